What follows belongs to an exercise in optimizing a design on an open flow for small area, a short achievable clock period and few clock cycles per item; a production flow would make more cautious choices. RTL that was checked went through simulation tests only; none was proved equivalent to the original. Runs are listed by start time; runs that overlapped did not see each other's results, and the first one shown may already differ from the original design. The series may have gaps, and a smaller design here may also do less where the tests do not look. Function not checked in runs 3 to 8, 13, 14, 17, 22, 26 and 28: the RTL went through the layout flow alone. No activity file was given, so power comes from the tool's default toggle rates.

## flow/design.v

```verilog
package lmps_pkg;
  localparam int COLUMNS_DEF  = 8;
  localparam int CHANNELS_DEF = 15;
  localparam int PIXELS_DEF   = 5;
  localparam int OP_W       = 2;
  localparam int COORD_W    = 3;
  localparam int BYTE_W     = 8;
  localparam int DRIVE_W    = 15;
  localparam int IN_DATA_W  = 32;
  localparam int OUT_DATA_W = 24;
  localparam logic [3:0] TICK_LAST = 4'd15;
  localparam logic [OP_W-1:0] OP_TICK  = 2'd0;
  localparam logic [OP_W-1:0] OP_WRITE = 2'd1;
  localparam logic [OP_W-1:0] OP_CLEAR = 2'd2;
  localparam logic [OP_W-1:0] OP_NOP   = 2'd3;
  localparam logic [1:0] ACT_NONE  = 2'd0;
  localparam logic [1:0] ACT_SHIFT = 2'd1;
  localparam logic [1:0] ACT_RESET = 2'd2;
endpackage
module lmps_ram #(
  parameter int COLUMNS = 8,
  parameter int PIXELS  = 5,
  parameter int PW      = 24
) (
  input  logic                       clk,
  input  logic                       rst,
  input  logic                       we,
  input  logic [2:0]                 wcol,
  input  logic [2:0]                 wpix,
  input  logic [PW-1:0]              wdata,
  input  logic                       clr,
  input  logic [COLUMNS-1:0]         rsel,
  output logic [PIXELS*PW-1:0]       rdata,
  output logic [PIXELS-1:0]          rvalid
);
  logic [PW-1:0]     mem [COLUMNS][PIXELS];
  logic [PIXELS-1:0] vld [COLUMNS];
  always_ff @(posedge clk) begin
    for (int c = 0; c < COLUMNS; c++) begin
      for (int p = 0; p < PIXELS; p++) begin
        if (we && wcol == 3'(c) && wpix == 3'(p)) begin
          mem[c][p] <= wdata;
        end
      end
    end
  end
  always_ff @(posedge clk) begin
    for (int c = 0; c < COLUMNS; c++) begin
      for (int p = 0; p < PIXELS; p++) begin
        if (rst || clr) begin
          vld[c][p] <= 1'b0;
        end else if (we && wcol == 3'(c) && wpix == 3'(p)) begin
          vld[c][p] <= 1'b1;
        end
      end
    end
  end
  always_comb begin
    rdata  = '0;
    rvalid = '0;
    for (int c = 0; c < COLUMNS; c++) begin
      for (int p = 0; p < PIXELS; p++) begin
        rdata[p*PW +: PW] = rdata[p*PW +: PW] | (mem[c][p] & {PW{rsel[c]}});
      end
      rvalid = rvalid | (vld[c] & {PIXELS{rsel[c]}});
    end
  end
endmodule
module lmps_seq (
  input  logic [7:0] s,
  input  logic [3:0] t,
  output logic       on
);
  assign on = ({1'b0, s} >= {5'b0, t}) && ({1'b0, s} <= {5'b0, t} + 9'd14);
endmodule
module led_matrix_pwm_scanner #(
  parameter int COLUMNS  = lmps_pkg::COLUMNS_DEF,
  parameter int CHANNELS = lmps_pkg::CHANNELS_DEF
) (
  input  logic                              clk,
  input  logic                              rst,
  input  logic                              s_tvalid,
  output logic                              s_tready,
  input  logic [lmps_pkg::IN_DATA_W-1:0]    s_tdata,
  input  logic [lmps_pkg::OP_W-1:0]         s_tuser,
  output logic                              m_tvalid,
  input  logic                              m_tready,
  output logic [lmps_pkg::OUT_DATA_W-1:0]   m_tdata
);
  localparam int PIXELS = lmps_pkg::PIXELS_DEF;
  localparam int PW     = 3 * lmps_pkg::BYTE_W;
  localparam int RW     = lmps_pkg::DRIVE_W + 2;
  logic              in_rdy;
  logic              cmd_v;
  logic [1:0]        cmd_op;
  logic [2:0]        cmd_col;
  logic [2:0]        cmd_row;
  logic [PW-1:0]     cmd_pix;
  logic [3:0]        tick_pos;
  logic [COLUMNS-1:0] col_oh;
  logic [PIXELS*PW-1:0] snap;
  logic [PIXELS-1:0] snap_vld;
  logic [RW-1:0]     out_d;
  logic              sk_v;
  logic [RW-1:0]     sk_d;
  logic              exec;
  logic              is_tick;
  logic              reload;
  logic              do_write;
  logic              do_clear;
  logic [3:0]        tick_new;
  logic [PIXELS*PW-1:0] col_data;
  logic [PIXELS-1:0] col_vld;
  logic [CHANNELS-1:0] drive;
  logic [1:0]        action;
  logic [RW-1:0]     res;
  logic              cmd_v_nx;
  logic              sk_v_nx;
  assign s_tready = in_rdy;
  assign m_tdata  = {7'b0000000, out_d};
  assign exec     = cmd_v && !sk_v;
  assign is_tick  = exec && (cmd_op == lmps_pkg::OP_TICK);
  assign reload   = is_tick && (tick_pos == lmps_pkg::TICK_LAST);
  assign do_write = exec && (cmd_op == lmps_pkg::OP_WRITE);
  assign do_clear = exec && (cmd_op == lmps_pkg::OP_CLEAR);
  assign tick_new = (cmd_op == lmps_pkg::OP_TICK) ? tick_pos + 4'd1 : tick_pos;
  lmps_ram #(
    .COLUMNS (COLUMNS),
    .PIXELS  (PIXELS),
    .PW      (PW)
  ) u_frame (
    .clk    (clk),
    .rst    (rst),
    .we     (do_write),
    .wcol   (cmd_col),
    .wpix   (cmd_row),
    .wdata  (cmd_pix),
    .clr    (do_clear),
    .rsel   (col_oh),
    .rdata  (col_data),
    .rvalid (col_vld)
  );
  for (genvar k = 0; k < CHANNELS; k++) begin : g_drive
    logic [7:0] fb;
    logic       on;
    assign fb = col_data[8*k +: 8];
    lmps_seq u_cmp (
      .s  (snap[8*k +: 8]),
      .t  (tick_new),
      .on (on)
    );
    assign drive[k] = reload ? (col_vld[k/3] && (fb[7:4] == 4'd0) && (fb[3:0] != 4'd0))
                             : (snap_vld[k/3] && on);
  end
  assign action = !reload   ? lmps_pkg::ACT_NONE :
                  col_oh[COLUMNS-1] ? lmps_pkg::ACT_RESET : lmps_pkg::ACT_SHIFT;
  assign res    = {action, drive};
  assign cmd_v_nx = in_rdy ? s_tvalid : (cmd_v && !exec);
  assign sk_v_nx  = (!m_tvalid || m_tready) ? 1'b0 : (sk_v || exec);
  always_ff @(posedge clk) begin
    if (rst) begin
      cmd_v  <= 1'b0;
      in_rdy <= 1'b1;
    end else begin
      cmd_v  <= cmd_v_nx;
      in_rdy <= !(cmd_v_nx && sk_v_nx);
    end
  end
  always_ff @(posedge clk) begin
    if (in_rdy) begin
      cmd_op  <= s_tuser;
      cmd_col <= s_tdata[2:0];
      cmd_row <= s_tdata[5:3];
      cmd_pix <= {s_tdata[29:22], s_tdata[13:6], s_tdata[21:14]};
    end
  end
  always_ff @(posedge clk) begin
    if (rst) begin
      tick_pos <= '0;
      col_oh   <= COLUMNS'(1);
      snap_vld <= '0;
    end else if (is_tick) begin
      tick_pos <= reload ? 4'd1 : tick_new;
      if (reload) begin
        col_oh   <= {col_oh[COLUMNS-2:0], col_oh[COLUMNS-1]};
        snap_vld <= col_vld;
      end
    end
  end
  always_ff @(posedge clk) begin
    if (reload) begin
      snap <= col_data;
    end
  end
  always_ff @(posedge clk) begin
    if (rst) begin
      m_tvalid <= 1'b0;
      sk_v     <= 1'b0;
    end else begin
      m_tvalid <= (m_tvalid && !m_tready) || sk_v || exec;
      sk_v     <= sk_v_nx;
    end
  end
  always_ff @(posedge clk) begin
    if (!m_tvalid || m_tready) begin
      out_d <= sk_v ? sk_d : res;
    end
    if (exec) begin
      sk_d <= res;
    end
  end
endmodule
```

## flow/run.sh

```bash
#!/bin/bash
# synth_recipe.tcl (not shown) runs the flow's synth.tcl, then flattens the netlist and writes it again
# the make line also repeats each setting of config.mk as NAME=value (left out here)
make -C /OpenROAD-flow-scripts/flow DESIGN_CONFIG=/design/flow/config.mk WORK_HOME=/design/flow/orfs CLKGATE_MAP_FILE= SYNTH_SCRIPT=/design/flow/synth_recipe.tcl finish
```

## flow/config.mk

```make
export PLATFORM = sky130hd
export DESIGN_NAME = led_matrix_pwm_scanner
export DESIGN_NICKNAME = led_matrix_pwm_scanner
export VERILOG_FILES = /design/flow/design.v
export SDC_FILE = /design/flow/constraint.sdc
export NUM_CORES = 4
export LEC_CHECK = 0
export CAP_MARGIN = 20
export CORE_MARGIN = 2
export CORE_UTILIZATION = 40
export SLEW_MARGIN = 20
```

## flow/constraint.sdc

```tcl
create_clock -name core_clock -period 7.0 [get_ports {clk}]
set_input_delay 1.4000 -clock core_clock [delete_from_list [all_inputs] [get_ports {clk}]]
set_output_delay 1.4000 -clock core_clock [all_outputs]
set_load 0.01 [all_outputs]
```

==> results.py, run 1 <==
metrics = {
    "outcome": {
        "status": "no timing/DRC/antenna violations",
    },
    "pwr": {
        "powerDensity_nw_per_um2": 277,
        "leakagePower_nw": 16.2,
        "vdd_drop_max_mv": 0.232,
        "totalPowerFinal_mw": 14.4,
    },
    "detailed_routing": {
        "drt-total-wl_mm": 127,
        "wl_per_cell_um": 29.2,
        "drt_first_iter_violations": 3044,
        "final_antenna_net_count": 0,
        "dr.pass1.iters": 5,
        "viasPerCell": 6.06,
        "post-route-drc-count": 0,
        "vias": 26200,
    },
    "layout": {
        "area_growth_pct": 14.6,
        "utilization": 0.462,
        "fin_area_um2": 51900,
        "num-nets-final": 2865,
        "drive_above_1_share": 0.127,
        "instances_no_fill": 4332,
        "fillers": 9457,
    },
    "yosys": {
        "synth_top_area_frac": 0.760,
        "ys_seq_area_frac": 0.787,
        "syn_area_um2": 45300,
        "synth_edf_count": 1146,
        "yosysWarningCount": 4,
        "avgSynthCellArea_um2": 17.5,
        "yosysMostFrequentCell": "edfxtp_1",
        "yosys.area.top_type": "edfxtp_1",
        "synth.distinct_cells": 60,
        "synth-main-ff-cell": "edfxtp_1",
        "synth-seq-cells": 1207,
        "synthTopCellsByCount": "edfxtp_1 (1,146), a22oi_1 (498), nand4_1 (123), ha_1 (97), nor2_1 (80)",
        "synthTopCellsByArea": "edfxtp_1 (76%), a22oi_1 (8.3%), dfxtp_1 (2.7%), ha_1 (2.7%), nand4_1 (1.7%)",
        "syn_inst": 2589,
        "synthArstFlopShare": 0,
    },
    "global_routing": {
        "grt_usage": 0.215,
        "grt_pass1_vias": 26400,
        "grt_max_degree": 90,
        "antenna_found_initial": 5,
        "grt-ovfl-total": 0,
        "grt_pass1_wl_mm": 181,
    },
    "critical_path": {
        "worst_setup_path_end_kind": "flop",
        "start_kind": "flop",
        "crit_type": "reg -> reg",
        "cp_slowest_stage_delay_ns": 0.94,
        "cp_num_buf_inv": 1,
        "required_ns": 7.45,
        "critPathArrivalTime_ns": 5.61,
        "crit_chain": "or2_1, or3_1, nand2_1, xnor2_2, buf_4, ha_1, and4_1, a2111oi_0, o221ai_1, o2bb2ai_2, mux2_2",
        "critical_path.top_delay_family": "simple AND/OR/NAND/NOR gates",
        "crit_path_max_fanout": 12,
        "critPathSlowestCell": "or3_1",
    },
    "placement": {
        "dpl-instance-area_um2": 48100,
        "numPortBuffers": 54,
        "dp_hpwl_mm": 65.8,
        "gp_congestion": 0.826,
        "dpl.cell_count": 4111,
        "pre_cts_slack_ns": 2.07,
    },
    "clocking": {
        "cts_hold_buf": 0,
        "cts_repair_resize_count": 0,
        "cts.path.max_buffers": 3,
        "insertion_delay_ns": 0.70,
        "cts_tree": "done",
        "cts_max_level": 3,
        "root_buffer": "clkbuf_16",
        "cts_sinks": 1207,
        "postCtsSetupBuffers": 0,
        "cts_buffers": 117,
        "clk_pin_slew_worst_paths_ns": 0.06,
    },
    "die": {
        "initial_core_util": 0.403,
        "fp.dieH_um": 340,
        "core-area_um2": 112000,
        "dieArea_um2": 116000,
        "dieWidth_um": 340,
        "ios": 64,
        "rows": 123,
    },
    "sta": {
        "slew-limit-headroom": 0.238,
        "whs_ns": 0.465,
        "fmaxAchievable_ghz": 0.194,
        "setup_slack_ns": 1.84,
        "worst_pin_slew_ns": 1.14,
        "tns_ns": 0,
        "hold_viol_final": 0,
        "rsz0062_at_grt": "false",
        "fin_crit_ns": 5.16,
        "slew_viol_final": 0,
        "finalCritPeriodShare": 0.736,
        "fin_skew_ns": 0.0285,
        "setup_viol": 0,
    },
    "worst_hold_path": {
        "hold_path.class": "reg -> reg",
    },
    "flow_run": {
        "drv_cap": 0,
    },
}
## flip-flops by register name, indices dropped and copies added, names as in the netlist
register     flops
m_tvalid         1
cmd_pix         24
cmd_col          3
sk_d            17
in_rdy           1
cmd_op           2
u_frame.mem    960
cmd_v            1
tick_pos         4
out_d           17
cmd_row          3
snap_vld         5
u_frame.vld     40
col_oh           8
sk_v             1
snap           120
## per-layer routing
layer  part of all wire  GRT usage
met5                  0          0
met4              0.032     0.0726
met3              0.097     0.0419
met2               0.46      0.343
met1               0.41      0.296
## cells in the final DEF (no fill, tap or decap), types with 30 or more instances in the layout
cell type / count
a21oi_1: 51
a22oi_1: 498
buf_4: 101
clkbuf_1: 30
clkbuf_16: 118
clkdlybuf4s50_1: 54
dfxtp_1: 52
edfxtp_1: 1146
ha_1: 97
nand2_1: 43
nand4_1: 123
nor2_1: 40
nor2_2: 40
o21a_1: 45
## final timing paths
path,start,endpoint,slack (ns),cells past startpoint
worst max-delay path,cmd_op[1]$_DFFE_PP_,out_d[5]$_DFFE_PP_,1.84,11
worst min-delay path,u_frame.vld[0][4]$_SDFFE_PP0P_,u_frame.vld[0][4]$_SDFFE_PP0P_,0.47,1
worst max register to register,cmd_op[1]$_DFFE_PP_,out_d[5]$_DFFE_PP_,1.84,11
worst min register to register,u_frame.vld[0][4]$_SDFFE_PP0P_,u_frame.vld[0][4]$_SDFFE_PP0P_,0.47,1
## power by group
part | leakage (nW) | switching [mW] | internal (mW) | total [mW]
registers | 10.9 | 0.0171 | 7.90 | 7.92
logic | 3.48 | 0.182 | 0.0573 | 0.239
clock network | 1.86 | 2.62 | 3.57 | 6.19
## cells by family after synthesis
logic type / Yosys count / synth area share
fa+ha+maj: 98 / 0.0270
xor+xnor: 4 / 0.000774
simple gates: 396 / 0.0495
mux: 10 / 0.00249
flops: 1207 / 0.787
compound gates: 705 / 0.117
buf+inv: 168 / 0.0161
other cells: 1 / 0.0000829
## final cells by class
type,instances,area [µm²],area share
Sequential cell,1207,35700,0.688
Multi-Input combinational cell,1220,9080,0.175
Clock buffer,155,3160,0.0610
Tap cell,1500,1880,0.0362
Timing Repair Buffer,158,1360,0.0262
Clock inverter,65,627,0.0121
Inverter,26,103,0.00198
Antenna cell,1,2.50,0.0000482
Testbench counts, summed over its fixed seeds: cycles 12,016, items 12,000.
==> run 2, diff against run 1 <==
--- a/flow/design.v
+++ b/flow/design.v
@@ -22,3 +22,3 @@
   parameter int PIXELS  = 5,
-  parameter int PW      = 24
+  parameter int PW      = 15
 ) (
@@ -68,4 +68,15 @@
 endmodule
+module lmps_enc (
+  input  logic [7:0] s,
+  output logic [4:0] code
+);
+  logic lo;
+  logic hi;
+  assign lo   = (s[7:4] == 4'd0) && (s[3:0] != 4'd0);
+  assign hi   = (s[7:4] == 4'd1) && (s[3:0] <= 4'd13);
+  assign code = hi ? {1'b1, s[3:0] + 4'd2} :
+                lo ? {1'b0, s[3:0]} : 5'd0;
+endmodule
 module lmps_seq (
-  input  logic [7:0] s,
+  input  logic [4:0] code,
   input  logic [3:0] t,
@@ -73,3 +84,3 @@
 );
-  assign on = ({1'b0, s} >= {5'b0, t}) && ({1'b0, s} <= {5'b0, t} + 9'd14);
+  assign on = code[4] ? (t >= code[3:0]) : (t <= code[3:0]);
 endmodule
@@ -90,3 +101,3 @@
   localparam int PIXELS = lmps_pkg::PIXELS_DEF;
-  localparam int PW     = 3 * lmps_pkg::BYTE_W;
+  localparam int PW     = 15;
   localparam int RW     = lmps_pkg::DRIVE_W + 2;
@@ -98,2 +109,3 @@
   logic [PW-1:0]     cmd_pix;
+  logic [PW-1:0]     in_pix;
   logic [3:0]        tick_pos;
@@ -104,3 +116,3 @@
   logic              sk_v;
-  logic [RW-1:0]     sk_d;
+  logic [1:0]        sk_act;
   logic              exec;
@@ -115,3 +127,2 @@
   logic [1:0]        action;
-  logic [RW-1:0]     res;
   logic              cmd_v_nx;
@@ -125,3 +136,6 @@
   assign do_clear = exec && (cmd_op == lmps_pkg::OP_CLEAR);
-  assign tick_new = (cmd_op == lmps_pkg::OP_TICK) ? tick_pos + 4'd1 : tick_pos;
+  assign tick_new = is_tick ? tick_pos + 4'd1 : tick_pos;
+  lmps_enc u_enc_b (.s(s_tdata[21:14]), .code(in_pix[4:0]));
+  lmps_enc u_enc_r (.s(s_tdata[13:6]),  .code(in_pix[9:5]));
+  lmps_enc u_enc_g (.s(s_tdata[29:22]), .code(in_pix[14:10]));
   lmps_ram #(
@@ -143,11 +157,11 @@
   for (genvar k = 0; k < CHANNELS; k++) begin : g_drive
-    logic [7:0] fb;
+    logic [4:0] fc;
     logic       on;
-    assign fb = col_data[8*k +: 8];
+    assign fc = col_data[5*k +: 5];
     lmps_seq u_cmp (
-      .s  (snap[8*k +: 8]),
-      .t  (tick_new),
-      .on (on)
+      .code (snap[5*k +: 5]),
+      .t    (tick_new),
+      .on   (on)
     );
-    assign drive[k] = reload ? (col_vld[k/3] && (fb[7:4] == 4'd0) && (fb[3:0] != 4'd0))
+    assign drive[k] = reload ? (col_vld[k/3] && !fc[4] && (fc[3:0] != 4'd0))
                              : (snap_vld[k/3] && on);
@@ -156,3 +170,2 @@
                   col_oh[COLUMNS-1] ? lmps_pkg::ACT_RESET : lmps_pkg::ACT_SHIFT;
-  assign res    = {action, drive};
   assign cmd_v_nx = in_rdy ? s_tvalid : (cmd_v && !exec);
@@ -173,3 +186,3 @@
       cmd_row <= s_tdata[5:3];
-      cmd_pix <= {s_tdata[29:22], s_tdata[13:6], s_tdata[21:14]};
+      cmd_pix <= in_pix;
     end
@@ -205,8 +218,8 @@
     if (!m_tvalid || m_tready) begin
-      out_d <= sk_v ? sk_d : res;
+      out_d <= {sk_v ? sk_act : action, drive};
     end
     if (exec) begin
-      sk_d <= res;
-    end
-  end
-endmodule
+      sk_act <= action;
+    end
+  end
+endmodule
==> results.py, run 2 <==
metrics = {
    "outcome": {
        "status": "no timing/DRC/antenna violations",
    },
    "global_routing": {
        "grt_max_degree": 62,
        "grt_pass1_wl_mm": 107,
        "grt-ovfl-total": 0,
        "antenna_found_initial": 0,
        "grt_usage": 0.194,
        "grt_pass1_vias": 16500,
    },
    "detailed_routing": {
        "dr.pass1.iters": 6,
        "vias": 16400,
        "wl_per_cell_um": 25.1,
        "drt-total-wl_mm": 72.0,
        "post-route-drc-count": 0,
        "viasPerCell": 5.73,
        "final_antenna_net_count": 0,
        "drt_first_iter_violations": 1610,
    },
    "yosys": {
        "synth_top_area_frac": 0.739,
        "yosys.area.top_type": "edfxtp_1",
        "synth_edf_count": 717,
        "synth.distinct_cells": 46,
        "ys_seq_area_frac": 0.781,
        "avgSynthCellArea_um2": 16.9,
        "syn_inst": 1727,
        "synth-main-ff-cell": "edfxtp_1",
        "synthArstFlopShare": 0,
        "yosysMostFrequentCell": "edfxtp_1",
        "synthTopCellsByArea": "edfxtp_1 (74%), a22oi_1 (8.2%), dfxtp_1 (4.2%), ha_1 (2.7%), nand4_1 (2.0%)",
        "synth-seq-cells": 778,
        "yosysWarningCount": 4,
        "synthTopCellsByCount": "edfxtp_1 (717), a22oi_1 (320), nand4_1 (91), ha_1 (64), dfxtp_1 (61)",
        "syn_area_um2": 29100,
    },
    "layout": {
        "fillers": 5984,
        "largest_register_ffs": 600,
        "drive_above_1_share": 0.109,
        "num-nets-final": 1954,
        "diodes": 0,
        "final_cell_mix": "edfxtp_1 (717), a22oi_1 (320), nand4_1 (91), clkbuf_16 (81), buf_4 (70)",
        "layout_commonest_cell": "edfxtp_1",
        "largest_register": "u_frame.mem",
        "area_growth_pct": 15.6,
        "fin_area_um2": 33700,
        "reg_top3": "u_frame.mem x600, snap x75, u_frame.vld x40",
    },
    "sta": {
        "whs_ns": 0.464,
        "worst_pin_slew_ns": 0.940,
        "fin_crit_ns": 3.44,
        "rsz0062_at_grt": "false",
        "setup_viol": 0,
        "fmaxAchievable_ghz": 0.290,
        "slew_viol_final": 0,
        "setup_slack_ns": 3.56,
        "finalCritPeriodShare": 0.492,
        "tns_ns": 0,
        "fin_skew_ns": 0.0182,
        "hold_viol_final": 0,
        "slew-limit-headroom": 0.373,
    },
    "pwr": {
        "vdd_drop_max_mv": 0.180,
        "totalPowerFinal_mw": 9.36,
        "leakagePower_nw": 10.2,
        "powerDensity_nw_per_um2": 278,
    },
    "placement": {
        "dp_hpwl_mm": 37.9,
        "gp_congestion": 0.752,
        "numPortBuffers": 54,
        "dpl-instance-area_um2": 31100,
        "pre_cts_slack_ns": 3.58,
    },
    "clocking": {
        "cts_hold_buf": 0,
        "insertion_delay_ns": 0.62,
        "root_buffer": "clkbuf_16",
        "clk_pin_slew_worst_paths_ns": 0.06,
        "cts_tree": "done",
        "cts_repair_resize_count": 0,
        "postCtsSetupBuffers": 0,
        "cts_max_level": 3,
        "cts.path.max_buffers": 3,
        "cts_sinks": 778,
        "cts_buffers": 80,
    },
    "die": {
        "fp.dieH_um": 274,
        "ios": 64,
        "dieWidth_um": 274,
        "initial_core_util": 0.406,
        "core-area_um2": 71700,
        "dieArea_um2": 75000,
        "rows": 98,
    },
    "critical_path": {
        "cp-endpoint": "s_tready",
        "cp-startpoint": "in_rdy$_SDFF_PP1_",
        "required_ns": 5.60,
        "reg2reg_depth": 5,
        "start_kind": "flop",
        "crit_type": "reg -> out",
        "cp_slowest_stage_delay_ns": 0.62,
        "worst_setup_path_end_kind": "primary output",
        "r2r-start": "cmd_op[1]$_DFFE_PP_",
        "rrSetupSlack_ns": 3.59,
        "crit_chain": "buf_4, clkdlybuf4s50_1",
        "crit_path_max_fanout": 23,
        "critPathArrivalTime_ns": 2.04,
        "critPathSlowestCell": "clkdlybuf4s50_1",
        "rr_endpoint": "out_d[13]$_DFFE_PP_",
    },
    "worst_hold_path": {
        "hold_path_depth": 1,
        "hold_path.class": "reg -> reg",
    },
    "flow_run": {
        "drv_cap": 0,
    },
}
==> run 2: cell count changes in the layout (fill, tap and decap cells not counted), moves of 19 or more <==
| cell | change |
|---|---|
| clkbuf_16 | -37 |
| inv_1 | +34 |
| nand4_1 | -32 |
| buf_4 | -31 |
| edfxtp_1 | -429 |
| ha_1 | -33 |
| a22oi_1 | -178 |
| or4_1 | -20 |
| nor2_2 | -40 |
| a21oi_1 | -19 |
==> run 2: how the worst min path moves through the flow <==
stage / from / to / slack (ns)
2_1_floorplan: u_frame.vld[1][0]$_SDFFE_PP0P_ / u_frame.vld[1][0]$_SDFFE_PP0P_ / 0.44
3_3_place_gp: u_frame.vld[7][4]$_SDFFE_PP0P_ / u_frame.vld[7][4]$_SDFFE_PP0P_ / 0.45
3_5_place_dp: u_frame.vld[1][3]$_SDFFE_PP0P_ / u_frame.vld[1][3]$_SDFFE_PP0P_ / 0.45
4_1_cts: u_frame.vld[6][3]$_SDFFE_PP0P_ / u_frame.vld[6][3]$_SDFFE_PP0P_ / 0.47
5_1_grt: u_frame.vld[5][4]$_SDFFE_PP0P_ / u_frame.vld[5][4]$_SDFFE_PP0P_ / 0.48
6_report: u_frame.vld[4][3]$_SDFFE_PP0P_ / u_frame.vld[4][3]$_SDFFE_PP0P_ / 0.46
==> run 2: worst max-delay path: cells and delay by family, from the launching register on <==
kind,cells,cell delay [ns]
DFF,1,0.39
buffers and inverters,2,0.99
==> run 2: power by group <==
part           switching, mW  leakage [nW]  internal, mW
Combinational         0.0819          2.58        0.0442
Sequential            0.0121          6.31          5.05
Clock                   1.69          1.26          2.48
==> run 2: cell families after synthesis <==
logic type | count (synthesis) | synth area share
flip-flops | 778 | 0.781
AO/OA/AOI/OAI | 467 | 0.118
AND/OR/NAND/NOR | 259 | 0.0487
buffers and inverters | 148 | 0.0212
adder cells (fa/ha/maj) | 64 | 0.0275
XOR/XNOR | 6 | 0.00180
multiplexers | 4 | 0.00142
other | 1 | 0.000129
==> run 2: final cells by class <==
cell class / count / area (µm²) / share of cell area
well taps: 950 / 1190 / 0.0353
repair buffers: 125 / 1090 / 0.0325
flip-flops and latches: 778 / 22800 / 0.676
clock inverters: 42 / 437 / 0.0130
inverters: 60 / 230 / 0.00683
clock buffers: 105 / 2140 / 0.0634
multi-input cells: 807 / 5820 / 0.173
==> run 2: metrics by stage <==
stage          std cells  utilization
2_1_floorplan       1733            -
4_1_cts             2866        0.469
5_1_grt             2867        0.470
3_3_place_gp        2719        0.433
3_5_place_dp        2719        0.433
6_report            2867        0.470
==> run 2: layer usage <==
| metal | track usage | part of all wire | up-vias |
|---|---|---|---|
| met1 | 0.260 | 0.42 | 8414 |
| met2 | 0.326 | 0.50 | 613 |
| li1 | - | - | 7287 |
| met4 | 0.0614 | 0.022 | 0 |
| met5 | 0 | 0 | - |
| met3 | 0.0273 | 0.065 | 121 |
Testbench counts for the RTL of run 2, summed over its fixed seeds: cycles 12,016, items 12,000.
==> run 3, diff against run 2 <==
--- a/flow/design.v
+++ b/flow/design.v
@@ -74,5 +74,5 @@
   logic hi;
-  assign lo   = (s[7:4] == 4'd0) && (s[3:0] != 4'd0);
+  assign lo   = (s[7:4] == 4'd0);
   assign hi   = (s[7:4] == 4'd1) && (s[3:0] <= 4'd13);
-  assign code = hi ? {1'b1, s[3:0] + 4'd2} :
+  assign code = hi ? {1'b1, s[3:0] + 4'd1} :
                 lo ? {1'b0, s[3:0]} : 5'd0;
@@ -84,3 +84,3 @@
 );
-  assign on = code[4] ? (t >= code[3:0]) : (t <= code[3:0]);
+  assign on = code[4] ^ (t <= code[3:0]);
 endmodule
@@ -104,7 +104,2 @@
   logic              in_rdy;
-  logic              cmd_v;
-  logic [1:0]        cmd_op;
-  logic [2:0]        cmd_col;
-  logic [2:0]        cmd_row;
-  logic [PW-1:0]     cmd_pix;
   logic [PW-1:0]     in_pix;
@@ -127,3 +122,2 @@
   logic [1:0]        action;
-  logic              cmd_v_nx;
   logic              sk_v_nx;
@@ -131,7 +125,7 @@
   assign m_tdata  = {7'b0000000, out_d};
-  assign exec     = cmd_v && !sk_v;
-  assign is_tick  = exec && (cmd_op == lmps_pkg::OP_TICK);
+  assign exec     = s_tvalid && in_rdy;
+  assign is_tick  = exec && (s_tuser == lmps_pkg::OP_TICK);
   assign reload   = is_tick && (tick_pos == lmps_pkg::TICK_LAST);
-  assign do_write = exec && (cmd_op == lmps_pkg::OP_WRITE);
-  assign do_clear = exec && (cmd_op == lmps_pkg::OP_CLEAR);
+  assign do_write = exec && (s_tuser == lmps_pkg::OP_WRITE);
+  assign do_clear = exec && (s_tuser == lmps_pkg::OP_CLEAR);
   assign tick_new = is_tick ? tick_pos + 4'd1 : tick_pos;
@@ -148,5 +142,5 @@
     .we     (do_write),
-    .wcol   (cmd_col),
-    .wpix   (cmd_row),
-    .wdata  (cmd_pix),
+    .wcol   (s_tdata[2:0]),
+    .wpix   (s_tdata[5:3]),
+    .wdata  (in_pix),
     .clr    (do_clear),
@@ -170,21 +164,2 @@
                   col_oh[COLUMNS-1] ? lmps_pkg::ACT_RESET : lmps_pkg::ACT_SHIFT;
-  assign cmd_v_nx = in_rdy ? s_tvalid : (cmd_v && !exec);
-  assign sk_v_nx  = (!m_tvalid || m_tready) ? 1'b0 : (sk_v || exec);
-  always_ff @(posedge clk) begin
-    if (rst) begin
-      cmd_v  <= 1'b0;
-      in_rdy <= 1'b1;
-    end else begin
-      cmd_v  <= cmd_v_nx;
-      in_rdy <= !(cmd_v_nx && sk_v_nx);
-    end
-  end
-  always_ff @(posedge clk) begin
-    if (in_rdy) begin
-      cmd_op  <= s_tuser;
-      cmd_col <= s_tdata[2:0];
-      cmd_row <= s_tdata[5:3];
-      cmd_pix <= in_pix;
-    end
-  end
   always_ff @(posedge clk) begin
@@ -207,2 +182,3 @@
   end
+  assign sk_v_nx = m_tvalid && !m_tready && (sk_v || exec);
   always_ff @(posedge clk) begin
@@ -211,2 +187,3 @@
       sk_v     <= 1'b0;
+      in_rdy   <= 1'b1;
     end else begin
@@ -214,2 +191,3 @@
       sk_v     <= sk_v_nx;
+      in_rdy   <= !sk_v_nx;
     end
--- a/flow/config.mk
+++ b/flow/config.mk
@@ -10,2 +10,3 @@
 export CORE_UTILIZATION = 40
+export SETUP_SLACK_MARGIN = 4.5
 export SLEW_MARGIN = 20
==> results.py, run 3 <==
metrics = {
    "layout": {
        "num-nets-final": 2116,
        "final_cell_mix": "edfxtp_1 (694), a22oi_1 (320), buf_4 (102), nand4_1 (91), clkbuf_16 (81)",
        "layout_commonest_cell": "edfxtp_1",
        "multi_input_area_um2": 7780,
        "fillers": 5511,
        "largest_register": "u_frame.mem",
        "drive_above_1_share": 0.265,
        "regArea_um2": 22100,
        "area_growth_pct": 28.7,
        "reg_top3": "u_frame.mem x600, snap x75, u_frame.vld x40",
        "largest_register_ffs": 600,
    },
    "clocking": {
        "clk_pin_slew_worst_paths_ns": 0.06,
        "cts_sinks": 754,
        "cts.path.max_buffers": 3,
        "cts_max_level": 3,
        "cts_tree": "done",
        "cts_buffers": 75,
        "root_buffer": "clkbuf_16",
        "insertion_delay_ns": 0.62,
    },
    "pwr": {
        "leakagePower_nw": 13.3,
        "powerDensity_nw_per_um2": 247,
        "totalPowerFinal_mw": 9.05,
        "vdd_drop_max_mv": 0.154,
    },
    "sta": {
        "hold_viol_final": 0,
        "rsz0062_at_grt": "true",
        "tns_ns": 0,
        "fmaxAchievable_ghz": 0.320,
        "fin_crit_ns": 3.12,
        "slew-limit-headroom": 0.327,
        "finalCritPeriodShare": 0.446,
        "slew_viol_final": 0,
        "setup_viol": 0,
        "fin_skew_ns": 0.0249,
        "worst_pin_slew_ns": 1.01,
    },
    "critical_path": {
        "critPathArrivalTime_ns": 3.47,
        "crit_chain": "buf_6, and4bb_4, nand4_1, xnor2_4, buf_6, ha_1, nand4_1, o21ai_1, a21oi_1, xor2_1, o21ai_1",
        "cp-endpoint": "out_d[5]$_DFFE_PN_",
        "worst_setup_path_end_kind": "flop",
        "reg2reg_depth": 6,
        "rr_endpoint": "out_d[5]$_DFFE_PN_",
        "cp-startpoint": "s_tuser[0]",
        "critPathSlowestCell": "and4bb_4",
        "r2r-start": "col_oh[6]$_SDFFE_PP0P_",
        "crit_type": "in -> reg",
        "cp_slowest_stage_delay_ns": 0.38,
        "start_kind": "input port",
        "rrSetupSlack_ns": 4.11,
        "crit_path_max_fanout": 5,
        "required_ns": 7.35,
    },
    "yosys": {
        "synthTopCellsByArea": "edfxtp_1 (73%), a22oi_1 (8.4%), dfxtp_1 (4.2%), ha_1 (3.1%), nand4_1 (2.0%)",
        "synth_edf_count": 694,
        "yosysWarningCount": 4,
        "yosys.area.top_type": "edfxtp_1",
        "synth.distinct_cells": 41,
        "synthTopCellsByCount": "edfxtp_1 (694), a22oi_1 (320), nand4_1 (91), ha_1 (70), dfxtp_1 (60)",
        "avgSynthCellArea_um2": 16.5,
        "synth-main-ff-cell": "edfxtp_1",
        "synthArstFlopShare": 0,
        "ys_seq_area_frac": 0.774,
        "yosysMostFrequentCell": "edfxtp_1",
        "synth_top_area_frac": 0.732,
        "syn_area_um2": 28500,
        "synth-seq-cells": 754,
        "syn_inst": 1724,
    },
    "global_routing": {
        "grt_usage": 0.245,
        "grt_pass1_wl_mm": 128,
        "antenna_found_initial": 5,
        "grt-ovfl-total": 0,
        "grt_max_degree": 57,
        "grt_pass1_vias": 17900,
    },
    "die": {
        "initial_core_util": 0.405,
        "rows": 97,
        "fp.dieH_um": 271,
        "dieArea_um2": 73300,
        "dieWidth_um": 271,
        "ios": 64,
        "core-area_um2": 70300,
    },
    "detailed_routing": {
        "drt_first_iter_violations": 2666,
        "drt-total-wl_mm": 92.6,
        "viasPerCell": 6.16,
        "post-route-drc-count": 0,
        "vias": 18500,
        "dr.pass1.iters": 6,
        "final_antenna_net_count": 0,
        "wl_per_cell_um": 30.8,
    },
    "flow_run": {
        "drv_cap": 0,
    },
    "placement": {
        "gp_congestion": 0.766,
        "numPortBuffers": 54,
        "dp_hpwl_mm": 38.2,
    },
    "worst_hold_path": {
        "hold_path.class": "reg -> reg",
    },
    "outcome": {
        "status": "no timing/DRC/antenna violations",
    },
}
## run 3: cell types whose count changed after synthesis, sizes merged, moves of 8 or more
cell | before | now
a31o | 10 | 0
o31ai | 10 | 1
xor2 | 3 | 14
o21ai | 7 | 43
buf | 61 | 46
a21o | 12 | 0
or3 | 6 | 16
edfxtp | 717 | 694
and4 | 0 | 8
clkbuf | 27 | 45
## run 3: logic make-up (layout without fill, tap and decap cells)
kind of cell	Yosys count	after routing	share of synthesized area
AOI/OAI and AO/OA	453	495	0.113
xor gates and xnor gates	21	21	0.00646
adders and majority gates	70	70	0.0308
buffers and inverters	148	443	0.0211
DFF	754	754	0.774
muxes	1	1	0.000396
other	1	9	0.000132
and+or+nand+nor	276	277	0.0536
## run 3: worst max-delay path: cells and delay by family
kind	cells	cell delay, ns
xor gates and xnor gates	2	0.52
and+or+nand+nor	3	0.68
buffers and inverters	2	0.29
adders and majority gates	1	0.25
AOI/OAI and AO/OA	3	0.32
## run 3: final cells by class
cell class                 count  area share
sequential                   754       0.603
timing repair inverter         9     0.00184
clock inverter                28     0.00574
inverter                      57     0.00769
tap                          940      0.0321
clock buffer                 109      0.0579
antenna                        2    0.000137
multi-input combinational    871       0.212
timing repair buffer         240      0.0795
## run 3: routing by layer
metal  up-vias  global-route usage  wire length, µm
li1       7641                   -                -
met4         0               0.103             4040
met5         -                   0                0
met2      1207               0.382            42500
met1      9463               0.335            36100
met3       227              0.0489             9990
## run 3: where the power goes
part	internal, mW	switching (mW)
logic	0.113	0.203
registers	4.88	0.00533
clock network	2.21	1.64
total	7.21	1.84
## run 3: worst min-delay path by stage
stage               slack, ns  cells after the start                        endpoint                            from
floorplan                0.44                      1  u_frame.vld[1][3]$_SDFFE_PP0P_  u_frame.vld[1][3]$_SDFFE_PP0P_
global placement         0.45                      1  u_frame.vld[5][3]$_SDFFE_PP0P_  u_frame.vld[5][3]$_SDFFE_PP0P_
detailed placement       0.45                      1  u_frame.vld[4][0]$_SDFFE_PP0P_  u_frame.vld[4][0]$_SDFFE_PP0P_
CTS                      0.47                      1  u_frame.vld[3][0]$_SDFFE_PP0P_  u_frame.vld[3][0]$_SDFFE_PP0P_
global route             0.47                      1  u_frame.vld[5][1]$_SDFFE_PP0P_  u_frame.vld[5][1]$_SDFFE_PP0P_
finish                   0.46                      1  u_frame.vld[3][0]$_SDFFE_PP0P_  u_frame.vld[3][0]$_SDFFE_PP0P_
## run 3: repair_timing
| item | in CTS | in global routing |
|---|---|---|
| endpoints found under the setup margin | 1370 | 878 |
| cloned | 48 | 8 |
| pin swaps | 106 | 59 |
| resized for setup | 296 | 77 |
| setup buffers | 128 | 39 |
| hold buffers | 0 | 0 |
## run 3: per-stage QoR
step	hold slack, ns	utilization	instance area, µm²	worst slack (ns)	std cells
5_1_grt	0.474	0.521	36600	3.83	3008
3_3_place_gp	0.447	0.438	30800	1.97	2648
6_report	0.463	0.521	36600	3.88	3010
3_5_place_dp	0.454	0.438	30800	1.94	2648
2_1_floorplan	0.441	-	29400	3.52	1730
4_1_cts	0.467	0.510	35800	3.89	2961
==> run 4, diff against run 3 <==
--- a/flow/design.v
+++ b/flow/design.v
@@ -84,3 +84,10 @@
 );
-  assign on = code[4] ^ (t <= code[3:0]);
+  logic [3:0] w;
+  logic       le;
+  assign w  = code[3:0];
+  assign le = (!t[3] && w[3]) || ((t[3] == w[3]) &&
+              ((!t[2] && w[2]) || ((t[2] == w[2]) &&
+              ((!t[1] && w[1]) || ((t[1] == w[1]) &&
+              (!t[0] || w[0]))))));
+  assign on = code[4] ^ le;
 endmodule
--- a/flow/config.mk
+++ b/flow/config.mk
@@ -10,3 +10,2 @@
 export CORE_UTILIZATION = 40
-export SETUP_SLACK_MARGIN = 4.5
 export SLEW_MARGIN = 20
==> results.py, run 4 <==
metrics = {
    "outcome": {
        "status": "no timing/DRC/antenna violations",
    },
    "pwr": {
        "leakagePower_nw": 11.6,
        "powerDensity_nw_per_um2": 279,
        "vdd_drop_max_mv": 0.167,
    },
    "critical_path": {
        "critPathArrivalTime_ns": 5.00,
        "r2r-start": "in_rdy$_SDFF_PP1_",
        "crit_path_max_fanout": 16,
        "crit_type": "in -> reg",
        "crit_chain": "clkdlybuf4s50_1, and4bb_1, nand2_1, xor2_4, ha_1, nor3_1, a2111oi_0, o21ai_0, a41o_1",
        "reg2reg_depth": 8,
        "critical_path.top_delay_family": "compound AO/OA/AOI/OAI gates",
        "worst_setup_path_end_kind": "flop",
        "start_kind": "input port",
        "cp_slowest_stage_delay_ns": 0.90,
        "required_ns": 7.35,
        "rrSetupSlack_ns": 3.44,
        "cp_num_buf_inv": 1,
        "critPathSlowestCell": "xor2_4",
        "rr_endpoint": "out_d[13]$_DFFE_PN_",
    },
    "yosys": {
        "syn_area_um2": 28200,
        "avgSynthCellArea_um2": 16.8,
        "synthTopCellsByCount": "edfxtp_1 (694), a22oi_1 (320), clkbuf_1 (80), nand4_1 (77), nor2_1 (65)",
        "synth-seq-cells": 754,
        "synth.distinct_cells": 42,
        "ys_seq_area_frac": 0.782,
        "synthTopCellsByArea": "edfxtp_1 (74%), a22oi_1 (8.5%), dfxtp_1 (4.3%), ha_1 (2.4%), nand4_1 (1.7%)",
        "synthArstFlopShare": 0,
        "synth_edf_count": 694,
        "yosysWarningCount": 4,
        "syn_inst": 1673,
        "yosys.area.top_type": "edfxtp_1",
        "yosysMostFrequentCell": "edfxtp_1",
        "synth_top_area_frac": 0.740,
        "synth-main-ff-cell": "edfxtp_1",
    },
    "clocking": {
        "cts.path.max_buffers": 3,
        "clk_pin_slew_worst_paths_ns": 0.06,
        "insertion_delay_ns": 0.61,
        "cts_tree": "done",
        "cts_sinks": 754,
        "postCtsSetupBuffers": 0,
        "cts_max_level": 3,
        "cts_buffers": 78,
        "root_buffer": "clkbuf_16",
        "cts_repair_resize_count": 0,
        "cts_hold_buf": 0,
    },
    "die": {
        "dieArea_um2": 72600,
        "ios": 64,
        "core-area_um2": 69900,
        "fp.dieH_um": 269,
        "initial_core_util": 0.403,
        "rows": 97,
        "dieWidth_um": 269,
    },
    "layout": {
        "reg_top3": "u_frame.mem x600, snap x75, u_frame.vld x40",
        "fin_area_um2": 32700,
        "final_cell_mix": "edfxtp_1 (694), a22oi_1 (320), clkbuf_16 (81), nand4_1 (77), buf_4 (68)",
        "largest_register_ffs": 600,
        "area_growth_pct": 16.2,
        "fillers": 5906,
        "drive_above_1_share": 0.114,
        "num-nets-final": 1882,
        "layout_commonest_cell": "edfxtp_1",
        "largest_register": "u_frame.mem",
    },
    "sta": {
        "hold_viol_final": 0,
        "setup_slack_ns": 2.35,
        "slew-limit-headroom": 0.233,
        "rsz0062_at_grt": "false",
        "tns_ns": 0,
        "fin_skew_ns": 0.0197,
        "slew_viol_final": 0,
        "setup_viol": 0,
        "fin_crit_ns": 4.65,
        "worst_pin_slew_ns": 1.15,
        "finalCritPeriodShare": 0.664,
        "fmaxAchievable_ghz": 0.215,
    },
    "detailed_routing": {
        "final_antenna_net_count": 0,
        "drt-total-wl_mm": 72.1,
        "post-route-drc-count": 0,
        "viasPerCell": 5.81,
        "vias": 16200,
        "drt_first_iter_violations": 1899,
        "dr.pass1.iters": 5,
        "wl_per_cell_um": 25.9,
    },
    "global_routing": {
        "grt-ovfl-total": 0,
        "grt_usage": 0.197,
        "grtUsageMet3": 0.0330,
        "grt_pass1_vias": 16200,
        "antenna_found_initial": 3,
        "grt_pass1_wl_mm": 106,
        "grt_max_degree": 65,
        "gr-usage-met1": 0.275,
        "top_usage_layer": "met2",
        "grt_util_met2": 0.317,
    },
    "placement": {
        "dpl-instance-area_um2": 30200,
        "pre_cts_slack_ns": 1.76,
        "numPortBuffers": 54,
        "gp_congestion": 0.765,
        "dp_hpwl_mm": 37.0,
    },
    "worst_hold_path": {
        "hold_path_depth": 1,
        "min_from": "u_frame.vld[5][0]$_SDFFE_PP0P_",
        "min_to": "u_frame.vld[5][0]$_SDFFE_PP0P_",
        "hold_path.class": "reg -> reg",
    },
    "flow_run": {
        "drv_cap": 0,
    },
}
-- run 4: cell count changes after synthesis, sizes merged, moves of 13 or more --
cell and delta:
a2111oi +15, nor2b -13, nor3 +46, o21ai -15, a41o +20, clkbuf +35
buf -34, ha -15, a21oi -13, nand4 -14, inv -30
-- run 4: how the worst max path moves through the flow --
stage,startpoint,endpoint,slack (ns),cells past startpoint
6_report,s_tuser[1],out_d[13]$_DFFE_PN_,2.35,9
5_1_grt,s_tuser[1],out_d[10]$_DFFE_PN_,2.13,9
4_1_cts,s_tuser[1],out_d[10]$_DFFE_PN_,2.39,9
3_5_place_dp,s_tuser[1],out_d[10]$_DFFE_PN_,1.76,9
3_3_place_gp,s_tuser[1],out_d[10]$_DFFE_PN_,1.88,9
2_1_floorplan,s_tdata[23],u_frame.mem[0][12]$_DFFE_PP_,2.43,7
-- run 4: power breakdown --
group | internal (mW) | switching, mW | total [mW]
logic | 0.0437 | 0.0943 | 0.138
clock network | 2.47 | 1.62 | 4.10
registers | 4.89 | 0.00725 | 4.89
-- run 4: layer usage --
layer | vias to the layer above | share of wire
met1 | 8340 | 0.43
met2 | 663 | 0.47
met3 | 97 | 0.078
met4 | 0 | 0.020
li1 | 7103 | -
met5 | - | 0
-- run 4: cell families (layout without fill, tap and decap cells) --
family	Yosys count	after routing	synth area share
compound gates	449	449	0.120
xor+xnor	3	3	0.00160
fa+ha+maj	55	55	0.0244
buf+inv	120	287	0.0174
flops	754	754	0.782
mux	1	1	0.000355
other cells	1	9	0.000133
simple gates	290	290	0.0536
-- run 4: final cells by class --
| class | instances | area (µm²) | share of cell area |
|---|---|---|---|
| flip-flops and latches | 754 | 22100 | 0.674 |
| multi-input cells | 805 | 5800 | 0.177 |
| clock buffers | 112 | 2200 | 0.0673 |
| well taps | 940 | 1180 | 0.0359 |
| repair buffers | 122 | 1050 | 0.0321 |
| clock inverters | 25 | 319 | 0.00975 |
| inverters | 28 | 106 | 0.00325 |
| diodes | 2 | 5.00 | 0.000153 |
-- run 4: metrics by stage --
step | power (mW) | hold WS (ns) | std cells | utilization
floorplan | 5.05 | 0.441 | 1679 | -
detailed placement | 5.13 | 0.454 | 2649 | 0.432
CTS | 9.19 | 0.466 | 2786 | 0.468
global placement | 5.12 | 0.447 | 2649 | 0.432
global route | 9.38 | 0.474 | 2786 | 0.468
finish | 9.13 | 0.467 | 2788 | 0.468
-- run 4: worst reg2reg max path, cell delays in order, from the launching register on --
cell and delay (ns):
dfxtp_1 0.34, and4bb_1 0.48, nand2_1 0.21, xor2_4 0.90, ha_1 0.35, nor3_1 0.07
a2111oi_0 0.55, o21ai_0 0.16, a41o_1 0.26
==> run 5, diff against run 4 <==
--- a/flow/config.mk
+++ b/flow/config.mk
@@ -10,2 +10,4 @@
 export CORE_UTILIZATION = 40
+export SETUP_SLACK_MARGIN = 4.5
 export SLEW_MARGIN = 20
+export TNS_END_PERCENT = 0
==> results.py, run 5 <==
metrics = {
    "detailed_routing": {
        "drt-total-wl_mm": 72.8,
        "post-route-drc-count": 0,
        "drt_first_iter_violations": 1752,
        "wl_per_cell_um": 25.9,
        "dr.pass1.iters": 5,
        "viasPerCell": 5.86,
        "vias": 16400,
        "final_antenna_net_count": 0,
    },
    "sta": {
        "setup_viol": 0,
        "finalCritPeriodShare": 0.484,
        "slew-limit-headroom": 0.286,
        "fin_crit_ns": 3.39,
        "hold_viol_final": 0,
        "rsz0062_at_grt": "true",
        "slew_viol_final": 0,
        "worst_pin_slew_ns": 1.07,
        "whs_ns": 0.465,
        "fmaxAchievable_ghz": 0.295,
        "tns_ns": 0,
        "fin_skew_ns": 0.0201,
    },
    "yosys": {
        "syn_area_um2": 28200,
        "yosys.area.top_type": "edfxtp_1",
        "synth-seq-cells": 754,
        "synthTopCellsByCount": "edfxtp_1 (694), a22oi_1 (320), clkbuf_1 (80), nand4_1 (77), nor2_1 (65)",
        "synth_edf_count": 694,
        "yosysMostFrequentCell": "edfxtp_1",
        "synth.distinct_cells": 42,
        "synthArstFlopShare": 0,
        "ys_seq_area_frac": 0.782,
        "avgSynthCellArea_um2": 16.8,
        "synth-main-ff-cell": "edfxtp_1",
        "synthTopCellsByArea": "edfxtp_1 (74%), a22oi_1 (8.5%), dfxtp_1 (4.3%), ha_1 (2.4%), nand4_1 (1.7%)",
        "yosysWarningCount": 4,
        "synth_top_area_frac": 0.740,
        "syn_inst": 1673,
    },
    "pwr": {
        "vdd_drop_max_mv": 0.178,
        "leakagePower_nw": 11.8,
        "powerDensity_nw_per_um2": 269,
    },
    "die": {
        "dieArea_um2": 72600,
        "dieWidth_um": 269,
        "core-area_um2": 69900,
        "rows": 97,
        "initial_core_util": 0.403,
        "fp.dieH_um": 269,
        "ios": 64,
    },
    "critical_path": {
        "crit_path_max_fanout": 7,
        "cp-startpoint": "s_tuser[1]",
        "crit_type": "in -> reg",
        "r2r-start": "tick_pos[0]$_SDFFE_PP0N_",
        "reg2reg_depth": 9,
        "worst_setup_path_end_kind": "flop",
        "start_kind": "input port",
        "required_ns": 7.34,
        "critPathArrivalTime_ns": 3.73,
    },
    "placement": {
        "gp_congestion": 0.779,
        "dp_hpwl_mm": 37.1,
        "dpl.cell_count": 2649,
        "numPortBuffers": 54,
    },
    "clocking": {
        "cts.path.max_buffers": 3,
        "cts_sinks": 754,
        "cts_tree": "done",
        "cts_max_level": 3,
        "cts_hold_buf": 0,
        "root_buffer": "clkbuf_16",
        "clk_pin_slew_worst_paths_ns": 0.06,
        "insertion_delay_ns": 0.61,
        "cts_buffers": 75,
    },
    "layout": {
        "largest_register_ffs": 600,
        "largest_register": "u_frame.mem",
        "area_growth_pct": 18.0,
        "fillers": 5889,
        "multi_input_area_um2": 6120,
        "reg_top3": "u_frame.mem x600, snap x75, u_frame.vld x40",
        "drive_above_1_share": 0.143,
        "instances_no_fill": 2807,
        "final_cell_mix": "edfxtp_1 (694), a22oi_1 (320), clkbuf_16 (79), nand4_1 (77), buf_4 (68)",
        "num-nets-final": 1899,
        "layout_commonest_cell": "edfxtp_1",
        "regArea_um2": 22100,
    },
    "global_routing": {
        "grt_pass1_wl_mm": 107,
        "grt_usage": 0.199,
        "grt-ovfl-total": 0,
        "grt_max_degree": 64,
        "antenna_found_initial": 0,
        "grt_pass1_vias": 16200,
    },
    "worst_hold_path": {
        "min_from": "u_frame.vld[2][1]$_SDFFE_PP0P_",
        "hold_path_depth": 1,
        "hold_path.class": "reg -> reg",
    },
    "outcome": {
        "status": "no timing/DRC/antenna violations",
    },
    "flow_run": {
        "drv_cap": 0,
    },
}
run 5: cell types whose count changed in the layout (fill, tap and decap cells not counted), sizes merged:
cell / previous run / this run
buf: 68 / 88
clkbuf: 112 / 102
clkinv: 17 / 27
clkdlybuf4s50: 54 / 48
bufinv: 8 / 6
clkinvlp: 1 / 3
clkdlybuf4s15: 0 / 1
diode: 2 / 3
dlygate4sd2: 0 / 1
dlymetal6s2s: 0 / 1
inv: 27 / 28
run 5: logic make-up (layout without fill, tap and decap cells):
logic type,count (synthesis),in the layout,synth area share
AND/OR/NAND/NOR,290,290,0.0536
buffers and inverters,120,305,0.0174
adder cells (fa/ha/maj),55,55,0.0244
flip-flops,754,754,0.782
other,1,10,0.000133
multiplexers,1,1,0.000355
AO/OA/AOI/OAI,449,449,0.120
XOR/XNOR,3,3,0.00160
run 5: final cells by class:
type | count | share of cell area
antenna | 3 | 0.000226
timing repair buffer | 142 | 0.0412
tap | 940 | 0.0354
multi-input combinational | 805 | 0.184
clock inverter | 36 | 0.00960
sequential | 754 | 0.664
clock buffer | 99 | 0.0623
inverter | 28 | 0.00320
run 5: path summary, 6_finish.rpt:
check	end	slack, ns
worst max-delay path	out_d[5]$_DFFE_PN_	3.61
worst min register to register	u_frame.vld[2][1]$_SDFFE_PP0P_	0.47
worst min-delay path	u_frame.vld[2][1]$_SDFFE_PP0P_	0.47
worst max register to register	out_d[1]$_DFFE_PN_	4.16
run 5: power by group:
group          switching (mW)  internal [mW]  leakage (nW)
registers             0.00587           4.88          8.08
logic                  0.0995         0.0506          2.55
clock network            1.61           2.30          1.16
run 5: routing by layer:
| layer | up-vias | wire [µm] | GRT usage |
|---|---|---|---|
| li1 | 7151 | - | - |
| met4 | 0 | 1110 | 0.0504 |
| met1 | 8475 | 31100 | 0.277 |
| met5 | - | 0 | 0 |
| met2 | 737 | 34600 | 0.322 |
| met3 | 85 | 5920 | 0.0369 |
run 5: what timing repair did:
item                                    in CTS  in global routing
setup buffers                               18                  1
pin swaps                                   17                  7
resized for setup                           64                 14
endpoints found under the setup margin    1371               1365
gates cloned                                 1                  0
run 5: worst max-delay path: stages:
cell and delay (ns):
buf_6 0.11, and4bb_4 0.36, buf_6 0.12, mux2i_4 0.28
buf_12 0.19, buf_8 0.12, ha_4 0.19, nor3_2 0.21
a2111oi_4 0.06, or3_1 0.38, a41o_1 0.30
run 5: per-stage QoR:
| step | power, mW | setup slack, ns | utilization | instance area [µm²] |
|---|---|---|---|---|
| 2_1_floorplan | 5.05 | 3.43 | - | 28400 |
| 3_5_place_dp | 5.13 | 1.70 | 0.433 | 30300 |
| 5_1_grt | 9.20 | 3.57 | 0.475 | 33200 |
| 4_1_cts | 9.01 | 3.69 | 0.474 | 33100 |
| 6_report | 8.95 | 3.61 | 0.476 | 33200 |
| 3_3_place_gp | 5.12 | 1.82 | 0.433 | 30300 |
==> run 6, diff against run 5 <==
--- a/flow/design.v
+++ b/flow/design.v
@@ -82,12 +82,16 @@
   input  logic [3:0] t,
-  output logic       on
+  output logic       on_hold,
+  output logic       on_tick
 );
   logic [3:0] w;
-  logic       le;
+  logic       lt;
+  logic       eq;
   assign w  = code[3:0];
-  assign le = (!t[3] && w[3]) || ((t[3] == w[3]) &&
+  assign eq = (t == w);
+  assign lt = (!t[3] && w[3]) || ((t[3] == w[3]) &&
               ((!t[2] && w[2]) || ((t[2] == w[2]) &&
               ((!t[1] && w[1]) || ((t[1] == w[1]) &&
-              (!t[0] || w[0]))))));
-  assign on = code[4] ^ le;
+              (!t[0] && w[0]))))));
+  assign on_tick = code[4] ^ lt;
+  assign on_hold = code[4] ^ (lt || eq);
 endmodule
@@ -124,3 +128,2 @@
   logic              do_clear;
-  logic [3:0]        tick_new;
   logic [PIXELS*PW-1:0] col_data;
@@ -137,3 +140,2 @@
   assign do_clear = exec && (s_tuser == lmps_pkg::OP_CLEAR);
-  assign tick_new = is_tick ? tick_pos + 4'd1 : tick_pos;
   lmps_enc u_enc_b (.s(s_tdata[21:14]), .code(in_pix[4:0]));
@@ -159,11 +161,14 @@
     logic [4:0] fc;
-    logic       on;
+    logic       on_hold;
+    logic       on_tick;
     assign fc = col_data[5*k +: 5];
     lmps_seq u_cmp (
-      .code (snap[5*k +: 5]),
-      .t    (tick_new),
-      .on   (on)
+      .code    (snap[5*k +: 5]),
+      .t       (tick_pos),
+      .on_hold (on_hold),
+      .on_tick (on_tick)
     );
-    assign drive[k] = reload ? (col_vld[k/3] && !fc[4] && (fc[3:0] != 4'd0))
-                             : (snap_vld[k/3] && on);
+    assign drive[k] = reload  ? (col_vld[k/3] && !fc[4] && (fc[3:0] != 4'd0)) :
+                      is_tick ? (snap_vld[k/3] && on_tick)
+                              : (snap_vld[k/3] && on_hold);
   end
@@ -177,3 +182,3 @@
     end else if (is_tick) begin
-      tick_pos <= reload ? 4'd1 : tick_new;
+      tick_pos <= reload ? 4'd1 : tick_pos + 4'd1;
       if (reload) begin
==> results.py, run 6 <==
metrics = {
    "pwr": {
        "p_clk_frac": 0.439,
        "p_int_mw": 7.28,
        "pwr-share-comb": 0.024,
        "pwr-share-seq": 0.536,
        "swShare": 0.201,
        "totalPowerFinal_mw": 9.11,
        "powerDensity_nw_per_um2": 259,
        "switching_power_mw": 1.83,
        "vdd_drop_max_mv": 0.155,
        "leakagePower_nw": 12.5,
    },
    "yosys": {
        "synth_edf_count": 694,
        "avgSynthCellArea_um2": 17.1,
        "synthArstFlopShare": 0,
        "synth-main-ff-cell": "edfxtp_1",
        "yosys.area.top_type": "edfxtp_1",
        "synthTopCellsByArea": "edfxtp_1 (72%), a22oi_1 (8.4%), dfxtp_1 (4.2%), ha_1 (3.0%), nand4_1 (2.0%)",
        "syn_inst": 1679,
        "yosysWarningCount": 4,
        "syn_area_um2": 28800,
        "synth.distinct_cells": 59,
        "synth-seq-cells": 754,
        "ys_seq_area_frac": 0.766,
        "yosysMostFrequentCell": "edfxtp_1",
        "synthTopCellsByCount": "edfxtp_1 (694), a22oi_1 (320), nand4_1 (93), ha_1 (70), dfxtp_1 (60)",
        "synth_top_area_frac": 0.724,
    },
    "worst_hold_path": {
        "hold_path.class": "reg -> reg",
        "hold_path_depth": 1,
    },
    "layout": {
        "final_cell_mix": "edfxtp_1 (694), a22oi_1 (320), nand4_1 (93), clkbuf_16 (79), ha_1 (70)",
        "reg_top3": "u_frame.mem x600, snap x75, u_frame.vld x40",
        "largest_register": "u_frame.mem",
        "num-nets-final": 1994,
        "layout_commonest_cell": "edfxtp_1",
        "largest_register_ffs": 600,
        "diodes": 0,
        "fillers": 5798,
        "instances_no_fill": 2892,
        "area_growth_pct": 22.3,
        "drive_above_1_share": 0.193,
        "utilization": 0.493,
    },
    "clocking": {
        "cts.path.max_buffers": 3,
        "clk_pin_slew_worst_paths_ns": 0.06,
        "cts_buffers": 76,
        "cts_max_level": 3,
        "cts_sinks": 754,
        "cts_tree": "done",
        "cts_hold_buf": 0,
        "root_buffer": "clkbuf_16",
        "insertion_delay_ns": 0.63,
    },
    "critical_path": {
        "required_ns": 7.33,
        "cp.depth": 5,
        "cp_num_buf_inv": 1,
        "critPathSlowestCell": "o211ai_1",
        "critPathArrivalTime_ns": 3.05,
        "worst_setup_path_end_kind": "flop",
        "crit_chain": "buf_2, and4b_4, nand2_8, or3b_1, o211ai_1",
        "cp_slowest_stage_delay_ns": 0.55,
        "crit_type": "in -> reg",
        "start_kind": "input port",
        "critical_path.top_delay_family": "simple AND/OR/NAND/NOR gates",
        "crit_path_max_fanout": 7,
        "reg2reg_depth": 5,
    },
    "die": {
        "dieArea_um2": 74100,
        "ios": 64,
        "core-area_um2": 71400,
        "rows": 98,
        "dieWidth_um": 272,
        "fp.dieH_um": 272,
        "initial_core_util": 0.403,
    },
    "placement": {
        "dp_hpwl_mm": 39.9,
        "dpl.cell_count": 2630,
        "numPortBuffers": 54,
        "gp_congestion": 0.759,
    },
    "detailed_routing": {
        "wl_met1_mm": 34.6,
        "viasPerCell": 6.20,
        "drt-total-wl_mm": 86.5,
        "wl_per_cell_um": 29.9,
        "vias": 17900,
        "wl_met3_mm": 10.4,
        "post-route-drc-count": 0,
        "top_layer": "met5",
        "wl_met2_mm": 39.1,
        "dr.pass1.iters": 7,
        "final_antenna_net_count": 0,
        "drt_first_iter_violations": 2366,
    },
    "sta": {
        "fin_crit_ns": 2.71,
        "tns_ns": 0,
        "fin_skew_ns": 0.0288,
        "finalCritPeriodShare": 0.387,
        "fmaxAchievable_ghz": 0.369,
        "rsz0062_at_grt": "true",
        "worst_pin_slew_ns": 0.757,
        "slew_viol_final": 0,
        "slew-limit-headroom": 0.495,
        "hold_viol_final": 0,
        "setup_viol": 0,
    },
    "global_routing": {
        "grt_max_degree": 52,
        "grt_pass1_vias": 17400,
        "antenna_found_initial": 7,
        "grt_usage": 0.227,
        "grt_pass1_wl_mm": 122,
        "grt-ovfl-total": 0,
    },
    "flow_run": {
        "drv_cap": 0,
    },
    "outcome": {
        "status": "no timing/DRC/antenna violations",
    },
}
## run 6: changes by cell type after synthesis, moves of 14 or more
cell and delta:
buf_6 +31, or3_1 -14, clkbuf_1 -59, nand4_1 +16
a41o_1 -20, ha_1 +15, nor3_1 -47, buf_2 +27
o21ai_0 -19
## run 6: power groups by stage
stage / clock network, mW / registers [mW] / logic [mW]
finish: 4.00 / 4.89 / 0.223
global route: 4.22 / 4.89 / 0.231
CTS: 4.05 / 4.89 / 0.207
detailed placement: 0 / 4.98 / 0.148
global placement: 0 / 4.98 / 0.142
floorplan: 0 / 4.99 / 0.0648
## run 6: final cells by class
cell class / instances / area [µm²] / area share
flip-flops and latches: 754 / 22100 / 0.628
multi-input cells: 845 / 7040 / 0.200
repair buffers: 190 / 2280 / 0.0647
clock buffers: 96 / 2050 / 0.0583
well taps: 950 / 1190 / 0.0338
clock inverters: 38 / 382 / 0.0108
inverters: 17 / 150 / 0.00427
repair inverters: 2 / 17.5 / 0.000498
## run 6: path summary, 6_finish.rpt
| kind | slack [ns] | end | start |
|---|---|---|---|
| setup / recovery | 4.29 | out_d[5]$_DFFE_PN_ | s_tuser[0] |
| hold / removal | 0.47 | u_frame.vld[4][4]$_SDFFE_PP0P_ | u_frame.vld[4][4]$_SDFFE_PP0P_ |
| setup reg to reg | 4.38 | out_d[5]$_DFFE_PN_ | col_oh[6]$_SDFFE_PP0P_ |
| hold reg to reg | 0.47 | u_frame.vld[4][4]$_SDFFE_PP0P_ | u_frame.vld[4][4]$_SDFFE_PP0P_ |
## run 6: stage by stage
step / worst slack [ns] / area (µm²) / hold WS [ns]
finish: 4.29 / 35200 / 0.467
global route: 4.26 / 35200 / 0.479
CTS: 4.25 / 34900 / 0.466
detailed placement: 2.25 / 30400 / 0.454
global placement: 2.28 / 30300 / 0.447
floorplan: 4.08 / 29000 / 0.441
## run 6: metal layers
layer	GRT usage	vias to the layer above
met4	0.0736	2
met2	0.349	1143
met1	0.318	9149
met5	0	-
li1	-	7456
met3	0.0562	181
## run 6: cell families (layout without fill, tap and decap cells)
group	after synthesis	in the layout	share of synthesized area
other	1	7	0.000130
xor gates and xnor gates	5	5	0.00152
AOI/OAI and AO/OA	477	500	0.123
adders and majority gates	70	70	0.0304
and+or+nand+nor	262	263	0.0530
buffers and inverters	110	343	0.0254
DFF	754	754	0.766
## run 6: worst register-to-register path: cells and delay by family, from the launching register on
family,cells,cell delay [ns]
compound gates,2,0.72
flops,1,0.62
simple gates,2,0.61
buf+inv,1,0.38
## run 6: what timing repair did
action,4_1_cts,5_1_grt
pin swaps,66,8
cloned,23,3
setup buffers,94,8
setup endpoints to repair,1366,1198
gates resized for setup,176,46
==> run 7, diff against run 6 <==
--- a/flow/config.mk
+++ b/flow/config.mk
@@ -10,2 +10,3 @@
 export CORE_UTILIZATION = 40
+export CTS_BUF_LIST = sky130_fd_sc_hd__clkbuf_4
 export SETUP_SLACK_MARGIN = 4.5
==> results.py, run 7 <==
metrics = {
    "clocking": {
        "cts_sinks": 754,
        "clk_pin_slew_worst_paths_ns": 0.06,
        "insertion_delay_ns": 1.04,
        "cts_tree": "done",
        "cts_max_level": 4,
        "cts_buffers": 184,
        "root_buffer": "clkbuf_4",
        "cts.path.max_buffers": 3,
    },
    "yosys": {
        "synth_top_area_frac": 0.724,
        "yosysMostFrequentCell": "edfxtp_1",
        "synth.distinct_cells": 59,
        "synth_edf_count": 694,
        "synthTopCellsByCount": "edfxtp_1 (694), a22oi_1 (320), nand4_1 (93), ha_1 (70), dfxtp_1 (60)",
        "syn_inst": 1679,
        "synthTopCellsByArea": "edfxtp_1 (72%), a22oi_1 (8.4%), dfxtp_1 (4.2%), ha_1 (3.0%), nand4_1 (2.0%)",
        "synthArstFlopShare": 0,
        "ys_seq_area_frac": 0.766,
        "yosysWarningCount": 4,
        "syn_area_um2": 28800,
        "synth-seq-cells": 754,
        "synth-main-ff-cell": "edfxtp_1",
        "yosys.area.top_type": "edfxtp_1",
        "avgSynthCellArea_um2": 17.1,
    },
    "detailed_routing": {
        "drt-total-wl_mm": 75.8,
        "drt_first_iter_violations": 1883,
        "vias": 17500,
        "final_antenna_net_count": 0,
        "wl_per_cell_um": 25.0,
        "dr.pass1.iters": 6,
        "post-route-drc-count": 0,
        "viasPerCell": 5.77,
    },
    "pwr": {
        "swShare": 0.213,
        "vdd_drop_max_mv": 0.113,
        "p_int_mw": 6.84,
        "pwr-share-comb": 0.018,
        "switching_power_mw": 1.85,
        "powerDensity_nw_per_um2": 256,
        "p_clk_frac": 0.420,
        "pwr-share-seq": 0.562,
        "leakagePower_nw": 12.1,
    },
    "sta": {
        "fin_skew_ns": 0.0463,
        "slew_viol_final": 0,
        "slew-limit-headroom": 0.348,
        "worst_pin_slew_ns": 0.975,
        "fin_crit_ns": 3.12,
        "rsz0062_at_grt": "true",
        "finalCritPeriodShare": 0.446,
        "whs_ns": 0.467,
        "setup_viol": 0,
        "hold_viol_final": 0,
        "tns_ns": 0,
        "fmaxAchievable_ghz": 0.321,
    },
    "critical_path": {
        "crit_type": "in -> reg",
        "cp-startpoint": "s_tuser[1]",
        "r2r-start": "col_oh[6]$_SDFFE_PP0P_",
        "crit_path_max_fanout": 16,
        "reg2reg_depth": 5,
        "critPathArrivalTime_ns": 3.79,
        "rr_endpoint": "out_d[5]$_DFFE_PN_",
        "start_kind": "input port",
        "rrSetupSlack_ns": 3.97,
        "required_ns": 7.67,
        "worst_setup_path_end_kind": "flop",
    },
    "worst_hold_path": {
        "min_to": "u_frame.vld[4][1]$_SDFFE_PP0P_",
        "hold_path.class": "reg -> reg",
        "min_from": "u_frame.vld[4][1]$_SDFFE_PP0P_",
        "hold_path_depth": 1,
    },
    "global_routing": {
        "grt_usage": 0.203,
        "top_usage_layer": "met2",
        "antenna_found_initial": 4,
        "grtUsageMet3": 0.0424,
        "grt_pass1_vias": 17400,
        "grt_pass1_wl_mm": 110,
        "grt_max_degree": 52,
        "gr-usage-met1": 0.287,
        "grt_util_met2": 0.315,
        "grt-ovfl-total": 0,
    },
    "die": {
        "rows": 98,
        "initial_core_util": 0.403,
        "core-area_um2": 71400,
        "fp.dieH_um": 272,
        "dieArea_um2": 74100,
        "ios": 64,
        "dieWidth_um": 272,
    },
    "layout": {
        "drive_above_1_share": 0.217,
        "area_growth_pct": 17.9,
        "largest_register": "u_frame.mem",
        "layout_commonest_cell": "edfxtp_1",
        "num-nets-final": 2029,
        "reg_top3": "u_frame.mem x600, snap x75, u_frame.vld x40",
        "final_cell_mix": "edfxtp_1 (694), a22oi_1 (320), clkbuf_4 (267), nand4_1 (93), ha_1 (70)",
        "largest_register_ffs": 600,
    },
    "outcome": {
        "status": "no timing/DRC/antenna violations",
    },
    "placement": {
        "dp_hpwl_mm": 39.9,
        "gp_congestion": 0.759,
        "numPortBuffers": 54,
    },
    "flow_run": {
        "drv_cap": 0,
    },
}
## run 7: cell counts after synthesis
Identical to the previous run, type by type.
## run 7: logic make-up after synthesis
logic type / synth area share
AO/OA/AOI/OAI: 0.123
XOR/XNOR: 0.00152
adder cells (fa/ha/maj): 0.0304
buffers and inverters: 0.0254
flip-flops: 0.766
other: 0.000130
AND/OR/NAND/NOR: 0.0530
## run 7: cell type report
cell class | count | area, µm²
clock buffers | 267 | 2000
well taps | 950 | 1190
clock inverters | 76 | 413
inverters | 17 | 83.8
repair buffers | 143 | 1700
fillers | 6101 | 37400
diodes | 9 | 22.5
flip-flops and latches | 754 | 22100
multi-input cells | 821 | 6440
## run 7: through the flow
step           setup WS (ns)  power [mW]  cell area, µm²  instances   util
2_1_floorplan           4.08        5.05           29000       1685      -
3_3_place_gp            2.28        5.13           30300       2625  0.425
3_5_place_dp            2.25        5.13           30400       2630  0.427
4_1_cts                 3.80        8.77           33200       2986  0.465
5_1_grt                 3.80        9.01           33900       3035  0.475
6_report                3.88        8.69           33900       3037  0.475
## run 7: what timing repair did
action,4_1_cts,5_1_grt
setup buffers,13,40
setup endpoints to repair,1060,1209
pin swaps,10,28
hold buffers,0,0
endpoints found under the hold margin,0,0
gates resized for setup,67,7
## run 7: power groups by stage
stage | clock (mW) | sequential, mW | combinational, mW
floorplan | 0 | 4.99 | 0.0648
global placement | 0 | 4.98 | 0.142
detailed placement | 0 | 4.98 | 0.148
CTS | 3.73 | 4.89 | 0.150
global route | 3.96 | 4.88 | 0.167
finish | 3.65 | 4.89 | 0.157
## run 7: worst max-delay path by stage
stage | endpoint | slack [ns] | depth (start not counted)
finish | u_frame.mem[30][2]$_DFFE_PP_ | 3.88 | 5
global route | m_tdata[1] | 3.80 | 1
CTS | m_tdata[6] | 3.80 | 1
detailed placement | out_d[1]$_DFFE_PN_ | 2.25 | 7
global placement | out_d[1]$_DFFE_PN_ | 2.28 | 7
floorplan | u_frame.mem[35][0]$_DFFE_PP_ | 4.08 | 4
## run 7: worst max-delay path, stage by stage
cell and delay [ns]:
clkdlybuf4s50_1 0.53, and4b_1 0.70, nand3_1 0.58, nor2_2 0.22, buf_4 0.34
## run 7: layer usage
| metal | share of wire | wire, µm |
|---|---|---|
| met1 | 0.43 | 32700 |
| met2 | 0.46 | 35200 |
| met3 | 0.088 | 6680 |
| met4 | 0.016 | 1180 |
| met5 | 0 | 0 |
==> run 8, diff against run 7 <==
--- a/flow/config.mk
+++ b/flow/config.mk
@@ -10,3 +10,4 @@
 export CORE_UTILIZATION = 40
-export CTS_BUF_LIST = sky130_fd_sc_hd__clkbuf_4
+export CTS_BUF_LIST = sky130_fd_sc_hd__clkbuf_8
+export CTS_CLUSTER_SIZE = 30
 export SETUP_SLACK_MARGIN = 4.5
==> results.py, run 8 <==
metrics = {
    "outcome": {
        "status": "no timing/DRC/antenna violations",
    },
    "pwr": {
        "vdd_drop_max_mv": 0.135,
        "totalPowerFinal_mw": 8.53,
        "powerDensity_nw_per_um2": 249,
        "leakagePower_nw": 12.3,
    },
    "global_routing": {
        "top_usage_layer": "met2",
        "grt_usage": 0.215,
        "grt_max_degree": 52,
        "grt_pass1_vias": 17400,
        "grt_pass1_wl_mm": 117,
        "gr-usage-met1": 0.305,
        "antenna_found_initial": 2,
        "grtUsageMet3": 0.0464,
        "grt-ovfl-total": 0,
        "grt_util_met2": 0.337,
    },
    "clocking": {
        "cts_tree": "done",
        "cts.path.max_buffers": 3,
        "cts_max_level": 3,
        "clk_pin_slew_worst_paths_ns": 0.06,
        "cts_sinks": 754,
        "root_buffer": "clkbuf_8",
        "cts_buffers": 118,
        "insertion_delay_ns": 0.75,
    },
    "die": {
        "rows": 98,
        "ios": 64,
        "dieArea_um2": 74100,
        "initial_core_util": 0.403,
        "dieWidth_um": 272,
        "core-area_um2": 71400,
        "fp.dieH_um": 272,
    },
    "layout": {
        "largest_register": "u_frame.mem",
        "fillers": 5965,
        "fin_area_um2": 34200,
        "reg_top3": "u_frame.mem x600, snap x75, u_frame.vld x40",
        "drive_above_1_share": 0.180,
        "area_growth_pct": 19.0,
        "final_cell_mix": "edfxtp_1 (694), a22oi_1 (320), clkbuf_8 (128), nand4_1 (93), ha_1 (70)",
        "layout_commonest_cell": "edfxtp_1",
        "utilization": 0.480,
        "regArea_um2": 22100,
        "largest_register_ffs": 600,
        "multi_input_area_um2": 6740,
        "num-nets-final": 1994,
    },
    "detailed_routing": {
        "viasPerCell": 5.93,
        "dr.pass1.iters": 5,
        "post-route-drc-count": 0,
        "drt-total-wl_mm": 80.2,
        "wl_per_cell_um": 27.3,
        "vias": 17400,
        "final_antenna_net_count": 0,
        "drt_first_iter_violations": 1827,
    },
    "placement": {
        "dp_hpwl_mm": 39.9,
        "gp_congestion": 0.759,
        "numPortBuffers": 54,
        "pre_cts_slack_ns": 2.25,
        "dpl-instance-area_um2": 30400,
    },
    "yosys": {
        "avgSynthCellArea_um2": 17.1,
        "synthTopCellsByArea": "edfxtp_1 (72%), a22oi_1 (8.4%), dfxtp_1 (4.2%), ha_1 (3.0%), nand4_1 (2.0%)",
        "yosys.area.top_type": "edfxtp_1",
        "ys_seq_area_frac": 0.766,
        "yosysWarningCount": 4,
        "syn_inst": 1679,
        "synth.distinct_cells": 59,
        "synth-seq-cells": 754,
        "synth_top_area_frac": 0.724,
        "yosysMostFrequentCell": "edfxtp_1",
        "syn_area_um2": 28800,
        "synth-main-ff-cell": "edfxtp_1",
        "synthTopCellsByCount": "edfxtp_1 (694), a22oi_1 (320), nand4_1 (93), ha_1 (70), dfxtp_1 (60)",
        "synthArstFlopShare": 0,
        "synth_edf_count": 694,
    },
    "critical_path": {
        "worst_setup_path_end_kind": "flop",
        "r2r-start": "col_oh[6]$_SDFFE_PP0P_",
        "required_ns": 7.42,
        "rr_endpoint": "out_d[5]$_DFFE_PN_",
        "cp_num_buf_inv": 1,
        "crit_chain": "dlygate4sd2_1, and4b_4, nand2_8, or3b_1, o211ai_1",
        "cp_slowest_stage_delay_ns": 0.57,
        "crit_type": "in -> reg",
        "reg2reg_depth": 5,
        "crit_path_max_fanout": 6,
        "rrSetupSlack_ns": 4.18,
        "critPathArrivalTime_ns": 3.25,
        "start_kind": "input port",
        "critical_path.top_delay_family": "simple AND/OR/NAND/NOR gates",
        "critPathSlowestCell": "o211ai_1",
    },
    "sta": {
        "worst_pin_slew_ns": 0.826,
        "hold_viol_final": 0,
        "fin_skew_ns": 0.0489,
        "fin_crit_ns": 2.83,
        "fmaxAchievable_ghz": 0.353,
        "slew-limit-headroom": 0.449,
        "setup_viol": 0,
        "tns_ns": 0,
        "setup_slack_ns": 4.17,
        "rsz0062_at_grt": "true",
        "slew_viol_final": 0,
        "finalCritPeriodShare": 0.404,
    },
    "worst_hold_path": {
        "min_from": "u_frame.vld[4][1]$_SDFFE_PP0P_",
        "hold_path_depth": 1,
        "hold_path.class": "reg -> reg",
        "min_to": "u_frame.vld[4][1]$_SDFFE_PP0P_",
    },
    "flow_run": {
        "drv_cap": 0,
    },
}
## run 8: metal layers
layer,up-vias,share of wire
li1,7427,-
met2,882,0.46
met3,131,0.090
met1,8985,0.43
met4,0,0.020
met5,-,0
## run 8: worst max path at each step
| stage | start | endpoint | slack (ns) | cells after the start |
|---|---|---|---|---|
| 2_1_floorplan | s_tuser[1] | u_frame.mem[35][0]$_DFFE_PP_ | 4.08 | 4 |
| 3_3_place_gp | s_tuser[1] | out_d[1]$_DFFE_PN_ | 2.28 | 7 |
| 3_5_place_dp | s_tuser[1] | out_d[1]$_DFFE_PN_ | 2.25 | 7 |
| 4_1_cts | out_d[6]$_DFFE_PN_ | m_tdata[6] | 4.12 | 1 |
| 5_1_grt | out_d[6]$_DFFE_PN_ | m_tdata[6] | 4.13 | 1 |
| 6_report | s_tuser[0] | out_d[5]$_DFFE_PN_ | 4.17 | 5 |
## run 8: kinds of logic after synthesis
| group | Yosys count | synth area share |
|---|---|---|
| buf+inv | 110 | 0.0254 |
| simple gates | 262 | 0.0530 |
| fa+ha+maj | 70 | 0.0304 |
| flops | 754 | 0.766 |
| xor+xnor | 5 | 0.00152 |
| other cells | 1 | 0.000130 |
| compound gates | 477 | 0.123 |
## run 8: power breakdown
group / switching [mW] / internal, mW
registers: 0.00346 / 4.89
clock network: 1.69 / 1.76
logic: 0.130 / 0.0541
## run 8: what timing repair did
action                     4_1_cts  5_1_grt
hold buffers                     0        0
setup endpoints to repair     1366     1243
setup buffers                   69        6
pin swaps                       54        4
hold endpoints to repair         0        0
gates cloned                    11        0
gates resized for setup        113       18
## run 8: cell type report
cell class,instances,area share
Antenna cell,2,0.000146
Clock buffer,128,0.0515
Clock inverter,91,0.0134
Inverter,17,0.00395
Multi-Input combinational cell,832,0.197
Sequential cell,754,0.645
Tap cell,950,0.0347
Timing Repair Buffer,163,0.0546
## run 8: metrics by stage
step,hold slack [ns],cells
2_1_floorplan,0.441,1685
3_3_place_gp,0.447,2625
3_5_place_dp,0.454,2630
4_1_cts,0.468,2929
5_1_grt,0.480,2936
6_report,0.465,2937
==> run 9, diff against run 8 <==
--- a/flow/design.v
+++ b/flow/design.v
@@ -115,2 +115,7 @@
   logic              in_rdy;
+  logic              cmd_v;
+  logic [1:0]        cmd_op;
+  logic [2:0]        cmd_col;
+  logic [2:0]        cmd_row;
+  logic [PW-1:0]     cmd_pix;
   logic [PW-1:0]     in_pix;
@@ -132,2 +137,3 @@
   logic [1:0]        action;
+  logic              cmd_v_nx;
   logic              sk_v_nx;
@@ -135,7 +141,7 @@
   assign m_tdata  = {7'b0000000, out_d};
-  assign exec     = s_tvalid && in_rdy;
-  assign is_tick  = exec && (s_tuser == lmps_pkg::OP_TICK);
+  assign exec     = cmd_v && !sk_v;
+  assign is_tick  = exec && (cmd_op == lmps_pkg::OP_TICK);
   assign reload   = is_tick && (tick_pos == lmps_pkg::TICK_LAST);
-  assign do_write = exec && (s_tuser == lmps_pkg::OP_WRITE);
-  assign do_clear = exec && (s_tuser == lmps_pkg::OP_CLEAR);
+  assign do_write = exec && (cmd_op == lmps_pkg::OP_WRITE);
+  assign do_clear = exec && (cmd_op == lmps_pkg::OP_CLEAR);
   lmps_enc u_enc_b (.s(s_tdata[21:14]), .code(in_pix[4:0]));
@@ -151,5 +157,5 @@
     .we     (do_write),
-    .wcol   (s_tdata[2:0]),
-    .wpix   (s_tdata[5:3]),
-    .wdata  (in_pix),
+    .wcol   (cmd_col),
+    .wpix   (cmd_row),
+    .wdata  (cmd_pix),
     .clr    (do_clear),
@@ -176,2 +182,21 @@
                   col_oh[COLUMNS-1] ? lmps_pkg::ACT_RESET : lmps_pkg::ACT_SHIFT;
+  assign cmd_v_nx = in_rdy ? s_tvalid : (cmd_v && !exec);
+  assign sk_v_nx  = (!m_tvalid || m_tready) ? 1'b0 : (sk_v || exec);
+  always_ff @(posedge clk) begin
+    if (rst) begin
+      cmd_v  <= 1'b0;
+      in_rdy <= 1'b1;
+    end else begin
+      cmd_v  <= cmd_v_nx;
+      in_rdy <= !(cmd_v_nx && sk_v_nx);
+    end
+  end
+  always_ff @(posedge clk) begin
+    if (in_rdy) begin
+      cmd_op  <= s_tuser;
+      cmd_col <= s_tdata[2:0];
+      cmd_row <= s_tdata[5:3];
+      cmd_pix <= in_pix;
+    end
+  end
   always_ff @(posedge clk) begin
@@ -194,3 +219,2 @@
   end
-  assign sk_v_nx = m_tvalid && !m_tready && (sk_v || exec);
   always_ff @(posedge clk) begin
@@ -199,3 +223,2 @@
       sk_v     <= 1'b0;
-      in_rdy   <= 1'b1;
     end else begin
@@ -203,3 +226,2 @@
       sk_v     <= sk_v_nx;
-      in_rdy   <= !sk_v_nx;
     end
--- a/flow/config.mk
+++ b/flow/config.mk
@@ -10,4 +10,2 @@
 export CORE_UTILIZATION = 40
-export CTS_BUF_LIST = sky130_fd_sc_hd__clkbuf_8
-export CTS_CLUSTER_SIZE = 30
 export SETUP_SLACK_MARGIN = 4.5
==> results.py, run 9 <==
metrics = {
    "critical_path": {
        "cp-startpoint": "in_rdy$_SDFF_PP1_",
        "rrSetupSlack_ns": 4.38,
        "r2r-start": "col_oh[3]$_SDFFE_PP0P_",
        "reg2reg_depth": 5,
        "critPathArrivalTime_ns": 1.24,
        "crit_path_max_fanout": 2,
        "rr_endpoint": "out_d[9]$_DFFE_PP_",
        "crit_type": "reg -> out",
        "required_ns": 5.60,
        "cp-endpoint": "s_tready",
        "worst_setup_path_end_kind": "primary output",
        "start_kind": "flop",
    },
    "yosys": {
        "synth-adder-area-share": 0.0297,
        "yosys-mux-area-fraction": 0,
        "yosysWarningCount": 4,
        "ys_seq_area_frac": 0.771,
        "synth_comb_area_leader": "compound AO/OA/AOI/OAI gates",
        "synthArstFlopShare": 0,
        "yosysMostFrequentCell": "edfxtp_1",
        "synth-seq-cells": 778,
        "avgSynthCellArea_um2": 16.8,
        "synth_top_area_frac": 0.729,
        "synth-simple-area-share": 0.0597,
        "synth-main-ff-cell": "edfxtp_1",
        "synth_edf_count": 717,
        "synthTopCellsByArea": "edfxtp_1 (73%), a22oi_1 (8.1%), dfxtp_1 (4.1%), ha_1 (3.0%), nand4_1 (2.0%)",
        "synth-compound-area-share": 0.121,
        "synthTopCellsByCount": "edfxtp_1 (717), a22oi_1 (320), nand4_1 (93), nor2_1 (75), ha_1 (70)",
        "syn_inst": 1754,
        "synth.distinct_cells": 63,
        "syn_area_um2": 29500,
        "synth_xor_area_frac": 0.00148,
        "yosys.area.top_type": "edfxtp_1",
    },
    "pwr": {
        "vdd_drop_max_mv": 0.196,
        "leakagePower_nw": 10.4,
        "powerDensity_nw_per_um2": 270,
    },
    "clocking": {
        "cts_tree": "done",
        "cts_max_level": 3,
        "cts.path.max_buffers": 3,
        "cts_buffers": 79,
        "cts_hold_buf": 0,
        "root_buffer": "clkbuf_16",
        "insertion_delay_ns": 0.62,
        "cts_sinks": 778,
        "clk_pin_slew_worst_paths_ns": 0.06,
    },
    "placement": {
        "numPortBuffers": 54,
        "gp_congestion": 0.776,
        "dp_hpwl_mm": 40.7,
    },
    "sta": {
        "whs_ns": 0.468,
        "slew_viol_final": 0,
        "finalCritPeriodShare": 0.377,
        "fin_crit_ns": 2.64,
        "slew-limit-headroom": 0.375,
        "tns_ns": 0,
        "fmaxAchievable_ghz": 0.379,
        "fin_skew_ns": 0.0303,
        "hold_viol_final": 0,
        "rsz0062_at_grt": "true",
        "worst_pin_slew_ns": 0.927,
        "setup_viol": 0,
    },
    "detailed_routing": {
        "top_layer": "met4",
        "drt_first_iter_violations": 2056,
        "wl_per_cell_um": 26.8,
        "wl_met3_mm": 6.44,
        "post-route-drc-count": 0,
        "viasPerCell": 5.88,
        "drt-total-wl_mm": 77.8,
        "dr.pass1.iters": 5,
        "wl_met2_mm": 37.7,
        "wl_met1_mm": 32.1,
        "vias": 17100,
        "final_antenna_net_count": 0,
    },
    "die": {
        "dieArea_um2": 76000,
        "ios": 64,
        "core-area_um2": 73000,
        "rows": 99,
        "initial_core_util": 0.405,
        "dieWidth_um": 276,
        "fp.dieH_um": 276,
    },
    "global_routing": {
        "grt_max_degree": 67,
        "grt_pass1_vias": 17000,
        "grt_usage": 0.204,
        "grt-ovfl-total": 0,
        "antenna_found_initial": 3,
        "grt_pass1_wl_mm": 112,
    },
    "flow_run": {
        "drv_cap": 0,
    },
    "layout": {
        "largest_register_ffs": 600,
        "layout_commonest_cell": "edfxtp_1",
        "reg_top3": "u_frame.mem x600, snap x75, u_frame.vld x40",
        "num-nets-final": 1997,
        "fillers": 6122,
        "largest_register": "u_frame.mem",
        "drive_above_1_share": 0.125,
        "area_growth_pct": 16.1,
        "final_cell_mix": "edfxtp_1 (717), a22oi_1 (320), nand4_1 (93), clkbuf_16 (81), nor2_1 (75)",
        "diodes": 0,
    },
    "outcome": {
        "status": "no timing/DRC/antenna violations",
    },
    "worst_hold_path": {
        "hold_path.class": "reg -> reg",
    },
}
[run 9: cell types whose count changed in the layout (fill, tap and decap cells not counted), moves of 18 or more]
cell / previous run / this run
edfxtp_1: 694 / 717
nor2_1: 13 / 75
a21oi_1: 22 / 42
o21a_1: 52 / 32
clkbuf_1: 0 / 24
clkbuf_16: 0 / 81
dlygate4sd2_1: 18 / 0
nor2_4: 38 / 0
clkbuf_8: 128 / 2
buf_12: 38 / 6
inv_1: 69 / 10
[run 9: metal layers]
| layer | vias up | global-route usage |
|---|---|---|
| met4 | 0 | 0.0581 |
| met1 | 8757 | 0.274 |
| met2 | 764 | 0.339 |
| met5 | - | 0 |
| li1 | 7481 | - |
| met3 | 102 | 0.0403 |
[run 9: cells by family (layout without fill, tap and decap cells)]
kind of cell,count (synthesis),count (layout)
xor+xnor,5,5
flops,778,778
fa+ha+maj,70,70
simple gates,311,311
other cells,1,7
compound gates,478,478
buf+inv,111,299
[run 9: critical path: stages, from the launching register on]
cell     delay, ns
dfxtp_4       0.35
buf_12        0.14
buf_6         0.12
[run 9: worst min path at each step]
stage | startpoint | end | slack [ns] | cells after the start
2_1_floorplan | u_frame.vld[4][2]$_SDFFE_PP0P_ | u_frame.vld[4][2]$_SDFFE_PP0P_ | 0.44 | 2
3_3_place_gp | u_frame.vld[0][4]$_SDFFE_PP0P_ | u_frame.vld[0][4]$_SDFFE_PP0P_ | 0.45 | 1
3_5_place_dp | u_frame.vld[2][4]$_SDFFE_PP0P_ | u_frame.vld[2][4]$_SDFFE_PP0P_ | 0.46 | 1
4_1_cts | u_frame.vld[3][1]$_SDFFE_PP0P_ | u_frame.vld[3][1]$_SDFFE_PP0P_ | 0.47 | 1
5_1_grt | u_frame.vld[3][1]$_SDFFE_PP0P_ | u_frame.vld[3][1]$_SDFFE_PP0P_ | 0.48 | 1
6_report | u_frame.vld[1][1]$_SDFFE_PP0P_ | u_frame.vld[1][1]$_SDFFE_PP0P_ | 0.47 | 1
[run 9: area by class of cell]
| cell class | instances | area (µm²) | share of cell area |
|---|---|---|---|
| Clock inverter | 33 | 333 | 0.00971 |
| Sequential cell | 778 | 22800 | 0.665 |
| Timing Repair Buffer | 144 | 1350 | 0.0395 |
| Inverter | 15 | 83.8 | 0.00244 |
| Tap cell | 959 | 1200 | 0.0350 |
| Multi-Input combinational cell | 871 | 6390 | 0.186 |
| Clock buffer | 107 | 2140 | 0.0625 |
[run 9: power breakdown]
| part | internal (mW) | switching (mW) |
|---|---|---|
| clock | 2.37 | 1.69 |
| sequential | 5.05 | 0.0121 |
| combinational | 0.0426 | 0.0938 |
[run 9: what timing repair did]
action,4_1_cts,5_1_grt
pin swaps,1,3
gates resized for setup,78,24
setup buffers,11,4
setup endpoints to repair,160,183
gates cloned,1,0
endpoints found under the hold margin,0,0
[run 9: through the flow]
| step | instance area, µm² | instances | worst slack [ns] | util | power, mW |
|---|---|---|---|---|---|
| final | 34300 | 2907 | 4.36 | 0.470 | 9.26 |
| after global placement | 31400 | 2751 | 3.69 | 0.431 | 5.29 |
| after CTS | 34200 | 2903 | 4.34 | 0.468 | 9.31 |
| after floorplan | 29600 | 1760 | 4.47 | - | 5.22 |
| after detailed placement | 31400 | 2751 | 3.65 | 0.431 | 5.30 |
| after global routing | 34300 | 2907 | 4.33 | 0.470 | 9.50 |
Testbench counts for the RTL of run 9, summed over its fixed seeds: cycles 12,016, items 12,000.
==> run 10, diff against run 9 <==
--- a/flow/config.mk
+++ b/flow/config.mk
@@ -10,2 +10,4 @@
 export CORE_UTILIZATION = 40
+export CTS_CLUSTER_DIAMETER = 60
+export CTS_CLUSTER_SIZE = 40
 export SETUP_SLACK_MARGIN = 4.5
==> results.py, run 10 <==
metrics = {
    "global_routing": {
        "antenna_found_initial": 3,
        "grt_usage": 0.201,
        "grt-ovfl-total": 0,
        "grt_pass1_wl_mm": 111,
        "grt_max_degree": 67,
        "grt_pass1_vias": 16600,
    },
    "placement": {
        "dpl-instance-area_um2": 31400,
        "pre_cts_slack_ns": 3.65,
        "dp_hpwl_mm": 40.7,
        "gp_congestion": 0.776,
        "numPortBuffers": 54,
    },
    "critical_path": {
        "rrSetupSlack_ns": 4.35,
        "critPathArrivalTime_ns": 1.26,
        "worst_setup_path_end_kind": "primary output",
        "required_ns": 5.60,
        "crit_type": "reg -> out",
        "start_kind": "flop",
        "crit_path_max_fanout": 2,
    },
    "yosys": {
        "syn_inst": 1754,
        "synthTopCellsByArea": "edfxtp_1 (73%), a22oi_1 (8.1%), dfxtp_1 (4.1%), ha_1 (3.0%), nand4_1 (2.0%)",
        "syn_area_um2": 29500,
        "synth-seq-cells": 778,
        "synth-simple-area-share": 0.0597,
        "synth-adder-area-share": 0.0297,
        "synth_top_area_frac": 0.729,
        "yosys-mux-area-fraction": 0,
        "synthTopCellsByCount": "edfxtp_1 (717), a22oi_1 (320), nand4_1 (93), nor2_1 (75), ha_1 (70)",
        "ys_seq_area_frac": 0.771,
        "synth-main-ff-cell": "edfxtp_1",
        "synth_xor_area_frac": 0.00148,
        "synth_edf_count": 717,
        "yosys.area.top_type": "edfxtp_1",
        "synthArstFlopShare": 0,
        "synth.distinct_cells": 63,
        "yosysMostFrequentCell": "edfxtp_1",
        "yosysWarningCount": 4,
        "synth-compound-area-share": 0.121,
        "synth_comb_area_leader": "compound AO/OA/AOI/OAI gates",
        "avgSynthCellArea_um2": 16.8,
    },
    "pwr": {
        "pwr-share-comb": 0.016,
        "p_int_mw": 6.49,
        "powerDensity_nw_per_um2": 248,
        "p_clk_frac": 0.377,
        "vdd_drop_max_mv": 0.264,
        "switching_power_mw": 1.83,
        "swShare": 0.220,
        "pwr-share-seq": 0.607,
        "leakagePower_nw": 9.97,
    },
    "detailed_routing": {
        "viasPerCell": 5.91,
        "drt-total-wl_mm": 76.8,
        "top_layer": "met4",
        "wl_met3_mm": 6.48,
        "dr.pass1.iters": 5,
        "drt_first_iter_violations": 1849,
        "vias": 16900,
        "wl_met1_mm": 31.8,
        "final_antenna_net_count": 0,
        "wl_per_cell_um": 26.9,
        "wl_met2_mm": 37.1,
        "post-route-drc-count": 0,
    },
    "layout": {
        "largest_register": "u_frame.mem",
        "reg_top3": "u_frame.mem x600, snap x75, u_frame.vld x40",
        "largest_register_ffs": 600,
        "num-nets-final": 1965,
        "multi_input_area_um2": 6380,
        "utilization": 0.459,
        "fin_area_um2": 33500,
        "regArea_um2": 22800,
        "fillers": 6178,
        "layout_commonest_cell": "edfxtp_1",
        "area_growth_pct": 13.5,
        "drive_above_1_share": 0.119,
        "final_cell_mix": "edfxtp_1 (717), a22oi_1 (320), nand4_1 (93), buf_4 (76), nor2_1 (75)",
    },
    "sta": {
        "setup_viol": 0,
        "fin_skew_ns": 0.0390,
        "rsz0062_at_grt": "true",
        "setup_slack_ns": 4.34,
        "whs_ns": 0.473,
        "tns_ns": 0,
        "slew-limit-headroom": 0.396,
        "worst_pin_slew_ns": 0.897,
        "finalCritPeriodShare": 0.380,
        "fin_crit_ns": 2.66,
        "hold_viol_final": 0,
        "slew_viol_final": 0,
        "fmaxAchievable_ghz": 0.376,
    },
    "clocking": {
        "insertion_delay_ns": 0.64,
        "cts_buffers": 46,
        "cts_max_level": 2,
        "root_buffer": "clkbuf_16",
        "cts.path.max_buffers": 3,
        "cts_sinks": 778,
        "cts_tree": "done",
        "clk_pin_slew_worst_paths_ns": 0.09,
    },
    "worst_hold_path": {
        "hold_path.class": "reg -> reg",
    },
    "die": {
        "initial_core_util": 0.405,
        "rows": 99,
        "dieArea_um2": 76000,
        "ios": 64,
        "dieWidth_um": 276,
        "fp.dieH_um": 276,
        "core-area_um2": 73000,
    },
    "flow_run": {
        "drv_cap": 0,
    },
    "outcome": {
        "status": "no timing/DRC/antenna violations",
    },
}
## run 10: cell counts after synthesis
Identical to the previous run, type by type.
## run 10: area by class of cell
type	count	area share
Sequential cell	778	0.680
Clock buffer	49	0.0366
Inverter	15	0.00250
Tap cell	959	0.0358
Clock inverter	37	0.0148
Antenna cell	1	0.0000747
Timing Repair Buffer	145	0.0399
Multi-Input combinational cell	871	0.191
## run 10: power groups by stage
stage / Combinational (mW) / Sequential (mW) / Clock [mW]
floorplan: 0.0410 / 5.18 / 0
global placement: 0.130 / 5.16 / 0
detailed placement: 0.134 / 5.16 / 0
CTS: 0.133 / 5.06 / 3.18
global route: 0.147 / 5.06 / 3.34
finish: 0.136 / 5.06 / 3.14
## run 10: worst paths after layout
path | from | cells past startpoint | endpoint
min reg2reg | u_frame.vld[1][3]$_SDFFE_PP0P_ | 1 | u_frame.vld[1][3]$_SDFFE_PP0P_
min | u_frame.vld[1][3]$_SDFFE_PP0P_ | 1 | u_frame.vld[1][3]$_SDFFE_PP0P_
max | in_rdy$_SDFF_PP1_ | 2 | s_tready
max reg2reg | tick_pos[3]$_SDFFE_PP0P_ | 7 | out_d[14]$_DFFE_PP_
## run 10: stage by stage
step	cells	power, mW
2_1_floorplan	1760	5.22
3_3_place_gp	2751	5.29
3_5_place_dp	2751	5.30
4_1_cts	2850	8.37
5_1_grt	2854	8.54
6_report	2855	8.33
## run 10: worst max-delay path, cell delays in order (launching register included)
cell     delay [ns]
dfxtp_4        0.36
buf_12         0.14
buf_6          0.12
## run 10: per-layer routing
layer  up-vias  track usage
li1       7406            -
met1      8642        0.274
met2       734        0.335
met3        89       0.0398
met4         0       0.0439
met5         -            0
## run 10: timing repair
item	in CTS	in global routing
endpoints found under the setup margin	163	163
cloned	1	0
setup buffers	12	4
hold buffers	0	0
resized for setup	78	19
hold endpoints to repair	0	0
pin swaps	1	2
## run 10: cell families after synthesis
logic type	count (synthesis)
AO/OA/AOI/OAI	478
XOR/XNOR	5
adder cells (fa/ha/maj)	70
buffers and inverters	111
flip-flops	778
other	1
AND/OR/NAND/NOR	311
==> run 11, diff against run 10 <==
--- a/flow/config.mk
+++ b/flow/config.mk
@@ -10,4 +10,4 @@
 export CORE_UTILIZATION = 40
-export CTS_CLUSTER_DIAMETER = 60
-export CTS_CLUSTER_SIZE = 40
+export CTS_CLUSTER_DIAMETER = 100
+export CTS_CLUSTER_SIZE = 30
 export SETUP_SLACK_MARGIN = 4.5
==> results.py, run 11 <==
metrics = {
    "global_routing": {
        "gr-usage-met1": 0.279,
        "grt_util_met2": 0.338,
        "antenna_found_initial": 2,
        "grtUsageMet3": 0.0239,
        "grt-ovfl-total": 0,
        "grt_usage": 0.198,
        "grt_pass1_wl_mm": 110,
        "top_usage_layer": "met2",
        "grt_max_degree": 67,
        "grt_pass1_vias": 16400,
    },
    "layout": {
        "fin_area_um2": 32700,
        "instances_no_fill": 2825,
        "reg_top3": "u_frame.mem x600, snap x75, u_frame.vld x40",
        "utilization": 0.448,
        "largest_register": "u_frame.mem",
        "drive_above_1_share": 0.0949,
        "final_cell_mix": "edfxtp_1 (717), a22oi_1 (320), nand4_1 (93), buf_4 (76), nor2_1 (75)",
        "layout_commonest_cell": "edfxtp_1",
        "num-nets-final": 1949,
        "area_growth_pct": 10.7,
        "largest_register_ffs": 600,
    },
    "critical_path": {
        "crit_path_max_fanout": 2,
        "start_kind": "flop",
        "critPathArrivalTime_ns": 1.26,
        "critPathSlowestCell": "dfxtp_4",
        "required_ns": 5.60,
        "crit_chain": "buf_12, buf_6",
        "worst_setup_path_end_kind": "primary output",
        "crit_type": "reg -> out",
        "cp_slowest_stage_delay_ns": 0.37,
    },
    "die": {
        "ios": 64,
        "dieArea_um2": 76000,
        "dieWidth_um": 276,
        "initial_core_util": 0.405,
        "fp.dieH_um": 276,
        "core-area_um2": 73000,
        "rows": 99,
    },
    "sta": {
        "worst_pin_slew_ns": 0.909,
        "slew-limit-headroom": 0.388,
        "finalCritPeriodShare": 0.380,
        "fin_crit_ns": 2.66,
        "hold_viol_final": 0,
        "setup_viol": 0,
        "fmaxAchievable_ghz": 0.376,
        "tns_ns": 0,
        "slew_viol_final": 0,
        "fin_skew_ns": 0.0184,
        "rsz0062_at_grt": "true",
    },
    "placement": {
        "numPortBuffers": 54,
        "dp_hpwl_mm": 40.7,
        "dpl-instance-area_um2": 31400,
        "dpl.cell_count": 2751,
        "gp_congestion": 0.776,
    },
    "pwr": {
        "powerDensity_nw_per_um2": 227,
        "p_clk_frac": 0.301,
        "vdd_drop_max_mv": 0.229,
        "p_int_mw": 5.98,
        "switching_power_mw": 1.45,
        "pwr-share-comb": 0.018,
        "leakagePower_nw": 9.57,
        "pwr-share-seq": 0.681,
        "swShare": 0.195,
        "totalPowerFinal_mw": 7.42,
    },
    "detailed_routing": {
        "drt_first_iter_violations": 1807,
        "viasPerCell": 5.93,
        "wl_per_cell_um": 27.0,
        "dr.pass1.iters": 6,
        "final_antenna_net_count": 0,
        "vias": 16800,
        "post-route-drc-count": 0,
        "drt-total-wl_mm": 76.3,
    },
    "clocking": {
        "clk_pin_slew_worst_paths_ns": 0.11,
        "cts_sinks": 778,
        "cts_max_level": 1,
        "root_buffer": "clkbuf_16",
        "cts.path.max_buffers": 3,
        "cts_buffers": 30,
        "cts_tree": "done",
        "insertion_delay_ns": 0.63,
    },
    "worst_hold_path": {
        "hold_path.class": "reg -> reg",
    },
    "flow_run": {
        "drv_cap": 0,
    },
    "yosys": {
        "synthTopCellsByCount": "edfxtp_1 (717), a22oi_1 (320), nand4_1 (93), nor2_1 (75), ha_1 (70)",
        "synthTopCellsByArea": "edfxtp_1 (73%), a22oi_1 (8.1%), dfxtp_1 (4.1%), ha_1 (3.0%), nand4_1 (2.0%)",
        "synth_edf_count": 717,
        "synth-main-ff-cell": "edfxtp_1",
        "yosysMostFrequentCell": "edfxtp_1",
        "yosysWarningCount": 4,
        "syn_inst": 1754,
        "ys_seq_area_frac": 0.771,
        "avgSynthCellArea_um2": 16.8,
        "synth-seq-cells": 778,
        "synthArstFlopShare": 0,
        "synth.distinct_cells": 63,
        "synth_top_area_frac": 0.729,
        "syn_area_um2": 29500,
        "yosys.area.top_type": "edfxtp_1",
    },
    "outcome": {
        "status": "no timing/DRC/antenna violations",
    },
}
[run 11: cell counts after synthesis]
No cell type changed its count.
[run 11: area by class of cell]
cell class / instances / area [µm²]
Sequential cell: 778 / 22800
Tap cell: 959 / 1200
Fill cell: 6267 / 40300
Clock buffer: 52 / 855
Clock inverter: 4 / 63.8
Inverter: 15 / 83.8
Antenna cell: 1 / 2.50
Timing Repair Buffer: 145 / 1330
Multi-Input combinational cell: 871 / 6370
[run 11: path summary, 6_finish.rpt]
path / depth (start not counted) / slack, ns / startpoint / endpoint
worst max-delay path: 2 / 4.34 / in_rdy$_SDFF_PP1_ / s_tready
worst min-delay path: 1 / 0.48 / u_frame.vld[3][1]$_SDFFE_PP0P_ / u_frame.vld[3][1]$_SDFFE_PP0P_
worst max register to register: 7 / 4.38 / tick_pos[3]$_SDFFE_PP0P_ / out_d[14]$_DFFE_PP_
worst min register to register: 1 / 0.48 / u_frame.vld[3][1]$_SDFFE_PP0P_ / u_frame.vld[3][1]$_SDFFE_PP0P_
[run 11: logic make-up (layout without fill, tap and decap cells)]
family                   after synthesis  count (layout)  share of synthesized area
other                                  1               8                   0.000127
buffers and inverters                111             216                     0.0177
flip-flops                           778             778                      0.771
AO/OA/AOI/OAI                        478             478                      0.121
XOR/XNOR                               5               5                    0.00148
AND/OR/NAND/NOR                      311             311                     0.0597
adder cells (fa/ha/maj)               70              70                     0.0297
[run 11: through the flow]
step           hold slack, ns  worst slack (ns)
3_3_place_gp            0.447              3.69
6_report                0.479              4.34
3_5_place_dp            0.456              3.65
4_1_cts                 0.482              4.30
5_1_grt                 0.490              4.30
2_1_floorplan           0.437              4.47
[run 11: timing repair]
| action | CTS | global route |
|---|---|---|
| gates resized for setup | 77 | 17 |
| hold buffers | 0 | 0 |
| pin swaps | 0 | 1 |
| endpoints found under the setup margin | 162 | 181 |
| cloned | 1 | 0 |
| setup buffers | 12 | 4 |
[run 11: worst max-delay path, delay by kind of cell, from the launching register on]
| family | cells | cell delay (ns) |
|---|---|---|
| flip-flops | 1 | 0.37 |
| buffers and inverters | 2 | 0.26 |
[run 11: routing by layer]
layer  vias up  wire [µm]
li1       7340          -
met1      8705      32500
met2       664      37400
met3        53       5610
met4         0        829
met5         -          0
[run 11: power by group through the flow]
stage | sequential (mW) | combinational, mW | clock [mW]
after global placement | 5.16 | 0.130 | 0
after floorplan | 5.18 | 0.0410 | 0
after global routing | 5.06 | 0.146 | 2.42
after detailed placement | 5.16 | 0.134 | 0
after CTS | 5.06 | 0.133 | 2.27
final | 5.06 | 0.135 | 2.23
==> run 12, diff against run 11 <==
--- a/flow/config.mk
+++ b/flow/config.mk
@@ -9,3 +9,3 @@
 export CORE_MARGIN = 2
-export CORE_UTILIZATION = 40
+export CORE_UTILIZATION = 65
 export CTS_CLUSTER_DIAMETER = 100
==> results.py, run 12 <==
metrics = {
    "outcome": {
        "status": "no timing/DRC/antenna violations",
    },
    "layout": {
        "fillers": 2936,
        "final_cell_mix": "edfxtp_1 (717), a22oi_1 (320), nand4_1 (93), nor2_1 (74), ha_1 (70)",
        "utilization": 0.710,
        "area_growth_pct": 8.49,
        "num-nets-final": 1938,
        "largest_register": "u_frame.mem",
        "diodes": 0,
        "layout_commonest_cell": "edfxtp_1",
        "largest_register_ffs": 600,
        "reg_top3": "u_frame.mem x600, snap x75, u_frame.vld x40",
        "drive_above_1_share": 0.0859,
    },
    "worst_hold_path": {
        "min_from": "u_frame.vld[0][4]$_SDFFE_PP0P_",
        "hold_path_depth": 1,
        "hold_path.class": "reg -> reg",
        "min_to": "u_frame.vld[0][4]$_SDFFE_PP0P_",
    },
    "critical_path": {
        "reg2reg_depth": 5,
        "required_ns": 7.37,
        "r2r-start": "col_oh[0]$_SDFFE_PP1P_",
        "rrSetupSlack_ns": 4.34,
        "crit_type": "reg -> reg",
        "critPathArrivalTime_ns": 3.03,
        "crit_path_max_fanout": 45,
        "rr_endpoint": "out_d[10]$_DFFE_PP_",
        "worst_setup_path_end_kind": "flop",
        "start_kind": "flop",
    },
    "detailed_routing": {
        "drt_first_iter_violations": 2166,
        "final_antenna_net_count": 0,
        "post-route-drc-count": 0,
        "viasPerCell": 6.90,
        "vias": 16900,
        "wl_per_cell_um": 29.5,
        "dr.pass1.iters": 5,
        "drt-total-wl_mm": 72.4,
    },
    "yosys": {
        "synth-seq-cells": 778,
        "synth_xor_area_frac": 0.00148,
        "yosysWarningCount": 4,
        "synth.distinct_cells": 63,
        "synth_edf_count": 717,
        "yosys.area.top_type": "edfxtp_1",
        "yosysMostFrequentCell": "edfxtp_1",
        "synthTopCellsByArea": "edfxtp_1 (73%), a22oi_1 (8.1%), dfxtp_1 (4.1%), ha_1 (3.0%), nand4_1 (2.0%)",
        "synth-main-ff-cell": "edfxtp_1",
        "synth_comb_area_leader": "compound AO/OA/AOI/OAI gates",
        "avgSynthCellArea_um2": 16.8,
        "synth-adder-area-share": 0.0297,
        "synth_top_area_frac": 0.729,
        "synthTopCellsByCount": "edfxtp_1 (717), a22oi_1 (320), nand4_1 (93), nor2_1 (75), ha_1 (70)",
        "synth-compound-area-share": 0.121,
        "synthArstFlopShare": 0,
        "syn_inst": 1754,
        "syn_area_um2": 29500,
        "synth-simple-area-share": 0.0597,
        "ys_seq_area_frac": 0.771,
        "yosys-mux-area-fraction": 0,
    },
    "clocking": {
        "cts_tree": "done",
        "cts_max_level": 1,
        "cts.path.max_buffers": 3,
        "root_buffer": "clkbuf_16",
        "clk_pin_slew_worst_paths_ns": 0.12,
        "cts_buffers": 29,
        "cts_sinks": 778,
        "insertion_delay_ns": 0.63,
    },
    "sta": {
        "whs_ns": 0.481,
        "setup_viol": 0,
        "worst_pin_slew_ns": 1.03,
        "slew-limit-headroom": 0.316,
        "finalCritPeriodShare": 0.380,
        "slew_viol_final": 0,
        "hold_viol_final": 0,
        "fin_crit_ns": 2.66,
        "tns_ns": 0,
        "rsz0062_at_grt": "true",
        "fin_skew_ns": 0.0227,
        "fmaxAchievable_ghz": 0.376,
    },
    "pwr": {
        "vdd_drop_max_mv": 0.322,
        "pwr-share-seq": 0.694,
        "leakagePower_nw": 9.46,
        "swShare": 0.191,
        "p_clk_frac": 0.288,
        "switching_power_mw": 1.40,
        "pwr-share-comb": 0.018,
        "powerDensity_nw_per_um2": 228,
        "p_int_mw": 5.89,
    },
    "placement": {
        "numPortBuffers": 54,
        "gp_congestion": 0.813,
        "dp_hpwl_mm": 39.2,
    },
    "global_routing": {
        "grt_pass1_vias": 16700,
        "antenna_found_initial": 1,
        "grt_max_degree": 52,
        "grt-ovfl-total": 0,
        "grt_usage": 0.306,
        "grt_pass1_wl_mm": 105,
    },
    "die": {
        "core-area_um2": 45100,
        "dieWidth_um": 217,
        "initial_core_util": 0.655,
        "rows": 78,
        "fp.dieH_um": 217,
        "ios": 64,
        "dieArea_um2": 47100,
    },
    "flow_run": {
        "drv_cap": 0,
    },
}
run 12: area by class of cell:
cell class                      count  area, µm²  area share
Sequential cell                   778      22800       0.711
Multi-Input combinational cell    871       6380       0.199
Inverter                           15       65.1     0.00203
Clock buffer                       53        826      0.0258
Timing Repair Buffer              135       1230      0.0384
Tap cell                          600        751      0.0234
run 12: critical path, stage by stage (launching register included):
cell	delay, ns
dfxtp_4	0.64
buf_6	0.45
a22oi_1	0.18
nand4_1	0.21
or3b_1	0.37
o221ai_1	0.46
run 12: worst max path at each step:
stage,startpoint,endpoint,slack [ns],cells after the start
floorplan,s_tdata[23],cmd_pix[11]$_DFFE_PP_,4.47,5
global placement,s_tdata[22],cmd_pix[11]$_DFFE_PP_,3.80,6
detailed placement,s_tdata[14],cmd_pix[1]$_DFFE_PP_,3.74,6
CTS,out_d[1]$_DFFE_PP_,m_tdata[1],4.27,1
global route,out_d[2]$_DFFE_PP_,m_tdata[2],4.33,1
finish,col_oh[0]$_SDFFE_PP1P_,out_d[10]$_DFFE_PP_,4.34,5
run 12: cell families after synthesis:
group / Yosys count
other: 1
buffers and inverters: 111
flip-flops: 778
adder cells (fa/ha/maj): 70
AND/OR/NAND/NOR: 311
AO/OA/AOI/OAI: 478
XOR/XNOR: 5
run 12: timing repair:
| item | 4_1_cts | 5_1_grt |
|---|---|---|
| gates resized for setup | 32 | 45 |
| setup buffers | 5 | 4 |
| setup endpoints to repair | 106 | 165 |
| hold buffers | 0 | 0 |
| endpoints found under the hold margin | 0 | 0 |
| pin swaps | 1 | 0 |
run 12: power groups by stage:
stage / registers (mW) / logic, mW / clock network [mW]
floorplan: 5.18 / 0.0410 / 0
global placement: 5.16 / 0.125 / 0
detailed placement: 5.16 / 0.130 / 0
CTS: 5.06 / 0.128 / 2.12
global route: 5.06 / 0.140 / 2.25
finish: 5.06 / 0.131 / 2.10
run 12: through the flow:
stage	instance area (µm²)	total power, mW	setup slack, ns	instances
after CTS	31900	7.30	4.27	2448
after global routing	32000	7.45	4.33	2452
after detailed placement	31000	5.29	3.74	2390
final	32000	7.29	4.34	2452
after floorplan	29600	5.22	4.47	1760
after global placement	31000	5.29	3.80	2390
run 12: layer usage:
layer	part of all wire	track usage	vias to the layer above
met5	0	0	-
met2	0.48	0.505	900
li1	-	-	7326
met1	0.40	0.446	8595
met4	0.022	0.0804	0
met3	0.091	0.0316	101
==> run 13, diff against run 12 <==
--- a/flow/design.v
+++ b/flow/design.v
@@ -116,6 +116,3 @@
   logic              cmd_v;
-  logic [1:0]        cmd_op;
-  logic [2:0]        cmd_col;
-  logic [2:0]        cmd_row;
-  logic [PW-1:0]     cmd_pix;
+  logic              cmd_tick;
   logic [PW-1:0]     in_pix;
@@ -142,6 +139,6 @@
   assign exec     = cmd_v && !sk_v;
-  assign is_tick  = exec && (cmd_op == lmps_pkg::OP_TICK);
+  assign is_tick  = exec && cmd_tick;
   assign reload   = is_tick && (tick_pos == lmps_pkg::TICK_LAST);
-  assign do_write = exec && (cmd_op == lmps_pkg::OP_WRITE);
-  assign do_clear = exec && (cmd_op == lmps_pkg::OP_CLEAR);
+  assign do_write = s_tvalid && in_rdy && (s_tuser == lmps_pkg::OP_WRITE);
+  assign do_clear = s_tvalid && in_rdy && (s_tuser == lmps_pkg::OP_CLEAR);
   lmps_enc u_enc_b (.s(s_tdata[21:14]), .code(in_pix[4:0]));
@@ -157,5 +154,5 @@
     .we     (do_write),
-    .wcol   (cmd_col),
-    .wpix   (cmd_row),
-    .wdata  (cmd_pix),
+    .wcol   (s_tdata[2:0]),
+    .wpix   (s_tdata[5:3]),
+    .wdata  (in_pix),
     .clr    (do_clear),
@@ -195,6 +192,3 @@
     if (in_rdy) begin
-      cmd_op  <= s_tuser;
-      cmd_col <= s_tdata[2:0];
-      cmd_row <= s_tdata[5:3];
-      cmd_pix <= in_pix;
+      cmd_tick <= (s_tuser == lmps_pkg::OP_TICK);
     end
--- a/flow/config.mk
+++ b/flow/config.mk
@@ -9,3 +9,3 @@
 export CORE_MARGIN = 2
-export CORE_UTILIZATION = 65
+export CORE_UTILIZATION = 40
 export CTS_CLUSTER_DIAMETER = 100
==> results.py, run 13 <==
metrics = {
    "detailed_routing": {
        "top_layer": "met5",
        "wl_met1_mm": 34.4,
        "wl_per_cell_um": 28.9,
        "wl_met2_mm": 38.5,
        "dr.pass1.iters": 5,
        "drt-total-wl_mm": 83.0,
        "viasPerCell": 6.11,
        "wl_met3_mm": 8.32,
        "vias": 17500,
        "drt_first_iter_violations": 2093,
        "final_antenna_net_count": 0,
        "post-route-drc-count": 0,
    },
    "yosys": {
        "ys_seq_area_frac": 0.768,
        "synthArstFlopShare": 0,
        "avgSynthCellArea_um2": 16.6,
        "synth-main-ff-cell": "edfxtp_1",
        "synthTopCellsByCount": "edfxtp_1 (695), a22oi_1 (320), nand4_1 (82), nor2_1 (79), ha_1 (70)",
        "yosys.area.top_type": "edfxtp_1",
        "synth_top_area_frac": 0.726,
        "syn_area_um2": 28700,
        "syn_inst": 1727,
        "synth-seq-cells": 756,
        "yosysWarningCount": 4,
        "synthTopCellsByArea": "edfxtp_1 (73%), a22oi_1 (8.4%), dfxtp_1 (4.2%), ha_1 (3.0%), nand4_1 (1.8%)",
        "synth_edf_count": 695,
        "synth.distinct_cells": 44,
        "yosysMostFrequentCell": "edfxtp_1",
    },
    "critical_path": {
        "cp_slowest_stage_delay_ns": 0.34,
        "required_ns": 7.36,
        "rrSetupSlack_ns": 4.39,
        "critPathArrivalTime_ns": 3.02,
        "crit_type": "in -> reg",
        "start_kind": "input port",
        "cp_num_buf_inv": 4,
        "critPathSlowestCell": "o311ai_4",
        "reg2reg_depth": 7,
        "r2r-start": "tick_pos[2]$_SDFFE_PP0P_",
        "worst_setup_path_end_kind": "flop",
        "rr_endpoint": "out_d[13]$_DFFE_PP_",
        "critical_path.top_delay_family": "buffers and inverters",
        "crit_chain": "clkbuf_4, inv_1, ha_1, o311ai_4, buf_4, o21bai_1, a21o_1, buf_12",
        "crit_path_max_fanout": 40,
    },
    "layout": {
        "largest_register": "u_frame.mem",
        "final_cell_mix": "edfxtp_1 (695), a22oi_1 (320), nand4_1 (82), buf_4 (81), ha_1 (69)",
        "num-nets-final": 2003,
        "fillers": 6000,
        "layout_commonest_cell": "edfxtp_1",
        "largest_register_ffs": 600,
        "area_growth_pct": 17.1,
        "reg_top3": "u_frame.mem x600, snap x75, u_frame.vld x40",
        "drive_above_1_share": 0.172,
    },
    "die": {
        "ios": 64,
        "fp.dieH_um": 272,
        "dieArea_um2": 74000,
        "initial_core_util": 0.403,
        "rows": 98,
        "dieWidth_um": 272,
        "core-area_um2": 71400,
    },
    "clocking": {
        "insertion_delay_ns": 0.64,
        "clk_pin_slew_worst_paths_ns": 0.11,
        "cts_max_level": 1,
        "cts.path.max_buffers": 3,
        "root_buffer": "clkbuf_16",
        "cts_hold_buf": 0,
        "cts_tree": "done",
        "cts_sinks": 756,
        "cts_buffers": 29,
    },
    "global_routing": {
        "grt_pass1_wl_mm": 116,
        "grt-ovfl-total": 0,
        "antenna_found_initial": 3,
        "grt_max_degree": 83,
        "grt_pass1_vias": 17000,
        "grt_usage": 0.214,
    },
    "placement": {
        "pre_cts_slack_ns": 2.43,
        "numPortBuffers": 54,
        "dp_hpwl_mm": 39.4,
        "gp_congestion": 0.786,
    },
    "sta": {
        "hold_viol_final": 0,
        "slew-limit-headroom": 0.488,
        "finalCritPeriodShare": 0.379,
        "worst_pin_slew_ns": 0.769,
        "setup_slack_ns": 4.35,
        "tns_ns": 0,
        "slew_viol_final": 0,
        "rsz0062_at_grt": "true",
        "setup_viol": 0,
        "fmaxAchievable_ghz": 0.377,
        "fin_skew_ns": 0.0289,
        "fin_crit_ns": 2.65,
    },
    "worst_hold_path": {
        "hold_path.class": "reg -> reg",
        "min_to": "u_frame.vld[1][0]$_SDFFE_PP0P_",
        "hold_path_depth": 1,
        "min_from": "u_frame.vld[1][0]$_SDFFE_PP0P_",
    },
    "pwr": {
        "powerDensity_nw_per_um2": 215,
        "vdd_drop_max_mv": 0.186,
        "totalPowerFinal_mw": 7.22,
        "leakagePower_nw": 11.9,
    },
    "flow_run": {
        "drv_cap": 0,
    },
    "outcome": {
        "status": "no timing/DRC/antenna violations",
    },
}
[run 13: cell count changes after synthesis, sizes merged, moves of 8 or more]
cell	previous run	this run
nor3	5	35
o21ai	13	36
edfxtp	717	695
a21oi	43	30
and3	4	17
buf	66	79
clkbuf	30	18
nor4bb	0	12
nand4	93	82
a21o	14	5
o32ai	6	15
o211ai	8	0
o21a	32	40
[run 13: cell families after synthesis]
logic type                 count (synthesis)  share of synthesized area
and+or+nand+nor                          324                     0.0629
other                                      1                   0.000130
adders and majority gates                 70                     0.0305
xor gates and xnor gates                   5                    0.00152
AOI/OAI and AO/OA                        459                      0.115
DFF                                      756                      0.768
buffers and inverters                    112                     0.0215
[run 13: per-stage QoR]
stage / util / hold slack [ns] / cell area [µm²] / cells
final: 0.472 / 0.478 / 33700 / 2868
after global routing: 0.472 / 0.489 / 33700 / 2866
after CTS: 0.466 / 0.480 / 33300 / 2849
after detailed placement: 0.429 / 0.454 / 30600 / 2680
after global placement: 0.428 / 0.447 / 30600 / 2678
after floorplan: - / 0.441 / 29000 / 1733
[run 13: worst max-delay path by stage]
| stage | depth (start not counted) | slack [ns] | to | start |
|---|---|---|---|---|
| final | 8 | 4.35 | u_frame.mem[8][12]$_DFFE_PP_ | s_tdata[23] |
| after global routing | 9 | 4.32 | u_frame.mem[8][2]$_DFFE_PP_ | s_tdata[15] |
| after CTS | 1 | 4.34 | m_tdata[3] | out_d[3]$_DFFE_PP_ |
| after detailed placement | 4 | 2.43 | u_frame.mem[19][12]$_DFFE_PP_ | s_tvalid |
| after global placement | 4 | 2.52 | u_frame.mem[15][5]$_DFFE_PP_ | s_tvalid |
| after floorplan | 4 | 4.04 | u_frame.mem[35][0]$_DFFE_PP_ | s_tuser[1] |
[run 13: report_power, final]
group | internal [mW] | leakage [nW] | switching (mW)
combinational | 0.0695 | 3.35 | 0.145
sequential | 4.89 | 8.10 | 0.00231
clock | 0.803 | 0.398 | 1.32
total | 5.76 | 11.9 | 1.46
[run 13: cell type report]
cell class,count,area [µm²],share of cell area
flip-flops and latches,756,22100,0.657
multi-input cells,880,6920,0.206
repair buffers,210,2440,0.0725
well taps,950,1190,0.0353
clock buffers,50,805,0.0239
inverters,15,125,0.00372
clock inverters,2,38.8,0.00115
repair inverters,3,26.3,0.000780
diodes,2,5.00,0.000149
[run 13: repair_timing]
action,in CTS,in global routing
pin swaps,57,13
cloned,15,11
setup endpoints to repair,1334,1212
setup buffers,102,6
resized for setup,195,57
[run 13: per-layer routing]
metal  GRT usage  up-vias
met3      0.0351      117
met2       0.345      922
met1       0.307     9033
met4      0.0492        2
li1            -     7441
met5           0        -
==> run 14, diff against run 13 <==
--- a/flow/config.mk
+++ b/flow/config.mk
@@ -9,3 +9,3 @@
 export CORE_MARGIN = 2
-export CORE_UTILIZATION = 40
+export CORE_UTILIZATION = 65
 export CTS_CLUSTER_DIAMETER = 100
==> results.py, run 14 <==
metrics = {
    "outcome": {
        "status": "no timing/DRC/antenna violations",
    },
    "critical_path": {
        "cp_slowest_stage_delay_ns": 0.63,
        "worst_setup_path_end_kind": "flop",
        "crit_path_max_fanout": 16,
        "start_kind": "input port",
        "crit_chain": "clkdlybuf4s50_1, or3_4, nor2_2, buf_8",
        "critPathSlowestCell": "clkdlybuf4s50_1",
        "rrSetupSlack_ns": 4.36,
        "critPathArrivalTime_ns": 3.03,
        "reg2reg_depth": 5,
        "required_ns": 7.31,
        "crit_type": "in -> reg",
    },
    "sta": {
        "tns_ns": 0,
        "worst_pin_slew_ns": 1.08,
        "fin_crit_ns": 2.72,
        "fin_skew_ns": 0.0320,
        "whs_ns": 0.478,
        "setup_viol": 0,
        "hold_viol_final": 0,
        "fmaxAchievable_ghz": 0.368,
        "slew_viol_final": 0,
        "finalCritPeriodShare": 0.388,
        "rsz0062_at_grt": "true",
        "slew-limit-headroom": 0.278,
    },
    "die": {
        "initial_core_util": 0.654,
        "rows": 77,
        "core-area_um2": 43900,
        "dieArea_um2": 45900,
        "fp.dieH_um": 214,
        "ios": 64,
        "dieWidth_um": 214,
    },
    "yosys": {
        "synth-compound-area-share": 0.115,
        "synth_edf_count": 695,
        "syn_area_um2": 28700,
        "synthArstFlopShare": 0,
        "synth-seq-cells": 756,
        "yosysWarningCount": 4,
        "synthTopCellsByCount": "edfxtp_1 (695), a22oi_1 (320), nand4_1 (82), nor2_1 (79), ha_1 (70)",
        "yosys-mux-area-fraction": 0,
        "yosys.area.top_type": "edfxtp_1",
        "yosysMostFrequentCell": "edfxtp_1",
        "synth_xor_area_frac": 0.00152,
        "avgSynthCellArea_um2": 16.6,
        "synth-main-ff-cell": "edfxtp_1",
        "ys_seq_area_frac": 0.768,
        "synth-adder-area-share": 0.0305,
        "synth-simple-area-share": 0.0629,
        "synth_top_area_frac": 0.726,
        "synth.distinct_cells": 44,
        "synth_comb_area_leader": "compound AO/OA/AOI/OAI gates",
        "synthTopCellsByArea": "edfxtp_1 (73%), a22oi_1 (8.4%), dfxtp_1 (4.2%), ha_1 (3.0%), nand4_1 (1.8%)",
        "syn_inst": 1727,
    },
    "global_routing": {
        "grt_pass1_vias": 17200,
        "antenna_found_initial": 1,
        "grt-ovfl-total": 0,
        "grt_pass1_wl_mm": 114,
        "grt_max_degree": 57,
        "grt_usage": 0.343,
    },
    "detailed_routing": {
        "post-route-drc-count": 0,
        "final_antenna_net_count": 0,
        "drt_first_iter_violations": 2490,
        "vias": 17800,
        "drt-total-wl_mm": 79.8,
        "viasPerCell": 7.12,
        "dr.pass1.iters": 6,
        "wl_per_cell_um": 31.9,
    },
    "layout": {
        "area_growth_pct": 15.2,
        "drive_above_1_share": 0.172,
        "num-nets-final": 1997,
        "instances_no_fill": 2505,
        "final_cell_mix": "edfxtp_1 (695), a22oi_1 (320), buf_4 (86), nand4_1 (82), ha_1 (70)",
        "fillers": 2627,
        "layout_commonest_cell": "edfxtp_1",
        "reg_top3": "u_frame.mem x600, snap x75, u_frame.vld x40",
        "largest_register_ffs": 600,
        "largest_register": "u_frame.mem",
    },
    "pwr": {
        "leakagePower_nw": 11.8,
        "vdd_drop_max_mv": 0.213,
        "p_int_mw": 5.76,
        "pwr-share-seq": 0.679,
        "p_clk_frac": 0.293,
        "powerDensity_nw_per_um2": 218,
        "totalPowerFinal_mw": 7.21,
        "pwr-share-comb": 0.029,
        "switching_power_mw": 1.45,
        "swShare": 0.201,
    },
    "placement": {
        "gp_congestion": 0.793,
        "dpl.cell_count": 2316,
        "dp_hpwl_mm": 37.7,
        "numPortBuffers": 54,
    },
    "clocking": {
        "insertion_delay_ns": 0.64,
        "root_buffer": "clkbuf_16",
        "clk_pin_slew_worst_paths_ns": 0.11,
        "cts_tree": "done",
        "cts_buffers": 29,
        "cts.path.max_buffers": 3,
        "cts_max_level": 1,
        "cts_sinks": 756,
        "cts_hold_buf": 0,
    },
    "flow_run": {
        "drv_cap": 0,
    },
    "worst_hold_path": {
        "hold_path.class": "reg -> reg",
        "hold_path_depth": 1,
    },
}
==> run 14: cell type report <==
| type | instances | area [µm²] | area share |
|---|---|---|---|
| antenna | 1 | 2.50 | 0.0000756 |
| clock buffer | 52 | 812 | 0.0245 |
| clock inverter | 2 | 38.8 | 0.00117 |
| inverter | 15 | 136 | 0.00412 |
| multi-input combinational | 882 | 7000 | 0.211 |
| sequential | 756 | 22100 | 0.668 |
| tap | 592 | 741 | 0.0224 |
| timing repair buffer | 202 | 2230 | 0.0674 |
| timing repair inverter | 3 | 26.3 | 0.000794 |
==> run 14: stage by stage <==
step                      setup WS [ns]  instance area, µm²   util
after floorplan                    4.04               29000      -
after global placement             2.51               30100  0.684
after detailed placement           2.45               30100  0.685
after CTS                          4.35               32900  0.749
after global routing               4.30               33100  0.754
final                              4.28               33100  0.754
==> run 14: what timing repair did <==
| item | 4_1_cts | 5_1_grt |
|---|---|---|
| endpoints found under the setup margin | 1360 | 1225 |
| pin swaps | 62 | 9 |
| setup buffers | 101 | 10 |
| gates cloned | 20 | 3 |
| gates resized for setup | 214 | 32 |
==> run 14: worst paths after layout <==
| check | end | start |
|---|---|---|
| setup reg to reg | out_d[13]$_DFFE_PP_ | col_oh[4]$_SDFFE_PP0P_ |
| setup / recovery | u_frame.mem[25][9]$_DFFE_PP_ | s_tdata[3] |
| hold / removal | u_frame.vld[3][4]$_SDFFE_PP0P_ | u_frame.vld[3][4]$_SDFFE_PP0P_ |
| hold reg to reg | u_frame.vld[3][4]$_SDFFE_PP0P_ | u_frame.vld[3][4]$_SDFFE_PP0P_ |
==> run 14: cells by family (layout without fill, tap and decap cells) <==
logic type      Yosys count  in the layout
flops                   756            756
compound gates          459            476
simple gates            324            324
buf+inv                 112            274
fa+ha+maj                70             70
xor+xnor                  5              5
other cells               1              8
==> run 14: per-layer routing <==
metal / up-vias / part of all wire / track usage
met1: 9063 / 0.38 / 0.500
li1: 7413 / - / -
met5: - / 0 / 0
met4: 0 / 0.034 / 0.109
met2: 1193 / 0.46 / 0.536
met3: 174 / 0.12 / 0.0616
==> run 14: worst max-delay path: cells and delay by family <==
family,cells,cell delay [ns]
buffers and inverters,2,0.89
AND/OR/NAND/NOR,2,0.72
==> run 14: power groups by stage <==
| stage | clock [mW] | combinational, mW | sequential (mW) |
|---|---|---|---|
| floorplan | 0 | 0.0633 | 5.00 |
| global placement | 0 | 0.138 | 4.99 |
| detailed placement | 0 | 0.143 | 4.99 |
| CTS | 2.11 | 0.192 | 4.89 |
| global route | 2.25 | 0.212 | 4.89 |
| finish | 2.11 | 0.207 | 4.89 |
==> run 15, diff against run 14 <==
--- a/flow/design.v
+++ b/flow/design.v
@@ -116,3 +116,6 @@
   logic              cmd_v;
-  logic              cmd_tick;
+  logic [1:0]        cmd_op;
+  logic [2:0]        cmd_col;
+  logic [2:0]        cmd_row;
+  logic [PW-1:0]     cmd_pix;
   logic [PW-1:0]     in_pix;
@@ -139,6 +142,6 @@
   assign exec     = cmd_v && !sk_v;
-  assign is_tick  = exec && cmd_tick;
+  assign is_tick  = exec && (cmd_op == lmps_pkg::OP_TICK);
   assign reload   = is_tick && (tick_pos == lmps_pkg::TICK_LAST);
-  assign do_write = s_tvalid && in_rdy && (s_tuser == lmps_pkg::OP_WRITE);
-  assign do_clear = s_tvalid && in_rdy && (s_tuser == lmps_pkg::OP_CLEAR);
+  assign do_write = exec && (cmd_op == lmps_pkg::OP_WRITE);
+  assign do_clear = exec && (cmd_op == lmps_pkg::OP_CLEAR);
   lmps_enc u_enc_b (.s(s_tdata[21:14]), .code(in_pix[4:0]));
@@ -154,5 +157,5 @@
     .we     (do_write),
-    .wcol   (s_tdata[2:0]),
-    .wpix   (s_tdata[5:3]),
-    .wdata  (in_pix),
+    .wcol   (cmd_col),
+    .wpix   (cmd_row),
+    .wdata  (cmd_pix),
     .clr    (do_clear),
@@ -192,3 +195,6 @@
     if (in_rdy) begin
-      cmd_tick <= (s_tuser == lmps_pkg::OP_TICK);
+      cmd_op  <= s_tuser;
+      cmd_col <= s_tdata[2:0];
+      cmd_row <= s_tdata[5:3];
+      cmd_pix <= in_pix;
     end
--- a/flow/config.mk
+++ b/flow/config.mk
@@ -7,5 +7,6 @@
 export LEC_CHECK = 0
+export ABC_CLOCK_PERIOD_IN_PS = 2500
 export CAP_MARGIN = 20
 export CORE_MARGIN = 2
-export CORE_UTILIZATION = 65
+export CORE_UTILIZATION = 40
 export CTS_CLUSTER_DIAMETER = 100
==> results.py, run 15 <==
metrics = {
    "outcome": {
        "status": "no timing/DRC/antenna violations",
    },
    "die": {
        "ios": 64,
        "initial_core_util": 0.405,
        "core-area_um2": 73000,
        "dieWidth_um": 276,
        "fp.dieH_um": 276,
        "rows": 99,
        "dieArea_um2": 76000,
    },
    "global_routing": {
        "grt_usage": 0.198,
        "grt-ovfl-total": 0,
        "grt_max_degree": 67,
        "grt_pass1_wl_mm": 110,
        "antenna_found_initial": 2,
        "grt_pass1_vias": 16400,
    },
    "detailed_routing": {
        "viasPerCell": 5.93,
        "final_antenna_net_count": 0,
        "dr.pass1.iters": 6,
        "wl_per_cell_um": 27.0,
        "drt-total-wl_mm": 76.3,
        "drt_first_iter_violations": 1807,
        "post-route-drc-count": 0,
        "vias": 16800,
    },
    "critical_path": {
        "critical_path.top_delay_family": "flip-flops",
        "cp_slowest_stage_delay_ns": 0.37,
        "r2r-start": "tick_pos[3]$_SDFFE_PP0P_",
        "critPathArrivalTime_ns": 1.26,
        "start_kind": "flop",
        "critPathSlowestCell": "dfxtp_4",
        "crit_path_max_fanout": 2,
        "crit_type": "reg -> out",
        "cp-startpoint": "in_rdy$_SDFF_PP1_",
        "crit_chain": "buf_12, buf_6",
        "cp-endpoint": "s_tready",
        "cp.depth": 2,
        "required_ns": 5.60,
        "rrSetupSlack_ns": 4.38,
        "reg2reg_depth": 7,
        "worst_setup_path_end_kind": "primary output",
        "rr_endpoint": "out_d[14]$_DFFE_PP_",
        "cp_num_buf_inv": 2,
    },
    "pwr": {
        "swShare": 0.195,
        "totalPowerFinal_mw": 7.42,
        "switching_power_mw": 1.45,
        "vdd_drop_max_mv": 0.229,
        "pwr-share-comb": 0.018,
        "p_clk_frac": 0.301,
        "pwr-share-seq": 0.681,
        "p_int_mw": 5.98,
        "powerDensity_nw_per_um2": 227,
        "leakagePower_nw": 9.57,
    },
    "clocking": {
        "insertion_delay_ns": 0.63,
        "root_buffer": "clkbuf_16",
        "cts_sinks": 778,
        "clk_pin_slew_worst_paths_ns": 0.11,
        "cts.path.max_buffers": 3,
        "cts_tree": "done",
        "cts_buffers": 30,
        "cts_max_level": 1,
    },
    "sta": {
        "fmaxAchievable_ghz": 0.376,
        "fin_crit_ns": 2.66,
        "slew_viol_final": 0,
        "rsz0062_at_grt": "true",
        "setup_viol": 0,
        "finalCritPeriodShare": 0.380,
        "tns_ns": 0,
        "fin_skew_ns": 0.0184,
        "slew-limit-headroom": 0.388,
        "whs_ns": 0.479,
        "worst_pin_slew_ns": 0.909,
        "hold_viol_final": 0,
    },
    "flow_run": {
        "drv_cap": 0,
    },
    "yosys": {
        "synth-main-ff-cell": "edfxtp_1",
        "synth_top_area_frac": 0.729,
        "synth.distinct_cells": 63,
        "synthTopCellsByCount": "edfxtp_1 (717), a22oi_1 (320), nand4_1 (93), nor2_1 (75), ha_1 (70)",
        "synth-seq-cells": 778,
        "synth_edf_count": 717,
        "yosysWarningCount": 4,
        "yosysMostFrequentCell": "edfxtp_1",
        "ys_seq_area_frac": 0.771,
        "avgSynthCellArea_um2": 16.8,
        "synthTopCellsByArea": "edfxtp_1 (73%), a22oi_1 (8.1%), dfxtp_1 (4.1%), ha_1 (3.0%), nand4_1 (2.0%)",
        "syn_inst": 1754,
        "syn_area_um2": 29500,
        "synthArstFlopShare": 0,
        "yosys.area.top_type": "edfxtp_1",
    },
    "placement": {
        "numPortBuffers": 54,
        "gp_congestion": 0.776,
        "dp_hpwl_mm": 40.7,
    },
    "worst_hold_path": {
        "min_from": "u_frame.vld[3][1]$_SDFFE_PP0P_",
        "hold_path.class": "reg -> reg",
    },
    "layout": {
        "final_cell_mix": "edfxtp_1 (717), a22oi_1 (320), nand4_1 (93), buf_4 (76), nor2_1 (75)",
        "num-nets-final": 1949,
        "drive_above_1_share": 0.0949,
        "layout_commonest_cell": "edfxtp_1",
        "largest_register_ffs": 600,
        "largest_register": "u_frame.mem",
        "reg_top3": "u_frame.mem x600, snap x75, u_frame.vld x40",
        "utilization": 0.448,
        "area_growth_pct": 10.7,
    },
}
==> run 15: final cells by class <==
| type | instances | area (µm²) |
|---|---|---|
| Fill cell | 6267 | 40300 |
| Inverter | 15 | 83.8 |
| Antenna cell | 1 | 2.50 |
| Timing Repair Buffer | 145 | 1330 |
| Sequential cell | 778 | 22800 |
| Clock inverter | 4 | 63.8 |
| Tap cell | 959 | 1200 |
| Multi-Input combinational cell | 871 | 6370 |
| Clock buffer | 52 | 855 |
==> run 15: worst min path at each step <==
stage	end	slack [ns]	depth (start not counted)
floorplan	u_frame.vld[4][2]$_SDFFE_PP0P_	0.44	2
detailed placement	u_frame.vld[2][4]$_SDFFE_PP0P_	0.46	1
global placement	u_frame.vld[0][4]$_SDFFE_PP0P_	0.45	1
finish	u_frame.vld[3][1]$_SDFFE_PP0P_	0.48	1
global route	u_frame.vld[3][1]$_SDFFE_PP0P_	0.49	1
CTS	u_frame.vld[1][3]$_SDFFE_PP0P_	0.48	1
==> run 15: power groups by stage <==
| stage | clock (mW) | combinational (mW) | sequential, mW |
|---|---|---|---|
| floorplan | 0 | 0.0410 | 5.18 |
| global placement | 0 | 0.130 | 5.16 |
| detailed placement | 0 | 0.134 | 5.16 |
| CTS | 2.27 | 0.133 | 5.06 |
| global route | 2.42 | 0.146 | 5.06 |
| finish | 2.23 | 0.135 | 5.06 |
==> run 15: cells by family (layout without fill, tap and decap cells) <==
| logic type | Yosys count | in the layout | share of synthesized area |
|---|---|---|---|
| AO/OA/AOI/OAI | 478 | 478 | 0.121 |
| buffers and inverters | 111 | 216 | 0.0177 |
| flip-flops | 778 | 778 | 0.771 |
| XOR/XNOR | 5 | 5 | 0.00148 |
| adder cells (fa/ha/maj) | 70 | 70 | 0.0297 |
| other | 1 | 8 | 0.000127 |
| AND/OR/NAND/NOR | 311 | 311 | 0.0597 |
==> run 15: worst register-to-register path, stage by stage (launching register included) <==
cell and delay (ns):
dfxtp_1 0.43, clkinvlp_4 0.35, buf_4 0.35, ha_1 0.38, nand4_1 0.10, o21a_1 0.20, and3b_1 0.19, o32ai_4 0.39
==> run 15: layer usage <==
layer  part of all wire  GRT usage
met2               0.49      0.338
met4              0.011     0.0313
met3              0.074     0.0239
met5                  0          0
met1               0.43      0.279
==> run 15: stage by stage <==
step                      instance area [µm²]  std cells  setup slack (ns)
after floorplan                         29600       1760              4.47
after global placement                  31400       2751              3.69
after detailed placement                31400       2751              3.65
after CTS                               32600       2820              4.30
after global routing                    32700       2824              4.30
final                                   32700       2825              4.34
==> run 15: what timing repair did <==
action                     4_1_cts  5_1_grt
resized for setup               77       17
hold buffers                     0        0
pin swaps                        0        1
setup buffers                   12        4
setup endpoints to repair      162      181
cloned                           1        0
Testbench counts for the RTL of run 15, summed over its fixed seeds: cycles 12,016, items 12,000.
==> run 16, diff against run 15 <==
--- a/flow/config.mk
+++ b/flow/config.mk
@@ -7,3 +7,2 @@
 export LEC_CHECK = 0
-export ABC_CLOCK_PERIOD_IN_PS = 2500
 export CAP_MARGIN = 20
@@ -13,3 +12,3 @@
 export CTS_CLUSTER_SIZE = 30
-export SETUP_SLACK_MARGIN = 4.5
+export SETUP_SLACK_MARGIN = 4.3
 export SLEW_MARGIN = 20
==> results.py, run 16 <==
metrics = {
    "die": {
        "ios": 64,
        "dieArea_um2": 76000,
        "dieWidth_um": 276,
        "rows": 99,
        "fp.dieH_um": 276,
        "initial_core_util": 0.405,
        "core-area_um2": 73000,
    },
    "critical_path": {
        "cp_slowest_stage_delay_ns": 0.54,
        "required_ns": 5.60,
        "worst_setup_path_end_kind": "primary output",
        "critPathSlowestCell": "clkdlybuf4s50_1",
        "crit_path_max_fanout": 1,
        "start_kind": "flop",
        "crit_chain": "clkdlybuf4s50_1",
        "crit_type": "reg -> out",
        "critPathArrivalTime_ns": 1.52,
        "cp_num_buf_inv": 1,
        "critical_path.top_delay_family": "buffers and inverters",
    },
    "detailed_routing": {
        "dr.pass1.iters": 6,
        "wl_per_cell_um": 26.7,
        "vias": 16600,
        "drt-total-wl_mm": 74.8,
        "drt_first_iter_violations": 1887,
        "viasPerCell": 5.90,
        "final_antenna_net_count": 0,
        "post-route-drc-count": 0,
    },
    "clocking": {
        "cts_max_level": 1,
        "postCtsSetupBuffers": 0,
        "clk_pin_slew_worst_paths_ns": 0.12,
        "cts_tree": "done",
        "cts_buffers": 30,
        "cts_hold_buf": 0,
        "cts.path.max_buffers": 3,
        "cts_sinks": 778,
        "root_buffer": "clkbuf_16",
        "insertion_delay_ns": 0.64,
    },
    "yosys": {
        "synthTopCellsByCount": "edfxtp_1 (717), a22oi_1 (320), nand4_1 (93), nor2_1 (75), ha_1 (70)",
        "syn_area_um2": 29500,
        "yosys.area.top_type": "edfxtp_1",
        "synthTopCellsByArea": "edfxtp_1 (73%), a22oi_1 (8.1%), dfxtp_1 (4.1%), ha_1 (3.0%), nand4_1 (2.0%)",
        "yosys-mux-area-fraction": 0,
        "synth_comb_area_leader": "compound AO/OA/AOI/OAI gates",
        "yosysWarningCount": 4,
        "syn_inst": 1754,
        "yosysMostFrequentCell": "edfxtp_1",
        "synth_xor_area_frac": 0.00148,
        "synth-simple-area-share": 0.0597,
        "synth-main-ff-cell": "edfxtp_1",
        "avgSynthCellArea_um2": 16.8,
        "ys_seq_area_frac": 0.771,
        "synth_edf_count": 717,
        "synthArstFlopShare": 0,
        "synth-adder-area-share": 0.0297,
        "synth_top_area_frac": 0.729,
        "synth.distinct_cells": 63,
        "synth-compound-area-share": 0.121,
        "synth-seq-cells": 778,
    },
    "global_routing": {
        "grt_pass1_vias": 16400,
        "grt_max_degree": 61,
        "antenna_found_initial": 4,
        "grt_usage": 0.194,
        "grt-ovfl-total": 0,
        "grt_pass1_wl_mm": 108,
    },
    "sta": {
        "finalCritPeriodShare": 0.418,
        "setup_viol": 0,
        "slew-limit-headroom": 0.317,
        "worst_pin_slew_ns": 1.02,
        "hold_viol_final": 0,
        "slew_viol_final": 0,
        "fmaxAchievable_ghz": 0.342,
        "tns_ns": 0,
        "setup_slack_ns": 4.08,
        "fin_crit_ns": 2.92,
        "rsz0062_at_grt": "true",
        "fin_skew_ns": 0.0251,
    },
    "layout": {
        "final_cell_mix": "edfxtp_1 (717), a22oi_1 (320), nand4_1 (93), nor2_1 (72), ha_1 (70)",
        "instances_no_fill": 2807,
        "multi_input_area_um2": 6300,
        "largest_register_ffs": 600,
        "reg_top3": "u_frame.mem x600, snap x75, u_frame.vld x40",
        "drive_above_1_share": 0.0737,
        "regArea_um2": 22800,
        "area_growth_pct": 9.48,
        "utilization": 0.443,
        "num-nets-final": 1930,
        "largest_register": "u_frame.mem",
        "layout_commonest_cell": "edfxtp_1",
        "fillers": 6315,
    },
    "placement": {
        "gp_congestion": 0.794,
        "dpl.cell_count": 2749,
        "dp_hpwl_mm": 41.5,
        "pre_cts_slack_ns": 3.60,
        "numPortBuffers": 54,
    },
    "worst_hold_path": {
        "hold_path.class": "reg -> reg",
    },
    "pwr": {
        "leakagePower_nw": 9.41,
        "totalPowerFinal_mw": 7.40,
        "powerDensity_nw_per_um2": 229,
        "vdd_drop_max_mv": 0.192,
    },
    "outcome": {
        "status": "no timing/DRC/antenna violations",
    },
    "flow_run": {
        "drv_cap": 0,
    },
}
==> run 16: cell types whose count changed in the layout (fill, tap and decap cells not counted), sizes merged, moves of 4 or more <==
cell           previous run  this run
clkdlybuf4s15             7         0
inv                      13        17
clkbuf                   56        52
clkdlybuf4s50            35        45
dlygate4sd2               0         9
buf                      98        72
clkinvlp                  4         0
==> run 16: timing repair <==
item / in CTS / in global routing
cloned: 0 / 0
gates resized for setup: 14 / 4
endpoints found under the setup margin: 76 / 154
==> run 16: cells by family after synthesis <==
group / count (synthesis)
buf+inv: 111
simple gates: 311
other cells: 1
xor+xnor: 5
fa+ha+maj: 70
flops: 778
compound gates: 478
==> run 16: metrics by stage <==
step	area (µm²)	hold WS, ns
2_1_floorplan	29500	0.437
3_3_place_gp	31400	0.447
3_5_place_dp	31400	0.455
4_1_cts	32300	0.482
5_1_grt	32300	0.498
6_report	32300	0.483
==> run 16: area by class of cell <==
cell class              instances  share of cell area
repair buffers                126              0.0336
multi-input cells             871               0.195
clock buffers                  52              0.0264
diodes                          2            0.000155
clock inverters                 4             0.00124
flip-flops and latches        778               0.705
well taps                     959              0.0371
inverters                      15             0.00178
==> run 16: where the power goes <==
group	total (mW)	internal, mW	switching [mW]
combinational	0.133	0.0416	0.0909
sequential	5.06	5.04	0.0116
clock	2.21	0.854	1.35
==> run 16: path summary, 6_finish.rpt <==
kind | from | to | slack, ns | depth (start not counted)
max reg2reg | cmd_op[1]$_DFFE_PP_ | u_frame.mem[20][4]$_DFFE_PP_ | 4.09 | 4
max | out_d[8]$_DFFE_PP_ | m_tdata[8] | 4.08 | 1
min reg2reg | u_frame.vld[2][1]$_SDFFE_PP0P_ | u_frame.vld[2][1]$_SDFFE_PP0P_ | 0.48 | 1
min | u_frame.vld[2][1]$_SDFFE_PP0P_ | u_frame.vld[2][1]$_SDFFE_PP0P_ | 0.48 | 1
==> run 16: per-layer routing <==
metal	vias to the layer above	GRT usage	wire, µm
met3	72	0.0166	5010
li1	7298	-	-
met2	579	0.338	37100
met5	-	0	0
met1	8605	0.269	31700
met4	0	0.0361	1060
==> run 17, diff against run 16 <==
--- a/flow/design.v
+++ b/flow/design.v
@@ -82,16 +82,8 @@
   input  logic [3:0] t,
-  output logic       on_hold,
-  output logic       on_tick
-);
-  logic [3:0] w;
-  logic       lt;
-  logic       eq;
-  assign w  = code[3:0];
-  assign eq = (t == w);
-  assign lt = (!t[3] && w[3]) || ((t[3] == w[3]) &&
-              ((!t[2] && w[2]) || ((t[2] == w[2]) &&
-              ((!t[1] && w[1]) || ((t[1] == w[1]) &&
-              (!t[0] && w[0]))))));
-  assign on_tick = code[4] ^ lt;
-  assign on_hold = code[4] ^ (lt || eq);
+  input  logic       adv,
+  output logic       on
+);
+  logic [4:0] diff;
+  assign diff = {1'b0, code[3:0]} - {1'b0, t} - {4'b0000, adv};
+  assign on   = code[4] ^ !diff[4];
 endmodule
@@ -167,14 +159,12 @@
     logic [4:0] fc;
-    logic       on_hold;
-    logic       on_tick;
+    logic       on;
     assign fc = col_data[5*k +: 5];
     lmps_seq u_cmp (
-      .code    (snap[5*k +: 5]),
-      .t       (tick_pos),
-      .on_hold (on_hold),
-      .on_tick (on_tick)
+      .code (snap[5*k +: 5]),
+      .t    (tick_pos),
+      .adv  (is_tick),
+      .on   (on)
     );
-    assign drive[k] = reload  ? (col_vld[k/3] && !fc[4] && (fc[3:0] != 4'd0)) :
-                      is_tick ? (snap_vld[k/3] && on_tick)
-                              : (snap_vld[k/3] && on_hold);
+    assign drive[k] = reload ? (col_vld[k/3] && !fc[4] && (fc[3:0] != 4'd0))
+                             : (snap_vld[k/3] && on);
   end
--- a/flow/config.mk
+++ b/flow/config.mk
@@ -12,3 +12,3 @@
 export CTS_CLUSTER_SIZE = 30
-export SETUP_SLACK_MARGIN = 4.3
+export SETUP_SLACK_MARGIN = 4.5
 export SLEW_MARGIN = 20
==> results.py, run 17 <==
metrics = {
    "placement": {
        "dpl-instance-area_um2": 31200,
        "dpl.cell_count": 2745,
        "dp_hpwl_mm": 38.4,
        "gp_congestion": 0.755,
        "numPortBuffers": 54,
    },
    "critical_path": {
        "cp-endpoint": "m_tdata[3]",
        "reg2reg_depth": 11,
        "cp_slowest_stage_delay_ns": 0.53,
        "r2r-start": "cmd_op[1]$_DFFE_PP_",
        "crit_chain": "buf_2",
        "cp.depth": 1,
        "rr_endpoint": "out_d[1]$_DFFE_PP_",
        "cp_num_buf_inv": 1,
        "crit_path_max_fanout": 1,
        "required_ns": 5.60,
        "critPathSlowestCell": "edfxtp_1",
        "cp-startpoint": "out_d[3]$_DFFE_PP_",
        "rrSetupSlack_ns": 4.31,
        "critPathArrivalTime_ns": 1.36,
        "crit_type": "reg -> out",
        "start_kind": "flop",
        "critical_path.top_delay_family": "flip-flops",
        "worst_setup_path_end_kind": "primary output",
    },
    "detailed_routing": {
        "wl_per_cell_um": 26.1,
        "viasPerCell": 5.74,
        "vias": 16100,
        "final_antenna_net_count": 0,
        "drt_first_iter_violations": 1824,
        "dr.pass1.iters": 5,
        "drt-total-wl_mm": 73.3,
        "post-route-drc-count": 0,
    },
    "global_routing": {
        "grt_pass1_wl_mm": 106,
        "grt_max_degree": 55,
        "grt_util_met2": 0.326,
        "grt_usage": 0.193,
        "antenna_found_initial": 2,
        "gr-usage-met1": 0.270,
        "grt-ovfl-total": 0,
        "grt_pass1_vias": 15800,
        "grtUsageMet3": 0.0221,
        "top_usage_layer": "met2",
    },
    "pwr": {
        "totalPowerFinal_mw": 7.43,
        "powerDensity_nw_per_um2": 230,
        "leakagePower_nw": 9.42,
        "vdd_drop_max_mv": 0.176,
    },
    "die": {
        "rows": 99,
        "initial_core_util": 0.402,
        "core-area_um2": 72700,
        "dieWidth_um": 274,
        "dieArea_um2": 75300,
        "ios": 64,
        "fp.dieH_um": 274,
    },
    "yosys": {
        "synth_top_area_frac": 0.736,
        "syn_area_um2": 29200,
        "synth-main-ff-cell": "edfxtp_1",
        "synth_edf_count": 717,
        "synth.distinct_cells": 40,
        "syn_inst": 1747,
        "synthArstFlopShare": 0,
        "synthTopCellsByArea": "edfxtp_1 (74%), a22oi_1 (8.2%), dfxtp_1 (4.2%), ha_1 (3.0%), nand4_1 (1.7%)",
        "ys_seq_area_frac": 0.778,
        "yosysMostFrequentCell": "edfxtp_1",
        "synth-seq-cells": 778,
        "synthTopCellsByCount": "edfxtp_1 (717), a22oi_1 (320), nand4_1 (81), inv_1 (75), ha_1 (71)",
        "yosys.area.top_type": "edfxtp_1",
        "avgSynthCellArea_um2": 16.7,
        "yosysWarningCount": 4,
    },
    "layout": {
        "largest_register_ffs": 600,
        "fillers": 6221,
        "layout_commonest_cell": "edfxtp_1",
        "area_growth_pct": 10.5,
        "multi_input_area_um2": 5890,
        "drive_above_1_share": 0.0793,
        "instances_no_fill": 2812,
        "final_cell_mix": "edfxtp_1 (717), a22oi_1 (320), nand4_1 (81), inv_1 (74)",
        "regArea_um2": 22800,
        "fin_area_um2": 32300,
        "num-nets-final": 1938,
        "diodes": 0,
        "largest_register": "u_frame.mem",
        "reg_top3": "u_frame.mem x600, snap x75, u_frame.vld x40",
    },
    "clocking": {
        "cts.path.max_buffers": 3,
        "clk_pin_slew_worst_paths_ns": 0.11,
        "cts_sinks": 778,
        "cts_hold_buf": 0,
        "root_buffer": "clkbuf_16",
        "insertion_delay_ns": 0.64,
        "cts_max_level": 1,
        "cts_tree": "done",
        "cts_buffers": 30,
    },
    "sta": {
        "tns_ns": 0,
        "hold_viol_final": 0,
        "finalCritPeriodShare": 0.394,
        "fin_skew_ns": 0.0276,
        "whs_ns": 0.479,
        "slew_viol_final": 0,
        "worst_pin_slew_ns": 0.887,
        "setup_viol": 0,
        "rsz0062_at_grt": "true",
        "fmaxAchievable_ghz": 0.363,
        "slew-limit-headroom": 0.408,
        "fin_crit_ns": 2.76,
    },
    "outcome": {
        "status": "no timing/DRC/antenna violations",
    },
    "worst_hold_path": {
        "hold_path.class": "reg -> reg",
        "min_from": "u_frame.vld[4][2]$_SDFFE_PP0P_",
    },
    "flow_run": {
        "drv_cap": 0,
    },
}
## run 17: cell count changes after synthesis, moves of 15 or more
cell,delta
inv_1,+60
xnor2_1,+28
buf_2,-26
nor2_1,-22
nand2_1,+15
## run 17: kinds of logic after synthesis
group,Yosys count,share of synthesized area
buffers and inverters,167,0.0233
multiplexers,1,0.000342
AND/OR/NAND/NOR,254,0.0470
other,1,0.000128
AO/OA/AOI/OAI,440,0.110
flip-flops,778,0.778
adder cells (fa/ha/maj),71,0.0304
XOR/XNOR,35,0.0105
## run 17: layout make-up
class,instances,area share
flip-flops and latches,778,0.705
multi-input cells,808,0.182
repair buffers,135,0.0378
well taps,959,0.0371
clock buffers,54,0.0276
inverters,76,0.00921
clock inverters,2,0.000813
## run 17: worst min path at each step
stage	end	slack [ns]	cells after the start
5_1_grt	u_frame.vld[5][1]$_SDFFE_PP0P_	0.49	1
3_3_place_gp	u_frame.vld[7][4]$_SDFFE_PP0P_	0.45	1
2_1_floorplan	u_frame.vld[0][1]$_SDFFE_PP0P_	0.44	1
4_1_cts	u_frame.vld[4][2]$_SDFFE_PP0P_	0.48	1
3_5_place_dp	u_frame.vld[4][2]$_SDFFE_PP0P_	0.45	1
6_report	u_frame.vld[4][2]$_SDFFE_PP0P_	0.48	1
## run 17: power breakdown
part / internal [mW] / switching, mW
logic: 0.0517 / 0.0967
registers: 5.04 / 0.00946
clock network: 0.885 / 1.34
## run 17: per-layer routing
metal | up-vias | routed length, µm
met1 | 8313 | 31200
met3 | 82 | 5180
met5 | - | 0
met4 | 0 | 1310
met2 | 627 | 35700
li1 | 7106 | -
## run 17: timing repair
action	in CTS	in global routing
endpoints found under the hold margin	0	0
gates resized for setup	56	5
setup buffers	7	2
setup endpoints to repair	461	374
gates cloned	1	0
pin swaps	3	1
## run 17: stage by stage
stage	util	setup WS, ns
after floorplan	-	4.49
after global placement	0.429	3.64
after detailed placement	0.429	3.56
after CTS	0.444	4.21
after global routing	0.444	4.19
final	0.444	4.24
## run 17: worst register-to-register path: cells and delay by family (launching register included)
kind                     cells  cell delay, ns
AO/OA/AOI/OAI                3            0.59
XOR/XNOR                     1            0.10
adder cells (fa/ha/maj)      2            0.55
buffers and inverters        2            0.24
flip-flops                   1            0.57
AND/OR/NAND/NOR              3            0.38
==> run 18, diff against run 17 <==
--- a/flow/design.v
+++ b/flow/design.v
@@ -82,8 +82,16 @@
   input  logic [3:0] t,
-  input  logic       adv,
-  output logic       on
-);
-  logic [4:0] diff;
-  assign diff = {1'b0, code[3:0]} - {1'b0, t} - {4'b0000, adv};
-  assign on   = code[4] ^ !diff[4];
+  output logic       on_hold,
+  output logic       on_tick
+);
+  logic [3:0] w;
+  logic       lt;
+  logic       eq;
+  assign w  = code[3:0];
+  assign eq = (t == w);
+  assign lt = (!t[3] && w[3]) || ((t[3] == w[3]) &&
+              ((!t[2] && w[2]) || ((t[2] == w[2]) &&
+              ((!t[1] && w[1]) || ((t[1] == w[1]) &&
+              (!t[0] && w[0]))))));
+  assign on_tick = code[4] ^ lt;
+  assign on_hold = code[4] ^ (lt || eq);
 endmodule
@@ -159,12 +167,14 @@
     logic [4:0] fc;
-    logic       on;
+    logic       on_hold;
+    logic       on_tick;
     assign fc = col_data[5*k +: 5];
     lmps_seq u_cmp (
-      .code (snap[5*k +: 5]),
-      .t    (tick_pos),
-      .adv  (is_tick),
-      .on   (on)
+      .code    (snap[5*k +: 5]),
+      .t       (tick_pos),
+      .on_hold (on_hold),
+      .on_tick (on_tick)
     );
-    assign drive[k] = reload ? (col_vld[k/3] && !fc[4] && (fc[3:0] != 4'd0))
-                             : (snap_vld[k/3] && on);
+    assign drive[k] = reload  ? (col_vld[k/3] && !fc[4] && (fc[3:0] != 4'd0)) :
+                      is_tick ? (snap_vld[k/3] && on_tick)
+                              : (snap_vld[k/3] && on_hold);
   end
--- a/flow/config.mk
+++ b/flow/config.mk
@@ -12,3 +12,3 @@
 export CTS_CLUSTER_SIZE = 30
-export SETUP_SLACK_MARGIN = 4.5
+export SETUP_SLACK_MARGIN = 5
 export SLEW_MARGIN = 20
==> results.py, run 18 <==
metrics = {
    "critical_path": {
        "cp-startpoint": "in_rdy$_SDFF_PP1_",
        "critPathSlowestCell": "dfxtp_4",
        "crit_type": "reg -> out",
        "reg2reg_depth": 5,
        "cp-endpoint": "s_tready",
        "cp_slowest_stage_delay_ns": 0.37,
        "crit_chain": "buf_12, clkdlybuf4s15_2",
        "rrSetupSlack_ns": 4.32,
        "critPathArrivalTime_ns": 1.37,
        "rr_endpoint": "out_d[4]$_DFFE_PP_",
        "required_ns": 5.60,
        "r2r-start": "col_oh[2]$_SDFFE_PP0P_",
        "crit_path_max_fanout": 2,
        "worst_setup_path_end_kind": "primary output",
        "start_kind": "flop",
    },
    "yosys": {
        "syn_area_um2": 29500,
        "synthTopCellsByCount": "edfxtp_1 (717), a22oi_1 (320), nand4_1 (93), nor2_1 (75), ha_1 (70)",
        "synth-main-ff-cell": "edfxtp_1",
        "syn_inst": 1754,
        "synth.distinct_cells": 63,
        "synthArstFlopShare": 0,
        "synthTopCellsByArea": "edfxtp_1 (73%), a22oi_1 (8.1%), dfxtp_1 (4.1%), ha_1 (3.0%), nand4_1 (2.0%)",
        "avgSynthCellArea_um2": 16.8,
        "synth-seq-cells": 778,
        "yosysMostFrequentCell": "edfxtp_1",
        "ys_seq_area_frac": 0.771,
        "synth_edf_count": 717,
        "yosys.area.top_type": "edfxtp_1",
        "synth_top_area_frac": 0.729,
        "yosysWarningCount": 4,
    },
    "sta": {
        "slew_viol_final": 0,
        "setup_slack_ns": 4.23,
        "finalCritPeriodShare": 0.395,
        "hold_viol_final": 0,
        "fmaxAchievable_ghz": 0.361,
        "rsz0062_at_grt": "true",
        "fin_skew_ns": 0.0243,
        "worst_pin_slew_ns": 1.09,
        "slew-limit-headroom": 0.275,
        "setup_viol": 0,
        "fin_crit_ns": 2.77,
        "tns_ns": 0,
    },
    "layout": {
        "largest_register": "u_frame.mem",
        "layout_commonest_cell": "edfxtp_1",
        "utilization": 0.446,
        "regArea_um2": 22800,
        "largest_register_ffs": 600,
        "reg_top3": "u_frame.mem x600, snap x75, u_frame.vld x40",
        "fin_area_um2": 32600,
        "drive_above_1_share": 0.0863,
        "fillers": 6268,
        "area_growth_pct": 10.3,
        "final_cell_mix": "edfxtp_1 (717), a22oi_1 (320), nand4_1 (93), nor2_1 (75), buf_4 (71)",
        "multi_input_area_um2": 6390,
        "num-nets-final": 1938,
    },
    "detailed_routing": {
        "wl_per_cell_um": 27.0,
        "drt_first_iter_violations": 1827,
        "dr.pass1.iters": 7,
        "vias": 16700,
        "viasPerCell": 5.95,
        "post-route-drc-count": 0,
        "final_antenna_net_count": 0,
        "drt-total-wl_mm": 76.1,
    },
    "clocking": {
        "clk_pin_slew_worst_paths_ns": 0.11,
        "cts.path.max_buffers": 3,
        "root_buffer": "clkbuf_16",
        "cts_tree": "done",
        "cts_hold_buf": 0,
        "cts_max_level": 1,
        "cts_sinks": 778,
        "cts_buffers": 30,
        "insertion_delay_ns": 0.63,
    },
    "pwr": {
        "p_int_mw": 5.94,
        "swShare": 0.196,
        "switching_power_mw": 1.45,
        "pwr-share-seq": 0.684,
        "powerDensity_nw_per_um2": 227,
        "leakagePower_nw": 9.52,
        "p_clk_frac": 0.297,
        "vdd_drop_max_mv": 0.212,
        "pwr-share-comb": 0.019,
    },
    "die": {
        "fp.dieH_um": 276,
        "initial_core_util": 0.405,
        "dieArea_um2": 76000,
        "rows": 99,
        "dieWidth_um": 276,
        "core-area_um2": 73000,
        "ios": 64,
    },
    "placement": {
        "pre_cts_slack_ns": 3.80,
        "numPortBuffers": 54,
        "dp_hpwl_mm": 41.3,
        "gp_congestion": 0.774,
        "dpl-instance-area_um2": 31600,
    },
    "global_routing": {
        "grt_pass1_wl_mm": 110,
        "grt_pass1_vias": 16600,
        "antenna_found_initial": 1,
        "grt_usage": 0.197,
        "grt-ovfl-total": 0,
        "grt_max_degree": 57,
    },
    "outcome": {
        "status": "no timing/DRC/antenna violations",
    },
    "worst_hold_path": {
        "hold_path.class": "reg -> reg",
    },
    "flow_run": {
        "drv_cap": 0,
    },
}
==> run 18: cell count changes in the layout (fill, tap and decap cells not counted), sizes merged, moves of 11 or more <==
cell,delta
nand2,-14
nor2,+22
nand4,+11
xnor2,-28
a21oi,+13
or3b,+13
inv,-62
==> run 18: routing by layer <==
metal	GRT usage	up-vias	routed length [µm]	part of all wire
met5	0	-	0	0
met4	0.0456	0	1440	0.019
met3	0.0287	78	5940	0.078
met2	0.332	667	36700	0.48
met1	0.273	8670	32000	0.42
li1	-	7318	-	-
==> run 18: logic make-up after synthesis <==
| kind of cell | synth area share |
|---|---|
| fa+ha+maj | 0.0297 |
| xor+xnor | 0.00148 |
| buf+inv | 0.0177 |
| simple gates | 0.0597 |
| compound gates | 0.121 |
| flops | 0.771 |
| other cells | 0.000127 |
==> run 18: final cells by class <==
type / instances / area share
multi-input cells: 871 / 0.196
repair buffers: 134 / 0.0369
diodes: 1 / 0.0000768
well taps: 959 / 0.0368
clock buffers: 53 / 0.0264
inverters: 15 / 0.00296
flip-flops and latches: 778 / 0.700
clock inverters: 3 / 0.00111
==> run 18: worst min-delay path by stage <==
stage	start	to	slack, ns	depth (start not counted)
6_report	u_frame.vld[1][3]$_SDFFE_PP0P_	u_frame.vld[1][3]$_SDFFE_PP0P_	0.48	1
5_1_grt	u_frame.vld[4][0]$_SDFFE_PP0P_	u_frame.vld[4][0]$_SDFFE_PP0P_	0.50	2
4_1_cts	u_frame.vld[1][3]$_SDFFE_PP0P_	u_frame.vld[1][3]$_SDFFE_PP0P_	0.48	1
3_5_place_dp	u_frame.vld[1][3]$_SDFFE_PP0P_	u_frame.vld[1][3]$_SDFFE_PP0P_	0.45	1
3_3_place_gp	u_frame.vld[1][1]$_SDFFE_PP0P_	u_frame.vld[1][1]$_SDFFE_PP0P_	0.45	1
2_1_floorplan	u_frame.vld[4][2]$_SDFFE_PP0P_	u_frame.vld[4][2]$_SDFFE_PP0P_	0.44	2
==> run 18: what timing repair did <==
action                                  CTS  global route
setup buffers                             3             2
resized for setup                        40             4
gates cloned                              1             0
endpoints found under the setup margin  871           867
pin swaps                                 1             0
==> run 18: per-stage QoR <==
stage | hold WS [ns] | total power [mW] | cells
finish | 0.478 | 7.40 | 2814
global route | 0.501 | 7.60 | 2813
CTS | 0.480 | 7.43 | 2811
detailed placement | 0.454 | 5.30 | 2751
global placement | 0.448 | 5.30 | 2751
floorplan | 0.437 | 5.23 | 1760
==> run 18: worst max-delay path: cells and delay by family, from the launching register on <==
family / cells / cell delay [ns]
flops: 1 / 0.37
buf+inv: 2 / 0.36
==> run 18: power by group through the flow <==
| stage | Clock [mW] | Sequential (mW) | Combinational (mW) |
|---|---|---|---|
| 2_1_floorplan | 0 | 5.18 | 0.0454 |
| 3_3_place_gp | 0 | 5.16 | 0.134 |
| 3_5_place_dp | 0 | 5.16 | 0.140 |
| 4_1_cts | 2.24 | 5.06 | 0.138 |
| 5_1_grt | 2.39 | 5.06 | 0.148 |
| 6_report | 2.20 | 5.06 | 0.138 |
Testbench counts for the RTL of run 18, summed over its fixed seeds: cycles 12,016, items 12,000.
==> run 19, diff against run 18 <==
--- a/flow/design.v
+++ b/flow/design.v
@@ -126,2 +126,3 @@
   logic [RW-1:0]     out_d;
+  logic              rdy_int;
   logic              sk_v;
@@ -141,2 +142,3 @@
   assign m_tdata  = {7'b0000000, out_d};
+  assign rdy_int  = !(cmd_v && sk_v);
   assign exec     = cmd_v && !sk_v;
@@ -182,3 +184,3 @@
                   col_oh[COLUMNS-1] ? lmps_pkg::ACT_RESET : lmps_pkg::ACT_SHIFT;
-  assign cmd_v_nx = in_rdy ? s_tvalid : (cmd_v && !exec);
+  assign cmd_v_nx = rdy_int ? s_tvalid : (cmd_v && !exec);
   assign sk_v_nx  = (!m_tvalid || m_tready) ? 1'b0 : (sk_v || exec);
@@ -194,3 +196,3 @@
   always_ff @(posedge clk) begin
-    if (in_rdy) begin
+    if (rdy_int) begin
       cmd_op  <= s_tuser;
--- a/flow/config.mk
+++ b/flow/config.mk
@@ -12,3 +12,3 @@
 export CTS_CLUSTER_SIZE = 30
-export SETUP_SLACK_MARGIN = 5
+export SETUP_SLACK_MARGIN = 4.6
 export SLEW_MARGIN = 20
==> results.py, run 19 <==
metrics = {
    "outcome": {
        "status": "no timing/DRC/antenna violations",
    },
    "sta": {
        "tns_ns": 0,
        "fmaxAchievable_ghz": 0.379,
        "worst_pin_slew_ns": 1.06,
        "slew_viol_final": 0,
        "fin_skew_ns": 0.0328,
        "slew-limit-headroom": 0.291,
        "rsz0062_at_grt": "true",
        "finalCritPeriodShare": 0.377,
        "setup_viol": 0,
        "hold_viol_final": 0,
        "fin_crit_ns": 2.64,
    },
    "die": {
        "ios": 64,
        "core-area_um2": 73000,
        "rows": 99,
        "fp.dieH_um": 275,
        "initial_core_util": 0.404,
        "dieWidth_um": 275,
        "dieArea_um2": 75800,
    },
    "yosys": {
        "yosys-mux-area-fraction": 0,
        "syn_area_um2": 29400,
        "yosys.area.top_type": "edfxtp_1",
        "synthArstFlopShare": 0,
        "synthTopCellsByCount": "edfxtp_1 (717), a22oi_1 (320), nand4_1 (93), nor2_1 (74), ha_1 (70)",
        "syn_inst": 1753,
        "synth_top_area_frac": 0.731,
        "synth-seq-cells": 778,
        "synth-adder-area-share": 0.0297,
        "synth_comb_area_leader": "compound AO/OA/AOI/OAI gates",
        "synth.distinct_cells": 62,
        "synth-simple-area-share": 0.0593,
        "synth_xor_area_frac": 0.00149,
        "synth-compound-area-share": 0.119,
        "synth_edf_count": 717,
        "synth-main-ff-cell": "edfxtp_1",
        "yosysWarningCount": 4,
        "avgSynthCellArea_um2": 16.8,
        "yosysMostFrequentCell": "edfxtp_1",
        "synthTopCellsByArea": "edfxtp_1 (73%), a22oi_1 (8.2%), dfxtp_1 (4.1%), ha_1 (3.0%), nand4_1 (2.0%)",
        "ys_seq_area_frac": 0.773,
    },
    "detailed_routing": {
        "vias": 16700,
        "post-route-drc-count": 0,
        "drt-total-wl_mm": 76.8,
        "dr.pass1.iters": 5,
        "viasPerCell": 5.93,
        "final_antenna_net_count": 0,
        "wl_per_cell_um": 27.2,
        "drt_first_iter_violations": 1745,
    },
    "clocking": {
        "cts_sinks": 778,
        "cts_max_level": 1,
        "cts_tree": "done",
        "cts_hold_buf": 0,
        "root_buffer": "clkbuf_16",
        "clk_pin_slew_worst_paths_ns": 0.11,
        "cts.path.max_buffers": 3,
        "cts_buffers": 30,
        "insertion_delay_ns": 0.65,
    },
    "pwr": {
        "pwr-share-comb": 0.018,
        "p_clk_frac": 0.304,
        "leakagePower_nw": 11.0,
        "p_int_mw": 6.00,
        "switching_power_mw": 1.45,
        "swShare": 0.194,
        "powerDensity_nw_per_um2": 228,
        "pwr-share-seq": 0.678,
        "vdd_drop_max_mv": 0.214,
    },
    "layout": {
        "final_cell_mix": "edfxtp_1 (717), a22oi_1 (320), nand4_1 (93), nor2_1 (73), buf_4 (71)",
        "largest_register": "u_frame.mem",
        "num-nets-final": 1942,
        "fin_area_um2": 32600,
        "drive_above_1_share": 0.0926,
        "reg_top3": "u_frame.mem x600, snap x75, u_frame.vld x40",
        "utilization": 0.447,
        "layout_commonest_cell": "edfxtp_1",
        "largest_register_ffs": 600,
        "area_growth_pct": 10.7,
    },
    "critical_path": {
        "cp-startpoint": "out_d[10]$_DFFE_PP_",
        "rrSetupSlack_ns": 4.39,
        "reg2reg_depth": 6,
        "critical_path.top_delay_family": "flip-flops",
        "critPathArrivalTime_ns": 1.24,
        "start_kind": "flop",
        "r2r-start": "tick_pos[0]$_SDFFE_PP0P_",
        "cp_num_buf_inv": 1,
        "required_ns": 5.60,
        "cp_slowest_stage_delay_ns": 0.42,
        "crit_chain": "buf_2",
        "critPathSlowestCell": "edfxtp_1",
        "crit_path_max_fanout": 1,
        "crit_type": "reg -> out",
        "rr_endpoint": "out_d[13]$_DFFE_PP_",
        "worst_setup_path_end_kind": "primary output",
    },
    "placement": {
        "dpl-instance-area_um2": 31400,
        "dp_hpwl_mm": 41.0,
        "numPortBuffers": 54,
        "gp_congestion": 0.791,
    },
    "global_routing": {
        "grt_pass1_wl_mm": 110,
        "antenna_found_initial": 1,
        "grt_usage": 0.200,
        "grt_max_degree": 56,
        "grt_pass1_vias": 16700,
        "grt-ovfl-total": 0,
    },
    "flow_run": {
        "drv_cap": 0,
    },
    "worst_hold_path": {
        "hold_path_depth": 1,
        "min_to": "u_frame.vld[2][4]$_SDFFE_PP0P_",
        "hold_path.class": "reg -> reg",
        "min_from": "u_frame.vld[2][4]$_SDFFE_PP0P_",
    },
}
-- run 19: power by group through the flow --
stage	logic (mW)	registers, mW	clock network [mW]
after floorplan	0.0412	5.17	0
after global placement	0.127	5.16	0
after detailed placement	0.132	5.16	0
after CTS	0.129	5.05	2.29
after global routing	0.141	5.05	2.44
final	0.131	5.05	2.26
-- run 19: logic make-up (layout without fill, tap and decap cells) --
family,after synthesis,after routing
other,1,9
AO/OA/AOI/OAI,478,478
AND/OR/NAND/NOR,309,309
XOR/XNOR,5,5
buffers and inverters,112,211
adder cells (fa/ha/maj),70,70
flip-flops,778,778
-- run 19: final cells by class --
cell class                      count  area, µm²
Antenna cell                        2       5.00
Clock buffer                       54        926
Clock inverter                      2       22.5
Fill cell                        6268      40400
Inverter                           15       65.1
Multi-Input combinational cell    869       6330
Sequential cell                   778      22800
Tap cell                          959       1200
Timing Repair Buffer              140       1260
-- run 19: how the worst max path moves through the flow --
stage / to / slack [ns] / cells past startpoint
6_report: m_tdata[10] / 4.36 / 1
5_1_grt: m_tdata[10] / 4.33 / 1
4_1_cts: m_tdata[7] / 4.34 / 1
3_5_place_dp: cmd_pix[1]$_DFFE_PN_ / 3.83 / 6
3_3_place_gp: u_frame.vld[1][1]$_SDFFE_PP0P_ / 3.88 / 4
2_1_floorplan: cmd_pix[11]$_DFFE_PN_ / 4.57 / 5
-- run 19: repair_timing --
item,CTS,global route
gates resized for setup,88,9
setup endpoints to repair,258,557
endpoints found under the hold margin,0,0
setup buffers,7,5
cloned,0,0
-- run 19: metal layers --
metal,up-vias,wire (µm),track usage,share of wire
li1,7334,-,-,-
met1,8586,31500,0.263,0.41
met2,691,37500,0.342,0.49
met3,117,6050,0.0359,0.079
met4,2,1760,0.0529,0.023
met5,-,13,0,0.00017
-- run 19: per-stage QoR --
step	instances	power [mW]	setup WS, ns	hold WS [ns]
floorplan	1759	5.22	4.57	0.437
detailed placement	2749	5.29	3.83	0.455
finish	2819	7.44	4.36	0.484
global route	2817	7.63	4.33	0.496
CTS	2812	7.47	4.34	0.484
global placement	2749	5.28	3.88	0.448
Testbench counts for the RTL of run 19, summed over its fixed seeds: cycles 12,016, items 12,000.
==> run 20, diff against run 19 <==
--- a/flow/config.mk
+++ b/flow/config.mk
@@ -9,6 +9,6 @@
 export CORE_MARGIN = 2
-export CORE_UTILIZATION = 40
+export CORE_UTILIZATION = 55
 export CTS_CLUSTER_DIAMETER = 100
 export CTS_CLUSTER_SIZE = 30
-export SETUP_SLACK_MARGIN = 4.6
+export SETUP_SLACK_MARGIN = 4.5
 export SLEW_MARGIN = 20
==> results.py, run 20 <==
metrics = {
    "outcome": {
        "status": "no timing/DRC/antenna violations",
    },
    "placement": {
        "dp_hpwl_mm": 40.2,
        "numPortBuffers": 54,
        "dpl.cell_count": 2477,
        "gp_congestion": 0.798,
        "pre_cts_slack_ns": 3.71,
    },
    "global_routing": {
        "grt_util_met2": 0.440,
        "grt_usage": 0.273,
        "grt_pass1_wl_mm": 110,
        "grt_pass1_vias": 16400,
        "grt_max_degree": 55,
        "top_usage_layer": "met2",
        "grt-ovfl-total": 0,
        "grtUsageMet3": 0.0242,
        "gr-usage-met1": 0.409,
        "antenna_found_initial": 3,
    },
    "worst_hold_path": {
        "min_to": "u_frame.vld[1][2]$_SDFFE_PP0P_",
        "min_from": "u_frame.vld[1][2]$_SDFFE_PP0P_",
        "hold_path.class": "reg -> reg",
        "hold_path_depth": 1,
    },
    "layout": {
        "largest_register_ffs": 600,
        "fillers": 3907,
        "diodes": 0,
        "largest_register": "u_frame.mem",
        "reg_top3": "u_frame.mem x600, snap x75, u_frame.vld x40",
        "area_growth_pct": 9.21,
        "instances_no_fill": 2548,
        "drive_above_1_share": 0.0919,
        "final_cell_mix": "edfxtp_1 (717), a22oi_1 (320), nand4_1 (93), nor2_1 (74), buf_4 (73)",
        "num-nets-final": 1945,
        "layout_commonest_cell": "edfxtp_1",
    },
    "clocking": {
        "insertion_delay_ns": 0.65,
        "cts_max_level": 1,
        "cts_tree": "done",
        "cts.path.max_buffers": 3,
        "root_buffer": "clkbuf_16",
        "cts_sinks": 778,
        "cts_hold_buf": 0,
        "clk_pin_slew_worst_paths_ns": 0.12,
        "cts_buffers": 29,
    },
    "pwr": {
        "powerDensity_nw_per_um2": 228,
        "vdd_drop_max_mv": 0.174,
        "leakagePower_nw": 11.0,
    },
    "sta": {
        "whs_ns": 0.481,
        "fin_skew_ns": 0.0222,
        "fmaxAchievable_ghz": 0.382,
        "tns_ns": 0,
        "rsz0062_at_grt": "true",
        "slew-limit-headroom": 0.291,
        "fin_crit_ns": 2.62,
        "slew_viol_final": 0,
        "finalCritPeriodShare": 0.374,
        "hold_viol_final": 0,
        "setup_slack_ns": 4.38,
        "setup_viol": 0,
        "worst_pin_slew_ns": 1.06,
    },
    "die": {
        "dieWidth_um": 235,
        "fp.dieH_um": 235,
        "core-area_um2": 52800,
        "ios": 64,
        "initial_core_util": 0.558,
        "rows": 84,
        "dieArea_um2": 55400,
    },
    "detailed_routing": {
        "post-route-drc-count": 0,
        "vias": 16900,
        "dr.pass1.iters": 5,
        "drt_first_iter_violations": 2072,
        "final_antenna_net_count": 0,
        "wl_per_cell_um": 30.0,
        "drt-total-wl_mm": 76.4,
        "viasPerCell": 6.63,
    },
    "flow_run": {
        "drv_cap": 0,
    },
    "critical_path": {
        "critPathArrivalTime_ns": 2.98,
        "worst_setup_path_end_kind": "flop",
        "r2r-start": "col_oh[5]$_SDFFE_PP0P_",
        "rr_endpoint": "out_d[10]$_DFFE_PP_",
        "rrSetupSlack_ns": 4.38,
        "reg2reg_depth": 5,
        "required_ns": 7.36,
        "start_kind": "flop",
        "crit_path_max_fanout": 48,
        "crit_type": "reg -> reg",
    },
    "yosys": {
        "synth.distinct_cells": 62,
        "syn_inst": 1753,
        "synth-seq-cells": 778,
        "yosys.area.top_type": "edfxtp_1",
        "synth-main-ff-cell": "edfxtp_1",
        "syn_area_um2": 29400,
        "synthTopCellsByCount": "edfxtp_1 (717), a22oi_1 (320), nand4_1 (93), nor2_1 (74), ha_1 (70)",
        "synth_top_area_frac": 0.731,
        "avgSynthCellArea_um2": 16.8,
        "ys_seq_area_frac": 0.773,
        "synthTopCellsByArea": "edfxtp_1 (73%), a22oi_1 (8.2%), dfxtp_1 (4.1%), ha_1 (3.0%), nand4_1 (2.0%)",
        "yosysMostFrequentCell": "edfxtp_1",
        "synthArstFlopShare": 0,
        "synth_edf_count": 717,
        "yosysWarningCount": 4,
    },
}
## run 20: final cells by class
class / instances / area (µm²) / share of cell area
multi-input cells: 869 / 6310 / 0.196
clock inverters: 2 / 26.3 / 0.000817
flip-flops and latches: 778 / 22800 / 0.708
repair buffers: 144 / 1300 / 0.0404
well taps: 688 / 861 / 0.0268
clock buffers: 52 / 812 / 0.0253
inverters: 15 / 70.1 / 0.00218
## run 20: worst max-delay path by stage
stage	to	cells after the start	start	slack [ns]
3_3_place_gp	cmd_pix[1]$_DFFE_PN_	6	s_tdata[14]	3.77
2_1_floorplan	cmd_pix[11]$_DFFE_PN_	5	s_tdata[23]	4.47
4_1_cts	m_tdata[3]	1	out_d[3]$_DFFE_PP_	4.30
6_report	out_d[10]$_DFFE_PP_	5	col_oh[5]$_SDFFE_PP0P_	4.38
5_1_grt	m_tdata[0]	1	out_d[0]$_DFFE_PP_	4.38
3_5_place_dp	cmd_pix[11]$_DFFE_PN_	6	s_tdata[22]	3.71
## run 20: worst max-delay path, stage by stage, from the launching register on
cell	delay (ns)
dfxtp_4	0.67
buf_8	0.45
a22oi_1	0.18
nand4_1	0.22
or3b_1	0.36
o221ai_1	0.45
## run 20: metal layers
metal | vias to the layer above | routed length [µm] | part of all wire
li1 | 7331 | - | -
met4 | 2 | 1780 | 0.023
met1 | 8757 | 32900 | 0.43
met3 | 95 | 5570 | 0.073
met5 | - | 13 | 0.00017
met2 | 707 | 36100 | 0.47
## run 20: logic make-up (layout without fill, tap and decap cells)
family                     count (synthesis)  in the layout  share of synthesized area
AOI/OAI and AO/OA                        478            478                      0.119
xor gates and xnor gates                   5              5                    0.00149
adders and majority gates                 70             70                     0.0297
buffers and inverters                    112            213                     0.0175
DFF                                      778            778                      0.773
other                                      1              7                   0.000127
and+or+nand+nor                          309            309                     0.0593
## run 20: power breakdown
group | leakage, nW | total [mW] | switching (mW) | internal (mW)
Clock | 0.402 | 2.15 | 1.33 | 0.819
Combinational | 2.61 | 0.127 | 0.0871 | 0.0396
Sequential | 7.98 | 5.05 | 0.0116 | 5.04
## run 20: what timing repair did
action,CTS,global route
gates resized for setup,52,42
setup endpoints to repair,89,159
gates cloned,0,0
pin swaps,0,3
setup buffers,7,10
## run 20: per-stage QoR
stage | cell area, µm² | utilization | power (mW)
4_1_cts | 32100 | 0.608 | 7.35
2_1_floorplan | 29500 | - | 5.21
6_report | 32200 | 0.610 | 7.33
3_3_place_gp | 31000 | 0.588 | 5.28
5_1_grt | 32200 | 0.610 | 7.52
3_5_place_dp | 31000 | 0.588 | 5.29
==> run 21, diff against run 20 <==
--- a/flow/config.mk
+++ b/flow/config.mk
@@ -9,3 +9,3 @@
 export CORE_MARGIN = 2
-export CORE_UTILIZATION = 55
+export CORE_UTILIZATION = 40
 export CTS_CLUSTER_DIAMETER = 100
==> results.py, run 21 <==
metrics = {
    "yosys": {
        "synth_edf_count": 717,
        "yosysWarningCount": 4,
        "yosysMostFrequentCell": "edfxtp_1",
        "synthTopCellsByArea": "edfxtp_1 (73%), a22oi_1 (8.2%), dfxtp_1 (4.1%), ha_1 (3.0%), nand4_1 (2.0%)",
        "synthArstFlopShare": 0,
        "synth-seq-cells": 778,
        "avgSynthCellArea_um2": 16.8,
        "ys_seq_area_frac": 0.773,
        "synth_top_area_frac": 0.731,
        "synth.distinct_cells": 62,
        "synth-main-ff-cell": "edfxtp_1",
        "yosys.area.top_type": "edfxtp_1",
        "syn_inst": 1753,
        "synthTopCellsByCount": "edfxtp_1 (717), a22oi_1 (320), nand4_1 (93), nor2_1 (74), ha_1 (70)",
        "syn_area_um2": 29400,
    },
    "layout": {
        "num-nets-final": 1941,
        "utilization": 0.445,
        "largest_register_ffs": 600,
        "reg_top3": "u_frame.mem x600, snap x75, u_frame.vld x40",
        "drive_above_1_share": 0.0889,
        "layout_commonest_cell": "edfxtp_1",
        "diodes": 0,
        "fin_area_um2": 32400,
        "instances_no_fill": 2816,
        "largest_register": "u_frame.mem",
        "final_cell_mix": "edfxtp_1 (717), a22oi_1 (320), nand4_1 (93), nor2_1 (74), buf_4 (73)",
        "area_growth_pct": 10.2,
    },
    "placement": {
        "gp_congestion": 0.793,
        "dpl-instance-area_um2": 31400,
        "numPortBuffers": 54,
        "dpl.cell_count": 2749,
        "pre_cts_slack_ns": 3.73,
        "dp_hpwl_mm": 41.0,
    },
    "sta": {
        "slew_viol_final": 0,
        "fin_crit_ns": 2.61,
        "hold_viol_final": 0,
        "rsz0062_at_grt": "true",
        "setup_viol": 0,
        "fmaxAchievable_ghz": 0.383,
        "finalCritPeriodShare": 0.373,
        "setup_slack_ns": 4.39,
        "fin_skew_ns": 0.0290,
        "tns_ns": 0,
        "slew-limit-headroom": 0.322,
        "worst_pin_slew_ns": 1.02,
    },
    "global_routing": {
        "grt-ovfl-total": 0,
        "grt_pass1_wl_mm": 110,
        "grt_max_degree": 62,
        "antenna_found_initial": 1,
        "grt_pass1_vias": 16500,
        "grt_usage": 0.198,
    },
    "die": {
        "core-area_um2": 73000,
        "fp.dieH_um": 275,
        "dieArea_um2": 75800,
        "rows": 99,
        "dieWidth_um": 275,
        "ios": 64,
        "initial_core_util": 0.404,
    },
    "critical_path": {
        "crit_path_max_fanout": 1,
        "cp_num_buf_inv": 1,
        "start_kind": "flop",
        "cp_slowest_stage_delay_ns": 0.40,
        "critPathArrivalTime_ns": 1.21,
        "worst_setup_path_end_kind": "primary output",
        "crit_chain": "buf_2",
        "crit_type": "reg -> out",
        "required_ns": 5.60,
        "critPathSlowestCell": "edfxtp_1",
        "critical_path.top_delay_family": "flip-flops",
    },
    "pwr": {
        "swShare": 0.197,
        "leakagePower_nw": 11.0,
        "switching_power_mw": 1.45,
        "pwr-share-comb": 0.017,
        "vdd_drop_max_mv": 0.203,
        "p_int_mw": 5.93,
        "powerDensity_nw_per_um2": 227,
        "p_clk_frac": 0.298,
        "pwr-share-seq": 0.685,
    },
    "clocking": {
        "cts_sinks": 778,
        "cts_hold_buf": 0,
        "cts_max_level": 1,
        "cts_buffers": 30,
        "root_buffer": "clkbuf_16",
        "cts.path.max_buffers": 3,
        "insertion_delay_ns": 0.65,
        "clk_pin_slew_worst_paths_ns": 0.12,
        "cts_tree": "done",
    },
    "detailed_routing": {
        "vias": 16900,
        "post-route-drc-count": 0,
        "wl_per_cell_um": 27.2,
        "dr.pass1.iters": 5,
        "viasPerCell": 5.99,
        "final_antenna_net_count": 0,
        "drt_first_iter_violations": 2034,
        "drt-total-wl_mm": 76.6,
    },
    "worst_hold_path": {
        "hold_path.class": "reg -> reg",
    },
    "flow_run": {
        "drv_cap": 0,
    },
    "outcome": {
        "status": "no timing/DRC/antenna violations",
    },
}
-- run 21: cell counts after synthesis --
Identical to the previous run, type by type.
-- run 21: logic make-up (layout without fill, tap and decap cells) --
logic type                 Yosys count  in the layout  share of synthesized area
DFF                                778            778                      0.773
AOI/OAI and AO/OA                  478            478                      0.119
and+or+nand+nor                    309            309                     0.0593
buffers and inverters              112            210                     0.0175
adders and majority gates           70             70                     0.0297
xor gates and xnor gates             5              5                    0.00149
other                                1              7                   0.000127
-- run 21: area by class of cell --
class / count / area (µm²)
inverters: 15 / 61.3
multi-input cells: 869 / 6300
flip-flops and latches: 778 / 22800
fillers: 6278 / 40500
clock inverters: 4 / 50.0
well taps: 959 / 1200
repair buffers: 139 / 1210
clock buffers: 52 / 843
-- run 21: metal layers --
metal / track usage / wire length [µm] / vias to the layer above / part of all wire
li1: - / - / 7329 / -
met1: 0.274 / 32300 / 8719 / 0.42
met2: 0.342 / 37200 / 720 / 0.49
met3: 0.0208 / 5550 / 88 / 0.073
met4: 0.0417 / 1580 / 0 / 0.021
met5: 0 / 0 / - / 0
-- run 21: path summary, 6_finish.rpt --
kind | startpoint | endpoint | slack, ns | cells past startpoint
worst min-delay path | u_frame.vld[2][3]$_SDFFE_PP0P_ | u_frame.vld[2][3]$_SDFFE_PP0P_ | 0.48 | 1
worst max register to register | col_oh[2]$_SDFFE_PP0P_ | out_d[4]$_DFFE_PP_ | 4.41 | 5
worst max-delay path | out_d[11]$_DFFE_PP_ | m_tdata[11] | 4.39 | 1
worst min register to register | u_frame.vld[2][3]$_SDFFE_PP0P_ | u_frame.vld[2][3]$_SDFFE_PP0P_ | 0.48 | 1
-- run 21: power groups by stage --
stage / clock (mW) / combinational (mW) / sequential (mW)
detailed placement: 0 / 0.129 / 5.16
floorplan: 0 / 0.0390 / 5.17
global route: 2.37 / 0.138 / 5.05
CTS: 2.24 / 0.127 / 5.05
global placement: 0 / 0.124 / 5.16
finish: 2.20 / 0.129 / 5.05
-- run 21: through the flow --
step                hold WS [ns]  total power, mW
floorplan                  0.437             5.21
global placement           0.447             5.28
detailed placement         0.457             5.29
CTS                        0.484             7.42
global route               0.499             7.56
finish                     0.482             7.38
-- run 21: timing repair --
action,CTS,global route
setup endpoints to repair,70,454
setup buffers,4,7
gates resized for setup,53,26
==> run 22, diff against run 21 <==
--- a/flow/design.v
+++ b/flow/design.v
@@ -82,16 +82,8 @@
   input  logic [3:0] t,
-  output logic       on_hold,
-  output logic       on_tick
-);
-  logic [3:0] w;
-  logic       lt;
-  logic       eq;
-  assign w  = code[3:0];
-  assign eq = (t == w);
-  assign lt = (!t[3] && w[3]) || ((t[3] == w[3]) &&
-              ((!t[2] && w[2]) || ((t[2] == w[2]) &&
-              ((!t[1] && w[1]) || ((t[1] == w[1]) &&
-              (!t[0] && w[0]))))));
-  assign on_tick = code[4] ^ lt;
-  assign on_hold = code[4] ^ (lt || eq);
+  input  logic       adv,
+  output logic       on
+);
+  logic [4:0] diff;
+  assign diff = {1'b0, code[3:0]} - {1'b0, t} - {4'b0000, adv};
+  assign on   = code[4] ^ !diff[4];
 endmodule
@@ -169,14 +161,12 @@
     logic [4:0] fc;
-    logic       on_hold;
-    logic       on_tick;
+    logic       on;
     assign fc = col_data[5*k +: 5];
     lmps_seq u_cmp (
-      .code    (snap[5*k +: 5]),
-      .t       (tick_pos),
-      .on_hold (on_hold),
-      .on_tick (on_tick)
+      .code (snap[5*k +: 5]),
+      .t    (tick_pos),
+      .adv  (is_tick),
+      .on   (on)
     );
-    assign drive[k] = reload  ? (col_vld[k/3] && !fc[4] && (fc[3:0] != 4'd0)) :
-                      is_tick ? (snap_vld[k/3] && on_tick)
-                              : (snap_vld[k/3] && on_hold);
+    assign drive[k] = reload ? (col_vld[k/3] && !fc[4] && (fc[3:0] != 4'd0))
+                             : (snap_vld[k/3] && on);
   end
==> results.py, run 22 <==
metrics = {
    "pwr": {
        "p_int_mw": 5.96,
        "pwr-share-seq": 0.680,
        "pwr-share-comb": 0.020,
        "p_clk_frac": 0.301,
        "leakagePower_nw": 11.1,
        "switching_power_mw": 1.46,
        "powerDensity_nw_per_um2": 231,
        "vdd_drop_max_mv": 0.216,
        "swShare": 0.197,
    },
    "yosys": {
        "avgSynthCellArea_um2": 16.8,
        "ys_seq_area_frac": 0.778,
        "yosysWarningCount": 4,
        "synth_xor_area_frac": 0.0105,
        "synth-main-ff-cell": "edfxtp_1",
        "synth_comb_area_leader": "compound AO/OA/AOI/OAI gates",
        "yosysMostFrequentCell": "edfxtp_1",
        "synthTopCellsByCount": "edfxtp_1 (717), a22oi_1 (320), nand4_1 (81), inv_1 (75), ha_1 (71)",
        "synth.distinct_cells": 40,
        "yosys-mux-area-fraction": 0.000342,
        "synth-simple-area-share": 0.0469,
        "synth-compound-area-share": 0.110,
        "syn_area_um2": 29200,
        "synth-adder-area-share": 0.0304,
        "yosys.area.top_type": "edfxtp_1",
        "synth_edf_count": 717,
        "syn_inst": 1745,
        "synth_top_area_frac": 0.736,
        "synthArstFlopShare": 0,
        "synth-seq-cells": 778,
        "synthTopCellsByArea": "edfxtp_1 (74%), a22oi_1 (8.2%), dfxtp_1 (4.2%), ha_1 (3.0%), nand4_1 (1.7%)",
    },
    "clocking": {
        "clk_pin_slew_worst_paths_ns": 0.11,
        "insertion_delay_ns": 0.64,
        "cts_tree": "done",
        "cts.path.max_buffers": 3,
        "cts_max_level": 1,
        "cts_sinks": 778,
        "cts_buffers": 30,
        "cts_hold_buf": 0,
        "root_buffer": "clkbuf_16",
    },
    "die": {
        "dieWidth_um": 274,
        "core-area_um2": 72700,
        "ios": 64,
        "fp.dieH_um": 274,
        "initial_core_util": 0.402,
        "rows": 99,
        "dieArea_um2": 75300,
    },
    "sta": {
        "slew-limit-headroom": 0.387,
        "slew_viol_final": 0,
        "fmaxAchievable_ghz": 0.363,
        "hold_viol_final": 0,
        "worst_pin_slew_ns": 0.919,
        "fin_skew_ns": 0.0183,
        "rsz0062_at_grt": "true",
        "tns_ns": 0,
        "setup_viol": 0,
        "fin_crit_ns": 2.76,
        "finalCritPeriodShare": 0.394,
        "whs_ns": 0.476,
        "setup_slack_ns": 4.24,
    },
    "layout": {
        "layout_commonest_cell": "edfxtp_1",
        "largest_register_ffs": 600,
        "diodes": 0,
        "num-nets-final": 1929,
        "fin_area_um2": 32200,
        "multi_input_area_um2": 5860,
        "largest_register": "u_frame.mem",
        "reg_top3": "u_frame.mem x600, snap x75, u_frame.vld x40",
        "regArea_um2": 22800,
        "final_cell_mix": "edfxtp_1 (717), a22oi_1 (320), nand4_1 (81), inv_1 (74), ha_1 (70)",
        "fillers": 6288,
        "area_growth_pct": 10.1,
        "drive_above_1_share": 0.0754,
    },
    "detailed_routing": {
        "drt_first_iter_violations": 1905,
        "final_antenna_net_count": 0,
        "post-route-drc-count": 0,
        "wl_per_cell_um": 26.0,
        "dr.pass1.iters": 5,
        "vias": 16400,
        "viasPerCell": 5.83,
        "drt-total-wl_mm": 72.8,
    },
    "global_routing": {
        "grt-ovfl-total": 0,
        "grt_max_degree": 52,
        "grt_usage": 0.192,
        "grt_pass1_wl_mm": 106,
        "grt_pass1_vias": 15800,
        "antenna_found_initial": 3,
    },
    "critical_path": {
        "crit_type": "reg -> out",
        "crit_path_max_fanout": 1,
        "critPathArrivalTime_ns": 1.36,
        "start_kind": "flop",
        "r2r-start": "col_oh[6]$_SDFFE_PP0P_",
        "worst_setup_path_end_kind": "primary output",
        "rrSetupSlack_ns": 4.32,
        "crit_chain": "buf_2",
        "cp_slowest_stage_delay_ns": 0.52,
        "critPathSlowestCell": "edfxtp_1",
        "critical_path.top_delay_family": "flip-flops",
        "rr_endpoint": "out_d[14]$_DFFE_PP_",
        "required_ns": 5.60,
        "reg2reg_depth": 5,
        "cp_num_buf_inv": 1,
    },
    "flow_run": {
        "drv_cap": 0,
    },
    "worst_hold_path": {
        "min_to": "u_frame.vld[3][1]$_SDFFE_PP0P_",
        "hold_path_depth": 1,
        "min_from": "u_frame.vld[3][1]$_SDFFE_PP0P_",
        "hold_path.class": "reg -> reg",
    },
    "placement": {
        "dpl-instance-area_um2": 31200,
        "gp_congestion": 0.782,
        "numPortBuffers": 54,
        "dp_hpwl_mm": 38.5,
        "pre_cts_slack_ns": 3.53,
    },
    "outcome": {
        "status": "no timing/DRC/antenna violations",
    },
}
## run 22: changes by cell type in the layout (fill, tap and decap cells not counted), moves of 13 or more
cell      before  now
clkbuf_2      14    0
inv_1         13   74
nand2_1       42   58
nor2_1        74   50
o32ai_1        2   15
or3b_1        14    0
xnor2_1        2   30
## run 22: worst max-delay path by stage
stage                              from                 end  cells past startpoint
2_1_floorplan           sk_v$_SDFF_PP0_  out_d[3]$_DFFE_PP_                     12
3_3_place_gp   tick_pos[2]$_SDFFE_PP0P_  out_d[6]$_DFFE_PP_                      5
3_5_place_dp   tick_pos[2]$_SDFFE_PP0P_  out_d[8]$_DFFE_PP_                      5
4_1_cts              out_d[8]$_DFFE_PP_          m_tdata[8]                      1
5_1_grt              out_d[8]$_DFFE_PP_          m_tdata[8]                      1
6_report             out_d[1]$_DFFE_PP_          m_tdata[1]                      1
## run 22: routing by layer
layer  part of all wire  global-route usage
met2               0.47               0.313
met3              0.076              0.0212
met1               0.44               0.280
met4              0.019              0.0390
met5                  0                   0
## run 22: cell families (layout without fill, tap and decap cells)
| kind of cell | count (synthesis) | after routing |
|---|---|---|
| xor gates and xnor gates | 35 | 35 |
| buffers and inverters | 167 | 260 |
| other | 1 | 7 |
| muxes | 1 | 1 |
| DFF | 778 | 778 |
| and+or+nand+nor | 252 | 252 |
| adders and majority gates | 71 | 71 |
| AOI/OAI and AO/OA | 440 | 440 |
## run 22: final cells by class
class,instances,area share
flip-flops and latches,778,0.708
clock inverters,3,0.00105
multi-input cells,806,0.182
repair buffers,128,0.0349
inverters,76,0.00925
clock buffers,53,0.0273
well taps,959,0.0373
## run 22: power groups by stage
stage / Combinational (mW) / Sequential, mW / Clock, mW
final: 0.146 / 5.05 / 2.23
after global routing: 0.157 / 5.05 / 2.42
after CTS: 0.145 / 5.05 / 2.27
after detailed placement: 0.145 / 5.16 / 0
after global placement: 0.138 / 5.15 / 0
after floorplan: 0.0458 / 5.17 / 0
## run 22: per-stage QoR
stage,instances,utilization,power [mW]
after floorplan,1751,-,5.22
after global placement,2743,0.429,5.29
after detailed placement,2743,0.429,5.30
after CTS,2802,0.442,7.46
after global routing,2803,0.443,7.63
final,2803,0.443,7.43
## run 22: repair_timing
item | in CTS | in global routing
setup buffers | 3 | 1
pin swaps | 2 | 1
hold endpoints to repair | 0 | 0
gates cloned | 0 | 0
endpoints found under the setup margin | 136 | 489
resized for setup | 52 | 8
==> run 23, diff against run 22 <==
--- a/flow/design.v
+++ b/flow/design.v
@@ -82,8 +82,16 @@
   input  logic [3:0] t,
-  input  logic       adv,
-  output logic       on
-);
-  logic [4:0] diff;
-  assign diff = {1'b0, code[3:0]} - {1'b0, t} - {4'b0000, adv};
-  assign on   = code[4] ^ !diff[4];
+  output logic       on_hold,
+  output logic       on_tick
+);
+  logic [3:0] w;
+  logic       lt;
+  logic       eq;
+  assign w  = code[3:0];
+  assign eq = (t == w);
+  assign lt = (!t[3] && w[3]) || ((t[3] == w[3]) &&
+              ((!t[2] && w[2]) || ((t[2] == w[2]) &&
+              ((!t[1] && w[1]) || ((t[1] == w[1]) &&
+              (!t[0] && w[0]))))));
+  assign on_tick = code[4] ^ lt;
+  assign on_hold = code[4] ^ (lt || eq);
 endmodule
@@ -161,12 +169,14 @@
     logic [4:0] fc;
-    logic       on;
+    logic       on_hold;
+    logic       on_tick;
     assign fc = col_data[5*k +: 5];
     lmps_seq u_cmp (
-      .code (snap[5*k +: 5]),
-      .t    (tick_pos),
-      .adv  (is_tick),
-      .on   (on)
+      .code    (snap[5*k +: 5]),
+      .t       (tick_pos),
+      .on_hold (on_hold),
+      .on_tick (on_tick)
     );
-    assign drive[k] = reload ? (col_vld[k/3] && !fc[4] && (fc[3:0] != 4'd0))
-                             : (snap_vld[k/3] && on);
+    assign drive[k] = reload  ? (col_vld[k/3] && !fc[4] && (fc[3:0] != 4'd0)) :
+                      is_tick ? (snap_vld[k/3] && on_tick)
+                              : (snap_vld[k/3] && on_hold);
   end
--- a/flow/config.mk
+++ b/flow/config.mk
@@ -12,2 +12,3 @@
 export CTS_CLUSTER_SIZE = 30
+export PLACE_DENSITY = 0.75
 export SETUP_SLACK_MARGIN = 4.5
==> results.py, run 23 <==
metrics = {
    "die": {
        "rows": 99,
        "core-area_um2": 73000,
        "ios": 64,
        "fp.dieH_um": 275,
        "dieWidth_um": 275,
        "initial_core_util": 0.404,
        "dieArea_um2": 75800,
    },
    "layout": {
        "drive_above_1_share": 0.0801,
        "fillers": 6130,
        "final_cell_mix": "edfxtp_1 (717), a22oi_1 (320), nand4_1 (93), ha_1 (70)",
        "reg_top3": "u_frame.mem x600, snap x75, u_frame.vld x40",
        "layout_commonest_cell": "edfxtp_1",
        "num-nets-final": 1932,
        "largest_register_ffs": 600,
        "largest_register": "u_frame.mem",
        "area_growth_pct": 10.1,
    },
    "sta": {
        "worst_pin_slew_ns": 1.03,
        "slew-limit-headroom": 0.314,
        "fin_crit_ns": 2.71,
        "fmaxAchievable_ghz": 0.369,
        "setup_viol": 0,
        "setup_slack_ns": 4.29,
        "slew_viol_final": 0,
        "whs_ns": 0.484,
        "tns_ns": 0,
        "hold_viol_final": 0,
        "fin_skew_ns": 0.0282,
        "rsz0062_at_grt": "true",
        "finalCritPeriodShare": 0.387,
    },
    "yosys": {
        "syn_inst": 1753,
        "synth-main-ff-cell": "edfxtp_1",
        "yosysMostFrequentCell": "edfxtp_1",
        "synthArstFlopShare": 0,
        "synth_edf_count": 717,
        "synthTopCellsByCount": "edfxtp_1 (717), a22oi_1 (320), nand4_1 (93), nor2_1 (74), ha_1 (70)",
        "synth.distinct_cells": 62,
        "avgSynthCellArea_um2": 16.8,
        "synth-seq-cells": 778,
        "ys_seq_area_frac": 0.773,
        "yosysWarningCount": 4,
        "yosys.area.top_type": "edfxtp_1",
        "synth_top_area_frac": 0.731,
        "syn_area_um2": 29400,
        "synthTopCellsByArea": "edfxtp_1 (73%), a22oi_1 (8.2%), dfxtp_1 (4.1%), ha_1 (3.0%), nand4_1 (2.0%)",
    },
    "placement": {
        "gp_congestion": 0.842,
        "pre_cts_slack_ns": 3.71,
        "numPortBuffers": 54,
        "dp_hpwl_mm": 39.7,
    },
    "detailed_routing": {
        "viasPerCell": 6.08,
        "final_antenna_net_count": 0,
        "wl_per_cell_um": 25.7,
        "dr.pass1.iters": 6,
        "vias": 17100,
        "drt-total-wl_mm": 72.2,
        "drt_first_iter_violations": 2110,
        "post-route-drc-count": 0,
    },
    "worst_hold_path": {
        "hold_path.class": "reg -> reg",
        "min_to": "u_frame.vld[2][4]$_SDFFE_PP0P_",
        "hold_path_depth": 1,
        "min_from": "u_frame.vld[2][4]$_SDFFE_PP0P_",
    },
    "critical_path": {
        "critical_path.top_delay_family": "simple AND/OR/NAND/NOR gates",
        "rr_endpoint": "out_d[3]$_DFFE_PP_",
        "crit_path_max_fanout": 54,
        "crit_chain": "buf_8, a22oi_1, nand4_1, or3b_1, o32ai_1",
        "worst_setup_path_end_kind": "flop",
        "start_kind": "flop",
        "crit_type": "reg -> reg",
        "critPathArrivalTime_ns": 3.08,
        "rrSetupSlack_ns": 4.29,
        "cp_slowest_stage_delay_ns": 0.64,
        "critPathSlowestCell": "dfxtp_4",
        "required_ns": 7.37,
        "reg2reg_depth": 5,
        "cp_num_buf_inv": 1,
        "r2r-start": "col_oh[1]$_SDFFE_PP0P_",
    },
    "clocking": {
        "insertion_delay_ns": 0.65,
        "cts_sinks": 778,
        "root_buffer": "clkbuf_16",
        "cts.path.max_buffers": 3,
        "cts_max_level": 1,
        "clk_pin_slew_worst_paths_ns": 0.11,
        "cts_buffers": 29,
        "cts_tree": "done",
    },
    "flow_run": {
        "drv_cap": 0,
    },
    "outcome": {
        "status": "no timing/DRC/antenna violations",
    },
    "global_routing": {
        "grt_pass1_vias": 16700,
        "antenna_found_initial": 3,
        "grt-ovfl-total": 0,
        "grt_pass1_wl_mm": 106,
        "grt_max_degree": 59,
        "grt_usage": 0.188,
    },
    "pwr": {
        "leakagePower_nw": 10.9,
        "p_int_mw": 5.89,
        "switching_power_mw": 1.41,
        "p_clk_frac": 0.290,
        "vdd_drop_max_mv": 0.180,
        "powerDensity_nw_per_um2": 225,
        "pwr-share-comb": 0.018,
        "totalPowerFinal_mw": 7.29,
        "pwr-share-seq": 0.693,
        "swShare": 0.193,
    },
}
run 23: metal layers:
| layer | GRT usage | wire length [µm] |
|---|---|---|
| met5 | 0 | 12 |
| met4 | 0.0492 | 1560 |
| met3 | 0.0378 | 8500 |
| met2 | 0.316 | 35300 |
| met1 | 0.249 | 26800 |
run 23: kinds of logic (layout without fill, tap and decap cells):
group	count (synthesis)	after routing	synth area share
other cells	1	8	0.000127
fa+ha+maj	70	70	0.0297
flops	778	778	0.773
buf+inv	112	200	0.0175
simple gates	309	309	0.0593
compound gates	478	478	0.119
xor+xnor	5	5	0.00149
run 23: how the worst max path moves through the flow:
stage / startpoint / to / cells past startpoint
floorplan: s_tdata[23] / cmd_pix[11]$_DFFE_PN_ / 5
global route: cmd_op[0]$_DFFE_PN_ / u_frame.mem[36][3]$_DFFE_PP_ / 6
global placement: s_tdata[22] / cmd_pix[11]$_DFFE_PN_ / 6
finish: col_oh[1]$_SDFFE_PP0P_ / out_d[3]$_DFFE_PP_ / 5
detailed placement: s_tdata[14] / cmd_pix[1]$_DFFE_PN_ / 6
CTS: out_d[13]$_DFFE_PP_ / m_tdata[13] / 1
run 23: cell type report:
cell class,instances,area [µm²],area share
Sequential cell,778,22800,0.703
Clock inverter,2,23.8,0.000734
Timing Repair Buffer,131,1200,0.0371
Clock buffer,52,812,0.0251
Multi-Input combinational cell,869,6320,0.195
Inverter,15,68.8,0.00212
Tap cell,959,1200,0.0370
Antenna cell,1,2.50,0.0000772
run 23: power groups by stage:
stage / sequential, mW / combinational, mW / clock (mW)
6_report: 5.05 / 0.128 / 2.11
5_1_grt: 5.05 / 0.139 / 2.29
4_1_cts: 5.05 / 0.126 / 2.13
3_5_place_dp: 5.16 / 0.127 / 0
3_3_place_gp: 5.16 / 0.120 / 0
2_1_floorplan: 5.17 / 0.0390 / 0
run 23: timing repair:
item,4_1_cts,5_1_grt
hold buffers,0,0
setup buffers,3,9
gates resized for setup,64,9
endpoints found under the setup margin,295,402
pin swaps,0,5
gates cloned,0,0
run 23: worst register-to-register path, stage by stage (launching register included):
cell and delay (ns):
dfxtp_4 0.64, buf_8 0.46, a22oi_1 0.23, nand4_1 0.38, or3b_1 0.39, o32ai_1 0.32
run 23: metrics by stage:
step	util	instance area [µm²]	instances
after global routing	0.444	32400	2806
final	0.444	32400	2807
after CTS	0.442	32300	2797
after floorplan	-	29500	1759
after detailed placement	0.429	31300	2740
after global placement	0.429	31300	2740
Testbench counts for the RTL of run 23, summed over its fixed seeds: cycles 12,016, items 12,000.
==> run 24, diff against run 23 <==
--- a/flow/config.mk
+++ b/flow/config.mk
@@ -7,2 +7,3 @@
 export LEC_CHECK = 0
+export ABC_AREA = 1
 export CAP_MARGIN = 20
@@ -12,3 +13,2 @@
 export CTS_CLUSTER_SIZE = 30
-export PLACE_DENSITY = 0.75
 export SETUP_SLACK_MARGIN = 4.5
==> results.py, run 24 <==
metrics = {
    "detailed_routing": {
        "final_antenna_net_count": 0,
        "viasPerCell": 5.01,
        "vias": 19400,
        "drt_first_iter_violations": 1998,
        "post-route-drc-count": 0,
        "dr.pass1.iters": 8,
        "wl_per_cell_um": 20.0,
        "drt-total-wl_mm": 77.6,
    },
    "yosys": {
        "avgSynthCellArea_um2": 11.4,
        "synthArstFlopShare": 0,
        "synth-simple-area-share": 0.189,
        "yosys.area.top_type": "edfxtp_1",
        "synthTopCellsByCount": "nand2_1 (1,180), edfxtp_1 (717), nor2_1 (210), inv_1 (185), ha_1 (70)",
        "synth_top_area_frac": 0.685,
        "synth-adder-area-share": 0.0279,
        "yosysWarningCount": 4,
        "synth_comb_area_leader": "simple AND/OR/NAND/NOR gates",
        "yosysMostFrequentCell": "nand2_1",
        "synth.distinct_cells": 32,
        "synth_xor_area_frac": 0.00195,
        "syn_area_um2": 31400,
        "synth_edf_count": 717,
        "synthTopCellsByArea": "edfxtp_1 (69%), nand2_1 (14%), dfxtp_1 (3.9%), ha_1 (2.8%), nor2_1 (2.5%)",
        "syn_inst": 2758,
        "synth-compound-area-share": 0.0202,
        "synth-main-ff-cell": "edfxtp_1",
        "yosys-mux-area-fraction": 0,
        "ys_seq_area_frac": 0.724,
        "synth-seq-cells": 778,
    },
    "critical_path": {
        "cp-startpoint": "out_d[6]$_DFFE_PP_",
        "critPathArrivalTime_ns": 1.36,
        "crit_chain": "buf_2",
        "crit_path_max_fanout": 1,
        "worst_setup_path_end_kind": "primary output",
        "rr_endpoint": "u_frame.mem[26][3]$_DFFE_PP_",
        "start_kind": "flop",
        "cp.depth": 1,
        "required_ns": 5.60,
        "r2r-start": "sk_v$_SDFF_PP0_",
        "rrSetupSlack_ns": 4.34,
        "critical_path.top_delay_family": "flip-flops",
        "reg2reg_depth": 7,
        "cp_num_buf_inv": 1,
        "critPathSlowestCell": "edfxtp_1",
        "cp_slowest_stage_delay_ns": 0.53,
        "crit_type": "reg -> out",
        "cp-endpoint": "m_tdata[6]",
    },
    "sta": {
        "hold_viol_final": 0,
        "tns_ns": 0,
        "finalCritPeriodShare": 0.395,
        "fin_skew_ns": 0.0246,
        "slew_viol_final": 0,
        "setup_viol": 0,
        "fmaxAchievable_ghz": 0.362,
        "worst_pin_slew_ns": 1.10,
        "fin_crit_ns": 2.76,
        "slew-limit-headroom": 0.270,
        "rsz0062_at_grt": "true",
    },
    "pwr": {
        "leakagePower_nw": 12.8,
        "vdd_drop_max_mv": 0.223,
        "powerDensity_nw_per_um2": 217,
    },
    "layout": {
        "largest_register_ffs": 600,
        "final_cell_mix": "nand2_1 (1,180), edfxtp_1 (717), nor2_1 (207), inv_1 (174), ha_1 (70)",
        "diodes": 0,
        "drive_above_1_share": 0.0490,
        "fillers": 7111,
        "multi_input_area_um2": 7590,
        "layout_commonest_cell": "nand2_1",
        "num-nets-final": 2920,
        "largest_register": "u_frame.mem",
        "instances_no_fill": 3876,
        "area_growth_pct": 8.78,
        "regArea_um2": 22800,
        "reg_top3": "u_frame.mem x600, snap x75, u_frame.vld x40",
    },
    "clocking": {
        "cts_sinks": 778,
        "clk_pin_slew_worst_paths_ns": 0.11,
        "cts_buffers": 30,
        "cts_max_level": 1,
        "insertion_delay_ns": 0.64,
        "root_buffer": "clkbuf_16",
        "cts_tree": "done",
        "cts.path.max_buffers": 3,
    },
    "global_routing": {
        "grt_pass1_wl_mm": 114,
        "grt_usage": 0.189,
        "antenna_found_initial": 5,
        "grt_pass1_vias": 18400,
        "grt-ovfl-total": 0,
        "grt_max_degree": 68,
    },
    "flow_run": {
        "drv_cap": 0,
    },
    "placement": {
        "numPortBuffers": 54,
        "gp_congestion": 0.805,
        "dpl.cell_count": 3816,
        "dp_hpwl_mm": 42.7,
    },
    "die": {
        "rows": 102,
        "initial_core_util": 0.405,
        "dieArea_um2": 80800,
        "core-area_um2": 77600,
        "dieWidth_um": 284,
        "ios": 64,
        "fp.dieH_um": 284,
    },
    "worst_hold_path": {
        "hold_path.class": "reg -> reg",
    },
    "outcome": {
        "status": "no timing/DRC/antenna violations",
    },
}
==> run 24: how the worst min path moves through the flow <==
stage,from,end,slack (ns),cells past startpoint
finish,u_frame.vld[7][0]$_SDFFE_PP0P_,u_frame.vld[7][0]$_SDFFE_PP0P_,0.46,2
global route,u_frame.vld[1][1]$_SDFFE_PP0P_,u_frame.vld[1][1]$_SDFFE_PP0P_,0.47,2
CTS,u_frame.vld[7][0]$_SDFFE_PP0P_,u_frame.vld[7][0]$_SDFFE_PP0P_,0.46,2
detailed placement,u_frame.vld[7][0]$_SDFFE_PP0P_,u_frame.vld[7][0]$_SDFFE_PP0P_,0.44,2
global placement,u_frame.vld[6][0]$_SDFFE_PP0P_,u_frame.vld[6][0]$_SDFFE_PP0P_,0.44,2
floorplan,u_frame.vld[0][0]$_SDFFE_PP0P_,u_frame.vld[0][0]$_SDFFE_PP0P_,0.43,2
==> run 24: where the power goes <==
part	internal, mW	total, mW	switching [mW]
logic	0.0423	0.147	0.104
clock network	0.871	2.23	1.36
registers	5.04	5.05	0.0108
==> run 24: logic make-up (layout without fill, tap and decap cells) <==
logic type / after synthesis / count (layout)
compound gates: 112 / 112
xor+xnor: 7 / 7
fa+ha+maj: 70 / 70
buf+inv: 275 / 346
flops: 778 / 778
other cells: 1 / 7
simple gates: 1515 / 1516
==> run 24: timing repair <==
action	in CTS	in global routing
endpoints found under the setup margin	509	482
hold buffers	0	0
setup buffers	0	3
resized for setup	50	9
pin swaps	1	1
cloned	1	0
==> run 24: area by class of cell <==
| class | count | share of cell area |
|---|---|---|
| sequential | 778 | 0.666 |
| multi-input combinational | 1712 | 0.222 |
| tap | 1040 | 0.0381 |
| clock buffer | 51 | 0.0255 |
| timing repair buffer | 103 | 0.0254 |
| inverter | 187 | 0.0217 |
| clock inverter | 5 | 0.000988 |
==> run 24: per-layer routing <==
layer / routed length (µm) / global-route usage / share of wire / vias to the layer above
li1: - / - / - / 9206
met1: 34200 / 0.267 / 0.44 / 9449
met2: 36300 / 0.317 / 0.47 / 651
met3: 5590 / 0.0230 / 0.072 / 97
met4: 1490 / 0.0395 / 0.019 / 2
met5: 13 / 0 / 0.00017 / -
==> run 24: per-stage QoR <==
step	power [mW]	hold WS, ns	utilization	worst slack [ns]	cell area [µm²]
floorplan	5.22	0.430	-	4.64	31400
global placement	5.30	0.436	0.428	3.83	33200
detailed placement	5.31	0.440	0.428	3.78	33200
CTS	7.47	0.457	0.440	4.21	34100
global route	7.63	0.470	0.441	4.18	34200
finish	7.43	0.458	0.441	4.24	34200
==> run 25, diff against run 24 <==
--- a/flow/config.mk
+++ b/flow/config.mk
@@ -7,6 +7,5 @@
 export LEC_CHECK = 0
-export ABC_AREA = 1
 export CAP_MARGIN = 20
 export CORE_MARGIN = 2
-export CORE_UTILIZATION = 40
+export CORE_UTILIZATION = 45
 export CTS_CLUSTER_DIAMETER = 100
==> results.py, run 25 <==
metrics = {
    "yosys": {
        "syn_inst": 1753,
        "synth.distinct_cells": 62,
        "synthTopCellsByCount": "edfxtp_1 (717), a22oi_1 (320), nand4_1 (93), nor2_1 (74), ha_1 (70)",
        "yosysMostFrequentCell": "edfxtp_1",
        "ys_seq_area_frac": 0.773,
        "yosysWarningCount": 4,
        "synth-seq-cells": 778,
        "avgSynthCellArea_um2": 16.8,
        "synth-main-ff-cell": "edfxtp_1",
        "yosys.area.top_type": "edfxtp_1",
        "synth_top_area_frac": 0.731,
        "synthTopCellsByArea": "edfxtp_1 (73%), a22oi_1 (8.2%), dfxtp_1 (4.1%), ha_1 (3.0%), nand4_1 (2.0%)",
        "synth_edf_count": 717,
        "syn_area_um2": 29400,
        "synthArstFlopShare": 0,
    },
    "critical_path": {
        "cp_slowest_stage_delay_ns": 0.51,
        "reg2reg_depth": 5,
        "r2r-start": "col_oh[1]$_SDFFE_PP0P_",
        "cp-endpoint": "m_tdata[9]",
        "cp.depth": 1,
        "crit_type": "reg -> out",
        "crit_path_max_fanout": 1,
        "required_ns": 5.60,
        "cp_num_buf_inv": 1,
        "start_kind": "flop",
        "cp-startpoint": "out_d[9]$_DFFE_PP_",
        "critical_path.top_delay_family": "flip-flops",
        "critPathSlowestCell": "edfxtp_1",
        "critPathArrivalTime_ns": 1.34,
        "rr_endpoint": "out_d[4]$_DFFE_PP_",
        "rrSetupSlack_ns": 4.31,
        "worst_setup_path_end_kind": "primary output",
        "crit_chain": "buf_2",
    },
    "global_routing": {
        "grt_pass1_vias": 16200,
        "grt_max_degree": 66,
        "grt_usage": 0.217,
        "grt_pass1_wl_mm": 107,
        "antenna_found_initial": 2,
        "grt-ovfl-total": 0,
    },
    "sta": {
        "rsz0062_at_grt": "true",
        "slew_viol_final": 0,
        "fmaxAchievable_ghz": 0.365,
        "slew-limit-headroom": 0.412,
        "worst_pin_slew_ns": 0.881,
        "hold_viol_final": 0,
        "fin_skew_ns": 0.0369,
        "finalCritPeriodShare": 0.391,
        "fin_crit_ns": 2.74,
        "tns_ns": 0,
        "setup_viol": 0,
    },
    "detailed_routing": {
        "dr.pass1.iters": 6,
        "final_antenna_net_count": 0,
        "viasPerCell": 6.14,
        "post-route-drc-count": 0,
        "drt_first_iter_violations": 2007,
        "vias": 16600,
        "drt-total-wl_mm": 74.7,
        "wl_per_cell_um": 27.6,
    },
    "clocking": {
        "cts_sinks": 778,
        "cts_max_level": 1,
        "cts_hold_buf": 0,
        "cts_tree": "done",
        "root_buffer": "clkbuf_16",
        "cts.path.max_buffers": 3,
        "insertion_delay_ns": 0.64,
        "cts_buffers": 30,
        "clk_pin_slew_worst_paths_ns": 0.11,
    },
    "die": {
        "initial_core_util": 0.456,
        "rows": 93,
        "fp.dieH_um": 260,
        "core-area_um2": 64600,
        "dieArea_um2": 67500,
        "ios": 64,
        "dieWidth_um": 260,
    },
    "pwr": {
        "leakagePower_nw": 11.0,
        "p_int_mw": 5.96,
        "switching_power_mw": 1.43,
        "pwr-share-seq": 0.683,
        "p_clk_frac": 0.299,
        "swShare": 0.194,
        "pwr-share-comb": 0.017,
        "vdd_drop_max_mv": 0.186,
        "powerDensity_nw_per_um2": 228,
    },
    "layout": {
        "num-nets-final": 1936,
        "area_growth_pct": 9.85,
        "drive_above_1_share": 0.0740,
        "fin_area_um2": 32300,
        "largest_register_ffs": 600,
        "largest_register": "u_frame.mem",
        "reg_top3": "u_frame.mem x600, snap x75, u_frame.vld x40",
        "final_cell_mix": "edfxtp_1 (717), a22oi_1 (320), nand4_1 (93), nor2_1 (73), ha_1 (70)",
        "layout_commonest_cell": "edfxtp_1",
    },
    "placement": {
        "gp_congestion": 0.749,
        "numPortBuffers": 54,
        "dp_hpwl_mm": 39.8,
        "dpl-instance-area_um2": 31200,
    },
    "worst_hold_path": {
        "hold_path.class": "reg -> reg",
        "min_from": "u_frame.vld[1][3]$_SDFFE_PP0P_",
    },
    "flow_run": {
        "drv_cap": 0,
    },
    "outcome": {
        "status": "no timing/DRC/antenna violations",
    },
}
run 25: cells by family after synthesis:
| group | after synthesis | synth area share |
|---|---|---|
| xor gates and xnor gates | 5 | 0.00149 |
| other | 1 | 0.000127 |
| AOI/OAI and AO/OA | 478 | 0.119 |
| and+or+nand+nor | 309 | 0.0593 |
| adders and majority gates | 70 | 0.0297 |
| DFF | 778 | 0.773 |
| buffers and inverters | 112 | 0.0175 |
run 25: through the flow:
step	hold slack, ns	std cells	power [mW]	worst slack, ns	utilization
floorplan	0.437	1759	5.21	4.47	-
global placement	0.447	2645	5.28	3.75	0.484
detailed placement	0.454	2645	5.29	3.74	0.484
CTS	0.480	2704	7.43	4.22	0.499
global route	0.495	2707	7.59	4.22	0.501
finish	0.483	2709	7.39	4.26	0.501
run 25: layout make-up:
cell class / count / area (µm²)
clock buffer: 55 / 887
fill: 5278 / 32200
sequential: 778 / 22800
tap: 855 / 1070
inverter: 15 / 68.8
multi-input combinational: 869 / 6250
antenna: 2 / 5.00
timing repair buffer: 134 / 1250
clock inverter: 1 / 30.0
run 25: worst min-delay path by stage:
stage	end	slack, ns	depth (start not counted)
floorplan	u_frame.vld[5][0]$_SDFFE_PP0P_	0.44	2
global placement	u_frame.vld[3][3]$_SDFFE_PP0P_	0.45	1
detailed placement	u_frame.vld[0][1]$_SDFFE_PP0P_	0.45	1
CTS	u_frame.vld[0][3]$_SDFFE_PP0P_	0.48	1
global route	u_frame.vld[1][3]$_SDFFE_PP0P_	0.49	1
finish	u_frame.vld[1][3]$_SDFFE_PP0P_	0.48	1
run 25: layer usage:
metal / wire length (µm) / GRT usage / up-vias / part of all wire
met5: 0 / 0 / - / 0
met1: 31500 / 0.307 / 8543 / 0.42
met4: 1190 / 0.0444 / 0 / 0.016
met3: 5570 / 0.0207 / 83 / 0.075
met2: 36500 / 0.369 / 688 / 0.49
li1: - / - / 7318 / -
run 25: repair_timing:
| action | in CTS | in global routing |
|---|---|---|
| setup endpoints to repair | 156 | 303 |
| pin swaps | 0 | 0 |
| gates resized for setup | 37 | 13 |
| setup buffers | 3 | 3 |
| endpoints found under the hold margin | 0 | 0 |
run 25: power groups by stage:
stage               sequential (mW)  clock (mW)  combinational [mW]
floorplan                      5.17           0              0.0390
global placement               5.16           0               0.125
detailed placement             5.16           0               0.130
CTS                            5.05        2.25               0.128
global route                   5.05        2.40               0.137
finish                         5.05        2.21               0.128
==> run 26, diff against run 25 <==
--- a/flow/design.v
+++ b/flow/design.v
@@ -82,16 +82,8 @@
   input  logic [3:0] t,
-  output logic       on_hold,
-  output logic       on_tick
-);
-  logic [3:0] w;
-  logic       lt;
-  logic       eq;
-  assign w  = code[3:0];
-  assign eq = (t == w);
-  assign lt = (!t[3] && w[3]) || ((t[3] == w[3]) &&
-              ((!t[2] && w[2]) || ((t[2] == w[2]) &&
-              ((!t[1] && w[1]) || ((t[1] == w[1]) &&
-              (!t[0] && w[0]))))));
-  assign on_tick = code[4] ^ lt;
-  assign on_hold = code[4] ^ (lt || eq);
+  input  logic       adv,
+  output logic       on
+);
+  logic [4:0] diff;
+  assign diff = {1'b0, code[3:0]} - {1'b0, t} - {4'b0000, adv};
+  assign on   = code[4] ^ !diff[4];
 endmodule
@@ -169,14 +161,12 @@
     logic [4:0] fc;
-    logic       on_hold;
-    logic       on_tick;
+    logic       on;
     assign fc = col_data[5*k +: 5];
     lmps_seq u_cmp (
-      .code    (snap[5*k +: 5]),
-      .t       (tick_pos),
-      .on_hold (on_hold),
-      .on_tick (on_tick)
+      .code (snap[5*k +: 5]),
+      .t    (tick_pos),
+      .adv  (is_tick),
+      .on   (on)
     );
-    assign drive[k] = reload  ? (col_vld[k/3] && !fc[4] && (fc[3:0] != 4'd0)) :
-                      is_tick ? (snap_vld[k/3] && on_tick)
-                              : (snap_vld[k/3] && on_hold);
+    assign drive[k] = reload ? (col_vld[k/3] && !fc[4] && (fc[3:0] != 4'd0))
+                             : (snap_vld[k/3] && on);
   end
--- a/flow/config.mk
+++ b/flow/config.mk
@@ -9,6 +9,6 @@
 export CORE_MARGIN = 2
-export CORE_UTILIZATION = 45
+export CORE_UTILIZATION = 40
 export CTS_CLUSTER_DIAMETER = 100
 export CTS_CLUSTER_SIZE = 30
-export SETUP_SLACK_MARGIN = 4.5
+export SETUP_SLACK_MARGIN = 4.55
 export SLEW_MARGIN = 20
==> results.py, run 26 <==
metrics = {
    "layout": {
        "final_cell_mix": "edfxtp_1 (717), a22oi_1 (320), nand4_1 (81), inv_1 (74), buf_4 (72)",
        "layout_commonest_cell": "edfxtp_1",
        "diodes": 0,
        "drive_above_1_share": 0.0895,
        "largest_register_ffs": 600,
        "largest_register": "u_frame.mem",
        "reg_top3": "u_frame.mem x600, snap x75, u_frame.vld x40",
        "area_growth_pct": 10.7,
        "fillers": 6239,
        "num-nets-final": 1939,
    },
    "clocking": {
        "cts_sinks": 778,
        "cts_max_level": 1,
        "clk_pin_slew_worst_paths_ns": 0.12,
        "cts.path.max_buffers": 3,
        "root_buffer": "clkbuf_16",
        "cts_hold_buf": 0,
        "cts_buffers": 30,
        "insertion_delay_ns": 0.64,
        "cts_tree": "done",
    },
    "detailed_routing": {
        "drt-total-wl_mm": 75.7,
        "final_antenna_net_count": 0,
        "vias": 16400,
        "viasPerCell": 5.85,
        "dr.pass1.iters": 5,
        "wl_per_cell_um": 26.9,
        "post-route-drc-count": 0,
        "drt_first_iter_violations": 1889,
    },
    "yosys": {
        "synth.distinct_cells": 40,
        "synthTopCellsByCount": "edfxtp_1 (717), a22oi_1 (320), nand4_1 (81), inv_1 (75), ha_1 (71)",
        "yosys.area.top_type": "edfxtp_1",
        "synthTopCellsByArea": "edfxtp_1 (74%), a22oi_1 (8.2%), dfxtp_1 (4.2%), ha_1 (3.0%), nand4_1 (1.7%)",
        "synth_top_area_frac": 0.736,
        "synthArstFlopShare": 0,
        "syn_inst": 1745,
        "yosysMostFrequentCell": "edfxtp_1",
        "syn_area_um2": 29200,
        "avgSynthCellArea_um2": 16.8,
        "synth-seq-cells": 778,
        "ys_seq_area_frac": 0.778,
        "yosysWarningCount": 4,
        "synth_edf_count": 717,
        "synth-main-ff-cell": "edfxtp_1",
    },
    "die": {
        "dieArea_um2": 75300,
        "initial_core_util": 0.402,
        "core-area_um2": 72700,
        "fp.dieH_um": 274,
        "ios": 64,
        "rows": 99,
        "dieWidth_um": 274,
    },
    "sta": {
        "fmaxAchievable_ghz": 0.364,
        "setup_viol": 0,
        "fin_skew_ns": 0.0310,
        "slew_viol_final": 0,
        "hold_viol_final": 0,
        "tns_ns": 0,
        "finalCritPeriodShare": 0.393,
        "rsz0062_at_grt": "true",
        "worst_pin_slew_ns": 0.752,
        "slew-limit-headroom": 0.499,
        "fin_crit_ns": 2.75,
    },
    "pwr": {
        "leakagePower_nw": 11.1,
        "totalPowerFinal_mw": 7.40,
        "vdd_drop_max_mv": 0.215,
        "powerDensity_nw_per_um2": 229,
    },
    "critical_path": {
        "critical_path.top_delay_family": "flip-flops",
        "worst_setup_path_end_kind": "primary output",
        "crit_type": "reg -> out",
        "required_ns": 5.60,
        "critPathArrivalTime_ns": 1.35,
        "crit_path_max_fanout": 1,
        "crit_chain": "buf_2",
        "cp_num_buf_inv": 1,
        "cp_slowest_stage_delay_ns": 0.52,
        "critPathSlowestCell": "edfxtp_1",
        "start_kind": "flop",
    },
    "worst_hold_path": {
        "hold_path.class": "reg -> reg",
    },
    "placement": {
        "gp_congestion": 0.761,
        "dp_hpwl_mm": 38.6,
        "numPortBuffers": 54,
    },
    "flow_run": {
        "drv_cap": 0,
    },
    "outcome": {
        "status": "no timing/DRC/antenna violations",
    },
    "global_routing": {
        "grt-ovfl-total": 0,
        "grt_usage": 0.198,
        "grt_max_degree": 64,
        "grt_pass1_wl_mm": 108,
        "antenna_found_initial": 3,
        "grt_pass1_vias": 15900,
    },
}
==> run 26: worst paths after layout <==
check                           slack [ns]  depth (start not counted)                        endpoint                            from
worst min register to register        0.47                          1  u_frame.vld[2][0]$_SDFFE_PP0P_  u_frame.vld[2][0]$_SDFFE_PP0P_
worst min-delay path                  0.47                          1  u_frame.vld[2][0]$_SDFFE_PP0P_  u_frame.vld[2][0]$_SDFFE_PP0P_
worst max register to register        4.29                         12              out_d[9]$_DFFE_PP_                 sk_v$_SDFF_PP0_
worst max-delay path                  4.25                          1                      m_tdata[1]              out_d[1]$_DFFE_PP_
==> run 26: metrics by stage <==
step                       util  hold WS (ns)  area, µm²  setup slack [ns]  std cells
after global placement    0.430         0.447      31200              3.75       2742
after detailed placement  0.430         0.454      31200              3.69       2742
after floorplan               -         0.441      29300              4.55       1751
after global routing      0.445         0.483      32400              4.20       2813
after CTS                 0.443         0.476      32200              4.21       2804
final                     0.445         0.475      32400              4.25       2813
==> run 26: per-layer routing <==
layer | share of wire | vias up | global-route usage
met5 | 0.00017 | - | 0
met4 | 0.018 | 2 | 0.0412
li1 | - | 7113 | -
met2 | 0.47 | 759 | 0.325
met3 | 0.086 | 73 | 0.0263
met1 | 0.42 | 8500 | 0.282
==> run 26: logic make-up (layout without fill, tap and decap cells) <==
kind of cell / Yosys count / after routing / synth area share
DFF: 778 / 778 / 0.778
AOI/OAI and AO/OA: 440 / 440 / 0.110
and+or+nand+nor: 252 / 252 / 0.0469
buffers and inverters: 167 / 270 / 0.0236
adders and majority gates: 71 / 71 / 0.0304
xor gates and xnor gates: 35 / 35 / 0.0105
other: 1 / 7 / 0.000128
muxes: 1 / 1 / 0.000342
==> run 26: final cells by class <==
class | instances | area, µm² | area share
Timing Repair Buffer | 138 | 1250 | 0.0385
Tap cell | 959 | 1200 | 0.0371
Clock inverter | 4 | 37.5 | 0.00116
Clock buffer | 52 | 855 | 0.0264
Multi-Input combinational cell | 806 | 5940 | 0.183
Sequential cell | 778 | 22800 | 0.704
Inverter | 76 | 298 | 0.00920
==> run 26: power by group <==
group | switching [mW] | internal (mW)
sequential | 0.00882 | 5.04
clock | 1.35 | 0.853
combinational | 0.0984 | 0.0513
total | 1.46 | 5.94
==> run 26: repair_timing <==
| item | in CTS | in global routing |
|---|---|---|
| gates resized for setup | 43 | 16 |
| pin swaps | 3 | 9 |
| setup endpoints to repair | 177 | 643 |
| setup buffers | 6 | 9 |
==> run 26: worst register-to-register path, delay by kind of cell, from the launching register on <==
family,cells,cell delay (ns)
buf+inv,2,0.25
compound gates,3,0.46
flops,1,0.37
fa+ha+maj,2,0.55
xor+xnor,1,0.14
simple gates,4,0.67
==> run 27, diff against run 26 <==
--- a/flow/design.v
+++ b/flow/design.v
@@ -82,8 +82,16 @@
   input  logic [3:0] t,
-  input  logic       adv,
-  output logic       on
-);
-  logic [4:0] diff;
-  assign diff = {1'b0, code[3:0]} - {1'b0, t} - {4'b0000, adv};
-  assign on   = code[4] ^ !diff[4];
+  output logic       on_hold,
+  output logic       on_tick
+);
+  logic [3:0] w;
+  logic       lt;
+  logic       eq;
+  assign w  = code[3:0];
+  assign eq = (t == w);
+  assign lt = (!t[3] && w[3]) || ((t[3] == w[3]) &&
+              ((!t[2] && w[2]) || ((t[2] == w[2]) &&
+              ((!t[1] && w[1]) || ((t[1] == w[1]) &&
+              (!t[0] && w[0]))))));
+  assign on_tick = code[4] ^ lt;
+  assign on_hold = code[4] ^ (lt || eq);
 endmodule
@@ -161,12 +169,14 @@
     logic [4:0] fc;
-    logic       on;
+    logic       on_hold;
+    logic       on_tick;
     assign fc = col_data[5*k +: 5];
     lmps_seq u_cmp (
-      .code (snap[5*k +: 5]),
-      .t    (tick_pos),
-      .adv  (is_tick),
-      .on   (on)
+      .code    (snap[5*k +: 5]),
+      .t       (tick_pos),
+      .on_hold (on_hold),
+      .on_tick (on_tick)
     );
-    assign drive[k] = reload ? (col_vld[k/3] && !fc[4] && (fc[3:0] != 4'd0))
-                             : (snap_vld[k/3] && on);
+    assign drive[k] = reload  ? (col_vld[k/3] && !fc[4] && (fc[3:0] != 4'd0)) :
+                      is_tick ? (snap_vld[k/3] && on_tick)
+                              : (snap_vld[k/3] && on_hold);
   end
@@ -221,3 +231,5 @@
   always_ff @(posedge clk) begin
-    if (!m_tvalid || m_tready) begin
+    if (rst) begin
+      out_d <= '0;
+    end else if (!m_tvalid || m_tready) begin
       out_d <= {sk_v ? sk_act : action, drive};
--- a/flow/config.mk
+++ b/flow/config.mk
@@ -12,3 +12,3 @@
 export CTS_CLUSTER_SIZE = 30
-export SETUP_SLACK_MARGIN = 4.55
+export SETUP_SLACK_MARGIN = 4.5
 export SLEW_MARGIN = 20
==> results.py, run 27 <==
metrics = {
    "outcome": {
        "status": "no timing/DRC/antenna violations",
    },
    "layout": {
        "drive_above_1_share": 0.0892,
        "largest_register_ffs": 600,
        "final_cell_mix": "edfxtp_1 (700), a22oi_1 (320), nand4_1 (94), nor2_1 (89), buf_4 (73)",
        "instances_no_fill": 2831,
        "layout_commonest_cell": "edfxtp_1",
        "diodes": 0,
        "area_growth_pct": 9.97,
        "reg_top3": "u_frame.mem x600, snap x75, u_frame.vld x40",
        "multi_input_area_um2": 6210,
        "num-nets-final": 1958,
        "fillers": 6267,
        "regArea_um2": 22600,
        "utilization": 0.442,
        "largest_register": "u_frame.mem",
    },
    "yosys": {
        "syn_inst": 1772,
        "avgSynthCellArea_um2": 16.5,
        "synth-seq-cells": 778,
        "yosysWarningCount": 4,
        "synth_edf_count": 700,
        "synth-main-ff-cell": "edfxtp_1",
        "synthTopCellsByCount": "edfxtp_1 (700), a22oi_1 (320), nand4_1 (94), nor2_1 (89), dfxtp_1 (78)",
        "synthArstFlopShare": 0,
        "yosysMostFrequentCell": "edfxtp_1",
        "synthTopCellsByArea": "edfxtp_1 (72%), a22oi_1 (8.2%), dfxtp_1 (5.3%), ha_1 (3.0%), nand4_1 (2.0%)",
        "ys_seq_area_frac": 0.772,
        "synth_top_area_frac": 0.719,
        "syn_area_um2": 29200,
        "yosys.area.top_type": "edfxtp_1",
        "synth.distinct_cells": 50,
    },
    "die": {
        "dieArea_um2": 75300,
        "initial_core_util": 0.402,
        "rows": 99,
        "core-area_um2": 72700,
        "fp.dieH_um": 274,
        "dieWidth_um": 274,
        "ios": 64,
    },
    "detailed_routing": {
        "dr.pass1.iters": 5,
        "viasPerCell": 5.87,
        "post-route-drc-count": 0,
        "wl_per_cell_um": 26.4,
        "drt-total-wl_mm": 74.6,
        "drt_first_iter_violations": 1642,
        "vias": 16600,
        "final_antenna_net_count": 0,
    },
    "global_routing": {
        "grt_max_degree": 53,
        "grt_usage": 0.196,
        "antenna_found_initial": 1,
        "grt_pass1_vias": 16600,
        "grt_pass1_wl_mm": 108,
        "grt-ovfl-total": 0,
    },
    "sta": {
        "rsz0062_at_grt": "true",
        "slew_viol_final": 0,
        "slew-limit-headroom": 0.270,
        "fin_skew_ns": 0.0238,
        "fmaxAchievable_ghz": 0.386,
        "fin_crit_ns": 2.59,
        "finalCritPeriodShare": 0.370,
        "tns_ns": 0,
        "hold_viol_final": 0,
        "worst_pin_slew_ns": 1.09,
        "setup_viol": 0,
    },
    "flow_run": {
        "drv_cap": 0,
    },
    "critical_path": {
        "critPathSlowestCell": "dfxtp_1",
        "crit_chain": "clkdlybuf4s15_1",
        "required_ns": 5.60,
        "crit_path_max_fanout": 2,
        "critical_path.top_delay_family": "flip-flops",
        "worst_setup_path_end_kind": "primary output",
        "cp_num_buf_inv": 1,
        "critPathArrivalTime_ns": 1.19,
        "cp_slowest_stage_delay_ns": 0.34,
        "start_kind": "flop",
        "crit_type": "reg -> out",
    },
    "clocking": {
        "cts.path.max_buffers": 3,
        "root_buffer": "clkbuf_16",
        "cts_max_level": 1,
        "clk_pin_slew_worst_paths_ns": 0.11,
        "cts_buffers": 29,
        "cts_tree": "done",
        "cts_sinks": 778,
        "insertion_delay_ns": 0.63,
    },
    "pwr": {
        "powerDensity_nw_per_um2": 226,
        "totalPowerFinal_mw": 7.27,
        "vdd_drop_max_mv": 0.147,
        "leakagePower_nw": 10.8,
    },
    "placement": {
        "dp_hpwl_mm": 39.5,
        "gp_congestion": 0.784,
        "numPortBuffers": 54,
        "dpl.cell_count": 2762,
    },
    "worst_hold_path": {
        "hold_path.class": "reg -> reg",
    },
}
==> run 27: per-layer routing <==
layer,share of wire,track usage,wire (µm),vias to the layer above
met3,0.066,0.0259,4950,87
met1,0.42,0.262,31600,8614
li1,-,-,-,7348
met4,0.017,0.0416,1280,2
met5,0.00017,0,13,-
met2,0.49,0.342,36800,562
==> run 27: cell type report <==
cell class / count / share of cell area
inverters: 22 / 0.00284
repair buffers: 139 / 0.0371
well taps: 959 / 0.0373
multi-input cells: 880 / 0.193
clock buffers: 53 / 0.0257
flip-flops and latches: 778 / 0.704
==> run 27: worst register-to-register path: stages (launching register included) <==
cell and delay (ns):
dfxtp_1 0.43, nor2b_2 0.42, nor4b_4 0.43, nand3_1 0.38
nor2_1 0.22, buf_4 0.33
==> run 27: path summary, 6_finish.rpt <==
kind	start	end	slack, ns	depth (start not counted)
max	out_d[15]$_SDFFE_PP0P_	m_tdata[15]	4.41	1
min	u_frame.vld[7][2]$_SDFFE_PP0P_	u_frame.vld[7][2]$_SDFFE_PP0P_	0.48	1
max reg2reg	cmd_v$_SDFF_PP0_	u_frame.mem[17][14]$_DFFE_PP_	4.45	5
min reg2reg	u_frame.vld[7][2]$_SDFFE_PP0P_	u_frame.vld[7][2]$_SDFFE_PP0P_	0.48	1
==> run 27: metrics by stage <==
step                      setup WS (ns)  hold WS (ns)  instance area [µm²]
after floorplan                    4.58         0.441                29300
after CTS                          4.32         0.480                32100
after global routing               4.35         0.490                32200
after detailed placement           3.81         0.454                31200
after global placement             3.89         0.447                31200
final                              4.41         0.478                32200
==> run 27: kinds of logic after synthesis <==
family                   Yosys count  synth area share
flip-flops                       778             0.772
AO/OA/AOI/OAI                    492             0.124
AND/OR/NAND/NOR                  307            0.0557
buffers and inverters            120            0.0170
adder cells (fa/ha/maj)           70            0.0300
XOR/XNOR                           4           0.00120
other                              1          0.000128
==> run 27: power breakdown <==
part | switching, mW | internal [mW] | total [mW]
clock | 1.30 | 0.808 | 2.11
sequential | 0.0115 | 5.02 | 5.04
combinational | 0.0868 | 0.0381 | 0.125
total | 1.40 | 5.87 | 7.27
==> run 27: timing repair <==
action / 4_1_cts / 5_1_grt
setup buffers: 9 / 7
setup endpoints to repair: 577 / 437
hold buffers: 0 / 0
gates resized for setup: 52 / 36
Testbench counts for the RTL of run 27, summed over its fixed seeds: cycles 12,016, items 12,000.
==> run 28, diff against run 27 <==
--- a/flow/design.v
+++ b/flow/design.v
@@ -82,16 +82,8 @@
   input  logic [3:0] t,
-  output logic       on_hold,
-  output logic       on_tick
-);
-  logic [3:0] w;
-  logic       lt;
-  logic       eq;
-  assign w  = code[3:0];
-  assign eq = (t == w);
-  assign lt = (!t[3] && w[3]) || ((t[3] == w[3]) &&
-              ((!t[2] && w[2]) || ((t[2] == w[2]) &&
-              ((!t[1] && w[1]) || ((t[1] == w[1]) &&
-              (!t[0] && w[0]))))));
-  assign on_tick = code[4] ^ lt;
-  assign on_hold = code[4] ^ (lt || eq);
+  input  logic       adv,
+  output logic       on
+);
+  logic [4:0] diff;
+  assign diff = {1'b0, code[3:0]} - {1'b0, t} - {4'b0000, adv};
+  assign on   = code[4] ^ !diff[4];
 endmodule
@@ -169,14 +161,12 @@
     logic [4:0] fc;
-    logic       on_hold;
-    logic       on_tick;
+    logic       on;
     assign fc = col_data[5*k +: 5];
     lmps_seq u_cmp (
-      .code    (snap[5*k +: 5]),
-      .t       (tick_pos),
-      .on_hold (on_hold),
-      .on_tick (on_tick)
+      .code (snap[5*k +: 5]),
+      .t    (tick_pos),
+      .adv  (is_tick),
+      .on   (on)
     );
-    assign drive[k] = reload  ? (col_vld[k/3] && !fc[4] && (fc[3:0] != 4'd0)) :
-                      is_tick ? (snap_vld[k/3] && on_tick)
-                              : (snap_vld[k/3] && on_hold);
+    assign drive[k] = reload ? (col_vld[k/3] && !fc[4] && (fc[3:0] != 4'd0))
+                             : (snap_vld[k/3] && on);
   end
==> results.py, run 28 <==
metrics = {
    "sta": {
        "finalCritPeriodShare": 0.378,
        "hold_viol_final": 0,
        "worst_pin_slew_ns": 0.808,
        "fmaxAchievable_ghz": 0.378,
        "fin_skew_ns": 0.0331,
        "whs_ns": 0.479,
        "fin_crit_ns": 2.65,
        "slew_viol_final": 0,
        "tns_ns": 0,
        "rsz0062_at_grt": "true",
        "slew-limit-headroom": 0.461,
        "setup_viol": 0,
    },
    "detailed_routing": {
        "drt_first_iter_violations": 1702,
        "drt-total-wl_mm": 74.9,
        "wl_per_cell_um": 26.3,
        "final_antenna_net_count": 0,
        "viasPerCell": 5.77,
        "post-route-drc-count": 0,
        "vias": 16400,
        "dr.pass1.iters": 5,
    },
    "yosys": {
        "synth_top_area_frac": 0.713,
        "yosys.area.top_type": "edfxtp_1",
        "yosysMostFrequentCell": "edfxtp_1",
        "syn_inst": 1785,
        "synth_edf_count": 700,
        "synth-main-ff-cell": "edfxtp_1",
        "synth.distinct_cells": 39,
        "ys_seq_area_frac": 0.766,
        "synthTopCellsByCount": "edfxtp_1 (700), a22oi_1 (320), nand4_1 (82), dfxtp_1 (78), inv_1 (74)",
        "synthTopCellsByArea": "edfxtp_1 (71%), a22oi_1 (8.1%), dfxtp_1 (5.3%), ha_1 (3.0%), nand4_1 (1.7%)",
        "synth-seq-cells": 778,
        "avgSynthCellArea_um2": 16.5,
        "yosysWarningCount": 4,
        "synthArstFlopShare": 0,
        "syn_area_um2": 29500,
    },
    "layout": {
        "reg_top3": "u_frame.mem x600, snap x75, u_frame.vld x40",
        "drive_above_1_share": 0.0987,
        "largest_register_ffs": 600,
        "layout_commonest_cell": "edfxtp_1",
        "instances_no_fill": 2843,
        "largest_register": "u_frame.mem",
        "diodes": 0,
        "area_growth_pct": 9.79,
        "num-nets-final": 1969,
        "utilization": 0.444,
        "final_cell_mix": "edfxtp_1 (700), a22oi_1 (320), nand4_1 (82), inv_1 (72), buf_4 (71)",
    },
    "die": {
        "fp.dieH_um": 276,
        "initial_core_util": 0.404,
        "dieArea_um2": 75900,
        "dieWidth_um": 276,
        "core-area_um2": 73000,
        "ios": 64,
        "rows": 99,
    },
    "critical_path": {
        "crit_type": "in -> reg",
        "critPathSlowestCell": "clkdlybuf4s50_1",
        "required_ns": 7.58,
        "worst_setup_path_end_kind": "flop",
        "cp_slowest_stage_delay_ns": 0.44,
        "rrSetupSlack_ns": 4.36,
        "critical_path.top_delay_family": "simple AND/OR/NAND/NOR gates",
        "critPathArrivalTime_ns": 3.23,
        "cp_num_buf_inv": 2,
        "crit_chain": "clkdlybuf4s50_1, nand2b_1, nor2b_1, buf_4, nand3_1, nor3_1, a221o_1",
        "start_kind": "input port",
        "crit_path_max_fanout": 10,
    },
    "global_routing": {
        "grt_pass1_wl_mm": 108,
        "antenna_found_initial": 1,
        "grt_usage": 0.195,
        "grt-ovfl-total": 0,
        "grt_pass1_vias": 16100,
        "grt_max_degree": 65,
    },
    "placement": {
        "dpl.cell_count": 2777,
        "gp_congestion": 0.750,
        "numPortBuffers": 54,
        "dp_hpwl_mm": 39.9,
    },
    "outcome": {
        "status": "no timing/DRC/antenna violations",
    },
    "clocking": {
        "root_buffer": "clkbuf_16",
        "insertion_delay_ns": 0.64,
        "cts.path.max_buffers": 3,
        "cts_buffers": 30,
        "cts_hold_buf": 0,
        "clk_pin_slew_worst_paths_ns": 0.11,
        "cts_sinks": 778,
        "cts_tree": "done",
        "cts_max_level": 1,
    },
    "pwr": {
        "leakagePower_nw": 9.67,
        "powerDensity_nw_per_um2": 228,
        "vdd_drop_max_mv": 0.175,
    },
    "flow_run": {
        "drv_cap": 0,
    },
    "worst_hold_path": {
        "hold_path.class": "reg -> reg",
    },
}
[run 28: cell count changes after synthesis, moves of 13 or more]
cell | before | now
a221o_1 | 0 | 15
a311oi_1 | 14 | 1
buf_6 | 1 | 30
clkbuf_1 | 77 | 33
inv_1 | 21 | 74
nand2_1 | 38 | 52
nor2_1 | 89 | 64
o21ai_0 | 30 | 13
o41ai_1 | 15 | 0
xnor2_1 | 1 | 15
xor2_1 | 3 | 20
[run 28: metrics by stage]
stage / total power, mW / cell area, µm² / setup slack [ns]
final: 7.39 / 32400 / 4.35
after detailed placement: 5.28 / 31200 / 3.69
after floorplan: 5.20 / 29600 / 4.48
after global routing: 7.58 / 32400 / 4.24
after global placement: 5.27 / 31200 / 3.71
after CTS: 7.42 / 32300 / 4.36
[run 28: power breakdown]
group          switching (mW)  total [mW]  internal, mW
Combinational          0.0956       0.151        0.0550
Sequential            0.00827        5.03          5.02
Clock                    1.35        2.21         0.859
Total                    1.45        7.39          5.94
[run 28: layer usage]
layer	routed length, µm	GRT usage
met2	35700	0.324
met4	1570	0.0425
met3	6020	0.0262
met5	0	0
met1	31600	0.275
[run 28: cell type report]
cell class                 instances  area [µm²]
fill                            6326       40600
sequential                       778       22700
multi-input combinational        842        6110
timing repair buffer             134        1210
tap                              959        1200
clock buffer                      54         866
inverter                          74         285
clock inverter                     2        36.3
[run 28: kinds of logic after synthesis]
family,share of synthesized area
and+or+nand+nor,0.0525
adders and majority gates,0.0301
xor gates and xnor gates,0.0104
muxes,0.000340
buffers and inverters,0.0320
other,0.000127
DFF,0.766
AOI/OAI and AO/OA,0.109
[run 28: final timing paths]
path / startpoint / endpoint / depth (start not counted)
max: m_tready / out_d[6]$_SDFFE_PP0P_ / 7
min: u_frame.vld[1][0]$_SDFFE_PP0P_ / u_frame.vld[1][0]$_SDFFE_PP0P_ / 1
max reg2reg: cmd_op[1]$_DFFE_PN_ / u_frame.mem[26][12]$_DFFE_PP_ / 5
min reg2reg: u_frame.vld[1][0]$_SDFFE_PP0P_ / u_frame.vld[1][0]$_SDFFE_PP0P_ / 1
[run 28: what timing repair did]
item                                    4_1_cts  5_1_grt
gates resized for setup                     107        5
setup buffers                                 9        0
pin swaps                                     2        0
endpoints found under the setup margin      708      287
==> run 29, diff against run 28 <==
--- a/flow/design.v
+++ b/flow/design.v
@@ -82,8 +82,16 @@
   input  logic [3:0] t,
-  input  logic       adv,
-  output logic       on
-);
-  logic [4:0] diff;
-  assign diff = {1'b0, code[3:0]} - {1'b0, t} - {4'b0000, adv};
-  assign on   = code[4] ^ !diff[4];
+  output logic       on_hold,
+  output logic       on_tick
+);
+  logic [3:0] w;
+  logic       lt;
+  logic       eq;
+  assign w  = code[3:0];
+  assign eq = (t == w);
+  assign lt = (!t[3] && w[3]) || ((t[3] == w[3]) &&
+              ((!t[2] && w[2]) || ((t[2] == w[2]) &&
+              ((!t[1] && w[1]) || ((t[1] == w[1]) &&
+              (!t[0] && w[0]))))));
+  assign on_tick = code[4] ^ lt;
+  assign on_hold = code[4] ^ (lt || eq);
 endmodule
@@ -161,12 +169,14 @@
     logic [4:0] fc;
-    logic       on;
+    logic       on_hold;
+    logic       on_tick;
     assign fc = col_data[5*k +: 5];
     lmps_seq u_cmp (
-      .code (snap[5*k +: 5]),
-      .t    (tick_pos),
-      .adv  (is_tick),
-      .on   (on)
+      .code    (snap[5*k +: 5]),
+      .t       (tick_pos),
+      .on_hold (on_hold),
+      .on_tick (on_tick)
     );
-    assign drive[k] = reload ? (col_vld[k/3] && !fc[4] && (fc[3:0] != 4'd0))
-                             : (snap_vld[k/3] && on);
+    assign drive[k] = reload  ? (col_vld[k/3] && !fc[4] && (fc[3:0] != 4'd0)) :
+                      is_tick ? (snap_vld[k/3] && on_tick)
+                              : (snap_vld[k/3] && on_hold);
   end
--- a/flow/config.mk
+++ b/flow/config.mk
@@ -12,3 +12,3 @@
 export CTS_CLUSTER_SIZE = 30
-export SETUP_SLACK_MARGIN = 4.5
+export SETUP_SLACK_MARGIN = 4.6
 export SLEW_MARGIN = 20
==> results.py, run 29 <==
metrics = {
    "outcome": {
        "status": "no timing/DRC/antenna violations",
    },
    "sta": {
        "rsz0062_at_grt": "true",
        "hold_viol_final": 0,
        "fin_skew_ns": 0.0257,
        "worst_pin_slew_ns": 1.00,
        "finalCritPeriodShare": 0.364,
        "slew-limit-headroom": 0.331,
        "slew_viol_final": 0,
        "tns_ns": 0,
        "setup_viol": 0,
        "fin_crit_ns": 2.55,
        "fmaxAchievable_ghz": 0.393,
    },
    "critical_path": {
        "crit_type": "reg -> out",
        "start_kind": "flop",
        "critical_path.top_delay_family": "flip-flops",
        "worst_setup_path_end_kind": "primary output",
        "critPathArrivalTime_ns": 1.15,
        "required_ns": 5.60,
        "cp_num_buf_inv": 1,
        "cp_slowest_stage_delay_ns": 0.40,
        "critPathSlowestCell": "dfxtp_2",
        "crit_path_max_fanout": 2,
        "crit_chain": "buf_6",
    },
    "detailed_routing": {
        "final_antenna_net_count": 0,
        "drt-total-wl_mm": 75.1,
        "viasPerCell": 5.86,
        "wl_per_cell_um": 26.4,
        "drt_first_iter_violations": 1643,
        "dr.pass1.iters": 5,
        "post-route-drc-count": 0,
        "vias": 16700,
    },
    "yosys": {
        "yosysMostFrequentCell": "edfxtp_1",
        "synth_xor_area_frac": 0.00120,
        "synth-compound-area-share": 0.124,
        "yosys-mux-area-fraction": 0,
        "synth-adder-area-share": 0.0300,
        "synthTopCellsByArea": "edfxtp_1 (72%), a22oi_1 (8.2%), dfxtp_1 (5.3%), ha_1 (3.0%), nand4_1 (2.0%)",
        "ys_seq_area_frac": 0.772,
        "syn_inst": 1772,
        "synth_top_area_frac": 0.719,
        "synth-seq-cells": 778,
        "synth.distinct_cells": 50,
        "syn_area_um2": 29200,
        "avgSynthCellArea_um2": 16.5,
        "synth_edf_count": 700,
        "synth-main-ff-cell": "edfxtp_1",
        "yosys.area.top_type": "edfxtp_1",
        "synth_comb_area_leader": "compound AO/OA/AOI/OAI gates",
        "yosysWarningCount": 4,
        "synth-simple-area-share": 0.0557,
        "synthTopCellsByCount": "edfxtp_1 (700), a22oi_1 (320), nand4_1 (94), nor2_1 (89), dfxtp_1 (78)",
        "synthArstFlopShare": 0,
    },
    "clocking": {
        "insertion_delay_ns": 0.63,
        "cts_tree": "done",
        "cts_hold_buf": 0,
        "cts_max_level": 1,
        "cts.path.max_buffers": 3,
        "root_buffer": "clkbuf_16",
        "cts_buffers": 29,
        "cts_sinks": 778,
        "clk_pin_slew_worst_paths_ns": 0.11,
    },
    "layout": {
        "final_cell_mix": "edfxtp_1 (700), a22oi_1 (320), nand4_1 (94), nor2_1 (89), buf_4 (81)",
        "reg_top3": "u_frame.mem x600, snap x75, u_frame.vld x40",
        "drive_above_1_share": 0.102,
        "utilization": 0.446,
        "largest_register_ffs": 600,
        "area_growth_pct": 10.8,
        "layout_commonest_cell": "edfxtp_1",
        "num-nets-final": 1970,
        "largest_register": "u_frame.mem",
    },
    "global_routing": {
        "antenna_found_initial": 0,
        "grt-ovfl-total": 0,
        "grt_usage": 0.196,
        "grt_pass1_wl_mm": 108,
        "grt_max_degree": 53,
        "grt_pass1_vias": 16600,
    },
    "placement": {
        "gp_congestion": 0.784,
        "numPortBuffers": 54,
        "dp_hpwl_mm": 39.5,
    },
    "die": {
        "ios": 64,
        "dieArea_um2": 75300,
        "core-area_um2": 72700,
        "rows": 99,
        "dieWidth_um": 274,
        "fp.dieH_um": 274,
        "initial_core_util": 0.402,
    },
    "flow_run": {
        "drv_cap": 0,
    },
    "worst_hold_path": {
        "hold_path.class": "reg -> reg",
    },
    "pwr": {
        "vdd_drop_max_mv": 0.148,
        "powerDensity_nw_per_um2": 225,
        "leakagePower_nw": 10.9,
    },
}
[run 29: worst register-to-register path, cell delays in order, from the launching register on]
cell and delay, ns:
dfxtp_4 0.70, buf_4 0.55, a22oi_1 0.18, and4_1 0.32, nor3_1 0.19, o41ai_1 0.12, a311oi_1 0.27
[run 29: metal layers]
layer / global-route usage / wire (µm) / vias to the layer above
met4: 0.0420 / 1360 / 0
met3: 0.0261 / 4880 / 81
li1: - / - / 7375
met2: 0.342 / 36900 / 576
met5: 0 / 0 / -
met1: 0.262 / 31900 / 8636
[run 29: kinds of logic (layout without fill, tap and decap cells)]
kind of cell | after synthesis | in the layout
other cells | 1 | 8
flops | 778 | 778
simple gates | 307 | 307
fa+ha+maj | 70 | 70
compound gates | 492 | 492
buf+inv | 120 | 226
xor+xnor | 4 | 4
[run 29: repair_timing]
item / CTS / global route
endpoints found under the setup margin: 718 / 639
setup buffers: 14 / 14
gates resized for setup: 113 / 16
[run 29: report_power, final]
part | internal [mW] | leakage, nW | switching [mW] | total, mW
clock network | 0.808 | 0.392 | 1.30 | 2.11
logic | 0.0419 | 2.62 | 0.0878 | 0.130
registers | 5.02 | 7.93 | 0.0117 | 5.04
total | 5.88 | 10.9 | 1.40 | 7.27
[run 29: worst paths after layout]
| kind | from | to | slack, ns | depth (start not counted) |
|---|---|---|---|---|
| setup / recovery | out_d[10]$_SDFFE_PP0P_ | m_tdata[10] | 4.45 | 1 |
| hold / removal | u_frame.vld[0][3]$_SDFFE_PP0P_ | u_frame.vld[0][3]$_SDFFE_PP0P_ | 0.48 | 1 |
| setup reg to reg | col_oh[2]$_SDFFE_PP0P_ | out_d[5]$_SDFFE_PP0P_ | 4.57 | 6 |
| hold reg to reg | u_frame.vld[0][3]$_SDFFE_PP0P_ | u_frame.vld[0][3]$_SDFFE_PP0P_ | 0.48 | 1 |
[run 29: cell type report]
class	count	area [µm²]
antenna	1	2.50
clock buffer	53	826
fill	6245	40300
inverter	22	98.8
multi-input combinational	880	6230
sequential	778	22600
tap	959	1200
timing repair buffer	151	1400
[run 29: stage by stage]
stage / std cells / hold slack [ns] / instance area (µm²) / total power, mW / setup WS [ns]
floorplan: 1778 / 0.441 / 29300 / 5.20 / 4.58
global placement: 2762 / 0.447 / 31200 / 5.26 / 3.89
detailed placement: 2762 / 0.454 / 31200 / 5.27 / 3.81
CTS: 2829 / 0.480 / 32200 / 7.31 / 4.44
global route: 2843 / 0.490 / 32400 / 7.48 / 4.43
finish: 2844 / 0.479 / 32400 / 7.27 / 4.45
Testbench counts for the RTL of run 29, summed over its fixed seeds: cycles 12,016, items 12,000.
==> run 30, diff against run 29 <==
--- a/flow/config.mk
+++ b/flow/config.mk
@@ -11,4 +11,4 @@
 export CTS_CLUSTER_DIAMETER = 100
-export CTS_CLUSTER_SIZE = 30
-export SETUP_SLACK_MARGIN = 4.6
+export CTS_CLUSTER_SIZE = 26
+export SETUP_SLACK_MARGIN = 4.5
 export SLEW_MARGIN = 20
==> results.py, run 30 <==
metrics = {
    "layout": {
        "reg_top3": "u_frame.mem x600, snap x75, u_frame.vld x40",
        "largest_register": "u_frame.mem",
        "num-nets-final": 1963,
        "fin_area_um2": 32400,
        "final_cell_mix": "edfxtp_1 (700), a22oi_1 (320), nand4_1 (94), nor2_1 (89), buf_4 (72)",
        "fillers": 6234,
        "drive_above_1_share": 0.0856,
        "largest_register_ffs": 600,
        "area_growth_pct": 10.9,
        "layout_commonest_cell": "edfxtp_1",
    },
    "clocking": {
        "cts_buffers": 35,
        "clk_pin_slew_worst_paths_ns": 0.10,
        "cts_max_level": 2,
        "cts_sinks": 778,
        "cts_tree": "done",
        "insertion_delay_ns": 0.58,
        "root_buffer": "clkbuf_16",
        "cts.path.max_buffers": 3,
    },
    "yosys": {
        "yosysMostFrequentCell": "edfxtp_1",
        "avgSynthCellArea_um2": 16.5,
        "yosys.area.top_type": "edfxtp_1",
        "syn_inst": 1772,
        "synth-main-ff-cell": "edfxtp_1",
        "synthArstFlopShare": 0,
        "synth-seq-cells": 778,
        "synth_top_area_frac": 0.719,
        "synthTopCellsByCount": "edfxtp_1 (700), a22oi_1 (320), nand4_1 (94), nor2_1 (89), dfxtp_1 (78)",
        "ys_seq_area_frac": 0.772,
        "synthTopCellsByArea": "edfxtp_1 (72%), a22oi_1 (8.2%), dfxtp_1 (5.3%), ha_1 (3.0%), nand4_1 (2.0%)",
        "synth.distinct_cells": 50,
        "synth_edf_count": 700,
        "yosysWarningCount": 4,
        "syn_area_um2": 29200,
    },
    "critical_path": {
        "critPathSlowestCell": "dfxtp_2",
        "worst_setup_path_end_kind": "primary output",
        "crit_type": "reg -> out",
        "rr_endpoint": "snap[42]$_DFFE_PP_",
        "crit_chain": "clkdlybuf4s15_1",
        "critPathArrivalTime_ns": 1.20,
        "start_kind": "flop",
        "rrSetupSlack_ns": 4.49,
        "crit_path_max_fanout": 2,
        "reg2reg_depth": 4,
        "required_ns": 5.60,
        "critical_path.top_delay_family": "flip-flops",
        "cp_num_buf_inv": 1,
        "r2r-start": "cmd_op[1]$_DFFE_PN_",
        "cp_slowest_stage_delay_ns": 0.38,
    },
    "placement": {
        "dp_hpwl_mm": 39.5,
        "pre_cts_slack_ns": 3.81,
        "dpl-instance-area_um2": 31200,
        "gp_congestion": 0.784,
        "numPortBuffers": 54,
    },
    "sta": {
        "fin_crit_ns": 2.60,
        "fin_skew_ns": 0.0145,
        "worst_pin_slew_ns": 1.07,
        "setup_slack_ns": 4.40,
        "finalCritPeriodShare": 0.371,
        "tns_ns": 0,
        "hold_viol_final": 0,
        "fmaxAchievable_ghz": 0.385,
        "slew-limit-headroom": 0.289,
        "slew_viol_final": 0,
        "rsz0062_at_grt": "true",
        "whs_ns": 0.476,
        "setup_viol": 0,
    },
    "global_routing": {
        "antenna_found_initial": 0,
        "grt_max_degree": 53,
        "grt_usage": 0.197,
        "grt_pass1_wl_mm": 108,
        "grt_pass1_vias": 16600,
        "grt-ovfl-total": 0,
    },
    "flow_run": {
        "drv_cap": 0,
    },
    "die": {
        "core-area_um2": 72700,
        "dieArea_um2": 75300,
        "rows": 99,
        "fp.dieH_um": 274,
        "ios": 64,
        "dieWidth_um": 274,
        "initial_core_util": 0.402,
    },
    "pwr": {
        "vdd_drop_max_mv": 0.156,
        "powerDensity_nw_per_um2": 232,
        "leakagePower_nw": 10.9,
        "totalPowerFinal_mw": 7.52,
    },
    "detailed_routing": {
        "final_antenna_net_count": 0,
        "vias": 16700,
        "drt-total-wl_mm": 74.7,
        "wl_per_cell_um": 26.3,
        "post-route-drc-count": 0,
        "viasPerCell": 5.88,
        "dr.pass1.iters": 6,
        "drt_first_iter_violations": 1648,
    },
    "worst_hold_path": {
        "hold_path.class": "reg -> reg",
        "min_from": "u_frame.vld[5][2]$_SDFFE_PP0P_",
        "hold_path_depth": 1,
        "min_to": "u_frame.vld[5][2]$_SDFFE_PP0P_",
    },
    "outcome": {
        "status": "no timing/DRC/antenna violations",
    },
}
==> run 30: cell count changes in the layout (fill, tap and decap cells not counted), moves of 3 or more <==
| cell | delta |
|---|---|
| dfxtp_1 | +10 |
| buf_4 | -9 |
| dlygate4sd2_1 | +3 |
| buf_6 | -9 |
| clkbuf_16 | +8 |
| clkdlybuf4s15_1 | +10 |
| buf_2 | -10 |
| dfxtp_2 | -8 |
| clkbuf_2 | +5 |
==> run 30: cell families (layout without fill, tap and decap cells) <==
logic type                 count (synthesis)  after routing  share of synthesized area
AOI/OAI and AO/OA                        492            492                      0.124
xor gates and xnor gates                   4              4                    0.00120
adders and majority gates                 70             70                     0.0300
buffers and inverters                    120            223                     0.0170
DFF                                      778            778                      0.772
other                                      1              8                   0.000128
and+or+nand+nor                          307            307                     0.0557
==> run 30: cell type report <==
type	instances	area, µm²	area share
Antenna cell	1	2.50	0.0000772
Clock buffer	63	1030	0.0319
Inverter	22	91.3	0.00282
Multi-Input combinational cell	880	6220	0.192
Sequential cell	778	22600	0.698
Tap cell	959	1200	0.0370
Timing Repair Buffer	138	1250	0.0387
==> run 30: worst max path at each step <==
| stage | start | end | slack [ns] | cells after the start |
|---|---|---|---|---|
| 6_report | out_d[12]$_SDFFE_PP0P_ | m_tdata[12] | 4.40 | 1 |
| 5_1_grt | out_d[12]$_SDFFE_PP0P_ | m_tdata[12] | 4.36 | 1 |
| 4_1_cts | out_d[8]$_SDFFE_PP0P_ | m_tdata[8] | 4.32 | 1 |
| 3_5_place_dp | s_tdata[22] | cmd_pix[11]$_DFFE_PN_ | 3.81 | 7 |
| 3_3_place_gp | s_tdata[22] | cmd_pix[11]$_DFFE_PN_ | 3.89 | 7 |
| 2_1_floorplan | s_tdata[22] | cmd_pix[11]$_DFFE_PN_ | 4.58 | 6 |
==> run 30: power breakdown <==
group          internal, mW  switching, mW  leakage [nW]  total [mW]
Clock                  1.02           1.34         0.493        2.36
Combinational        0.0389         0.0864          2.51       0.125
Sequential             5.02         0.0118          7.92        5.04
Total                  6.08           1.44          10.9        7.52
==> run 30: what timing repair did <==
action                     4_1_cts  5_1_grt
setup endpoints to repair      560      438
gates resized for setup         35       29
setup buffers                    9        6
hold buffers                     0        0
cloned                           0        0
==> run 30: layer usage <==
layer,up-vias,track usage,share of wire
met1,8638,0.260,0.41
met2,596,0.343,0.50
li1,7364,-,-
met3,95,0.0326,0.073
met5,-,0,0
met4,0,0.0439,0.017
==> run 30: through the flow <==
stage,std cells,util
floorplan,1778,-
global placement,2762,0.428
detailed placement,2762,0.428
CTS,2834,0.445
global route,2840,0.446
finish,2841,0.446
==> run 31, diff against run 30 <==
--- a/flow/config.mk
+++ b/flow/config.mk
@@ -11,4 +11,4 @@
 export CTS_CLUSTER_DIAMETER = 100
-export CTS_CLUSTER_SIZE = 26
-export SETUP_SLACK_MARGIN = 4.5
+export CTS_CLUSTER_SIZE = 30
+export SETUP_SLACK_MARGIN = 5.0
 export SLEW_MARGIN = 20
==> results.py, run 31 <==
metrics = {
    "clocking": {
        "cts_buffers": 29,
        "cts_max_level": 1,
        "cts_tree": "done",
        "clk_pin_slew_worst_paths_ns": 0.11,
        "cts_sinks": 778,
        "cts_hold_buf": 0,
        "root_buffer": "clkbuf_16",
        "cts.path.max_buffers": 3,
        "insertion_delay_ns": 0.63,
    },
    "die": {
        "dieArea_um2": 75300,
        "dieWidth_um": 274,
        "core-area_um2": 72700,
        "rows": 99,
        "fp.dieH_um": 274,
        "ios": 64,
        "initial_core_util": 0.402,
    },
    "layout": {
        "utilization": 0.451,
        "fillers": 6187,
        "num-nets-final": 1965,
        "area_growth_pct": 12.2,
        "instances_no_fill": 2838,
        "fin_area_um2": 32800,
        "largest_register": "u_frame.mem",
        "layout_commonest_cell": "edfxtp_1",
        "final_cell_mix": "edfxtp_1 (700), a22oi_1 (320), nand4_1 (94), nor2_1 (66), ha_1 (64)",
        "reg_top3": "u_frame.mem x600, snap x75, u_frame.vld x40",
        "largest_register_ffs": 600,
        "drive_above_1_share": 0.122,
    },
    "critical_path": {
        "required_ns": 5.60,
        "start_kind": "flop",
        "crit_chain": "buf_6",
        "crit_path_max_fanout": 2,
        "worst_setup_path_end_kind": "primary output",
        "cp_num_buf_inv": 1,
        "rrSetupSlack_ns": 4.58,
        "critPathArrivalTime_ns": 1.13,
        "critical_path.top_delay_family": "flip-flops",
        "critPathSlowestCell": "dfxtp_4",
        "cp_slowest_stage_delay_ns": 0.40,
        "crit_type": "reg -> out",
    },
    "detailed_routing": {
        "vias": 16700,
        "wl_per_cell_um": 26.5,
        "final_antenna_net_count": 0,
        "viasPerCell": 5.89,
        "drt_first_iter_violations": 1737,
        "post-route-drc-count": 0,
        "drt-total-wl_mm": 75.3,
        "dr.pass1.iters": 6,
    },
    "global_routing": {
        "grt-ovfl-total": 0,
        "grt_pass1_wl_mm": 109,
        "antenna_found_initial": 0,
        "grt_usage": 0.197,
        "grt_pass1_vias": 16500,
        "grt_max_degree": 51,
    },
    "yosys": {
        "yosys.area.top_type": "edfxtp_1",
        "synth-seq-cells": 778,
        "avgSynthCellArea_um2": 16.5,
        "synth_top_area_frac": 0.719,
        "synthArstFlopShare": 0,
        "syn_area_um2": 29200,
        "synth_edf_count": 700,
        "synthTopCellsByArea": "edfxtp_1 (72%), a22oi_1 (8.2%), dfxtp_1 (5.3%), ha_1 (3.0%), nand4_1 (2.0%)",
        "ys_seq_area_frac": 0.772,
        "syn_inst": 1772,
        "synth-main-ff-cell": "edfxtp_1",
        "yosysWarningCount": 4,
        "synthTopCellsByCount": "edfxtp_1 (700), a22oi_1 (320), nand4_1 (94), nor2_1 (89), dfxtp_1 (78)",
        "yosysMostFrequentCell": "edfxtp_1",
        "synth.distinct_cells": 50,
    },
    "pwr": {
        "leakagePower_nw": 11.0,
        "powerDensity_nw_per_um2": 222,
        "vdd_drop_max_mv": 0.186,
    },
    "sta": {
        "tns_ns": 0,
        "fin_skew_ns": 0.0189,
        "setup_viol": 0,
        "slew_viol_final": 0,
        "fin_crit_ns": 2.53,
        "fmaxAchievable_ghz": 0.395,
        "hold_viol_final": 0,
        "whs_ns": 0.477,
        "worst_pin_slew_ns": 1.05,
        "slew-limit-headroom": 0.302,
        "finalCritPeriodShare": 0.362,
        "rsz0062_at_grt": "true",
    },
    "flow_run": {
        "drv_cap": 0,
    },
    "placement": {
        "dpl.cell_count": 2747,
        "dpl-instance-area_um2": 31200,
        "gp_congestion": 0.785,
        "numPortBuffers": 54,
        "dp_hpwl_mm": 39.6,
    },
    "outcome": {
        "status": "no timing/DRC/antenna violations",
    },
    "worst_hold_path": {
        "hold_path.class": "reg -> reg",
    },
}
## run 31: cell count changes in the layout (fill, tap and decap cells not counted), moves of 10 or more
cell and delta:
buf_12 +17, buf_2 +12, buf_4 -12, clkdlybuf4s15_1 -10, dfxtp_1 -10, inv_1 -10, nor2_1 -23, nor2_4 +21
## run 31: path summary, 6_finish.rpt
kind                                  startpoint                        endpoint  cells after the start
setup / recovery          out_d[11]$_SDFFE_PP0P_                     m_tdata[11]                      1
setup reg to reg             cmd_op[1]$_DFFE_PN_              snap[62]$_DFFE_PP_                      4
hold reg to reg   u_frame.vld[7][3]$_SDFFE_PP0P_  u_frame.vld[7][3]$_SDFFE_PP0P_                      1
hold / removal    u_frame.vld[7][3]$_SDFFE_PP0P_  u_frame.vld[7][3]$_SDFFE_PP0P_                      1
## run 31: layout make-up
type,instances,area [µm²],share of cell area
timing repair buffer,146,1530,0.0466
tap,959,1200,0.0366
antenna,1,2.50,0.0000763
clock buffer,52,822,0.0251
sequential,778,22600,0.690
multi-input combinational,880,6490,0.198
inverter,22,125,0.00381
## run 31: kinds of logic (layout without fill, tap and decap cells)
kind of cell / Yosys count / in the layout / synth area share
adder cells (fa/ha/maj): 70 / 70 / 0.0300
other: 1 / 8 / 0.000128
AND/OR/NAND/NOR: 307 / 307 / 0.0557
XOR/XNOR: 4 / 4 / 0.00120
flip-flops: 778 / 778 / 0.772
AO/OA/AOI/OAI: 492 / 492 / 0.124
buffers and inverters: 120 / 220 / 0.0170
## run 31: metrics by stage
step	setup slack, ns	total power [mW]
after CTS	4.45	7.30
after floorplan	4.69	5.20
after detailed placement	3.54	5.28
after global routing	4.45	7.47
after global placement	3.60	5.27
final	4.47	7.27
## run 31: metal layers
layer,global-route usage,wire [µm],part of all wire
met5,0,0,0
met2,0.336,36600,0.49
met3,0.0224,4860,0.065
met4,0.0393,1360,0.018
met1,0.272,32500,0.43
## run 31: timing repair
item	CTS	global route
setup buffers	33	5
pin swaps	19	0
setup endpoints to repair	851	786
gates resized for setup	138	17
## run 31: power by group
| group | internal [mW] | switching (mW) | total (mW) | leakage, nW |
|---|---|---|---|---|
| sequential | 5.02 | 0.0111 | 5.04 | 7.93 |
| combinational | 0.0429 | 0.0968 | 0.140 | 2.65 |
| clock | 0.805 | 1.29 | 2.09 | 0.391 |
==> run 32, diff against run 31 <==
--- a/flow/config.mk
+++ b/flow/config.mk
@@ -12,3 +12,3 @@
 export CTS_CLUSTER_SIZE = 30
-export SETUP_SLACK_MARGIN = 5.0
+export SETUP_SLACK_MARGIN = 4.75
 export SLEW_MARGIN = 20
==> results.py, run 32 <==
metrics = {
    "outcome": {
        "status": "no timing/DRC/antenna violations",
    },
    "die": {
        "ios": 64,
        "dieWidth_um": 274,
        "initial_core_util": 0.402,
        "rows": 99,
        "fp.dieH_um": 274,
        "dieArea_um2": 75300,
        "core-area_um2": 72700,
    },
    "worst_hold_path": {
        "min_from": "u_frame.vld[4][0]$_SDFFE_PP0P_",
        "hold_path.class": "reg -> reg",
    },
    "yosys": {
        "synth_edf_count": 700,
        "avgSynthCellArea_um2": 16.5,
        "yosysWarningCount": 4,
        "synth-seq-cells": 778,
        "ys_seq_area_frac": 0.772,
        "syn_area_um2": 29200,
        "synthTopCellsByCount": "edfxtp_1 (700), a22oi_1 (320), nand4_1 (94), nor2_1 (89), dfxtp_1 (78)",
        "syn_inst": 1772,
        "yosys.area.top_type": "edfxtp_1",
        "synth.distinct_cells": 50,
        "synth-main-ff-cell": "edfxtp_1",
        "yosysMostFrequentCell": "edfxtp_1",
        "synth_top_area_frac": 0.719,
        "synthArstFlopShare": 0,
        "synthTopCellsByArea": "edfxtp_1 (72%), a22oi_1 (8.2%), dfxtp_1 (5.3%), ha_1 (3.0%), nand4_1 (2.0%)",
    },
    "global_routing": {
        "grt_pass1_vias": 16400,
        "grt_pass1_wl_mm": 105,
        "antenna_found_initial": 1,
        "grt_usage": 0.190,
        "grt_max_degree": 51,
        "grt-ovfl-total": 0,
    },
    "clocking": {
        "clk_pin_slew_worst_paths_ns": 0.11,
        "cts_tree": "done",
        "cts.path.max_buffers": 3,
        "root_buffer": "clkbuf_16",
        "cts_buffers": 30,
        "cts_sinks": 778,
        "insertion_delay_ns": 0.62,
        "cts_hold_buf": 0,
        "cts_max_level": 1,
    },
    "layout": {
        "layout_commonest_cell": "edfxtp_1",
        "fin_area_um2": 32400,
        "area_growth_pct": 10.7,
        "diodes": 0,
        "largest_register": "u_frame.mem",
        "drive_above_1_share": 0.100,
        "largest_register_ffs": 600,
        "fillers": 6218,
        "instances_no_fill": 2832,
        "num-nets-final": 1958,
        "final_cell_mix": "edfxtp_1 (700), a22oi_1 (320), nand4_1 (94), nor2_1 (89), ha_1 (70)",
        "reg_top3": "u_frame.mem x600, snap x75, u_frame.vld x40",
    },
    "critical_path": {
        "cp_num_buf_inv": 1,
        "cp-startpoint": "out_d[9]$_SDFFE_PP0P_",
        "critPathArrivalTime_ns": 1.13,
        "crit_path_max_fanout": 2,
        "crit_type": "reg -> out",
        "crit_chain": "buf_6",
        "critical_path.top_delay_family": "flip-flops",
        "cp_slowest_stage_delay_ns": 0.39,
        "required_ns": 5.60,
        "r2r-start": "cmd_v$_SDFF_PP0_",
        "critPathSlowestCell": "dfxtp_4",
        "worst_setup_path_end_kind": "primary output",
        "start_kind": "flop",
        "rrSetupSlack_ns": 4.56,
    },
    "pwr": {
        "vdd_drop_max_mv": 0.176,
        "powerDensity_nw_per_um2": 228,
        "leakagePower_nw": 10.9,
    },
    "placement": {
        "numPortBuffers": 54,
        "gp_congestion": 0.790,
        "pre_cts_slack_ns": 3.25,
        "dpl.cell_count": 2761,
        "dp_hpwl_mm": 38.9,
        "dpl-instance-area_um2": 31200,
    },
    "sta": {
        "rsz0062_at_grt": "true",
        "tns_ns": 0,
        "hold_viol_final": 0,
        "slew_viol_final": 0,
        "setup_viol": 0,
        "setup_slack_ns": 4.47,
        "finalCritPeriodShare": 0.362,
        "fmaxAchievable_ghz": 0.395,
        "fin_skew_ns": 0.0131,
        "fin_crit_ns": 2.53,
        "worst_pin_slew_ns": 1.02,
        "slew-limit-headroom": 0.319,
    },
    "detailed_routing": {
        "viasPerCell": 5.86,
        "wl_per_cell_um": 25.7,
        "dr.pass1.iters": 5,
        "drt-total-wl_mm": 72.8,
        "drt_first_iter_violations": 1625,
        "post-route-drc-count": 0,
        "vias": 16600,
        "final_antenna_net_count": 0,
    },
    "flow_run": {
        "drv_cap": 0,
    },
}
[run 32: changes by cell type in the layout (fill, tap and decap cells not counted), sizes merged]
cell	previous run	this run
clkdlybuf4s50	29	32
nand3	16	17
diode	1	0
bufinv	0	1
dlymetal6s2s	5	2
clkinvlp	1	2
clkinv	1	3
buf	112	103
clkbuf	52	51
[run 32: logic make-up after synthesis]
family,after synthesis,share of synthesized area
AND/OR/NAND/NOR,307,0.0557
adder cells (fa/ha/maj),70,0.0300
other,1,0.000128
buffers and inverters,120,0.0170
flip-flops,778,0.772
AO/OA/AOI/OAI,492,0.124
XOR/XNOR,4,0.00120
[run 32: layer usage]
metal,global-route usage,wire length (µm),vias to the layer above
met5,0,0,-
met4,0.0343,1020,0
met3,0.0252,4800,76
met2,0.339,36600,558
met1,0.251,30300,8620
li1,-,-,7355
[run 32: report_power, final]
group	switching, mW	internal, mW	total, mW
clock network	1.32	0.907	2.23
logic	0.0880	0.0404	0.128
registers	0.0109	5.02	5.03
[run 32: final cells by class]
class / count / area, µm² / area share
clock buffer: 51 / 872 / 0.0269
clock inverter: 4 / 62.6 / 0.00193
inverter: 22 / 103 / 0.00317
multi-input combinational: 881 / 6260 / 0.193
sequential: 778 / 22600 / 0.699
tap: 959 / 1200 / 0.0371
timing repair buffer: 137 / 1240 / 0.0383
[run 32: repair_timing]
action	CTS	global route
endpoints found under the setup margin	779	739
setup buffers	14	1
gates cloned	1	0
pin swaps	1	1
resized for setup	123	11
[run 32: metrics by stage]
stage / power (mW) / util / hold slack, ns
2_1_floorplan: 5.20 / - / 0.441
3_3_place_gp: 5.26 / 0.429 / 0.447
3_5_place_dp: 5.27 / 0.429 / 0.454
6_report: 7.39 / 0.445 / 0.481
4_1_cts: 7.43 / 0.445 / 0.480
5_1_grt: 7.59 / 0.445 / 0.494
[run 32: path summary, 6_finish.rpt]
check / to / cells after the start
max: m_tdata[9] / 1
min: u_frame.vld[4][0]$_SDFFE_PP0P_ / 1
max reg2reg: u_frame.mem[18][2]$_DFFE_PP_ / 5
min reg2reg: u_frame.vld[4][0]$_SDFFE_PP0P_ / 1
==> run 33, diff against run 32 <==
--- a/flow/config.mk
+++ b/flow/config.mk
@@ -10,3 +10,3 @@
 export CORE_UTILIZATION = 40
-export CTS_CLUSTER_DIAMETER = 100
+export CTS_CLUSTER_DIAMETER = 150
 export CTS_CLUSTER_SIZE = 30
==> results.py, run 33 <==
metrics = {
    "die": {
        "core-area_um2": 72700,
        "ios": 64,
        "fp.dieH_um": 274,
        "dieArea_um2": 75300,
        "dieWidth_um": 274,
        "initial_core_util": 0.402,
        "rows": 99,
    },
    "yosys": {
        "synthTopCellsByCount": "edfxtp_1 (700), a22oi_1 (320), nand4_1 (94), nor2_1 (89), dfxtp_1 (78)",
        "synth-seq-cells": 778,
        "synth_top_area_frac": 0.719,
        "syn_area_um2": 29200,
        "syn_inst": 1772,
        "ys_seq_area_frac": 0.772,
        "yosysMostFrequentCell": "edfxtp_1",
        "avgSynthCellArea_um2": 16.5,
        "yosys.area.top_type": "edfxtp_1",
        "synth-main-ff-cell": "edfxtp_1",
        "synthArstFlopShare": 0,
        "synthTopCellsByArea": "edfxtp_1 (72%), a22oi_1 (8.2%), dfxtp_1 (5.3%), ha_1 (3.0%), nand4_1 (2.0%)",
        "synth_edf_count": 700,
        "synth.distinct_cells": 50,
        "yosysWarningCount": 4,
    },
    "detailed_routing": {
        "vias": 16600,
        "post-route-drc-count": 0,
        "viasPerCell": 5.86,
        "wl_per_cell_um": 25.7,
        "drt_first_iter_violations": 1549,
        "dr.pass1.iters": 5,
        "drt-total-wl_mm": 72.6,
        "final_antenna_net_count": 0,
    },
    "placement": {
        "dp_hpwl_mm": 38.9,
        "gp_congestion": 0.790,
        "numPortBuffers": 54,
    },
    "layout": {
        "area_growth_pct": 10.3,
        "layout_commonest_cell": "edfxtp_1",
        "fillers": 6247,
        "final_cell_mix": "edfxtp_1 (700), a22oi_1 (320), nand4_1 (94), nor2_1 (89), ha_1 (70)",
        "utilization": 0.443,
        "num-nets-final": 1957,
        "diodes": 0,
        "reg_top3": "u_frame.mem x600, snap x75, u_frame.vld x40",
        "drive_above_1_share": 0.0973,
        "multi_input_area_um2": 6260,
        "largest_register": "u_frame.mem",
        "regArea_um2": 22600,
        "largest_register_ffs": 600,
    },
    "clocking": {
        "insertion_delay_ns": 0.63,
        "cts_max_level": 1,
        "cts_sinks": 778,
        "cts.path.max_buffers": 3,
        "cts_buffers": 29,
        "clk_pin_slew_worst_paths_ns": 0.11,
        "cts_tree": "done",
        "root_buffer": "clkbuf_16",
    },
    "outcome": {
        "status": "no timing/DRC/antenna violations",
    },
    "critical_path": {
        "worst_setup_path_end_kind": "primary output",
        "critPathArrivalTime_ns": 1.13,
        "r2r-start": "cmd_v$_SDFF_PP0_",
        "cp.depth": 1,
        "critPathSlowestCell": "dfxtp_4",
        "cp-startpoint": "out_d[9]$_SDFFE_PP0P_",
        "crit_chain": "buf_6",
        "cp-endpoint": "m_tdata[9]",
        "critical_path.top_delay_family": "flip-flops",
        "required_ns": 5.60,
        "start_kind": "flop",
        "crit_type": "reg -> out",
        "rr_endpoint": "u_frame.mem[17][10]$_DFFE_PP_",
        "cp_slowest_stage_delay_ns": 0.38,
        "reg2reg_depth": 5,
        "rrSetupSlack_ns": 4.57,
        "crit_path_max_fanout": 2,
        "cp_num_buf_inv": 1,
    },
    "global_routing": {
        "grt_max_degree": 51,
        "grt-ovfl-total": 0,
        "grt_usage": 0.189,
        "grt_pass1_wl_mm": 105,
        "antenna_found_initial": 1,
        "grt_pass1_vias": 16300,
    },
    "pwr": {
        "powerDensity_nw_per_um2": 225,
        "leakagePower_nw": 10.8,
        "vdd_drop_max_mv": 0.130,
    },
    "sta": {
        "rsz0062_at_grt": "true",
        "hold_viol_final": 0,
        "slew-limit-headroom": 0.320,
        "fmaxAchievable_ghz": 0.395,
        "fin_crit_ns": 2.53,
        "tns_ns": 0,
        "slew_viol_final": 0,
        "finalCritPeriodShare": 0.362,
        "worst_pin_slew_ns": 1.02,
        "setup_viol": 0,
        "fin_skew_ns": 0.0187,
    },
    "flow_run": {
        "drv_cap": 0,
    },
    "worst_hold_path": {
        "hold_path.class": "reg -> reg",
    },
}
-- run 33: cell counts after synthesis --
No cell type changed its count.
-- run 33: worst min path at each step --
stage / start / to / slack, ns / depth (start not counted)
floorplan: u_frame.vld[1][2]$_SDFFE_PP0P_ / u_frame.vld[1][2]$_SDFFE_PP0P_ / 0.44 / 1
global placement: u_frame.vld[1][2]$_SDFFE_PP0P_ / u_frame.vld[1][2]$_SDFFE_PP0P_ / 0.45 / 1
detailed placement: u_frame.vld[4][0]$_SDFFE_PP0P_ / u_frame.vld[4][0]$_SDFFE_PP0P_ / 0.45 / 1
CTS: u_frame.vld[4][0]$_SDFFE_PP0P_ / u_frame.vld[4][0]$_SDFFE_PP0P_ / 0.48 / 1
global route: u_frame.vld[4][0]$_SDFFE_PP0P_ / u_frame.vld[4][0]$_SDFFE_PP0P_ / 0.49 / 1
finish: u_frame.vld[4][4]$_SDFFE_PP0P_ / u_frame.vld[4][4]$_SDFFE_PP0P_ / 0.48 / 1
-- run 33: layout make-up --
| type | count | share of cell area |
|---|---|---|
| Sequential cell | 778 | 0.702 |
| Multi-Input combinational cell | 881 | 0.194 |
| Timing Repair Buffer | 137 | 0.0378 |
| Tap cell | 959 | 0.0372 |
| Clock buffer | 53 | 0.0256 |
| Inverter | 22 | 0.00318 |
-- run 33: repair_timing --
item | CTS | global route
pin swaps | 1 | 1
resized for setup | 120 | 11
cloned | 1 | 0
setup buffers | 10 | 5
hold buffers | 0 | 0
hold endpoints to repair | 0 | 0
setup endpoints to repair | 776 | 732
-- run 33: cell families after synthesis --
family                     share of synthesized area
DFF                                            0.772
AOI/OAI and AO/OA                              0.124
and+or+nand+nor                               0.0557
buffers and inverters                         0.0170
adders and majority gates                     0.0300
xor gates and xnor gates                     0.00120
other                                       0.000128
-- run 33: worst reg2reg max path, cell delays in order, from the launching register on --
cell	delay, ns
dfxtp_1	0.45
nor2b_4	0.37
nor4b_4	0.42
nand3_1	0.35
nor2_1	0.18
buf_4	0.32
-- run 33: power by group --
group	leakage (nW)	total [mW]	switching (mW)	internal (mW)
combinational	2.51	0.128	0.0879	0.0402
sequential	7.93	5.04	0.0109	5.02
clock	0.392	2.11	1.30	0.808
-- run 33: per-stage QoR --
stage | worst slack (ns) | instances | total power, mW | hold slack (ns) | area [µm²]
3_5_place_dp | 3.25 | 2761 | 5.27 | 0.454 | 31200
4_1_cts | 4.44 | 2825 | 7.31 | 0.480 | 32200
3_3_place_gp | 3.32 | 2761 | 5.26 | 0.447 | 31200
6_report | 4.47 | 2830 | 7.27 | 0.480 | 32200
5_1_grt | 4.41 | 2830 | 7.46 | 0.494 | 32200
2_1_floorplan | 4.63 | 1778 | 5.20 | 0.441 | 29300
-- run 33: per-layer routing --
metal / vias up / global-route usage / part of all wire
li1: 7348 / - / -
met1: 8541 / 0.249 / 0.42
met2: 590 / 0.335 / 0.50
met3: 93 / 0.0255 / 0.067
met4: 0 / 0.0380 / 0.016
met5: - / 0 / 0
==> run 34, diff against run 33 <==
--- a/flow/config.mk
+++ b/flow/config.mk
@@ -10,4 +10,4 @@
 export CORE_UTILIZATION = 40
-export CTS_CLUSTER_DIAMETER = 150
-export CTS_CLUSTER_SIZE = 30
+export CTS_CLUSTER_DIAMETER = 70
+export CTS_CLUSTER_SIZE = 45
 export SETUP_SLACK_MARGIN = 4.75
==> results.py, run 34 <==
metrics = {
    "sta": {
        "setup_viol": 0,
        "fmaxAchievable_ghz": 0.403,
        "hold_viol_final": 0,
        "fin_skew_ns": 0.0283,
        "setup_slack_ns": 4.52,
        "slew-limit-headroom": 0.343,
        "rsz0062_at_grt": "true",
        "tns_ns": 0,
        "fin_crit_ns": 2.48,
        "finalCritPeriodShare": 0.354,
        "worst_pin_slew_ns": 0.986,
        "slew_viol_final": 0,
    },
    "clocking": {
        "clk_pin_slew_worst_paths_ns": 0.11,
        "insertion_delay_ns": 0.60,
        "cts.path.max_buffers": 3,
        "cts_hold_buf": 0,
        "cts_buffers": 35,
        "cts_tree": "done",
        "cts_sinks": 778,
        "cts_max_level": 2,
        "root_buffer": "clkbuf_16",
    },
    "yosys": {
        "synth-adder-area-share": 0.0300,
        "synth_comb_area_leader": "compound AO/OA/AOI/OAI gates",
        "synth-main-ff-cell": "edfxtp_1",
        "yosys-mux-area-fraction": 0,
        "yosysMostFrequentCell": "edfxtp_1",
        "synth_edf_count": 700,
        "syn_area_um2": 29200,
        "synth-compound-area-share": 0.124,
        "synth_xor_area_frac": 0.00120,
        "synth_top_area_frac": 0.719,
        "synthTopCellsByArea": "edfxtp_1 (72%), a22oi_1 (8.2%), dfxtp_1 (5.3%), ha_1 (3.0%), nand4_1 (2.0%)",
        "synthArstFlopShare": 0,
        "syn_inst": 1772,
        "yosys.area.top_type": "edfxtp_1",
        "synth-seq-cells": 778,
        "ys_seq_area_frac": 0.772,
        "synth-simple-area-share": 0.0557,
        "synth.distinct_cells": 50,
        "synthTopCellsByCount": "edfxtp_1 (700), a22oi_1 (320), nand4_1 (94), nor2_1 (89), dfxtp_1 (78)",
        "avgSynthCellArea_um2": 16.5,
        "yosysWarningCount": 4,
    },
    "global_routing": {
        "grt_max_degree": 51,
        "gr-usage-met1": 0.251,
        "grt_usage": 0.192,
        "top_usage_layer": "met2",
        "grt_util_met2": 0.339,
        "grt-ovfl-total": 0,
        "grtUsageMet3": 0.0307,
        "grt_pass1_wl_mm": 106,
        "grt_pass1_vias": 16500,
        "antenna_found_initial": 1,
    },
    "placement": {
        "pre_cts_slack_ns": 3.25,
        "gp_congestion": 0.790,
        "dpl-instance-area_um2": 31200,
        "dpl.cell_count": 2761,
        "dp_hpwl_mm": 38.9,
        "numPortBuffers": 54,
    },
    "critical_path": {
        "required_ns": 5.60,
        "crit_type": "reg -> out",
        "crit_chain": "buf_6",
        "cp_num_buf_inv": 1,
        "start_kind": "flop",
        "reg2reg_depth": 6,
        "cp_slowest_stage_delay_ns": 0.38,
        "cp.depth": 1,
        "critical_path.top_delay_family": "flip-flops",
        "critPathArrivalTime_ns": 1.08,
        "critPathSlowestCell": "dfxtp_4",
        "crit_path_max_fanout": 2,
        "worst_setup_path_end_kind": "primary output",
    },
    "die": {
        "initial_core_util": 0.402,
        "core-area_um2": 72700,
        "dieWidth_um": 274,
        "dieArea_um2": 75300,
        "rows": 99,
        "fp.dieH_um": 274,
        "ios": 64,
    },
    "pwr": {
        "powerDensity_nw_per_um2": 240,
        "swShare": 0.205,
        "pwr-share-comb": 0.017,
        "leakagePower_nw": 11.2,
        "p_int_mw": 6.30,
        "p_clk_frac": 0.348,
        "vdd_drop_max_mv": 0.208,
        "pwr-share-seq": 0.635,
        "switching_power_mw": 1.63,
    },
    "layout": {
        "fin_area_um2": 33000,
        "reg_top3": "u_frame.mem x600, snap x75, u_frame.vld x40",
        "drive_above_1_share": 0.121,
        "num-nets-final": 1975,
        "final_cell_mix": "edfxtp_1 (700), a22oi_1 (320), nand4_1 (94), nor2_1 (89), buf_4 (76)",
        "area_growth_pct": 12.8,
        "largest_register_ffs": 600,
        "fillers": 6147,
        "largest_register": "u_frame.mem",
        "instances_no_fill": 2853,
        "layout_commonest_cell": "edfxtp_1",
    },
    "worst_hold_path": {
        "hold_path.class": "reg -> reg",
        "hold_path_depth": 1,
    },
    "detailed_routing": {
        "drt_first_iter_violations": 1794,
        "wl_per_cell_um": 25.7,
        "viasPerCell": 5.84,
        "vias": 16700,
        "dr.pass1.iters": 6,
        "post-route-drc-count": 0,
        "final_antenna_net_count": 0,
        "drt-total-wl_mm": 73.4,
    },
    "flow_run": {
        "drv_cap": 0,
    },
    "outcome": {
        "status": "no timing/DRC/antenna violations",
    },
}
[run 34: per-layer routing]
layer  wire [µm]  vias up
met4        1170        0
li1            -     7389
met2       36800      611
met1       30400     8577
met3        5110       81
met5           0        -
[run 34: area by class of cell]
class | instances | area [µm²] | share of cell area
Antenna cell | 1 | 2.50 | 0.0000759
Clock buffer | 41 | 993 | 0.0301
Clock inverter | 22 | 378 | 0.0115
Inverter | 22 | 110 | 0.00334
Multi-Input combinational cell | 881 | 6260 | 0.190
Sequential cell | 778 | 22700 | 0.687
Tap cell | 959 | 1200 | 0.0364
Timing Repair Buffer | 149 | 1390 | 0.0422
[run 34: logic make-up (layout without fill, tap and decap cells)]
| group | after synthesis | count (layout) |
|---|---|---|
| other | 1 | 8 |
| adders and majority gates | 70 | 70 |
| AOI/OAI and AO/OA | 492 | 492 |
| DFF | 778 | 778 |
| xor gates and xnor gates | 4 | 4 |
| and+or+nand+nor | 307 | 308 |
| buffers and inverters | 120 | 234 |
[run 34: timing repair]
action                                  CTS  global route
gates resized for setup                 124            20
gates cloned                              1             0
pin swaps                                 1             1
setup buffers                            15            12
endpoints found under the hold margin     0             0
endpoints found under the setup margin  781           739
[run 34: worst paths after layout]
check | startpoint | endpoint | slack (ns)
setup / recovery | out_d[6]$_SDFFE_PP0P_ | m_tdata[6] | 4.52
hold / removal | u_frame.vld[4][4]$_SDFFE_PP0P_ | u_frame.vld[4][4]$_SDFFE_PP0P_ | 0.48
setup reg to reg | col_oh[1]$_SDFFE_PP0P_ | out_d[11]$_SDFFE_PP0P_ | 4.60
hold reg to reg | u_frame.vld[4][4]$_SDFFE_PP0P_ | u_frame.vld[4][4]$_SDFFE_PP0P_ | 0.48
[run 34: power groups by stage]
stage	logic, mW	registers, mW	clock network [mW]
4_1_cts	0.128	5.03	2.81
2_1_floorplan	0.0400	5.16	0
6_report	0.131	5.03	2.76
5_1_grt	0.141	5.04	2.96
3_3_place_gp	0.122	5.14	0
3_5_place_dp	0.127	5.14	0
[run 34: metrics by stage]
step            util  hold slack [ns]  power, mW
2_1_floorplan      -            0.441       5.20
3_3_place_gp   0.429            0.447       5.26
3_5_place_dp   0.429            0.454       5.27
4_1_cts        0.451            0.479       7.97
5_1_grt        0.454            0.493       8.13
6_report       0.454            0.477       7.93
==> run 35, diff against run 34 <==
--- a/flow/config.mk
+++ b/flow/config.mk
@@ -10,5 +10,5 @@
 export CORE_UTILIZATION = 40
-export CTS_CLUSTER_DIAMETER = 70
-export CTS_CLUSTER_SIZE = 45
-export SETUP_SLACK_MARGIN = 4.75
+export CTS_CLUSTER_DIAMETER = 100
+export CTS_CLUSTER_SIZE = 30
+export SETUP_SLACK_MARGIN = 4.85
 export SLEW_MARGIN = 20
==> results.py, run 35 <==
metrics = {
    "yosys": {
        "yosysWarningCount": 4,
        "syn_inst": 1772,
        "syn_area_um2": 29200,
        "synth_top_area_frac": 0.719,
        "synthTopCellsByCount": "edfxtp_1 (700), a22oi_1 (320), nand4_1 (94), nor2_1 (89), dfxtp_1 (78)",
        "synth_comb_area_leader": "compound AO/OA/AOI/OAI gates",
        "synthTopCellsByArea": "edfxtp_1 (72%), a22oi_1 (8.2%), dfxtp_1 (5.3%), ha_1 (3.0%), nand4_1 (2.0%)",
        "synth-compound-area-share": 0.124,
        "synthArstFlopShare": 0,
        "yosys.area.top_type": "edfxtp_1",
        "synth-main-ff-cell": "edfxtp_1",
        "synth.distinct_cells": 50,
        "ys_seq_area_frac": 0.772,
        "synth-simple-area-share": 0.0557,
        "synth_xor_area_frac": 0.00120,
        "synth-adder-area-share": 0.0300,
        "avgSynthCellArea_um2": 16.5,
        "synth-seq-cells": 778,
        "synth_edf_count": 700,
        "yosysMostFrequentCell": "edfxtp_1",
        "yosys-mux-area-fraction": 0,
    },
    "critical_path": {
        "rrSetupSlack_ns": 4.58,
        "worst_setup_path_end_kind": "primary output",
        "reg2reg_depth": 5,
        "critPathSlowestCell": "dfxtp_4",
        "crit_type": "reg -> out",
        "cp_slowest_stage_delay_ns": 0.40,
        "rr_endpoint": "u_frame.mem[18][9]$_DFFE_PP_",
        "critical_path.top_delay_family": "flip-flops",
        "required_ns": 5.60,
        "start_kind": "flop",
        "critPathArrivalTime_ns": 1.14,
        "cp_num_buf_inv": 1,
        "r2r-start": "cmd_v$_SDFF_PP0_",
        "crit_chain": "buf_6",
        "crit_path_max_fanout": 2,
    },
    "clocking": {
        "root_buffer": "clkbuf_16",
        "cts_max_level": 1,
        "cts_hold_buf": 0,
        "cts_buffers": 30,
        "cts.path.max_buffers": 3,
        "clk_pin_slew_worst_paths_ns": 0.11,
        "cts_sinks": 778,
        "cts_tree": "done",
        "insertion_delay_ns": 0.63,
    },
    "sta": {
        "fin_crit_ns": 2.54,
        "rsz0062_at_grt": "true",
        "hold_viol_final": 0,
        "finalCritPeriodShare": 0.362,
        "tns_ns": 0,
        "fmaxAchievable_ghz": 0.394,
        "slew-limit-headroom": 0.304,
        "fin_skew_ns": 0.0152,
        "worst_pin_slew_ns": 1.04,
        "setup_viol": 0,
        "slew_viol_final": 0,
    },
    "global_routing": {
        "grt_util_met2": 0.339,
        "grt_max_degree": 51,
        "grt_pass1_wl_mm": 105,
        "grtUsageMet3": 0.0252,
        "grt-ovfl-total": 0,
        "top_usage_layer": "met2",
        "antenna_found_initial": 1,
        "gr-usage-met1": 0.251,
        "grt_pass1_vias": 16400,
        "grt_usage": 0.190,
    },
    "outcome": {
        "so_faults": "antenna violations",
        "status": "complete, but fails checks",
    },
    "detailed_routing": {
        "final_antenna_net_count": 1,
        "viasPerCell": 5.86,
        "drt_first_iter_violations": 1704,
        "drt-total-wl_mm": 72.8,
        "dr.pass1.iters": 5,
        "vias": 16600,
        "wl_per_cell_um": 25.6,
        "post-route-drc-count": 0,
    },
    "die": {
        "rows": 99,
        "initial_core_util": 0.402,
        "dieArea_um2": 75300,
        "fp.dieH_um": 274,
        "ios": 64,
        "dieWidth_um": 274,
        "core-area_um2": 72700,
    },
    "pwr": {
        "powerDensity_nw_per_um2": 228,
        "vdd_drop_max_mv": 0.174,
        "leakagePower_nw": 11.0,
    },
    "layout": {
        "reg_top3": "u_frame.mem x600, snap x75, u_frame.vld x40",
        "area_growth_pct": 11.0,
        "final_cell_mix": "edfxtp_1 (700), a22oi_1 (320), nand4_1 (94), nor2_1 (89), buf_4 (71)",
        "largest_register": "u_frame.mem",
        "num-nets-final": 1962,
        "largest_register_ffs": 600,
        "utilization": 0.446,
        "drive_above_1_share": 0.102,
        "layout_commonest_cell": "edfxtp_1",
    },
    "worst_hold_path": {
        "min_to": "u_frame.vld[4][4]$_SDFFE_PP0P_",
        "hold_path_depth": 1,
        "hold_path.class": "reg -> reg",
        "min_from": "u_frame.vld[4][4]$_SDFFE_PP0P_",
    },
    "flow_run": {
        "drv_cap": 0,
    },
    "placement": {
        "numPortBuffers": 54,
        "dp_hpwl_mm": 38.9,
        "gp_congestion": 0.790,
    },
}
==> run 35: changes by cell type in the layout (fill, tap and decap cells not counted), sizes merged <==
cell	delta
buf	-8
bufinv	-2
clkbuf	+10
clkinv	-3
clkinvlp	-3
diode	+4
inv	-10
==> run 35: cell families (layout without fill, tap and decap cells) <==
group / after synthesis / in the layout
AOI/OAI and AO/OA: 492 / 492
xor gates and xnor gates: 4 / 4
adders and majority gates: 70 / 70
buffers and inverters: 120 / 218
DFF: 778 / 778
other: 1 / 12
and+or+nand+nor: 307 / 308
==> run 35: power breakdown <==
group	switching [mW]	leakage (nW)	total, mW	internal (mW)
clock network	1.32	0.448	2.22	0.907
logic	0.0882	2.59	0.129	0.0407
registers	0.0110	7.93	5.04	5.02
total	1.42	11.0	7.39	5.97
==> run 35: how the worst max path moves through the flow <==
stage,startpoint,end,slack (ns),depth (start not counted)
after floorplan,sk_v$_SDFF_PP0_,u_frame.mem[15][0]$_DFFE_PP_,4.63,6
after global placement,cmd_v$_SDFF_PP0_,snap[62]$_DFFE_PP_,3.32,4
after detailed placement,cmd_v$_SDFF_PP0_,snap[61]$_DFFE_PP_,3.25,4
after CTS,out_d[9]$_SDFFE_PP0P_,m_tdata[9],4.45,1
after global routing,out_d[11]$_SDFFE_PP0P_,m_tdata[11],4.43,1
final,out_d[9]$_SDFFE_PP0P_,m_tdata[9],4.46,1
==> run 35: area by class of cell <==
cell class / count / area (µm²)
well taps: 959 / 1200
clock inverters: 4 / 62.6
diodes: 5 / 12.5
inverters: 22 / 103
fillers: 6210 / 40300
clock buffers: 51 / 872
flip-flops and latches: 778 / 22600
repair buffers: 141 / 1310
multi-input cells: 881 / 6260
==> run 35: through the flow <==
step / hold WS [ns] / instance area (µm²) / total power, mW / instances / setup slack [ns]
2_1_floorplan: 0.441 / 29300 / 5.20 / 1778 / 4.63
3_3_place_gp: 0.447 / 31200 / 5.26 / 2761 / 3.32
3_5_place_dp: 0.454 / 31200 / 5.27 / 2761 / 3.25
4_1_cts: 0.480 / 32300 / 7.43 / 2831 / 4.45
5_1_grt: 0.494 / 32400 / 7.59 / 2836 / 4.43
6_report: 0.479 / 32500 / 7.39 / 2841 / 4.46
==> run 35: timing repair <==
action	in CTS	in global routing
setup buffers	14	5
resized for setup	123	17
gates cloned	1	0
setup endpoints to repair	795	783
pin swaps	1	1
==> run 35: layer usage <==
layer / up-vias / share of wire
met5: - / 0
met4: 0 / 0.014
met3: 78 / 0.073
met2: 593 / 0.50
met1: 8616 / 0.41
li1: 7360 / -
==> run 36, diff against run 35 <==
--- a/flow/config.mk
+++ b/flow/config.mk
@@ -9,6 +9,6 @@
 export CORE_MARGIN = 2
-export CORE_UTILIZATION = 40
+export CORE_UTILIZATION = 45
 export CTS_CLUSTER_DIAMETER = 100
 export CTS_CLUSTER_SIZE = 30
-export SETUP_SLACK_MARGIN = 4.85
+export SETUP_SLACK_MARGIN = 4.75
 export SLEW_MARGIN = 20
==> results.py, run 36 <==
metrics = {
    "sta": {
        "fmaxAchievable_ghz": 0.392,
        "fin_skew_ns": 0.0321,
        "tns_ns": 0,
        "hold_viol_final": 0,
        "fin_crit_ns": 2.55,
        "rsz0062_at_grt": "true",
        "finalCritPeriodShare": 0.365,
        "slew_viol_final": 0,
        "slew-limit-headroom": 0.311,
        "setup_viol": 0,
        "worst_pin_slew_ns": 1.03,
    },
    "global_routing": {
        "grt_max_degree": 54,
        "antenna_found_initial": 3,
        "grt_usage": 0.216,
        "grt_pass1_vias": 16300,
        "grt-ovfl-total": 0,
        "grt_pass1_wl_mm": 107,
    },
    "clocking": {
        "cts_max_level": 1,
        "cts_buffers": 30,
        "cts.path.max_buffers": 3,
        "root_buffer": "clkbuf_16",
        "clk_pin_slew_worst_paths_ns": 0.11,
        "cts_sinks": 778,
        "cts_tree": "done",
        "insertion_delay_ns": 0.64,
    },
    "layout": {
        "fin_area_um2": 32200,
        "area_growth_pct": 9.95,
        "reg_top3": "u_frame.mem x600, snap x75, u_frame.vld x40",
        "diodes": 0,
        "instances_no_fill": 2726,
        "multi_input_area_um2": 6250,
        "fillers": 5325,
        "drive_above_1_share": 0.0994,
        "layout_commonest_cell": "edfxtp_1",
        "largest_register": "u_frame.mem",
        "num-nets-final": 1955,
        "final_cell_mix": "edfxtp_1 (700), a22oi_1 (320), nand4_1 (94), nor2_1 (88), ha_1 (70)",
        "largest_register_ffs": 600,
        "regArea_um2": 22600,
    },
    "yosys": {
        "synth-main-ff-cell": "edfxtp_1",
        "synth.distinct_cells": 50,
        "synthTopCellsByArea": "edfxtp_1 (72%), a22oi_1 (8.2%), dfxtp_1 (5.3%), ha_1 (3.0%), nand4_1 (2.0%)",
        "ys_seq_area_frac": 0.772,
        "avgSynthCellArea_um2": 16.5,
        "yosysMostFrequentCell": "edfxtp_1",
        "synthArstFlopShare": 0,
        "synthTopCellsByCount": "edfxtp_1 (700), a22oi_1 (320), nand4_1 (94), nor2_1 (89), dfxtp_1 (78)",
        "synth_top_area_frac": 0.719,
        "synth-seq-cells": 778,
        "syn_area_um2": 29200,
        "yosys.area.top_type": "edfxtp_1",
        "yosysWarningCount": 4,
        "synth_edf_count": 700,
        "syn_inst": 1772,
    },
    "placement": {
        "gp_congestion": 0.767,
        "numPortBuffers": 54,
        "dpl.cell_count": 2659,
        "dpl-instance-area_um2": 31000,
        "dp_hpwl_mm": 39.6,
    },
    "critical_path": {
        "critPathArrivalTime_ns": 1.15,
        "start_kind": "flop",
        "crit_type": "reg -> out",
        "crit_path_max_fanout": 2,
        "critical_path.top_delay_family": "flip-flops",
        "required_ns": 5.60,
        "cp_slowest_stage_delay_ns": 0.39,
        "cp_num_buf_inv": 1,
        "critPathSlowestCell": "dfxtp_4",
        "worst_setup_path_end_kind": "primary output",
        "crit_chain": "buf_6",
    },
    "pwr": {
        "switching_power_mw": 1.43,
        "p_int_mw": 5.95,
        "vdd_drop_max_mv": 0.182,
        "pwr-share-seq": 0.683,
        "p_clk_frac": 0.301,
        "pwr-share-comb": 0.017,
        "powerDensity_nw_per_um2": 230,
        "leakagePower_nw": 10.9,
        "swShare": 0.193,
    },
    "detailed_routing": {
        "dr.pass1.iters": 5,
        "post-route-drc-count": 0,
        "vias": 16700,
        "drt_first_iter_violations": 1695,
        "final_antenna_net_count": 0,
        "viasPerCell": 6.13,
        "drt-total-wl_mm": 74.2,
        "wl_per_cell_um": 27.2,
    },
    "flow_run": {
        "drv_cap": 0,
    },
    "outcome": {
        "status": "no timing/DRC/antenna violations",
    },
    "die": {
        "fp.dieH_um": 259,
        "rows": 93,
        "initial_core_util": 0.454,
        "dieWidth_um": 259,
        "core-area_um2": 64300,
        "ios": 64,
        "dieArea_um2": 67000,
    },
    "worst_hold_path": {
        "hold_path.class": "reg -> reg",
    },
}
-- run 36: cell types whose count changed in the layout (fill, tap and decap cells not counted), sizes merged, moves of 2 or more --
cell	before	now
clkdlybuf4s50	29	34
buf	107	101
clkinvlp	2	0
diode	5	0
inv	20	23
dlymetal6s2s	5	0
-- run 36: repair_timing --
item | 4_1_cts | 5_1_grt
setup endpoints to repair | 733 | 734
hold buffers | 0 | 0
setup buffers | 7 | 4
gates resized for setup | 115 | 10
-- run 36: path summary, 6_finish.rpt --
path | startpoint | end | slack [ns] | cells past startpoint
hold / removal | u_frame.vld[7][4]$_SDFFE_PP0P_ | u_frame.vld[7][4]$_SDFFE_PP0P_ | 0.48 | 1
setup reg to reg | col_oh[7]$_SDFFE_PP0P_ | out_d[8]$_SDFFE_PP0P_ | 4.57 | 6
setup / recovery | out_d[14]$_SDFFE_PP0P_ | m_tdata[14] | 4.45 | 1
hold reg to reg | u_frame.vld[7][4]$_SDFFE_PP0P_ | u_frame.vld[7][4]$_SDFFE_PP0P_ | 0.48 | 1
-- run 36: area by class of cell --
type                    count  area share
multi-input cells         880       0.194
inverters                  22     0.00272
clock inverters             4     0.00191
repair buffers            135      0.0370
flip-flops and latches    778       0.704
clock buffers              52      0.0266
well taps                 855      0.0333
-- run 36: kinds of logic after synthesis --
| kind of cell | synth area share |
|---|---|
| DFF | 0.772 |
| AOI/OAI and AO/OA | 0.124 |
| and+or+nand+nor | 0.0557 |
| buffers and inverters | 0.0170 |
| adders and majority gates | 0.0300 |
| xor gates and xnor gates | 0.00120 |
| other | 0.000128 |
-- run 36: power by group through the flow --
stage	combinational (mW)	clock (mW)	sequential (mW)
after floorplan	0.0400	0	5.16
after global placement	0.121	0	5.14
after detailed placement	0.124	0	5.14
after CTS	0.125	2.26	5.04
after global routing	0.135	2.41	5.04
final	0.125	2.22	5.04
-- run 36: through the flow --
stage               utilization  worst slack, ns  power, mW  hold WS [ns]
floorplan                     -             4.63       5.20         0.441
global placement          0.482             3.81       5.26         0.447
detailed placement        0.482             3.80       5.27         0.455
CTS                       0.498             4.42       7.42         0.480
global route              0.500             4.42       7.58         0.497
finish                    0.500             4.45       7.38         0.479
-- run 36: routing by layer --
metal | global-route usage | share of wire | vias up
met2 | 0.378 | 0.50 | 656
met3 | 0.0249 | 0.072 | 109
met4 | 0.0597 | 0.027 | 0
li1 | - | - | 7345
met1 | 0.287 | 0.41 | 8613
met5 | 0 | 0 | -
==> run 37, diff against run 36 <==
--- a/flow/design.v
+++ b/flow/design.v
@@ -82,16 +82,5 @@
   input  logic [3:0] t,
-  output logic       on_hold,
-  output logic       on_tick
-);
-  logic [3:0] w;
-  logic       lt;
-  logic       eq;
-  assign w  = code[3:0];
-  assign eq = (t == w);
-  assign lt = (!t[3] && w[3]) || ((t[3] == w[3]) &&
-              ((!t[2] && w[2]) || ((t[2] == w[2]) &&
-              ((!t[1] && w[1]) || ((t[1] == w[1]) &&
-              (!t[0] && w[0]))))));
-  assign on_tick = code[4] ^ lt;
-  assign on_hold = code[4] ^ (lt || eq);
+  output logic       hit
+);
+  assign hit = (t == code[3:0]);
 endmodule
@@ -126,2 +115,3 @@
   logic [RW-1:0]     out_d;
+  logic [CHANNELS-1:0] drv_q;
   logic              rdy_int;
@@ -169,14 +159,12 @@
     logic [4:0] fc;
-    logic       on_hold;
-    logic       on_tick;
+    logic       flip;
     assign fc = col_data[5*k +: 5];
     lmps_seq u_cmp (
-      .code    (snap[5*k +: 5]),
-      .t       (tick_pos),
-      .on_hold (on_hold),
-      .on_tick (on_tick)
+      .code (snap[5*k +: 5]),
+      .t    (tick_pos),
+      .hit  (flip)
     );
     assign drive[k] = reload  ? (col_vld[k/3] && !fc[4] && (fc[3:0] != 4'd0)) :
-                      is_tick ? (snap_vld[k/3] && on_tick)
-                              : (snap_vld[k/3] && on_hold);
+                      is_tick ? (drv_q[k] ^ (snap_vld[k/3] && flip))
+                              : drv_q[k];
   end
@@ -232,2 +220,9 @@
     if (rst) begin
+      drv_q <= '0;
+    end else if (exec) begin
+      drv_q <= drive;
+    end
+  end
+  always_ff @(posedge clk) begin
+    if (rst) begin
       out_d <= '0;
--- a/flow/config.mk
+++ b/flow/config.mk
@@ -9,3 +9,3 @@
 export CORE_MARGIN = 2
-export CORE_UTILIZATION = 45
+export CORE_UTILIZATION = 40
 export CTS_CLUSTER_DIAMETER = 100
==> results.py, run 37 <==
metrics = {
    "clocking": {
        "clk_pin_slew_worst_paths_ns": 0.10,
        "cts_tree": "done",
        "cts_max_level": 1,
        "insertion_delay_ns": 0.63,
        "cts_sinks": 778,
        "root_buffer": "clkbuf_16",
        "cts_hold_buf": 0,
        "cts_buffers": 30,
        "cts.path.max_buffers": 3,
    },
    "die": {
        "initial_core_util": 0.402,
        "rows": 98,
        "core-area_um2": 71200,
        "dieArea_um2": 73800,
        "dieWidth_um": 272,
        "ios": 64,
        "fp.dieH_um": 272,
    },
    "sta": {
        "hold_viol_final": 0,
        "setup_viol": 0,
        "fin_skew_ns": 0.0152,
        "fin_crit_ns": 2.54,
        "slew_viol_final": 0,
        "tns_ns": 0,
        "finalCritPeriodShare": 0.362,
        "slew-limit-headroom": 0.288,
        "worst_pin_slew_ns": 1.07,
        "rsz0062_at_grt": "true",
        "fmaxAchievable_ghz": 0.394,
    },
    "yosys": {
        "ys_seq_area_frac": 0.783,
        "synthTopCellsByCount": "edfxtp_1 (685), a22oi_1 (280), nand4_1 (96), dfxtp_1 (93), xnor2_1 (56)",
        "synth-main-ff-cell": "edfxtp_1",
        "synthTopCellsByArea": "edfxtp_1 (72%), a22oi_1 (7.3%), dfxtp_1 (6.5%), nand4_1 (2.1%), xnor2_1 (1.7%)",
        "yosys.area.top_type": "edfxtp_1",
        "avgSynthCellArea_um2": 16.8,
        "yosysMostFrequentCell": "edfxtp_1",
        "syn_area_um2": 28600,
        "synth-seq-cells": 778,
        "synth_top_area_frac": 0.718,
        "synth.distinct_cells": 52,
        "synthArstFlopShare": 0,
        "yosysWarningCount": 4,
        "synth_edf_count": 685,
        "syn_inst": 1700,
    },
    "pwr": {
        "switching_power_mw": 1.43,
        "pwr-share-comb": 0.016,
        "totalPowerFinal_mw": 7.35,
        "leakagePower_nw": 9.24,
        "pwr-share-seq": 0.683,
        "p_clk_frac": 0.301,
        "vdd_drop_max_mv": 0.186,
        "p_int_mw": 5.92,
        "powerDensity_nw_per_um2": 230,
        "swShare": 0.194,
    },
    "layout": {
        "multi_input_area_um2": 5750,
        "regArea_um2": 22500,
        "layout_commonest_cell": "edfxtp_1",
        "num-nets-final": 1840,
        "largest_register": "u_frame.mem",
        "fillers": 6153,
        "diodes": 0,
        "final_cell_mix": "edfxtp_1 (685), a22oi_1 (280), nand4_1 (96), buf_4 (86), dfxtp_1 (67)",
        "largest_register_ffs": 600,
        "area_growth_pct": 11.4,
        "reg_top3": "u_frame.mem x600, snap x60, u_frame.vld x40",
        "drive_above_1_share": 0.115,
    },
    "critical_path": {
        "reg2reg_depth": 8,
        "cp.depth": 1,
        "worst_setup_path_end_kind": "primary output",
        "crit_type": "reg -> out",
        "crit_path_max_fanout": 2,
        "critPathSlowestCell": "dfxtp_2",
        "required_ns": 5.60,
        "critPathArrivalTime_ns": 1.14,
        "start_kind": "flop",
        "cp_num_buf_inv": 1,
        "crit_chain": "buf_2",
        "critical_path.top_delay_family": "flip-flops",
        "cp_slowest_stage_delay_ns": 0.38,
    },
    "global_routing": {
        "gr-usage-met1": 0.279,
        "grt_pass1_wl_mm": 107,
        "antenna_found_initial": 1,
        "grt_usage": 0.196,
        "grt_util_met2": 0.324,
        "top_usage_layer": "met2",
        "grt_pass1_vias": 15900,
        "grtUsageMet3": 0.0227,
        "grt_max_degree": 45,
        "grt-ovfl-total": 0,
    },
    "placement": {
        "numPortBuffers": 54,
        "dp_hpwl_mm": 38.5,
        "gp_congestion": 0.776,
    },
    "worst_hold_path": {
        "hold_path.class": "reg -> reg",
        "hold_path_depth": 1,
    },
    "detailed_routing": {
        "vias": 16300,
        "final_antenna_net_count": 0,
        "wl_per_cell_um": 26.7,
        "drt-total-wl_mm": 73.8,
        "dr.pass1.iters": 5,
        "post-route-drc-count": 0,
        "viasPerCell": 5.89,
        "drt_first_iter_violations": 1970,
    },
    "flow_run": {
        "drv_cap": 0,
    },
    "outcome": {
        "status": "no timing/DRC/antenna violations",
    },
}
-- run 37: cell types whose count changed after synthesis, sizes merged, moves of 20 or more --
| cell | before | now |
|---|---|---|
| a221oi | 0 | 20 |
| a22o | 3 | 40 |
| a22oi | 320 | 280 |
| buf | 21 | 58 |
| clkbuf | 77 | 48 |
| ha | 70 | 10 |
| nor2 | 89 | 54 |
| nor3 | 32 | 4 |
| o211ai | 0 | 23 |
| o21ai | 34 | 11 |
| xnor2 | 1 | 56 |
-- run 37: routing by layer --
layer,vias to the layer above,share of wire
li1,7055,-
met5,-,0
met2,673,0.48
met4,0,0.020
met1,8471,0.42
met3,83,0.079
-- run 37: repair_timing --
item / in CTS / in global routing
setup buffers: 24 / 2
pin swaps: 4 / 2
cloned: 1 / 1
setup endpoints to repair: 562 / 683
resized for setup: 134 / 16
-- run 37: logic make-up after synthesis --
kind of cell,share of synthesized area
AOI/OAI and AO/OA,0.118
other,0.000131
and+or+nand+nor,0.0557
buffers and inverters,0.0200
xor gates and xnor gates,0.0187
muxes,0.000349
DFF,0.783
adders and majority gates,0.00437
-- run 37: worst register-to-register path, stage by stage (launching register included) --
cell and delay (ns):
dfxtp_1 0.36, buf_8 0.29, and4bb_1 0.33, nand3_4 0.13, buf_12 0.20, inv_16 0.16
nand2_1 0.17, o311ai_2 0.59, a22o_1 0.21
-- run 37: layout make-up --
cell class | count | share of cell area
Inverter | 11 | 0.00180
Timing Repair Buffer | 161 | 0.0477
Sequential cell | 778 | 0.705
Tap cell | 950 | 0.0372
Clock inverter | 4 | 0.00106
Multi-Input combinational cell | 810 | 0.180
Clock buffer | 52 | 0.0274
-- run 37: metrics by stage --
| step | util | setup WS (ns) | area [µm²] | hold WS [ns] | std cells |
|---|---|---|---|---|---|
| floorplan | - | 4.51 | 28700 | 0.441 | 1706 |
| global placement | 0.428 | 3.51 | 30500 | 0.447 | 2682 |
| detailed placement | 0.428 | 3.42 | 30500 | 0.454 | 2682 |
| CTS | 0.447 | 4.44 | 31800 | 0.480 | 2763 |
| global route | 0.448 | 4.43 | 31900 | 0.494 | 2766 |
| finish | 0.448 | 4.46 | 31900 | 0.476 | 2766 |
-- run 37: power groups by stage --
stage | clock, mW | sequential, mW | combinational, mW
floorplan | 0 | 5.14 | 0.0391
global placement | 0 | 5.13 | 0.112
detailed placement | 0 | 5.13 | 0.117
CTS | 2.25 | 5.02 | 0.118
global route | 2.41 | 5.02 | 0.128
finish | 2.21 | 5.02 | 0.119
-- run 37: path summary, 6_finish.rpt --
path / startpoint / to / slack [ns]
setup / recovery: out_d[8]$_SDFFE_PP0P_ / m_tdata[8] / 4.46
hold / removal: u_frame.vld[0][2]$_SDFFE_PP0P_ / u_frame.vld[0][2]$_SDFFE_PP0P_ / 0.48
setup reg to reg: tick_pos[2]$_SDFFE_PP0P_ / out_d[13]$_SDFFE_PP0P_ / 4.51
hold reg to reg: u_frame.vld[0][2]$_SDFFE_PP0P_ / u_frame.vld[0][2]$_SDFFE_PP0P_ / 0.48
Testbench counts for the RTL of run 37, summed over its fixed seeds: cycles 12,016, items 12,000.
==> run 38, diff against run 37 <==
--- a/flow/config.mk
+++ b/flow/config.mk
@@ -10,3 +10,3 @@
 export CORE_UTILIZATION = 40
-export CTS_CLUSTER_DIAMETER = 100
+export CTS_CLUSTER_DIAMETER = 150
 export CTS_CLUSTER_SIZE = 30
==> results.py, run 38 <==
metrics = {
    "outcome": {
        "status": "no timing/DRC/antenna violations",
    },
    "layout": {
        "area_growth_pct": 11.4,
        "fillers": 6142,
        "fin_area_um2": 31900,
        "layout_commonest_cell": "edfxtp_1",
        "largest_register": "u_frame.mem",
        "drive_above_1_share": 0.116,
        "largest_register_ffs": 600,
        "final_cell_mix": "edfxtp_1 (685), a22oi_1 (280), nand4_1 (96), buf_4 (92), dfxtp_1 (67)",
        "reg_top3": "u_frame.mem x600, snap x60, u_frame.vld x40",
        "num-nets-final": 1844,
    },
    "yosys": {
        "syn_area_um2": 28600,
        "ys_seq_area_frac": 0.783,
        "avgSynthCellArea_um2": 16.8,
        "syn_inst": 1700,
        "synthArstFlopShare": 0,
        "synthTopCellsByCount": "edfxtp_1 (685), a22oi_1 (280), nand4_1 (96), dfxtp_1 (93), xnor2_1 (56)",
        "yosysMostFrequentCell": "edfxtp_1",
        "synth_edf_count": 685,
        "synthTopCellsByArea": "edfxtp_1 (72%), a22oi_1 (7.3%), dfxtp_1 (6.5%), nand4_1 (2.1%), xnor2_1 (1.7%)",
        "yosysWarningCount": 4,
        "synth.distinct_cells": 52,
        "synth-seq-cells": 778,
        "yosys.area.top_type": "edfxtp_1",
        "synth_top_area_frac": 0.718,
        "synth-main-ff-cell": "edfxtp_1",
    },
    "sta": {
        "worst_pin_slew_ns": 1.07,
        "hold_viol_final": 0,
        "rsz0062_at_grt": "true",
        "fin_crit_ns": 2.53,
        "setup_slack_ns": 4.47,
        "fin_skew_ns": 0.0157,
        "fmaxAchievable_ghz": 0.395,
        "slew_viol_final": 0,
        "tns_ns": 0,
        "setup_viol": 0,
        "finalCritPeriodShare": 0.362,
        "slew-limit-headroom": 0.289,
    },
    "critical_path": {
        "crit_type": "reg -> out",
        "critPathArrivalTime_ns": 1.13,
        "crit_path_max_fanout": 2,
        "critical_path.top_delay_family": "flip-flops",
        "worst_setup_path_end_kind": "primary output",
        "required_ns": 5.60,
        "cp_num_buf_inv": 1,
        "critPathSlowestCell": "dfxtp_4",
        "start_kind": "flop",
        "cp_slowest_stage_delay_ns": 0.38,
        "crit_chain": "buf_6",
    },
    "pwr": {
        "powerDensity_nw_per_um2": 227,
        "leakagePower_nw": 9.23,
        "pwr-share-seq": 0.692,
        "p_clk_frac": 0.291,
        "vdd_drop_max_mv": 0.182,
        "pwr-share-comb": 0.017,
        "p_int_mw": 5.86,
        "switching_power_mw": 1.40,
        "swShare": 0.192,
    },
    "clocking": {
        "insertion_delay_ns": 0.63,
        "cts.path.max_buffers": 3,
        "cts_buffers": 29,
        "cts_tree": "done",
        "cts_sinks": 778,
        "cts_max_level": 1,
        "clk_pin_slew_worst_paths_ns": 0.12,
        "root_buffer": "clkbuf_16",
        "cts_hold_buf": 0,
    },
    "global_routing": {
        "antenna_found_initial": 1,
        "grt-ovfl-total": 0,
        "grt_pass1_wl_mm": 107,
        "grt_usage": 0.197,
        "grt_max_degree": 45,
        "grt_pass1_vias": 15900,
    },
    "placement": {
        "numPortBuffers": 54,
        "pre_cts_slack_ns": 3.42,
        "gp_congestion": 0.776,
        "dp_hpwl_mm": 38.5,
        "dpl-instance-area_um2": 30500,
    },
    "detailed_routing": {
        "post-route-drc-count": 0,
        "vias": 16300,
        "drt-total-wl_mm": 74.1,
        "drt_first_iter_violations": 1815,
        "viasPerCell": 5.87,
        "final_antenna_net_count": 0,
        "wl_per_cell_um": 26.7,
        "dr.pass1.iters": 5,
    },
    "die": {
        "initial_core_util": 0.402,
        "fp.dieH_um": 272,
        "dieWidth_um": 272,
        "ios": 64,
        "core-area_um2": 71200,
        "dieArea_um2": 73800,
        "rows": 98,
    },
    "worst_hold_path": {
        "hold_path.class": "reg -> reg",
    },
    "flow_run": {
        "drv_cap": 0,
    },
}
[run 38: worst paths after layout]
| kind | start | end | slack [ns] | cells after the start |
|---|---|---|---|---|
| max | out_d[0]$_SDFFE_PP0P_ | m_tdata[0] | 4.47 | 1 |
| min | out_d[15]$_SDFFE_PP0P_ | out_d[15]$_SDFFE_PP0P_ | 0.48 | 1 |
| max reg2reg | tick_pos[0]$_SDFFE_PP0P_ | drv_q[6]$_SDFFE_PP0P_ | 4.52 | 11 |
| min reg2reg | out_d[15]$_SDFFE_PP0P_ | out_d[15]$_SDFFE_PP0P_ | 0.48 | 1 |
[run 38: layout make-up]
| class | instances | area [µm²] | share of cell area |
|---|---|---|---|
| flip-flops and latches | 778 | 22500 | 0.705 |
| diodes | 2 | 5.00 | 0.000157 |
| repair buffers | 166 | 1550 | 0.0486 |
| clock buffers | 53 | 826 | 0.0259 |
| multi-input cells | 810 | 5780 | 0.181 |
| well taps | 950 | 1190 | 0.0373 |
| inverters | 11 | 57.6 | 0.00180 |
[run 38: kinds of logic after synthesis]
| kind of cell | synth area share |
|---|---|
| AOI/OAI and AO/OA | 0.118 |
| buffers and inverters | 0.0200 |
| adders and majority gates | 0.00437 |
| muxes | 0.000349 |
| and+or+nand+nor | 0.0557 |
| other | 0.000131 |
| xor gates and xnor gates | 0.0187 |
| DFF | 0.783 |
[run 38: per-layer routing]
layer  part of all wire  vias up  global-route usage
li1                   -     7071                   -
met1               0.42     8439               0.277
met2               0.48      673               0.328
met3              0.077       90              0.0229
met4              0.021        0              0.0470
met5                  0        -                   0
[run 38: power by group through the flow]
stage	clock [mW]	combinational [mW]	sequential, mW
2_1_floorplan	0	0.0391	5.14
3_3_place_gp	0	0.112	5.13
3_5_place_dp	0	0.117	5.13
4_1_cts	2.15	0.118	5.02
5_1_grt	2.31	0.129	5.02
6_report	2.11	0.120	5.02
[run 38: stage by stage]
| stage | instances | util | power, mW | hold WS [ns] |
|---|---|---|---|---|
| finish | 2770 | 0.448 | 7.25 | 0.478 |
| global route | 2768 | 0.448 | 7.46 | 0.494 |
| CTS | 2761 | 0.446 | 7.29 | 0.480 |
| detailed placement | 2682 | 0.428 | 5.24 | 0.454 |
| global placement | 2682 | 0.428 | 5.24 | 0.447 |
| floorplan | 1706 | - | 5.18 | 0.441 |
[run 38: what timing repair did]
item,4_1_cts,5_1_grt
pin swaps,5,1
gates cloned,2,0
setup endpoints to repair,572,727
gates resized for setup,134,18
setup buffers,24,7
==> run 39, diff against run 38 <==
--- a/flow/design.v
+++ b/flow/design.v
@@ -74,9 +74,9 @@
   logic hi;
-  assign lo   = (s[7:4] == 4'd0);
+  assign lo   = (s[7:4] == 4'd0) && (s[3:0] != 4'd0);
   assign hi   = (s[7:4] == 4'd1) && (s[3:0] <= 4'd13);
-  assign code = hi ? {1'b1, s[3:0] + 4'd1} :
-                lo ? {1'b0, s[3:0]} : 5'd0;
+  assign code = hi ? {1'b0, s[3:0] + 4'd1} :
+                lo ? {1'b1, s[3:0]} : 5'd0;
 endmodule
 module lmps_seq (
-  input  logic [4:0] code,
+  input  logic [3:0] w,
   input  logic [3:0] t,
@@ -84,3 +84,3 @@
 );
-  assign hit = (t == code[3:0]);
+  assign hit = (t == w);
 endmodule
@@ -112,3 +112,3 @@
   logic [COLUMNS-1:0] col_oh;
-  logic [PIXELS*PW-1:0] snap;
+  logic [4*CHANNELS-1:0] snap;
   logic [PIXELS-1:0] snap_vld;
@@ -162,3 +162,3 @@
     lmps_seq u_cmp (
-      .code (snap[5*k +: 5]),
+      .w    (snap[4*k +: 4]),
       .t    (tick_pos),
@@ -166,3 +166,3 @@
     );
-    assign drive[k] = reload  ? (col_vld[k/3] && !fc[4] && (fc[3:0] != 4'd0)) :
+    assign drive[k] = reload  ? (col_vld[k/3] && fc[4]) :
                       is_tick ? (drv_q[k] ^ (snap_vld[k/3] && flip))
@@ -205,4 +205,6 @@
   always_ff @(posedge clk) begin
-    if (reload) begin
-      snap <= col_data;
+    for (int k = 0; k < CHANNELS; k++) begin
+      if (reload) begin
+        snap[4*k +: 4] <= col_data[5*k +: 4];
+      end
     end
==> results.py, run 39 <==
metrics = {
    "placement": {
        "dpl.cell_count": 2680,
        "dp_hpwl_mm": 36.9,
        "numPortBuffers": 54,
        "gp_congestion": 0.761,
    },
    "worst_hold_path": {
        "hold_path.class": "reg -> reg",
    },
    "global_routing": {
        "grt_max_degree": 54,
        "grt_pass1_wl_mm": 106,
        "grt_usage": 0.194,
        "grt_pass1_vias": 15800,
        "antenna_found_initial": 0,
        "grt-ovfl-total": 0,
    },
    "critical_path": {
        "cp_slowest_stage_delay_ns": 0.40,
        "crit_chain": "buf_6",
        "required_ns": 5.60,
        "cp_num_buf_inv": 1,
        "critPathArrivalTime_ns": 1.13,
        "crit_path_max_fanout": 2,
        "critPathSlowestCell": "dfxtp_4",
        "crit_type": "reg -> out",
        "worst_setup_path_end_kind": "primary output",
        "start_kind": "flop",
        "critical_path.top_delay_family": "flip-flops",
    },
    "detailed_routing": {
        "post-route-drc-count": 0,
        "wl_per_cell_um": 26.7,
        "vias": 16100,
        "drt-total-wl_mm": 73.1,
        "dr.pass1.iters": 5,
        "drt_first_iter_violations": 1907,
        "viasPerCell": 5.89,
        "final_antenna_net_count": 0,
    },
    "die": {
        "ios": 64,
        "initial_core_util": 0.406,
        "rows": 97,
        "fp.dieH_um": 271,
        "core-area_um2": 70300,
        "dieArea_um2": 73400,
        "dieWidth_um": 271,
    },
    "yosys": {
        "yosysWarningCount": 4,
        "yosysMostFrequentCell": "edfxtp_1",
        "synth_top_area_frac": 0.722,
        "synthTopCellsByArea": "edfxtp_1 (72%), a22oi_1 (8.4%), dfxtp_1 (6.5%), nand4_1 (2.1%), xnor2_1 (1.8%)",
        "yosys.area.top_type": "edfxtp_1",
        "synthArstFlopShare": 0,
        "avgSynthCellArea_um2": 16.6,
        "synthTopCellsByCount": "edfxtp_1 (685), a22oi_1 (318), nand4_1 (96), dfxtp_1 (93), nor2_1 (65)",
        "ys_seq_area_frac": 0.787,
        "synth-seq-cells": 778,
        "synth.distinct_cells": 52,
        "synth_edf_count": 685,
        "syn_area_um2": 28500,
        "syn_inst": 1713,
        "synth-main-ff-cell": "edfxtp_1",
    },
    "outcome": {
        "status": "no timing/DRC/antenna violations",
    },
    "sta": {
        "hold_viol_final": 0,
        "slew_viol_final": 0,
        "tns_ns": 0,
        "finalCritPeriodShare": 0.361,
        "fin_crit_ns": 2.53,
        "slew-limit-headroom": 0.453,
        "rsz0062_at_grt": "true",
        "worst_pin_slew_ns": 0.820,
        "fin_skew_ns": 0.0215,
        "setup_viol": 0,
        "fmaxAchievable_ghz": 0.395,
    },
    "layout": {
        "regArea_um2": 22500,
        "final_cell_mix": "edfxtp_1 (685), a22oi_1 (318), nand4_1 (96), buf_4 (72), dfxtp_1 (67)",
        "largest_register_ffs": 600,
        "drive_above_1_share": 0.103,
        "instances_no_fill": 2742,
        "reg_top3": "u_frame.mem x600, snap x60, u_frame.vld x40",
        "largest_register": "u_frame.mem",
        "diodes": 0,
        "area_growth_pct": 10.2,
        "layout_commonest_cell": "edfxtp_1",
        "num-nets-final": 1828,
        "fillers": 6055,
        "multi_input_area_um2": 5670,
    },
    "clocking": {
        "cts_tree": "done",
        "cts_buffers": 29,
        "cts_sinks": 778,
        "insertion_delay_ns": 0.62,
        "cts_hold_buf": 0,
        "root_buffer": "clkbuf_16",
        "cts.path.max_buffers": 3,
        "clk_pin_slew_worst_paths_ns": 0.11,
        "cts_max_level": 1,
    },
    "pwr": {
        "powerDensity_nw_per_um2": 231,
        "vdd_drop_max_mv": 0.131,
        "leakagePower_nw": 8.98,
    },
    "flow_run": {
        "drv_cap": 0,
    },
}
==> run 39: cell count changes in the layout (fill, tap and decap cells not counted), sizes merged, moves of 9 or more <==
cell	before	now
nand2	53	64
o211a	0	9
nand3	10	23
o21ai	11	27
buf	130	102
a22o	40	7
o211ai	23	6
a22oi	280	318
a221oi	20	1
nor2	54	65
==> run 39: final timing paths <==
path                                 start                     to  slack (ns)  cells past startpoint
hold / removal       out_d[3]$_SDFFE_PP0P_  out_d[3]$_SDFFE_PP0P_        0.45                      2
setup reg to reg  tick_pos[1]$_SDFFE_PP0P_  out_d[9]$_SDFFE_PP0P_        4.47                      8
setup / recovery     out_d[7]$_SDFFE_PP0P_             m_tdata[7]        4.47                      1
hold reg to reg      out_d[3]$_SDFFE_PP0P_  out_d[3]$_SDFFE_PP0P_        0.45                      2
==> run 39: per-stage QoR <==
step | setup WS [ns] | hold WS, ns | total power, mW | util | cell area (µm²)
2_1_floorplan | 4.62 | 0.441 | 5.18 | - | 28600
3_3_place_gp | 2.92 | 0.442 | 5.24 | 0.432 | 30400
3_5_place_dp | 2.93 | 0.449 | 5.25 | 0.433 | 30400
4_1_cts | 4.44 | 0.459 | 7.30 | 0.446 | 31300
5_1_grt | 4.41 | 0.492 | 7.45 | 0.447 | 31400
6_report | 4.47 | 0.453 | 7.26 | 0.447 | 31400
==> run 39: tightest hold or removal path, delay by kind of cell, from the launching register on <==
family,cells,cell delay (ns)
DFF,1,0.34
AOI/OAI and AO/OA,1,0.05
and+or+nand+nor,1,0.04
==> run 39: logic make-up (layout without fill, tap and decap cells) <==
| kind of cell | count (synthesis) | count (layout) | share of synthesized area |
|---|---|---|---|
| flops | 778 | 778 | 0.787 |
| compound gates | 449 | 449 | 0.116 |
| simple gates | 294 | 295 | 0.0553 |
| buf+inv | 119 | 201 | 0.0186 |
| xor+xnor | 61 | 61 | 0.0187 |
| fa+ha+maj | 10 | 10 | 0.00439 |
| other cells | 1 | 7 | 0.000132 |
| mux | 1 | 1 | 0.000351 |
==> run 39: final cells by class <==
cell class | count | area share
multi-input cells | 823 | 0.180
well taps | 940 | 0.0375
inverters | 11 | 0.00183
flip-flops and latches | 778 | 0.716
repair buffers | 136 | 0.0374
clock buffers | 53 | 0.0263
repair inverters | 1 | 0.000279
==> run 39: power by group <==
| group | switching (mW) | internal (mW) | total (mW) | leakage (nW) |
|---|---|---|---|---|
| Combinational | 0.0894 | 0.0363 | 0.126 | 2.14 |
| Clock | 1.30 | 0.809 | 2.11 | 0.392 |
| Sequential | 0.00641 | 5.01 | 5.02 | 6.46 |
| Total | 1.40 | 5.86 | 7.26 | 8.98 |
==> run 39: metal layers <==
layer	up-vias	wire, µm	part of all wire	global-route usage
met5	-	0	0	0
met3	65	5980	0.082	0.0234
met1	8350	32000	0.44	0.287
met4	0	1170	0.016	0.0343
met2	732	33900	0.46	0.311
li1	6990	-	-	-
==> run 39: repair_timing <==
item	4_1_cts	5_1_grt
resized for setup	119	14
setup buffers	6	1
endpoints found under the setup margin	475	593
gates cloned	2	0
pin swaps	1	1
Testbench counts for the RTL of run 39, summed over its fixed seeds: cycles 12,016, items 12,000.
==> run 40, diff against run 39 <==
--- a/flow/config.mk
+++ b/flow/config.mk
@@ -10,3 +10,3 @@
 export CORE_UTILIZATION = 40
-export CTS_CLUSTER_DIAMETER = 150
+export CTS_CLUSTER_DIAMETER = 100
 export CTS_CLUSTER_SIZE = 30
==> results.py, run 40 <==
metrics = {
    "yosys": {
        "yosysMostFrequentCell": "edfxtp_1",
        "synthArstFlopShare": 0,
        "syn_area_um2": 28500,
        "synth_edf_count": 685,
        "ys_seq_area_frac": 0.787,
        "synth-seq-cells": 778,
        "avgSynthCellArea_um2": 16.6,
        "yosys.area.top_type": "edfxtp_1",
        "yosysWarningCount": 4,
        "synth.distinct_cells": 52,
        "synthTopCellsByCount": "edfxtp_1 (685), a22oi_1 (318), nand4_1 (96), dfxtp_1 (93), nor2_1 (65)",
        "synthTopCellsByArea": "edfxtp_1 (72%), a22oi_1 (8.4%), dfxtp_1 (6.5%), nand4_1 (2.1%), xnor2_1 (1.8%)",
        "synth-main-ff-cell": "edfxtp_1",
        "syn_inst": 1713,
        "synth_top_area_frac": 0.722,
    },
    "sta": {
        "slew_viol_final": 0,
        "fmaxAchievable_ghz": 0.394,
        "hold_viol_final": 0,
        "tns_ns": 0,
        "setup_viol": 0,
        "rsz0062_at_grt": "true",
        "fin_skew_ns": 0.0223,
        "slew-limit-headroom": 0.475,
        "finalCritPeriodShare": 0.362,
        "fin_crit_ns": 2.54,
        "worst_pin_slew_ns": 0.788,
    },
    "layout": {
        "instances_no_fill": 2741,
        "reg_top3": "u_frame.mem x600, snap x60, u_frame.vld x40",
        "num-nets-final": 1827,
        "largest_register_ffs": 600,
        "largest_register": "u_frame.mem",
        "multi_input_area_um2": 5670,
        "final_cell_mix": "edfxtp_1 (685), a22oi_1 (318), nand4_1 (96), buf_4 (72), dfxtp_1 (67)",
        "area_growth_pct": 10.1,
        "drive_above_1_share": 0.104,
        "layout_commonest_cell": "edfxtp_1",
        "fillers": 6055,
        "diodes": 0,
        "regArea_um2": 22500,
        "utilization": 0.447,
    },
    "critical_path": {
        "reg2reg_depth": 6,
        "cp_slowest_stage_delay_ns": 0.39,
        "required_ns": 5.60,
        "cp.depth": 1,
        "crit_type": "reg -> out",
        "worst_setup_path_end_kind": "primary output",
        "crit_chain": "buf_6",
        "cp_num_buf_inv": 1,
        "critical_path.top_delay_family": "flip-flops",
        "critPathArrivalTime_ns": 1.14,
        "start_kind": "flop",
        "critPathSlowestCell": "dfxtp_4",
        "crit_path_max_fanout": 2,
    },
    "global_routing": {
        "grt_pass1_wl_mm": 105,
        "grt_max_degree": 54,
        "antenna_found_initial": 0,
        "grt_usage": 0.193,
        "grt-ovfl-total": 0,
        "grt_pass1_vias": 15800,
    },
    "pwr": {
        "vdd_drop_max_mv": 0.148,
        "leakagePower_nw": 8.97,
        "powerDensity_nw_per_um2": 231,
    },
    "detailed_routing": {
        "post-route-drc-count": 0,
        "final_antenna_net_count": 0,
        "drt_first_iter_violations": 1883,
        "vias": 16200,
        "wl_per_cell_um": 26.6,
        "viasPerCell": 5.91,
        "dr.pass1.iters": 6,
        "drt-total-wl_mm": 72.8,
    },
    "placement": {
        "numPortBuffers": 54,
        "dp_hpwl_mm": 36.9,
        "dpl.cell_count": 2680,
        "gp_congestion": 0.761,
    },
    "die": {
        "dieWidth_um": 271,
        "rows": 97,
        "initial_core_util": 0.406,
        "core-area_um2": 70300,
        "fp.dieH_um": 271,
        "ios": 64,
        "dieArea_um2": 73400,
    },
    "clocking": {
        "insertion_delay_ns": 0.63,
        "cts_buffers": 29,
        "cts_sinks": 778,
        "cts_tree": "done",
        "cts_max_level": 1,
        "root_buffer": "clkbuf_16",
        "cts.path.max_buffers": 3,
        "clk_pin_slew_worst_paths_ns": 0.11,
    },
    "worst_hold_path": {
        "hold_path_depth": 2,
        "hold_path.class": "reg -> reg",
    },
    "outcome": {
        "status": "no timing/DRC/antenna violations",
    },
    "flow_run": {
        "drv_cap": 0,
    },
}
==> run 40: power by group <==
part | switching, mW | internal, mW | leakage, nW
clock network | 1.31 | 0.810 | 0.395
logic | 0.0892 | 0.0364 | 2.12
registers | 0.00646 | 5.01 | 6.46
==> run 40: final cells by class <==
cell class	instances	share of cell area
clock buffers	52	0.0262
repair inverters	1	0.000279
clock inverters	1	0.000279
multi-input cells	823	0.181
inverters	11	0.00183
well taps	940	0.0375
flip-flops and latches	778	0.717
repair buffers	135	0.0366
==> run 40: path summary, 6_finish.rpt <==
kind	startpoint	end	slack (ns)
min	out_d[3]$_SDFFE_PP0P_	out_d[3]$_SDFFE_PP0P_	0.45
min reg2reg	out_d[3]$_SDFFE_PP0P_	out_d[3]$_SDFFE_PP0P_	0.45
max	out_d[10]$_SDFFE_PP0P_	m_tdata[10]	4.46
max reg2reg	cmd_op[1]$_DFFE_PN_	out_d[12]$_SDFFE_PP0P_	4.51
==> run 40: stage by stage <==
| step | worst slack [ns] | power [mW] | instance area (µm²) | hold slack [ns] |
|---|---|---|---|---|
| final | 4.46 | 7.26 | 31400 | 0.453 |
| after global placement | 2.92 | 5.24 | 30400 | 0.442 |
| after floorplan | 4.62 | 5.18 | 28600 | 0.441 |
| after CTS | 4.43 | 7.30 | 31300 | 0.460 |
| after detailed placement | 2.93 | 5.25 | 30400 | 0.449 |
| after global routing | 4.42 | 7.45 | 31400 | 0.491 |
==> run 40: logic make-up after synthesis <==
kind of cell | synth area share
compound gates | 0.116
other cells | 0.000132
simple gates | 0.0553
buf+inv | 0.0186
fa+ha+maj | 0.00439
mux | 0.000351
xor+xnor | 0.0187
flops | 0.787
==> run 40: what timing repair did <==
item                       in CTS  in global routing
pin swaps                       1                  0
hold buffers                    0                  0
gates cloned                    2                  0
resized for setup             117                 14
setup buffers                   5                  1
setup endpoints to repair     473                603
==> run 40: metal layers <==
layer / global-route usage / vias up / routed length [µm]
li1: - / 6996 / -
met1: 0.285 / 8406 / 32000
met2: 0.312 / 726 / 33900
met3: 0.0225 / 71 / 5690
met4: 0.0346 / 0 / 1160
met5: 0 / - / 0
==> run 40: tightest hold or removal path: stages (launching register included) <==
cell     delay [ns]
dfxtp_2        0.34
nand2_1        0.04
o21ai_0        0.05
==> run 41, diff against run 40 <==
--- a/flow/config.mk
+++ b/flow/config.mk
@@ -12,3 +12,3 @@
 export CTS_CLUSTER_SIZE = 30
-export SETUP_SLACK_MARGIN = 4.75
+export SETUP_SLACK_MARGIN = 4.65
 export SLEW_MARGIN = 20
==> results.py, run 41 <==
metrics = {
    "sta": {
        "setup_slack_ns": 4.44,
        "slew-limit-headroom": 0.412,
        "fmaxAchievable_ghz": 0.391,
        "fin_crit_ns": 2.56,
        "rsz0062_at_grt": "true",
        "setup_viol": 0,
        "fin_skew_ns": 0.0329,
        "worst_pin_slew_ns": 0.882,
        "finalCritPeriodShare": 0.365,
        "tns_ns": 0,
        "slew_viol_final": 0,
        "hold_viol_final": 0,
    },
    "yosys": {
        "synth_edf_count": 685,
        "synthArstFlopShare": 0,
        "yosysWarningCount": 4,
        "syn_area_um2": 28500,
        "yosysMostFrequentCell": "edfxtp_1",
        "synth-seq-cells": 778,
        "yosys.area.top_type": "edfxtp_1",
        "avgSynthCellArea_um2": 16.6,
        "ys_seq_area_frac": 0.787,
        "synth-main-ff-cell": "edfxtp_1",
        "synthTopCellsByArea": "edfxtp_1 (72%), a22oi_1 (8.4%), dfxtp_1 (6.5%), nand4_1 (2.1%), xnor2_1 (1.8%)",
        "synth_top_area_frac": 0.722,
        "syn_inst": 1713,
        "synth.distinct_cells": 52,
        "synthTopCellsByCount": "edfxtp_1 (685), a22oi_1 (318), nand4_1 (96), dfxtp_1 (93), nor2_1 (65)",
    },
    "placement": {
        "pre_cts_slack_ns": 3.75,
        "numPortBuffers": 54,
        "dp_hpwl_mm": 36.7,
        "gp_congestion": 0.756,
    },
    "pwr": {
        "switching_power_mw": 1.45,
        "pwr-share-comb": 0.017,
        "p_int_mw": 5.89,
        "swShare": 0.198,
        "vdd_drop_max_mv": 0.211,
        "leakagePower_nw": 9.03,
        "p_clk_frac": 0.299,
        "pwr-share-seq": 0.684,
        "powerDensity_nw_per_um2": 233,
    },
    "clocking": {
        "insertion_delay_ns": 0.65,
        "cts.path.max_buffers": 3,
        "cts_hold_buf": 0,
        "clk_pin_slew_worst_paths_ns": 0.12,
        "cts_tree": "done",
        "cts_sinks": 778,
        "cts_max_level": 1,
        "cts_buffers": 30,
        "root_buffer": "clkbuf_16",
    },
    "critical_path": {
        "cp_slowest_stage_delay_ns": 0.39,
        "start_kind": "flop",
        "critical_path.top_delay_family": "flip-flops",
        "cp_num_buf_inv": 1,
        "critPathArrivalTime_ns": 1.16,
        "worst_setup_path_end_kind": "primary output",
        "crit_path_max_fanout": 2,
        "crit_chain": "buf_2",
        "required_ns": 5.60,
        "crit_type": "reg -> out",
        "critPathSlowestCell": "dfxtp_4",
    },
    "detailed_routing": {
        "dr.pass1.iters": 7,
        "wl_per_cell_um": 26.9,
        "viasPerCell": 5.93,
        "vias": 16300,
        "drt-total-wl_mm": 74.0,
        "wl_met3_mm": 5.85,
        "post-route-drc-count": 0,
        "top_layer": "met5",
        "wl_met2_mm": 34.7,
        "wl_met1_mm": 31.7,
        "drt_first_iter_violations": 1807,
        "final_antenna_net_count": 0,
    },
    "layout": {
        "largest_register": "u_frame.mem",
        "layout_commonest_cell": "edfxtp_1",
        "drive_above_1_share": 0.105,
        "final_cell_mix": "edfxtp_1 (685), a22oi_1 (318), nand4_1 (96), buf_4 (74), dfxtp_1 (67)",
        "num-nets-final": 1830,
        "area_growth_pct": 10.4,
        "reg_top3": "u_frame.mem x600, snap x60, u_frame.vld x40",
        "diodes": 0,
        "largest_register_ffs": 600,
    },
    "die": {
        "dieWidth_um": 271,
        "rows": 97,
        "dieArea_um2": 73400,
        "initial_core_util": 0.406,
        "core-area_um2": 70300,
        "ios": 64,
        "fp.dieH_um": 271,
    },
    "worst_hold_path": {
        "hold_path.class": "reg -> reg",
    },
    "global_routing": {
        "grt-ovfl-total": 0,
        "grt_max_degree": 65,
        "grt_pass1_vias": 16000,
        "antenna_found_initial": 1,
        "grt_usage": 0.197,
        "grt_pass1_wl_mm": 107,
    },
    "outcome": {
        "status": "no timing/DRC/antenna violations",
    },
    "flow_run": {
        "drv_cap": 0,
    },
}
-- run 41: cell counts after synthesis --
No cell type changed its count.
-- run 41: cell families (layout without fill, tap and decap cells) --
logic type | Yosys count | in the layout | share of synthesized area
flops | 778 | 778 | 0.787
compound gates | 449 | 449 | 0.116
simple gates | 294 | 294 | 0.0553
buf+inv | 119 | 206 | 0.0186
xor+xnor | 61 | 61 | 0.0187
fa+ha+maj | 10 | 10 | 0.00439
other cells | 1 | 7 | 0.000132
mux | 1 | 1 | 0.000351
-- run 41: metrics by stage --
stage / utilization / instance area (µm²) / power [mW] / hold WS, ns / cells
after floorplan: - / 28500 / 5.18 / 0.441 / 1719
after global placement: 0.432 / 30400 / 5.24 / 0.444 / 2680
after detailed placement: 0.432 / 30400 / 5.25 / 0.453 / 2680
after CTS: 0.447 / 31400 / 7.37 / 0.463 / 2746
after global routing: 0.448 / 31500 / 7.54 / 0.485 / 2746
final: 0.448 / 31500 / 7.34 / 0.457 / 2746
-- run 41: worst paths after layout --
path,startpoint,depth (start not counted),endpoint,slack (ns)
hold / removal,out_d[16]$_SDFFE_PP0P_,2,out_d[16]$_SDFFE_PP0P_,0.46
hold reg to reg,out_d[16]$_SDFFE_PP0P_,2,out_d[16]$_SDFFE_PP0P_,0.46
setup / recovery,out_d[6]$_SDFFE_PP0P_,1,m_tdata[6],4.44
setup reg to reg,cmd_op[1]$_DFFE_PN_,6,out_d[12]$_SDFFE_PP0P_,4.53
-- run 41: what timing repair did --
| action | 4_1_cts | 5_1_grt |
|---|---|---|
| cloned | 0 | 0 |
| pin swaps | 0 | 1 |
| gates resized for setup | 110 | 16 |
| endpoints found under the setup margin | 422 | 405 |
| setup buffers | 10 | 0 |
| hold endpoints to repair | 0 | 0 |
-- run 41: final cells by class --
class | instances | area [µm²]
clock buffers | 53 | 838
clock inverters | 3 | 52.6
fillers | 6046 | 38800
inverters | 11 | 67.6
multi-input cells | 822 | 5650
flip-flops and latches | 778 | 22500
well taps | 940 | 1180
repair buffers | 139 | 1180
-- run 41: power groups by stage --
stage / clock (mW) / sequential, mW / combinational (mW)
floorplan: 0 / 5.14 / 0.0400
global placement: 0 / 5.12 / 0.118
detailed placement: 0 / 5.12 / 0.124
CTS: 2.23 / 5.02 / 0.125
global route: 2.39 / 5.02 / 0.136
finish: 2.19 / 5.02 / 0.128
-- run 41: metal layers --
layer	GRT usage	vias to the layer above
met5	0	-
met4	0.0422	2
met3	0.0295	102
met2	0.320	754
met1	0.282	8409
li1	-	7005
==> run 42, diff against run 41 <==
--- a/flow/config.mk
+++ b/flow/config.mk
@@ -12,3 +12,4 @@
 export CTS_CLUSTER_SIZE = 30
-export SETUP_SLACK_MARGIN = 4.65
+export GPL_ROUTABILITY_DRIVEN = 0
+export SETUP_SLACK_MARGIN = 4.75
 export SLEW_MARGIN = 20
==> results.py, run 42 <==
metrics = {
    "sta": {
        "slew-limit-headroom": 0.475,
        "hold_viol_final": 0,
        "fin_skew_ns": 0.0223,
        "fin_crit_ns": 2.54,
        "fmaxAchievable_ghz": 0.394,
        "slew_viol_final": 0,
        "rsz0062_at_grt": "true",
        "tns_ns": 0,
        "finalCritPeriodShare": 0.362,
        "worst_pin_slew_ns": 0.788,
        "setup_viol": 0,
    },
    "critical_path": {
        "reg2reg_depth": 6,
        "cp-startpoint": "out_d[10]$_SDFFE_PP0P_",
        "crit_path_max_fanout": 2,
        "cp.depth": 1,
        "critical_path.top_delay_family": "flip-flops",
        "r2r-start": "cmd_op[1]$_DFFE_PN_",
        "critPathSlowestCell": "dfxtp_4",
        "cp_slowest_stage_delay_ns": 0.39,
        "worst_setup_path_end_kind": "primary output",
        "required_ns": 5.60,
        "start_kind": "flop",
        "crit_type": "reg -> out",
        "cp_num_buf_inv": 1,
        "critPathArrivalTime_ns": 1.14,
        "crit_chain": "buf_6",
    },
    "yosys": {
        "synth-seq-cells": 778,
        "synth_edf_count": 685,
        "synthTopCellsByArea": "edfxtp_1 (72%), a22oi_1 (8.4%), dfxtp_1 (6.5%), nand4_1 (2.1%), xnor2_1 (1.8%)",
        "yosys.area.top_type": "edfxtp_1",
        "ys_seq_area_frac": 0.787,
        "synth_top_area_frac": 0.722,
        "yosysMostFrequentCell": "edfxtp_1",
        "synth.distinct_cells": 52,
        "synthArstFlopShare": 0,
        "yosysWarningCount": 4,
        "syn_area_um2": 28500,
        "synth-main-ff-cell": "edfxtp_1",
        "synthTopCellsByCount": "edfxtp_1 (685), a22oi_1 (318), nand4_1 (96), dfxtp_1 (93), nor2_1 (65)",
        "syn_inst": 1713,
        "avgSynthCellArea_um2": 16.6,
    },
    "clocking": {
        "cts_max_level": 1,
        "cts_tree": "done",
        "root_buffer": "clkbuf_16",
        "cts_sinks": 778,
        "clk_pin_slew_worst_paths_ns": 0.11,
        "cts.path.max_buffers": 3,
        "insertion_delay_ns": 0.63,
        "cts_buffers": 29,
        "cts_hold_buf": 0,
    },
    "pwr": {
        "pwr-share-seq": 0.691,
        "switching_power_mw": 1.41,
        "leakagePower_nw": 8.97,
        "powerDensity_nw_per_um2": 231,
        "pwr-share-comb": 0.017,
        "swShare": 0.194,
        "p_clk_frac": 0.292,
        "vdd_drop_max_mv": 0.148,
        "totalPowerFinal_mw": 7.26,
        "p_int_mw": 5.86,
    },
    "placement": {
        "numPortBuffers": 54,
        "dpl-instance-area_um2": 30400,
        "dpl.cell_count": 2680,
        "dp_hpwl_mm": 36.9,
    },
    "global_routing": {
        "antenna_found_initial": 0,
        "grt_pass1_wl_mm": 105,
        "grt_usage": 0.193,
        "grt_pass1_vias": 15800,
        "grt-ovfl-total": 0,
        "grt_max_degree": 54,
    },
    "detailed_routing": {
        "viasPerCell": 5.91,
        "vias": 16200,
        "drt-total-wl_mm": 72.8,
        "dr.pass1.iters": 6,
        "post-route-drc-count": 0,
        "wl_per_cell_um": 26.6,
        "drt_first_iter_violations": 1883,
        "final_antenna_net_count": 0,
    },
    "layout": {
        "diodes": 0,
        "largest_register": "u_frame.mem",
        "fillers": 6055,
        "area_growth_pct": 10.1,
        "final_cell_mix": "edfxtp_1 (685), a22oi_1 (318), nand4_1 (96), buf_4 (72), dfxtp_1 (67)",
        "instances_no_fill": 2741,
        "num-nets-final": 1827,
        "fin_area_um2": 31400,
        "layout_commonest_cell": "edfxtp_1",
        "utilization": 0.447,
        "largest_register_ffs": 600,
        "drive_above_1_share": 0.104,
        "reg_top3": "u_frame.mem x600, snap x60, u_frame.vld x40",
    },
    "die": {
        "dieWidth_um": 271,
        "dieArea_um2": 73400,
        "core-area_um2": 70300,
        "ios": 64,
        "rows": 97,
        "initial_core_util": 0.406,
        "fp.dieH_um": 271,
    },
    "flow_run": {
        "drv_cap": 0,
    },
    "worst_hold_path": {
        "min_from": "out_d[3]$_SDFFE_PP0P_",
        "hold_path_depth": 2,
        "hold_path.class": "reg -> reg",
    },
    "outcome": {
        "status": "no timing/DRC/antenna violations",
    },
}
run 42: cell types whose count changed in the layout (fill, tap and decap cells not counted), sizes merged:
| cell | before | now |
|---|---|---|
| clkdlybuf4s50 | 31 | 32 |
| nand3 | 22 | 23 |
| clkbuf | 53 | 52 |
| clkinv | 3 | 0 |
| inv | 11 | 13 |
| dlymetal6s2s | 3 | 2 |
| buf | 105 | 101 |
run 42: tightest hold or removal path: stages, from the launching register on:
cell and delay, ns:
dfxtp_2 0.34, nand2_1 0.04, o21ai_0 0.05
run 42: final timing paths:
kind | to | slack [ns]
max reg2reg | out_d[12]$_SDFFE_PP0P_ | 4.51
max | m_tdata[10] | 4.46
min reg2reg | out_d[3]$_SDFFE_PP0P_ | 0.45
min | out_d[3]$_SDFFE_PP0P_ | 0.45
run 42: through the flow:
| step | hold WS (ns) | setup WS, ns |
|---|---|---|
| after floorplan | 0.441 | 4.62 |
| after global placement | 0.442 | 2.92 |
| after detailed placement | 0.449 | 2.93 |
| after CTS | 0.460 | 4.43 |
| after global routing | 0.491 | 4.42 |
| final | 0.453 | 4.46 |
run 42: repair_timing:
action,4_1_cts,5_1_grt
cloned,2,0
setup buffers,5,1
resized for setup,117,14
pin swaps,1,0
setup endpoints to repair,473,603
run 42: area by class of cell:
class	instances	area, µm²	area share
multi-input combinational	823	5670	0.181
timing repair buffer	135	1150	0.0366
tap	940	1180	0.0375
sequential	778	22500	0.717
clock inverter	1	8.76	0.000279
clock buffer	52	822	0.0262
inverter	11	57.6	0.00183
timing repair inverter	1	8.76	0.000279
run 42: cells by family (layout without fill, tap and decap cells):
logic type	after synthesis	in the layout	share of synthesized area
other	1	7	0.000132
adders and majority gates	10	10	0.00439
and+or+nand+nor	294	295	0.0553
AOI/OAI and AO/OA	449	449	0.116
buffers and inverters	119	200	0.0186
xor gates and xnor gates	61	61	0.0187
muxes	1	1	0.000351
DFF	778	778	0.787
run 42: power groups by stage:
stage,combinational (mW),sequential [mW],clock (mW)
finish,0.126,5.02,2.12
global route,0.135,5.02,2.30
detailed placement,0.123,5.12,0
CTS,0.124,5.02,2.16
global placement,0.118,5.12,0
floorplan,0.0401,5.14,0
run 42: metal layers:
| metal | vias to the layer above | track usage | part of all wire |
|---|---|---|---|
| met1 | 8406 | 0.285 | 0.44 |
| met5 | - | 0 | 0 |
| met4 | 0 | 0.0346 | 0.016 |
| met3 | 71 | 0.0225 | 0.078 |
| met2 | 726 | 0.312 | 0.47 |
| li1 | 6996 | - | - |
==> run 43, diff against run 42 <==
--- a/flow/config.mk
+++ b/flow/config.mk
@@ -12,3 +12,3 @@
 export CTS_CLUSTER_SIZE = 30
-export GPL_ROUTABILITY_DRIVEN = 0
+export PLACE_DENSITY_LB_ADDON = 0.2
 export SETUP_SLACK_MARGIN = 4.75
==> results.py, run 43 <==
metrics = {
    "outcome": {
        "status": "no timing/DRC/antenna violations",
    },
    "sta": {
        "slew-limit-headroom": 0.415,
        "finalCritPeriodShare": 0.365,
        "fmaxAchievable_ghz": 0.392,
        "setup_slack_ns": 4.45,
        "setup_viol": 0,
        "slew_viol_final": 0,
        "fin_skew_ns": 0.0286,
        "fin_crit_ns": 2.55,
        "hold_viol_final": 0,
        "tns_ns": 0,
        "rsz0062_at_grt": "true",
        "worst_pin_slew_ns": 0.878,
    },
    "detailed_routing": {
        "top_layer": "met4",
        "wl_met3_mm": 4.96,
        "dr.pass1.iters": 6,
        "wl_met2_mm": 36.2,
        "drt_first_iter_violations": 1646,
        "wl_met1_mm": 33.0,
        "wl_per_cell_um": 27.4,
        "vias": 16000,
        "viasPerCell": 5.82,
        "drt-total-wl_mm": 75.4,
        "final_antenna_net_count": 0,
        "post-route-drc-count": 0,
    },
    "pwr": {
        "leakagePower_nw": 9.02,
        "p_int_mw": 5.90,
        "pwr-share-comb": 0.017,
        "vdd_drop_max_mv": 0.175,
        "p_clk_frac": 0.301,
        "powerDensity_nw_per_um2": 234,
        "swShare": 0.198,
        "switching_power_mw": 1.46,
        "pwr-share-seq": 0.682,
    },
    "yosys": {
        "synth_edf_count": 685,
        "yosysMostFrequentCell": "edfxtp_1",
        "synth-adder-area-share": 0.00439,
        "syn_inst": 1713,
        "ys_seq_area_frac": 0.787,
        "synth_comb_area_leader": "compound AO/OA/AOI/OAI gates",
        "synth-simple-area-share": 0.0553,
        "synth-seq-cells": 778,
        "synthTopCellsByCount": "edfxtp_1 (685), a22oi_1 (318), nand4_1 (96), dfxtp_1 (93), nor2_1 (65)",
        "synth_top_area_frac": 0.722,
        "avgSynthCellArea_um2": 16.6,
        "syn_area_um2": 28500,
        "synth.distinct_cells": 52,
        "synthArstFlopShare": 0,
        "yosys.area.top_type": "edfxtp_1",
        "synthTopCellsByArea": "edfxtp_1 (72%), a22oi_1 (8.4%), dfxtp_1 (6.5%), nand4_1 (2.1%), xnor2_1 (1.8%)",
        "synth-compound-area-share": 0.116,
        "synth-main-ff-cell": "edfxtp_1",
        "synth_xor_area_frac": 0.0187,
        "yosysWarningCount": 4,
        "yosys-mux-area-fraction": 0.000351,
    },
    "global_routing": {
        "antenna_found_initial": 0,
        "grt-ovfl-total": 0,
        "grt_pass1_vias": 16000,
        "grt_max_degree": 57,
        "grt_pass1_wl_mm": 108,
        "grt_usage": 0.202,
    },
    "layout": {
        "reg_top3": "u_frame.mem x600, snap x60, u_frame.vld x40",
        "diodes": 0,
        "drive_above_1_share": 0.108,
        "fin_area_um2": 31500,
        "num-nets-final": 1835,
        "largest_register": "u_frame.mem",
        "layout_commonest_cell": "edfxtp_1",
        "largest_register_ffs": 600,
        "final_cell_mix": "edfxtp_1 (685), a22oi_1 (318), nand4_1 (96), buf_4 (82), dfxtp_1 (67)",
        "area_growth_pct": 10.5,
    },
    "critical_path": {
        "critPathArrivalTime_ns": 1.15,
        "required_ns": 5.60,
        "reg2reg_depth": 6,
        "cp_slowest_stage_delay_ns": 0.41,
        "worst_setup_path_end_kind": "primary output",
        "r2r-start": "col_oh[3]$_SDFFE_PP0P_",
        "critical_path.top_delay_family": "flip-flops",
        "critPathSlowestCell": "dfxtp_4",
        "start_kind": "flop",
        "cp_num_buf_inv": 1,
        "crit_path_max_fanout": 2,
        "crit_type": "reg -> out",
        "crit_chain": "buf_6",
        "rrSetupSlack_ns": 4.50,
        "rr_endpoint": "out_d[6]$_SDFFE_PP0P_",
    },
    "clocking": {
        "root_buffer": "clkbuf_16",
        "cts_tree": "done",
        "insertion_delay_ns": 0.63,
        "cts_max_level": 1,
        "cts_hold_buf": 0,
        "cts_buffers": 30,
        "cts.path.max_buffers": 3,
        "clk_pin_slew_worst_paths_ns": 0.12,
        "cts_sinks": 778,
    },
    "die": {
        "initial_core_util": 0.406,
        "ios": 64,
        "rows": 97,
        "dieArea_um2": 73400,
        "core-area_um2": 70300,
        "dieWidth_um": 271,
        "fp.dieH_um": 271,
    },
    "worst_hold_path": {
        "min_to": "out_d[15]$_SDFFE_PP0P_",
        "min_from": "out_d[15]$_SDFFE_PP0P_",
        "hold_path.class": "reg -> reg",
        "hold_path_depth": 2,
    },
    "placement": {
        "numPortBuffers": 54,
        "dp_hpwl_mm": 38.7,
        "dpl-instance-area_um2": 30400,
        "gp_congestion": 0.747,
        "pre_cts_slack_ns": 3.18,
    },
    "flow_run": {
        "drv_cap": 0,
    },
}
==> run 43: cell types whose count changed in the layout (fill, tap and decap cells not counted), moves of 2 or more <==
cell	previous run	this run
buf_4	72	82
clkbuf_16	29	31
dfxtp_2	13	11
dfxtp_4	13	15
nor2_4	3	1
==> run 43: power by group through the flow <==
stage | combinational, mW | clock (mW) | sequential [mW]
after floorplan | 0.0401 | 0 | 5.14
after global placement | 0.120 | 0 | 5.13
after detailed placement | 0.126 | 0 | 5.13
after CTS | 0.126 | 2.26 | 5.02
after global routing | 0.138 | 2.41 | 5.02
final | 0.129 | 2.22 | 5.02
==> run 43: kinds of logic (layout without fill, tap and decap cells) <==
| group | Yosys count | in the layout |
|---|---|---|
| fa+ha+maj | 10 | 10 |
| compound gates | 449 | 449 |
| xor+xnor | 61 | 61 |
| simple gates | 294 | 295 |
| mux | 1 | 1 |
| buf+inv | 119 | 210 |
| flops | 778 | 778 |
| other cells | 1 | 7 |
==> run 43: worst max path at each step <==
stage                                           to  cells after the start  slack [ns]                   from
floorplan             u_frame.mem[15][0]$_DFFE_PP_                      4        4.62        sk_v$_SDFF_PP0_
global route        u_frame.vld[3][3]$_SDFFE_PP0P_                      5        4.41                    rst
global placement            out_d[10]$_SDFFE_PP0P_                      7        3.21    cmd_op[1]$_DFFE_PN_
finish                                  m_tdata[6]                      1        4.45  out_d[6]$_SDFFE_PP0P_
CTS                                     m_tdata[6]                      1        4.42  out_d[6]$_SDFFE_PP0P_
detailed placement           out_d[9]$_SDFFE_PP0P_                      7        3.18    cmd_op[1]$_DFFE_PN_
==> run 43: layout make-up <==
cell class | instances | area [µm²]
Clock inverter | 2 | 38.8
Inverter | 11 | 53.8
Clock buffer | 54 | 862
Sequential cell | 778 | 22500
Fill cell | 6155 | 38800
Multi-Input combinational cell | 823 | 5660
Timing Repair Buffer | 143 | 1210
Tap cell | 940 | 1180
==> run 43: through the flow <==
stage               std cells  total power, mW  hold WS [ns]  utilization
floorplan                1719             5.18         0.441            -
global placement         2682             5.25         0.443        0.433
detailed placement       2682             5.25         0.455        0.433
CTS                      2746             7.40         0.466        0.447
global route             2751             7.56         0.489        0.448
finish                   2751             7.36         0.459        0.448
==> run 43: what timing repair did <==
item | CTS | global route
setup endpoints to repair | 487 | 519
setup buffers | 7 | 5
pin swaps | 2 | 1
resized for setup | 117 | 7
hold endpoints to repair | 0 | 0
gates cloned | 1 | 0
==> run 43: routing by layer <==
layer | global-route usage | vias up
met1 | 0.285 | 8365
met3 | 0.0261 | 66
met4 | 0.0379 | 0
met5 | 0 | -
li1 | - | 7006
met2 | 0.337 | 563

-- static timing again, ports no longer ideal --
How much do the figures lean on ideal ports? The routed layouts below were timed once more, with nothing changed but the port constraints. Step 1 (the two cells are an assumption about what drives the block):
set clk [get_ports {clk}]
set_driving_cell -lib_cell sky130_fd_sc_hd__clkbuf_16 $clk
set_driving_cell -lib_cell sky130_fd_sc_hd__buf_2 [delete_from_list [all_inputs] $clk]
Step 2 also shifts input and output timing later by t, the mid clock arrival at the registers, as if the neighbouring blocks saw the same clock. a / b / c = ideal ports / drivers / drivers and shift; a / b = the first two.
run | t, ns | setup WS [ns] | hold slack, ns | cell pins on the clock port's net
run 1 | 0.758 | 1.845 / 1.845 / 1.845 | 0.465 / 0.465 / 0.465 | 1
run 2 | 0.673 | 3.558 / 3.497 / 3.586 | 0.464 / 0.464 / 0.464 | 1
run 3 | 0.671 | 3.876 / 3.908 / 3.237 | 0.463 / 0.463 / 0.463 | 1
run 4 | 0.659 | 2.355 / 2.393 / 1.734 | 0.467 / 0.467 / 0.467 | 1
run 5 | 0.663 | 3.612 / 3.642 / 2.979 | 0.465 / 0.465 / 0.465 | 1
run 6 | 0.673 | 4.288 / 4.260 / 3.654 | 0.467 / 0.467 / 0.467 | 1
run 7 | 1.067 | 3.881 / 3.861 / 2.841 | 0.467 / 0.467 / 0.467 | 1
run 8 | 0.781 | 4.170 / 4.132 / 3.428 | 0.465 / 0.465 / 0.465 | 1
run 9 | 0.666 | 4.364 / 4.302 / 3.799 | 0.468 / 0.468 / 0.468 | 1
run 10 | 0.682 | 4.340 / 4.278 / 3.750 | 0.473 / 0.473 / 0.473 | 1
run 11 | 0.684 | 4.339 / 4.276 / 3.741 | 0.479 / 0.479 / 0.479 | 1
run 12 | 0.675 | 4.338 / 4.293 / 3.784 | 0.481 / 0.481 / 0.481 | 1
run 13 | 0.685 | 4.345 / 4.298 / 3.695 | 0.478 / 0.478 / 0.478 | 1
run 14 | 0.688 | 4.281 / 4.309 / 3.631 | 0.478 / 0.478 / 0.478 | 1
run 15 | 0.684 | 4.339 / 4.276 / 3.741 | 0.479 / 0.479 / 0.479 | 1
run 16 | 0.694 | 4.076 / 4.014 / 3.601 | 0.483 / 0.483 / 0.483 | 1
run 17 | 0.685 | 4.242 / 4.180 / 3.849 | 0.479 / 0.479 / 0.479 | 1
run 18 | 0.682 | 4.233 / 4.172 / 3.793 | 0.478 / 0.478 / 0.478 | 1
run 19 | 0.694 | 4.364 / 4.305 / 3.811 | 0.484 / 0.484 / 0.484 | 1
run 20 | 0.692 | 4.379 / 4.362 / 3.796 | 0.481 / 0.481 / 0.481 | 1
run 21 | 0.696 | 4.389 / 4.329 / 3.740 | 0.482 / 0.482 / 0.482 | 1
run 22 | 0.690 | 4.242 / 4.179 / 3.806 | 0.476 / 0.476 / 0.476 | 1
run 23 | 0.701 | 4.289 / 4.246 / 3.710 | 0.484 / 0.484 / 0.484 | 1
run 24 | 0.695 | 4.238 / 4.173 / 3.808 | 0.458 / 0.458 / 0.458 | 1
run 25 | 0.674 | 4.262 / 4.206 / 3.762 | 0.483 / 0.483 / 0.483 | 1
run 26 | 0.689 | 4.250 / 4.186 / 3.829 | 0.475 / 0.475 / 0.475 | 1
run 27 | 0.679 | 4.412 / 4.351 / 3.839 | 0.478 / 0.478 / 0.478 | 1
run 28 | 0.683 | 4.354 / 4.317 / 3.704 | 0.479 / 0.479 / 0.479 | 1
run 29 | 0.677 | 4.452 / 4.391 / 3.870 | 0.479 / 0.479 / 0.479 | 1
run 30 | 0.636 | 4.401 / 4.340 / 3.833 | 0.476 / 0.476 / 0.476 | 1
run 31 | 0.673 | 4.467 / 4.408 / 3.916 | 0.477 / 0.477 / 0.477 | 1
run 32 | 0.678 | 4.467 / 4.407 / 3.926 | 0.481 / 0.481 / 0.481 | 1
run 33 | 0.680 | 4.469 / 4.409 / 3.882 | 0.480 / 0.480 / 0.480 | 1
run 34 | 0.648 | 4.519 / 4.458 / 4.008 | 0.477 / 0.477 / 0.477 | 1
run 35 | 0.678 | 4.465 / 4.404 / 3.965 | 0.479 / 0.479 / 0.479 | 1
run 36 | 0.681 | 4.447 / 4.388 / 3.941 | 0.479 / 0.479 / 0.479 | 1
run 37 | 0.689 | 4.464 / 4.402 / 3.968 | 0.476 / 0.476 / 0.476 | 1
run 38 | 0.688 | 4.467 / 4.403 / 3.979 | 0.478 / 0.478 / 0.478 | 1
run 39 | 0.670 | 4.472 / 4.413 / 3.868 | 0.453 / 0.453 / 0.453 | 1
run 40 | 0.681 | 4.464 / 4.402 / 3.872 | 0.453 / 0.453 / 0.453 | 1
run 41 | 0.691 | 4.442 / 4.381 / 3.863 | 0.457 / 0.457 / 0.457 | 1
run 42 | 0.681 | 4.464 / 4.402 / 3.872 | 0.453 / 0.453 / 0.453 | 1
run 43 | 0.677 | 4.447 / 4.386 / 3.832 | 0.459 / 0.459 / 0.459 | 1
The setup slack of run 7, which loses most, moves by -0.020 ns with the drivers and by -1.040 ns with both steps.
